From an optimization exercise on the open Yosys and OpenROAD flow, aimed at small area and a short achievable clock period; shortcuts taken in it are not production practice. RTL that was checked went through simulation tests only; none was proved equivalent to the original. Order is by start time. A run may have started before the one above it ended, and the first run may already hold edits. Not every run is shown, and edits may drop behaviour that the tests do not exercise. The RTL of runs 1 to 5, 10 to 25, 28 and 31 was laid out without a check of its function.

## design/flow/run.sh

```bash
#!/bin/bash
# synth_recipe.tcl (not shown) runs the flow's synth.tcl, then flattens the netlist and writes it again
# the make line also repeats each setting of config.mk as NAME=value (left out here)
make -C /OpenROAD-flow-scripts/flow DESIGN_CONFIG=/design/flow/config.mk WORK_HOME=/design/flow/orfs CLKGATE_MAP_FILE= SYNTH_SCRIPT=/design/flow/synth_recipe.tcl finish
```

## design/flow/config.mk

```make
export PLATFORM = sky130hd
export DESIGN_NAME = xgmii_rx_top
export DESIGN_NICKNAME = xgmii_rx_top
export VERILOG_FILES = /design/flow/design.v
export SDC_FILE = /design/flow/constraint.sdc
export NUM_CORES = 4
export LEC_CHECK = 0
export CAP_MARGIN = 20
export CORE_MARGIN = 2
export CORE_UTILIZATION = 40
export SLEW_MARGIN = 20
```

## design/flow/constraint.sdc

```tcl
create_clock -name core_clock -period 10.5 [get_ports {clk}]
set_input_delay 2.1000 -clock core_clock [delete_from_list [all_inputs] [get_ports {clk}]]
set_output_delay 2.1000 -clock core_clock [all_outputs]
set_load 0.01 [all_outputs]
```

## design/flow/design.v

```verilog
package xgmii_rx_pkg;
    localparam logic [7:0] XGMII_START = 8'hFB;
    localparam logic [7:0] XGMII_TERM  = 8'hFD;
    localparam logic [7:0] XGMII_IDLE  = 8'h07;
    localparam int DATA_W = 64;
    localparam int LANES  = 8;
    typedef logic [13:0] frame_len_t;
    typedef enum logic [3:0] {
        RUNT,
        FRAGMENT,
        SZ_64,
        SZ_65_127,
        SZ_128_255,
        SZ_256_511,
        SZ_512_1023,
        SZ_1024_MAX,
        OVERSIZE,
        JABBER
    } size_class_t;
    localparam logic [31:0] CRC_PRESET = 32'hFFFF_FFFF;
    function automatic logic [31:0] crc_residue(input logic [2:0] t);
        case (t)
            3'd0:    crc_residue = 32'h842A3990;
            3'd1:    crc_residue = 32'h94784E13;
            3'd2:    crc_residue = 32'h1C759789;
            3'd3:    crc_residue = 32'h19F6EB51;
            3'd4:    crc_residue = 32'h9ADD2096;
            3'd5:    crc_residue = 32'h62932081;
            3'd6:    crc_residue = 32'h4E3D5E5C;
            default: crc_residue = 32'h39DD08E2;
        endcase
    endfunction
endpackage
`timescale 1ns/100ps
module xgmii_frame_parser
(
    input  logic        clk,
    input  logic        inv_aresetn,
    input  logic [63:0] xgmii_data_i,
    input  logic [7:0]  xgmii_ctrl_i,
    output logic [63:0] word_o,
    output logic        word_start_o,
    output logic [2:0]  term_lane_o,
    input  logic        crc_match_i,
    output logic [63:0] axis_tdata_o,
    output logic [7:0]  axis_tkeep_o,
    output logic        axis_tvalid_o,
    output logic        axis_tlast_o,
    output logic        axis_tuser_o,
    output xgmii_rx_pkg::frame_len_t frame_len_o
);
    typedef enum logic [1:0] {
        ST_IDLE,
        ST_DATA,
        ST_TAIL
    } state_t;
    logic [7:0]  lane_data;
    logic [63:0] data_mask;
    logic [2:0]  term_lane;
    logic [7:0]  upper_mask;
    logic        lane_is_term;
    logic        is_start;
    logic        term_ok;
    always_comb begin
        lane_data[0] = ~xgmii_ctrl_i[0];
        for (int i = 1; i < xgmii_rx_pkg::LANES; i++) begin
            lane_data[i] = lane_data[i-1] & ~xgmii_ctrl_i[i];
        end
        for (int i = 0; i < xgmii_rx_pkg::LANES; i++) begin
            data_mask[8*i +: 8] = {8{lane_data[i]}};
        end
    end
    always_comb begin
        term_lane = '0;
        for (int i = xgmii_rx_pkg::LANES - 1; i >= 0; i--) begin
            if (xgmii_ctrl_i[i]) begin
                term_lane = 3'(i);
            end
        end
    end
    assign is_start     = (xgmii_ctrl_i == 8'h01) && (xgmii_data_i[7:0] == xgmii_rx_pkg::XGMII_START);
    assign upper_mask   = 8'hFE << term_lane;
    assign lane_is_term = (xgmii_data_i[8*term_lane +: 8] == xgmii_rx_pkg::XGMII_TERM);
    assign term_ok      = lane_is_term && ((xgmii_ctrl_i & upper_mask) == upper_mask);
    logic        w_ctrl_q;
    logic [2:0]  w_lane_q;
    logic        w_term_ok_q;
    logic        w_start_q;
    logic [63:0] w_data_q;
    logic [63:0] hold_q;
    always_ff @(posedge clk) begin
        w_data_q    <= xgmii_data_i & data_mask;
        w_ctrl_q    <= |xgmii_ctrl_i;
        w_lane_q    <= term_lane;
        w_term_ok_q <= term_ok;
        w_start_q   <= is_start && !inv_aresetn;
        hold_q      <= w_data_q;
    end
    assign word_o       = w_data_q;
    assign word_start_o = w_start_q;
    assign term_lane_o  = w_lane_q;
    state_t      state_q;
    state_t      state_d;
    logic        held_vld_q;
    logic        held_vld_d;
    logic [2:0]  tail_lane_q;
    logic        tail_good_q;
    logic [10:0] words_q;
    logic [10:0] words_d;
    logic        good;
    logic        tvalid_d;
    logic        tlast_d;
    logic [7:0]  tkeep_d;
    logic        tuser_d;
    xgmii_rx_pkg::frame_len_t len_d;
    assign good = crc_match_i && w_term_ok_q;
    always_comb begin
        state_d    = state_q;
        held_vld_d = held_vld_q;
        words_d    = words_q;
        tvalid_d   = 1'b0;
        tlast_d    = 1'b0;
        tkeep_d    = 8'hFF;
        tuser_d    = good;
        len_d      = {words_q, 3'd4};
        case (state_q)
            ST_IDLE: begin
                if (w_start_q) begin
                    state_d    = ST_DATA;
                    held_vld_d = 1'b0;
                    words_d    = '0;
                end
            end
            ST_DATA: begin
                if (!w_ctrl_q) begin
                    tvalid_d   = held_vld_q;
                    held_vld_d = 1'b1;
                    words_d    = words_q + 11'd1;
                end else begin
                    held_vld_d = 1'b0;
                    state_d    = ST_IDLE;
                    tvalid_d   = held_vld_q;
                    if (!w_term_ok_q) begin
                        tlast_d = 1'b1;
                    end else if (w_lane_q < 3'd4) begin
                        tlast_d = 1'b1;
                        tkeep_d = 8'hFF >> (3'd4 - w_lane_q);
                        len_d   = {words_q, w_lane_q};
                    end else if (w_lane_q == 3'd4) begin
                        tlast_d = 1'b1;
                        len_d   = {words_q, w_lane_q};
                    end else begin
                        state_d = ST_TAIL;
                    end
                end
            end
            ST_TAIL: begin
                tvalid_d   = 1'b1;
                tlast_d    = 1'b1;
                tkeep_d    = 8'hFF >> (4'd12 - {1'b0, tail_lane_q});
                tuser_d    = tail_good_q;
                len_d      = {words_q, tail_lane_q};
                held_vld_d = 1'b0;
                if (w_start_q) begin
                    state_d = ST_DATA;
                    words_d = '0;
                end else begin
                    state_d = ST_IDLE;
                end
            end
            default: begin
                state_d = ST_IDLE;
            end
        endcase
    end
    always_ff @(posedge clk) begin
        axis_tdata_o <= hold_q;
        axis_tkeep_o <= tkeep_d;
        axis_tlast_o <= tlast_d;
        axis_tuser_o <= tuser_d;
        words_q      <= words_d;
        tail_lane_q  <= w_lane_q;
        tail_good_q  <= good;
        if (tvalid_d && tlast_d) begin
            frame_len_o <= len_d;
        end
        if (inv_aresetn) begin
            state_q       <= ST_IDLE;
            held_vld_q    <= 1'b0;
            axis_tvalid_o <= 1'b0;
        end else begin
            state_q       <= state_d;
            held_vld_q    <= held_vld_d;
            axis_tvalid_o <= tvalid_d;
        end
    end
endmodule
`timescale 1ns/100ps
module xgmii_crc_check
(
    input  logic        clk,
    input  logic [63:0] word_i,
    input  logic        word_start_i,
    input  logic [2:0]  term_lane_i,
    output logic        crc_match_o
);
    logic [31:0] crc_q;
    logic [31:0] x;
    logic [31:0] d_hi;
    logic [31:0] nxt;
    assign x    = crc_q ^ word_i[31:0];
    assign d_hi = word_i[63:32];
    assign nxt[0] = x[1] ^ x[3] ^ x[4] ^ x[6] ^ x[9] ^ x[10] ^ x[11] ^ x[14] ^ x[16] ^ x[17] ^ x[19] ^ x[20] ^ x[27] ^ x[30] ^ d_hi[0] ^ d_hi[1] ^ d_hi[2] ^ d_hi[3] ^ d_hi[4] ^ d_hi[6] ^ d_hi[7] ^ d_hi[8] ^ d_hi[16] ^ d_hi[20] ^ d_hi[22] ^ d_hi[23] ^ d_hi[26];
    assign nxt[1] = x[0] ^ x[2] ^ x[4] ^ x[5] ^ x[7] ^ x[10] ^ x[11] ^ x[12] ^ x[15] ^ x[17] ^ x[18] ^ x[20] ^ x[21] ^ x[28] ^ x[31] ^ d_hi[1] ^ d_hi[2] ^ d_hi[3] ^ d_hi[4] ^ d_hi[5] ^ d_hi[7] ^ d_hi[8] ^ d_hi[9] ^ d_hi[17] ^ d_hi[21] ^ d_hi[23] ^ d_hi[24] ^ d_hi[27];
    assign nxt[2] = x[0] ^ x[1] ^ x[3] ^ x[5] ^ x[6] ^ x[8] ^ x[11] ^ x[12] ^ x[13] ^ x[16] ^ x[18] ^ x[19] ^ x[21] ^ x[22] ^ x[29] ^ d_hi[0] ^ d_hi[2] ^ d_hi[3] ^ d_hi[4] ^ d_hi[5] ^ d_hi[6] ^ d_hi[8] ^ d_hi[9] ^ d_hi[10] ^ d_hi[18] ^ d_hi[22] ^ d_hi[24] ^ d_hi[25] ^ d_hi[28];
    assign nxt[3] = x[0] ^ x[1] ^ x[2] ^ x[4] ^ x[6] ^ x[7] ^ x[9] ^ x[12] ^ x[13] ^ x[14] ^ x[17] ^ x[19] ^ x[20] ^ x[22] ^ x[23] ^ x[30] ^ d_hi[1] ^ d_hi[3] ^ d_hi[4] ^ d_hi[5] ^ d_hi[6] ^ d_hi[7] ^ d_hi[9] ^ d_hi[10] ^ d_hi[11] ^ d_hi[19] ^ d_hi[23] ^ d_hi[25] ^ d_hi[26] ^ d_hi[29];
    assign nxt[4] = x[0] ^ x[1] ^ x[2] ^ x[3] ^ x[5] ^ x[7] ^ x[8] ^ x[10] ^ x[13] ^ x[14] ^ x[15] ^ x[18] ^ x[20] ^ x[21] ^ x[23] ^ x[24] ^ x[31] ^ d_hi[2] ^ d_hi[4] ^ d_hi[5] ^ d_hi[6] ^ d_hi[7] ^ d_hi[8] ^ d_hi[10] ^ d_hi[11] ^ d_hi[12] ^ d_hi[20] ^ d_hi[24] ^ d_hi[26] ^ d_hi[27] ^ d_hi[30];
    assign nxt[5] = x[1] ^ x[2] ^ x[3] ^ x[4] ^ x[6] ^ x[8] ^ x[9] ^ x[11] ^ x[14] ^ x[15] ^ x[16] ^ x[19] ^ x[21] ^ x[22] ^ x[24] ^ x[25] ^ d_hi[0] ^ d_hi[3] ^ d_hi[5] ^ d_hi[6] ^ d_hi[7] ^ d_hi[8] ^ d_hi[9] ^ d_hi[11] ^ d_hi[12] ^ d_hi[13] ^ d_hi[21] ^ d_hi[25] ^ d_hi[27] ^ d_hi[28] ^ d_hi[31];
    assign nxt[6] = x[1] ^ x[2] ^ x[5] ^ x[6] ^ x[7] ^ x[11] ^ x[12] ^ x[14] ^ x[15] ^ x[19] ^ x[22] ^ x[23] ^ x[25] ^ x[26] ^ x[27] ^ x[30] ^ d_hi[0] ^ d_hi[2] ^ d_hi[3] ^ d_hi[9] ^ d_hi[10] ^ d_hi[12] ^ d_hi[13] ^ d_hi[14] ^ d_hi[16] ^ d_hi[20] ^ d_hi[23] ^ d_hi[28] ^ d_hi[29];
    assign nxt[7] = x[0] ^ x[2] ^ x[3] ^ x[6] ^ x[7] ^ x[8] ^ x[12] ^ x[13] ^ x[15] ^ x[16] ^ x[20] ^ x[23] ^ x[24] ^ x[26] ^ x[27] ^ x[28] ^ x[31] ^ d_hi[1] ^ d_hi[3] ^ d_hi[4] ^ d_hi[10] ^ d_hi[11] ^ d_hi[13] ^ d_hi[14] ^ d_hi[15] ^ d_hi[17] ^ d_hi[21] ^ d_hi[24] ^ d_hi[29] ^ d_hi[30];
    assign nxt[8] = x[1] ^ x[3] ^ x[4] ^ x[7] ^ x[8] ^ x[9] ^ x[13] ^ x[14] ^ x[16] ^ x[17] ^ x[21] ^ x[24] ^ x[25] ^ x[27] ^ x[28] ^ x[29] ^ d_hi[0] ^ d_hi[2] ^ d_hi[4] ^ d_hi[5] ^ d_hi[11] ^ d_hi[12] ^ d_hi[14] ^ d_hi[15] ^ d_hi[16] ^ d_hi[18] ^ d_hi[22] ^ d_hi[25] ^ d_hi[30] ^ d_hi[31];
    assign nxt[9] = x[1] ^ x[2] ^ x[3] ^ x[5] ^ x[6] ^ x[8] ^ x[11] ^ x[15] ^ x[16] ^ x[18] ^ x[19] ^ x[20] ^ x[22] ^ x[25] ^ x[26] ^ x[27] ^ x[28] ^ x[29] ^ d_hi[0] ^ d_hi[2] ^ d_hi[4] ^ d_hi[5] ^ d_hi[7] ^ d_hi[8] ^ d_hi[12] ^ d_hi[13] ^ d_hi[15] ^ d_hi[17] ^ d_hi[19] ^ d_hi[20] ^ d_hi[22] ^ d_hi[31];
    assign nxt[10] = x[1] ^ x[2] ^ x[7] ^ x[10] ^ x[11] ^ x[12] ^ x[14] ^ x[21] ^ x[23] ^ x[26] ^ x[28] ^ x[29] ^ d_hi[0] ^ d_hi[2] ^ d_hi[4] ^ d_hi[5] ^ d_hi[7] ^ d_hi[9] ^ d_hi[13] ^ d_hi[14] ^ d_hi[18] ^ d_hi[21] ^ d_hi[22] ^ d_hi[26];
    assign nxt[11] = x[2] ^ x[3] ^ x[8] ^ x[11] ^ x[12] ^ x[13] ^ x[15] ^ x[22] ^ x[24] ^ x[27] ^ x[29] ^ x[30] ^ d_hi[1] ^ d_hi[3] ^ d_hi[5] ^ d_hi[6] ^ d_hi[8] ^ d_hi[10] ^ d_hi[14] ^ d_hi[15] ^ d_hi[19] ^ d_hi[22] ^ d_hi[23] ^ d_hi[27];
    assign nxt[12] = x[3] ^ x[4] ^ x[9] ^ x[12] ^ x[13] ^ x[14] ^ x[16] ^ x[23] ^ x[25] ^ x[28] ^ x[30] ^ x[31] ^ d_hi[2] ^ d_hi[4] ^ d_hi[6] ^ d_hi[7] ^ d_hi[9] ^ d_hi[11] ^ d_hi[15] ^ d_hi[16] ^ d_hi[20] ^ d_hi[23] ^ d_hi[24] ^ d_hi[28];
    assign nxt[13] = x[4] ^ x[5] ^ x[10] ^ x[13] ^ x[14] ^ x[15] ^ x[17] ^ x[24] ^ x[26] ^ x[29] ^ x[31] ^ d_hi[0] ^ d_hi[3] ^ d_hi[5] ^ d_hi[7] ^ d_hi[8] ^ d_hi[10] ^ d_hi[12] ^ d_hi[16] ^ d_hi[17] ^ d_hi[21] ^ d_hi[24] ^ d_hi[25] ^ d_hi[29];
    assign nxt[14] = x[5] ^ x[6] ^ x[11] ^ x[14] ^ x[15] ^ x[16] ^ x[18] ^ x[25] ^ x[27] ^ x[30] ^ d_hi[0] ^ d_hi[1] ^ d_hi[4] ^ d_hi[6] ^ d_hi[8] ^ d_hi[9] ^ d_hi[11] ^ d_hi[13] ^ d_hi[17] ^ d_hi[18] ^ d_hi[22] ^ d_hi[25] ^ d_hi[26] ^ d_hi[30];
    assign nxt[15] = x[6] ^ x[7] ^ x[12] ^ x[15] ^ x[16] ^ x[17] ^ x[19] ^ x[26] ^ x[28] ^ x[31] ^ d_hi[1] ^ d_hi[2] ^ d_hi[5] ^ d_hi[7] ^ d_hi[9] ^ d_hi[10] ^ d_hi[12] ^ d_hi[14] ^ d_hi[18] ^ d_hi[19] ^ d_hi[23] ^ d_hi[26] ^ d_hi[27] ^ d_hi[31];
    assign nxt[16] = x[1] ^ x[3] ^ x[4] ^ x[6] ^ x[7] ^ x[8] ^ x[9] ^ x[10] ^ x[11] ^ x[13] ^ x[14] ^ x[18] ^ x[19] ^ x[29] ^ x[30] ^ d_hi[1] ^ d_hi[4] ^ d_hi[7] ^ d_hi[10] ^ d_hi[11] ^ d_hi[13] ^ d_hi[15] ^ d_hi[16] ^ d_hi[19] ^ d_hi[22] ^ d_hi[23] ^ d_hi[24] ^ d_hi[26] ^ d_hi[27] ^ d_hi[28];
    assign nxt[17] = x[0] ^ x[2] ^ x[4] ^ x[5] ^ x[7] ^ x[8] ^ x[9] ^ x[10] ^ x[11] ^ x[12] ^ x[14] ^ x[15] ^ x[19] ^ x[20] ^ x[30] ^ x[31] ^ d_hi[2] ^ d_hi[5] ^ d_hi[8] ^ d_hi[11] ^ d_hi[12] ^ d_hi[14] ^ d_hi[16] ^ d_hi[17] ^ d_hi[20] ^ d_hi[23] ^ d_hi[24] ^ d_hi[25] ^ d_hi[27] ^ d_hi[28] ^ d_hi[29];
    assign nxt[18] = x[1] ^ x[3] ^ x[5] ^ x[6] ^ x[8] ^ x[9] ^ x[10] ^ x[11] ^ x[12] ^ x[13] ^ x[15] ^ x[16] ^ x[20] ^ x[21] ^ x[31] ^ d_hi[0] ^ d_hi[3] ^ d_hi[6] ^ d_hi[9] ^ d_hi[12] ^ d_hi[13] ^ d_hi[15] ^ d_hi[17] ^ d_hi[18] ^ d_hi[21] ^ d_hi[24] ^ d_hi[25] ^ d_hi[26] ^ d_hi[28] ^ d_hi[29] ^ d_hi[30];
    assign nxt[19] = x[0] ^ x[2] ^ x[4] ^ x[6] ^ x[7] ^ x[9] ^ x[10] ^ x[11] ^ x[12] ^ x[13] ^ x[14] ^ x[16] ^ x[17] ^ x[21] ^ x[22] ^ d_hi[0] ^ d_hi[1] ^ d_hi[4] ^ d_hi[7] ^ d_hi[10] ^ d_hi[13] ^ d_hi[14] ^ d_hi[16] ^ d_hi[18] ^ d_hi[19] ^ d_hi[22] ^ d_hi[25] ^ d_hi[26] ^ d_hi[27] ^ d_hi[29] ^ d_hi[30] ^ d_hi[31];
    assign nxt[20] = x[4] ^ x[5] ^ x[6] ^ x[7] ^ x[8] ^ x[9] ^ x[12] ^ x[13] ^ x[15] ^ x[16] ^ x[18] ^ x[19] ^ x[20] ^ x[22] ^ x[23] ^ x[27] ^ x[30] ^ d_hi[0] ^ d_hi[3] ^ d_hi[4] ^ d_hi[5] ^ d_hi[6] ^ d_hi[7] ^ d_hi[11] ^ d_hi[14] ^ d_hi[15] ^ d_hi[16] ^ d_hi[17] ^ d_hi[19] ^ d_hi[22] ^ d_hi[27] ^ d_hi[28] ^ d_hi[30] ^ d_hi[31];
    assign nxt[21] = x[0] ^ x[1] ^ x[3] ^ x[4] ^ x[5] ^ x[7] ^ x[8] ^ x[11] ^ x[13] ^ x[21] ^ x[23] ^ x[24] ^ x[27] ^ x[28] ^ x[30] ^ x[31] ^ d_hi[0] ^ d_hi[2] ^ d_hi[3] ^ d_hi[5] ^ d_hi[12] ^ d_hi[15] ^ d_hi[17] ^ d_hi[18] ^ d_hi[22] ^ d_hi[26] ^ d_hi[28] ^ d_hi[29] ^ d_hi[31];
    assign nxt[22] = x[2] ^ x[3] ^ x[5] ^ x[8] ^ x[10] ^ x[11] ^ x[12] ^ x[16] ^ x[17] ^ x[19] ^ x[20] ^ x[22] ^ x[24] ^ x[25] ^ x[27] ^ x[28] ^ x[29] ^ x[30] ^ x[31] ^ d_hi[2] ^ d_hi[7] ^ d_hi[8] ^ d_hi[13] ^ d_hi[18] ^ d_hi[19] ^ d_hi[20] ^ d_hi[22] ^ d_hi[26] ^ d_hi[27] ^ d_hi[29] ^ d_hi[30];
    assign nxt[23] = x[0] ^ x[3] ^ x[4] ^ x[6] ^ x[9] ^ x[11] ^ x[12] ^ x[13] ^ x[17] ^ x[18] ^ x[20] ^ x[21] ^ x[23] ^ x[25] ^ x[26] ^ x[28] ^ x[29] ^ x[30] ^ x[31] ^ d_hi[0] ^ d_hi[3] ^ d_hi[8] ^ d_hi[9] ^ d_hi[14] ^ d_hi[19] ^ d_hi[20] ^ d_hi[21] ^ d_hi[23] ^ d_hi[27] ^ d_hi[28] ^ d_hi[30] ^ d_hi[31];
    assign nxt[24] = x[3] ^ x[5] ^ x[6] ^ x[7] ^ x[9] ^ x[11] ^ x[12] ^ x[13] ^ x[16] ^ x[17] ^ x[18] ^ x[20] ^ x[21] ^ x[22] ^ x[24] ^ x[26] ^ x[29] ^ x[31] ^ d_hi[2] ^ d_hi[3] ^ d_hi[6] ^ d_hi[7] ^ d_hi[8] ^ d_hi[9] ^ d_hi[10] ^ d_hi[15] ^ d_hi[16] ^ d_hi[21] ^ d_hi[23] ^ d_hi[24] ^ d_hi[26] ^ d_hi[28] ^ d_hi[29] ^ d_hi[31];
    assign nxt[25] = x[1] ^ x[3] ^ x[7] ^ x[8] ^ x[9] ^ x[11] ^ x[12] ^ x[13] ^ x[16] ^ x[18] ^ x[20] ^ x[21] ^ x[22] ^ x[23] ^ x[25] ^ d_hi[1] ^ d_hi[2] ^ d_hi[6] ^ d_hi[9] ^ d_hi[10] ^ d_hi[11] ^ d_hi[17] ^ d_hi[20] ^ d_hi[23] ^ d_hi[24] ^ d_hi[25] ^ d_hi[26] ^ d_hi[27] ^ d_hi[29] ^ d_hi[30];
    assign nxt[26] = x[0] ^ x[2] ^ x[4] ^ x[8] ^ x[9] ^ x[10] ^ x[12] ^ x[13] ^ x[14] ^ x[17] ^ x[19] ^ x[21] ^ x[22] ^ x[23] ^ x[24] ^ x[26] ^ d_hi[2] ^ d_hi[3] ^ d_hi[7] ^ d_hi[10] ^ d_hi[11] ^ d_hi[12] ^ d_hi[18] ^ d_hi[21] ^ d_hi[24] ^ d_hi[25] ^ d_hi[26] ^ d_hi[27] ^ d_hi[28] ^ d_hi[30] ^ d_hi[31];
    assign nxt[27] = x[0] ^ x[4] ^ x[5] ^ x[6] ^ x[13] ^ x[15] ^ x[16] ^ x[17] ^ x[18] ^ x[19] ^ x[22] ^ x[23] ^ x[24] ^ x[25] ^ x[30] ^ d_hi[0] ^ d_hi[1] ^ d_hi[2] ^ d_hi[6] ^ d_hi[7] ^ d_hi[11] ^ d_hi[12] ^ d_hi[13] ^ d_hi[16] ^ d_hi[19] ^ d_hi[20] ^ d_hi[23] ^ d_hi[25] ^ d_hi[27] ^ d_hi[28] ^ d_hi[29] ^ d_hi[31];
    assign nxt[28] = x[3] ^ x[4] ^ x[5] ^ x[7] ^ x[9] ^ x[10] ^ x[11] ^ x[18] ^ x[23] ^ x[24] ^ x[25] ^ x[26] ^ x[27] ^ x[30] ^ x[31] ^ d_hi[0] ^ d_hi[4] ^ d_hi[6] ^ d_hi[12] ^ d_hi[13] ^ d_hi[14] ^ d_hi[16] ^ d_hi[17] ^ d_hi[21] ^ d_hi[22] ^ d_hi[23] ^ d_hi[24] ^ d_hi[28] ^ d_hi[29] ^ d_hi[30];
    assign nxt[29] = x[4] ^ x[5] ^ x[6] ^ x[8] ^ x[10] ^ x[11] ^ x[12] ^ x[19] ^ x[24] ^ x[25] ^ x[26] ^ x[27] ^ x[28] ^ x[31] ^ d_hi[0] ^ d_hi[1] ^ d_hi[5] ^ d_hi[7] ^ d_hi[13] ^ d_hi[14] ^ d_hi[15] ^ d_hi[17] ^ d_hi[18] ^ d_hi[22] ^ d_hi[23] ^ d_hi[24] ^ d_hi[25] ^ d_hi[29] ^ d_hi[30] ^ d_hi[31];
    assign nxt[30] = x[0] ^ x[1] ^ x[3] ^ x[4] ^ x[5] ^ x[7] ^ x[10] ^ x[12] ^ x[13] ^ x[14] ^ x[16] ^ x[17] ^ x[19] ^ x[25] ^ x[26] ^ x[28] ^ x[29] ^ x[30] ^ d_hi[3] ^ d_hi[4] ^ d_hi[7] ^ d_hi[14] ^ d_hi[15] ^ d_hi[18] ^ d_hi[19] ^ d_hi[20] ^ d_hi[22] ^ d_hi[24] ^ d_hi[25] ^ d_hi[30] ^ d_hi[31];
    assign nxt[31] = x[0] ^ x[2] ^ x[3] ^ x[5] ^ x[8] ^ x[9] ^ x[10] ^ x[13] ^ x[15] ^ x[16] ^ x[18] ^ x[19] ^ x[26] ^ x[29] ^ x[31] ^ d_hi[0] ^ d_hi[1] ^ d_hi[2] ^ d_hi[3] ^ d_hi[5] ^ d_hi[6] ^ d_hi[7] ^ d_hi[15] ^ d_hi[19] ^ d_hi[21] ^ d_hi[22] ^ d_hi[25] ^ d_hi[31];
    assign crc_match_o = (nxt == xgmii_rx_pkg::crc_residue(term_lane_i));
    always_ff @(posedge clk) begin
        if (word_start_i) begin
            crc_q <= xgmii_rx_pkg::CRC_PRESET;
        end else begin
            crc_q <= nxt;
        end
    end
endmodule
`timescale 1ns/100ps
module rx_frame_stats
#(
    parameter int MAX_FRAME_LEN = 1518
) (
    input  logic        clk,
    input  logic        inv_aresetn,
    input  logic        tvalid_i,
    input  logic        tlast_i,
    input  logic        tuser_i,
    input  xgmii_rx_pkg::frame_len_t frame_len_i,
    output logic        stat_valid_o,
    output logic        stat_crc_ok_o,
    output logic [13:0] stat_len_o,
    output logic [3:0]  stat_size_o,
    output logic [31:0] good_frames_o,
    output logic [31:0] bad_frames_o
);
    logic frame_end;
    function automatic xgmii_rx_pkg::size_class_t classify(input xgmii_rx_pkg::frame_len_t len, input logic crc_ok);
        if (len < 14'd64) begin
            classify = crc_ok ? xgmii_rx_pkg::RUNT : xgmii_rx_pkg::FRAGMENT;
        end else if (len == 14'd64) begin
            classify = xgmii_rx_pkg::SZ_64;
        end else if (len < 14'd128) begin
            classify = xgmii_rx_pkg::SZ_65_127;
        end else if (len < 14'd256) begin
            classify = xgmii_rx_pkg::SZ_128_255;
        end else if (len < 14'd512) begin
            classify = xgmii_rx_pkg::SZ_256_511;
        end else if (len < 14'd1024) begin
            classify = xgmii_rx_pkg::SZ_512_1023;
        end else if (len <= 14'(MAX_FRAME_LEN)) begin
            classify = xgmii_rx_pkg::SZ_1024_MAX;
        end else begin
            classify = crc_ok ? xgmii_rx_pkg::OVERSIZE : xgmii_rx_pkg::JABBER;
        end
    endfunction
    assign frame_end  = tvalid_i && tlast_i;
    assign stat_len_o = frame_len_i;
    always_ff @(posedge clk) begin
        stat_crc_ok_o <= tuser_i;
        stat_size_o   <= classify(frame_len_i, tuser_i);
        if (inv_aresetn) begin
            stat_valid_o  <= 1'b0;
            good_frames_o <= '0;
            bad_frames_o  <= '0;
        end else begin
            stat_valid_o <= frame_end;
            if (frame_end && tuser_i) begin
                good_frames_o <= good_frames_o + 32'd1;
            end
            if (frame_end && !tuser_i) begin
                bad_frames_o <= bad_frames_o + 32'd1;
            end
        end
    end
endmodule
`timescale 1ns/100ps
module xgmii_rx_top
#(
    parameter int MAX_FRAME_LEN = 1518
) (
    input  logic        clk,
    input  logic        inv_aresetn,
    input  logic [63:0] xgmii_data_i,
    input  logic [7:0]  xgmii_ctrl_i,
    output logic [63:0] axis_tdata_o,
    output logic [7:0]  axis_tkeep_o,
    output logic        axis_tvalid_o,
    output logic        axis_tlast_o,
    output logic        axis_tuser_o,
    output logic        stat_valid_o,
    output logic        stat_crc_ok_o,
    output logic [13:0] stat_len_o,
    output logic [3:0]  stat_size_o,
    output logic [31:0] good_frames_o,
    output logic [31:0] bad_frames_o
);
    logic [63:0] word;
    logic        word_start;
    logic [2:0]  term_lane;
    logic        crc_match;
    xgmii_rx_pkg::frame_len_t frame_len;
    xgmii_frame_parser u_parser (
        .clk           (clk),
        .inv_aresetn   (inv_aresetn),
        .xgmii_data_i  (xgmii_data_i),
        .xgmii_ctrl_i  (xgmii_ctrl_i),
        .word_o        (word),
        .word_start_o  (word_start),
        .term_lane_o   (term_lane),
        .crc_match_i   (crc_match),
        .axis_tdata_o  (axis_tdata_o),
        .axis_tkeep_o  (axis_tkeep_o),
        .axis_tvalid_o (axis_tvalid_o),
        .axis_tlast_o  (axis_tlast_o),
        .axis_tuser_o  (axis_tuser_o),
        .frame_len_o   (frame_len)
    );
    xgmii_crc_check u_crc_check (
        .clk          (clk),
        .word_i       (word),
        .word_start_i (word_start),
        .term_lane_i  (term_lane),
        .crc_match_o  (crc_match)
    );
    rx_frame_stats #(
        .MAX_FRAME_LEN (MAX_FRAME_LEN)
    ) u_stats (
        .clk           (clk),
        .inv_aresetn   (inv_aresetn),
        .tvalid_i      (axis_tvalid_o),
        .tlast_i       (axis_tlast_o),
        .tuser_i       (axis_tuser_o),
        .frame_len_i   (frame_len),
        .stat_valid_o  (stat_valid_o),
        .stat_crc_ok_o (stat_crc_ok_o),
        .stat_len_o    (stat_len_o),
        .stat_size_o   (stat_size_o),
        .good_frames_o (good_frames_o),
        .bad_frames_o  (bad_frames_o)
    );
endmodule
```

==> run summary, run 1 <==
FMAX 235.4 MHz; delay-heaviest family, CP XOR/XNOR gates; worst-path maximum fanout 4; global route overflow 0; CTS Buffer Depth 3; DRC violations left 0; die area 43,910 um^2; Worst slew margin 0.3326; Worst EP required 11,010 ps; Setup WS post-layout 6252 ps; I/O Buffers 232; Worst-Margin Slew 994.0 ps; Post-CTS Hold Fix Bufs 0; Worst Clk Skew 19.36 ps; largest net degree at the start of global routing 71; Boundary Pins 233; RSZ-0062 raised after global routing no; number of H-tree levels 2; die height 209.5 um; # clock sinks 343; Syn Inst Count 1,458; YS warnings 3; die width 209.5 um; clock latency on the worst-skew pair 560 ps; area grow syn2layout 24.41%; Unique masters post-synth 62; slowest CP cell xor2_1; DR vias/cell 5.075; main flop type after synthesis dfxtp_1; final core utilization 0.5023; Routed WL 52.44 mm; final-layout fill cell count 3,699; Syn Area/Cell 11.59 um^2; Routed wire per std cell 23.18 um; R2R depth 10; Seq cells post-synth 343; Buf+Inv Stages, Crit Path 0; fin crit period 4248 ps; DR vias 11,480; Core Area 41,850 um^2; Hold Crit Depth 0; dpl hpwl 41.00 mm; CTS Root Cell clkbuf_16; Post-Syn Area 16,900 um^2; Largest stage delay, worst path 810 ps; arrival time worst endpoint 4750 ps; CTS tree done; setup bufs post-CTS 0; Max Slew Vio Count 0; post-route setup TNS 0 ps; crit end category flip-flop; PostCTS Resize Cnt 0; fraction of layout cells with a size suffix above 1 0.06214; Iteration-0 DRC Markers 853; Critical Setup Path Class flip-flop to flip-flop; Hold Slack 323.6 ps; Min-Delay Path Class flip-flop to flip-flop; final hold vios 0; initial antenna violation count 5; cell chain of the critical path xor2_1, xor2_1, xnor3_1, xnor2_1, mux2i_1, nand4_1, a221o_1, nor4_1, and4_1, mux2_1; first-pass GRT wire length 76.33 mm; RePlAce Congestion 0.9859; Final Net Count 1,787; most used cell, CP xor2_1; sequential area share after synthesis 0.4211; cts bufs inserted 38; status finished clean; Mapped Nets 1,553; first drt pass iteration count 5; number of global-route vias before repair 11,420; MaxCap Viol Count 0; GRT Util Overall 0.2398; number of enable flip-flop cells after synthesis 25; CP Launch Type flip-flop; pre-CTS setup slack 5781 ps; # rows 75; number of cells on the critical path 10; Routed Antenna Nets 0; Initial Utilization 0.4038; fin crit share 0.4046; Setup Viol. Count Final 0; Async S/R FF share, synth 0; clk slew on worst S/H paths 60 ps
[registers in the layout, summed over array words and instances (netlist names), 2 cells and up]
name	cells
u_crc_check.crc_q	32
u_parser.axis_tdata_o	64
u_parser.axis_tkeep_o	8
u_parser.frame_len_o	14
u_parser.hold_q	64
u_parser.state_q	2
u_parser.tail_lane_q	3
u_parser.w_data_q	64
u_parser.w_lane_q	3
u_parser.words_q	11
u_stats.bad_frames_o	32
u_stats.good_frames_o	32
u_stats.stat_size_o	4
[worst reg2reg max path: cells and delay by family, from the launching register on]
family                    cells  cell delay (ps)
xor gates and xnor gates      4             2330
and+or+nand+nor               3              780
muxes                         2              420
DFF                           1              410
AOI/OAI and AO/OA             1              260
[cell usage after synthesis (9+ instances only)]
cell        n  area (um^2)
nor2_1    105        394.1
nand4_1    25        156.4
and2_1     51        319.1
inv_1      21        78.83
nand4b_1    9        78.83
nand2_1    76        285.3
dfxtp_1   318         6366
xnor3_1   108         2432
clkbuf_1   39        146.4
or2_2       9        56.30
xnor2_1   236         2067
nand2b_1    9        56.30
nand3_1    34        170.2
xor2_1    112        980.9
nor2b_1    15        93.84
ha_1       21        262.8
nor4_1     11        68.82
or3_1      13        81.33
and4_1     12        105.1
nor3_1     11        55.05
edfxtp_1   25        750.7
a21oi_1    34        170.2
o21ai_0    32        160.2
xnor2_2    13        211.5
xor3_1     24        570.6
and3_1     22        137.6
[cell usage in the layout (no fill, tap or decap), types with 14 or more instances in the layout]
cell	count
a21oi_1	34
and2_1	51
and3_1	22
clkbuf_16	38
clkdlybuf4s50_1	231
dfxtp_1	318
edfxtp_1	25
ha_1	21
inv_1	21
nand2_1	76
nand3_1	34
nand4_1	25
nor2_1	105
nor2b_1	14
o21ai_0	32
xnor2_1	236
xnor3_1	108
xor2_1	112
xor3_1	24
[cells by family after synthesis]
family	synth area share
AO/OA/AOI/OAI	0.03998
multiplexers	0.004813
AND/OR/NAND/NOR	0.1263
adder cells (fa/ha/maj)	0.01555
XOR/XNOR	0.3764
buffers and inverters	0.01584
flip-flops	0.4211
[metal layers]
metal	global-route usage	part of all wire	up-vias
li1	-	-	5397
met1	0.3093	0.43	5602
met2	0.4043	0.48	369
met3	0.03681	0.053	106
met4	0.09782	0.038	6
met5	0	0.00076	-
[layout make-up]
type,instances,area (um^2),area share
Antenna cell,1,2.502,0.0001190
Inverter,21,78.83,0.003749
Timing Repair Buffer,242,2392,0.1138
Sequential cell,343,7117,0.3385
Clock inverter,18,157.7,0.007499
Multi-Input combinational cell,1046,9528,0.4532
Tap cell,539,674.4,0.03208
Clock buffer,52,1074,0.05106
[path summary, 6_finish.rpt]
check / slack [ps] / to / startpoint
worst max-delay path: 6250 / u_parser.axis_tuser_o$_DFF_P_ / u_parser.w_data_q[20]$_DFF_P_
worst min-delay path: 320 / u_parser.axis_tdata_o[3]$_DFF_P_ / u_parser.hold_q[3]$_DFF_P_
worst max register to register: 6250 / u_parser.axis_tuser_o$_DFF_P_ / u_parser.w_data_q[20]$_DFF_P_
worst min register to register: 320 / u_parser.axis_tdata_o[3]$_DFF_P_ / u_parser.hold_q[3]$_DFF_P_
[metrics by stage]
stage	instance area, um^2	cells
4_1_cts	21020	2261
2_1_floorplan	16900	1458
3_3_place_gp	19780	2191
5_1_grt	21020	2262
3_5_place_dp	19790	2191
6_report	21020	2262
Power of run 1 is not shown: default switching activity piles up to over one toggle a cycle in this logic, so the estimate is an artifact.
==> run 2: changes to the inputs <==
==> design/flow/design.v (replaced) <==
package xgmii_rx_pkg;
    localparam logic [7:0] XGMII_START = 8'hFB;
    localparam logic [7:0] XGMII_TERM  = 8'hFD;
    localparam logic [7:0] XGMII_IDLE  = 8'h07;
    localparam int DATA_W = 64;
    localparam int LANES  = 8;
    typedef logic [13:0] frame_len_t;
    typedef enum logic [3:0] {
        RUNT,
        FRAGMENT,
        SZ_64,
        SZ_65_127,
        SZ_128_255,
        SZ_256_511,
        SZ_512_1023,
        SZ_1024_MAX,
        OVERSIZE,
        JABBER
    } size_class_t;
    localparam logic [31:0] CRC_PRESET = 32'hFFFF_FFFF;
    function automatic logic [31:0] crc_residue(input logic [2:0] t);
        case (t)
            3'd0:    crc_residue = 32'hE044380B;
            3'd1:    crc_residue = 32'h94784E13;
            3'd2:    crc_residue = 32'h1C759789;
            3'd3:    crc_residue = 32'h19F6EB51;
            3'd4:    crc_residue = 32'h9ADD2096;
            3'd5:    crc_residue = 32'h62932081;
            3'd6:    crc_residue = 32'h4E3D5E5C;
            default: crc_residue = 32'h39DD08E2;
        endcase
    endfunction
endpackage
`timescale 1ns/100ps
module xgmii_frame_parser
(
    input  logic        clk,
    input  logic        inv_aresetn,
    input  logic [63:0] xgmii_data_i,
    input  logic [7:0]  xgmii_ctrl_i,
    output logic [63:0] word_o,
    output logic        word_start_o,
    output logic [2:0]  term_lane_o,
    input  logic        crc_match_i,
    output logic [63:0] axis_tdata_o,
    output logic [7:0]  axis_tkeep_o,
    output logic        axis_tvalid_o,
    output logic        axis_tlast_o,
    output logic        axis_tuser_o,
    output logic [10:0] words_o,
    output logic [2:0]  len_lo_o
);
    typedef enum logic [1:0] {
        ST_IDLE,
        ST_DATA,
        ST_TAIL
    } state_t;
    logic [63:0] data_mask;
    logic [2:0]  term_lane;
    logic [7:0]  upper_mask;
    logic        lane_is_term;
    logic        is_start;
    logic        term_ok;
    always_comb begin
        data_mask[7:0] = 8'hFF;
        for (int i = 1; i < xgmii_rx_pkg::LANES; i++) begin
            data_mask[8*i +: 8] = {8{~xgmii_ctrl_i[i]}};
        end
    end
    always_comb begin
        term_lane = '0;
        for (int i = xgmii_rx_pkg::LANES - 1; i >= 0; i--) begin
            if (xgmii_ctrl_i[i]) begin
                term_lane = 3'(i);
            end
        end
    end
    assign is_start     = (xgmii_ctrl_i == 8'h01) && (xgmii_data_i[7:0] == xgmii_rx_pkg::XGMII_START);
    assign upper_mask   = 8'hFE << term_lane;
    assign lane_is_term = (xgmii_data_i[8*term_lane +: 8] == xgmii_rx_pkg::XGMII_TERM);
    assign term_ok      = lane_is_term && ((xgmii_ctrl_i & upper_mask) == upper_mask);
    logic        w_ctrl_q;
    logic [2:0]  w_lane_q;
    logic        w_term_ok_q;
    logic        w_start_q;
    logic [63:0] w_data_q;
    logic [63:0] hold_q;
    always_ff @(posedge clk) begin
        w_data_q    <= xgmii_data_i & data_mask;
        w_ctrl_q    <= |xgmii_ctrl_i;
        w_lane_q    <= term_lane;
        w_term_ok_q <= term_ok;
        w_start_q   <= is_start && !inv_aresetn;
        hold_q      <= w_data_q;
    end
    assign word_o       = w_data_q;
    assign word_start_o = w_start_q;
    assign term_lane_o  = w_lane_q;
    state_t      state_q;
    state_t      state_d;
    logic        held_vld_q;
    logic        held_vld_d;
    logic [2:0]  tail_lane_q;
    logic        tail_good_q;
    logic [10:0] words_q;
    logic [10:0] words_d;
    logic [2:0]  len_lo_q;
    logic        good;
    logic        tvalid_d;
    logic        tlast_d;
    logic [7:0]  tkeep_d;
    logic        tuser_d;
    logic [2:0]  len_lo_d;
    assign good     = crc_match_i && w_term_ok_q;
    assign words_o  = words_q;
    assign len_lo_o = len_lo_q;
    always_comb begin
        state_d    = state_q;
        held_vld_d = held_vld_q;
        words_d    = words_q;
        tvalid_d   = 1'b0;
        tlast_d    = 1'b0;
        tkeep_d    = 8'hFF;
        tuser_d    = good;
        len_lo_d   = 3'd4;
        case (state_q)
            ST_IDLE: begin
                if (w_start_q) begin
                    state_d    = ST_DATA;
                    held_vld_d = 1'b0;
                end
            end
            ST_DATA: begin
                if (!w_ctrl_q) begin
                    tvalid_d   = held_vld_q;
                    held_vld_d = 1'b1;
                    words_d    = held_vld_q ? words_q + 11'd1 : 11'd1;
                end else begin
                    held_vld_d = 1'b0;
                    state_d    = ST_IDLE;
                    tvalid_d   = held_vld_q;
                    if (!held_vld_q) begin
                        words_d = '0;
                    end
                    if (!w_term_ok_q) begin
                        tlast_d = 1'b1;
                    end else if (w_lane_q < 3'd4) begin
                        tlast_d = 1'b1;
                        tkeep_d  = 8'hFF >> (3'd4 - w_lane_q);
                        len_lo_d = w_lane_q;
                    end else if (w_lane_q == 3'd4) begin
                        tlast_d = 1'b1;
                    end else begin
                        state_d = ST_TAIL;
                    end
                end
            end
            ST_TAIL: begin
                tvalid_d   = 1'b1;
                tlast_d    = 1'b1;
                tkeep_d    = 8'hFF >> (4'd12 - {1'b0, tail_lane_q});
                tuser_d    = tail_good_q;
                len_lo_d   = tail_lane_q;
                held_vld_d = 1'b0;
                state_d    = w_start_q ? ST_DATA : ST_IDLE;
            end
            default: begin
                state_d = ST_IDLE;
            end
        endcase
    end
    always_ff @(posedge clk) begin
        axis_tdata_o <= hold_q;
        axis_tkeep_o <= tkeep_d;
        axis_tlast_o <= tlast_d;
        axis_tuser_o <= tuser_d;
        words_q      <= words_d;
        tail_lane_q  <= w_lane_q;
        tail_good_q  <= good;
        len_lo_q     <= len_lo_d;
        if (inv_aresetn) begin
            state_q       <= ST_IDLE;
            held_vld_q    <= 1'b0;
            axis_tvalid_o <= 1'b0;
        end else begin
            state_q       <= state_d;
            held_vld_q    <= held_vld_d;
            axis_tvalid_o <= tvalid_d;
        end
    end
endmodule
`timescale 1ns/100ps
module xgmii_crc_check
(
    input  logic        clk,
    input  logic [63:0] word_i,
    input  logic        word_start_i,
    input  logic [2:0]  term_lane_i,
    output logic        crc_match_o
);
    logic [31:0] crc_q;
    logic [31:0] x;
    logic [31:0] d_hi;
    logic [31:0] nxt;
    assign x    = crc_q ^ word_i[31:0];
    assign d_hi = word_i[63:32];
    logic [393:0] t;
    crc_xor2 u_x0 (.a(x[3]), .b(x[13]), .y(t[0]));
    crc_xor2 u_x1 (.a(d_hi[0]), .b(x[11]), .y(t[1]));
    crc_xor2 u_x2 (.a(d_hi[7]), .b(x[19]), .y(t[2]));
    crc_xor2 u_x3 (.a(x[4]), .b(x[9]), .y(t[3]));
    crc_xor2 u_x4 (.a(d_hi[3]), .b(x[12]), .y(t[4]));
    crc_xor2 u_x5 (.a(x[6]), .b(x[16]), .y(t[5]));
    crc_xor2 u_x6 (.a(d_hi[4]), .b(d_hi[22]), .y(t[6]));
    crc_xor2 u_x7 (.a(d_hi[5]), .b(x[8]), .y(t[7]));
    crc_xor2 u_x8 (.a(d_hi[2]), .b(x[5]), .y(t[8]));
    crc_xor2 u_x9 (.a(d_hi[23]), .b(x[30]), .y(t[9]));
    crc_xor2 u_x10 (.a(d_hi[24]), .b(x[31]), .y(t[10]));
    crc_xor2 u_x11 (.a(d_hi[14]), .b(x[7]), .y(t[11]));
    crc_xor2 u_x12 (.a(d_hi[15]), .b(t[0]), .y(t[12]));
    crc_xor2 u_x13 (.a(d_hi[6]), .b(x[18]), .y(t[13]));
    crc_xor2 u_x14 (.a(d_hi[25]), .b(x[14]), .y(t[14]));
    crc_xor2 u_x15 (.a(x[2]), .b(x[15]), .y(t[15]));
    crc_xor2 u_x16 (.a(d_hi[31]), .b(t[2]), .y(t[16]));
    crc_xor2 u_x17 (.a(d_hi[13]), .b(t[1]), .y(t[17]));
    crc_xor2 u_x18 (.a(d_hi[17]), .b(d_hi[29]), .y(t[18]));
    crc_xor2 u_x19 (.a(d_hi[18]), .b(d_hi[26]), .y(t[19]));
    crc_xor2 u_x20 (.a(d_hi[12]), .b(d_hi[28]), .y(t[20]));
    crc_xor2 u_x21 (.a(d_hi[11]), .b(d_hi[27]), .y(t[21]));
    crc_xor2 u_x22 (.a(d_hi[20]), .b(x[25]), .y(t[22]));
    crc_xor2 u_x23 (.a(d_hi[8]), .b(x[20]), .y(t[23]));
    crc_xor2 u_x24 (.a(d_hi[9]), .b(x[21]), .y(t[24]));
    crc_xor2 u_x25 (.a(d_hi[10]), .b(x[22]), .y(t[25]));
    crc_xor2 u_x26 (.a(d_hi[30]), .b(x[10]), .y(t[26]));
    crc_xor2 u_x27 (.a(d_hi[21]), .b(x[26]), .y(t[27]));
    crc_xor2 u_x28 (.a(d_hi[16]), .b(t[3]), .y(t[28]));
    crc_xor2 u_x29 (.a(d_hi[1]), .b(d_hi[19]), .y(t[29]));
    crc_xor2 u_x30 (.a(t[6]), .b(x[1]), .y(t[30]));
    crc_xor2 u_x31 (.a(x[24]), .b(x[27]), .y(t[31]));
    crc_xor2 u_x32 (.a(x[0]), .b(x[17]), .y(t[32]));
    crc_xor2 u_x33 (.a(x[28]), .b(x[29]), .y(t[33]));
    crc_xor2 u_x34 (.a(t[10]), .b(t[18]), .y(t[34]));
    crc_xor2 u_x35 (.a(t[4]), .b(x[23]), .y(t[35]));
    crc_xor2 u_x36 (.a(t[8]), .b(t[23]), .y(t[36]));
    crc_xor2 u_x37 (.a(t[7]), .b(t[15]), .y(t[37]));
    crc_xor2 u_x38 (.a(d_hi[26]), .b(x[7]), .y(t[38]));
    crc_xor2 u_x39 (.a(t[5]), .b(t[13]), .y(t[39]));
    crc_xor2 u_x40 (.a(t[11]), .b(t[28]), .y(t[40]));
    crc_xor2 u_x41 (.a(t[20]), .b(x[1]), .y(t[41]));
    crc_xor2 u_x42 (.a(t[21]), .b(x[24]), .y(t[42]));
    crc_xor2 u_x43 (.a(x[5]), .b(x[15]), .y(t[43]));
    crc_xor2 u_x44 (.a(t[19]), .b(x[12]), .y(t[44]));
    crc_xor2 u_x45 (.a(t[4]), .b(t[24]), .y(t[45]));
    crc_xor2 u_x46 (.a(t[9]), .b(x[6]), .y(t[46]));
    crc_xor2 u_x47 (.a(t[22]), .b(x[16]), .y(t[47]));
    crc_xor2 u_x48 (.a(t[32]), .b(x[13]), .y(t[48]));
    crc_xor2 u_x49 (.a(d_hi[7]), .b(t[10]), .y(t[49]));
    crc_xor2 u_x50 (.a(d_hi[19]), .b(t[33]), .y(t[50]));
    crc_xor2 u_x51 (.a(d_hi[22]), .b(t[31]), .y(t[51]));
    crc_xor2 u_x52 (.a(d_hi[29]), .b(t[25]), .y(t[52]));
    crc_xor2 u_x53 (.a(t[16]), .b(x[22]), .y(t[53]));
    crc_xor2 u_x54 (.a(t[17]), .b(x[25]), .y(t[54]));
    crc_xor2 u_x55 (.a(t[12]), .b(x[29]), .y(t[55]));
    crc_xor2 u_x56 (.a(t[36]), .b(x[11]), .y(t[56]));
    crc_xor2 u_x57 (.a(d_hi[1]), .b(d_hi[30]), .y(t[57]));
    crc_xor2 u_x58 (.a(d_hi[4]), .b(d_hi[11]), .y(t[58]));
    crc_xor2 u_x59 (.a(d_hi[10]), .b(d_hi[12]), .y(t[59]));
    crc_xor2 u_x60 (.a(x[14]), .b(x[23]), .y(t[60]));
    crc_xor2 u_x61 (.a(d_hi[24]), .b(x[8]), .y(t[61]));
    crc_xor2 u_x62 (.a(d_hi[17]), .b(x[27]), .y(t[62]));
    crc_xor2 u_x63 (.a(d_hi[27]), .b(t[29]), .y(t[63]));
    crc_xor2 u_x64 (.a(d_hi[31]), .b(x[21]), .y(t[64]));
    crc_xor2 u_x65 (.a(d_hi[3]), .b(x[10]), .y(t[65]));
    crc_xor2 u_x66 (.a(x[4]), .b(x[28]), .y(t[66]));
    crc_xor2 u_x67 (.a(d_hi[25]), .b(x[9]), .y(t[67]));
    crc_xor2 u_x68 (.a(d_hi[2]), .b(x[17]), .y(t[68]));
    crc_xor2 u_x69 (.a(t[26]), .b(x[2]), .y(t[69]));
    crc_xor2 u_x70 (.a(t[9]), .b(t[20]), .y(t[70]));
    crc_xor2 u_x71 (.a(d_hi[8]), .b(t[14]), .y(t[71]));
    crc_xor2 u_x72 (.a(d_hi[6]), .b(t[9]), .y(t[72]));
    crc_xor2 u_x73 (.a(t[26]), .b(x[5]), .y(t[73]));
    crc_xor2 u_x74 (.a(d_hi[18]), .b(t[7]), .y(t[74]));
    crc_xor2 u_x75 (.a(t[11]), .b(x[26]), .y(t[75]));
    crc_xor2 u_x76 (.a(t[8]), .b(x[0]), .y(t[76]));
    crc_xor2 u_x77 (.a(t[38]), .b(x[1]), .y(t[77]));
    crc_xor2 u_x78 (.a(t[5]), .b(x[3]), .y(t[78]));
    crc_xor2 u_x79 (.a(t[35]), .b(t[46]), .y(t[79]));
    crc_xor2 u_x80 (.a(d_hi[28]), .b(t[39]), .y(t[80]));
    crc_xor2 u_x81 (.a(t[27]), .b(t[34]), .y(t[81]));
    crc_xor2 u_x82 (.a(t[14]), .b(t[48]), .y(t[82]));
    crc_xor2 u_x83 (.a(t[6]), .b(t[40]), .y(t[83]));
    crc_xor2 u_x84 (.a(d_hi[5]), .b(d_hi[9]), .y(t[84]));
    crc_xor2 u_x85 (.a(d_hi[5]), .b(d_hi[7]), .y(t[85]));
    crc_xor2 u_x86 (.a(d_hi[6]), .b(d_hi[21]), .y(t[86]));
    crc_xor2 u_x87 (.a(d_hi[1]), .b(d_hi[23]), .y(t[87]));
    crc_xor2 u_x88 (.a(d_hi[0]), .b(d_hi[30]), .y(t[88]));
    crc_xor2 u_x89 (.a(d_hi[13]), .b(d_hi[29]), .y(t[89]));
    crc_xor2 u_x90 (.a(d_hi[10]), .b(d_hi[13]), .y(t[90]));
    crc_xor2 u_x91 (.a(d_hi[0]), .b(d_hi[16]), .y(t[91]));
    crc_xor2 u_x92 (.a(t[21]), .b(x[12]), .y(t[92]));
    crc_xor2 u_x93 (.a(t[19]), .b(x[30]), .y(t[93]));
    crc_xor2 u_x94 (.a(d_hi[27]), .b(x[31]), .y(t[94]));
    crc_xor2 u_x95 (.a(x[17]), .b(x[24]), .y(t[95]));
    crc_xor2 u_x96 (.a(t[58]), .b(x[28]), .y(t[96]));
    crc_xor2 u_x97 (.a(d_hi[28]), .b(x[18]), .y(t[97]));
    crc_xor2 u_x98 (.a(t[57]), .b(x[20]), .y(t[98]));
    crc_xor2 u_x99 (.a(t[18]), .b(x[23]), .y(t[99]));
    crc_xor2 u_x100 (.a(x[14]), .b(x[27]), .y(t[100]));
    crc_xor2 u_x101 (.a(d_hi[15]), .b(x[26]), .y(t[101]));
    crc_xor2 u_x102 (.a(d_hi[20]), .b(x[0]), .y(t[102]));
    crc_xor2 u_x103 (.a(t[91]), .b(x[4]), .y(t[103]));
    crc_xor2 u_x104 (.a(t[25]), .b(x[11]), .y(t[104]));
    crc_xor2 u_x105 (.a(t[30]), .b(t[68]), .y(t[105]));
    crc_xor2 u_x106 (.a(d_hi[2]), .b(t[27]), .y(t[106]));
    crc_xor2 u_x107 (.a(t[41]), .b(t[86]), .y(t[107]));
    crc_xor2 u_x108 (.a(t[43]), .b(x[20]), .y(t[108]));
    crc_xor2 u_x109 (.a(t[0]), .b(t[24]), .y(t[109]));
    crc_xor2 u_x110 (.a(d_hi[24]), .b(t[30]), .y(t[110]));
    crc_xor2 u_x111 (.a(t[30]), .b(x[10]), .y(t[111]));
    crc_xor2 u_x112 (.a(t[8]), .b(t[22]), .y(t[112]));
    crc_xor2 u_x113 (.a(t[5]), .b(t[44]), .y(t[113]));
    crc_xor2 u_x114 (.a(t[3]), .b(t[42]), .y(t[114]));
    crc_xor2 u_x115 (.a(t[2]), .b(t[29]), .y(t[115]));
    crc_xor2 u_x116 (.a(t[66]), .b(x[7]), .y(t[116]));
    crc_xor2 u_x117 (.a(t[1]), .b(t[23]), .y(t[117]));
    crc_xor2 u_x118 (.a(t[13]), .b(t[67]), .y(t[118]));
    crc_xor2 u_x119 (.a(d_hi[31]), .b(t[27]), .y(t[119]));
    crc_xor2 u_x120 (.a(t[5]), .b(x[8]), .y(t[120]));
    crc_xor2 u_x121 (.a(d_hi[4]), .b(t[49]), .y(t[121]));
    crc_xor2 u_x122 (.a(t[50]), .b(x[30]), .y(t[122]));
    crc_xor2 u_x123 (.a(t[17]), .b(t[52]), .y(t[123]));
    crc_xor2 u_x124 (.a(t[70]), .b(x[23]), .y(t[124]));
    crc_xor2 u_x125 (.a(t[37]), .b(t[78]), .y(t[125]));
    crc_xor2 u_x126 (.a(t[76]), .b(x[31]), .y(t[126]));
    crc_xor2 u_x127 (.a(t[12]), .b(t[120]), .y(t[127]));
    crc_xor2 u_x128 (.a(d_hi[25]), .b(t[74]), .y(t[128]));
    crc_xor2 u_x129 (.a(t[43]), .b(t[71]), .y(t[129]));
    crc_xor2 u_x130 (.a(t[22]), .b(t[50]), .y(t[130]));
    crc_xor2 u_x131 (.a(t[28]), .b(t[72]), .y(t[131]));
    crc_xor2 u_x132 (.a(t[12]), .b(t[14]), .y(t[132]));
    crc_xor2 u_x133 (.a(t[37]), .b(t[102]), .y(t[133]));
    crc_xor2 u_x134 (.a(d_hi[14]), .b(t[51]), .y(t[134]));
    crc_xor2 u_x135 (.a(t[16]), .b(t[73]), .y(t[135]));
    crc_xor2 u_x136 (.a(d_hi[2]), .b(t[47]), .y(t[136]));
    crc_xor2 u_x137 (.a(t[63]), .b(t[113]), .y(t[137]));
    crc_xor2 u_x138 (.a(t[3]), .b(t[79]), .y(t[138]));
    crc_xor2 u_x139 (.a(t[31]), .b(t[81]), .y(t[139]));
    crc_xor2 u_x140 (.a(t[56]), .b(x[10]), .y(t[140]));
    crc_xor2 u_x141 (.a(t[47]), .b(t[122]), .y(t[141]));
    crc_xor2 u_x142 (.a(t[38]), .b(t[55]), .y(t[142]));
    crc_xor2 u_x143 (.a(t[53]), .b(t[125]), .y(t[143]));
    crc_xor2 u_x144 (.a(t[37]), .b(t[55]), .y(t[144]));
    crc_xor2 u_x145 (.a(t[69]), .b(t[82]), .y(t[145]));
    crc_xor2 u_x146 (.a(t[45]), .b(t[80]), .y(t[146]));
    crc_xor2 u_x147 (.a(d_hi[1]), .b(d_hi[20]), .y(t[147]));
    crc_xor2 u_x148 (.a(d_hi[26]), .b(t[147]), .y(t[148]));
    crc_xor2 u_x149 (.a(t[2]), .b(t[65]), .y(t[149]));
    crc_xor2 u_x150 (.a(t[100]), .b(t[148]), .y(t[150]));
    crc_xor2 u_x151 (.a(t[78]), .b(t[105]), .y(t[151]));
    crc_xor2 u_x152 (.a(t[117]), .b(t[149]), .y(t[152]));
    crc_xor2 u_x153 (.a(t[150]), .b(t[131]), .y(t[153]));
    crc_xor2 u_x154 (.a(t[151]), .b(t[152]), .y(t[154]));
    crc_xor2 u_x155 (.a(d_hi[5]), .b(d_hi[17]), .y(t[155]));
    crc_xor2 u_x156 (.a(d_hi[21]), .b(d_hi[27]), .y(t[156]));
    crc_xor2 u_x157 (.a(t[87]), .b(x[18]), .y(t[157]));
    crc_xor2 u_x158 (.a(t[155]), .b(t[156]), .y(t[158]));
    crc_xor2 u_x159 (.a(t[15]), .b(t[32]), .y(t[159]));
    crc_xor2 u_x160 (.a(t[157]), .b(t[158]), .y(t[160]));
    crc_xor2 u_x161 (.a(t[45]), .b(t[116]), .y(t[161]));
    crc_xor2 u_x162 (.a(t[159]), .b(t[160]), .y(t[162]));
    crc_xor2 u_x163 (.a(t[121]), .b(t[161]), .y(t[163]));
    crc_xor2 u_x164 (.a(t[162]), .b(t[140]), .y(t[164]));
    crc_xor2 u_x165 (.a(d_hi[8]), .b(x[19]), .y(t[165]));
    crc_xor2 u_x166 (.a(x[29]), .b(t[0]), .y(t[166]));
    crc_xor2 u_x167 (.a(t[1]), .b(t[25]), .y(t[167]));
    crc_xor2 u_x168 (.a(t[165]), .b(t[76]), .y(t[168]));
    crc_xor2 u_x169 (.a(t[110]), .b(t[166]), .y(t[169]));
    crc_xor2 u_x170 (.a(t[167]), .b(t[128]), .y(t[170]));
    crc_xor2 u_x171 (.a(t[168]), .b(t[169]), .y(t[171]));
    crc_xor2 u_x172 (.a(t[146]), .b(t[170]), .y(t[172]));
    crc_xor2 u_x173 (.a(d_hi[6]), .b(t[58]), .y(t[173]));
    crc_xor2 u_x174 (.a(t[84]), .b(x[2]), .y(t[174]));
    crc_xor2 u_x175 (.a(x[20]), .b(t[173]), .y(t[175]));
    crc_xor2 u_x176 (.a(t[174]), .b(t[52]), .y(t[176]));
    crc_xor2 u_x177 (.a(t[77]), .b(t[115]), .y(t[177]));
    crc_xor2 u_x178 (.a(t[175]), .b(t[82]), .y(t[178]));
    crc_xor2 u_x179 (.a(t[176]), .b(t[177]), .y(t[179]));
    crc_xor2 u_x180 (.a(t[138]), .b(t[178]), .y(t[180]));
    crc_xor2 u_x181 (.a(t[59]), .b(x[21]), .y(t[181]));
    crc_xor2 u_x182 (.a(t[0]), .b(t[13]), .y(t[182]));
    crc_xor2 u_x183 (.a(t[26]), .b(t[42]), .y(t[183]));
    crc_xor2 u_x184 (.a(t[60]), .b(t[181]), .y(t[184]));
    crc_xor2 u_x185 (.a(t[36]), .b(t[77]), .y(t[185]));
    crc_xor2 u_x186 (.a(t[182]), .b(t[183]), .y(t[186]));
    crc_xor2 u_x187 (.a(t[184]), .b(t[121]), .y(t[187]));
    crc_xor2 u_x188 (.a(t[133]), .b(t[185]), .y(t[188]));
    crc_xor2 u_x189 (.a(t[186]), .b(t[187]), .y(t[189]));
    crc_xor2 u_x190 (.a(d_hi[3]), .b(t[24]), .y(t[190]));
    crc_xor2 u_x191 (.a(t[71]), .b(t[107]), .y(t[191]));
    crc_xor2 u_x192 (.a(t[114]), .b(t[190]), .y(t[192]));
    crc_xor2 u_x193 (.a(t[54]), .b(t[191]), .y(t[193]));
    crc_xor2 u_x194 (.a(t[192]), .b(t[143]), .y(t[194]));
    crc_xor2 u_x195 (.a(d_hi[9]), .b(d_hi[16]), .y(t[195]));
    crc_xor2 u_x196 (.a(x[19]), .b(t[195]), .y(t[196]));
    crc_xor2 u_x197 (.a(t[15]), .b(t[41]), .y(t[197]));
    crc_xor2 u_x198 (.a(t[100]), .b(t[196]), .y(t[198]));
    crc_xor2 u_x199 (.a(t[75]), .b(t[112]), .y(t[199]));
    crc_xor2 u_x200 (.a(t[197]), .b(t[198]), .y(t[200]));
    crc_xor2 u_x201 (.a(t[79]), .b(t[123]), .y(t[201]));
    crc_xor2 u_x202 (.a(t[199]), .b(t[200]), .y(t[202]));
    crc_xor2 u_x203 (.a(t[90]), .b(x[0]), .y(t[203]));
    crc_xor2 u_x204 (.a(t[11]), .b(t[15]), .y(t[204]));
    crc_xor2 u_x205 (.a(t[96]), .b(t[98]), .y(t[205]));
    crc_xor2 u_x206 (.a(t[203]), .b(t[35]), .y(t[206]));
    crc_xor2 u_x207 (.a(t[204]), .b(t[205]), .y(t[207]));
    crc_xor2 u_x208 (.a(t[127]), .b(t[206]), .y(t[208]));
    crc_xor2 u_x209 (.a(t[207]), .b(t[139]), .y(t[209]));
    crc_xor2 u_x210 (.a(d_hi[11]), .b(d_hi[12]), .y(t[210]));
    crc_xor2 u_x211 (.a(t[88]), .b(x[16]), .y(t[211]));
    crc_xor2 u_x212 (.a(x[25]), .b(t[210]), .y(t[212]));
    crc_xor2 u_x213 (.a(t[31]), .b(t[33]), .y(t[213]));
    crc_xor2 u_x214 (.a(t[64]), .b(t[211]), .y(t[214]));
    crc_xor2 u_x215 (.a(t[212]), .b(t[74]), .y(t[215]));
    crc_xor2 u_x216 (.a(t[105]), .b(t[213]), .y(t[216]));
    crc_xor2 u_x217 (.a(t[214]), .b(t[40]), .y(t[217]));
    crc_xor2 u_x218 (.a(t[132]), .b(t[215]), .y(t[218]));
    crc_xor2 u_x219 (.a(t[216]), .b(t[217]), .y(t[219]));
    crc_xor2 u_x220 (.a(d_hi[12]), .b(x[18]), .y(t[220]));
    crc_xor2 u_x221 (.a(t[30]), .b(t[62]), .y(t[221]));
    crc_xor2 u_x222 (.a(t[101]), .b(t[220]), .y(t[222]));
    crc_xor2 u_x223 (.a(t[17]), .b(t[36]), .y(t[223]));
    crc_xor2 u_x224 (.a(t[221]), .b(t[222]), .y(t[224]));
    crc_xor2 u_x225 (.a(t[130]), .b(t[223]), .y(t[225]));
    crc_xor2 u_x226 (.a(t[224]), .b(t[143]), .y(t[226]));
    crc_xor2 u_x227 (.a(t[85]), .b(x[2]), .y(t[227]));
    crc_xor2 u_x228 (.a(t[11]), .b(t[24]), .y(t[228]));
    crc_xor2 u_x229 (.a(t[33]), .b(t[44]), .y(t[229]));
    crc_xor2 u_x230 (.a(t[60]), .b(t[227]), .y(t[230]));
    crc_xor2 u_x231 (.a(t[17]), .b(t[106]), .y(t[231]));
    crc_xor2 u_x232 (.a(t[111]), .b(t[228]), .y(t[232]));
    crc_xor2 u_x233 (.a(t[229]), .b(t[230]), .y(t[233]));
    crc_xor2 u_x234 (.a(t[231]), .b(t[232]), .y(t[234]));
    crc_xor2 u_x235 (.a(d_hi[8]), .b(t[4]), .y(t[235]));
    crc_xor2 u_x236 (.a(t[63]), .b(t[72]), .y(t[236]));
    crc_xor2 u_x237 (.a(t[104]), .b(t[235]), .y(t[237]));
    crc_xor2 u_x238 (.a(t[134]), .b(t[236]), .y(t[238]));
    crc_xor2 u_x239 (.a(t[237]), .b(t[144]), .y(t[239]));
    crc_xor2 u_x240 (.a(d_hi[9]), .b(d_hi[28]), .y(t[240]));
    crc_xor2 u_x241 (.a(x[12]), .b(t[240]), .y(t[241]));
    crc_xor2 u_x242 (.a(t[60]), .b(t[96]), .y(t[242]));
    crc_xor2 u_x243 (.a(t[241]), .b(t[12]), .y(t[243]));
    crc_xor2 u_x244 (.a(t[49]), .b(t[242]), .y(t[244]));
    crc_xor2 u_x245 (.a(t[131]), .b(t[136]), .y(t[245]));
    crc_xor2 u_x246 (.a(t[243]), .b(t[244]), .y(t[246]));
    crc_xor2 u_x247 (.a(t[59]), .b(t[85]), .y(t[247]));
    crc_xor2 u_x248 (.a(x[13]), .b(x[29]), .y(t[248]));
    crc_xor2 u_x249 (.a(t[65]), .b(t[95]), .y(t[249]));
    crc_xor2 u_x250 (.a(t[103]), .b(t[247]), .y(t[250]));
    crc_xor2 u_x251 (.a(t[248]), .b(t[249]), .y(t[251]));
    crc_xor2 u_x252 (.a(t[250]), .b(t[81]), .y(t[252]));
    crc_xor2 u_x253 (.a(t[129]), .b(t[251]), .y(t[253]));
    crc_xor2 u_x254 (.a(d_hi[9]), .b(d_hi[11]), .y(t[254]));
    crc_xor2 u_x255 (.a(t[6]), .b(t[57]), .y(t[255]));
    crc_xor2 u_x256 (.a(t[254]), .b(t[62]), .y(t[256]));
    crc_xor2 u_x257 (.a(t[93]), .b(t[255]), .y(t[257]));
    crc_xor2 u_x258 (.a(t[39]), .b(t[256]), .y(t[258]));
    crc_xor2 u_x259 (.a(t[257]), .b(t[54]), .y(t[259]));
    crc_xor2 u_x260 (.a(t[129]), .b(t[258]), .y(t[260]));
    crc_xor2 u_x261 (.a(d_hi[23]), .b(t[59]), .y(t[261]));
    crc_xor2 u_x262 (.a(t[84]), .b(x[15]), .y(t[262]));
    crc_xor2 u_x263 (.a(x[28]), .b(x[31]), .y(t[263]));
    crc_xor2 u_x264 (.a(t[68]), .b(t[261]), .y(t[264]));
    crc_xor2 u_x265 (.a(t[262]), .b(t[263]), .y(t[265]));
    crc_xor2 u_x266 (.a(t[16]), .b(t[75]), .y(t[266]));
    crc_xor2 u_x267 (.a(t[264]), .b(t[265]), .y(t[267]));
    crc_xor2 u_x268 (.a(t[137]), .b(t[266]), .y(t[268]));
    crc_xor2 u_x269 (.a(t[21]), .b(t[90]), .y(t[269]));
    crc_xor2 u_x270 (.a(x[11]), .b(x[14]), .y(t[270]));
    crc_xor2 u_x271 (.a(t[61]), .b(t[97]), .y(t[271]));
    crc_xor2 u_x272 (.a(t[269]), .b(t[270]), .y(t[272]));
    crc_xor2 u_x273 (.a(t[28]), .b(t[46]), .y(t[273]));
    crc_xor2 u_x274 (.a(t[111]), .b(t[115]), .y(t[274]));
    crc_xor2 u_x275 (.a(t[271]), .b(t[272]), .y(t[275]));
    crc_xor2 u_x276 (.a(t[273]), .b(t[274]), .y(t[276]));
    crc_xor2 u_x277 (.a(t[275]), .b(t[142]), .y(t[277]));
    crc_xor2 u_x278 (.a(x[19]), .b(t[14]), .y(t[278]));
    crc_xor2 u_x279 (.a(t[92]), .b(t[34]), .y(t[279]));
    crc_xor2 u_x280 (.a(t[70]), .b(t[278]), .y(t[280]));
    crc_xor2 u_x281 (.a(t[40]), .b(t[133]), .y(t[281]));
    crc_xor2 u_x282 (.a(t[279]), .b(t[280]), .y(t[282]));
    crc_xor2 u_x283 (.a(t[140]), .b(t[281]), .y(t[283]));
    crc_xor2 u_x284 (.a(t[19]), .b(t[26]), .y(t[284]));
    crc_xor2 u_x285 (.a(t[67]), .b(t[17]), .y(t[285]));
    crc_xor2 u_x286 (.a(t[34]), .b(t[45]), .y(t[286]));
    crc_xor2 u_x287 (.a(t[107]), .b(t[108]), .y(t[287]));
    crc_xor2 u_x288 (.a(t[284]), .b(t[127]), .y(t[288]));
    crc_xor2 u_x289 (.a(t[285]), .b(t[286]), .y(t[289]));
    crc_xor2 u_x290 (.a(t[287]), .b(t[288]), .y(t[290]));
    crc_xor2 u_x291 (.a(d_hi[7]), .b(t[64]), .y(t[291]));
    crc_xor2 u_x292 (.a(t[291]), .b(t[123]), .y(t[292]));
    crc_xor2 u_x293 (.a(t[137]), .b(t[83]), .y(t[293]));
    crc_xor2 u_x294 (.a(t[145]), .b(t[292]), .y(t[294]));
    crc_xor2 u_x295 (.a(d_hi[15]), .b(d_hi[19]), .y(t[295]));
    crc_xor2 u_x296 (.a(t[21]), .b(t[88]), .y(t[296]));
    crc_xor2 u_x297 (.a(x[13]), .b(x[30]), .y(t[297]));
    crc_xor2 u_x298 (.a(t[295]), .b(t[7]), .y(t[298]));
    crc_xor2 u_x299 (.a(t[62]), .b(t[296]), .y(t[299]));
    crc_xor2 u_x300 (.a(t[297]), .b(t[35]), .y(t[300]));
    crc_xor2 u_x301 (.a(t[108]), .b(t[298]), .y(t[301]));
    crc_xor2 u_x302 (.a(t[299]), .b(t[53]), .y(t[302]));
    crc_xor2 u_x303 (.a(t[80]), .b(t[300]), .y(t[303]));
    crc_xor2 u_x304 (.a(t[301]), .b(t[83]), .y(t[304]));
    crc_xor2 u_x305 (.a(t[302]), .b(t[303]), .y(t[305]));
    crc_xor2 u_x306 (.a(d_hi[3]), .b(t[1]), .y(t[306]));
    crc_xor2 u_x307 (.a(t[7]), .b(t[41]), .y(t[307]));
    crc_xor2 u_x308 (.a(t[64]), .b(t[93]), .y(t[308]));
    crc_xor2 u_x309 (.a(t[99]), .b(t[12]), .y(t[309]));
    crc_xor2 u_x310 (.a(t[51]), .b(t[116]), .y(t[310]));
    crc_xor2 u_x311 (.a(t[306]), .b(t[307]), .y(t[311]));
    crc_xor2 u_x312 (.a(t[308]), .b(t[126]), .y(t[312]));
    crc_xor2 u_x313 (.a(t[309]), .b(t[310]), .y(t[313]));
    crc_xor2 u_x314 (.a(t[311]), .b(t[312]), .y(t[314]));
    crc_xor2 u_x315 (.a(t[89]), .b(x[3]), .y(t[315]));
    crc_xor2 u_x316 (.a(x[8]), .b(x[17]), .y(t[316]));
    crc_xor2 u_x317 (.a(x[22]), .b(t[2]), .y(t[317]));
    crc_xor2 u_x318 (.a(t[44]), .b(t[94]), .y(t[318]));
    crc_xor2 u_x319 (.a(t[315]), .b(t[316]), .y(t[319]));
    crc_xor2 u_x320 (.a(t[51]), .b(t[69]), .y(t[320]));
    crc_xor2 u_x321 (.a(t[317]), .b(t[318]), .y(t[321]));
    crc_xor2 u_x322 (.a(t[319]), .b(t[56]), .y(t[322]));
    crc_xor2 u_x323 (.a(t[320]), .b(t[321]), .y(t[323]));
    crc_xor2 u_x324 (.a(t[141]), .b(t[322]), .y(t[324]));
    crc_xor2 u_x325 (.a(d_hi[14]), .b(d_hi[30]), .y(t[325]));
    crc_xor2 u_x326 (.a(t[325]), .b(t[32]), .y(t[326]));
    crc_xor2 u_x327 (.a(t[94]), .b(t[97]), .y(t[327]));
    crc_xor2 u_x328 (.a(t[109]), .b(t[117]), .y(t[328]));
    crc_xor2 u_x329 (.a(t[119]), .b(t[326]), .y(t[329]));
    crc_xor2 u_x330 (.a(t[327]), .b(t[130]), .y(t[330]));
    crc_xor2 u_x331 (.a(t[328]), .b(t[329]), .y(t[331]));
    crc_xor2 u_x332 (.a(t[138]), .b(t[330]), .y(t[332]));
    crc_xor2 u_x333 (.a(d_hi[16]), .b(d_hi[23]), .y(t[333]));
    crc_xor2 u_x334 (.a(x[9]), .b(t[333]), .y(t[334]));
    crc_xor2 u_x335 (.a(t[95]), .b(t[334]), .y(t[335]));
    crc_xor2 u_x336 (.a(t[49]), .b(t[52]), .y(t[336]));
    crc_xor2 u_x337 (.a(t[119]), .b(t[335]), .y(t[337]));
    crc_xor2 u_x338 (.a(t[56]), .b(t[336]), .y(t[338]));
    crc_xor2 u_x339 (.a(t[337]), .b(t[142]), .y(t[339]));
    crc_xor2 u_x340 (.a(t[146]), .b(t[338]), .y(t[340]));
    crc_xor2 u_x341 (.a(d_hi[23]), .b(t[61]), .y(t[341]));
    crc_xor2 u_x342 (.a(t[92]), .b(t[98]), .y(t[342]));
    crc_xor2 u_x343 (.a(t[99]), .b(t[77]), .y(t[343]));
    crc_xor2 u_x344 (.a(t[104]), .b(t[109]), .y(t[344]));
    crc_xor2 u_x345 (.a(t[118]), .b(t[341]), .y(t[345]));
    crc_xor2 u_x346 (.a(t[342]), .b(t[136]), .y(t[346]));
    crc_xor2 u_x347 (.a(t[343]), .b(t[344]), .y(t[347]));
    crc_xor2 u_x348 (.a(t[345]), .b(t[346]), .y(t[348]));
    crc_xor2 u_x349 (.a(t[19]), .b(t[20]), .y(t[349]));
    crc_xor2 u_x350 (.a(x[21]), .b(t[25]), .y(t[350]));
    crc_xor2 u_x351 (.a(t[61]), .b(t[349]), .y(t[351]));
    crc_xor2 u_x352 (.a(t[16]), .b(t[35]), .y(t[352]));
    crc_xor2 u_x353 (.a(t[106]), .b(t[114]), .y(t[353]));
    crc_xor2 u_x354 (.a(t[350]), .b(t[351]), .y(t[354]));
    crc_xor2 u_x355 (.a(t[352]), .b(t[353]), .y(t[355]));
    crc_xor2 u_x356 (.a(t[354]), .b(t[145]), .y(t[356]));
    crc_xor2 u_x357 (.a(d_hi[25]), .b(t[29]), .y(t[357]));
    crc_xor2 u_x358 (.a(t[89]), .b(x[15]), .y(t[358]));
    crc_xor2 u_x359 (.a(t[42]), .b(t[103]), .y(t[359]));
    crc_xor2 u_x360 (.a(t[357]), .b(t[358]), .y(t[360]));
    crc_xor2 u_x361 (.a(t[39]), .b(t[48]), .y(t[361]));
    crc_xor2 u_x362 (.a(t[112]), .b(t[359]), .y(t[362]));
    crc_xor2 u_x363 (.a(t[360]), .b(t[53]), .y(t[363]));
    crc_xor2 u_x364 (.a(t[124]), .b(t[361]), .y(t[364]));
    crc_xor2 u_x365 (.a(t[362]), .b(t[363]), .y(t[365]));
    crc_xor2 u_x366 (.a(x[3]), .b(t[13]), .y(t[366]));
    crc_xor2 u_x367 (.a(t[73]), .b(t[366]), .y(t[367]));
    crc_xor2 u_x368 (.a(t[54]), .b(t[124]), .y(t[368]));
    crc_xor2 u_x369 (.a(t[367]), .b(t[83]), .y(t[369]));
    crc_xor2 u_x370 (.a(t[139]), .b(t[368]), .y(t[370]));
    crc_xor2 u_x371 (.a(t[87]), .b(x[6]), .y(t[371]));
    crc_xor2 u_x372 (.a(x[12]), .b(t[66]), .y(t[372]));
    crc_xor2 u_x373 (.a(t[101]), .b(t[371]), .y(t[373]));
    crc_xor2 u_x374 (.a(t[34]), .b(t[372]), .y(t[374]));
    crc_xor2 u_x375 (.a(t[373]), .b(t[54]), .y(t[375]));
    crc_xor2 u_x376 (.a(t[128]), .b(t[134]), .y(t[376]));
    crc_xor2 u_x377 (.a(t[135]), .b(t[374]), .y(t[377]));
    crc_xor2 u_x378 (.a(t[375]), .b(t[376]), .y(t[378]));
    crc_xor2 u_x379 (.a(d_hi[18]), .b(x[4]), .y(t[379]));
    crc_xor2 u_x380 (.a(t[4]), .b(t[32]), .y(t[380]));
    crc_xor2 u_x381 (.a(t[379]), .b(t[75]), .y(t[381]));
    crc_xor2 u_x382 (.a(t[110]), .b(t[380]), .y(t[382]));
    crc_xor2 u_x383 (.a(t[132]), .b(t[135]), .y(t[383]));
    crc_xor2 u_x384 (.a(t[381]), .b(t[382]), .y(t[384]));
    crc_xor2 u_x385 (.a(t[141]), .b(t[383]), .y(t[385]));
    crc_xor2 u_x386 (.a(d_hi[0]), .b(d_hi[22]), .y(t[386]));
    crc_xor2 u_x387 (.a(t[29]), .b(x[16]), .y(t[387]));
    crc_xor2 u_x388 (.a(t[386]), .b(t[27]), .y(t[388]));
    crc_xor2 u_x389 (.a(t[65]), .b(t[387]), .y(t[389]));
    crc_xor2 u_x390 (.a(t[16]), .b(t[118]), .y(t[390]));
    crc_xor2 u_x391 (.a(t[388]), .b(t[389]), .y(t[391]));
    crc_xor2 u_x392 (.a(t[126]), .b(t[390]), .y(t[392]));
    crc_xor2 u_x393 (.a(t[391]), .b(t[144]), .y(t[393]));
    crc_xor2 u_n0 (.a(t[153]), .b(t[154]), .y(nxt[0]));
    crc_xor2 u_n1 (.a(t[163]), .b(t[164]), .y(nxt[1]));
    crc_xor2 u_n2 (.a(t[171]), .b(t[172]), .y(nxt[2]));
    crc_xor2 u_n3 (.a(t[179]), .b(t[180]), .y(nxt[3]));
    crc_xor2 u_n4 (.a(t[188]), .b(t[189]), .y(nxt[4]));
    crc_xor2 u_n5 (.a(t[193]), .b(t[194]), .y(nxt[5]));
    crc_xor2 u_n6 (.a(t[201]), .b(t[202]), .y(nxt[6]));
    crc_xor2 u_n7 (.a(t[208]), .b(t[209]), .y(nxt[7]));
    crc_xor2 u_n8 (.a(t[218]), .b(t[219]), .y(nxt[8]));
    crc_xor2 u_n9 (.a(t[225]), .b(t[226]), .y(nxt[9]));
    crc_xor2 u_n10 (.a(t[233]), .b(t[234]), .y(nxt[10]));
    crc_xor2 u_n11 (.a(t[238]), .b(t[239]), .y(nxt[11]));
    crc_xor2 u_n12 (.a(t[245]), .b(t[246]), .y(nxt[12]));
    crc_xor2 u_n13 (.a(t[252]), .b(t[253]), .y(nxt[13]));
    crc_xor2 u_n14 (.a(t[259]), .b(t[260]), .y(nxt[14]));
    crc_xor2 u_n15 (.a(t[267]), .b(t[268]), .y(nxt[15]));
    crc_xor2 u_n16 (.a(t[276]), .b(t[277]), .y(nxt[16]));
    crc_xor2 u_n17 (.a(t[282]), .b(t[283]), .y(nxt[17]));
    crc_xor2 u_n18 (.a(t[289]), .b(t[290]), .y(nxt[18]));
    crc_xor2 u_n19 (.a(t[293]), .b(t[294]), .y(nxt[19]));
    crc_xor2 u_n20 (.a(t[304]), .b(t[305]), .y(nxt[20]));
    crc_xor2 u_n21 (.a(t[313]), .b(t[314]), .y(nxt[21]));
    crc_xor2 u_n22 (.a(t[323]), .b(t[324]), .y(nxt[22]));
    crc_xor2 u_n23 (.a(t[331]), .b(t[332]), .y(nxt[23]));
    crc_xor2 u_n24 (.a(t[339]), .b(t[340]), .y(nxt[24]));
    crc_xor2 u_n25 (.a(t[347]), .b(t[348]), .y(nxt[25]));
    crc_xor2 u_n26 (.a(t[355]), .b(t[356]), .y(nxt[26]));
    crc_xor2 u_n27 (.a(t[364]), .b(t[365]), .y(nxt[27]));
    crc_xor2 u_n28 (.a(t[369]), .b(t[370]), .y(nxt[28]));
    crc_xor2 u_n29 (.a(t[377]), .b(t[378]), .y(nxt[29]));
    crc_xor2 u_n30 (.a(t[384]), .b(t[385]), .y(nxt[30]));
    crc_xor2 u_n31 (.a(t[392]), .b(t[393]), .y(nxt[31]));
    assign crc_match_o = (nxt == xgmii_rx_pkg::crc_residue(term_lane_i));
    always_ff @(posedge clk) begin
        if (word_start_i) begin
            crc_q <= xgmii_rx_pkg::CRC_PRESET;
        end else begin
            crc_q <= nxt;
        end
    end
endmodule
module crc_xor2
(
    input  logic a,
    input  logic b,
    output logic y
);
    assign y = a ^ b;
endmodule
`timescale 1ns/100ps
module rx_frame_stats
#(
    parameter int MAX_FRAME_LEN = 1518
) (
    input  logic        clk,
    input  logic        inv_aresetn,
    input  logic        tvalid_i,
    input  logic        tlast_i,
    input  logic        tuser_i,
    input  logic [10:0] words_i,
    input  logic [2:0]  len_lo_i,
    output logic        stat_valid_o,
    output logic        stat_crc_ok_o,
    output logic [13:0] stat_len_o,
    output logic [3:0]  stat_size_o,
    output logic [31:0] good_frames_o,
    output logic [31:0] bad_frames_o
);
    logic frame_end;
    xgmii_rx_pkg::frame_len_t frame_len;
    function automatic xgmii_rx_pkg::size_class_t classify(input xgmii_rx_pkg::frame_len_t len, input logic crc_ok);
        if (len < 14'd64) begin
            classify = crc_ok ? xgmii_rx_pkg::RUNT : xgmii_rx_pkg::FRAGMENT;
        end else if (len == 14'd64) begin
            classify = xgmii_rx_pkg::SZ_64;
        end else if (len < 14'd128) begin
            classify = xgmii_rx_pkg::SZ_65_127;
        end else if (len < 14'd256) begin
            classify = xgmii_rx_pkg::SZ_128_255;
        end else if (len < 14'd512) begin
            classify = xgmii_rx_pkg::SZ_256_511;
        end else if (len < 14'd1024) begin
            classify = xgmii_rx_pkg::SZ_512_1023;
        end else if (len <= 14'(MAX_FRAME_LEN)) begin
            classify = xgmii_rx_pkg::SZ_1024_MAX;
        end else begin
            classify = crc_ok ? xgmii_rx_pkg::OVERSIZE : xgmii_rx_pkg::JABBER;
        end
    endfunction
    assign frame_end  = tvalid_i && tlast_i;
    assign frame_len  = {words_i, len_lo_i};
    always_ff @(posedge clk) begin
        stat_crc_ok_o <= tuser_i;
        stat_len_o    <= frame_len;
        stat_size_o   <= classify(frame_len, tuser_i);
        if (inv_aresetn) begin
            stat_valid_o  <= 1'b0;
            good_frames_o <= '0;
            bad_frames_o  <= '0;
        end else begin
            stat_valid_o <= frame_end;
            if (frame_end && tuser_i) begin
                good_frames_o <= good_frames_o + 32'd1;
            end
            if (frame_end && !tuser_i) begin
                bad_frames_o <= bad_frames_o + 32'd1;
            end
        end
    end
endmodule
`timescale 1ns/100ps
module xgmii_rx_top
#(
    parameter int MAX_FRAME_LEN = 1518
) (
    input  logic        clk,
    input  logic        inv_aresetn,
    input  logic [63:0] xgmii_data_i,
    input  logic [7:0]  xgmii_ctrl_i,
    output logic [63:0] axis_tdata_o,
    output logic [7:0]  axis_tkeep_o,
    output logic        axis_tvalid_o,
    output logic        axis_tlast_o,
    output logic        axis_tuser_o,
    output logic        stat_valid_o,
    output logic        stat_crc_ok_o,
    output logic [13:0] stat_len_o,
    output logic [3:0]  stat_size_o,
    output logic [31:0] good_frames_o,
    output logic [31:0] bad_frames_o
);
    logic [63:0] word;
    logic        word_start;
    logic [2:0]  term_lane;
    logic        crc_match;
    logic [10:0] words;
    logic [2:0]  len_lo;
    xgmii_frame_parser u_parser (
        .clk           (clk),
        .inv_aresetn   (inv_aresetn),
        .xgmii_data_i  (xgmii_data_i),
        .xgmii_ctrl_i  (xgmii_ctrl_i),
        .word_o        (word),
        .word_start_o  (word_start),
        .term_lane_o   (term_lane),
        .crc_match_i   (crc_match),
        .axis_tdata_o  (axis_tdata_o),
        .axis_tkeep_o  (axis_tkeep_o),
        .axis_tvalid_o (axis_tvalid_o),
        .axis_tlast_o  (axis_tlast_o),
        .axis_tuser_o  (axis_tuser_o),
        .words_o       (words),
        .len_lo_o      (len_lo)
    );
    xgmii_crc_check u_crc_check (
        .clk          (clk),
        .word_i       (word),
        .word_start_i (word_start),
        .term_lane_i  (term_lane),
        .crc_match_o  (crc_match)
    );
    rx_frame_stats #(
        .MAX_FRAME_LEN (MAX_FRAME_LEN)
    ) u_stats (
        .clk           (clk),
        .inv_aresetn   (inv_aresetn),
        .tvalid_i      (axis_tvalid_o),
        .tlast_i       (axis_tlast_o),
        .tuser_i       (axis_tuser_o),
        .words_i       (words),
        .len_lo_i      (len_lo),
        .stat_valid_o  (stat_valid_o),
        .stat_crc_ok_o (stat_crc_ok_o),
        .stat_len_o    (stat_len_o),
        .stat_size_o   (stat_size_o),
        .good_frames_o (good_frames_o),
        .bad_frames_o  (bad_frames_o)
    );
endmodule
==> design/flow/flow/run.sh (new file) <==
#!/bin/bash
# Standard layout, with plain buf_1 port buffers and the CRC xor cells kept
# as synthesized (hierarchical synthesis, flattened afterwards).
set -e
cp config.mk config_in.log
cat >> config.mk <<'EOC'
export BUFFER_PORTS_ARGS = -buffer_cell sky130_fd_sc_hd__buf_1
export SYNTH_HIERARCHICAL = 1
export SETUP_SLACK_MARGIN = 7.3
EOC
bash standard.sh > standard.log 2>&1
==> design/flow/standard.sh (new file) <==
#!/bin/bash
# synth_recipe.tcl (not shown) runs the flow's synth.tcl, then flattens the netlist and writes it again
# the make line also repeats each setting of config.mk as NAME=value (left out here)
make -C /OpenROAD-flow-scripts/flow DESIGN_CONFIG=/design/flow/config.mk WORK_HOME=/design/flow/orfs CLKGATE_MAP_FILE= SYNTH_SCRIPT=/design/flow/synth_recipe.tcl "${@:-finish}"
--- a/design/flow/config.mk
+++ b/design/flow/config.mk
@@ -11 +11,4 @@
 export SLEW_MARGIN = 20
+export BUFFER_PORTS_ARGS = -buffer_cell sky130_fd_sc_hd__buf_1
+export SYNTH_HIERARCHICAL = 1
+export SETUP_SLACK_MARGIN = 7.3
removed: design/flow/run.sh
==> run summary, run 2 <==
fin crit period 3979 ps; main flop type after synthesis dfxtp_1; most common cell after layout, fill and taps aside xor2_1; worst-path maximum fanout 5; Setup WS post-layout 6521 ps; Critical Setup Path Class flip-flop to flip-flop; largest net degree at the start of global routing 78; DR vias/cell 4.966; CTS Buffer Depth 3; number of H-tree levels 2; area grow syn2layout 39.87%; die area 40,100 um^2; Worst-Margin Slew 804.9 ps; initial antenna violation count 0; Mapped Nets 1,610; DRC violations left 0; Worst Clk Skew 23.62 ps; Post-synth top cells xor2_1, dfxtp_1, nor2_1; YS warnings 9; Setup Viol. Count Final 0; Syn Inst Count 1,518; global route overflow 0; delay-heaviest family, CP XOR/XNOR gates; fin crit share 0.3789; Synth top area share 0.4353; Syn Area/Cell 10.15 um^2; status finished clean; Max Slew Vio Count 0; cell chain of the critical path xor2_4, xor2_4, xor2_4, xor2_2, xor2_1, xor2_1, xor2_2, nor2b_4, a22oi_1, o221ai_1, o21ai_1, or4_4, a2111oi_4, and2_4, mux2_4; RSZ-0062 raised after global routing yes; post-route setup TNS 0 ps; cts bufs inserted 39; Iteration-0 DRC Markers 752; FMAX 251.3 MHz; Worst slew margin 0.4634; I/O Buffers 232; # rows 71; number of global-route vias before repair 11,820; CP Launch Type flip-flop; Async S/R FF share, synth 0; DR vias 11,950; first drt pass iteration count 5; die height 200.2 um; final hold vios 0; Post-Syn Area 15,400 um^2; # clock sinks 346; Final Net Count 1,957; wl on met1 21.60 mm; pre-CTS setup slack 5530 ps; most frequent cell after synthesis xor2_1; dpl hpwl 38.14 mm; clk slew on worst S/H paths 60 ps; Initial Utilization 0.4080; arrival time worst endpoint 4480 ps; slowest CP cell or4_4; CTS Root Cell clkbuf_16; Seq cells post-synth 346; first-pass GRT wire length 74.02 mm; Unique masters post-synth 73; Core Area 37,760 um^2; routed wl met3 2.777 mm; crit end category flip-flop; MaxCap Viol Count 0; die width 200.2 um; WL met2 24.00 mm; clock latency on the worst-skew pair 560 ps; Routed Antenna Nets 0; most used cell, CP xor2_4; sequential area share after synthesis 0.4568; Min-Delay Path Class flip-flop to flip-flop; CTS tree done; Worst EP required 11,000 ps; Routed WL 50.66 mm; final core utilization 0.5707; number of enable flip-flop cells after synthesis 11; top cells by area, synth dfxtp_1, xor2_1, nor2b_1; max layer used met4; Largest stage delay, worst path 550 ps; Boundary Pins 233; biggest regs u_parser.axis_tdata_o: 64 flops, u_parser.hold_q: 64 flops, u_parser.w_data_q: 64 flops; Buf+Inv Stages, Crit Path 0; FF-to-FF setup slack 6520 ps; Synth area leader dfxtp_1; RePlAce Congestion 0.9844; leading cell types in the layout, fill and taps excluded xor2_1, dfxtp_1, buf_1; Routed wire per std cell 21.05 um; GRT Util Overall 0.2461; fraction of layout cells with a size suffix above 1 0.3040
## run 2: cell types whose count changed after synthesis, sizes merged, moves of 20 or more
cell    delta
xnor3    -109
xor2     +375
clkbuf    -20
xnor2    -222
or2       +27
nand2     -29
xor3      -25
nor2b     +55
and2      -48
## run 2: final timing paths
| kind | start | to | depth (start not counted) |
|---|---|---|---|
| setup / recovery | u_parser.w_data_q[5]$_DFF_P_ | u_parser.axis_tuser_o$_DFF_P_ | 15 |
| hold / removal | u_parser.hold_q[53]$_DFF_P_ | u_parser.axis_tdata_o[53]$_DFF_P_ | 0 |
| setup reg to reg | u_parser.w_data_q[5]$_DFF_P_ | u_parser.axis_tuser_o$_DFF_P_ | 15 |
| hold reg to reg | u_parser.hold_q[53]$_DFF_P_ | u_parser.axis_tdata_o[53]$_DFF_P_ | 0 |
## run 2: layout make-up
cell class	instances	area (um^2)
sequential	346	7211
fill	3277	16210
multi-input combinational	1110	10300
timing repair buffer	340	1996
clock buffer	57	1166
tap	511	639.4
antenna	1	2.502
clock inverter	14	125.1
inverter	28	105.1
## run 2: logic make-up (layout without fill, tap and decap cells)
logic type,count (synthesis),after routing,share of synthesized area
fa+ha+maj,18,18,0.01462
other cells,0,1,0
compound gates,135,135,0.05580
mux,7,7,0.004711
simple gates,433,433,0.1577
buf+inv,62,439,0.01649
flops,346,346,0.4568
xor+xnor,517,517,0.2939
## run 2: timing repair
| item | CTS | global route |
|---|---|---|
| gates resized for setup | 320 | 108 |
| setup endpoints to repair | 103 | 24 |
| pin swaps | 44 | 35 |
| hold buffers | 0 | 0 |
| setup buffers | 60 | 40 |
## run 2: metal layers
| metal | up-vias | GRT usage |
|---|---|---|
| met1 | 5820 | 0.3136 |
| met4 | 0 | 0.1109 |
| li1 | 5603 | - |
| met5 | - | 0 |
| met3 | 114 | 0.04035 |
| met2 | 417 | 0.4102 |
## run 2: metrics by stage
step	std cells	area (um^2)	hold WS, ps
after detailed placement	2234	17080	312.1
after CTS	2365	20510	321.3
final	2407	21550	319.3
after global routing	2406	21540	324.3
after floorplan	1518	15670	309.6
after global placement	2234	17080	311.5
## run 2: per-module statistics from Yosys (local to each module, per instance), a selection
module / times used / flip-flops and latches
xgmii_crc_check: 1 / 32
crc_xor2: 426 / 0
xgmii_frame_parser: 1 / 230
Power of run 2 is left out for the same reason.
==> run 3: changes to the inputs <==
--- a/design/flow/flow/run.sh
+++ b/design/flow/flow/run.sh
@@ -8,3 +8,2 @@
 export SYNTH_HIERARCHICAL = 1
-export SETUP_SLACK_MARGIN = 7.3
 EOC
--- a/design/flow/config.mk
+++ b/design/flow/config.mk
@@ -13,2 +13 @@
 export SYNTH_HIERARCHICAL = 1
-export SETUP_SLACK_MARGIN = 7.3
==> run summary, run 3 <==
status finished clean; die height 200.2 um; Critical Setup Path Class flip-flop to flip-flop; Post-synth top cells xor2_1, dfxtp_1, nor2_1; most frequent cell after synthesis xor2_1; Mapped Nets 1,610; R2R depth 15; Worst-Margin Slew 1333 ps; # rows 71; main flop type after synthesis dfxtp_1; post-route setup TNS 0 ps; dpl hpwl 37.01 mm; Core Area 37,760 um^2; RR Startpoint u_parser.w_data_q[12]$_DFF_P_; setup bufs post-CTS 0; clock latency on the worst-skew pair 560 ps; Routed Antenna Nets 0; Worst slew margin 0.1031; worst-path maximum fanout 5; final instance area 18,070 um^2; leading cell types in the layout, fill and taps excluded xor2_1, dfxtp_1, buf_1; clk slew on worst S/H paths 60 ps; fin cells 2,305; CTS tree done; top cells by area, synth dfxtp_1, xor2_1, nor2b_1; I/O Buffers 232; Async S/R FF share, synth 0; biggest regs u_parser.axis_tdata_o: 64 flops, u_parser.hold_q: 64 flops, u_parser.w_data_q: 64 flops; Post-CTS Hold Fix Bufs 0; Hold Slack 321.1 ps; Inst Count DP 2,237; Synth area leader dfxtp_1; MaxCap Viol Count 0; YS warnings 9; reg2reg end u_parser.axis_tuser_o$_DFF_P_; Post-Syn Area 15,400 um^2; arrival time worst endpoint 6100 ps; crit end category flip-flop; initial antenna violation count 1; DR vias 11,480; Hold Crit Depth 0; global route overflow 0; DRC violations left 0; Post-DP Area 16,840 um^2; Initial Utilization 0.4080; first drt pass iteration count 4; Routed WL 47.33 mm; Max Slew Vio Count 0; final hold vios 0; Setup Viol. Count Final 0; Iteration-0 DRC Markers 638; CP Launch Type flip-flop; Syn Inst Count 1,518; Final Net Count 1,858; first-pass GRT wire length 70.21 mm; Routed wire per std cell 20.53 um; fin crit period 5606 ps; Seq cells post-synth 346; hold path startpoint u_parser.hold_q[21]$_DFF_P_; RSZ-0062 raised after global routing no; Worst EP required 11,000 ps; number of H-tree levels 2; Syn Area/Cell 10.15 um^2; fraction of layout cells with a size suffix above 1 0.06972; Worst Clk Skew 12.01 ps; most common cell after layout, fill and taps aside xor2_1; number of global-route vias before repair 11,250; die area 40,100 um^2; Unique masters post-synth 73; sequential area share after synthesis 0.4568; FMAX 178.4 MHz; Synth top area share 0.4353; Min-Delay Path Class flip-flop to flip-flop; CTS Root Cell clkbuf_16; Boundary Pins 233; cts bufs inserted 38; area grow syn2layout 17.32%; FF-to-FF setup slack 4890 ps; # clock sinks 346; CTS Buffer Depth 3; DR vias/cell 4.981; worst hold endpoint u_parser.axis_tdata_o[21]$_DFF_P_; fin crit share 0.5339; number of enable flip-flop cells after synthesis 11; RePlAce Congestion 1.090; largest net degree at the start of global routing 78; GRT Util Overall 0.2320; die width 200.2 um; PostCTS Resize Cnt 0
[run 3: cell counts after synthesis]
Identical to the previous run, type by type.
[run 3: critical path: stages (launching register included)]
cell       delay [ps]
dfxtp_1           340
xor2_1            750
xor2_1            740
xor2_1            690
xor2_1            360
xor2_1            280
xor2_1            200
xor2_1            620
xnor2_1           190
nand2_1            70
a21oi_1           130
o21ai_0            90
or4_1             460
a2111oi_2         300
and2_1            180
mux2_2            130
[run 3: cell families (layout without fill, tap and decap cells)]
family / Yosys count / count (layout) / synth area share
buf+inv: 62 / 337 / 0.01649
flops: 346 / 346 / 0.4568
other cells: 0 / 1 / 0
simple gates: 433 / 433 / 0.1577
compound gates: 135 / 135 / 0.05580
mux: 7 / 7 / 0.004711
xor+xnor: 517 / 517 / 0.2939
fa+ha+maj: 18 / 18 / 0.01462
[run 3: final cells by class]
| type | instances | area, um^2 |
|---|---|---|
| fillers | 3647 | 19680 |
| flip-flops and latches | 346 | 7037 |
| diodes | 1 | 2.502 |
| multi-input cells | 1110 | 8118 |
| clock buffers | 55 | 1106 |
| inverters | 28 | 105.1 |
| repair buffers | 242 | 947.2 |
| well taps | 511 | 639.4 |
| clock inverters | 12 | 117.6 |
[run 3: how the worst max path moves through the flow]
stage,startpoint,endpoint
after global placement,u_parser.w_data_q[12]$_DFF_P_,u_parser.axis_tuser_o$_DFF_P_
final,u_parser.w_data_q[12]$_DFF_P_,u_parser.axis_tuser_o$_DFF_P_
after global routing,u_parser.w_data_q[12]$_DFF_P_,u_parser.axis_tuser_o$_DFF_P_
after detailed placement,u_parser.w_data_q[12]$_DFF_P_,u_parser.axis_tuser_o$_DFF_P_
after CTS,u_parser.w_data_q[12]$_DFF_P_,u_parser.axis_tuser_o$_DFF_P_
after floorplan,u_parser.w_data_q[19]$_DFF_P_,u_parser.axis_tuser_o$_DFF_P_
[run 3: stage by stage]
step | setup slack [ps] | utilization
after floorplan | 6462 | -
after global placement | 4892 | 0.4461
after detailed placement | 5003 | 0.4461
after CTS | 4979 | 0.4785
after global routing | 4687 | 0.4786
final | 4894 | 0.4787
[run 3: per-module statistics from Yosys, one instance, submodules excluded, excerpt]
module	times used	cell area, um^2	cells	flip-flops and latches
xgmii_frame_parser	1	6230	466	230
xgmii_crc_check	1	1977	239	32
crc_xor2	426	8.758	1	0
[run 3: routing by layer]
layer | global-route usage | wire length, um | part of all wire
met2 | 0.3678 | 21550 | 0.46
met4 | 0.1186 | 2315 | 0.049
met5 | 0 | 0 | 0
met3 | 0.04116 | 2738 | 0.058
met1 | 0.3030 | 20720 | 0.44
Power of run 3 is left out for the same reason.
==> run 4: changes to the inputs <==
--- a/design/flow/design.v
+++ b/design/flow/design.v
@@ -20,12 +20,12 @@
     localparam logic [31:0] CRC_PRESET = 32'hFFFF_FFFF;
-    function automatic logic [31:0] crc_residue(input logic [2:0] t);
+    function automatic logic [31:0] crc_check_const(input logic [2:0] t);
         case (t)
-            3'd0:    crc_residue = 32'hE044380B;
-            3'd1:    crc_residue = 32'h94784E13;
-            3'd2:    crc_residue = 32'h1C759789;
-            3'd3:    crc_residue = 32'h19F6EB51;
-            3'd4:    crc_residue = 32'h9ADD2096;
-            3'd5:    crc_residue = 32'h62932081;
-            3'd6:    crc_residue = 32'h4E3D5E5C;
-            default: crc_residue = 32'h39DD08E2;
+            3'd0:    crc_check_const = 32'hDEBB201E;
+            3'd1:    crc_check_const = 32'h00BE26ED;
+            3'd2:    crc_check_const = 32'hBE26ED00;
+            3'd3:    crc_check_const = 32'h2DFD1072;
+            3'd4:    crc_check_const = 32'hFFFFFFFF;
+            3'd5:    crc_check_const = 32'h62932081;
+            3'd6:    crc_check_const = 32'h4E3D5E5C;
+            default: crc_check_const = 32'h39DD08E2;
         endcase
@@ -42,3 +42,3 @@
     output logic        word_start_o,
-    output logic [2:0]  term_lane_o,
+    output logic [2:0]  check_lane_o,
     input  logic        crc_match_i,
@@ -63,6 +63,6 @@
     logic        term_ok;
+    logic        to_tail;
     always_comb begin
-        data_mask[7:0] = 8'hFF;
-        for (int i = 1; i < xgmii_rx_pkg::LANES; i++) begin
-            data_mask[8*i +: 8] = {8{~xgmii_ctrl_i[i]}};
+        for (int i = 0; i < xgmii_rx_pkg::LANES; i++) begin
+            data_mask[8*i +: 8] = {8{(i == 0 || !xgmii_ctrl_i[i]) && (i >= 4 || !to_tail)}};
         end
@@ -97,3 +97,2 @@
     assign word_start_o = w_start_q;
-    assign term_lane_o  = w_lane_q;
     state_t      state_q;
@@ -103,3 +102,3 @@
     logic [2:0]  tail_lane_q;
-    logic        tail_good_q;
+    logic        tail_ok_q;
     logic [10:0] words_q;
@@ -113,3 +112,5 @@
     logic [2:0]  len_lo_d;
-    assign good     = crc_match_i && w_term_ok_q;
+    assign check_lane_o = (state_q == ST_TAIL) ? tail_lane_q : w_lane_q;
+    assign good         = crc_match_i && ((state_q == ST_TAIL) ? tail_ok_q : w_term_ok_q);
+    assign to_tail      = (state_d == ST_TAIL);
     assign words_o  = words_q;
@@ -161,3 +162,2 @@
                 tkeep_d    = 8'hFF >> (4'd12 - {1'b0, tail_lane_q});
-                tuser_d    = tail_good_q;
                 len_lo_d   = tail_lane_q;
@@ -178,3 +178,3 @@
         tail_lane_q  <= w_lane_q;
-        tail_good_q  <= good;
+        tail_ok_q    <= w_term_ok_q;
         len_lo_q     <= len_lo_d;
@@ -197,3 +197,3 @@
     input  logic        word_start_i,
-    input  logic [2:0]  term_lane_i,
+    input  logic [2:0]  check_lane_i,
     output logic        crc_match_o
@@ -633,3 +633,3 @@
     crc_xor2 u_n31 (.a(t[392]), .b(t[393]), .y(nxt[31]));
-    assign crc_match_o = (nxt == xgmii_rx_pkg::crc_residue(term_lane_i));
+    assign crc_match_o = (x == xgmii_rx_pkg::crc_check_const(check_lane_i));
     always_ff @(posedge clk) begin
@@ -691,2 +691,15 @@
     assign frame_end  = tvalid_i && tlast_i;
+    function automatic logic [31:0] inc_toggle(input logic [31:0] cnt, input logic en);
+        logic [7:0] c;
+        c[0] = en;
+        for (int k = 1; k < 8; k++) begin
+            c[k] = c[k-1] & (&cnt[4*(k-1) +: 4]);
+        end
+        for (int k = 0; k < 8; k++) begin
+            inc_toggle[4*k] = c[k];
+            for (int j = 1; j < 4; j++) begin
+                inc_toggle[4*k+j] = inc_toggle[4*k+j-1] & cnt[4*k+j-1];
+            end
+        end
+    endfunction
     assign frame_len  = {words_i, len_lo_i};
@@ -702,8 +715,4 @@
             stat_valid_o <= frame_end;
-            if (frame_end && tuser_i) begin
-                good_frames_o <= good_frames_o + 32'd1;
-            end
-            if (frame_end && !tuser_i) begin
-                bad_frames_o <= bad_frames_o + 32'd1;
-            end
+            good_frames_o <= good_frames_o ^ inc_toggle(good_frames_o, frame_end && tuser_i);
+            bad_frames_o  <= bad_frames_o ^ inc_toggle(bad_frames_o, frame_end && !tuser_i);
         end
@@ -734,3 +743,3 @@
     logic        word_start;
-    logic [2:0]  term_lane;
+    logic [2:0]  check_lane;
     logic        crc_match;
@@ -745,3 +754,3 @@
         .word_start_o  (word_start),
-        .term_lane_o   (term_lane),
+        .check_lane_o  (check_lane),
         .crc_match_i   (crc_match),
@@ -759,3 +768,3 @@
         .word_start_i (word_start),
-        .term_lane_i  (term_lane),
+        .check_lane_i (check_lane),
         .crc_match_o  (crc_match)
==> design/flow/flow/run.sh (replaced) <==
#!/bin/bash
# Standard layout (settings from config.mk via config.mk), with plain buf_1
# port buffers instead of the default delay-cell buffers.
set -e
cp config.mk config_in.log
echo 'export BUFFER_PORTS_ARGS = -buffer_cell sky130_fd_sc_hd__buf_1' >> config.mk
bash standard.sh > standard.log 2>&1
--- a/design/flow/config.mk
+++ b/design/flow/config.mk
@@ -11,3 +11,3 @@
 export SLEW_MARGIN = 20
+export SYNTH_HIERARCHICAL = 1
 export BUFFER_PORTS_ARGS = -buffer_cell sky130_fd_sc_hd__buf_1
-export SYNTH_HIERARCHICAL = 1
==> run summary, run 4 <==
status finished clean; Async S/R FF share, synth 0; final hold vios 0; die area 40,310 um^2; # rows 72; largest net degree at the start of global routing 71; area grow syn2layout 17.96%; Iteration-0 DRC Markers 694; fin crit share 0.3485; Mapped Nets 1,562; # clock sinks 346; first drt pass iteration count 5; Core Area 38,470 um^2; CP Launch Type flip-flop; Unique masters post-synth 83; Hold Crit Depth 0; Max Slew Vio Count 0; post-synthesis xor/xnor area fraction 0.2810; MaxCap Viol Count 0; PostCTS Resize Cnt 0; Routed WL 44.83 mm; die width 200.8 um; Post-synth top cells xor2_1, dfxtp_1, nor2b_1; R2R depth 8; Syn Inst Count 1,427; Compound-Gate Fraction of Synth Area 0.04686; Largest stage delay, worst path 860 ps; Min-Delay Path Class flip-flop to flip-flop; CTS Root Cell clkbuf_16; RePlAce Congestion 1.038; cts bufs inserted 38; clk slew on worst S/H paths 60 ps; number of enable flip-flop cells after synthesis 11; clock latency on the worst-skew pair 560 ps; worst-path maximum fanout 7; DR vias/cell 4.851; post-route setup TNS 0 ps; Synth area leader dfxtp_1; initial antenna violation count 1; Setup Viol. Count Final 0; FMAX 273.3 MHz; Critical Setup Path Class flip-flop to flip-flop; global route overflow 0; Worst slew margin 0.2788; main flop type after synthesis dfxtp_1; CTS Buffer Depth 3; most common cell after layout, fill and taps aside xor2_1; slowest CP cell xor2_1; Routed wire per std cell 20.08 um; setup bufs post-CTS 0; GRT Util Overall 0.2209; Buf+Inv Stages, Crit Path 0; Routed Antenna Nets 0; dpl hpwl 35.35 mm; Worst-Margin Slew 1078 ps; Seq cells post-synth 346; most frequent cell after synthesis xor2_1; fraction of layout cells with a size suffix above 1 0.08815; number of global-route vias before repair 10,850; die height 200.8 um; Syn Area/Cell 10.85 um^2; arrival time worst endpoint 4100 ps; Initial Utilization 0.4026; DR vias 10,830; Post-Syn Area 15,490 um^2; YS warnings 9; post-synthesis mux area share 0.01042; RSZ-0062 raised after global routing no; Post-CTS Hold Fix Bufs 0; cell chain of the critical path xor2_1, xor2_1, xor2_1, xor2_1, xor2_1, xor2_1, xor2_1, or2_2; biggest regs u_parser.axis_tdata_o: 64 flops, u_parser.hold_q: 64 flops, u_parser.w_data_q: 64 flops; fin crit period 3659 ps; crit end category flip-flop; top cells by area, synth dfxtp_1, xor2_1, ha_1; Boundary Pins 233; CTS tree done; I/O Buffers 232; Final Net Count 1,818; number of H-tree levels 2; simple-gate share of the synthesized area 0.1383; Worst Clk Skew 19.07 ps; Synth top area share 0.4330; Adder-Cell Fraction of Synth Area 0.04993; delay-heaviest family, CP XOR/XNOR gates; number of cells on the critical path 8; largest family of logic cells by synthesized area XOR/XNOR gates; DRC violations left 0; Worst EP required 10,940 ps; most used cell, CP xor2_1; first-pass GRT wire length 66.76 mm; sequential area share after synthesis 0.4544; leading cell types in the layout, fill and taps excluded xor2_1, dfxtp_1, buf_1
run 4: final cells by class:
cell class                 instances  area (um^2)
timing repair buffer             247        984.7
clock inverter                    16        198.9
tap                              518        648.1
sequential                       346         7037
clock buffer                      54         1092
fill                            3698        20200
inverter                          36        135.1
multi-input combinational       1014         8170
antenna                            1        2.502
run 4: final timing paths:
check / from / to / slack (ps)
setup / recovery: u_parser.w_data_q[17]$_DFF_P_ / u_crc_check.crc_q[3]$_SDFF_PP1_ / 6840
hold / removal: u_parser.hold_q[44]$_DFF_P_ / u_parser.axis_tdata_o[44]$_DFF_P_ / 320
setup reg to reg: u_parser.w_data_q[17]$_DFF_P_ / u_crc_check.crc_q[3]$_SDFF_PP1_ / 6840
hold reg to reg: u_parser.hold_q[44]$_DFF_P_ / u_parser.axis_tdata_o[44]$_DFF_P_ / 320
run 4: per-module statistics from Yosys, one instance, submodules excluded, excerpt:
module | area [um^2] | cells inside | times used | flip-flops and latches
crc_xor2 | 8.758 | 1 | 426 | 0
xgmii_crc_check | 2102 | 235 | 1 | 32
xgmii_frame_parser | 6414 | 487 | 1 | 230
run 4: per-layer routing:
layer  vias to the layer above  GRT usage  wire length (um)
li1                       5216          -                 -
met1                      5113     0.2770             19410
met2                       375     0.3611             20620
met3                       123    0.03539              2213
met4                         0     0.1278              2583
met5                         -          0                 0
run 4: cell families (layout without fill, tap and decap cells):
kind of cell	Yosys count	count (layout)
DFF	346	346
other	0	1
buffers and inverters	67	353
AOI/OAI and AO/OA	103	103
adders and majority gates	62	62
muxes	14	14
and+or+nand+nor	345	345
xor gates and xnor gates	490	490
run 4: stage by stage:
stage / instances / hold WS [ps] / cell area [um^2] / setup slack (ps) / util
global placement: 2161 / 312.0 / 16970 / 6468 / 0.4412
detailed placement: 2161 / 312.1 / 16970 / 6386 / 0.4412
floorplan: 1427 / 309.6 / 15490 / 7147 / -
global route: 2232 / 323.1 / 18270 / 6748 / 0.4749
finish: 2232 / 321.0 / 18270 / 6841 / 0.4749
CTS: 2231 / 318.6 / 18260 / 6926 / 0.4748
Power of run 4 is not shown: the default activity estimate is doubtful for this run.
==> run 5: changes to the inputs <==
==> design/flow/flow/run.sh (replaced) <==
#!/bin/bash
# Standard layout (settings from config.mk via config.mk), with plain buf_1
# port buffers instead of the default delay-cell buffers.
set -e
cp config.mk config_in.log
cat >> config.mk <<'EOC'
export BUFFER_PORTS_ARGS = -buffer_cell sky130_fd_sc_hd__buf_1
export SETUP_SLACK_MARGIN = 7.0
EOC
bash standard.sh > standard.log 2>&1
--- a/design/flow/config.mk
+++ b/design/flow/config.mk
@@ -13 +13,2 @@
 export BUFFER_PORTS_ARGS = -buffer_cell sky130_fd_sc_hd__buf_1
+export SETUP_SLACK_MARGIN = 7.0
==> run summary, run 5 <==
status finished clean; CTS Buffer Depth 3; global route overflow 0; final-layout fill cell count 3,697; largest net degree at the start of global routing 71; CTS tree done; MaxCap Viol Count 0; Routed WL 44.89 mm; Syn Inst Count 1,427; Unique masters post-synth 83; Synth top area share 0.4330; Worst-Margin Slew 972.4 ps; FF-to-FF setup slack 7020 ps; crit end category flip-flop; YS warnings 9; final hold vios 0; biggest regs u_parser.axis_tdata_o: 64 flops, u_parser.hold_q: 64 flops, u_parser.w_data_q: 64 flops; arrival time worst endpoint 3910 ps; die width 200.8 um; number of H-tree levels 2; Syn Area/Cell 10.85 um^2; CP Launch Type flip-flop; die area 40,310 um^2; RePlAce Congestion 1.038; Critical Setup Path Class flip-flop to flip-flop; Initial Utilization 0.4026; fin crit period 3480 ps; number of global-route vias before repair 10,850; Async S/R FF share, synth 0; Iteration-0 DRC Markers 687; # rows 72; most frequent cell after synthesis xor2_1; area grow syn2layout 18.46%; Setup Viol. Count Final 0; Max Slew Vio Count 0; Core Area 38,470 um^2; top cells by area, synth dfxtp_1, xor2_1, ha_1; die height 200.8 um; worst-path maximum fanout 8; # clock sinks 346; Worst EP required 10,930 ps; I/O Buffers 232; DR vias/cell 4.875; Boundary Pins 233; Mapped Nets 1,562; Routed Antenna Nets 0; DR vias 10,880; Min-Delay Path Class flip-flop to flip-flop; number of enable flip-flop cells after synthesis 11; Post-synth top cells xor2_1, dfxtp_1, nor2b_1; first-pass GRT wire length 66.82 mm; initial antenna violation count 1; Worst Clk Skew 20.85 ps; most common cell after layout, fill and taps aside xor2_1; GRT Util Overall 0.2210; Synth area leader dfxtp_1; FMAX 287.4 MHz; main flop type after synthesis dfxtp_1; clk slew on worst S/H paths 60 ps; leading cell types in the layout, fill and taps excluded xor2_1, dfxtp_1, buf_1; RSZ-0062 raised after global routing no; Post-Syn Area 15,490 um^2; dpl hpwl 35.35 mm; DRC violations left 0; fin crit share 0.3314; Final Net Count 1,818; sequential area share after synthesis 0.4544; first drt pass iteration count 4; Seq cells post-synth 346; CTS Root Cell clkbuf_16; Routed wire per std cell 20.11 um; clock latency on the worst-skew pair 560 ps; Worst slew margin 0.3495; post-route setup TNS 0 ps; fraction of layout cells with a size suffix above 1 0.09515; cts bufs inserted 38
run 5: modules after synthesis, one instance, submodules excluded, a selection:
module	copies in the design	area [um^2]	cells inside	flip-flops and latches
crc_xor2	426	8.758	1	0
xgmii_frame_parser	1	6414	487	230
xgmii_crc_check	1	2102	235	32
run 5: final cells by class:
class / instances / area [um^2] / area share
Sequential cell: 346 / 7037 / 0.3836
Inverter: 36 / 135.1 / 0.007366
Antenna cell: 1 / 2.502 / 0.0001364
Clock inverter: 16 / 198.9 / 0.01084
Multi-Input combinational cell: 1014 / 8245 / 0.4494
Tap cell: 518 / 648.1 / 0.03533
Clock buffer: 54 / 1092 / 0.05954
Timing Repair Buffer: 247 / 987.2 / 0.05381
run 5: repair_timing:
item,in CTS,in global routing
setup endpoints to repair,6,13
hold buffers,0,0
setup buffers,0,0
resized for setup,4,8
run 5: stage by stage:
step | instances | utilization | instance area, um^2 | hold WS, ps | worst slack (ps)
floorplan | 1427 | - | 15490 | 309.6 | 7147
global placement | 2161 | 0.4412 | 16970 | 312.0 | 6468
detailed placement | 2161 | 0.4412 | 16970 | 312.1 | 6386
CTS | 2231 | 0.4754 | 18290 | 318.6 | 7032
global route | 2232 | 0.4769 | 18350 | 323.1 | 7003
finish | 2232 | 0.4769 | 18350 | 320.2 | 7020
run 5: cell families after synthesis:
family / synth area share
AO/OA/AOI/OAI: 0.04686
adder cells (fa/ha/maj): 0.04993
XOR/XNOR: 0.2810
AND/OR/NAND/NOR: 0.1383
multiplexers: 0.01042
buffers and inverters: 0.01915
flip-flops: 0.4544
run 5: path summary, 6_finish.rpt:
kind	from	endpoint	depth (start not counted)
max reg2reg	u_parser.w_data_q[18]$_DFF_P_	u_crc_check.crc_q[24]$_SDFF_PP1_	8
max	u_parser.w_data_q[18]$_DFF_P_	u_crc_check.crc_q[24]$_SDFF_PP1_	8
min	u_parser.hold_q[44]$_DFF_P_	u_parser.axis_tdata_o[44]$_DFF_P_	0
min reg2reg	u_parser.hold_q[44]$_DFF_P_	u_parser.axis_tdata_o[44]$_DFF_P_	0
run 5: critical path, stage by stage, from the launching register on:
cell and delay (ps):
dfxtp_1 410, xor2_2 690, xor2_2 450, xor2_1 410
xor2_1 410, xor2_1 380, xor2_1 150, xor2_1 180
or2_2 270
run 5: layer usage:
layer  track usage  vias to the layer above  part of all wire
li1              -                     5206                 -
met1        0.2782                     5183              0.43
met2        0.3655                      373              0.47
met3       0.03360                      118             0.046
met4        0.1190                        0             0.051
met5             0                        -                 0
Power of run 5 is not shown: the default activity estimate is doubtful for this run.
==> run 6: changes to the inputs <==
--- a/design/flow/design.v
+++ b/design/flow/design.v
@@ -59,6 +59,4 @@
     logic [2:0]  term_lane;
-    logic [7:0]  upper_mask;
-    logic        lane_is_term;
     logic        is_start;
-    logic        term_ok;
+    logic [7:0]  term_at;
     logic        to_tail;
@@ -77,8 +75,11 @@
     end
-    assign is_start     = (xgmii_ctrl_i == 8'h01) && (xgmii_data_i[7:0] == xgmii_rx_pkg::XGMII_START);
-    assign upper_mask   = 8'hFE << term_lane;
-    assign lane_is_term = (xgmii_data_i[8*term_lane +: 8] == xgmii_rx_pkg::XGMII_TERM);
-    assign term_ok      = lane_is_term && ((xgmii_ctrl_i & upper_mask) == upper_mask);
+    assign is_start = (xgmii_ctrl_i == 8'h01) && (xgmii_data_i[7:0] == xgmii_rx_pkg::XGMII_START);
+    always_comb begin
+        for (int i = 0; i < xgmii_rx_pkg::LANES; i++) begin
+            term_at[i] = (xgmii_data_i[8*i +: 8] == xgmii_rx_pkg::XGMII_TERM) && ((xgmii_ctrl_i >> i) == (8'hFF >> i));
+        end
+    end
     logic        w_ctrl_q;
     logic [2:0]  w_lane_q;
+    logic [7:0]  w_term_at_q;
     logic        w_term_ok_q;
@@ -91,3 +92,3 @@
         w_lane_q    <= term_lane;
-        w_term_ok_q <= term_ok;
+        w_term_at_q <= term_at;
         w_start_q   <= is_start && !inv_aresetn;
@@ -95,2 +96,3 @@
     end
+    assign w_term_ok_q  = w_term_at_q[w_lane_q];
     assign word_o       = w_data_q;
==> design/flow/flow/run.sh (replaced) <==
#!/bin/bash
# Standard layout (settings from config.mk via config.mk) plus the settings
# in flow/extra.mk: plain buf_1 port buffers instead of the default
# delay-cell buffers, and a larger setup margin for timing repair.
set -e
cp config.mk config_in.log
cat flow/extra.mk >> config.mk
bash standard.sh > standard.log 2>&1
==> design/flow/flow/extra.mk (new file) <==
export BUFFER_PORTS_ARGS = -buffer_cell sky130_fd_sc_hd__buf_1
export SETUP_SLACK_MARGIN = 7.5
--- a/design/flow/config.mk
+++ b/design/flow/config.mk
@@ -13,2 +13,2 @@
 export BUFFER_PORTS_ARGS = -buffer_cell sky130_fd_sc_hd__buf_1
-export SETUP_SLACK_MARGIN = 7.0
+export SETUP_SLACK_MARGIN = 7.5
==> run summary, run 6 <==
GRT Util Overall 0.2335; initial antenna violation count 0; MaxCap Viol Count 0; Worst-Margin Slew 923.0 ps; CTS tree done; Core Area 38,740 um^2; cts bufs inserted 39; I/O Buffers 232; Post-synth top cells xor2_1, dfxtp_1, nor2b_1; YS warnings 9; Synth top area share 0.4346; post-route setup TNS 0 ps; Synth area leader dfxtp_1; Max Slew Vio Count 0; FF-to-FF setup slack 7480 ps; worst-path maximum fanout 2; RR Startpoint u_parser.w_data_q[27]$_DFF_P_; fin crit period 3129 ps; Syn Inst Count 1,463; fraction of layout cells with a size suffix above 1 0.3225; n_diodes 0; CP Launch Type flip-flop; clock latency on the worst-skew pair 560 ps; R2R depth 8; top cells by area, synth dfxtp_1, xor2_1, ha_1; fin crit share 0.2980; main flop type after synthesis dfxtp_1; hold path startpoint u_parser.hold_q[20]$_DFF_P_; Seq cells post-synth 353; FMAX 319.6 MHz; biggest regs u_parser.axis_tdata_o: 64 flops, u_parser.hold_q: 64 flops, u_parser.w_data_q: 64 flops; Critical Setup Path Class flip-flop to output port; clk slew on worst S/H paths 60 ps; cell chain of the critical path buf_6; Initial Utilization 0.4067; CTS Buffer Depth 3; final hold vios 0; Syn Area/Cell 10.77 um^2; number of global-route vias before repair 11,690; Buf+Inv Stages, Crit Path 1; Routed Antenna Nets 0; crit end category output port; delay-heaviest family, CP flip-flops; die area 40,980 um^2; Worst Clk Skew 13.50 ps; Mapped Nets 1,597; Routed WL 49.46 mm; DRC violations left 0; Setup Viol. Count Final 0; first drt pass iteration count 8; DR vias 11,690; area grow syn2layout 34.22%; DR vias/cell 4.958; Worst slew margin 0.3826; RSZ-0062 raised after global routing yes; sequential area share after synthesis 0.4556; Iteration-0 DRC Markers 603; reg2reg end u_crc_check.crc_q[29]$_SDFF_PP1_; die width 202.4 um; Final Net Count 1,944; # rows 72; worst hold endpoint u_parser.axis_tdata_o[20]$_DFF_P_; Min-Delay Path Class flip-flop to flip-flop; Unique masters post-synth 81; Largest stage delay, worst path 360 ps; global route overflow 0; most common cell after layout, fill and taps aside xor2_1; arrival time worst endpoint 1030 ps; Post-Syn Area 15,750 um^2; Hold Crit Depth 0; Worst EP required 8400 ps; first-pass GRT wire length 71.74 mm; Hold Slack 321.0 ps; # clock sinks 353; Routed wire per std cell 20.98 um; final-layout fill cell count 3,356; Post-CTS Hold Fix Bufs 0; number of enable flip-flop cells after synthesis 11; largest net degree at the start of global routing 71; status finished clean; RePlAce Congestion 1.022; Boundary Pins 233; slowest CP cell dfxtp_4; CTS Root Cell clkbuf_16; Async S/R FF share, synth 0; leading cell types in the layout, fill and taps excluded xor2_1, dfxtp_1, buf_6; die height 202.4 um; number of H-tree levels 2; most frequent cell after synthesis xor2_1; dpl hpwl 36.38 mm
run 6: stage by stage:
stage / instance area [um^2] / cells / setup WS (ps) / utilization
after floorplan: 15750 / 1463 / 7647 / -
after global placement: 17210 / 2197 / 6893 / 0.4443
after detailed placement: 17210 / 2197 / 6818 / 0.4444
after CTS: 20270 / 2320 / 7327 / 0.5232
after global routing: 21140 / 2357 / 7337 / 0.5458
final: 21140 / 2357 / 7371 / 0.5458
run 6: kinds of logic after synthesis:
group                      share of synthesized area
buffers and inverters                        0.02232
and+or+nand+nor                               0.1322
AOI/OAI and AO/OA                            0.05504
DFF                                           0.4556
xor gates and xnor gates                      0.2757
adders and majority gates                    0.04829
muxes                                        0.01088
run 6: area by class of cell:
class | count | area [um^2] | area share
well taps | 518 | 648.1 | 0.03065
clock buffers | 51 | 1092 | 0.05166
clock inverters | 19 | 279.0 | 0.01320
repair buffers | 340 | 2686 | 0.1271
inverters | 39 | 150.1 | 0.007101
flip-flops and latches | 353 | 7355 | 0.3479
multi-input cells | 1037 | 8932 | 0.4225
run 6: modules after synthesis (local to each module, per instance), excerpt:
module | cells inside | cell area, um^2 | flip-flops and latches
xgmii_frame_parser | 523 | 6679 | 237
xgmii_crc_check | 235 | 2102 | 32
crc_xor2 | 1 | 8.758 | 0
run 6: what timing repair did:
item | in CTS | in global routing
pin swaps | 3 | 8
setup buffers | 53 | 36
gates cloned | 0 | 1
endpoints found under the setup margin | 192 | 187
endpoints found under the hold margin | 0 | 0
gates resized for setup | 408 | 116
run 6: how the worst max path moves through the flow:
| stage | from | slack (ps) | end | depth (start not counted) |
|---|---|---|---|---|
| floorplan | xgmii_ctrl_i[5] | 7650 | u_parser.w_term_at_q[0]$_DFF_P_ | 4 |
| detailed placement | xgmii_ctrl_i[7] | 6820 | u_parser.w_term_at_q[0]$_DFF_P_ | 5 |
| global route | u_stats.good_frames_o[24]$_SDFF_PP0_ | 7340 | good_frames_o[24] | 1 |
| CTS | u_parser.axis_tuser_o$_DFF_P_ | 7330 | axis_tuser_o | 1 |
| finish | u_parser.axis_tuser_o$_DFF_P_ | 7370 | axis_tuser_o | 1 |
| global placement | u_parser.w_data_q[27]$_DFF_P_ | 6890 | u_crc_check.crc_q[29]$_SDFF_PP1_ | 8 |
run 6: routing by layer:
metal  track usage  wire length [um]  vias to the layer above
met5             0                 0                        -
met4        0.1152              2522                        0
met3       0.04837              2885                      132
met2        0.3941             23580                      476
met1        0.2828             20470                     5585
li1              -                 -                     5493
Power of run 6 is not shown: the default activity estimate is doubtful for this run.
==> run 7: changes to the inputs <==
--- a/design/flow/config.mk
+++ b/design/flow/config.mk
@@ -10,2 +10,4 @@
 export CORE_UTILIZATION = 40
+export CTS_CLUSTER_DIAMETER = 150
+export CTS_CLUSTER_SIZE = 30
 export SLEW_MARGIN = 20
==> run summary, run 7 <==
Max Slew Vio Count 0; arrival time worst endpoint 1030 ps; Synth area leader dfxtp_1; Routed WL 47.66 mm; Syn Area/Cell 10.77 um^2; I/O Buffers 232; worst hold endpoint u_parser.axis_tdata_o[57]$_DFF_P_; die width 202.4 um; Iteration-0 DRC Markers 634; delay-heaviest family, CP flip-flops; simple-gate share of the synthesized area 0.1322; fin crit period 3126 ps; Adder-Cell Fraction of Synth Area 0.04829; DRC violations left 0; Mapped Nets 1,597; Post-synth top cells xor2_1, dfxtp_1, nor2b_1; Worst slew margin 0.3723; Largest stage delay, worst path 380 ps; initial antenna violation count 0; Buf+Inv Stages, Crit Path 1; Setup Viol. Count Final 0; Boundary Pins 233; RR Startpoint u_parser.w_data_q[17]$_DFF_P_; main flop type after synthesis dfxtp_1; most frequent cell after synthesis xor2_1; CP Launch Type flip-flop; Routed wire per std cell 20.72 um; Worst Clk Skew 22.20 ps; Post-Syn Area 15,750 um^2; number of H-tree levels 1; CTS tree done; post-synthesis mux area share 0.01088; worst-path maximum fanout 2; first-pass GRT wire length 69.94 mm; DR vias/cell 4.896; first drt pass iteration count 5; final hold vios 0; number of enable flip-flop cells after synthesis 11; status finished clean; CTS Root Cell clkbuf_16; final instance area 20,110 um^2; Compound-Gate Fraction of Synth Area 0.05504; area grow syn2layout 27.66%; sequential area share after synthesis 0.4556; RSZ-0062 raised after global routing yes; Critical Setup Path Class flip-flop to output port; Multi-input gate area 8912 um^2; hold path startpoint u_parser.hold_q[57]$_DFF_P_; global route overflow 0; die area 40,980 um^2; Hold Slack 324.7 ps; RePlAce Congestion 1.022; Post-CTS Hold Fix Bufs 0; Syn Inst Count 1,463; Final Net Count 1,911; Core Area 38,740 um^2; fraction of layout cells with a size suffix above 1 0.3015; largest family of logic cells by synthesized area XOR/XNOR gates; dpl hpwl 36.38 mm; final-layout fill cell count 3,449; DR vias 11,260; most common cell after layout, fill and taps aside xor2_1; post-synthesis xor/xnor area fraction 0.2757; largest net degree at the start of global routing 71; GRT Util Overall 0.2256; post-route setup TNS 0 ps; biggest regs u_parser.axis_tdata_o: 64 flops, u_parser.hold_q: 64 flops, u_parser.w_data_q: 64 flops; fin crit share 0.2977; Async S/R FF share, synth 0; CTS Buffer Depth 3; Seq cells post-synth 353; cell chain of the critical path buf_6; FF/Latch Area 7346 um^2; clock latency on the worst-skew pair 530 ps; Synth top area share 0.4346; R2R depth 9; MaxCap Viol Count 0; slowest CP cell dfxtp_4; # rows 72; Worst-Margin Slew 938.4 ps; FF-to-FF setup slack 7530 ps; leading cell types in the layout, fill and taps excluded xor2_1, dfxtp_1, buf_6; Worst EP required 8400 ps; YS warnings 9; FMAX 319.9 MHz; Initial Utilization 0.4067; die height 202.4 um; Min-Delay Path Class flip-flop to flip-flop; clk slew on worst S/H paths 120 ps; number of global-route vias before repair 11,300; # clock sinks 353; reg2reg end u_crc_check.crc_q[19]$_SDFF_PP1_; crit end category output port; Post-DP Area 17,210 um^2; cts bufs inserted 15; Unique masters post-synth 81; Hold Crit Depth 0; top cells by area, synth dfxtp_1, xor2_1, ha_1; Routed Antenna Nets 0
## run 7: cells by family (layout without fill, tap and decap cells)
| family | count (synthesis) | count (layout) |
|---|---|---|
| muxes | 14 | 14 |
| other | 0 | 1 |
| DFF | 353 | 353 |
| AOI/OAI and AO/OA | 129 | 129 |
| buffers and inverters | 73 | 391 |
| adders and majority gates | 61 | 61 |
| and+or+nand+nor | 344 | 344 |
| xor gates and xnor gates | 489 | 489 |
## run 7: layout make-up
type,count,area share
Clock inverter,3,0.002178
Multi-Input combinational cell,1037,0.4432
Inverter,39,0.007466
Timing Repair Buffer,331,0.1303
Sequential cell,353,0.3653
Clock buffer,18,0.01922
Antenna cell,1,0.0001244
Tap cell,518,0.03223
## run 7: stage by stage
step	std cells	setup slack (ps)	utilization
2_1_floorplan	1463	7647	-
3_3_place_gp	2197	6893	0.4443
3_5_place_dp	2197	6818	0.4444
4_1_cts	2270	7350	0.4994
5_1_grt	2299	7346	0.5191
6_report	2300	7374	0.5192
## run 7: how the worst max path moves through the flow
stage,end,slack (ps),cells after the start,startpoint
floorplan,u_parser.w_term_at_q[0]$_DFF_P_,7650,4,xgmii_ctrl_i[5]
global placement,u_crc_check.crc_q[29]$_SDFF_PP1_,6890,8,u_parser.w_data_q[27]$_DFF_P_
detailed placement,u_parser.w_term_at_q[0]$_DFF_P_,6820,5,xgmii_ctrl_i[7]
CTS,axis_tuser_o,7350,1,u_parser.axis_tuser_o$_DFF_P_
global route,axis_tuser_o,7350,1,u_parser.axis_tuser_o$_DFF_P_
finish,axis_tuser_o,7370,1,u_parser.axis_tuser_o$_DFF_P_
## run 7: what timing repair did
item / 4_1_cts / 5_1_grt
hold endpoints to repair: 0 / 0
gates resized for setup: 410 / 105
pin swaps: 3 / 8
endpoints found under the setup margin: 192 / 187
setup buffers: 52 / 29
## run 7: per-module statistics from Yosys (local to each module, per instance), a selection
module              times used  cells inside  cell area [um^2]  flip-flops and latches
xgmii_frame_parser           1           523              6679                     237
xgmii_crc_check              1           235              2102                      32
crc_xor2                   426             1             8.758                       0
## run 7: routing by layer
layer | GRT usage | wire [um] | vias up
met5 | 0 | 0 | -
met4 | 0.09672 | 2317 | 0
met3 | 0.03257 | 2461 | 107
met2 | 0.3919 | 22930 | 405
met1 | 0.2786 | 19950 | 5352
li1 | - | - | 5397
Power of run 7 is not shown: the default activity estimate is doubtful for this run.
==> run 8: changes to the inputs <==
==> design/flow/flow/extra.mk (replaced) <==
export BUFFER_PORTS_ARGS = -buffer_cell sky130_fd_sc_hd__buf_1
export SETUP_SLACK_MARGIN = 7.0
--- a/design/flow/config.mk
+++ b/design/flow/config.mk
@@ -10,4 +10,4 @@
 export CORE_UTILIZATION = 40
-export CTS_CLUSTER_DIAMETER = 150
-export CTS_CLUSTER_SIZE = 30
+export CTS_CLUSTER_DIAMETER = 120
+export CTS_CLUSTER_SIZE = 25
 export SLEW_MARGIN = 20
@@ -15,2 +15,2 @@
 export BUFFER_PORTS_ARGS = -buffer_cell sky130_fd_sc_hd__buf_1
-export SETUP_SLACK_MARGIN = 7.5
+export SETUP_SLACK_MARGIN = 7.0
==> run summary, run 8 <==
Core Area 38,740 um^2; initial antenna violation count 1; Unique masters post-synth 81; sequential area share after synthesis 0.4556; final hold vios 0; MaxCap Viol Count 0; CTS tree done; RePlAce Congestion 1.022; Post-CTS Hold Fix Bufs 0; final-layout fill cell count 3,746; setup bufs post-CTS 0; leading cell types in the layout, fill and taps excluded xor2_1, dfxtp_1, buf_1; Mapped Nets 1,597; Post-synth top cells xor2_1, dfxtp_1, nor2b_1; first-pass GRT wire length 68.17 mm; fin crit share 0.3237; Routed WL 46.01 mm; Worst slew margin 0.2790; clock latency on the worst-skew pair 540 ps; # rows 72; Synth top area share 0.4346; fin cells 2,222; most common cell after layout, fill and taps aside xor2_1; most frequent cell after synthesis xor2_1; Setup WS post-layout 7101 ps; DR vias 10,950; top cells by area, synth dfxtp_1, xor2_1, ha_1; FMAX 294.2 MHz; DR vias/cell 4.927; Initial Utilization 0.4067; status finished clean; pre-CTS setup slack 6818 ps; clk slew on worst S/H paths 100 ps; global route overflow 0; arrival time worst endpoint 3830 ps; number of H-tree levels 1; die width 202.4 um; number of enable flip-flop cells after synthesis 11; Min-Delay Path Class flip-flop to flip-flop; Routed wire per std cell 20.71 um; post-route setup TNS 0 ps; I/O Buffers 232; Async S/R FF share, synth 0; Inst Count DP 2,197; fraction of layout cells with a size suffix above 1 0.06925; number of global-route vias before repair 10,940; cts bufs inserted 18; YS warnings 9; RSZ-0062 raised after global routing no; Seq cells post-synth 353; first drt pass iteration count 5; Iteration-0 DRC Markers 658; hold path startpoint u_parser.hold_q[57]$_DFF_P_; worst setup path start u_parser.w_data_q[10]$_DFF_P_; Max Slew Vio Count 0; largest net degree at the start of global routing 71; Worst EP required 10,940 ps; CTS Buffer Depth 3; biggest regs u_parser.axis_tdata_o: 64 flops, u_parser.hold_q: 64 flops, u_parser.w_data_q: 64 flops; DRC violations left 0; CP Launch Type flip-flop; # clock sinks 353; Syn Area/Cell 10.77 um^2; Worst-Margin Slew 1078 ps; main flop type after synthesis dfxtp_1; worst-path maximum fanout 7; Worst Clk Skew 29.06 ps; n_diodes 0; CTS Root Cell clkbuf_16; area grow syn2layout 13.11%; dpl hpwl 36.38 mm; RR Startpoint u_parser.w_data_q[10]$_DFF_P_; die height 202.4 um; Syn Inst Count 1,463; fin crit period 3399 ps; Boundary Pins 233; Critical Setup Path Class flip-flop to flip-flop; crit end category flip-flop; Synth area leader dfxtp_1; GRT Util Overall 0.2201; die area 40,980 um^2; Final Net Count 1,833; Routed Antenna Nets 0; Post-Syn Area 15,750 um^2; Setup Viol. Count Final 0
## run 8: through the flow
stage / area (um^2) / util / hold slack (ps)
final: 17820 / 0.4600 / 327.0
after CTS: 17760 / 0.4585 / 325.8
after global routing: 17820 / 0.4600 / 339.7
after detailed placement: 17210 / 0.4444 / 312.1
after floorplan: 15750 / - / 309.6
after global placement: 17210 / 0.4443 / 311.7
## run 8: layout make-up
cell class / count / area [um^2] / area share
tap: 518 / 648.1 / 0.03637
clock inverter: 4 / 70.07 / 0.003932
sequential: 353 / 7177 / 0.4028
multi-input combinational: 1037 / 8308 / 0.4663
inverter: 39 / 146.4 / 0.008216
timing repair buffer: 250 / 1007 / 0.05653
clock buffer: 21 / 461.7 / 0.02591
## run 8: modules after synthesis, one instance, submodules excluded, a selection
module	flops+latches	cells	times used
xgmii_crc_check	32	235	1
crc_xor2	0	1	426
xgmii_frame_parser	237	523	1
## run 8: worst max-delay path, cell delays in order (launching register included)
cell     delay [ps]
dfxtp_1         380
xor2_1          860
xor2_1          700
xor2_1          320
xor2_1          280
xor2_1          120
xor2_1          190
xor2_1          170
or2_2           270
## run 8: repair_timing
item,in CTS,in global routing
gates resized for setup,2,8
gates cloned,0,0
endpoints found under the setup margin,3,8
hold endpoints to repair,0,0
## run 8: kinds of logic after synthesis
family | share of synthesized area
xor+xnor | 0.2757
flops | 0.4556
simple gates | 0.1322
compound gates | 0.05504
buf+inv | 0.02232
fa+ha+maj | 0.04829
mux | 0.01088
## run 8: metal layers
metal / wire (um) / vias up / track usage
met3: 2554 / 112 / 0.03612
li1: - / 5276 / -
met5: 0 / - / 0
met2: 21390 / 388 / 0.3707
met1: 19670 / 5171 / 0.2759
met4: 2389 / 0 / 0.1009
## run 8: worst paths after layout
path / endpoint / slack [ps] / depth (start not counted)
worst max register to register: u_crc_check.crc_q[30]$_SDFF_PP1_ / 7100 / 8
worst max-delay path: u_crc_check.crc_q[30]$_SDFF_PP1_ / 7100 / 8
worst min register to register: u_parser.axis_tdata_o[57]$_DFF_P_ / 330 / 0
worst min-delay path: u_parser.axis_tdata_o[57]$_DFF_P_ / 330 / 0
Power of run 8 is not shown: the default activity estimate is doubtful for this run.
==> run 9: changes to the inputs <==
==> design/flow/flow/extra.mk (replaced) <==
export BUFFER_PORTS_ARGS = -buffer_cell sky130_fd_sc_hd__buf_1
export SETUP_SLACK_MARGIN = 7.25
--- a/design/flow/config.mk
+++ b/design/flow/config.mk
@@ -9,3 +9,3 @@
 export CORE_MARGIN = 2
-export CORE_UTILIZATION = 40
+export CORE_UTILIZATION = 55
 export CTS_CLUSTER_DIAMETER = 120
@@ -15,2 +15,2 @@
 export BUFFER_PORTS_ARGS = -buffer_cell sky130_fd_sc_hd__buf_1
-export SETUP_SLACK_MARGIN = 7.0
+export SETUP_SLACK_MARGIN = 7.25
==> run summary, run 9 <==
Syn Inst Count 1,463; Max Slew Vio Count 0; most frequent cell after synthesis xor2_1; largest family of logic cells by synthesized area XOR/XNOR gates; Core Area 28,010 um^2; post-route setup TNS 0 ps; die width 173.2 um; Post-Syn Area 15,750 um^2; GRT Max-Usage Layer met2; fin crit period 3200 ps; DR vias/cell 5.243; Initial Utilization 0.5624; first-pass GRT wire length 63.78 mm; DRC violations left 0; biggest regs u_parser.axis_tdata_o: 64 flops, u_parser.hold_q: 64 flops, u_parser.w_data_q: 64 flops; first drt pass iteration count 5; clock latency on the worst-skew pair 530 ps; dpl hpwl 33.37 mm; Async S/R FF share, synth 0; Setup Viol. Count Final 0; met1 Use GR 0.3543; Largest stage delay, worst path 380 ps; number of cells on the critical path 1; fin crit share 0.3047; Seq cells post-synth 353; Buf+Inv Stages, Crit Path 1; number of global-route vias before repair 10,660; largest net degree at the start of global routing 71; met3 usage 0.04167; Unique masters post-synth 81; R2R depth 8; reg2reg end u_crc_check.crc_q[1]$_SDFF_PP1_; FF-to-FF setup slack 7340 ps; RSZ-0062 raised after global routing no; CTS tree done; die height 173.2 um; end of the critical path good_frames_o[1]; Hold Slack 332.4 ps; Adder-Cell Fraction of Synth Area 0.04829; # clock sinks 353; Worst slew margin 0.3918; cts bufs inserted 18; Worst EP required 8400 ps; crit end category output port; final hold vios 0; Boundary Pins 233; die area 30,010 um^2; Routed Antenna Nets 0; Mapped Nets 1,597; RePlAce Congestion 1.050; sequential area share after synthesis 0.4556; Post-CTS Hold Fix Bufs 0; I/O Buffers 232; Routed WL 42.43 mm; MaxCap Viol Count 0; cell chain of the critical path buf_1; Min-Delay Path Class flip-flop to flip-flop; CTS Buffer Depth 3; DR vias 10,930; Critical Setup Path Class flip-flop to output port; n_diodes 0; fraction of layout cells with a size suffix above 1 0.08089; Synth top area share 0.4346; RR Startpoint u_parser.w_data_q[21]$_DFF_P_; Worst-Margin Slew 909.2 ps; Compound-Gate Fraction of Synth Area 0.05504; YS warnings 9; Worst Clk Skew 20.96 ps; slowest CP cell dfxtp_1; Post-synth top cells xor2_1, dfxtp_1, nor2b_1; Final Net Count 1,837; Iteration-0 DRC Markers 904; worst-path maximum fanout 3; simple-gate share of the synthesized area 0.1322; delay-heaviest family, CP flip-flops; Inst Count DP 2,061; GRT Util Overall 0.2767; arrival time worst endpoint 1100 ps; number of H-tree levels 1; number of enable flip-flop cells after synthesis 11; CP Launch Type flip-flop; post-synthesis xor/xnor area fraction 0.2757; Routed wire per std cell 20.36 um; CTS Root Cell clkbuf_16; worst setup path start u_stats.good_frames_o[1]$_SDFF_PP0_; FMAX 312.5 MHz; post-synthesis mux area share 0.01088; grt met2 use 0.4502; most common cell after layout, fill and taps aside xor2_1; main flop type after synthesis dfxtp_1; initial antenna violation count 0; # rows 61; area grow syn2layout 12.67%; top cells by area, synth dfxtp_1, xor2_1, ha_1; clk slew on worst S/H paths 100 ps; Synth area leader dfxtp_1; fin cells 2,084; leading cell types in the layout, fill and taps excluded xor2_1, dfxtp_1, buf_1; global route overflow 0; Syn Area/Cell 10.77 um^2; status finished clean
==> run 9: cell counts after synthesis <==
No cell type changed its count.
==> run 9: routing by layer <==
metal  share of wire  vias to the layer above
met1            0.42                     5136
li1                -                     5271
met4           0.061                        0
met2            0.46                      390
met3           0.057                      130
met5               0                        -
==> run 9: worst min-delay path by stage <==
| stage | depth (start not counted) | from | endpoint | slack [ps] |
|---|---|---|---|---|
| after floorplan | 0 | u_parser.hold_q[0]$_DFF_P_ | u_parser.axis_tdata_o[0]$_DFF_P_ | 310 |
| after global placement | 0 | u_parser.hold_q[24]$_DFF_P_ | u_parser.axis_tdata_o[24]$_DFF_P_ | 310 |
| after detailed placement | 0 | u_parser.hold_q[0]$_DFF_P_ | u_parser.axis_tdata_o[0]$_DFF_P_ | 310 |
| after CTS | 0 | u_parser.hold_q[53]$_DFF_P_ | u_parser.axis_tdata_o[53]$_DFF_P_ | 330 |
| after global routing | 0 | u_parser.hold_q[57]$_DFF_P_ | u_parser.axis_tdata_o[57]$_DFF_P_ | 340 |
| final | 0 | u_parser.hold_q[55]$_DFF_P_ | u_parser.axis_tdata_o[55]$_DFF_P_ | 330 |
==> run 9: area by class of cell <==
cell class              instances  area (um^2)
clock buffers                  21        461.7
clock inverters                 2        46.29
fillers                      2469        10260
inverters                      39        146.4
multi-input cells            1037         8394
flip-flops and latches        353         7186
well taps                     378        473.0
repair buffers                254         1041
==> run 9: logic make-up (layout without fill, tap and decap cells) <==
family / count (synthesis) / after routing
XOR/XNOR: 489 / 489
flip-flops: 353 / 353
AND/OR/NAND/NOR: 344 / 344
AO/OA/AOI/OAI: 129 / 129
buffers and inverters: 73 / 316
adder cells (fa/ha/maj): 61 / 61
multiplexers: 14 / 14
==> run 9: timing repair <==
action                                  4_1_cts  5_1_grt
setup buffers                                 0        0
hold endpoints to repair                      0        0
resized for setup                             9       21
pin swaps                                     0        0
endpoints found under the setup margin       11       24
==> run 9: through the flow <==
step                utilization  area (um^2)  worst slack (ps)
global route             0.6336        17750              7251
global placement         0.6093        17070              7027
finish                   0.6336        17750              7300
detailed placement       0.6094        17070              6992
CTS                      0.6291        17620              7260
floorplan                     -        15750              7647
==> run 9: Yosys stat by module, one instance, submodules excluded, a selection <==
| module | copies in the design | flip-flops and latches | area [um^2] | cells inside |
|---|---|---|---|---|
| xgmii_crc_check | 1 | 32 | 2102 | 235 |
| xgmii_frame_parser | 1 | 237 | 6679 | 523 |
| crc_xor2 | 426 | 0 | 8.758 | 1 |
Power of run 9 is not shown: the default activity estimate is doubtful for this run.
==> run 10: changes to the inputs <==
==> design/flow/design.v (replaced) <==
package xgmii_rx_pkg;
    localparam logic [7:0] XGMII_START = 8'hFB;
    localparam logic [7:0] XGMII_TERM  = 8'hFD;
    localparam logic [7:0] XGMII_IDLE  = 8'h07;
    localparam int DATA_W = 64;
    localparam int LANES  = 8;
    typedef logic [13:0] frame_len_t;
    typedef enum logic [3:0] {
        RUNT,
        FRAGMENT,
        SZ_64,
        SZ_65_127,
        SZ_128_255,
        SZ_256_511,
        SZ_512_1023,
        SZ_1024_MAX,
        OVERSIZE,
        JABBER
    } size_class_t;
    localparam logic [31:0] CRC_PRESET = 32'hFFFF_FFFF;
    function automatic logic [31:0] crc_check_const(input logic [2:0] t);
        case (t)
            3'd0:    crc_check_const = 32'hDEBB201E;
            3'd1:    crc_check_const = 32'h00BE26ED;
            3'd2:    crc_check_const = 32'hBE26ED00;
            3'd3:    crc_check_const = 32'h2DFD1072;
            3'd4:    crc_check_const = 32'hFFFFFFFF;
            3'd5:    crc_check_const = 32'h62932081;
            3'd6:    crc_check_const = 32'h4E3D5E5C;
            default: crc_check_const = 32'h39DD08E2;
        endcase
    endfunction
endpackage
`timescale 1ns/100ps
module xgmii_frame_parser
(
    input  logic        clk,
    input  logic        inv_aresetn,
    input  logic [63:0] xgmii_data_i,
    input  logic [7:0]  xgmii_ctrl_i,
    output logic [63:0] word_o,
    output logic        word_start_o,
    output logic [2:0]  check_lane_o,
    input  logic        crc_match_i,
    output logic [63:0] axis_tdata_o,
    output logic [7:0]  axis_tkeep_o,
    output logic        axis_tvalid_o,
    output logic        axis_tlast_o,
    output logic        axis_tuser_o,
    output logic [10:0] words_o,
    output logic [2:0]  len_lo_o
);
    typedef enum logic [1:0] {
        ST_IDLE,
        ST_DATA,
        ST_TAIL
    } state_t;
    logic [63:0] data_mask;
    logic [2:0]  term_lane;
    logic        is_start;
    logic [7:0]  term_at;
    logic        to_tail;
    always_comb begin
        for (int i = 0; i < xgmii_rx_pkg::LANES; i++) begin
            data_mask[8*i +: 8] = {8{(i == 0 || !xgmii_ctrl_i[i]) && (i >= 4 || !to_tail)}};
        end
    end
    always_comb begin
        term_lane = '0;
        for (int i = xgmii_rx_pkg::LANES - 1; i >= 0; i--) begin
            if (xgmii_ctrl_i[i]) begin
                term_lane = 3'(i);
            end
        end
    end
    assign is_start = (xgmii_ctrl_i == 8'h01) && (xgmii_data_i[7:0] == xgmii_rx_pkg::XGMII_START);
    always_comb begin
        for (int i = 0; i < xgmii_rx_pkg::LANES; i++) begin
            term_at[i] = (xgmii_data_i[8*i +: 8] == xgmii_rx_pkg::XGMII_TERM) && ((xgmii_ctrl_i >> i) == (8'hFF >> i));
        end
    end
    logic        w_ctrl_q;
    logic [2:0]  w_lane_q;
    logic [7:0]  w_term_at_q;
    logic        w_term_ok_q;
    logic        w_start_q;
    logic [63:0] w_data_q;
    logic [63:0] hold_q;
    always_ff @(posedge clk) begin
        w_data_q    <= xgmii_data_i & data_mask;
        w_ctrl_q    <= |xgmii_ctrl_i;
        w_lane_q    <= term_lane;
        w_term_at_q <= term_at;
        w_start_q   <= is_start && !inv_aresetn;
        hold_q      <= w_data_q;
    end
    assign w_term_ok_q  = w_term_at_q[w_lane_q];
    assign word_o       = w_data_q;
    assign word_start_o = w_start_q;
    state_t      state_q;
    state_t      state_d;
    logic        held_vld_q;
    logic        held_vld_d;
    logic [2:0]  tail_lane_q;
    logic        tail_ok_q;
    logic [10:0] words_q;
    logic [10:0] words_d;
    logic [2:0]  len_lo_q;
    logic        cnt_inc_q;
    logic        cnt_first_q;
    logic        cnt_zero_q;
    logic        good;
    logic        tvalid_d;
    logic        tlast_d;
    logic [7:0]  tkeep_d;
    logic        tuser_d;
    logic [2:0]  len_lo_d;
    assign check_lane_o = (state_q == ST_TAIL) ? tail_lane_q : w_lane_q;
    assign good         = crc_match_i && ((state_q == ST_TAIL) ? tail_ok_q : w_term_ok_q);
    assign to_tail      = (state_d == ST_TAIL);
    assign words_o  = words_q;
    assign len_lo_o = len_lo_q;
    always_comb begin
        state_d    = state_q;
        held_vld_d = held_vld_q;
        tvalid_d   = 1'b0;
        tlast_d    = 1'b0;
        tkeep_d    = 8'hFF;
        tuser_d    = good;
        len_lo_d   = 3'd4;
        case (state_q)
            ST_IDLE: begin
                if (w_start_q) begin
                    state_d    = ST_DATA;
                    held_vld_d = 1'b0;
                end
            end
            ST_DATA: begin
                if (!w_ctrl_q) begin
                    tvalid_d   = held_vld_q;
                    held_vld_d = 1'b1;
                end else begin
                    held_vld_d = 1'b0;
                    state_d    = ST_IDLE;
                    tvalid_d   = held_vld_q;
                    if (!w_term_ok_q) begin
                        tlast_d = 1'b1;
                    end else if (w_lane_q < 3'd4) begin
                        tlast_d = 1'b1;
                        tkeep_d  = 8'hFF >> (3'd4 - w_lane_q);
                        len_lo_d = w_lane_q;
                    end else if (w_lane_q == 3'd4) begin
                        tlast_d = 1'b1;
                    end else begin
                        state_d = ST_TAIL;
                    end
                end
            end
            ST_TAIL: begin
                tvalid_d   = 1'b1;
                tlast_d    = 1'b1;
                tkeep_d    = 8'hFF >> (4'd12 - {1'b0, tail_lane_q});
                len_lo_d   = tail_lane_q;
                held_vld_d = 1'b0;
                state_d    = w_start_q ? ST_DATA : ST_IDLE;
            end
            default: begin
                state_d = ST_IDLE;
            end
        endcase
    end
    always_comb begin
        if (cnt_inc_q) begin
            words_d = cnt_first_q ? 11'd1 : words_q + 11'd1;
        end else if (cnt_zero_q) begin
            words_d = '0;
        end else begin
            words_d = words_q;
        end
    end
    always_ff @(posedge clk) begin
        axis_tdata_o <= hold_q;
        axis_tkeep_o <= tkeep_d;
        axis_tlast_o <= tlast_d;
        words_q      <= words_d;
        cnt_inc_q    <= (state_q == ST_DATA) && !w_ctrl_q;
        cnt_first_q  <= !held_vld_q;
        cnt_zero_q   <= (state_q == ST_DATA) && w_ctrl_q && !held_vld_q;
        tail_lane_q  <= w_lane_q;
        tail_ok_q    <= w_term_ok_q;
        if (tvalid_d && tlast_d) begin
            axis_tuser_o <= tuser_d;
            len_lo_q     <= len_lo_d;
        end
        if (inv_aresetn) begin
            state_q       <= ST_IDLE;
            held_vld_q    <= 1'b0;
            axis_tvalid_o <= 1'b0;
        end else begin
            state_q       <= state_d;
            held_vld_q    <= held_vld_d;
            axis_tvalid_o <= tvalid_d;
        end
    end
endmodule
`timescale 1ns/100ps
module xgmii_crc_check
(
    input  logic        clk,
    input  logic [63:0] word_i,
    input  logic        word_start_i,
    input  logic [2:0]  check_lane_i,
    output logic        crc_match_o
);
    logic [31:0] crc_q;
    logic [31:0] x;
    logic [31:0] d_hi;
    logic [31:0] nxt;
    assign x    = crc_q ^ word_i[31:0];
    assign d_hi = word_i[63:32];
    logic [380:0] t;
    crc_xor2 u_x0 (.a(x[3]), .b(x[13]), .y(t[0]));
    crc_xor2 u_x1 (.a(x[11]), .b(x[12]), .y(t[1]));
    crc_xor2 u_x2 (.a(d_hi[7]), .b(x[19]), .y(t[2]));
    crc_xor2 u_x3 (.a(d_hi[0]), .b(d_hi[22]), .y(t[3]));
    crc_xor2 u_x4 (.a(x[6]), .b(x[16]), .y(t[4]));
    crc_xor2 u_x5 (.a(x[4]), .b(x[9]), .y(t[5]));
    crc_xor2 u_x6 (.a(x[5]), .b(x[31]), .y(t[6]));
    crc_xor2 u_x7 (.a(d_hi[4]), .b(x[7]), .y(t[7]));
    crc_xor2 u_x8 (.a(d_hi[5]), .b(x[8]), .y(t[8]));
    crc_xor2 u_x9 (.a(d_hi[24]), .b(x[10]), .y(t[9]));
    crc_xor2 u_x10 (.a(d_hi[23]), .b(x[30]), .y(t[10]));
    crc_xor2 u_x11 (.a(d_hi[15]), .b(t[0]), .y(t[11]));
    crc_xor2 u_x12 (.a(d_hi[2]), .b(d_hi[26]), .y(t[12]));
    crc_xor2 u_x13 (.a(d_hi[3]), .b(d_hi[6]), .y(t[13]));
    crc_xor2 u_x14 (.a(d_hi[11]), .b(x[14]), .y(t[14]));
    crc_xor2 u_x15 (.a(d_hi[12]), .b(x[15]), .y(t[15]));
    crc_xor2 u_x16 (.a(d_hi[19]), .b(t[2]), .y(t[16]));
    crc_xor2 u_x17 (.a(d_hi[14]), .b(d_hi[30]), .y(t[17]));
    crc_xor2 u_x18 (.a(d_hi[16]), .b(d_hi[28]), .y(t[18]));
    crc_xor2 u_x19 (.a(d_hi[18]), .b(d_hi[25]), .y(t[19]));
    crc_xor2 u_x20 (.a(d_hi[13]), .b(d_hi[29]), .y(t[20]));
    crc_xor2 u_x21 (.a(d_hi[21]), .b(x[26]), .y(t[21]));
    crc_xor2 u_x22 (.a(x[1]), .b(x[21]), .y(t[22]));
    crc_xor2 u_x23 (.a(d_hi[27]), .b(x[22]), .y(t[23]));
    crc_xor2 u_x24 (.a(t[3]), .b(x[27]), .y(t[24]));
    crc_xor2 u_x25 (.a(d_hi[20]), .b(x[25]), .y(t[25]));
    crc_xor2 u_x26 (.a(d_hi[31]), .b(x[17]), .y(t[26]));
    crc_xor2 u_x27 (.a(x[0]), .b(x[2]), .y(t[27]));
    crc_xor2 u_x28 (.a(d_hi[8]), .b(x[20]), .y(t[28]));
    crc_xor2 u_x29 (.a(d_hi[9]), .b(t[1]), .y(t[29]));
    crc_xor2 u_x30 (.a(d_hi[1]), .b(d_hi[10]), .y(t[30]));
    crc_xor2 u_x31 (.a(d_hi[17]), .b(t[6]), .y(t[31]));
    crc_xor2 u_x32 (.a(t[5]), .b(t[10]), .y(t[32]));
    crc_xor2 u_x33 (.a(x[18]), .b(x[23]), .y(t[33]));
    crc_xor2 u_x34 (.a(x[28]), .b(x[29]), .y(t[34]));
    crc_xor2 u_x35 (.a(d_hi[31]), .b(t[8]), .y(t[35]));
    crc_xor2 u_x36 (.a(t[4]), .b(t[13]), .y(t[36]));
    crc_xor2 u_x37 (.a(t[7]), .b(t[17]), .y(t[37]));
    crc_xor2 u_x38 (.a(t[9]), .b(t[31]), .y(t[38]));
    crc_xor2 u_x39 (.a(t[12]), .b(x[24]), .y(t[39]));
    crc_xor2 u_x40 (.a(t[24]), .b(x[11]), .y(t[40]));
    crc_xor2 u_x41 (.a(d_hi[0]), .b(t[15]), .y(t[41]));
    crc_xor2 u_x42 (.a(d_hi[25]), .b(d_hi[29]), .y(t[42]));
    crc_xor2 u_x43 (.a(d_hi[2]), .b(x[5]), .y(t[43]));
    crc_xor2 u_x44 (.a(d_hi[3]), .b(x[23]), .y(t[44]));
    crc_xor2 u_x45 (.a(d_hi[30]), .b(x[8]), .y(t[45]));
    crc_xor2 u_x46 (.a(x[24]), .b(x[25]), .y(t[46]));
    crc_xor2 u_x47 (.a(x[18]), .b(x[29]), .y(t[47]));
    crc_xor2 u_x48 (.a(d_hi[9]), .b(t[14]), .y(t[48]));
    crc_xor2 u_x49 (.a(d_hi[27]), .b(t[28]), .y(t[49]));
    crc_xor2 u_x50 (.a(t[26]), .b(x[21]), .y(t[50]));
    crc_xor2 u_x51 (.a(t[25]), .b(t[34]), .y(t[51]));
    crc_xor2 u_x52 (.a(d_hi[6]), .b(t[33]), .y(t[52]));
    crc_xor2 u_x53 (.a(t[5]), .b(t[23]), .y(t[53]));
    crc_xor2 u_x54 (.a(d_hi[28]), .b(t[22]), .y(t[54]));
    crc_xor2 u_x55 (.a(t[18]), .b(t[32]), .y(t[55]));
    crc_xor2 u_x56 (.a(t[16]), .b(x[1]), .y(t[56]));
    crc_xor2 u_x57 (.a(t[11]), .b(x[16]), .y(t[57]));
    crc_xor2 u_x58 (.a(d_hi[11]), .b(d_hi[17]), .y(t[58]));
    crc_xor2 u_x59 (.a(d_hi[5]), .b(d_hi[7]), .y(t[59]));
    crc_xor2 u_x60 (.a(d_hi[3]), .b(x[4]), .y(t[60]));
    crc_xor2 u_x61 (.a(x[12]), .b(x[28]), .y(t[61]));
    crc_xor2 u_x62 (.a(d_hi[10]), .b(x[22]), .y(t[62]));
    crc_xor2 u_x63 (.a(d_hi[16]), .b(x[14]), .y(t[63]));
    crc_xor2 u_x64 (.a(d_hi[13]), .b(x[2]), .y(t[64]));
    crc_xor2 u_x65 (.a(d_hi[26]), .b(t[30]), .y(t[65]));
    crc_xor2 u_x66 (.a(d_hi[23]), .b(x[7]), .y(t[66]));
    crc_xor2 u_x67 (.a(x[5]), .b(x[30]), .y(t[67]));
    crc_xor2 u_x68 (.a(x[2]), .b(x[27]), .y(t[68]));
    crc_xor2 u_x69 (.a(t[3]), .b(x[10]), .y(t[69]));
    crc_xor2 u_x70 (.a(d_hi[1]), .b(x[15]), .y(t[70]));
    crc_xor2 u_x71 (.a(t[19]), .b(t[20]), .y(t[71]));
    crc_xor2 u_x72 (.a(x[12]), .b(x[13]), .y(t[72]));
    crc_xor2 u_x73 (.a(t[58]), .b(x[20]), .y(t[73]));
    crc_xor2 u_x74 (.a(t[61]), .b(x[31]), .y(t[74]));
    crc_xor2 u_x75 (.a(t[28]), .b(x[3]), .y(t[75]));
    crc_xor2 u_x76 (.a(t[8]), .b(t[14]), .y(t[76]));
    crc_xor2 u_x77 (.a(d_hi[2]), .b(t[27]), .y(t[77]));
    crc_xor2 u_x78 (.a(t[6]), .b(t[39]), .y(t[78]));
    crc_xor2 u_x79 (.a(d_hi[4]), .b(t[40]), .y(t[79]));
    crc_xor2 u_x80 (.a(t[36]), .b(t[54]), .y(t[80]));
    crc_xor2 u_x81 (.a(d_hi[15]), .b(t[35]), .y(t[81]));
    crc_xor2 u_x82 (.a(t[29]), .b(x[9]), .y(t[82]));
    crc_xor2 u_x83 (.a(t[21]), .b(t[50]), .y(t[83]));
    crc_xor2 u_x84 (.a(d_hi[7]), .b(d_hi[24]), .y(t[84]));
    crc_xor2 u_x85 (.a(d_hi[14]), .b(d_hi[18]), .y(t[85]));
    crc_xor2 u_x86 (.a(d_hi[18]), .b(x[30]), .y(t[86]));
    crc_xor2 u_x87 (.a(d_hi[23]), .b(x[28]), .y(t[87]));
    crc_xor2 u_x88 (.a(x[14]), .b(x[26]), .y(t[88]));
    crc_xor2 u_x89 (.a(t[12]), .b(t[30]), .y(t[89]));
    crc_xor2 u_x90 (.a(t[30]), .b(x[15]), .y(t[90]));
    crc_xor2 u_x91 (.a(t[19]), .b(x[0]), .y(t[91]));
    crc_xor2 u_x92 (.a(d_hi[14]), .b(x[7]), .y(t[92]));
    crc_xor2 u_x93 (.a(t[17]), .b(x[6]), .y(t[93]));
    crc_xor2 u_x94 (.a(d_hi[17]), .b(x[18]), .y(t[94]));
    crc_xor2 u_x95 (.a(x[0]), .b(x[4]), .y(t[95]));
    crc_xor2 u_x96 (.a(t[59]), .b(x[17]), .y(t[96]));
    crc_xor2 u_x97 (.a(t[18]), .b(t[20]), .y(t[97]));
    crc_xor2 u_x98 (.a(d_hi[8]), .b(x[24]), .y(t[98]));
    crc_xor2 u_x99 (.a(d_hi[12]), .b(t[19]), .y(t[99]));
    crc_xor2 u_x100 (.a(x[10]), .b(x[17]), .y(t[100]));
    crc_xor2 u_x101 (.a(t[23]), .b(x[16]), .y(t[101]));
    crc_xor2 u_x102 (.a(t[25]), .b(t[43]), .y(t[102]));
    crc_xor2 u_x103 (.a(t[46]), .b(x[3]), .y(t[103]));
    crc_xor2 u_x104 (.a(t[10]), .b(t[23]), .y(t[104]));
    crc_xor2 u_x105 (.a(t[4]), .b(x[24]), .y(t[105]));
    crc_xor2 u_x106 (.a(t[47]), .b(t[62]), .y(t[106]));
    crc_xor2 u_x107 (.a(t[92]), .b(x[19]), .y(t[107]));
    crc_xor2 u_x108 (.a(t[4]), .b(t[94]), .y(t[108]));
    crc_xor2 u_x109 (.a(t[1]), .b(t[71]), .y(t[109]));
    crc_xor2 u_x110 (.a(d_hi[24]), .b(t[0]), .y(t[110]));
    crc_xor2 u_x111 (.a(t[27]), .b(t[72]), .y(t[111]));
    crc_xor2 u_x112 (.a(t[7]), .b(t[22]), .y(t[112]));
    crc_xor2 u_x113 (.a(t[7]), .b(x[6]), .y(t[113]));
    crc_xor2 u_x114 (.a(t[15]), .b(x[26]), .y(t[114]));
    crc_xor2 u_x115 (.a(t[9]), .b(t[14]), .y(t[115]));
    crc_xor2 u_x116 (.a(d_hi[20]), .b(t[15]), .y(t[116]));
    crc_xor2 u_x117 (.a(d_hi[22]), .b(t[1]), .y(t[117]));
    crc_xor2 u_x118 (.a(t[24]), .b(t[46]), .y(t[118]));
    crc_xor2 u_x119 (.a(t[39]), .b(t[44]), .y(t[119]));
    crc_xor2 u_x120 (.a(t[21]), .b(t[69]), .y(t[120]));
    crc_xor2 u_x121 (.a(t[60]), .b(t[96]), .y(t[121]));
    crc_xor2 u_x122 (.a(t[63]), .b(x[13]), .y(t[122]));
    crc_xor2 u_x123 (.a(t[20]), .b(t[21]), .y(t[123]));
    crc_xor2 u_x124 (.a(t[66]), .b(t[89]), .y(t[124]));
    crc_xor2 u_x125 (.a(t[98]), .b(x[29]), .y(t[125]));
    crc_xor2 u_x126 (.a(d_hi[1]), .b(t[2]), .y(t[126]));
    crc_xor2 u_x127 (.a(d_hi[7]), .b(t[27]), .y(t[127]));
    crc_xor2 u_x128 (.a(d_hi[29]), .b(t[11]), .y(t[128]));
    crc_xor2 u_x129 (.a(t[37]), .b(t[53]), .y(t[129]));
    crc_xor2 u_x130 (.a(t[51]), .b(t[75]), .y(t[130]));
    crc_xor2 u_x131 (.a(t[41]), .b(t[102]), .y(t[131]));
    crc_xor2 u_x132 (.a(t[26]), .b(t[37]), .y(t[132]));
    crc_xor2 u_x133 (.a(t[45]), .b(t[101]), .y(t[133]));
    crc_xor2 u_x134 (.a(t[49]), .b(t[76]), .y(t[134]));
    crc_xor2 u_x135 (.a(t[65]), .b(t[113]), .y(t[135]));
    crc_xor2 u_x136 (.a(t[18]), .b(t[36]), .y(t[136]));
    crc_xor2 u_x137 (.a(d_hi[21]), .b(t[41]), .y(t[137]));
    crc_xor2 u_x138 (.a(t[16]), .b(t[26]), .y(t[138]));
    crc_xor2 u_x139 (.a(d_hi[6]), .b(t[48]), .y(t[139]));
    crc_xor2 u_x140 (.a(t[68]), .b(t[117]), .y(t[140]));
    crc_xor2 u_x141 (.a(d_hi[12]), .b(t[40]), .y(t[141]));
    crc_xor2 u_x142 (.a(t[29]), .b(t[49]), .y(t[142]));
    crc_xor2 u_x143 (.a(t[70]), .b(t[77]), .y(t[143]));
    crc_xor2 u_x144 (.a(t[2]), .b(t[53]), .y(t[144]));
    crc_xor2 u_x145 (.a(t[11]), .b(t[90]), .y(t[145]));
    crc_xor2 u_x146 (.a(t[37]), .b(t[123]), .y(t[146]));
    crc_xor2 u_x147 (.a(d_hi[25]), .b(t[35]), .y(t[147]));
    crc_xor2 u_x148 (.a(t[38]), .b(t[42]), .y(t[148]));
    crc_xor2 u_x149 (.a(t[57]), .b(t[132]), .y(t[149]));
    crc_xor2 u_x150 (.a(d_hi[22]), .b(t[56]), .y(t[150]));
    crc_xor2 u_x151 (.a(d_hi[28]), .b(t[83]), .y(t[151]));
    crc_xor2 u_x152 (.a(t[56]), .b(x[22]), .y(t[152]));
    crc_xor2 u_x153 (.a(t[80]), .b(t[137]), .y(t[153]));
    crc_xor2 u_x154 (.a(t[116]), .b(t[134]), .y(t[154]));
    crc_xor2 u_x155 (.a(t[38]), .b(t[87]), .y(t[155]));
    crc_xor2 u_x156 (.a(t[79]), .b(t[108]), .y(t[156]));
    crc_xor2 u_x157 (.a(t[97]), .b(t[131]), .y(t[157]));
    crc_xor2 u_x158 (.a(d_hi[20]), .b(t[12]), .y(t[158]));
    crc_xor2 u_x159 (.a(x[1]), .b(t[63]), .y(t[159]));
    crc_xor2 u_x160 (.a(t[100]), .b(t[158]), .y(t[160]));
    crc_xor2 u_x161 (.a(t[32]), .b(t[36]), .y(t[161]));
    crc_xor2 u_x162 (.a(t[75]), .b(t[126]), .y(t[162]));
    crc_xor2 u_x163 (.a(t[159]), .b(t[160]), .y(t[163]));
    crc_xor2 u_x164 (.a(t[79]), .b(t[161]), .y(t[164]));
    crc_xor2 u_x165 (.a(t[162]), .b(t[163]), .y(t[165]));
    crc_xor2 u_x166 (.a(d_hi[21]), .b(x[18]), .y(t[166]));
    crc_xor2 u_x167 (.a(x[21]), .b(t[7]), .y(t[167]));
    crc_xor2 u_x168 (.a(t[166]), .b(t[121]), .y(t[168]));
    crc_xor2 u_x169 (.a(t[167]), .b(t[142]), .y(t[169]));
    crc_xor2 u_x170 (.a(t[143]), .b(t[168]), .y(t[170]));
    crc_xor2 u_x171 (.a(t[155]), .b(t[169]), .y(t[171]));
    crc_xor2 u_x172 (.a(d_hi[4]), .b(d_hi[8]), .y(t[172]));
    crc_xor2 u_x173 (.a(t[3]), .b(x[19]), .y(t[173]));
    crc_xor2 u_x174 (.a(t[172]), .b(t[8]), .y(t[174]));
    crc_xor2 u_x175 (.a(t[43]), .b(t[91]), .y(t[175]));
    crc_xor2 u_x176 (.a(t[173]), .b(t[29]), .y(t[176]));
    crc_xor2 u_x177 (.a(t[106]), .b(t[110]), .y(t[177]));
    crc_xor2 u_x178 (.a(t[174]), .b(t[175]), .y(t[178]));
    crc_xor2 u_x179 (.a(t[80]), .b(t[176]), .y(t[179]));
    crc_xor2 u_x180 (.a(t[177]), .b(t[178]), .y(t[180]));
    crc_xor2 u_x181 (.a(d_hi[5]), .b(t[13]), .y(t[181]));
    crc_xor2 u_x182 (.a(t[42]), .b(x[17]), .y(t[182]));
    crc_xor2 u_x183 (.a(x[20]), .b(x[23]), .y(t[183]));
    crc_xor2 u_x184 (.a(t[181]), .b(t[182]), .y(t[184]));
    crc_xor2 u_x185 (.a(t[183]), .b(t[32]), .y(t[185]));
    crc_xor2 u_x186 (.a(t[48]), .b(t[111]), .y(t[186]));
    crc_xor2 u_x187 (.a(t[184]), .b(t[135]), .y(t[187]));
    crc_xor2 u_x188 (.a(t[185]), .b(t[186]), .y(t[188]));
    crc_xor2 u_x189 (.a(t[152]), .b(t[187]), .y(t[189]));
    crc_xor2 u_x190 (.a(d_hi[10]), .b(d_hi[30]), .y(t[190]));
    crc_xor2 u_x191 (.a(t[190]), .b(t[0]), .y(t[191]));
    crc_xor2 u_x192 (.a(t[9]), .b(t[52]), .y(t[192]));
    crc_xor2 u_x193 (.a(t[78]), .b(t[112]), .y(t[193]));
    crc_xor2 u_x194 (.a(t[127]), .b(t[191]), .y(t[194]));
    crc_xor2 u_x195 (.a(t[192]), .b(t[193]), .y(t[195]));
    crc_xor2 u_x196 (.a(t[194]), .b(t[154]), .y(t[196]));
    crc_xor2 u_x197 (.a(d_hi[8]), .b(x[11]), .y(t[197]));
    crc_xor2 u_x198 (.a(t[64]), .b(t[197]), .y(t[198]));
    crc_xor2 u_x199 (.a(t[48]), .b(t[103]), .y(t[199]));
    crc_xor2 u_x200 (.a(t[198]), .b(t[144]), .y(t[200]));
    crc_xor2 u_x201 (.a(t[147]), .b(t[199]), .y(t[201]));
    crc_xor2 u_x202 (.a(t[153]), .b(t[200]), .y(t[202]));
    crc_xor2 u_x203 (.a(x[1]), .b(x[6]), .y(t[203]));
    crc_xor2 u_x204 (.a(t[10]), .b(t[44]), .y(t[204]));
    crc_xor2 u_x205 (.a(t[62]), .b(t[68]), .y(t[205]));
    crc_xor2 u_x206 (.a(t[88]), .b(t[203]), .y(t[206]));
    crc_xor2 u_x207 (.a(t[29]), .b(t[107]), .y(t[207]));
    crc_xor2 u_x208 (.a(t[204]), .b(t[205]), .y(t[208]));
    crc_xor2 u_x209 (.a(t[206]), .b(t[207]), .y(t[209]));
    crc_xor2 u_x210 (.a(t[208]), .b(t[157]), .y(t[210]));
    crc_xor2 u_x211 (.a(d_hi[24]), .b(x[8]), .y(t[211]));
    crc_xor2 u_x212 (.a(x[27]), .b(t[27]), .y(t[212]));
    crc_xor2 u_x213 (.a(t[44]), .b(t[73]), .y(t[213]));
    crc_xor2 u_x214 (.a(t[211]), .b(t[74]), .y(t[214]));
    crc_xor2 u_x215 (.a(t[105]), .b(t[212]), .y(t[215]));
    crc_xor2 u_x216 (.a(t[213]), .b(t[145]), .y(t[216]));
    crc_xor2 u_x217 (.a(t[146]), .b(t[214]), .y(t[217]));
    crc_xor2 u_x218 (.a(t[215]), .b(t[216]), .y(t[218]));
    crc_xor2 u_x219 (.a(d_hi[2]), .b(d_hi[16]), .y(t[219]));
    crc_xor2 u_x220 (.a(t[219]), .b(t[5]), .y(t[220]));
    crc_xor2 u_x221 (.a(t[22]), .b(t[34]), .y(t[221]));
    crc_xor2 u_x222 (.a(t[99]), .b(t[76]), .y(t[222]));
    crc_xor2 u_x223 (.a(t[118]), .b(t[220]), .y(t[223]));
    crc_xor2 u_x224 (.a(t[221]), .b(t[222]), .y(t[224]));
    crc_xor2 u_x225 (.a(t[223]), .b(t[149]), .y(t[225]));
    crc_xor2 u_x226 (.a(t[43]), .b(t[64]), .y(t[226]));
    crc_xor2 u_x227 (.a(t[114]), .b(t[226]), .y(t[227]));
    crc_xor2 u_x228 (.a(t[81]), .b(t[130]), .y(t[228]));
    crc_xor2 u_x229 (.a(t[227]), .b(t[152]), .y(t[229]));
    crc_xor2 u_x230 (.a(t[156]), .b(t[228]), .y(t[230]));
    crc_xor2 u_x231 (.a(t[12]), .b(t[59]), .y(t[231]));
    crc_xor2 u_x232 (.a(t[85]), .b(x[14]), .y(t[232]));
    crc_xor2 u_x233 (.a(x[23]), .b(t[34]), .y(t[233]));
    crc_xor2 u_x234 (.a(t[64]), .b(t[231]), .y(t[234]));
    crc_xor2 u_x235 (.a(t[232]), .b(t[29]), .y(t[235]));
    crc_xor2 u_x236 (.a(t[112]), .b(t[120]), .y(t[236]));
    crc_xor2 u_x237 (.a(t[233]), .b(t[234]), .y(t[237]));
    crc_xor2 u_x238 (.a(t[235]), .b(t[236]), .y(t[238]));
    crc_xor2 u_x239 (.a(d_hi[14]), .b(d_hi[19]), .y(t[239]));
    crc_xor2 u_x240 (.a(t[13]), .b(t[239]), .y(t[240]));
    crc_xor2 u_x241 (.a(t[8]), .b(t[240]), .y(t[241]));
    crc_xor2 u_x242 (.a(t[104]), .b(t[125]), .y(t[242]));
    crc_xor2 u_x243 (.a(t[241]), .b(t[140]), .y(t[243]));
    crc_xor2 u_x244 (.a(t[145]), .b(t[242]), .y(t[244]));
    crc_xor2 u_x245 (.a(d_hi[2]), .b(d_hi[4]), .y(t[245]));
    crc_xor2 u_x246 (.a(t[84]), .b(x[23]), .y(t[246]));
    crc_xor2 u_x247 (.a(t[245]), .b(t[25]), .y(t[247]));
    crc_xor2 u_x248 (.a(t[246]), .b(t[74]), .y(t[248]));
    crc_xor2 u_x249 (.a(t[247]), .b(t[55]), .y(t[249]));
    crc_xor2 u_x250 (.a(t[57]), .b(t[139]), .y(t[250]));
    crc_xor2 u_x251 (.a(t[248]), .b(t[249]), .y(t[251]));
    crc_xor2 u_x252 (.a(d_hi[10]), .b(t[21]), .y(t[252]));
    crc_xor2 u_x253 (.a(t[41]), .b(t[121]), .y(t[253]));
    crc_xor2 u_x254 (.a(t[122]), .b(t[125]), .y(t[254]));
    crc_xor2 u_x255 (.a(t[252]), .b(t[253]), .y(t[255]));
    crc_xor2 u_x256 (.a(t[254]), .b(t[148]), .y(t[256]));
    crc_xor2 u_x257 (.a(d_hi[8]), .b(d_hi[13]), .y(t[257]));
    crc_xor2 u_x258 (.a(d_hi[26]), .b(d_hi[30]), .y(t[258]));
    crc_xor2 u_x259 (.a(t[19]), .b(x[25]), .y(t[259]));
    crc_xor2 u_x260 (.a(t[257]), .b(t[258]), .y(t[260]));
    crc_xor2 u_x261 (.a(t[67]), .b(t[70]), .y(t[261]));
    crc_xor2 u_x262 (.a(t[259]), .b(t[260]), .y(t[262]));
    crc_xor2 u_x263 (.a(t[261]), .b(t[262]), .y(t[263]));
    crc_xor2 u_x264 (.a(t[139]), .b(t[263]), .y(t[264]));
    crc_xor2 u_x265 (.a(d_hi[5]), .b(d_hi[9]), .y(t[265]));
    crc_xor2 u_x266 (.a(d_hi[27]), .b(t[85]), .y(t[266]));
    crc_xor2 u_x267 (.a(t[265]), .b(t[4]), .y(t[267]));
    crc_xor2 u_x268 (.a(t[266]), .b(t[74]), .y(t[268]));
    crc_xor2 u_x269 (.a(t[114]), .b(t[124]), .y(t[269]));
    crc_xor2 u_x270 (.a(t[267]), .b(t[138]), .y(t[270]));
    crc_xor2 u_x271 (.a(t[268]), .b(t[269]), .y(t[271]));
    crc_xor2 u_x272 (.a(d_hi[13]), .b(d_hi[27]), .y(t[272]));
    crc_xor2 u_x273 (.a(x[8]), .b(x[11]), .y(t[273]));
    crc_xor2 u_x274 (.a(t[272]), .b(t[47]), .y(t[274]));
    crc_xor2 u_x275 (.a(t[273]), .b(t[11]), .y(t[275]));
    crc_xor2 u_x276 (.a(t[115]), .b(t[274]), .y(t[276]));
    crc_xor2 u_x277 (.a(t[55]), .b(t[135]), .y(t[277]));
    crc_xor2 u_x278 (.a(t[275]), .b(t[276]), .y(t[278]));
    crc_xor2 u_x279 (.a(t[150]), .b(t[277]), .y(t[279]));
    crc_xor2 u_x280 (.a(t[1]), .b(t[77]), .y(t[280]));
    crc_xor2 u_x281 (.a(t[107]), .b(t[55]), .y(t[281]));
    crc_xor2 u_x282 (.a(t[280]), .b(t[148]), .y(t[282]));
    crc_xor2 u_x283 (.a(t[154]), .b(t[281]), .y(t[283]));
    crc_xor2 u_x284 (.a(d_hi[26]), .b(x[20]), .y(t[284]));
    crc_xor2 u_x285 (.a(t[45]), .b(t[71]), .y(t[285]));
    crc_xor2 u_x286 (.a(t[284]), .b(t[11]), .y(t[286]));
    crc_xor2 u_x287 (.a(t[285]), .b(t[38]), .y(t[287]));
    crc_xor2 u_x288 (.a(t[82]), .b(t[286]), .y(t[288]));
    crc_xor2 u_x289 (.a(t[153]), .b(t[287]), .y(t[289]));
    crc_xor2 u_x290 (.a(d_hi[19]), .b(t[4]), .y(t[290]));
    crc_xor2 u_x291 (.a(t[65]), .b(t[69]), .y(t[291]));
    crc_xor2 u_x292 (.a(t[50]), .b(t[109]), .y(t[292]));
    crc_xor2 u_x293 (.a(t[122]), .b(t[127]), .y(t[293]));
    crc_xor2 u_x294 (.a(t[290]), .b(t[291]), .y(t[294]));
    crc_xor2 u_x295 (.a(t[129]), .b(t[292]), .y(t[295]));
    crc_xor2 u_x296 (.a(t[293]), .b(t[294]), .y(t[296]));
    crc_xor2 u_x297 (.a(x[15]), .b(t[24]), .y(t[297]));
    crc_xor2 u_x298 (.a(t[33]), .b(t[67]), .y(t[298]));
    crc_xor2 u_x299 (.a(t[72]), .b(t[73]), .y(t[299]));
    crc_xor2 u_x300 (.a(t[16]), .b(t[297]), .y(t[300]));
    crc_xor2 u_x301 (.a(t[298]), .b(t[299]), .y(t[301]));
    crc_xor2 u_x302 (.a(t[81]), .b(t[129]), .y(t[302]));
    crc_xor2 u_x303 (.a(t[136]), .b(t[300]), .y(t[303]));
    crc_xor2 u_x304 (.a(t[301]), .b(t[302]), .y(t[304]));
    crc_xor2 u_x305 (.a(x[7]), .b(x[28]), .y(t[305]));
    crc_xor2 u_x306 (.a(t[86]), .b(t[95]), .y(t[306]));
    crc_xor2 u_x307 (.a(t[305]), .b(t[31]), .y(t[307]));
    crc_xor2 u_x308 (.a(t[35]), .b(t[54]), .y(t[308]));
    crc_xor2 u_x309 (.a(t[119]), .b(t[306]), .y(t[309]));
    crc_xor2 u_x310 (.a(t[128]), .b(t[141]), .y(t[310]));
    crc_xor2 u_x311 (.a(t[307]), .b(t[308]), .y(t[311]));
    crc_xor2 u_x312 (.a(t[309]), .b(t[310]), .y(t[312]));
    crc_xor2 u_x313 (.a(t[20]), .b(t[86]), .y(t[313]));
    crc_xor2 u_x314 (.a(t[100]), .b(t[16]), .y(t[314]));
    crc_xor2 u_x315 (.a(t[78]), .b(t[313]), .y(t[315]));
    crc_xor2 u_x316 (.a(t[130]), .b(t[133]), .y(t[316]));
    crc_xor2 u_x317 (.a(t[140]), .b(t[314]), .y(t[317]));
    crc_xor2 u_x318 (.a(t[315]), .b(t[316]), .y(t[318]));
    crc_xor2 u_x319 (.a(d_hi[0]), .b(d_hi[3]), .y(t[319]));
    crc_xor2 u_x320 (.a(d_hi[19]), .b(x[0]), .y(t[320]));
    crc_xor2 u_x321 (.a(x[31]), .b(t[319]), .y(t[321]));
    crc_xor2 u_x322 (.a(t[0]), .b(t[33]), .y(t[322]));
    crc_xor2 u_x323 (.a(t[93]), .b(t[320]), .y(t[323]));
    crc_xor2 u_x324 (.a(t[321]), .b(t[32]), .y(t[324]));
    crc_xor2 u_x325 (.a(t[51]), .b(t[322]), .y(t[325]));
    crc_xor2 u_x326 (.a(t[323]), .b(t[142]), .y(t[326]));
    crc_xor2 u_x327 (.a(t[324]), .b(t[325]), .y(t[327]));
    crc_xor2 u_x328 (.a(t[151]), .b(t[326]), .y(t[328]));
    crc_xor2 u_x329 (.a(t[84]), .b(t[28]), .y(t[329]));
    crc_xor2 u_x330 (.a(t[66]), .b(t[78]), .y(t[330]));
    crc_xor2 u_x331 (.a(t[106]), .b(t[329]), .y(t[331]));
    crc_xor2 u_x332 (.a(t[82]), .b(t[83]), .y(t[332]));
    crc_xor2 u_x333 (.a(t[128]), .b(t[136]), .y(t[333]));
    crc_xor2 u_x334 (.a(t[330]), .b(t[331]), .y(t[334]));
    crc_xor2 u_x335 (.a(t[332]), .b(t[333]), .y(t[335]));
    crc_xor2 u_x336 (.a(t[42]), .b(t[22]), .y(t[336]));
    crc_xor2 u_x337 (.a(t[25]), .b(t[73]), .y(t[337]));
    crc_xor2 u_x338 (.a(t[52]), .b(t[110]), .y(t[338]));
    crc_xor2 u_x339 (.a(t[124]), .b(t[336]), .y(t[339]));
    crc_xor2 u_x340 (.a(t[337]), .b(t[82]), .y(t[340]));
    crc_xor2 u_x341 (.a(t[133]), .b(t[338]), .y(t[341]));
    crc_xor2 u_x342 (.a(t[339]), .b(t[340]), .y(t[342]));
    crc_xor2 u_x343 (.a(d_hi[10]), .b(t[45]), .y(t[343]));
    crc_xor2 u_x344 (.a(t[99]), .b(t[111]), .y(t[344]));
    crc_xor2 u_x345 (.a(t[115]), .b(t[119]), .y(t[345]));
    crc_xor2 u_x346 (.a(t[343]), .b(t[144]), .y(t[346]));
    crc_xor2 u_x347 (.a(t[344]), .b(t[345]), .y(t[347]));
    crc_xor2 u_x348 (.a(t[151]), .b(t[346]), .y(t[348]));
    crc_xor2 u_x349 (.a(d_hi[1]), .b(d_hi[11]), .y(t[349]));
    crc_xor2 u_x350 (.a(d_hi[25]), .b(x[13]), .y(t[350]));
    crc_xor2 u_x351 (.a(t[349]), .b(t[95]), .y(t[351]));
    crc_xor2 u_x352 (.a(t[350]), .b(t[52]), .y(t[352]));
    crc_xor2 u_x353 (.a(t[104]), .b(t[105]), .y(t[353]));
    crc_xor2 u_x354 (.a(t[351]), .b(t[138]), .y(t[354]));
    crc_xor2 u_x355 (.a(t[352]), .b(t[353]), .y(t[355]));
    crc_xor2 u_x356 (.a(t[157]), .b(t[354]), .y(t[356]));
    crc_xor2 u_x357 (.a(t[52]), .b(t[103]), .y(t[357]));
    crc_xor2 u_x358 (.a(t[38]), .b(t[55]), .y(t[358]));
    crc_xor2 u_x359 (.a(t[141]), .b(t[146]), .y(t[359]));
    crc_xor2 u_x360 (.a(t[357]), .b(t[358]), .y(t[360]));
    crc_xor2 u_x361 (.a(x[4]), .b(x[26]), .y(t[361]));
    crc_xor2 u_x362 (.a(t[93]), .b(t[361]), .y(t[362]));
    crc_xor2 u_x363 (.a(t[109]), .b(t[118]), .y(t[363]));
    crc_xor2 u_x364 (.a(t[126]), .b(t[362]), .y(t[364]));
    crc_xor2 u_x365 (.a(t[81]), .b(t[363]), .y(t[365]));
    crc_xor2 u_x366 (.a(t[364]), .b(t[155]), .y(t[366]));
    crc_xor2 u_x367 (.a(x[12]), .b(t[9]), .y(t[367]));
    crc_xor2 u_x368 (.a(t[60]), .b(t[67]), .y(t[368]));
    crc_xor2 u_x369 (.a(t[88]), .b(t[91]), .y(t[369]));
    crc_xor2 u_x370 (.a(t[51]), .b(t[367]), .y(t[370]));
    crc_xor2 u_x371 (.a(t[368]), .b(t[369]), .y(t[371]));
    crc_xor2 u_x372 (.a(t[370]), .b(t[371]), .y(t[372]));
    crc_xor2 u_x373 (.a(t[149]), .b(t[150]), .y(t[373]));
    crc_xor2 u_x374 (.a(t[13]), .b(x[9]), .y(t[374]));
    crc_xor2 u_x375 (.a(t[6]), .b(t[47]), .y(t[375]));
    crc_xor2 u_x376 (.a(t[374]), .b(t[16]), .y(t[376]));
    crc_xor2 u_x377 (.a(t[120]), .b(t[375]), .y(t[377]));
    crc_xor2 u_x378 (.a(t[57]), .b(t[143]), .y(t[378]));
    crc_xor2 u_x379 (.a(t[147]), .b(t[376]), .y(t[379]));
    crc_xor2 u_x380 (.a(t[377]), .b(t[378]), .y(t[380]));
    crc_xor2 u_n0 (.a(t[164]), .b(t[165]), .y(nxt[0]));
    crc_xor2 u_n1 (.a(t[170]), .b(t[171]), .y(nxt[1]));
    crc_xor2 u_n2 (.a(t[179]), .b(t[180]), .y(nxt[2]));
    crc_xor2 u_n3 (.a(t[188]), .b(t[189]), .y(nxt[3]));
    crc_xor2 u_n4 (.a(t[195]), .b(t[196]), .y(nxt[4]));
    crc_xor2 u_n5 (.a(t[201]), .b(t[202]), .y(nxt[5]));
    crc_xor2 u_n6 (.a(t[209]), .b(t[210]), .y(nxt[6]));
    crc_xor2 u_n7 (.a(t[217]), .b(t[218]), .y(nxt[7]));
    crc_xor2 u_n8 (.a(t[224]), .b(t[225]), .y(nxt[8]));
    crc_xor2 u_n9 (.a(t[229]), .b(t[230]), .y(nxt[9]));
    crc_xor2 u_n10 (.a(t[237]), .b(t[238]), .y(nxt[10]));
    crc_xor2 u_n11 (.a(t[243]), .b(t[244]), .y(nxt[11]));
    crc_xor2 u_n12 (.a(t[250]), .b(t[251]), .y(nxt[12]));
    crc_xor2 u_n13 (.a(t[255]), .b(t[256]), .y(nxt[13]));
    crc_xor2 u_n14 (.a(t[156]), .b(t[264]), .y(nxt[14]));
    crc_xor2 u_n15 (.a(t[270]), .b(t[271]), .y(nxt[15]));
    crc_xor2 u_n16 (.a(t[278]), .b(t[279]), .y(nxt[16]));
    crc_xor2 u_n17 (.a(t[282]), .b(t[283]), .y(nxt[17]));
    crc_xor2 u_n18 (.a(t[288]), .b(t[289]), .y(nxt[18]));
    crc_xor2 u_n19 (.a(t[295]), .b(t[296]), .y(nxt[19]));
    crc_xor2 u_n20 (.a(t[303]), .b(t[304]), .y(nxt[20]));
    crc_xor2 u_n21 (.a(t[311]), .b(t[312]), .y(nxt[21]));
    crc_xor2 u_n22 (.a(t[317]), .b(t[318]), .y(nxt[22]));
    crc_xor2 u_n23 (.a(t[327]), .b(t[328]), .y(nxt[23]));
    crc_xor2 u_n24 (.a(t[334]), .b(t[335]), .y(nxt[24]));
    crc_xor2 u_n25 (.a(t[341]), .b(t[342]), .y(nxt[25]));
    crc_xor2 u_n26 (.a(t[347]), .b(t[348]), .y(nxt[26]));
    crc_xor2 u_n27 (.a(t[355]), .b(t[356]), .y(nxt[27]));
    crc_xor2 u_n28 (.a(t[359]), .b(t[360]), .y(nxt[28]));
    crc_xor2 u_n29 (.a(t[365]), .b(t[366]), .y(nxt[29]));
    crc_xor2 u_n30 (.a(t[372]), .b(t[373]), .y(nxt[30]));
    crc_xor2 u_n31 (.a(t[379]), .b(t[380]), .y(nxt[31]));
    assign crc_match_o = (x == xgmii_rx_pkg::crc_check_const(check_lane_i));
    always_ff @(posedge clk) begin
        if (word_start_i) begin
            crc_q <= xgmii_rx_pkg::CRC_PRESET;
        end else begin
            crc_q <= nxt;
        end
    end
endmodule
module crc_xor2
(
    input  logic a,
    input  logic b,
    output logic y
);
    assign y = a ^ b;
endmodule
`timescale 1ns/100ps
module rx_frame_stats
#(
    parameter int MAX_FRAME_LEN = 1518
) (
    input  logic        clk,
    input  logic        inv_aresetn,
    input  logic        tvalid_i,
    input  logic        tlast_i,
    input  logic        tuser_i,
    input  logic [10:0] words_i,
    input  logic [2:0]  len_lo_i,
    output logic        stat_valid_o,
    output logic        stat_crc_ok_o,
    output logic [13:0] stat_len_o,
    output logic [3:0]  stat_size_o,
    output logic [31:0] good_frames_o,
    output logic [31:0] bad_frames_o
);
    logic frame_end;
    xgmii_rx_pkg::frame_len_t frame_len;
    function automatic xgmii_rx_pkg::size_class_t classify(input xgmii_rx_pkg::frame_len_t len, input logic crc_ok);
        if (len < 14'd64) begin
            classify = crc_ok ? xgmii_rx_pkg::RUNT : xgmii_rx_pkg::FRAGMENT;
        end else if (len == 14'd64) begin
            classify = xgmii_rx_pkg::SZ_64;
        end else if (len < 14'd128) begin
            classify = xgmii_rx_pkg::SZ_65_127;
        end else if (len < 14'd256) begin
            classify = xgmii_rx_pkg::SZ_128_255;
        end else if (len < 14'd512) begin
            classify = xgmii_rx_pkg::SZ_256_511;
        end else if (len < 14'd1024) begin
            classify = xgmii_rx_pkg::SZ_512_1023;
        end else if (len <= 14'(MAX_FRAME_LEN)) begin
            classify = xgmii_rx_pkg::SZ_1024_MAX;
        end else begin
            classify = crc_ok ? xgmii_rx_pkg::OVERSIZE : xgmii_rx_pkg::JABBER;
        end
    endfunction
    assign frame_end  = tvalid_i && tlast_i;
    function automatic logic [31:0] inc_toggle(input logic [31:0] cnt, input logic en);
        logic [7:0] c;
        c[0] = en;
        for (int k = 1; k < 8; k++) begin
            c[k] = c[k-1] & (&cnt[4*(k-1) +: 4]);
        end
        for (int k = 0; k < 8; k++) begin
            inc_toggle[4*k] = c[k];
            for (int j = 1; j < 4; j++) begin
                inc_toggle[4*k+j] = inc_toggle[4*k+j-1] & cnt[4*k+j-1];
            end
        end
    endfunction
    assign frame_len     = {words_i, len_lo_i};
    assign stat_len_o    = frame_len;
    assign stat_crc_ok_o = tuser_i;
    always_ff @(posedge clk) begin
        stat_size_o   <= classify(frame_len, tuser_i);
        if (inv_aresetn) begin
            stat_valid_o  <= 1'b0;
            good_frames_o <= '0;
            bad_frames_o  <= '0;
        end else begin
            stat_valid_o <= frame_end;
            good_frames_o <= good_frames_o ^ inc_toggle(good_frames_o, frame_end && tuser_i);
            bad_frames_o  <= bad_frames_o ^ inc_toggle(bad_frames_o, frame_end && !tuser_i);
        end
    end
endmodule
`timescale 1ns/100ps
module xgmii_rx_top
#(
    parameter int MAX_FRAME_LEN = 1518
) (
    input  logic        clk,
    input  logic        inv_aresetn,
    input  logic [63:0] xgmii_data_i,
    input  logic [7:0]  xgmii_ctrl_i,
    output logic [63:0] axis_tdata_o,
    output logic [7:0]  axis_tkeep_o,
    output logic        axis_tvalid_o,
    output logic        axis_tlast_o,
    output logic        axis_tuser_o,
    output logic        stat_valid_o,
    output logic        stat_crc_ok_o,
    output logic [13:0] stat_len_o,
    output logic [3:0]  stat_size_o,
    output logic [31:0] good_frames_o,
    output logic [31:0] bad_frames_o
);
    logic [63:0] word;
    logic        word_start;
    logic [2:0]  check_lane;
    logic        crc_match;
    logic [10:0] words;
    logic [2:0]  len_lo;
    xgmii_frame_parser u_parser (
        .clk           (clk),
        .inv_aresetn   (inv_aresetn),
        .xgmii_data_i  (xgmii_data_i),
        .xgmii_ctrl_i  (xgmii_ctrl_i),
        .word_o        (word),
        .word_start_o  (word_start),
        .check_lane_o  (check_lane),
        .crc_match_i   (crc_match),
        .axis_tdata_o  (axis_tdata_o),
        .axis_tkeep_o  (axis_tkeep_o),
        .axis_tvalid_o (axis_tvalid_o),
        .axis_tlast_o  (axis_tlast_o),
        .axis_tuser_o  (axis_tuser_o),
        .words_o       (words),
        .len_lo_o      (len_lo)
    );
    xgmii_crc_check u_crc_check (
        .clk          (clk),
        .word_i       (word),
        .word_start_i (word_start),
        .check_lane_i (check_lane),
        .crc_match_o  (crc_match)
    );
    rx_frame_stats #(
        .MAX_FRAME_LEN (MAX_FRAME_LEN)
    ) u_stats (
        .clk           (clk),
        .inv_aresetn   (inv_aresetn),
        .tvalid_i      (axis_tvalid_o),
        .tlast_i       (axis_tlast_o),
        .tuser_i       (axis_tuser_o),
        .words_i       (words),
        .len_lo_i      (len_lo),
        .stat_valid_o  (stat_valid_o),
        .stat_crc_ok_o (stat_crc_ok_o),
        .stat_len_o    (stat_len_o),
        .stat_size_o   (stat_size_o),
        .good_frames_o (good_frames_o),
        .bad_frames_o  (bad_frames_o)
    );
endmodule
==> design/flow/flow/extra.mk (replaced) <==
export BUFFER_PORTS_ARGS = -buffer_cell sky130_fd_sc_hd__buf_1
export SETUP_SLACK_MARGIN = 7.4
--- a/design/flow/config.mk
+++ b/design/flow/config.mk
@@ -9,3 +9,3 @@
 export CORE_MARGIN = 2
-export CORE_UTILIZATION = 55
+export CORE_UTILIZATION = 65
 export CTS_CLUSTER_DIAMETER = 120
@@ -15,2 +15,2 @@
 export BUFFER_PORTS_ARGS = -buffer_cell sky130_fd_sc_hd__buf_1
-export SETUP_SLACK_MARGIN = 7.25
+export SETUP_SLACK_MARGIN = 7.4
==> run summary, run 10 <==
sequential area share after synthesis 0.4422; Post-Syn Area 15,780 um^2; # rows 57; initial antenna violation count 1; Iteration-0 DRC Markers 1,316; n_diodes 0; global route overflow 0; Seq cells post-synth 341; most common cell after layout, fill and taps aside xor2_1; MaxCap Viol Count 0; status finished clean; Post-synth top cells xor2_1, dfxtp_1, nor2b_1; Synth top area share 0.4137; Max Slew Vio Count 0; Setup Viol. Count Final 0; FMAX 303.0 MHz; fraction of layout cells with a size suffix above 1 0.2771; first-pass GRT wire length 68.32 mm; DR vias 12,220; dpl hpwl 33.29 mm; Syn Area/Cell 10.76 um^2; fin crit share 0.3143; RePlAce Congestion 1.066; Worst-Margin Slew 1122 ps; number of enable flip-flop cells after synthesis 15; Worst slew margin 0.2517; clock latency on the worst-skew pair 510 ps; Worst Clk Skew 21.25 ps; I/O Buffers 232; number of H-tree levels 1; clk slew on worst S/H paths 110 ps; Routed WL 50.98 mm; DR vias/cell 5.801; final hold vios 0; CTS tree done; YS warnings 9; area grow syn2layout 20.73%; fin crit period 3300 ps; largest net degree at the start of global routing 71; die height 159.8 um; cell chain of the critical path buf_1; Syn Inst Count 1,466; Buf+Inv Stages, Crit Path 1; number of global-route vias before repair 11,420; Core Area 24,110 um^2; Routed Antenna Nets 0; Synth area leader dfxtp_1; GRT Util Overall 0.3491; Min-Delay Path Class flip-flop to flip-flop; top cells by area, synth dfxtp_1, xor2_1, ha_1; slowest CP cell edfxtp_1; # clock sinks 341; CTS Root Cell clkbuf_16; DRC violations left 0; biggest regs u_parser.axis_tdata_o: 64 flops, u_parser.hold_q: 64 flops, u_parser.w_data_q: 64 flops; final core utilization 0.7901; RSZ-0062 raised after global routing yes; Routed wire per std cell 24.19 um; Final Net Count 1,913; arrival time worst endpoint 1200 ps; die width 159.8 um; Async S/R FF share, synth 0; Initial Utilization 0.6545; crit end category output port; cts bufs inserted 17; Critical Setup Path Class flip-flop to output port; die area 25,530 um^2; post-route setup TNS 0 ps; delay-heaviest family, CP flip-flops; leading cell types in the layout, fill and taps excluded xor2_1, dfxtp_1, buf_4; Largest stage delay, worst path 510 ps; Unique masters post-synth 78; main flop type after synthesis dfxtp_1; CP Launch Type flip-flop; worst-path maximum fanout 3; Boundary Pins 233; CTS Buffer Depth 3; most frequent cell after synthesis xor2_1; Mapped Nets 1,600; Worst EP required 8400 ps; first drt pass iteration count 7
[run 10: path summary, 6_finish.rpt]
path                                        start                                 to  slack (ps)  cells past startpoint
setup reg to reg    u_parser.w_data_q[25]$_DFF_P_    u_crc_check.crc_q[6]$_SDFF_PP1_        7400                      8
hold reg to reg       u_parser.hold_q[42]$_DFF_P_  u_parser.axis_tdata_o[42]$_DFF_P_         310                      0
hold / removal        u_parser.hold_q[42]$_DFF_P_  u_parser.axis_tdata_o[42]$_DFF_P_         310                      0
setup / recovery  u_parser.axis_tuser_o$_DFFE_PP_                       axis_tuser_o        7200                      1
[run 10: through the flow]
step           setup slack [ps]  instance area (um^2)  std cells  hold slack [ps]
3_3_place_gp               6926                 16880       1987            309.7
5_1_grt                    7180                 19050       2107            312.8
4_1_cts                    7206                 18050       2052            312.8
3_5_place_dp               6862                 16880       1987            312.1
2_1_floorplan              7563                 15780       1466            309.6
6_report                   7200                 19050       2107            308.6
[run 10: cells by family (layout without fill, tap and decap cells)]
group           count (synthesis)  in the layout  share of synthesized area
compound gates                127            127                    0.07003
xor+xnor                      476            476                     0.2681
fa+ha+maj                      61             61                    0.04822
buf+inv                       124            441                    0.03719
flops                         341            341                     0.4422
mux                            11             11                   0.009358
simple gates                  326            326                     0.1249
[run 10: modules after synthesis (local to each module, per instance), excerpt]
| module | times used | flops+latches |
|---|---|---|
| xgmii_frame_parser | 1 | 240 |
| crc_xor2 | 413 | 0 |
| xgmii_crc_check | 1 | 32 |
[run 10: cell type report]
class                           instances  area, um^2
Clock buffer                           22       444.2
Clock inverter                          1       11.26
Fill cell                            1472        5059
Inverter                               72       274.0
Multi-Input combinational cell       1001        8662
Sequential cell                       341        7082
Tap cell                              324       405.4
Timing Repair Buffer                  346        2168
[run 10: what timing repair did]
item,in CTS,in global routing
pin swaps,0,2
resized for setup,186,142
setup endpoints to repair,137,138
hold buffers,0,0
setup buffers,42,54
[run 10: per-layer routing]
metal	up-vias	part of all wire	routed length [um]	track usage
li1	5408	-	-	-
met1	5866	0.39	19650	0.4409
met2	740	0.47	23810	0.5913
met3	207	0.079	4009	0.05221
met4	2	0.069	3492	0.1642
met5	-	0.00022	11	0
Power of run 10 is not shown: the default activity estimate is doubtful for this run.
==> run 11: changes to the inputs <==
==> design/flow/flow/extra.mk (replaced) <==
export BUFFER_PORTS_ARGS = -buffer_cell sky130_fd_sc_hd__buf_1
export SETUP_SLACK_MARGIN = 7.0
--- a/design/flow/config.mk
+++ b/design/flow/config.mk
@@ -9,3 +9,3 @@
 export CORE_MARGIN = 2
-export CORE_UTILIZATION = 65
+export CORE_UTILIZATION = 55
 export CTS_CLUSTER_DIAMETER = 120
@@ -15,2 +15,2 @@
 export BUFFER_PORTS_ARGS = -buffer_cell sky130_fd_sc_hd__buf_1
-export SETUP_SLACK_MARGIN = 7.4
+export SETUP_SLACK_MARGIN = 7.0
==> run summary, run 11 <==
cell chain of the critical path xnor2_1, inv_1, xor2_1, xor2_1, xor2_1, xor2_1, xor2_1, or2_2; RSZ-0062 raised after global routing no; MaxCap Viol Count 0; Final Net Count 1,821; Setup WS post-layout 7079 ps; worst-path maximum fanout 4; GRT Util Overall 0.2909; # clock sinks 341; Boundary Pins 233; Worst EP required 10,920 ps; CP Launch Type flip-flop; YS warnings 9; dpl hpwl 34.52 mm; FF-to-FF setup slack 7080 ps; CTS tree done; clk slew on worst S/H paths 100 ps; Synth top area share 0.4137; Unique masters post-synth 78; reg2reg end u_crc_check.crc_q[14]$_SDFF_PP1_; setup bufs post-CTS 0; post-route setup TNS 0 ps; die width 173.4 um; DR vias 11,250; Syn Area/Cell 10.76 um^2; I/O Buffers 232; Critical Setup Path Class flip-flop to flip-flop; fin cells 2,077; global route overflow 0; area grow syn2layout 10.96%; Iteration-0 DRC Markers 929; Synth area leader dfxtp_1; pre-CTS setup slack 6934 ps; number of enable flip-flop cells after synthesis 15; largest net degree at the start of global routing 71; fraction of layout cells with a size suffix above 1 0.08215; most frequent cell after synthesis xor2_1; number of H-tree levels 1; DRC violations left 0; fin crit share 0.3258; initial antenna violation count 0; cts bufs inserted 17; clock latency on the worst-skew pair 540 ps; status finished clean; CTS Buffer Depth 3; Mapped Nets 1,600; die height 173.4 um; Routed wire per std cell 21.59 um; fin crit period 3421 ps; delay-heaviest family, CP XOR/XNOR gates; Max Slew Vio Count 0; most used cell, CP xor2_1; Min-Delay Path Class flip-flop to flip-flop; most common cell after layout, fill and taps aside xor2_1; arrival time worst endpoint 3840 ps; CTS Root Cell clkbuf_16; FF/Latch Area 6977 um^2; leading cell types in the layout, fill and taps excluded xor2_1, dfxtp_1, buf_1; slowest CP cell xor2_1; Core Area 28,470 um^2; Routed Antenna Nets 0; Post-synth top cells xor2_1, dfxtp_1, nor2b_1; Seq cells post-synth 341; hold path startpoint u_parser.hold_q[37]$_DFF_P_; Worst slew margin 0.3647; Multi-input gate area 8269 um^2; sequential area share after synthesis 0.4422; top cells by area, synth dfxtp_1, xor2_1, ha_1; Post-Syn Area 15,780 um^2; Worst-Margin Slew 952.9 ps; Hold Crit Depth 0; final-layout fill cell count 2,487; first-pass GRT wire length 65.96 mm; biggest regs u_parser.axis_tdata_o: 64 flops, u_parser.hold_q: 64 flops, u_parser.w_data_q: 64 flops; # rows 62; FMAX 292.3 MHz; number of global-route vias before repair 10,470; final hold vios 0; Buf+Inv Stages, Crit Path 1; worst hold endpoint u_parser.axis_tdata_o[37]$_DFF_P_; RR Startpoint u_parser.w_data_q[14]$_DFF_P_; Worst Clk Skew 29.55 ps; RePlAce Congestion 1.083; Async S/R FF share, synth 0; R2R depth 8; crit end category flip-flop; DR vias/cell 5.415; Syn Inst Count 1,466; Inst Count DP 2,051; die area 30,060 um^2; first drt pass iteration count 5; Initial Utilization 0.5541; number of cells on the critical path 8; Routed WL 44.85 mm; Setup Viol. Count Final 0; Largest stage delay, worst path 510 ps; main flop type after synthesis dfxtp_1
-- run 11: worst max-delay path by stage --
stage | startpoint | to | slack, ps
final | u_parser.w_data_q[14]$_DFF_P_ | u_crc_check.crc_q[14]$_SDFF_PP1_ | 7080
after CTS | u_parser.w_data_q[7]$_DFF_P_ | u_crc_check.crc_q[3]$_SDFF_PP1_ | 7000
after floorplan | xgmii_ctrl_i[3] | u_parser.w_term_at_q[3]$_DFF_P_ | 7560
after global routing | u_parser.w_data_q[12]$_DFF_P_ | u_crc_check.crc_q[25]$_SDFF_PP1_ | 7020
after detailed placement | xgmii_ctrl_i[3] | u_parser.w_term_at_q[0]$_DFF_P_ | 6930
after global placement | xgmii_ctrl_i[3] | u_parser.w_term_at_q[0]$_DFF_P_ | 6950
-- run 11: modules after synthesis (local to each module, per instance), a selection --
module,cells,copies in the design,flip-flops and latches
xgmii_frame_parser,539,1,240
xgmii_crc_check,235,1,32
crc_xor2,1,413,0
-- run 11: stage by stage --
stage	cell area (um^2)	util	hold slack [ps]
after floorplan	15780	-	309.6
after global placement	16990	0.5966	310.6
after detailed placement	16990	0.5966	312.1
after CTS	17460	0.6132	329.2
after global routing	17500	0.6148	336.0
final	17510	0.6149	329.1
-- run 11: final cells by class --
class / instances / area share
timing repair buffer: 254 / 0.05911
sequential: 341 / 0.3985
clock buffer: 22 / 0.02595
tap: 384 / 0.02745
inverter: 72 / 0.01544
clock inverter: 2 / 0.001001
antenna: 1 / 0.0001429
multi-input combinational: 1001 / 0.4724
-- run 11: cells by family after synthesis --
logic type / after synthesis / synth area share
AND/OR/NAND/NOR: 326 / 0.1249
adder cells (fa/ha/maj): 61 / 0.04822
flip-flops: 341 / 0.4422
XOR/XNOR: 476 / 0.2681
AO/OA/AOI/OAI: 127 / 0.07003
multiplexers: 11 / 0.009358
buffers and inverters: 124 / 0.03719
-- run 11: per-layer routing --
layer	wire, um	vias to the layer above	track usage
li1	-	5264	-
met4	1433	0	0.09216
met2	20470	476	0.4683
met3	3316	94	0.04737
met5	0	-	0
met1	19630	5412	0.4011
-- run 11: repair_timing --
action / in CTS / in global routing
hold buffers: 0 / 0
endpoints found under the setup margin: 0 / 10
resized for setup: 0 / 6
endpoints found under the hold margin: 0 / 0
Power of run 11 is not shown: the default activity estimate is doubtful for this run.
==> run 12: changes to the inputs <==
==> design/flow/flow/extra.mk (replaced) <==
export BUFFER_PORTS_ARGS = -buffer_cell sky130_fd_sc_hd__buf_1
export SETUP_SLACK_MARGIN = 7.25
--- a/design/flow/config.mk
+++ b/design/flow/config.mk
@@ -15,2 +15,2 @@
 export BUFFER_PORTS_ARGS = -buffer_cell sky130_fd_sc_hd__buf_1
-export SETUP_SLACK_MARGIN = 7.0
+export SETUP_SLACK_MARGIN = 7.25
==> run summary, run 12 <==
cell chain of the critical path buf_1; Setup WS post-layout 7194 ps; Initial Utilization 0.5541; cts bufs inserted 17; sequential area share after synthesis 0.4422; CTS Root Cell clkbuf_16; global route overflow 0; YS warnings 9; Async S/R FF share, synth 0; fin crit period 3306 ps; Seq cells post-synth 341; delay-heaviest family, CP flip-flops; status finished clean; Routed WL 45.15 mm; Worst Clk Skew 29.98 ps; crit end category output port; Max Slew Vio Count 0; Worst slew margin 0.3684; Hold Slack 329.7 ps; FMAX 302.5 MHz; first drt pass iteration count 5; fraction of layout cells with a size suffix above 1 0.1082; Worst EP required 8400 ps; fin crit share 0.3149; I/O Buffers 232; RSZ-0062 raised after global routing yes; DR vias 11,240; area grow syn2layout 13.01%; Mapped Nets 1,600; MaxCap Viol Count 0; Post-synth top cells xor2_1, dfxtp_1, nor2b_1; die height 173.4 um; worst-path maximum fanout 3; largest net degree at the start of global routing 71; final core utilization 0.6262; die area 30,060 um^2; pre-CTS setup slack 6934 ps; main flop type after synthesis dfxtp_1; slowest CP cell edfxtp_1; Syn Inst Count 1,466; Iteration-0 DRC Markers 979; Post-Syn Area 15,780 um^2; Setup Viol. Count Final 0; Core Area 28,470 um^2; Min-Delay Path Class flip-flop to flip-flop; post-route setup TNS 0 ps; RePlAce Congestion 1.083; Largest stage delay, worst path 500 ps; initial antenna violation count 0; CTS Buffer Depth 3; most common cell after layout, fill and taps aside xor2_1; # clock sinks 341; biggest regs u_parser.axis_tdata_o: 64 flops, u_parser.hold_q: 64 flops, u_parser.w_data_q: 64 flops; leading cell types in the layout, fill and taps excluded xor2_1, dfxtp_1, buf_1; # rows 62; FF-to-FF setup slack 7240 ps; Boundary Pins 233; clk slew on worst S/H paths 100 ps; final hold vios 0; Synth area leader dfxtp_1; first-pass GRT wire length 66.43 mm; Routed wire per std cell 21.56 um; GRT Util Overall 0.2933; CP Launch Type flip-flop; DR vias/cell 5.369; arrival time worst endpoint 1210 ps; number of global-route vias before repair 10,540; Worst-Margin Slew 947.4 ps; top cells by area, synth dfxtp_1, xor2_1, ha_1; clock latency on the worst-skew pair 540 ps; Unique masters post-synth 78; Buf+Inv Stages, Crit Path 1; Critical Setup Path Class flip-flop to output port; number of enable flip-flop cells after synthesis 15; n_diodes 0; DRC violations left 0; most frequent cell after synthesis xor2_1; Syn Area/Cell 10.76 um^2; Routed Antenna Nets 0; Synth top area share 0.4137; die width 173.4 um; Final Net Count 1,839; CTS tree done; dpl hpwl 34.52 mm; number of H-tree levels 1
-- run 12: changes by cell type in the layout (fill, tap and decap cells not counted), moves of 2 or more --
| cell | before | now |
|---|---|---|
| dfxtp_4 | 0 | 2 |
| dfxtp_1 | 326 | 323 |
| clkbuf_2 | 2 | 11 |
| buf_4 | 21 | 39 |
| xor2_4 | 0 | 4 |
| xor2_1 | 432 | 420 |
| buf_1 | 231 | 222 |
| xnor2_2 | 3 | 6 |
| xor2_2 | 10 | 18 |
| xnor2_1 | 31 | 28 |
-- run 12: logic make-up (layout without fill, tap and decap cells) --
group / after synthesis / in the layout / synth area share
and+or+nand+nor: 326 / 326 / 0.1249
muxes: 11 / 11 / 0.009358
DFF: 341 / 341 / 0.4422
xor gates and xnor gates: 476 / 476 / 0.2681
AOI/OAI and AO/OA: 127 / 127 / 0.07003
buffers and inverters: 124 / 368 / 0.03719
adders and majority gates: 61 / 61 / 0.04822
-- run 12: routing by layer --
metal | up-vias | share of wire | track usage
met4 | 0 | 0.035 | 0.09675
met1 | 5349 | 0.43 | 0.4042
li1 | 5303 | - | -
met2 | 493 | 0.46 | 0.4722
met5 | - | 0 | 0
met3 | 98 | 0.076 | 0.04627
-- run 12: layout make-up --
type	instances	area [um^2]
Multi-Input combinational cell	1001	8439
Fill cell	2434	10640
Tap cell	384	480.5
Inverter	72	270.3
Sequential cell	341	6985
Clock buffer	22	454.2
Timing Repair Buffer	272	1181
Clock inverter	2	17.52
-- run 12: modules after synthesis (local to each module, per instance), excerpt --
module | cells | flip-flops and latches | cell area [um^2] | times used
xgmii_crc_check | 235 | 32 | 2102 | 1
xgmii_frame_parser | 539 | 240 | 7004 | 1
crc_xor2 | 1 | 0 | 8.758 | 413
-- run 12: what timing repair did --
| action | CTS | global route |
|---|---|---|
| endpoints found under the hold margin | 0 | 0 |
| pin swaps | 0 | 1 |
| setup buffers | 12 | 6 |
| hold buffers | 0 | 0 |
| setup endpoints to repair | 31 | 39 |
| gates resized for setup | 14 | 27 |
-- run 12: metrics by stage --
| step | std cells | cell area [um^2] |
|---|---|---|
| floorplan | 1466 | 15780 |
| global placement | 2051 | 16990 |
| detailed placement | 2051 | 16990 |
| CTS | 2087 | 17640 |
| global route | 2094 | 17830 |
| finish | 2094 | 17830 |
-- run 12: final timing paths --
path                              startpoint                                end  depth (start not counted)
min reg2reg      u_parser.hold_q[37]$_DFF_P_  u_parser.axis_tdata_o[37]$_DFF_P_                          0
max reg2reg    u_parser.w_data_q[54]$_DFF_P_    u_crc_check.crc_q[9]$_SDFF_PP1_                          8
min              u_parser.hold_q[37]$_DFF_P_  u_parser.axis_tdata_o[37]$_DFF_P_                          0
max          u_parser.axis_tuser_o$_DFFE_PP_                      stat_crc_ok_o                          1
Power of run 12 is not shown: the default activity estimate is doubtful for this run.
==> run 13: changes to the inputs <==
--- a/design/flow/design.v
+++ b/design/flow/design.v
@@ -58,5 +58,4 @@
     logic [63:0] data_mask;
-    logic [2:0]  term_lane;
     logic        is_start;
-    logic [7:0]  term_at;
+    logic [7:0]  is_term;
     logic        to_tail;
@@ -64,11 +63,4 @@
         for (int i = 0; i < xgmii_rx_pkg::LANES; i++) begin
-            data_mask[8*i +: 8] = {8{(i == 0 || !xgmii_ctrl_i[i]) && (i >= 4 || !to_tail)}};
-        end
-    end
-    always_comb begin
-        term_lane = '0;
-        for (int i = xgmii_rx_pkg::LANES - 1; i >= 0; i--) begin
-            if (xgmii_ctrl_i[i]) begin
-                term_lane = 3'(i);
-            end
+            data_mask[8*i +: 8] = {8{(i == 0 || i == 4 || !xgmii_ctrl_i[i]) && (i >= 4 || !to_tail)}};
+            is_term[i] = (xgmii_data_i[8*i +: 8] == xgmii_rx_pkg::XGMII_TERM);
         end
@@ -76,11 +68,4 @@
     assign is_start = (xgmii_ctrl_i == 8'h01) && (xgmii_data_i[7:0] == xgmii_rx_pkg::XGMII_START);
-    always_comb begin
-        for (int i = 0; i < xgmii_rx_pkg::LANES; i++) begin
-            term_at[i] = (xgmii_data_i[8*i +: 8] == xgmii_rx_pkg::XGMII_TERM) && ((xgmii_ctrl_i >> i) == (8'hFF >> i));
-        end
-    end
-    logic        w_ctrl_q;
-    logic [2:0]  w_lane_q;
-    logic [7:0]  w_term_at_q;
-    logic        w_term_ok_q;
+    logic [7:0]  w_ctrl8_q;
+    logic [7:0]  w_is_term_q;
     logic        w_start_q;
@@ -90,5 +75,4 @@
         w_data_q    <= xgmii_data_i & data_mask;
-        w_ctrl_q    <= |xgmii_ctrl_i;
-        w_lane_q    <= term_lane;
-        w_term_at_q <= term_at;
+        w_ctrl8_q   <= xgmii_ctrl_i;
+        w_is_term_q <= is_term;
         w_start_q   <= is_start && !inv_aresetn;
@@ -96,3 +80,15 @@
     end
-    assign w_term_ok_q  = w_term_at_q[w_lane_q];
+    logic        w_ctrl_q;
+    logic [2:0]  w_lane_q;
+    logic        w_term_ok_q;
+    always_comb begin
+        w_lane_q = '0;
+        for (int i = xgmii_rx_pkg::LANES - 1; i >= 0; i--) begin
+            if (w_ctrl8_q[i]) begin
+                w_lane_q = 3'(i);
+            end
+        end
+    end
+    assign w_ctrl_q    = |w_ctrl8_q;
+    assign w_term_ok_q = w_is_term_q[w_lane_q] && ((w_ctrl8_q >> w_lane_q) == (8'hFF >> w_lane_q));
     assign word_o       = w_data_q;
==> design/flow/flow/extra.mk (replaced) <==
export BUFFER_PORTS_ARGS = -buffer_cell sky130_fd_sc_hd__buf_1
export SETUP_SLACK_MARGIN = 7.5
--- a/design/flow/config.mk
+++ b/design/flow/config.mk
@@ -15,2 +15,2 @@
 export BUFFER_PORTS_ARGS = -buffer_cell sky130_fd_sc_hd__buf_1
-export SETUP_SLACK_MARGIN = 7.25
+export SETUP_SLACK_MARGIN = 7.5
==> run summary, run 13 <==
arrival time worst endpoint 1130 ps; Max Slew Vio Count 0; Worst-Margin Slew 815.5 ps; Post-synth top cells xor2_1, dfxtp_1, nor2b_1; Worst EP required 8400 ps; CTS tree done; # rows 62; I/O Buffers 232; number of enable flip-flop cells after synthesis 15; RSZ-0062 raised after global routing yes; CTS Buffer Depth 3; number of H-tree levels 1; Routed WL 49.75 mm; Initial Utilization 0.5566; Syn Inst Count 1,491; Async S/R FF share, synth 0; die area 30,350 um^2; number of global-route vias before repair 12,060; post-route setup TNS 0 ps; CTS Root Cell clkbuf_16; Iteration-0 DRC Markers 1,015; Post-Syn Area 15,930 um^2; WL met2 22.74 mm; Core Area 28,630 um^2; final-layout fill cell count 1,979; hold path startpoint u_parser.hold_q[61]$_DFF_P_; Synth top area share 0.4146; main flop type after synthesis dfxtp_1; clk slew on worst S/H paths 100 ps; Setup Viol. Count Final 0; leading cell types in the layout, fill and taps excluded xor2_1, dfxtp_1, buf_4; Synth area leader dfxtp_1; FMAX 309.3 MHz; Syn Area/Cell 10.69 um^2; fin crit period 3233 ps; sequential area share after synthesis 0.4429; worst hold endpoint u_parser.axis_tdata_o[61]$_DFF_P_; die height 174.2 um; Seq cells post-synth 345; final hold vios 0; final core utilization 0.7304; first drt pass iteration count 5; Min-Delay Path Class flip-flop to flip-flop; fraction of layout cells with a size suffix above 1 0.3519; biggest regs u_parser.axis_tdata_o: 64 flops, u_parser.hold_q: 64 flops, u_parser.w_data_q: 64 flops; Final Net Count 1,999; Largest stage delay, worst path 450 ps; cell chain of the critical path buf_1; worst-path maximum fanout 3; delay-heaviest family, CP flip-flops; Worst slew margin 0.4558; CP Launch Type flip-flop; Mapped Nets 1,627; most common cell after layout, fill and taps aside xor2_1; area grow syn2layout 31.21%; crit end category output port; Unique masters post-synth 91; Buf+Inv Stages, Crit Path 1; RR Startpoint u_parser.w_ctrl8_q[1]$_DFF_P_; DR vias 12,280; Critical Setup Path Class flip-flop to output port; dpl hpwl 33.51 mm; status finished clean; Worst Clk Skew 24.97 ps; reg2reg end u_parser.axis_tuser_o$_DFFE_PP_; DRC violations left 0; first-pass GRT wire length 72.13 mm; fin crit share 0.3079; routed wl met3 3.797 mm; YS warnings 9; Hold Crit Depth 0; RePlAce Congestion 1.032; MaxCap Viol Count 0; clock latency on the worst-skew pair 530 ps; die width 174.2 um; most frequent cell after synthesis xor2_1; Routed wire per std cell 22.10 um; n_diodes 0; Post-CTS Hold Fix Bufs 0; global route overflow 0; # clock sinks 345; Routed Antenna Nets 0; GRT Util Overall 0.3132; largest net degree at the start of global routing 71; DR vias/cell 5.455; R2R depth 13; wl on met1 20.99 mm; max layer used met4; Boundary Pins 233; slowest CP cell edfxtp_1; initial antenna violation count 0; cts bufs inserted 17; top cells by area, synth dfxtp_1, xor2_1, ha_1; FF-to-FF setup slack 7270 ps
-- run 13: changes by cell type after synthesis, moves of 8 or more --
| cell | change |
|---|---|
| a2111oi_2 | -15 |
| a211oi_1 | -9 |
| a21oi_1 | +8 |
| and2_1 | +9 |
| and3b_1 | +24 |
| inv_1 | -35 |
| nand2_1 | +14 |
| nor2_1 | +10 |
| o21ai_0 | +11 |
-- run 13: worst max path at each step --
| stage | from | endpoint | cells past startpoint |
|---|---|---|---|
| after floorplan | u_parser.w_ctrl8_q[0]$_DFF_P_ | u_parser.axis_tuser_o$_DFFE_PP_ | 17 |
| after global placement | u_parser.w_ctrl8_q[7]$_DFF_P_ | u_parser.axis_tuser_o$_DFFE_PP_ | 14 |
| after detailed placement | u_parser.w_ctrl8_q[7]$_DFF_P_ | u_parser.axis_tuser_o$_DFFE_PP_ | 14 |
| after CTS | u_parser.axis_tuser_o$_DFFE_PP_ | axis_tuser_o | 1 |
| after global routing | u_parser.w_ctrl8_q[2]$_DFF_P_ | u_parser.axis_tuser_o$_DFFE_PP_ | 16 |
| final | u_parser.axis_tuser_o$_DFFE_PP_ | stat_crc_ok_o | 1 |
-- run 13: cell families after synthesis --
logic type,after synthesis,share of synthesized area
adders and majority gates,63,0.04931
and+or+nand+nor,386,0.1503
buffers and inverters,87,0.03015
xor gates and xnor gates,473,0.2638
AOI/OAI and AO/OA,129,0.05717
muxes,8,0.006439
DFF,345,0.4429
-- run 13: area by class of cell --
class                   instances  area, um^2  area share
inverters                      39       151.4    0.007242
multi-input cells            1064        9444      0.4517
flip-flops and latches        345        7228      0.3457
repair buffers                396        3138      0.1501
clock inverters                 2       13.76   0.0006583
clock buffers                  21       450.4     0.02155
well taps                     384       480.5     0.02298
-- run 13: modules after synthesis (local to each module, per instance), a selection --
module | flip-flops and latches | area [um^2] | times used | cells
xgmii_crc_check | 32 | 2102 | 1 | 235
crc_xor2 | 0 | 8.758 | 413 | 1
xgmii_frame_parser | 244 | 7162 | 1 | 564
-- run 13: metrics by stage --
| stage | setup WS (ps) | cell area (um^2) | hold slack (ps) | std cells |
|---|---|---|---|---|
| after global routing | 7141 | 20910 | 321.4 | 2251 |
| after CTS | 7250 | 19950 | 319.9 | 2202 |
| final | 7267 | 20910 | 314.1 | 2251 |
| after global placement | 6313 | 17060 | 309.9 | 2072 |
| after detailed placement | 6320 | 17070 | 312.1 | 2072 |
| after floorplan | 7516 | 15950 | 309.6 | 1491 |
-- run 13: metal layers --
metal	GRT usage	vias to the layer above
met2	0.4987	588
met1	0.4319	5910
met5	0	-
met4	0.1148	0
met3	0.04878	148
li1	-	5634
-- run 13: repair_timing --
item | CTS | global route
endpoints found under the setup margin | 237 | 223
pin swaps | 25 | 37
setup buffers | 100 | 48
gates resized for setup | 437 | 127
cloned | 7 | 1
Power of run 13 is not shown: the default activity estimate is doubtful for this run.
==> run 14: changes to the inputs <==
==> design/flow/flow/extra.mk (replaced) <==
export BUFFER_PORTS_ARGS = -buffer_cell sky130_fd_sc_hd__buf_1
export SETUP_SLACK_MARGIN = 7.25
--- a/design/flow/config.mk
+++ b/design/flow/config.mk
@@ -15,2 +15,2 @@
 export BUFFER_PORTS_ARGS = -buffer_cell sky130_fd_sc_hd__buf_1
-export SETUP_SLACK_MARGIN = 7.5
+export SETUP_SLACK_MARGIN = 7.25
==> run summary, run 14 <==
Routed WL 46.31 mm; die height 174.2 um; dpl hpwl 33.86 mm; Syn Area/Cell 10.69 um^2; Final Net Count 1,900; Syn Inst Count 1,491; Worst Clk Skew 31.08 ps; FMAX 308.3 MHz; RSZ-0062 raised after global routing yes; Mapped Nets 1,627; die width 174.2 um; most common cell after layout, fill and taps aside xor2_1; first drt pass iteration count 5; RePlAce Congestion 1.066; I/O Buffers 232; DRC violations left 0; worst hold endpoint u_parser.axis_tdata_o[39]$_DFF_P_; reg2reg end u_crc_check.crc_q[3]$_SDFF_PP1_; Post-synth top cells xor2_1, dfxtp_1, nor2b_1; Initial Utilization 0.5566; Synth top area share 0.4146; Worst EP required 8400 ps; Critical Setup Path Class flip-flop to output port; top cells by area, synth dfxtp_1, xor2_1, ha_1; most frequent cell after synthesis xor2_1; number of global-route vias before repair 11,040; Boundary Pins 233; Max Slew Vio Count 0; largest net degree at the start of global routing 71; Routed wire per std cell 21.53 um; hold path startpoint u_parser.hold_q[39]$_DFF_P_; status finished clean; fraction of layout cells with a size suffix above 1 0.1399; Min-Delay Path Class flip-flop to flip-flop; Post-CTS Hold Fix Bufs 0; cell chain of the critical path clkbuf_2; final hold vios 0; first-pass GRT wire length 66.20 mm; DR vias 11,550; number of enable flip-flop cells after synthesis 15; area grow syn2layout 16.21%; main flop type after synthesis dfxtp_1; die area 30,350 um^2; Hold Crit Depth 0; number of H-tree levels 1; leading cell types in the layout, fill and taps excluded xor2_1, dfxtp_1, buf_1; Unique masters post-synth 91; crit end category output port; worst-path maximum fanout 2; Async S/R FF share, synth 0; fin crit share 0.3089; Setup Viol. Count Final 0; CP Launch Type flip-flop; post-route setup TNS 0 ps; YS warnings 9; sequential area share after synthesis 0.4429; CTS tree done; Core Area 28,630 um^2; Worst-Margin Slew 1013 ps; fin crit period 3244 ps; clk slew on worst S/H paths 110 ps; Routed Antenna Nets 0; CTS Root Cell clkbuf_16; initial antenna violation count 3; FF-to-FF setup slack 7280 ps; Buf+Inv Stages, Crit Path 1; MaxCap Viol Count 0; arrival time worst endpoint 1140 ps; Seq cells post-synth 345; GRT Util Overall 0.2877; RR Startpoint u_parser.w_data_q[19]$_DFF_P_; R2R depth 9; delay-heaviest family, CP flip-flops; clock latency on the worst-skew pair 530 ps; # clock sinks 345; Synth area leader dfxtp_1; cts bufs inserted 17; DR vias/cell 5.370; # rows 62; biggest regs u_parser.axis_tdata_o: 64 flops, u_parser.hold_q: 64 flops, u_parser.w_data_q: 64 flops; Post-Syn Area 15,930 um^2; slowest CP cell edfxtp_1; Largest stage delay, worst path 470 ps; Worst slew margin 0.3207; Iteration-0 DRC Markers 940; CTS Buffer Depth 3; global route overflow 0
-- run 14: cell counts after synthesis --
No cell type changed its count.
-- run 14: kinds of logic after synthesis --
kind of cell	after synthesis	synth area share
compound gates	129	0.05717
fa+ha+maj	63	0.04931
buf+inv	87	0.03015
simple gates	386	0.1503
flops	345	0.4429
mux	8	0.006439
xor+xnor	473	0.2638
-- run 14: per-layer routing --
| layer | share of wire | vias to the layer above | GRT usage |
|---|---|---|---|
| li1 | - | 5451 | - |
| met1 | 0.44 | 5535 | 0.3995 |
| met2 | 0.44 | 479 | 0.4453 |
| met3 | 0.089 | 86 | 0.06321 |
| met4 | 0.039 | 0 | 0.09524 |
| met5 | 0 | - | 0 |
-- run 14: Yosys stat by module (local to each module, per instance), a selection --
module	copies in the design	flops+latches
xgmii_frame_parser	1	244
xgmii_crc_check	1	32
crc_xor2	413	0
-- run 14: worst max path at each step --
stage               depth (start not counted)  slack (ps)                               to                         startpoint
floorplan                                  16        7360  u_parser.axis_tuser_o$_DFFE_PP_      u_parser.w_ctrl8_q[2]$_DFF_P_
global placement                           15        6540  u_parser.axis_tuser_o$_DFFE_PP_      u_parser.w_ctrl8_q[2]$_DFF_P_
global route                               15        7110  u_parser.axis_tuser_o$_DFFE_PP_      u_parser.w_ctrl8_q[0]$_DFF_P_
CTS                                        15        7240  u_parser.axis_tuser_o$_DFFE_PP_      u_parser.w_ctrl8_q[0]$_DFF_P_
finish                                      1        7260                    stat_len_o[8]  u_parser.words_q[5]$_SDFFCE_PP0P_
detailed placement                         15        6520  u_parser.axis_tuser_o$_DFFE_PP_      u_parser.w_ctrl8_q[2]$_DFF_P_
-- run 14: repair_timing --
item,CTS,global route
endpoints found under the setup margin,78,60
cloned,2,4
resized for setup,59,63
pin swaps,13,30
setup buffers,35,13
-- run 14: cell type report --
cell class,instances,area [um^2]
flip-flops and latches,345,7084
clock buffers,19,432.9
repair buffers,299,1440
diodes,2,5.005
clock inverters,1,7.507
fillers,2428,10110
multi-input cells,1062,8911
well taps,384,480.5
inverters,39,155.1
-- run 14: through the flow --
stage	instance area (um^2)	hold WS, ps	setup WS, ps	utilization	cells
floorplan	15930	309.6	7361	-	1491
global placement	17080	309.7	6535	0.5966	2075
detailed placement	17080	312.1	6517	0.5966	2075
CTS	18060	302.4	7236	0.6310	2132
global route	18510	306.4	7105	0.6467	2149
finish	18520	305.1	7256	0.6469	2151
Power of run 14 is not shown: the default activity estimate is doubtful for this run.
==> run 15: changes to the inputs <==
--- a/design/flow/design.v
+++ b/design/flow/design.v
@@ -60,2 +60,3 @@
     logic [7:0]  is_term;
+    logic [2:0]  term_lane;
     logic        to_tail;
@@ -68,4 +69,13 @@
     assign is_start = (xgmii_ctrl_i == 8'h01) && (xgmii_data_i[7:0] == xgmii_rx_pkg::XGMII_START);
+    always_comb begin
+        term_lane = '0;
+        for (int i = xgmii_rx_pkg::LANES - 1; i >= 0; i--) begin
+            if (xgmii_ctrl_i[i]) begin
+                term_lane = 3'(i);
+            end
+        end
+    end
     logic [7:0]  w_ctrl8_q;
     logic [7:0]  w_is_term_q;
+    logic [2:0]  w_lane_q;
     logic        w_start_q;
@@ -77,2 +87,3 @@
         w_is_term_q <= is_term;
+        w_lane_q    <= term_lane;
         w_start_q   <= is_start && !inv_aresetn;
@@ -81,12 +92,3 @@
     logic        w_ctrl_q;
-    logic [2:0]  w_lane_q;
     logic        w_term_ok_q;
-    always_comb begin
-        w_lane_q = '0;
-        for (int i = xgmii_rx_pkg::LANES - 1; i >= 0; i--) begin
-            if (w_ctrl8_q[i]) begin
-                w_lane_q = 3'(i);
-            end
-        end
-    end
     assign w_ctrl_q    = |w_ctrl8_q;
@@ -186,5 +188,5 @@
         tail_ok_q    <= w_term_ok_q;
+        axis_tuser_o <= tuser_d;
         if (tvalid_d && tlast_d) begin
-            axis_tuser_o <= tuser_d;
-            len_lo_q     <= len_lo_d;
+            len_lo_q <= len_lo_d;
         end
@@ -703,4 +705,4 @@
     assign stat_len_o    = frame_len;
-    assign stat_crc_ok_o = tuser_i;
     always_ff @(posedge clk) begin
+        stat_crc_ok_o <= tuser_i;
         stat_size_o   <= classify(frame_len, tuser_i);
==> run summary, run 15 <==
GRT Util Overall 0.2694; Critical Setup Path Class flip-flop to output port; FF-to-FF setup slack 7310 ps; Core Area 28,010 um^2; die height 173.2 um; crit end category output port; global route overflow 0; YS warnings 9; Compound-Gate Fraction of Synth Area 0.04506; Worst slew margin 0.4585; Max Slew Vio Count 0; fin crit share 0.3043; Buf+Inv Stages, Crit Path 1; largest net degree at the start of global routing 71; worst-path maximum fanout 2; Adder-Cell Fraction of Synth Area 0.05070; Min-Delay Path Class flip-flop to flip-flop; status finished clean; die width 173.2 um; Mapped Nets 1,585; dpl hpwl 32.42 mm; cts bufs inserted 17; Setup Viol. Count Final 0; Post-CTS Hold Fix Bufs 0; area grow syn2layout 12.35%; Iteration-0 DRC Markers 774; arrival time worst endpoint 1100 ps; Routed Antenna Nets 0; DR vias/cell 5.227; fraction of layout cells with a size suffix above 1 0.09436; Post-synth top cells xor2_1, dfxtp_1, nor2b_1; Routed WL 41.32 mm; I/O Buffers 232; # rows 61; Syn Area/Cell 10.87 um^2; Worst EP required 8400 ps; CP Launch Type flip-flop; Boundary Pins 233; largest family of logic cells by synthesized area XOR/XNOR gates; die area 29,990 um^2; fin crit period 3195 ps; Largest stage delay, worst path 440 ps; end of the critical path stat_len_o[4]; DR vias 10,780; RePlAce Congestion 1.077; CTS Root Cell clkbuf_16; Synth top area share 0.4260; CTS tree done; leading cell types in the layout, fill and taps excluded xor2_1, dfxtp_1, buf_1; number of enable flip-flop cells after synthesis 14; number of H-tree levels 1; n_diodes 0; simple-gate share of the synthesized area 0.1403; cell chain of the critical path buf_1; first drt pass iteration count 5; CTS Buffer Depth 3; R2R depth 8; Initial Utilization 0.5621; sequential area share after synthesis 0.4527; Routed wire per std cell 20.03 um; worst setup path start u_parser.words_q[1]$_SDFFCE_PP0P_; delay-heaviest family, CP flip-flops; Syn Inst Count 1,448; clock latency on the worst-skew pair 500 ps; number of cells on the critical path 1; most frequent cell after synthesis xor2_1; Worst Clk Skew 12.42 ps; reg2reg end u_crc_check.crc_q[9]$_SDFF_PP1_; Worst-Margin Slew 812.2 ps; post-synthesis mux area share 0.01399; Synth area leader dfxtp_1; # clock sinks 349; MaxCap Viol Count 0; first-pass GRT wire length 62.24 mm; main flop type after synthesis dfxtp_1; biggest regs u_parser.axis_tdata_o: 64 flops, u_parser.hold_q: 64 flops, u_parser.w_data_q: 64 flops; Unique masters post-synth 83; final hold vios 0; FMAX 313.0 MHz; Async S/R FF share, synth 0; DRC violations left 0; RR Startpoint u_parser.w_data_q[54]$_DFF_P_; most common cell after layout, fill and taps aside xor2_1; slowest CP cell edfxtp_1; post-route setup TNS 0 ps; clk slew on worst S/H paths 100 ps; top cells by area, synth dfxtp_1, xor2_1, ha_1; number of global-route vias before repair 10,660; initial antenna violation count 0; Seq cells post-synth 349; Post-Syn Area 15,740 um^2; post-synthesis xor/xnor area fraction 0.2686; RSZ-0062 raised after global routing no; Final Net Count 1,822
-- run 15: cell types whose count changed after synthesis, moves of 9 or more --
cell,change
and3b_1,-24
nor3b_1,+9
nor4b_1,+21
o21ai_0,-11
-- run 15: modules after synthesis (local to each module, per instance), a selection --
module,times used,cells,flip-flops and latches
crc_xor2,413,1,0
xgmii_crc_check,1,235,32
xgmii_frame_parser,1,521,247
-- run 15: worst min-delay path by stage --
| stage | start | end | slack (ps) | depth (start not counted) |
|---|---|---|---|---|
| after detailed placement | u_parser.hold_q[37]$_DFF_P_ | u_parser.axis_tdata_o[37]$_DFF_P_ | 310 | 0 |
| after floorplan | u_parser.hold_q[0]$_DFF_P_ | u_parser.axis_tdata_o[0]$_DFF_P_ | 310 | 0 |
| final | u_parser.hold_q[4]$_DFF_P_ | u_parser.axis_tdata_o[4]$_DFF_P_ | 320 | 0 |
| after CTS | u_parser.hold_q[4]$_DFF_P_ | u_parser.axis_tdata_o[4]$_DFF_P_ | 320 | 0 |
| after global routing | u_parser.hold_q[24]$_DFF_P_ | u_parser.axis_tdata_o[24]$_DFF_P_ | 340 | 0 |
| after global placement | u_parser.hold_q[63]$_DFF_P_ | u_parser.axis_tdata_o[63]$_DFF_P_ | 310 | 0 |
-- run 15: stage by stage --
| stage | setup WS, ps | hold WS, ps | cell area [um^2] | instances | util |
|---|---|---|---|---|---|
| 2_1_floorplan | 7671 | 309.6 | 15740 | 1448 | - |
| 3_3_place_gp | 6942 | 309.8 | 16940 | 2029 | 0.6046 |
| 3_5_place_dp | 6980 | 312.1 | 16940 | 2029 | 0.6046 |
| 4_1_cts | 7255 | 319.4 | 17490 | 2057 | 0.6245 |
| 5_1_grt | 7235 | 337.5 | 17690 | 2063 | 0.6315 |
| 6_report | 7305 | 323.2 | 17690 | 2063 | 0.6315 |
-- run 15: per-layer routing --
| layer | global-route usage | share of wire |
|---|---|---|
| met1 | 0.3500 | 0.43 |
| met3 | 0.03870 | 0.055 |
| met5 | 0 | 0 |
| met2 | 0.4508 | 0.47 |
| met4 | 0.1116 | 0.046 |
-- run 15: final cells by class --
cell class                      instances  area [um^2]
Inverter                               40        150.1
Multi-Input combinational cell       1012         8378
Timing Repair Buffer                  265         1121
Fill cell                            2389        10320
Sequential cell                       349         7133
Clock buffer                           19        432.9
Tap cell                              378        473.0
-- run 15: what timing repair did --
| action | in CTS | in global routing |
|---|---|---|
| setup buffers | 9 | 6 |
| setup endpoints to repair | 23 | 50 |
| pin swaps | 0 | 1 |
| resized for setup | 10 | 24 |
-- run 15: logic make-up after synthesis --
kind of cell	after synthesis
flip-flops	349
multiplexers	16
XOR/XNOR	476
buffers and inverters	87
AO/OA/AOI/OAI	102
adder cells (fa/ha/maj)	64
AND/OR/NAND/NOR	354
Power of run 15 is not shown: the default activity estimate is doubtful for this run.
==> run 16: changes to the inputs <==
==> design/flow/flow/extra.mk (replaced) <==
export BUFFER_PORTS_ARGS = -buffer_cell sky130_fd_sc_hd__buf_1
export SETUP_SLACK_MARGIN = 7.4
--- a/design/flow/config.mk
+++ b/design/flow/config.mk
@@ -15,2 +15,2 @@
 export BUFFER_PORTS_ARGS = -buffer_cell sky130_fd_sc_hd__buf_1
-export SETUP_SLACK_MARGIN = 7.25
+export SETUP_SLACK_MARGIN = 7.4
==> run summary, run 16 <==
CTS tree done; largest family of logic cells by synthesized area XOR/XNOR gates; worst-path maximum fanout 2; area grow syn2layout 20.00%; Largest stage delay, worst path 440 ps; RSZ-0062 raised after global routing yes; R2R depth 11; CTS Buffer Depth 3; DR vias/cell 5.230; routed wl met3 2.328 mm; Initial Utilization 0.5621; # rows 61; MaxCap Viol Count 0; Synth top area share 0.4260; post-route setup TNS 0 ps; Boundary Pins 233; crit end category output port; first drt pass iteration count 5; CTS Root Cell clkbuf_16; final-layout fill cell count 2,171; initial antenna violation count 0; GRT Util Overall 0.2734; cell chain of the critical path clkbuf_2; Seq cells post-synth 349; pre-CTS setup slack 6980 ps; biggest regs u_parser.axis_tdata_o: 64 flops, u_parser.hold_q: 64 flops, u_parser.w_data_q: 64 flops; Worst EP required 8400 ps; I/O Buffers 232; Hold Slack 315.9 ps; Synth area leader dfxtp_1; first-pass GRT wire length 63.18 mm; Routed wire per std cell 20.28 um; Worst slew margin 0.4587; DR vias 11,080; Final Net Count 1,877; number of H-tree levels 1; largest net degree at the start of global routing 71; die area 29,990 um^2; YS warnings 9; Setup Viol. Count Final 0; fin crit period 3196 ps; worst setup path start u_parser.words_q[1]$_SDFFCE_PP0P_; leading cell types in the layout, fill and taps excluded xor2_1, dfxtp_1, buf_4; DRC violations left 0; Post-Syn Area 15,740 um^2; clock latency on the worst-skew pair 510 ps; Unique masters post-synth 83; number of global-route vias before repair 10,850; # clock sinks 349; Routed Antenna Nets 0; clk slew on worst S/H paths 100 ps; Buf+Inv Stages, Crit Path 1; RR Startpoint u_parser.state_q[0]$_SDFF_PP0_; number of enable flip-flop cells after synthesis 14; Hold Crit Depth 0; RePlAce Congestion 1.077; Worst-Margin Slew 812.0 ps; post-synthesis xor/xnor area fraction 0.2686; Setup WS post-layout 7304 ps; Min-Delay Path Class flip-flop to flip-flop; slowest CP cell edfxtp_1; FF-to-FF setup slack 7430 ps; Post-DP Area 16,940 um^2; Worst Clk Skew 20.57 ps; Syn Area/Cell 10.87 um^2; fin crit share 0.3044; arrival time worst endpoint 1100 ps; status finished clean; dpl hpwl 32.42 mm; top cells by area, synth dfxtp_1, xor2_1, ha_1; number of cells on the critical path 1; Syn Inst Count 1,448; Adder-Cell Fraction of Synth Area 0.05070; Routed WL 42.96 mm; Core Area 28,010 um^2; n_diodes 0; Iteration-0 DRC Markers 728; end of the critical path stat_len_o[4]; hold path startpoint u_parser.hold_q[4]$_DFF_P_; most frequent cell after synthesis xor2_1; FMAX 312.9 MHz; max layer used met4; Max Slew Vio Count 0; delay-heaviest family, CP flip-flops; simple-gate share of the synthesized area 0.1403; main flop type after synthesis dfxtp_1; WL met2 20.56 mm; most common cell after layout, fill and taps aside xor2_1; final hold vios 0; Critical Setup Path Class flip-flop to output port; Async S/R FF share, synth 0; CP Launch Type flip-flop; die width 173.2 um; final instance area 18,890 um^2; cts bufs inserted 17; reg2reg end u_parser.axis_tuser_o$_DFF_P_; Post-synth top cells xor2_1, dfxtp_1, nor2b_1; sequential area share after synthesis 0.4527; wl on met1 18.19 mm; die height 173.2 um; post-synthesis mux area share 0.01399; global route overflow 0; Compound-Gate Fraction of Synth Area 0.04506; Mapped Nets 1,585; fraction of layout cells with a size suffix above 1 0.2598
[run 16: layout make-up]
type | instances | area, um^2 | area share
tap | 378 | 473.0 | 0.02503
timing repair buffer | 320 | 2031 | 0.1075
sequential | 349 | 7234 | 0.3829
clock buffer | 19 | 432.9 | 0.02292
multi-input combinational | 1012 | 8571 | 0.4537
inverter | 40 | 150.1 | 0.007948
[run 16: kinds of logic after synthesis]
group	Yosys count
multiplexers	16
buffers and inverters	87
AO/OA/AOI/OAI	102
flip-flops	349
AND/OR/NAND/NOR	354
adder cells (fa/ha/maj)	64
XOR/XNOR	476
[run 16: metal layers]
metal,track usage,vias up
met5,0,-
met4,0.1105,0
met3,0.03694,97
met2,0.4612,377
met1,0.3547,5280
li1,-,5324
[run 16: through the flow]
step                      instances    util
after CTS                      2081  0.6437
final                          2118  0.6745
after detailed placement       2029  0.6046
after floorplan                1448       -
after global placement         2029  0.6046
after global routing           2118  0.6745
[run 16: worst min-delay path by stage]
stage                                   endpoint
5_1_grt        u_parser.axis_tdata_o[16]$_DFF_P_
2_1_floorplan   u_parser.axis_tdata_o[0]$_DFF_P_
3_5_place_dp   u_parser.axis_tdata_o[37]$_DFF_P_
6_report        u_parser.axis_tdata_o[4]$_DFF_P_
3_3_place_gp   u_parser.axis_tdata_o[63]$_DFF_P_
4_1_cts         u_parser.axis_tdata_o[4]$_DFF_P_
[run 16: timing repair]
action,in CTS,in global routing
setup endpoints to repair,156,151
resized for setup,190,145
hold buffers,0,0
hold endpoints to repair,0,0
setup buffers,33,37
pin swaps,0,3
[run 16: per-module statistics from Yosys (local to each module, per instance), excerpt]
| module | area, um^2 | times used |
|---|---|---|
| xgmii_crc_check | 2102 | 1 |
| xgmii_frame_parser | 6959 | 1 |
| crc_xor2 | 8.758 | 413 |
Power of run 16 is not shown: the default activity estimate is doubtful for this run.
==> run 17: changes to the inputs <==
--- a/design/flow/design.v
+++ b/design/flow/design.v
@@ -58,3 +58,3 @@
     logic [63:0] data_mask;
-    logic        is_start;
+    logic        is_sfd_lane;
     logic [7:0]  is_term;
@@ -68,3 +68,3 @@
     end
-    assign is_start = (xgmii_ctrl_i == 8'h01) && (xgmii_data_i[7:0] == xgmii_rx_pkg::XGMII_START);
+    assign is_sfd_lane = (xgmii_data_i[7:0] == xgmii_rx_pkg::XGMII_START) && !inv_aresetn;
     always_comb begin
@@ -80,2 +80,3 @@
     logic [2:0]  w_lane_q;
+    logic        w_start_lane_q;
     logic        w_start_q;
@@ -88,3 +89,3 @@
         w_lane_q    <= term_lane;
-        w_start_q   <= is_start && !inv_aresetn;
+        w_start_lane_q <= is_sfd_lane;
         hold_q      <= w_data_q;
@@ -94,2 +95,3 @@
     assign w_ctrl_q    = |w_ctrl8_q;
+    assign w_start_q   = w_start_lane_q && (w_ctrl8_q == 8'h01);
     assign w_term_ok_q = w_is_term_q[w_lane_q] && ((w_ctrl8_q >> w_lane_q) == (8'hFF >> w_lane_q));
--- a/design/flow/config.mk
+++ b/design/flow/config.mk
@@ -9,7 +9,8 @@
 export CORE_MARGIN = 2
-export CORE_UTILIZATION = 55
+export CORE_UTILIZATION = 60
 export CTS_CLUSTER_DIAMETER = 120
-export CTS_CLUSTER_SIZE = 25
+export CTS_CLUSTER_SIZE = 30
 export SLEW_MARGIN = 20
 export SYNTH_HIERARCHICAL = 1
+export TNS_END_PERCENT = 30
 export BUFFER_PORTS_ARGS = -buffer_cell sky130_fd_sc_hd__buf_1
==> run summary, run 17 <==
status finished clean; Final Net Count 1,866; Worst Clk Skew 19.01 ps; fin cells 2,066; number of cells on the critical path 1; R2R depth 9; Buf+Inv Stages, Crit Path 1; most frequent cell after synthesis xor2_1; worst-path maximum fanout 2; area grow syn2layout 17.21%; RePlAce Congestion 1.069; I/O Buffers 232; Hold Crit Depth 0; fraction of layout cells with a size suffix above 1 0.1704; Mapped Nets 1,592; number of H-tree levels 1; sequential area share after synthesis 0.4537; Synth top area share 0.4270; top cells by area, synth dfxtp_1, xor2_1, ha_1; slowest CP cell edfxtp_1; YS warnings 9; cell chain of the critical path clkbuf_2; Syn Area/Cell 10.80 um^2; Async S/R FF share, synth 0; Unique masters post-synth 85; Critical Setup Path Class flip-flop to output port; delay-heaviest family, CP flip-flops; arrival time worst endpoint 1100 ps; Routed wire per std cell 20.53 um; Syn Inst Count 1,455; Min-Delay Path Class flip-flop to flip-flop; Largest stage delay, worst path 440 ps; Post-CTS Hold Fix Bufs 0; dpl hpwl 32.54 mm; CTS Root Cell clkbuf_16; Post-Syn Area 15,710 um^2; # rows 59; Initial Utilization 0.6062; initial antenna violation count 0; post-route setup TNS 0 ps; n_diodes 0; clk slew on worst S/H paths 110 ps; most common cell after layout, fill and taps aside xor2_1; Max Slew Vio Count 0; CP Launch Type flip-flop; biggest regs u_parser.axis_tdata_o: 64 flops, u_parser.hold_q: 64 flops, u_parser.w_data_q: 64 flops; largest net degree at the start of global routing 71; DR vias 11,150; RSZ-0062 raised after global routing yes; leading cell types in the layout, fill and taps excluded xor2_1, dfxtp_1, buf_1; CTS tree done; Synth area leader dfxtp_1; first drt pass iteration count 5; # clock sinks 349; Boundary Pins 233; cts bufs inserted 15; GRT Util Overall 0.2949; Post-synth top cells xor2_1, dfxtp_1, nor2b_1; FMAX 312.4 MHz; DR vias/cell 5.398; Routed Antenna Nets 0; Worst-Margin Slew 773.6 ps; Core Area 25,910 um^2; die height 165.8 um; Routed WL 42.42 mm; fin crit period 3201 ps; die width 165.8 um; first-pass GRT wire length 62.63 mm; CTS Buffer Depth 3; Worst EP required 8400 ps; MaxCap Viol Count 0; Seq cells post-synth 349; number of global-route vias before repair 10,690; final instance area 18,410 um^2; main flop type after synthesis dfxtp_1; die area 27,490 um^2; DRC violations left 0; number of enable flip-flop cells after synthesis 14; Setup Viol. Count Final 0; fin crit share 0.3048; clock latency on the worst-skew pair 510 ps; global route overflow 0; Post-DP Area 16,860 um^2; Worst slew margin 0.4843; crit end category output port; final hold vios 0; Inst Count DP 1,996; Iteration-0 DRC Markers 1,008
==> run 17: changes by cell type after synthesis, moves of 3 or more <==
cell,previous run,this run
nor4b_1,24,2
nor3b_1,12,26
nand4_1,21,27
nor2b_1,80,86
clkbuf_1,21,16
nand3_1,10,15
buf_2,1,5
nor4_1,8,4
buf_6,8,5
inv_1,39,42
nor3_1,16,19
o221ai_1,5,2
==> run 17: cell families after synthesis <==
group / after synthesis / synth area share
and+or+nand+nor: 364 / 0.1408
buffers and inverters: 86 / 0.02716
muxes: 15 / 0.01378
adders and majority gates: 64 / 0.05082
AOI/OAI and AO/OA: 101 / 0.04445
xor gates and xnor gates: 476 / 0.2692
DFF: 349 / 0.4537
==> run 17: area by class of cell <==
class / count / area [um^2]
multi-input cells: 1020 / 8556
inverters: 43 / 161.4
fillers: 1960 / 7501
well taps: 335 / 419.2
clock buffers: 17 / 382.9
clock inverters: 2 / 25.02
flip-flops and latches: 349 / 7199
repair buffers: 300 / 1667
==> run 17: repair_timing <==
item                                    CTS  global route
setup buffers                            24            26
gates cloned                              0             0
endpoints found under the setup margin  143           190
pin swaps                                 0             1
gates resized for setup                  52           167
==> run 17: metal layers <==
metal | GRT usage | routed length, um | up-vias
met5 | 0 | 0 | -
met4 | 0.1512 | 2423 | 0
met3 | 0.04171 | 2440 | 136
met2 | 0.4949 | 20050 | 438
met1 | 0.3726 | 17500 | 5276
li1 | - | - | 5303
==> run 17: per-module statistics from Yosys, one instance, submodules excluded, a selection <==
module	cell area, um^2	flops+latches	cells inside	copies in the design
crc_xor2	8.758	0	1	413
xgmii_frame_parser	6923	247	528	1
xgmii_crc_check	2102	32	235	1
==> run 17: through the flow <==
step | worst slack [ps] | utilization | hold WS [ps]
after floorplan | 7671 | - | 309.6
after global placement | 7090 | 0.6509 | 310.4
after detailed placement | 7128 | 0.6509 | 312.1
after CTS | 7288 | 0.6821 | 326.9
after global routing | 7264 | 0.7105 | 331.2
final | 7299 | 0.7105 | 321.5
==> run 17: worst paths after layout <==
check                                   startpoint                                end  slack [ps]
hold reg to reg        u_parser.hold_q[49]$_DFF_P_  u_parser.axis_tdata_o[49]$_DFF_P_         320
hold / removal         u_parser.hold_q[49]$_DFF_P_  u_parser.axis_tdata_o[49]$_DFF_P_         320
setup / recovery    u_parser.len_lo_q[1]$_DFFE_PP_                      stat_len_o[1]        7300
setup reg to reg  u_crc_check.crc_q[17]$_SDFF_PP1_   u_crc_check.crc_q[26]$_SDFF_PP1_        7380
Power of run 17 is not shown: the default activity estimate is doubtful for this run.
==> run 18: changes to the inputs <==
==> design/flow/flow/extra.mk (replaced) <==
export BUFFER_PORTS_ARGS = -buffer_cell sky130_fd_sc_hd__buf_1
export SETUP_SLACK_MARGIN = 7.25
--- a/design/flow/config.mk
+++ b/design/flow/config.mk
@@ -9,9 +9,8 @@
 export CORE_MARGIN = 2
-export CORE_UTILIZATION = 60
+export CORE_UTILIZATION = 55
 export CTS_CLUSTER_DIAMETER = 120
-export CTS_CLUSTER_SIZE = 30
+export CTS_CLUSTER_SIZE = 25
 export SLEW_MARGIN = 20
 export SYNTH_HIERARCHICAL = 1
-export TNS_END_PERCENT = 30
 export BUFFER_PORTS_ARGS = -buffer_cell sky130_fd_sc_hd__buf_1
-export SETUP_SLACK_MARGIN = 7.4
+export SETUP_SLACK_MARGIN = 7.25
==> run summary, run 18 <==
final hold vios 0; arrival time worst endpoint 1090 ps; biggest regs u_parser.axis_tdata_o: 64 flops, u_parser.hold_q: 64 flops, u_parser.w_data_q: 64 flops; Min-Delay Path Class flip-flop to flip-flop; Mapped Nets 1,592; cell chain of the critical path buf_1; I/O Buffers 232; Core Area 27,930 um^2; delay-heaviest family, CP flip-flops; FF-to-FF setup slack 7360 ps; RSZ-0062 raised after global routing no; Buf+Inv Stages, Crit Path 1; largest net degree at the start of global routing 71; n_diodes 0; CTS Buffer Depth 3; Routed wire per std cell 20.33 um; first drt pass iteration count 7; Async S/R FF share, synth 0; area grow syn2layout 12.71%; dpl hpwl 33.34 mm; DR vias 10,900; Final Net Count 1,840; Synth area leader dfxtp_1; worst setup path start u_parser.len_lo_q[2]$_DFFE_PP_; number of global-route vias before repair 10,600; die area 29,930 um^2; status finished clean; Boundary Pins 233; Iteration-0 DRC Markers 691; YS warnings 9; number of enable flip-flop cells after synthesis 14; fin crit share 0.3037; Initial Utilization 0.5623; Synth top area share 0.4270; Routed WL 42.32 mm; first-pass GRT wire length 63.18 mm; # clock sinks 349; Largest stage delay, worst path 430 ps; die height 173.0 um; fraction of layout cells with a size suffix above 1 0.09331; slowest CP cell edfxtp_1; Critical Setup Path Class flip-flop to output port; # rows 61; MaxCap Viol Count 0; RePlAce Congestion 1.028; CTS tree done; CP Launch Type flip-flop; hold path startpoint u_parser.hold_q[33]$_DFF_P_; leading cell types in the layout, fill and taps excluded xor2_1, dfxtp_1, buf_1; number of H-tree levels 1; die width 173.0 um; main flop type after synthesis dfxtp_1; DR vias/cell 5.237; clock latency on the worst-skew pair 520 ps; initial antenna violation count 0; global route overflow 0; FMAX 313.6 MHz; GRT Util Overall 0.2752; RR Startpoint u_parser.w_data_q[3]$_DFF_P_; cts bufs inserted 17; worst-path maximum fanout 3; most frequent cell after synthesis xor2_1; Post-synth top cells xor2_1, dfxtp_1, nor2b_1; CTS Root Cell clkbuf_16; Worst Clk Skew 19.36 ps; clk slew on worst S/H paths 100 ps; Worst slew margin 0.3134; top cells by area, synth dfxtp_1, xor2_1, ha_1; Setup Viol. Count Final 0; Syn Area/Cell 10.80 um^2; post-route setup TNS 0 ps; Worst EP required 8400 ps; Seq cells post-synth 349; crit end category output port; Unique masters post-synth 85; Worst-Margin Slew 1029 ps; Max Slew Vio Count 0; most common cell after layout, fill and taps aside xor2_1; final-layout fill cell count 2,352; Routed Antenna Nets 0; Post-Syn Area 15,710 um^2; fin crit period 3189 ps; sequential area share after synthesis 0.4537; DRC violations left 0; Syn Inst Count 1,455
run 18: path summary, 6_finish.rpt:
path / depth (start not counted) / to
worst min register to register: 0 / u_parser.axis_tdata_o[33]$_DFF_P_
worst max-delay path: 1 / stat_len_o[2]
worst min-delay path: 0 / u_parser.axis_tdata_o[33]$_DFF_P_
worst max register to register: 9 / u_crc_check.crc_q[8]$_SDFF_PP1_
run 18: final cells by class:
cell class / instances / area, um^2 / area share
sequential: 349 / 7133 / 0.4029
timing repair buffer: 272 / 1172 / 0.06622
inverter: 43 / 161.4 / 0.009117
multi-input combinational: 1020 / 8328 / 0.4704
tap: 378 / 473.0 / 0.02671
clock buffer: 20 / 436.7 / 0.02466
run 18: metal layers:
| metal | vias to the layer above | routed length [um] | track usage |
|---|---|---|---|
| met5 | - | 0 | 0 |
| met4 | 0 | 2079 | 0.1144 |
| met3 | 103 | 2393 | 0.03936 |
| met2 | 401 | 20120 | 0.4785 |
| met1 | 5155 | 17720 | 0.3423 |
| li1 | 5245 | - | - |
run 18: kinds of logic (layout without fill, tap and decap cells):
group / count (synthesis) / after routing / share of synthesized area
buffers and inverters: 86 / 335 / 0.02716
adder cells (fa/ha/maj): 64 / 64 / 0.05082
XOR/XNOR: 476 / 476 / 0.2692
multiplexers: 15 / 15 / 0.01378
AO/OA/AOI/OAI: 101 / 101 / 0.04445
flip-flops: 349 / 349 / 0.4537
AND/OR/NAND/NOR: 364 / 364 / 0.1408
run 18: timing repair:
| item | 4_1_cts | 5_1_grt |
|---|---|---|
| setup endpoints to repair | 27 | 51 |
| resized for setup | 11 | 18 |
| hold buffers | 0 | 0 |
| setup buffers | 10 | 6 |
run 18: through the flow:
step           setup WS [ps]  area, um^2    util  std cells  hold slack (ps)
6_report                7311       17700  0.6338       2082            321.0
5_1_grt                 7260       17700  0.6338       2082            327.2
4_1_cts                 7216       17540  0.6280       2076            323.7
3_5_place_dp            7010       16970  0.6075       2046            312.1
3_3_place_gp            6927       16970  0.6075       2046            310.6
2_1_floorplan           7671       15710       -       1455            309.6
run 18: modules after synthesis, one instance, submodules excluded, excerpt:
module              times used  cells inside  cell area, um^2  flip-flops and latches
xgmii_frame_parser           1           528             6923                     247
xgmii_crc_check              1           235             2102                      32
crc_xor2                   413             1            8.758                       0
Power of run 18 is not shown: the default activity estimate is doubtful for this run.
==> run 19: changes to the inputs <==
--- a/design/flow/design.v
+++ b/design/flow/design.v
@@ -217,4 +217,8 @@
     logic [31:0] d_hi;
+    logic [31:0] nxt_a;
+    logic [31:0] nxt_b;
     logic [31:0] nxt;
-    assign x    = crc_q ^ word_i[31:0];
+    for (genvar i = 0; i < 32; i++) begin : g_x
+        crc_xor2 u_x (.a(crc_q[i]), .b(word_i[i]), .y(x[i]));
+    end
     assign d_hi = word_i[63:32];
@@ -602,34 +606,67 @@
     crc_xor2 u_x380 (.a(t[377]), .b(t[378]), .y(t[380]));
-    crc_xor2 u_n0 (.a(t[164]), .b(t[165]), .y(nxt[0]));
-    crc_xor2 u_n1 (.a(t[170]), .b(t[171]), .y(nxt[1]));
-    crc_xor2 u_n2 (.a(t[179]), .b(t[180]), .y(nxt[2]));
-    crc_xor2 u_n3 (.a(t[188]), .b(t[189]), .y(nxt[3]));
-    crc_xor2 u_n4 (.a(t[195]), .b(t[196]), .y(nxt[4]));
-    crc_xor2 u_n5 (.a(t[201]), .b(t[202]), .y(nxt[5]));
-    crc_xor2 u_n6 (.a(t[209]), .b(t[210]), .y(nxt[6]));
-    crc_xor2 u_n7 (.a(t[217]), .b(t[218]), .y(nxt[7]));
-    crc_xor2 u_n8 (.a(t[224]), .b(t[225]), .y(nxt[8]));
-    crc_xor2 u_n9 (.a(t[229]), .b(t[230]), .y(nxt[9]));
-    crc_xor2 u_n10 (.a(t[237]), .b(t[238]), .y(nxt[10]));
-    crc_xor2 u_n11 (.a(t[243]), .b(t[244]), .y(nxt[11]));
-    crc_xor2 u_n12 (.a(t[250]), .b(t[251]), .y(nxt[12]));
-    crc_xor2 u_n13 (.a(t[255]), .b(t[256]), .y(nxt[13]));
-    crc_xor2 u_n14 (.a(t[156]), .b(t[264]), .y(nxt[14]));
-    crc_xor2 u_n15 (.a(t[270]), .b(t[271]), .y(nxt[15]));
-    crc_xor2 u_n16 (.a(t[278]), .b(t[279]), .y(nxt[16]));
-    crc_xor2 u_n17 (.a(t[282]), .b(t[283]), .y(nxt[17]));
-    crc_xor2 u_n18 (.a(t[288]), .b(t[289]), .y(nxt[18]));
-    crc_xor2 u_n19 (.a(t[295]), .b(t[296]), .y(nxt[19]));
-    crc_xor2 u_n20 (.a(t[303]), .b(t[304]), .y(nxt[20]));
-    crc_xor2 u_n21 (.a(t[311]), .b(t[312]), .y(nxt[21]));
-    crc_xor2 u_n22 (.a(t[317]), .b(t[318]), .y(nxt[22]));
-    crc_xor2 u_n23 (.a(t[327]), .b(t[328]), .y(nxt[23]));
-    crc_xor2 u_n24 (.a(t[334]), .b(t[335]), .y(nxt[24]));
-    crc_xor2 u_n25 (.a(t[341]), .b(t[342]), .y(nxt[25]));
-    crc_xor2 u_n26 (.a(t[347]), .b(t[348]), .y(nxt[26]));
-    crc_xor2 u_n27 (.a(t[355]), .b(t[356]), .y(nxt[27]));
-    crc_xor2 u_n28 (.a(t[359]), .b(t[360]), .y(nxt[28]));
-    crc_xor2 u_n29 (.a(t[365]), .b(t[366]), .y(nxt[29]));
-    crc_xor2 u_n30 (.a(t[372]), .b(t[373]), .y(nxt[30]));
-    crc_xor2 u_n31 (.a(t[379]), .b(t[380]), .y(nxt[31]));
+    assign nxt_a[0] = t[164];
+    assign nxt_b[0] = t[165];
+    assign nxt_a[1] = t[170];
+    assign nxt_b[1] = t[171];
+    assign nxt_a[2] = t[179];
+    assign nxt_b[2] = t[180];
+    assign nxt_a[3] = t[188];
+    assign nxt_b[3] = t[189];
+    assign nxt_a[4] = t[195];
+    assign nxt_b[4] = t[196];
+    assign nxt_a[5] = t[201];
+    assign nxt_b[5] = t[202];
+    assign nxt_a[6] = t[209];
+    assign nxt_b[6] = t[210];
+    assign nxt_a[7] = t[217];
+    assign nxt_b[7] = t[218];
+    assign nxt_a[8] = t[224];
+    assign nxt_b[8] = t[225];
+    assign nxt_a[9] = t[229];
+    assign nxt_b[9] = t[230];
+    assign nxt_a[10] = t[237];
+    assign nxt_b[10] = t[238];
+    assign nxt_a[11] = t[243];
+    assign nxt_b[11] = t[244];
+    assign nxt_a[12] = t[250];
+    assign nxt_b[12] = t[251];
+    assign nxt_a[13] = t[255];
+    assign nxt_b[13] = t[256];
+    assign nxt_a[14] = t[156];
+    assign nxt_b[14] = t[264];
+    assign nxt_a[15] = t[270];
+    assign nxt_b[15] = t[271];
+    assign nxt_a[16] = t[278];
+    assign nxt_b[16] = t[279];
+    assign nxt_a[17] = t[282];
+    assign nxt_b[17] = t[283];
+    assign nxt_a[18] = t[288];
+    assign nxt_b[18] = t[289];
+    assign nxt_a[19] = t[295];
+    assign nxt_b[19] = t[296];
+    assign nxt_a[20] = t[303];
+    assign nxt_b[20] = t[304];
+    assign nxt_a[21] = t[311];
+    assign nxt_b[21] = t[312];
+    assign nxt_a[22] = t[317];
+    assign nxt_b[22] = t[318];
+    assign nxt_a[23] = t[327];
+    assign nxt_b[23] = t[328];
+    assign nxt_a[24] = t[334];
+    assign nxt_b[24] = t[335];
+    assign nxt_a[25] = t[341];
+    assign nxt_b[25] = t[342];
+    assign nxt_a[26] = t[347];
+    assign nxt_b[26] = t[348];
+    assign nxt_a[27] = t[355];
+    assign nxt_b[27] = t[356];
+    assign nxt_a[28] = t[359];
+    assign nxt_b[28] = t[360];
+    assign nxt_a[29] = t[365];
+    assign nxt_b[29] = t[366];
+    assign nxt_a[30] = t[372];
+    assign nxt_b[30] = t[373];
+    assign nxt_a[31] = t[379];
+    assign nxt_b[31] = t[380];
+    assign nxt = nxt_a ^ nxt_b;
     assign crc_match_o = (x == xgmii_rx_pkg::crc_check_const(check_lane_i));
--- a/design/flow/config.mk
+++ b/design/flow/config.mk
@@ -10,4 +10,4 @@
 export CORE_UTILIZATION = 55
-export CTS_CLUSTER_DIAMETER = 120
-export CTS_CLUSTER_SIZE = 25
+export CTS_CLUSTER_DIAMETER = 90
+export CTS_CLUSTER_SIZE = 35
 export SLEW_MARGIN = 20
==> run summary, run 19 <==
status finished clean; YS warnings 9; final hold vios 0; arrival time worst endpoint 3710 ps; dpl hpwl 31.37 mm; Syn Area/Cell 10.70 um^2; Worst-Margin Slew 1118 ps; Worst EP required 10,970 ps; DR vias 10,920; CTS Buffer Depth 3; CTS tree done; worst-path maximum fanout 33; RePlAce Congestion 0.9936; Synth top area share 0.4281; CTS Root Cell clkbuf_16; Max Slew Vio Count 0; post-route setup TNS 0 ps; clk slew on worst S/H paths 120 ps; Syn Inst Count 1,464; most common cell after layout, fill and taps aside xor2_1; Setup Viol. Count Final 0; die area 29,850 um^2; leading cell types in the layout, fill and taps excluded xor2_1, dfxtp_1, buf_1; Boundary Pins 233; Routed WL 40.47 mm; RSZ-0062 raised after global routing yes; Initial Utilization 0.5608; number of enable flip-flop cells after synthesis 14; Async S/R FF share, synth 0; Worst slew margin 0.2522; clock latency on the worst-skew pair 520 ps; DRC violations left 0; sequential area share after synthesis 0.4549; CP Launch Type flip-flop; Post-synth top cells xor2_1, dfxtp_1, nor2b_1; fin crit share 0.3090; first drt pass iteration count 5; Unique masters post-synth 81; first-pass GRT wire length 60.93 mm; cts bufs inserted 14; Synth area leader dfxtp_1; FMAX 308.2 MHz; Post-CTS Hold Fix Bufs 0; # rows 61; Iteration-0 DRC Markers 826; Seq cells post-synth 349; Routed wire per std cell 19.34 um; initial antenna violation count 0; Mapped Nets 1,601; GRT Util Overall 0.2623; Critical Setup Path Class flip-flop to flip-flop; main flop type after synthesis dfxtp_1; I/O Buffers 232; most frequent cell after synthesis xor2_1; area grow syn2layout 12.38%; number of global-route vias before repair 10,490; fraction of layout cells with a size suffix above 1 0.06706; Post-Syn Area 15,670 um^2; Final Net Count 1,847; n_diodes 0; die height 172.8 um; fin crit period 3245 ps; largest net degree at the start of global routing 71; Min-Delay Path Class flip-flop to flip-flop; Worst Clk Skew 30.82 ps; crit end category flip-flop; # clock sinks 349; global route overflow 0; Core Area 27,930 um^2; top cells by area, synth dfxtp_1, xor2_1, ha_1; DR vias/cell 5.217; number of H-tree levels 1; biggest regs u_parser.axis_tdata_o: 64 flops, u_parser.hold_q: 64 flops, u_parser.w_data_q: 64 flops; die width 172.8 um; Routed Antenna Nets 0; MaxCap Viol Count 0
## run 19: changes by cell type in the layout (fill, tap and decap cells not counted), moves of 10 or more
cell,previous run,this run
or2_2,33,1
nand2b_1,8,37
xnor2_1,28,53
xor2_2,23,7
inv_1,42,29
nand2_1,36,46
## run 19: area by class of cell
class / instances / area (um^2)
flip-flops and latches: 349 / 7133
inverters: 31 / 118.9
clock inverters: 3 / 65.06
repair buffers: 277 / 1219
multi-input cells: 1037 / 8210
clock buffers: 18 / 386.6
well taps: 378 / 473.0
fillers: 2415 / 10330
## run 19: cells by family after synthesis
family	share of synthesized area
flip-flops	0.4549
multiplexers	0.01254
AO/OA/AOI/OAI	0.04664
XOR/XNOR	0.2656
AND/OR/NAND/NOR	0.1434
adder cells (fa/ha/maj)	0.05167
buffers and inverters	0.02524
## run 19: worst paths after layout
path                                                      start                                end  slack (ps)  cells after the start
worst min register to register      u_parser.hold_q[60]$_DFF_P_  u_parser.axis_tdata_o[60]$_DFF_P_         340                      0
worst max register to register  u_parser.w_lane_q[1]$_SDFF_PP0_      u_parser.axis_tuser_o$_DFF_P_        7260                      9
worst max-delay path            u_parser.w_lane_q[1]$_SDFF_PP0_      u_parser.axis_tuser_o$_DFF_P_        7260                      9
worst min-delay path                u_parser.hold_q[60]$_DFF_P_  u_parser.axis_tdata_o[60]$_DFF_P_         340                      0
## run 19: per-layer routing
metal  GRT usage  vias up  wire [um]  part of all wire
met5           0        -          0                 0
met4      0.1194        0       2045             0.051
met3     0.03034      106       2183             0.054
met2      0.4354      394      18690              0.46
met1      0.3446     5110      17560              0.43
li1            -     5309          -                 -
## run 19: through the flow
step	worst slack (ps)	instances	hold WS (ps)	area (um^2)	utilization
final	7255	2093	335.1	17610	0.6303
after global routing	7151	2093	339.3	17610	0.6303
after CTS	7255	2092	335.9	17550	0.6282
after detailed placement	7169	2058	312.1	16980	0.6078
after global placement	7256	2058	310.1	16980	0.6078
after floorplan	7663	1464	309.6	15670	-
## run 19: worst max-delay path: stages (launching register included)
cell and delay [ps]:
dfxtp_1 710, inv_1 270, o21ai_2 200, buf_4 350, nand2b_1 130, o32ai_1 300, a21oi_1 140, or4_1 550
nor4_2 330, o311a_1 210
## run 19: Yosys stat by module (local to each module, per instance), excerpt
module,copies in the design,flip-flops and latches,cell area [um^2],cells inside
xgmii_frame_parser,1,247,6923,528
xgmii_crc_check,1,32,2061,244
crc_xor2,413,0,8.758,1
## run 19: repair_timing
item                                    CTS  global route
endpoints found under the setup margin   21            19
gates resized for setup                   6            12
cloned                                    0             0
setup buffers                            13             1
Power of run 19 is not shown: the default activity estimate is doubtful for this run.
==> run 20: changes to the inputs <==
--- a/design/flow/config.mk
+++ b/design/flow/config.mk
@@ -10,4 +10,4 @@
 export CORE_UTILIZATION = 55
-export CTS_CLUSTER_DIAMETER = 90
-export CTS_CLUSTER_SIZE = 35
+export CTS_CLUSTER_DIAMETER = 120
+export CTS_CLUSTER_SIZE = 25
 export SLEW_MARGIN = 20
==> run summary, run 20 <==
status finished clean; Post-DP Area 16,980 um^2; die area 29,850 um^2; leading cell types in the layout, fill and taps excluded xor2_1, dfxtp_1, buf_1; FF/Latch Area 7132 um^2; MaxCap Viol Count 0; clk slew on worst S/H paths 100 ps; CTS Buffer Depth 3; Worst Clk Skew 31.03 ps; Post-Syn Area 15,670 um^2; post-route setup TNS 0 ps; sequential area share after synthesis 0.4549; most common cell after layout, fill and taps aside xor2_1; final instance area 17,580 um^2; Boundary Pins 233; Syn Area/Cell 10.70 um^2; first drt pass iteration count 6; clock latency on the worst-skew pair 520 ps; met1 Use GR 0.3435; Routed wire per std cell 19.36 um; die height 172.8 um; number of global-route vias before repair 10,500; RSZ-0062 raised after global routing yes; fin crit share 0.3073; CTS Root Cell clkbuf_16; worst-path maximum fanout 33; Synth top area share 0.4281; grt met2 use 0.4393; GRT Util Overall 0.2631; CTS tree done; most frequent cell after synthesis xor2_1; Worst slew margin 0.2622; biggest regs u_parser.axis_tdata_o: 64 flops, u_parser.hold_q: 64 flops, u_parser.w_data_q: 64 flops; arrival time worst endpoint 3690 ps; first-pass GRT wire length 60.99 mm; Syn Inst Count 1,464; FF-to-FF setup slack 7270 ps; Routed Antenna Nets 0; Worst EP required 10,960 ps; I/O Buffers 232; CP Launch Type flip-flop; Post-synth top cells xor2_1, dfxtp_1, nor2b_1; Async S/R FF share, synth 0; Min-Delay Path Class flip-flop to flip-flop; Final Net Count 1,849; FMAX 310.0 MHz; DRC violations left 0; die width 172.8 um; DR vias/cell 5.198; Post-CTS Hold Fix Bufs 0; # rows 61; final hold vios 0; Initial Utilization 0.5608; met3 usage 0.03276; Setup Viol. Count Final 0; GRT Max-Usage Layer met2; fraction of layout cells with a size suffix above 1 0.06363; Routed WL 40.48 mm; Worst-Margin Slew 1103 ps; initial antenna violation count 0; global route overflow 0; dpl hpwl 31.37 mm; number of H-tree levels 1; Core Area 27,930 um^2; main flop type after synthesis dfxtp_1; largest net degree at the start of global routing 71; DR vias 10,870; area grow syn2layout 12.20%; RePlAce Congestion 0.9936; Unique masters post-synth 81; Multi-input gate area 8210 um^2; fin crit period 3226 ps; Synth area leader dfxtp_1; Max Slew Vio Count 0; Mapped Nets 1,601; Seq cells post-synth 349; # clock sinks 349; n_diodes 0; number of enable flip-flop cells after synthesis 14; Critical Setup Path Class flip-flop to flip-flop; top cells by area, synth dfxtp_1, xor2_1, ha_1; cts bufs inserted 17; Iteration-0 DRC Markers 860; YS warnings 9; final-layout fill cell count 2,414; crit end category flip-flop
## run 20: repair_timing
item / 4_1_cts / 5_1_grt
setup buffers: 9 / 4
resized for setup: 6 / 8
setup endpoints to repair: 17 / 15
## run 20: worst max-delay path, cell delays in order (launching register included)
cell      delay (ps)
dfxtp_1          690
inv_1            270
o21ai_2          190
buf_4            350
nand2b_1         130
o32ai_1          310
a21oi_1          140
or4_1            550
nor4_2           330
o311a_1          210
## run 20: cell type report
type | count | share of cell area
clock buffers | 20 | 0.02484
inverters | 31 | 0.006762
multi-input cells | 1037 | 0.4671
flip-flops and latches | 349 | 0.4057
well taps | 378 | 0.02691
repair buffers | 276 | 0.06869
## run 20: kinds of logic after synthesis
logic type | count (synthesis) | share of synthesized area
AO/OA/AOI/OAI | 110 | 0.04664
AND/OR/NAND/NOR | 372 | 0.1434
flip-flops | 349 | 0.4549
buffers and inverters | 78 | 0.02524
multiplexers | 15 | 0.01254
adder cells (fa/ha/maj) | 65 | 0.05167
XOR/XNOR | 475 | 0.2656
## run 20: path summary, 6_finish.rpt
kind / start / cells past startpoint / endpoint
worst max-delay path: u_parser.w_lane_q[1]$_SDFF_PP0_ / 9 / u_parser.axis_tuser_o$_DFF_P_
worst min-delay path: u_parser.hold_q[21]$_DFF_P_ / 0 / u_parser.axis_tdata_o[21]$_DFF_P_
worst max register to register: u_parser.w_lane_q[1]$_SDFF_PP0_ / 9 / u_parser.axis_tuser_o$_DFF_P_
worst min register to register: u_parser.hold_q[21]$_DFF_P_ / 0 / u_parser.axis_tdata_o[21]$_DFF_P_
## run 20: per-module statistics from Yosys, one instance, submodules excluded, a selection
module | flip-flops and latches | copies in the design | area [um^2]
crc_xor2 | 0 | 413 | 8.758
xgmii_crc_check | 32 | 1 | 2061
xgmii_frame_parser | 247 | 1 | 6923
## run 20: metrics by stage
stage / worst slack [ps] / instances / hold slack [ps] / utilization
final: 7274 / 2091 / 330.4 / 0.6293
after global routing: 7169 / 2091 / 331.1 / 0.6293
after CTS: 7257 / 2087 / 323.6 / 0.6266
after detailed placement: 7169 / 2058 / 312.1 / 0.6078
after global placement: 7256 / 2058 / 310.1 / 0.6078
after floorplan: 7663 / 1464 / 309.6 / -
## run 20: routing by layer
metal  up-vias  wire (um)
met1      5051      17440
met5         -          0
li1       5323          -
met4         0       2129
met2       391      18680
met3       105       2230
Power of run 20 is not shown: the default activity estimate is doubtful for this run.
==> run 21: changes to the inputs <==
--- a/design/flow/design.v
+++ b/design/flow/design.v
@@ -88,3 +88,3 @@
         w_is_term_q <= is_term;
-        w_lane_q    <= term_lane;
+        w_lane_q    <= to_tail ? w_lane_q : term_lane;
         w_start_lane_q <= is_sfd_lane;
@@ -103,3 +103,2 @@
     logic        held_vld_d;
-    logic [2:0]  tail_lane_q;
     logic        tail_ok_q;
@@ -117,3 +116,3 @@
     logic [2:0]  len_lo_d;
-    assign check_lane_o = (state_q == ST_TAIL) ? tail_lane_q : w_lane_q;
+    assign check_lane_o = w_lane_q;
     assign good         = crc_match_i && ((state_q == ST_TAIL) ? tail_ok_q : w_term_ok_q);
@@ -161,4 +160,4 @@
                 tlast_d    = 1'b1;
-                tkeep_d    = 8'hFF >> (4'd12 - {1'b0, tail_lane_q});
-                len_lo_d   = tail_lane_q;
+                tkeep_d    = 8'hFF >> (4'd12 - {1'b0, w_lane_q});
+                len_lo_d   = w_lane_q;
                 held_vld_d = 1'b0;
@@ -188,3 +187,2 @@
         cnt_zero_q   <= (state_q == ST_DATA) && w_ctrl_q && !held_vld_q;
-        tail_lane_q  <= w_lane_q;
         tail_ok_q    <= w_term_ok_q;
==> design/flow/flow/extra.mk (replaced) <==
export BUFFER_PORTS_ARGS = -buffer_cell sky130_fd_sc_hd__buf_1
export SETUP_SLACK_MARGIN = 7.4
--- a/design/flow/config.mk
+++ b/design/flow/config.mk
@@ -15,2 +15,2 @@
 export BUFFER_PORTS_ARGS = -buffer_cell sky130_fd_sc_hd__buf_1
-export SETUP_SLACK_MARGIN = 7.25
+export SETUP_SLACK_MARGIN = 7.4
==> run summary, run 21 <==
status finished clean; Critical Setup Path Class flip-flop to output port; final instance area 18,890 um^2; final-layout fill cell count 2,335; RePlAce Congestion 1.059; Mapped Nets 1,616; Async S/R FF share, synth 0; CTS tree done; first-pass GRT wire length 63.69 mm; CP Launch Type flip-flop; die area 30,220 um^2; Worst Clk Skew 34.34 ps; Synth top area share 0.4152; global route overflow 0; number of global-route vias before repair 10,950; first drt pass iteration count 5; Final Net Count 1,924; MaxCap Viol Count 0; cell chain of the critical path clkbuf_2; Core Area 28,550 um^2; die height 173.8 um; RSZ-0062 raised after global routing yes; GRT Util Overall 0.2729; # rows 62; FMAX 312.7 MHz; Post-DP Area 17,060 um^2; Initial Utilization 0.5557; final hold vios 0; Worst-Margin Slew 806.8 ps; fin cells 2,176; most common cell after layout, fill and taps aside xor2_1; YS warnings 9; Boundary Pins 233; Min-Delay Path Class flip-flop to flip-flop; Seq cells post-synth 346; pre-CTS setup slack 7064 ps; Syn Inst Count 1,482; Worst EP required 8400 ps; Routed WL 42.87 mm; I/O Buffers 232; die width 173.8 um; area grow syn2layout 19.09%; DR vias/cell 5.235; worst-path maximum fanout 2; delay-heaviest family, CP flip-flops; sequential area share after synthesis 0.4474; Post-synth top cells xor2_1, dfxtp_1, nor2b_1; top cells by area, synth dfxtp_1, xor2_1, ha_1; Unique masters post-synth 88; Synth area leader dfxtp_1; Routed Antenna Nets 0; number of enable flip-flop cells after synthesis 17; CTS Root Cell clkbuf_16; dpl hpwl 31.77 mm; number of H-tree levels 1; Syn Area/Cell 10.70 um^2; fraction of layout cells with a size suffix above 1 0.2366; leading cell types in the layout, fill and taps excluded xor2_1, dfxtp_1, buf_4; largest net degree at the start of global routing 71; Post-Syn Area 15,860 um^2; post-route setup TNS 0 ps; n_diodes 0; initial antenna violation count 0; clock latency on the worst-skew pair 520 ps; slowest CP cell edfxtp_1; Buf+Inv Stages, Crit Path 1; Setup WS post-layout 7302 ps; fin crit period 3198 ps; fin crit share 0.3046; Setup Viol. Count Final 0; Iteration-0 DRC Markers 843; Worst slew margin 0.4603; Post-CTS Hold Fix Bufs 0; # clock sinks 346; Routed wire per std cell 19.70 um; main flop type after synthesis dfxtp_1; Max Slew Vio Count 0; DR vias 11,390; arrival time worst endpoint 1100 ps; cts bufs inserted 17; biggest regs u_parser.axis_tdata_o: 64 flops, u_parser.hold_q: 64 flops, u_parser.w_data_q: 64 flops; Inst Count DP 2,076; CTS Buffer Depth 3; Largest stage delay, worst path 440 ps; clk slew on worst S/H paths 100 ps; DRC violations left 0; most frequent cell after synthesis xor2_1; crit end category output port
run 21: final timing paths:
check                                                        from                          endpoint  slack (ps)  depth (start not counted)
worst max register to register       u_parser.w_data_q[8]$_DFF_P_  u_crc_check.crc_q[17]$_SDFF_PP1_        7450                          8
worst max-delay path            u_parser.words_q[3]$_SDFFCE_PP0P_                     stat_len_o[6]        7300                          1
worst min-delay path                   u_parser.hold_q[8]$_DFF_P_  u_parser.axis_tdata_o[8]$_DFF_P_         320                          0
worst min register to register         u_parser.hold_q[8]$_DFF_P_  u_parser.axis_tdata_o[8]$_DFF_P_         320                          0
run 21: Yosys stat by module, one instance, submodules excluded, a selection:
| module | copies in the design | cells | flip-flops and latches | area [um^2] |
|---|---|---|---|---|
| xgmii_frame_parser | 1 | 546 | 244 | 7121 |
| crc_xor2 | 413 | 1 | 0 | 8.758 |
| xgmii_crc_check | 1 | 244 | 32 | 2061 |
run 21: kinds of logic (layout without fill, tap and decap cells):
kind of cell	Yosys count	count (layout)	synth area share
muxes	20	20	0.01404
buffers and inverters	78	388	0.03068
AOI/OAI and AO/OA	118	118	0.05048
and+or+nand+nor	385	385	0.1476
adders and majority gates	62	62	0.04866
DFF	346	346	0.4474
xor gates and xnor gates	473	473	0.2611
run 21: per-layer routing:
metal,up-vias,part of all wire,global-route usage
met2,414,0.48,0.4582
li1,5522,-,-
met3,105,0.059,0.03443
met1,5351,0.41,0.3495
met5,-,0,0
met4,0,0.050,0.1306
run 21: final cells by class:
| class | count | area, um^2 | area share |
|---|---|---|---|
| clock inverters | 1 | 30.03 | 0.001589 |
| multi-input cells | 1058 | 8416 | 0.4454 |
| repair buffers | 341 | 2215 | 0.1172 |
| inverters | 26 | 100.1 | 0.005298 |
| clock buffers | 20 | 436.7 | 0.02311 |
| well taps | 384 | 480.5 | 0.02543 |
| flip-flops and latches | 346 | 7216 | 0.3819 |
run 21: metrics by stage:
step / hold slack [ps] / util
after floorplan: 309.6 / -
after global placement: 309.9 / 0.5974
after detailed placement: 312.1 / 0.5974
after CTS: 331.0 / 0.6390
after global routing: 326.5 / 0.6618
final: 322.5 / 0.6618
run 21: what timing repair did:
action / 4_1_cts / 5_1_grt
endpoints found under the hold margin: 0 / 0
setup endpoints to repair: 153 / 151
resized for setup: 193 / 128
setup buffers: 48 / 31
Power of run 21 is not shown: the default activity estimate is doubtful for this run.
==> run 22: changes to the inputs <==
==> design/flow/flow/extra.mk (replaced) <==
export BUFFER_PORTS_ARGS = -buffer_cell sky130_fd_sc_hd__buf_1
export SETUP_SLACK_MARGIN = 7.25
--- a/design/flow/config.mk
+++ b/design/flow/config.mk
@@ -15,2 +15,2 @@
 export BUFFER_PORTS_ARGS = -buffer_cell sky130_fd_sc_hd__buf_1
-export SETUP_SLACK_MARGIN = 7.4
+export SETUP_SLACK_MARGIN = 7.25
==> run summary, run 22 <==
RePlAce Congestion 1.059; die width 173.8 um; dpl hpwl 31.77 mm; number of H-tree levels 1; cts bufs inserted 17; Post-Syn Area 15,860 um^2; die area 30,220 um^2; global route overflow 0; Inst Count DP 2,076; Min-Delay Path Class flip-flop to flip-flop; most used cell, CP xor2_1; Routed WL 41.18 mm; Core Area 28,550 um^2; crit end category flip-flop; CTS tree done; fin cells 2,111; Mapped Nets 1,616; Syn Area/Cell 10.70 um^2; DR vias/cell 5.259; DR vias 11,100; I/O Buffers 232; fin crit period 3240 ps; fraction of layout cells with a size suffix above 1 0.07064; most common cell after layout, fill and taps aside xor2_1; routed wl met3 2.587 mm; YS warnings 9; die height 173.8 um; CTS Buffer Depth 3; top cells by area, synth dfxtp_1, xor2_1, ha_1; max layer used met4; delay-heaviest family, CP XOR/XNOR gates; # rows 62; FMAX 308.7 MHz; Setup Viol. Count Final 0; Synth top area share 0.4152; first drt pass iteration count 6; wl on met1 17.16 mm; first-pass GRT wire length 62.20 mm; DRC violations left 0; slowest CP cell xor2_1; Worst Clk Skew 34.72 ps; area grow syn2layout 11.76%; Seq cells post-synth 346; fin crit share 0.3085; Routed wire per std cell 19.51 um; largest net degree at the start of global routing 71; RSZ-0062 raised after global routing no; Buf+Inv Stages, Crit Path 1; sequential area share after synthesis 0.4474; Synth area leader dfxtp_1; Worst-Margin Slew 1150 ps; clk slew on worst S/H paths 100 ps; clock latency on the worst-skew pair 520 ps; Boundary Pins 233; MaxCap Viol Count 0; Routed Antenna Nets 0; GRT Util Overall 0.2668; worst-path maximum fanout 8; Worst EP required 10,910 ps; Async S/R FF share, synth 0; Post-synth top cells xor2_1, dfxtp_1, nor2b_1; # clock sinks 346; status finished clean; most frequent cell after synthesis xor2_1; number of global-route vias before repair 10,680; Worst slew margin 0.2305; CP Launch Type flip-flop; Largest stage delay, worst path 750 ps; main flop type after synthesis dfxtp_1; Max Slew Vio Count 0; Iteration-0 DRC Markers 811; Unique masters post-synth 88; final hold vios 0; Initial Utilization 0.5557; Final Net Count 1,859; initial antenna violation count 1; Critical Setup Path Class flip-flop to flip-flop; arrival time worst endpoint 3650 ps; WL met2 19.43 mm; Post-CTS Hold Fix Bufs 0; CTS Root Cell clkbuf_16; n_diodes 0; Syn Inst Count 1,482; final core utilization 0.6211; leading cell types in the layout, fill and taps excluded xor2_1, dfxtp_1, buf_1; cell chain of the critical path xor2_1, buf_4, xor2_1, xor2_1, xor2_1, xor2_1, xor2_1, xnor2_1, nand2b_1; biggest regs u_parser.axis_tdata_o: 64 flops, u_parser.hold_q: 64 flops, u_parser.w_data_q: 64 flops; number of enable flip-flop cells after synthesis 17; post-route setup TNS 0 ps
-- run 22: cell types whose count changed in the layout (fill, tap and decap cells not counted), sizes merged --
cell / previous run / this run
buf: 299 / 273
clkbuf: 62 / 23
-- run 22: worst paths after layout --
| kind | depth (start not counted) | slack [ps] | start | end |
|---|---|---|---|---|
| hold / removal | 0 | 320 | u_parser.hold_q[8]$_DFF_P_ | u_parser.axis_tdata_o[8]$_DFF_P_ |
| setup reg to reg | 9 | 7260 | u_parser.w_data_q[19]$_DFF_P_ | u_crc_check.crc_q[16]$_SDFF_PP1_ |
| setup / recovery | 9 | 7260 | u_parser.w_data_q[19]$_DFF_P_ | u_crc_check.crc_q[16]$_SDFF_PP1_ |
| hold reg to reg | 0 | 320 | u_parser.hold_q[8]$_DFF_P_ | u_parser.axis_tdata_o[8]$_DFF_P_ |
-- run 22: through the flow --
stage	hold slack (ps)	cell area, um^2	worst slack (ps)
after floorplan	309.6	15860	7615
after global placement	309.9	17060	7203
after detailed placement	312.1	17060	7064
after CTS	330.9	17630	7251
after global routing	329.8	17730	7240
final	324.5	17730	7260
-- run 22: cell type report --
class | instances | area, um^2
clock buffers | 20 | 436.7
clock inverters | 1 | 30.03
repair buffers | 276 | 1225
fillers | 2517 | 10820
inverters | 26 | 100.1
multi-input cells | 1058 | 8357
flip-flops and latches | 346 | 7101
well taps | 384 | 480.5
-- run 22: layer usage --
layer  vias up  GRT usage
met2       410     0.4487
li1       5394          -
met3        98    0.03860
met4         0     0.1194
met5         -          0
met1      5200     0.3411
-- run 22: kinds of logic after synthesis --
| family | Yosys count | share of synthesized area |
|---|---|---|
| muxes | 20 | 0.01404 |
| and+or+nand+nor | 385 | 0.1476 |
| adders and majority gates | 62 | 0.04866 |
| AOI/OAI and AO/OA | 118 | 0.05048 |
| buffers and inverters | 78 | 0.03068 |
| DFF | 346 | 0.4474 |
| xor gates and xnor gates | 473 | 0.2611 |
-- run 22: modules after synthesis (local to each module, per instance), excerpt --
module | copies in the design | area [um^2]
xgmii_frame_parser | 1 | 7121
crc_xor2 | 413 | 8.758
xgmii_crc_check | 1 | 2061
-- run 22: what timing repair did --
item	CTS	global route
setup buffers	10	3
endpoints found under the hold margin	0	0
gates resized for setup	6	11
setup endpoints to repair	27	28
Power of run 22 is not shown: the default activity estimate is doubtful for this run.
==> run 23: changes to the inputs <==
--- a/design/flow/config.mk
+++ b/design/flow/config.mk
@@ -10,4 +10,4 @@
 export CORE_UTILIZATION = 55
-export CTS_CLUSTER_DIAMETER = 120
-export CTS_CLUSTER_SIZE = 25
+export CTS_CLUSTER_DIAMETER = 70
+export CTS_CLUSTER_SIZE = 30
 export SLEW_MARGIN = 20
==> run summary, run 23 <==
global route overflow 0; Worst slew margin 0.3131; cell chain of the critical path buf_1; Compound-Gate Fraction of Synth Area 0.05048; area grow syn2layout 13.55%; Min-Delay Path Class flip-flop to flip-flop; first drt pass iteration count 6; largest net degree at the start of global routing 71; number of H-tree levels 1; Routed Antenna Nets 0; clock latency on the worst-skew pair 540 ps; crit end category output port; R2R depth 9; DR vias 11,120; Max Slew Vio Count 0; RePlAce Congestion 1.059; post-synthesis xor/xnor area fraction 0.2611; Boundary Pins 233; # clock sinks 346; DRC violations left 0; Iteration-0 DRC Markers 806; Worst-Margin Slew 1027 ps; RSZ-0062 raised after global routing no; hold path startpoint u_parser.hold_q[21]$_DFF_P_; FMAX 311.1 MHz; Buf+Inv Stages, Crit Path 1; YS warnings 9; post-route setup TNS 0 ps; largest family of logic cells by synthesized area XOR/XNOR gates; FF-to-FF setup slack 7300 ps; Unique masters post-synth 88; Syn Area/Cell 10.70 um^2; most common cell after layout, fill and taps aside xor2_1; reg2reg end u_crc_check.crc_q[16]$_SDFF_PP1_; Routed WL 41.31 mm; cts bufs inserted 20; Syn Inst Count 1,482; most frequent cell after synthesis xor2_1; die height 173.8 um; GRT Util Overall 0.2670; clk slew on worst S/H paths 100 ps; Post-synth top cells xor2_1, dfxtp_1, nor2b_1; Adder-Cell Fraction of Synth Area 0.04866; I/O Buffers 232; Post-CTS Hold Fix Bufs 0; Core Area 28,550 um^2; fin cells 2,125; Hold Crit Depth 0; Setup WS post-layout 7286 ps; main flop type after synthesis dfxtp_1; die area 30,220 um^2; Setup Viol. Count Final 0; dpl hpwl 31.77 mm; Routed wire per std cell 19.44 um; MaxCap Viol Count 0; CP Launch Type flip-flop; leading cell types in the layout, fill and taps excluded xor2_1, dfxtp_1, buf_1; sequential area share after synthesis 0.4474; Seq cells post-synth 346; delay-heaviest family, CP flip-flops; Worst Clk Skew 32.05 ps; post-synthesis mux area share 0.01404; Worst EP required 8400 ps; first-pass GRT wire length 62.24 mm; Synth top area share 0.4152; Mapped Nets 1,616; number of enable flip-flop cells after synthesis 17; CTS tree done; Initial Utilization 0.5557; arrival time worst endpoint 1110 ps; worst-path maximum fanout 2; # rows 62; Async S/R FF share, synth 0; slowest CP cell edfxtp_1; n_diodes 0; fin crit share 0.3061; Post-Syn Area 15,860 um^2; status finished clean; Inst Count DP 2,076; final hold vios 0; initial antenna violation count 1; pre-CTS setup slack 7064 ps; Final Net Count 1,862; DR vias/cell 5.231; simple-gate share of the synthesized area 0.1476; top cells by area, synth dfxtp_1, xor2_1, ha_1; number of global-route vias before repair 10,780; die width 173.8 um; fraction of layout cells with a size suffix above 1 0.08903; biggest regs u_parser.axis_tdata_o: 64 flops, u_parser.hold_q: 64 flops, u_parser.w_data_q: 64 flops; Synth area leader dfxtp_1; fin crit period 3214 ps; worst hold endpoint u_parser.axis_tdata_o[21]$_DFF_P_; RR Startpoint u_parser.w_data_q[19]$_DFF_P_; Critical Setup Path Class flip-flop to output port; Largest stage delay, worst path 430 ps; CTS Root Cell clkbuf_16; CTS Buffer Depth 3
## run 23: changes by cell type in the layout (fill, tap and decap cells not counted), sizes merged
cell,before,now
buf,273,265
clkinv,0,5
inv,26,34
clkbuf,23,32
## run 23: layer usage
metal,up-vias,routed length (um),global-route usage
li1,5413,-,-
met1,5172,17190,0.3400
met2,417,19380,0.4439
met3,113,2428,0.03772
met4,0,2311,0.1348
met5,-,0,0
## run 23: layout make-up
| class | instances | area, um^2 |
|---|---|---|
| timing repair buffer | 276 | 1222 |
| tap | 384 | 480.5 |
| inverter | 26 | 100.1 |
| sequential | 346 | 7106 |
| fill | 2475 | 10530 |
| multi-input combinational | 1058 | 8362 |
| clock buffer | 21 | 525.5 |
| clock inverter | 14 | 217.7 |
## run 23: modules after synthesis (local to each module, per instance), excerpt
module / cell area [um^2] / flops+latches / cells
xgmii_crc_check: 2061 / 32 / 244
crc_xor2: 8.758 / 0 / 1
xgmii_frame_parser: 7121 / 244 / 546
## run 23: cells by family (layout without fill, tap and decap cells)
group / count (synthesis) / count (layout)
AOI/OAI and AO/OA: 118 / 118
xor gates and xnor gates: 473 / 473
adders and majority gates: 62 / 62
buffers and inverters: 78 / 337
DFF: 346 / 346
muxes: 20 / 20
and+or+nand+nor: 385 / 385
## run 23: what timing repair did
item,in CTS,in global routing
setup buffers,13,1
resized for setup,7,23
endpoints found under the setup margin,30,61
hold endpoints to repair,0,0
## run 23: worst max path at each step
stage / start / end / cells after the start
2_1_floorplan: xgmii_ctrl_i[5] / u_parser.w_lane_q[1]$_SDFFCE_PP0N_ / 4
3_3_place_gp: u_parser.w_data_q[9]$_DFF_P_ / u_crc_check.crc_q[12]$_SDFF_PP1_ / 9
3_5_place_dp: u_parser.w_data_q[13]$_DFF_P_ / u_crc_check.crc_q[30]$_SDFF_PP1_ / 8
4_1_cts: u_stats.good_frames_o[27]$_SDFF_PP0_ / good_frames_o[27] / 1
5_1_grt: u_stats.good_frames_o[10]$_SDFF_PP0_ / good_frames_o[10] / 1
6_report: u_parser.words_q[3]$_SDFFCE_PP0P_ / stat_len_o[6] / 1
## run 23: per-stage QoR
| stage | util | hold WS, ps | area [um^2] |
|---|---|---|---|
| after CTS | 0.6279 | 322.4 | 17930 |
| after global placement | 0.5974 | 309.9 | 17060 |
| after global routing | 0.6310 | 317.9 | 18010 |
| after detailed placement | 0.5974 | 312.1 | 17060 |
| after floorplan | - | 309.6 | 15860 |
| final | 0.6310 | 322.3 | 18010 |
Power of run 23 is not shown: the default activity estimate is doubtful for this run.
## Run 24: large edit since run 23, in outline
design/flow/design.v: 825 -> 854 lines; modules unchanged: 4
  xgmii_crc_check: edited, 474 -> 503 lines, shown in part
==> module xgmii_crc_check, changes in run 24, first 35 of 846 lines <==
@@ -18,3 +18,3 @@
     assign d_hi = word_i[63:32];
-    logic [380:0] t;
+    logic [409:0] t;
     crc_xor2 u_x0 (.a(x[3]), .b(x[13]), .y(t[0]));
@@ -56,410 +56,439 @@
     crc_xor2 u_x36 (.a(t[4]), .b(t[13]), .y(t[36]));
-    crc_xor2 u_x37 (.a(t[7]), .b(t[17]), .y(t[37]));
-    crc_xor2 u_x38 (.a(t[9]), .b(t[31]), .y(t[38]));
-    crc_xor2 u_x39 (.a(t[12]), .b(x[24]), .y(t[39]));
-    crc_xor2 u_x40 (.a(t[24]), .b(x[11]), .y(t[40]));
-    crc_xor2 u_x41 (.a(d_hi[0]), .b(t[15]), .y(t[41]));
-    crc_xor2 u_x42 (.a(d_hi[25]), .b(d_hi[29]), .y(t[42]));
-    crc_xor2 u_x43 (.a(d_hi[2]), .b(x[5]), .y(t[43]));
-    crc_xor2 u_x44 (.a(d_hi[3]), .b(x[23]), .y(t[44]));
-    crc_xor2 u_x45 (.a(d_hi[30]), .b(x[8]), .y(t[45]));
-    crc_xor2 u_x46 (.a(x[24]), .b(x[25]), .y(t[46]));
-    crc_xor2 u_x47 (.a(x[18]), .b(x[29]), .y(t[47]));
+    crc_xor2 u_x37 (.a(t[9]), .b(t[31]), .y(t[37]));
+    crc_xor2 u_x38 (.a(t[12]), .b(x[24]), .y(t[38]));
+    crc_xor2 u_x39 (.a(t[24]), .b(x[11]), .y(t[39]));
+    crc_xor2 u_x40 (.a(t[7]), .b(t[27]), .y(t[40]));
+    crc_xor2 u_x41 (.a(d_hi[25]), .b(d_hi[29]), .y(t[41]));
+    crc_xor2 u_x42 (.a(d_hi[3]), .b(x[23]), .y(t[42]));
+    crc_xor2 u_x43 (.a(x[18]), .b(x[29]), .y(t[43]));
+    crc_xor2 u_x44 (.a(t[17]), .b(t[19]), .y(t[44]));
+    crc_xor2 u_x45 (.a(t[20]), .b(x[24]), .y(t[45]));
+    crc_xor2 u_x46 (.a(d_hi[30]), .b(x[8]), .y(t[46]));
+    crc_xor2 u_x47 (.a(d_hi[2]), .b(t[18]), .y(t[47]));
     crc_xor2 u_x48 (.a(d_hi[9]), .b(t[14]), .y(t[48]));
     crc_xor2 u_x49 (.a(d_hi[27]), .b(t[28]), .y(t[49]));
-    crc_xor2 u_x50 (.a(t[26]), .b(x[21]), .y(t[50]));
-    crc_xor2 u_x51 (.a(t[25]), .b(t[34]), .y(t[51]));
-    crc_xor2 u_x52 (.a(d_hi[6]), .b(t[33]), .y(t[52]));
-    crc_xor2 u_x53 (.a(t[5]), .b(t[23]), .y(t[53]));
--- a/design/flow/config.mk
+++ b/design/flow/config.mk
@@ -10,4 +10,4 @@
 export CORE_UTILIZATION = 55
-export CTS_CLUSTER_DIAMETER = 70
-export CTS_CLUSTER_SIZE = 30
+export CTS_CLUSTER_DIAMETER = 120
+export CTS_CLUSTER_SIZE = 25
 export SLEW_MARGIN = 20
==> run summary, run 24 <==
Final Net Count 1,886; wl on met1 17.70 mm; Mapped Nets 1,645; Worst Clk Skew 21.14 ps; MaxCap Viol Count 0; leading cell types in the layout, fill and taps excluded xor2_1, dfxtp_1, buf_1; fin crit share 0.3048; Routed wire per std cell 19.80 um; Boundary Pins 233; Synth area leader dfxtp_1; Setup Viol. Count Final 0; Async S/R FF share, synth 0; DRC violations left 0; Core Area 28,780 um^2; biggest regs u_parser.axis_tdata_o: 64 flops, u_parser.hold_q: 64 flops, u_parser.w_data_q: 64 flops; number of enable flip-flop cells after synthesis 17; RSZ-0062 raised after global routing yes; dpl hpwl 33.07 mm; Post-Syn Area 16,120 um^2; Multi-input gate area 8548 um^2; delay-heaviest family, CP flip-flops; YS warnings 9; FMAX 312.4 MHz; # rows 62; status finished clean; initial antenna violation count 0; # clock sinks 346; largest net degree at the start of global routing 71; CP Launch Type flip-flop; first-pass GRT wire length 63.91 mm; I/O Buffers 232; Max Slew Vio Count 0; Initial Utilization 0.5600; final hold vios 0; Adder-Cell Fraction of Synth Area 0.04790; routed wl met3 2.390 mm; arrival time worst endpoint 1100 ps; Routed WL 42.38 mm; die width 175.2 um; worst-path maximum fanout 4; RePlAce Congestion 0.9867; first drt pass iteration count 6; Worst EP required 8400 ps; number of global-route vias before repair 10,940; max layer used met4; clock latency on the worst-skew pair 500 ps; Synth top area share 0.4086; Compound-Gate Fraction of Synth Area 0.04968; top cells by area, synth dfxtp_1, xor2_1, ha_1; Min-Delay Path Class flip-flop to flip-flop; Critical Setup Path Class flip-flop to output port; cts bufs inserted 17; die height 175.2 um; Seq cells post-synth 346; CTS Root Cell clkbuf_16; die area 30,690 um^2; GRT Util Overall 0.2724; Unique masters post-synth 88; post-synthesis mux area share 0.01382; Buf+Inv Stages, Crit Path 1; CTS Buffer Depth 3; largest family of logic cells by synthesized area XOR/XNOR gates; most frequent cell after synthesis xor2_1; area grow syn2layout 10.89%; global route overflow 0; simple-gate share of the synthesized area 0.1453; Iteration-0 DRC Markers 732; most common cell after layout, fill and taps aside xor2_1; Routed Antenna Nets 0; WL met2 20.16 mm; cell chain of the critical path buf_1; final-layout fill cell count 2,520; Syn Area/Cell 10.67 um^2; main flop type after synthesis dfxtp_1; Syn Inst Count 1,511; CTS tree done; n_diodes 0; fraction of layout cells with a size suffix above 1 0.06435; Post-synth top cells xor2_1, dfxtp_1, nor2b_1; Worst-Margin Slew 1143 ps; post-route setup TNS 0 ps; slowest CP cell edfxtp_1; DR vias 11,260; crit end category output port; DR vias/cell 5.263; number of H-tree levels 1; post-synthesis xor/xnor area fraction 0.2728; clk slew on worst S/H paths 100 ps; Largest stage delay, worst path 450 ps; fin crit period 3201 ps; sequential area share after synthesis 0.4403; Post-CTS Hold Fix Bufs 0; Worst slew margin 0.2355; FF/Latch Area 7099 um^2
run 24: cell count changes in the layout (fill, tap and decap cells not counted), moves of 9 or more:
cell | before | now
buf_1 | 221 | 230
clkbuf_2 | 11 | 2
xor2_1 | 411 | 449
xor2_2 | 10 | 1
run 24: per-layer routing:
layer,GRT usage,vias up
met5,0,-
met4,0.1285,0
met3,0.03329,98
met2,0.4641,371
met1,0.3435,5313
li1,-,5481
run 24: kinds of logic (layout without fill, tap and decap cells):
kind of cell             Yosys count  count (layout)
XOR/XNOR                         502             502
AND/OR/NAND/NOR                  385             385
flip-flops                       346             346
AO/OA/AOI/OAI                    118             118
buffers and inverters             78             323
adder cells (fa/ha/maj)           62              62
multiplexers                      20              20
run 24: worst register-to-register path, cell delays in order (launching register included):
cell      delay [ps]
dfxtp_1          400
xor2_1           900
xor2_1           470
xor2_1           540
xor2_1           380
xor2_1           210
xnor2_1          130
nand2b_1          70
run 24: path summary, 6_finish.rpt:
kind                                          start                                end  slack (ps)  cells after the start
setup reg to reg      u_parser.w_data_q[27]$_DFF_P_    u_crc_check.crc_q[9]$_SDFF_PP1_        7310                      7
setup / recovery  u_parser.words_q[9]$_SDFFCE_PP0P_                     stat_len_o[12]        7300                      1
hold reg to reg         u_parser.hold_q[58]$_DFF_P_  u_parser.axis_tdata_o[58]$_DFF_P_         320                      0
hold / removal          u_parser.hold_q[58]$_DFF_P_  u_parser.axis_tdata_o[58]$_DFF_P_         320                      0
run 24: area by class of cell:
class | count | share of cell area
inverter | 26 | 0.005600
clock inverter | 1 | 0.0002800
timing repair buffer | 274 | 0.06692
multi-input combinational | 1087 | 0.4783
tap | 384 | 0.02688
sequential | 346 | 0.3972
clock buffer | 22 | 0.02485
run 24: per-stage QoR:
step | util | instances | setup WS [ps] | instance area, um^2 | hold WS [ps]
after floorplan | - | 1511 | 7615 | 16120 | 309.6
after global placement | 0.6017 | 2105 | 7169 | 17320 | 310.8
after detailed placement | 0.6017 | 2105 | 7153 | 17320 | 312.1
after CTS | 0.6195 | 2136 | 7253 | 17830 | 324.2
after global routing | 0.6210 | 2140 | 7246 | 17870 | 329.0
final | 0.6210 | 2140 | 7299 | 17870 | 323.3
run 24: modules after synthesis, one instance, submodules excluded, a selection:
module / area, um^2 / copies in the design / flip-flops and latches
crc_xor2: 8.758 / 442 / 0
xgmii_crc_check: 2061 / 1 / 32
xgmii_frame_parser: 7121 / 1 / 244
run 24: what timing repair did:
action	4_1_cts	5_1_grt
setup buffers	8	4
setup endpoints to repair	11	18
pin swaps	0	0
endpoints found under the hold margin	0	0
gates resized for setup	1	5
Power of run 24 is not shown: the default activity estimate is doubtful for this run.
==> run 25: changes to the inputs <==
--- a/design/flow/design.v
+++ b/design/flow/design.v
@@ -108,4 +108,4 @@
     logic        cnt_inc_q;
-    logic        cnt_first_q;
-    logic        cnt_zero_q;
+    logic        cnt_clr_q;
+    logic [10:0] words_tgl;
     logic        good;
@@ -171,9 +171,7 @@
     always_comb begin
-        if (cnt_inc_q) begin
-            words_d = cnt_first_q ? 11'd1 : words_q + 11'd1;
-        end else if (cnt_zero_q) begin
-            words_d = '0;
-        end else begin
-            words_d = words_q;
+        words_tgl[0] = cnt_inc_q;
+        for (int i = 1; i < 11; i++) begin
+            words_tgl[i] = words_tgl[i-1] & words_q[i-1];
         end
+        words_d = cnt_clr_q ? {10'd0, cnt_inc_q} : (words_q ^ words_tgl);
     end
@@ -185,4 +183,3 @@
         cnt_inc_q    <= (state_q == ST_DATA) && !w_ctrl_q;
-        cnt_first_q  <= !held_vld_q;
-        cnt_zero_q   <= (state_q == ST_DATA) && w_ctrl_q && !held_vld_q;
+        cnt_clr_q    <= (state_q == ST_DATA) && !held_vld_q;
         tail_ok_q    <= w_term_ok_q;
==> run summary, run 25 <==
# clock sinks 345; fin crit period 3196 ps; number of global-route vias before repair 10,470; Iteration-0 DRC Markers 725; Syn Inst Count 1,443; Synth top area share 0.4340; MaxCap Viol Count 0; Buf+Inv Stages, Crit Path 1; status finished clean; slowest CP cell dfxtp_1; n_diodes 0; leading cell types in the layout, fill and taps excluded xor2_1, dfxtp_1, buf_1; initial antenna violation count 0; first drt pass iteration count 5; Hold Crit Depth 0; most common cell after layout, fill and taps aside xor2_1; largest net degree at the start of global routing 71; Min-Delay Path Class flip-flop to flip-flop; Worst EP required 8400 ps; die area 29,790 um^2; Routed wire per std cell 19.53 um; Setup Viol. Count Final 0; die width 172.6 um; Max Slew Vio Count 0; cell chain of the critical path buf_1; top cells by area, synth dfxtp_1, xor2_1, ha_1; crit end category output port; final core utilization 0.6281; arrival time worst endpoint 1100 ps; final-layout fill cell count 2,432; Synth area leader dfxtp_1; cts bufs inserted 17; dpl hpwl 30.85 mm; DR vias/cell 5.197; Routed WL 40.21 mm; RSZ-0062 raised after global routing no; post-route setup TNS 0 ps; Post-Syn Area 15,640 um^2; Post-CTS Hold Fix Bufs 0; global route overflow 0; R2R depth 9; FMAX 312.9 MHz; biggest regs u_parser.axis_tdata_o: 64 flops, u_parser.hold_q: 64 flops, u_parser.w_data_q: 64 flops; Async S/R FF share, synth 0; sequential area share after synthesis 0.4455; DRC violations left 0; most frequent cell after synthesis xor2_1; main flop type after synthesis dfxtp_1; die height 172.6 um; fin crit share 0.3044; clock latency on the worst-skew pair 510 ps; YS warnings 9; DR vias 10,700; final hold vios 0; Worst slew margin 0.3314; Worst Clk Skew 27.46 ps; Worst-Margin Slew 999.5 ps; Largest stage delay, worst path 420 ps; Seq cells post-synth 345; clk slew on worst S/H paths 100 ps; # rows 61; Syn Area/Cell 10.84 um^2; number of cells on the critical path 1; CTS tree done; CTS Root Cell clkbuf_16; Post-synth top cells xor2_1, dfxtp_1, nor2b_1; Hold Slack 304.1 ps; Unique masters post-synth 80; GRT Util Overall 0.2655; CP Launch Type flip-flop; Critical Setup Path Class flip-flop to output port; CTS Buffer Depth 3; number of H-tree levels 1; worst-path maximum fanout 4; Boundary Pins 233; fraction of layout cells with a size suffix above 1 0.05889; Core Area 27,860 um^2; I/O Buffers 232; Final Net Count 1,823; number of enable flip-flop cells after synthesis 6; Mapped Nets 1,586; area grow syn2layout 11.90%; delay-heaviest family, CP flip-flops; Routed Antenna Nets 0; RePlAce Congestion 1.052; first-pass GRT wire length 61.29 mm; Initial Utilization 0.5613
[run 25: changes by cell type after synthesis, moves of 11 or more]
cell	delta
nor2b_1	+19
nor3b_1	+22
nor4b_1	-22
edfxtp_1	-11
nand2_1	-24
nor2_1	-18
[run 25: worst paths after layout]
check / slack [ps] / from / end
setup / recovery: 7300 / u_parser.words_q[2]$_SDFF_PP0_ / stat_len_o[5]
hold / removal: 300 / u_parser.hold_q[41]$_DFF_P_ / u_parser.axis_tdata_o[41]$_DFF_P_
setup reg to reg: 7400 / u_parser.w_data_q[28]$_DFF_P_ / u_parser.axis_tuser_o$_DFF_P_
hold reg to reg: 300 / u_parser.hold_q[41]$_DFF_P_ / u_parser.axis_tdata_o[41]$_DFF_P_
[run 25: through the flow]
stage               instance area [um^2]  worst slack [ps]  cells
floorplan                          15640              7615   1443
global placement                   16900              6992   2034
detailed placement                 16900              6924   2034
CTS                                17410              7258   2057
global route                       17500              7255   2059
finish                             17500              7304   2059
[run 25: cells by family after synthesis]
kind of cell,share of synthesized area
AO/OA/AOI/OAI,0.04385
adder cells (fa/ha/maj),0.05657
flip-flops,0.4455
multiplexers,0.01528
buffers and inverters,0.02344
AND/OR/NAND/NOR,0.1358
XOR/XNOR,0.2795
[run 25: Yosys stat by module (local to each module, per instance), excerpt]
module,cell area [um^2],flip-flops and latches,times used
crc_xor2,8.758,0,442
xgmii_crc_check,2061,32,1
xgmii_frame_parser,6639,243,1
[run 25: area by class of cell]
class                           count  area [um^2]  area share
Clock inverter                      1        30.03    0.001716
Sequential cell                   345         6978      0.3988
Clock buffer                       19        432.9     0.02474
Timing Repair Buffer              263         1121     0.06407
Inverter                           21        81.33    0.004648
Multi-Input combinational cell   1032         8381      0.4790
Tap cell                          378        473.0     0.02703
[run 25: metal layers]
metal | GRT usage | up-vias | part of all wire
met2 | 0.4572 | 344 | 0.48
li1 | - | 5218 | -
met3 | 0.04156 | 102 | 0.053
met1 | 0.3295 | 5037 | 0.42
met4 | 0.1161 | 0 | 0.048
met5 | 0 | - | 0
[run 25: timing repair]
| item | in CTS | in global routing |
|---|---|---|
| setup buffers | 2 | 2 |
| cloned | 1 | 0 |
| gates resized for setup | 6 | 13 |
| pin swaps | 1 | 0 |
| setup endpoints to repair | 40 | 38 |
Power of run 25 is not shown: default switching activity piles up to over one toggle a cycle in this logic, so the estimate is an artifact.
==> run 26: changes to the inputs <==
==> design/flow/design.v (replaced) <==
package xgmii_rx_pkg;
    localparam logic [7:0] XGMII_START = 8'hFB;
    localparam logic [7:0] XGMII_TERM  = 8'hFD;
    localparam logic [7:0] XGMII_IDLE  = 8'h07;
    localparam int DATA_W = 64;
    localparam int LANES  = 8;
    typedef logic [13:0] frame_len_t;
    typedef enum logic [3:0] {
        RUNT,
        FRAGMENT,
        SZ_64,
        SZ_65_127,
        SZ_128_255,
        SZ_256_511,
        SZ_512_1023,
        SZ_1024_MAX,
        OVERSIZE,
        JABBER
    } size_class_t;
    localparam logic [31:0] CRC_PRESET = 32'hFFFF_FFFF;
    function automatic logic [31:0] crc_check_const(input logic [2:0] t);
        case (t)
            3'd0:    crc_check_const = 32'hDEBB201E;
            3'd1:    crc_check_const = 32'h00BE26ED;
            3'd2:    crc_check_const = 32'hBE26ED00;
            3'd3:    crc_check_const = 32'h2DFD1072;
            3'd4:    crc_check_const = 32'hFFFFFFFF;
            3'd5:    crc_check_const = 32'h62932081;
            3'd6:    crc_check_const = 32'h4E3D5E5C;
            default: crc_check_const = 32'h39DD08E2;
        endcase
    endfunction
endpackage
`timescale 1ns/100ps
module xgmii_frame_parser
(
    input  logic        clk,
    input  logic        inv_aresetn,
    input  logic [63:0] xgmii_data_i,
    input  logic [7:0]  xgmii_ctrl_i,
    output logic [63:0] word_o,
    output logic        word_start_o,
    output logic [2:0]  check_lane_o,
    input  logic        crc_match_i,
    output logic [63:0] axis_tdata_o,
    output logic [7:0]  axis_tkeep_o,
    output logic        axis_tvalid_o,
    output logic        axis_tlast_o,
    output logic        axis_tuser_o,
    output logic [10:0] words_o,
    output logic [2:0]  len_lo_o
);
    typedef enum logic [1:0] {
        ST_IDLE,
        ST_DATA,
        ST_TAIL
    } state_t;
    logic [63:0] data_mask;
    logic        is_sfd_lane;
    logic [7:0]  is_term;
    logic [2:0]  term_lane;
    logic        to_tail;
    always_comb begin
        for (int i = 0; i < xgmii_rx_pkg::LANES; i++) begin
            data_mask[8*i +: 8] = {8{(i == 0 || i == 4 || !xgmii_ctrl_i[i]) && (i >= 4 || !to_tail)}};
            is_term[i] = (xgmii_data_i[8*i +: 8] == xgmii_rx_pkg::XGMII_TERM);
        end
    end
    assign is_sfd_lane = (xgmii_data_i[7:0] == xgmii_rx_pkg::XGMII_START) && !inv_aresetn;
    always_comb begin
        term_lane = '0;
        for (int i = xgmii_rx_pkg::LANES - 1; i >= 0; i--) begin
            if (xgmii_ctrl_i[i]) begin
                term_lane = 3'(i);
            end
        end
    end
    logic [7:0]  w_ctrl8_q;
    logic [7:0]  w_is_term_q;
    logic [2:0]  w_lane_q;
    logic        w_start_lane_q;
    logic        w_start_q;
    logic [63:0] w_data_q;
    logic [63:0] hold_q;
    always_ff @(posedge clk) begin
        w_data_q    <= xgmii_data_i & data_mask;
        w_ctrl8_q   <= xgmii_ctrl_i;
        w_is_term_q <= is_term;
        w_lane_q    <= to_tail ? w_lane_q : term_lane;
        w_start_lane_q <= is_sfd_lane;
        hold_q      <= w_data_q;
    end
    logic        w_ctrl_q;
    logic        w_term_ok_q;
    assign w_ctrl_q    = |w_ctrl8_q;
    assign w_start_q   = w_start_lane_q && (w_ctrl8_q == 8'h01);
    assign w_term_ok_q = w_is_term_q[w_lane_q] && ((w_ctrl8_q >> w_lane_q) == (8'hFF >> w_lane_q));
    assign word_o       = w_data_q;
    assign word_start_o = w_start_q;
    state_t      state_q;
    state_t      state_d;
    logic        held_vld_q;
    logic        held_vld_d;
    logic        tail_ok_q;
    logic [10:0] words_q;
    logic [10:0] words_d;
    logic [2:0]  len_lo_q;
    logic        cnt_inc_q;
    logic        cnt_clr_q;
    logic [10:0] words_tgl;
    logic        good;
    logic        tvalid_d;
    logic        tlast_d;
    logic [7:0]  tkeep_d;
    logic        tuser_d;
    logic [2:0]  len_lo_d;
    assign check_lane_o = w_lane_q;
    assign good         = crc_match_i && ((state_q == ST_TAIL) ? tail_ok_q : w_term_ok_q);
    assign to_tail      = (state_d == ST_TAIL);
    assign words_o  = words_q;
    assign len_lo_o = len_lo_q;
    always_comb begin
        state_d    = state_q;
        held_vld_d = held_vld_q;
        tvalid_d   = 1'b0;
        tlast_d    = 1'b0;
        tkeep_d    = 8'hFF;
        tuser_d    = good;
        len_lo_d   = 3'd4;
        case (state_q)
            ST_IDLE: begin
                if (w_start_q) begin
                    state_d    = ST_DATA;
                    held_vld_d = 1'b0;
                end
            end
            ST_DATA: begin
                if (!w_ctrl_q) begin
                    tvalid_d   = held_vld_q;
                    held_vld_d = 1'b1;
                end else begin
                    held_vld_d = 1'b0;
                    state_d    = ST_IDLE;
                    tvalid_d   = held_vld_q;
                    if (!w_term_ok_q) begin
                        tlast_d = 1'b1;
                    end else if (w_lane_q < 3'd4) begin
                        tlast_d = 1'b1;
                        tkeep_d  = 8'hFF >> (3'd4 - w_lane_q);
                        len_lo_d = w_lane_q;
                    end else if (w_lane_q == 3'd4) begin
                        tlast_d = 1'b1;
                    end else begin
                        state_d = ST_TAIL;
                    end
                end
            end
            ST_TAIL: begin
                tvalid_d   = 1'b1;
                tlast_d    = 1'b1;
                tkeep_d    = 8'hFF >> (4'd12 - {1'b0, w_lane_q});
                len_lo_d   = w_lane_q;
                held_vld_d = 1'b0;
                state_d    = w_start_q ? ST_DATA : ST_IDLE;
            end
            default: begin
                state_d = ST_IDLE;
            end
        endcase
    end
    always_comb begin
        words_tgl[0] = cnt_inc_q;
        for (int i = 1; i < 11; i++) begin
            words_tgl[i] = words_tgl[i-1] & words_q[i-1];
        end
        words_d = cnt_clr_q ? {10'd0, cnt_inc_q} : (words_q ^ words_tgl);
    end
    always_ff @(posedge clk) begin
        axis_tdata_o <= hold_q;
        axis_tkeep_o <= tkeep_d;
        axis_tlast_o <= tlast_d;
        words_q      <= words_d;
        cnt_inc_q    <= (state_q == ST_DATA) && !w_ctrl_q;
        cnt_clr_q    <= (state_q == ST_DATA) && !held_vld_q;
        tail_ok_q    <= w_term_ok_q;
        axis_tuser_o <= tuser_d;
        if (tvalid_d && tlast_d) begin
            len_lo_q <= len_lo_d;
        end
        if (inv_aresetn) begin
            state_q       <= ST_IDLE;
            held_vld_q    <= 1'b0;
            axis_tvalid_o <= 1'b0;
        end else begin
            state_q       <= state_d;
            held_vld_q    <= held_vld_d;
            axis_tvalid_o <= tvalid_d;
        end
    end
endmodule
`timescale 1ns/100ps
module xgmii_crc_check
(
    input  logic        clk,
    input  logic [63:0] word_i,
    input  logic        word_start_i,
    input  logic [2:0]  check_lane_i,
    output logic        crc_match_o
);
    logic [31:0] crc_q;
    logic [31:0] x;
    logic [31:0] d_hi;
    logic [31:0] nxt_a;
    logic [31:0] nxt_b;
    logic [31:0] nxt;
    for (genvar i = 0; i < 32; i++) begin : g_x
        crc_xor2 u_x (.a(crc_q[i]), .b(word_i[i]), .y(x[i]));
    end
    assign d_hi = word_i[63:32];
    logic [380:0] t;
    crc_xor2 u_x0 (.a(x[3]), .b(x[13]), .y(t[0]));
    crc_xor2 u_x1 (.a(x[11]), .b(x[12]), .y(t[1]));
    crc_xor2 u_x2 (.a(d_hi[7]), .b(x[19]), .y(t[2]));
    crc_xor2 u_x3 (.a(d_hi[0]), .b(d_hi[22]), .y(t[3]));
    crc_xor2 u_x4 (.a(x[6]), .b(x[16]), .y(t[4]));
    crc_xor2 u_x5 (.a(x[4]), .b(x[9]), .y(t[5]));
    crc_xor2 u_x6 (.a(x[5]), .b(x[31]), .y(t[6]));
    crc_xor2 u_x7 (.a(d_hi[4]), .b(x[7]), .y(t[7]));
    crc_xor2 u_x8 (.a(d_hi[5]), .b(x[8]), .y(t[8]));
    crc_xor2 u_x9 (.a(d_hi[24]), .b(x[10]), .y(t[9]));
    crc_xor2 u_x10 (.a(d_hi[23]), .b(x[30]), .y(t[10]));
    crc_xor2 u_x11 (.a(d_hi[15]), .b(t[0]), .y(t[11]));
    crc_xor2 u_x12 (.a(d_hi[2]), .b(d_hi[26]), .y(t[12]));
    crc_xor2 u_x13 (.a(d_hi[3]), .b(d_hi[6]), .y(t[13]));
    crc_xor2 u_x14 (.a(d_hi[11]), .b(x[14]), .y(t[14]));
    crc_xor2 u_x15 (.a(d_hi[12]), .b(x[15]), .y(t[15]));
    crc_xor2 u_x16 (.a(d_hi[19]), .b(t[2]), .y(t[16]));
    crc_xor2 u_x17 (.a(d_hi[14]), .b(d_hi[30]), .y(t[17]));
    crc_xor2 u_x18 (.a(d_hi[16]), .b(d_hi[28]), .y(t[18]));
    crc_xor2 u_x19 (.a(d_hi[18]), .b(d_hi[25]), .y(t[19]));
    crc_xor2 u_x20 (.a(d_hi[13]), .b(d_hi[29]), .y(t[20]));
    crc_xor2 u_x21 (.a(d_hi[21]), .b(x[26]), .y(t[21]));
    crc_xor2 u_x22 (.a(x[1]), .b(x[21]), .y(t[22]));
    crc_xor2 u_x23 (.a(d_hi[27]), .b(x[22]), .y(t[23]));
    crc_xor2 u_x24 (.a(t[3]), .b(x[27]), .y(t[24]));
    crc_xor2 u_x25 (.a(d_hi[20]), .b(x[25]), .y(t[25]));
    crc_xor2 u_x26 (.a(d_hi[31]), .b(x[17]), .y(t[26]));
    crc_xor2 u_x27 (.a(x[0]), .b(x[2]), .y(t[27]));
    crc_xor2 u_x28 (.a(d_hi[8]), .b(x[20]), .y(t[28]));
    crc_xor2 u_x29 (.a(d_hi[9]), .b(t[1]), .y(t[29]));
    crc_xor2 u_x30 (.a(d_hi[1]), .b(d_hi[10]), .y(t[30]));
    crc_xor2 u_x31 (.a(d_hi[17]), .b(t[6]), .y(t[31]));
    crc_xor2 u_x32 (.a(t[5]), .b(t[10]), .y(t[32]));
    crc_xor2 u_x33 (.a(x[18]), .b(x[23]), .y(t[33]));
    crc_xor2 u_x34 (.a(x[28]), .b(x[29]), .y(t[34]));
    crc_xor2 u_x35 (.a(d_hi[31]), .b(t[8]), .y(t[35]));
    crc_xor2 u_x36 (.a(t[4]), .b(t[13]), .y(t[36]));
    crc_xor2 u_x37 (.a(t[7]), .b(t[17]), .y(t[37]));
    crc_xor2 u_x38 (.a(t[9]), .b(t[31]), .y(t[38]));
    crc_xor2 u_x39 (.a(t[12]), .b(x[24]), .y(t[39]));
    crc_xor2 u_x40 (.a(t[24]), .b(x[11]), .y(t[40]));
    crc_xor2 u_x41 (.a(d_hi[0]), .b(t[15]), .y(t[41]));
    crc_xor2 u_x42 (.a(d_hi[25]), .b(d_hi[29]), .y(t[42]));
    crc_xor2 u_x43 (.a(d_hi[2]), .b(x[5]), .y(t[43]));
    crc_xor2 u_x44 (.a(d_hi[3]), .b(x[23]), .y(t[44]));
    crc_xor2 u_x45 (.a(d_hi[30]), .b(x[8]), .y(t[45]));
    crc_xor2 u_x46 (.a(x[24]), .b(x[25]), .y(t[46]));
    crc_xor2 u_x47 (.a(x[18]), .b(x[29]), .y(t[47]));
    crc_xor2 u_x48 (.a(d_hi[9]), .b(t[14]), .y(t[48]));
    crc_xor2 u_x49 (.a(d_hi[27]), .b(t[28]), .y(t[49]));
    crc_xor2 u_x50 (.a(t[26]), .b(x[21]), .y(t[50]));
    crc_xor2 u_x51 (.a(t[25]), .b(t[34]), .y(t[51]));
    crc_xor2 u_x52 (.a(d_hi[6]), .b(t[33]), .y(t[52]));
    crc_xor2 u_x53 (.a(t[5]), .b(t[23]), .y(t[53]));
    crc_xor2 u_x54 (.a(d_hi[28]), .b(t[22]), .y(t[54]));
    crc_xor2 u_x55 (.a(t[18]), .b(t[32]), .y(t[55]));
    crc_xor2 u_x56 (.a(t[16]), .b(x[1]), .y(t[56]));
    crc_xor2 u_x57 (.a(t[11]), .b(x[16]), .y(t[57]));
    crc_xor2 u_x58 (.a(d_hi[11]), .b(d_hi[17]), .y(t[58]));
    crc_xor2 u_x59 (.a(d_hi[5]), .b(d_hi[7]), .y(t[59]));
    crc_xor2 u_x60 (.a(d_hi[3]), .b(x[4]), .y(t[60]));
    crc_xor2 u_x61 (.a(x[12]), .b(x[28]), .y(t[61]));
    crc_xor2 u_x62 (.a(d_hi[10]), .b(x[22]), .y(t[62]));
    crc_xor2 u_x63 (.a(d_hi[16]), .b(x[14]), .y(t[63]));
    crc_xor2 u_x64 (.a(d_hi[13]), .b(x[2]), .y(t[64]));
    crc_xor2 u_x65 (.a(d_hi[26]), .b(t[30]), .y(t[65]));
    crc_xor2 u_x66 (.a(d_hi[23]), .b(x[7]), .y(t[66]));
    crc_xor2 u_x67 (.a(x[5]), .b(x[30]), .y(t[67]));
    crc_xor2 u_x68 (.a(x[2]), .b(x[27]), .y(t[68]));
    crc_xor2 u_x69 (.a(t[3]), .b(x[10]), .y(t[69]));
    crc_xor2 u_x70 (.a(d_hi[1]), .b(x[15]), .y(t[70]));
    crc_xor2 u_x71 (.a(t[19]), .b(t[20]), .y(t[71]));
    crc_xor2 u_x72 (.a(x[12]), .b(x[13]), .y(t[72]));
    crc_xor2 u_x73 (.a(t[58]), .b(x[20]), .y(t[73]));
    crc_xor2 u_x74 (.a(t[61]), .b(x[31]), .y(t[74]));
    crc_xor2 u_x75 (.a(t[28]), .b(x[3]), .y(t[75]));
    crc_xor2 u_x76 (.a(t[8]), .b(t[14]), .y(t[76]));
    crc_xor2 u_x77 (.a(d_hi[2]), .b(t[27]), .y(t[77]));
    crc_xor2 u_x78 (.a(t[6]), .b(t[39]), .y(t[78]));
    crc_xor2 u_x79 (.a(d_hi[4]), .b(t[40]), .y(t[79]));
    crc_xor2 u_x80 (.a(t[36]), .b(t[54]), .y(t[80]));
    crc_xor2 u_x81 (.a(d_hi[15]), .b(t[35]), .y(t[81]));
    crc_xor2 u_x82 (.a(t[29]), .b(x[9]), .y(t[82]));
    crc_xor2 u_x83 (.a(t[21]), .b(t[50]), .y(t[83]));
    crc_xor2 u_x84 (.a(d_hi[7]), .b(d_hi[24]), .y(t[84]));
    crc_xor2 u_x85 (.a(d_hi[14]), .b(d_hi[18]), .y(t[85]));
    crc_xor2 u_x86 (.a(d_hi[18]), .b(x[30]), .y(t[86]));
    crc_xor2 u_x87 (.a(d_hi[23]), .b(x[28]), .y(t[87]));
    crc_xor2 u_x88 (.a(x[14]), .b(x[26]), .y(t[88]));
    crc_xor2 u_x89 (.a(t[12]), .b(t[30]), .y(t[89]));
    crc_xor2 u_x90 (.a(t[30]), .b(x[15]), .y(t[90]));
    crc_xor2 u_x91 (.a(t[19]), .b(x[0]), .y(t[91]));
    crc_xor2 u_x92 (.a(d_hi[14]), .b(x[7]), .y(t[92]));
    crc_xor2 u_x93 (.a(t[17]), .b(x[6]), .y(t[93]));
    crc_xor2 u_x94 (.a(d_hi[17]), .b(x[18]), .y(t[94]));
    crc_xor2 u_x95 (.a(x[0]), .b(x[4]), .y(t[95]));
    crc_xor2 u_x96 (.a(t[59]), .b(x[17]), .y(t[96]));
    crc_xor2 u_x97 (.a(t[18]), .b(t[20]), .y(t[97]));
    crc_xor2 u_x98 (.a(d_hi[8]), .b(x[24]), .y(t[98]));
    crc_xor2 u_x99 (.a(d_hi[12]), .b(t[19]), .y(t[99]));
    crc_xor2 u_x100 (.a(x[10]), .b(x[17]), .y(t[100]));
    crc_xor2 u_x101 (.a(t[23]), .b(x[16]), .y(t[101]));
    crc_xor2 u_x102 (.a(t[25]), .b(t[43]), .y(t[102]));
    crc_xor2 u_x103 (.a(t[46]), .b(x[3]), .y(t[103]));
    crc_xor2 u_x104 (.a(t[10]), .b(t[23]), .y(t[104]));
    crc_xor2 u_x105 (.a(t[4]), .b(x[24]), .y(t[105]));
    crc_xor2 u_x106 (.a(t[47]), .b(t[62]), .y(t[106]));
    crc_xor2 u_x107 (.a(t[92]), .b(x[19]), .y(t[107]));
    crc_xor2 u_x108 (.a(t[4]), .b(t[94]), .y(t[108]));
    crc_xor2 u_x109 (.a(t[1]), .b(t[71]), .y(t[109]));
    crc_xor2 u_x110 (.a(d_hi[24]), .b(t[0]), .y(t[110]));
    crc_xor2 u_x111 (.a(t[27]), .b(t[72]), .y(t[111]));
    crc_xor2 u_x112 (.a(t[7]), .b(t[22]), .y(t[112]));
    crc_xor2 u_x113 (.a(t[7]), .b(x[6]), .y(t[113]));
    crc_xor2 u_x114 (.a(t[15]), .b(x[26]), .y(t[114]));
    crc_xor2 u_x115 (.a(t[9]), .b(t[14]), .y(t[115]));
    crc_xor2 u_x116 (.a(d_hi[20]), .b(t[15]), .y(t[116]));
    crc_xor2 u_x117 (.a(d_hi[22]), .b(t[1]), .y(t[117]));
    crc_xor2 u_x118 (.a(t[24]), .b(t[46]), .y(t[118]));
    crc_xor2 u_x119 (.a(t[39]), .b(t[44]), .y(t[119]));
    crc_xor2 u_x120 (.a(t[21]), .b(t[69]), .y(t[120]));
    crc_xor2 u_x121 (.a(t[60]), .b(t[96]), .y(t[121]));
    crc_xor2 u_x122 (.a(t[63]), .b(x[13]), .y(t[122]));
    crc_xor2 u_x123 (.a(t[20]), .b(t[21]), .y(t[123]));
    crc_xor2 u_x124 (.a(t[66]), .b(t[89]), .y(t[124]));
    crc_xor2 u_x125 (.a(t[98]), .b(x[29]), .y(t[125]));
    crc_xor2 u_x126 (.a(d_hi[1]), .b(t[2]), .y(t[126]));
    crc_xor2 u_x127 (.a(d_hi[7]), .b(t[27]), .y(t[127]));
    crc_xor2 u_x128 (.a(d_hi[29]), .b(t[11]), .y(t[128]));
    crc_xor2 u_x129 (.a(t[37]), .b(t[53]), .y(t[129]));
    crc_xor2 u_x130 (.a(t[51]), .b(t[75]), .y(t[130]));
    crc_xor2 u_x131 (.a(t[41]), .b(t[102]), .y(t[131]));
    crc_xor2 u_x132 (.a(t[26]), .b(t[37]), .y(t[132]));
    crc_xor2 u_x133 (.a(t[45]), .b(t[101]), .y(t[133]));
    crc_xor2 u_x134 (.a(t[49]), .b(t[76]), .y(t[134]));
    crc_xor2 u_x135 (.a(t[65]), .b(t[113]), .y(t[135]));
    crc_xor2 u_x136 (.a(t[18]), .b(t[36]), .y(t[136]));
    crc_xor2 u_x137 (.a(d_hi[21]), .b(t[41]), .y(t[137]));
    crc_xor2 u_x138 (.a(t[16]), .b(t[26]), .y(t[138]));
    crc_xor2 u_x139 (.a(d_hi[6]), .b(t[48]), .y(t[139]));
    crc_xor2 u_x140 (.a(t[68]), .b(t[117]), .y(t[140]));
    crc_xor2 u_x141 (.a(d_hi[12]), .b(t[40]), .y(t[141]));
    crc_xor2 u_x142 (.a(t[29]), .b(t[49]), .y(t[142]));
    crc_xor2 u_x143 (.a(t[70]), .b(t[77]), .y(t[143]));
    crc_xor2 u_x144 (.a(t[2]), .b(t[53]), .y(t[144]));
    crc_xor2 u_x145 (.a(t[11]), .b(t[90]), .y(t[145]));
    crc_xor2 u_x146 (.a(t[37]), .b(t[123]), .y(t[146]));
    crc_xor2 u_x147 (.a(d_hi[25]), .b(t[35]), .y(t[147]));
    crc_xor2 u_x148 (.a(t[38]), .b(t[42]), .y(t[148]));
    crc_xor2 u_x149 (.a(t[57]), .b(t[132]), .y(t[149]));
    crc_xor2 u_x150 (.a(d_hi[22]), .b(t[56]), .y(t[150]));
    crc_xor2 u_x151 (.a(d_hi[28]), .b(t[83]), .y(t[151]));
    crc_xor2 u_x152 (.a(t[56]), .b(x[22]), .y(t[152]));
    crc_xor2 u_x153 (.a(t[80]), .b(t[137]), .y(t[153]));
    crc_xor2 u_x154 (.a(t[116]), .b(t[134]), .y(t[154]));
    crc_xor2 u_x155 (.a(t[38]), .b(t[87]), .y(t[155]));
    crc_xor2 u_x156 (.a(t[79]), .b(t[108]), .y(t[156]));
    crc_xor2 u_x157 (.a(t[97]), .b(t[131]), .y(t[157]));
    crc_xor2 u_x158 (.a(d_hi[20]), .b(t[12]), .y(t[158]));
    crc_xor2 u_x159 (.a(x[1]), .b(t[63]), .y(t[159]));
    crc_xor2 u_x160 (.a(t[100]), .b(t[158]), .y(t[160]));
    crc_xor2 u_x161 (.a(t[32]), .b(t[36]), .y(t[161]));
    crc_xor2 u_x162 (.a(t[75]), .b(t[126]), .y(t[162]));
    crc_xor2 u_x163 (.a(t[159]), .b(t[160]), .y(t[163]));
    crc_xor2 u_x164 (.a(t[79]), .b(t[161]), .y(t[164]));
    crc_xor2 u_x165 (.a(t[162]), .b(t[163]), .y(t[165]));
    crc_xor2 u_x166 (.a(d_hi[21]), .b(x[18]), .y(t[166]));
    crc_xor2 u_x167 (.a(x[21]), .b(t[7]), .y(t[167]));
    crc_xor2 u_x168 (.a(t[166]), .b(t[121]), .y(t[168]));
    crc_xor2 u_x169 (.a(t[167]), .b(t[142]), .y(t[169]));
    crc_xor2 u_x170 (.a(t[143]), .b(t[168]), .y(t[170]));
    crc_xor2 u_x171 (.a(t[155]), .b(t[169]), .y(t[171]));
    crc_xor2 u_x172 (.a(d_hi[4]), .b(d_hi[8]), .y(t[172]));
    crc_xor2 u_x173 (.a(t[3]), .b(x[19]), .y(t[173]));
    crc_xor2 u_x174 (.a(t[172]), .b(t[8]), .y(t[174]));
    crc_xor2 u_x175 (.a(t[43]), .b(t[91]), .y(t[175]));
    crc_xor2 u_x176 (.a(t[173]), .b(t[29]), .y(t[176]));
    crc_xor2 u_x177 (.a(t[106]), .b(t[110]), .y(t[177]));
    crc_xor2 u_x178 (.a(t[174]), .b(t[175]), .y(t[178]));
    crc_xor2 u_x179 (.a(t[80]), .b(t[176]), .y(t[179]));
    crc_xor2 u_x180 (.a(t[177]), .b(t[178]), .y(t[180]));
    crc_xor2 u_x181 (.a(d_hi[5]), .b(t[13]), .y(t[181]));
    crc_xor2 u_x182 (.a(t[42]), .b(x[17]), .y(t[182]));
    crc_xor2 u_x183 (.a(x[20]), .b(x[23]), .y(t[183]));
    crc_xor2 u_x184 (.a(t[181]), .b(t[182]), .y(t[184]));
    crc_xor2 u_x185 (.a(t[183]), .b(t[32]), .y(t[185]));
    crc_xor2 u_x186 (.a(t[48]), .b(t[111]), .y(t[186]));
    crc_xor2 u_x187 (.a(t[184]), .b(t[135]), .y(t[187]));
    crc_xor2 u_x188 (.a(t[185]), .b(t[186]), .y(t[188]));
    crc_xor2 u_x189 (.a(t[152]), .b(t[187]), .y(t[189]));
    crc_xor2 u_x190 (.a(d_hi[10]), .b(d_hi[30]), .y(t[190]));
    crc_xor2 u_x191 (.a(t[190]), .b(t[0]), .y(t[191]));
    crc_xor2 u_x192 (.a(t[9]), .b(t[52]), .y(t[192]));
    crc_xor2 u_x193 (.a(t[78]), .b(t[112]), .y(t[193]));
    crc_xor2 u_x194 (.a(t[127]), .b(t[191]), .y(t[194]));
    crc_xor2 u_x195 (.a(t[192]), .b(t[193]), .y(t[195]));
    crc_xor2 u_x196 (.a(t[194]), .b(t[154]), .y(t[196]));
    crc_xor2 u_x197 (.a(d_hi[8]), .b(x[11]), .y(t[197]));
    crc_xor2 u_x198 (.a(t[64]), .b(t[197]), .y(t[198]));
    crc_xor2 u_x199 (.a(t[48]), .b(t[103]), .y(t[199]));
    crc_xor2 u_x200 (.a(t[198]), .b(t[144]), .y(t[200]));
    crc_xor2 u_x201 (.a(t[147]), .b(t[199]), .y(t[201]));
    crc_xor2 u_x202 (.a(t[153]), .b(t[200]), .y(t[202]));
    crc_xor2 u_x203 (.a(x[1]), .b(x[6]), .y(t[203]));
    crc_xor2 u_x204 (.a(t[10]), .b(t[44]), .y(t[204]));
    crc_xor2 u_x205 (.a(t[62]), .b(t[68]), .y(t[205]));
    crc_xor2 u_x206 (.a(t[88]), .b(t[203]), .y(t[206]));
    crc_xor2 u_x207 (.a(t[29]), .b(t[107]), .y(t[207]));
    crc_xor2 u_x208 (.a(t[204]), .b(t[205]), .y(t[208]));
    crc_xor2 u_x209 (.a(t[206]), .b(t[207]), .y(t[209]));
    crc_xor2 u_x210 (.a(t[208]), .b(t[157]), .y(t[210]));
    crc_xor2 u_x211 (.a(d_hi[24]), .b(x[8]), .y(t[211]));
    crc_xor2 u_x212 (.a(x[27]), .b(t[27]), .y(t[212]));
    crc_xor2 u_x213 (.a(t[44]), .b(t[73]), .y(t[213]));
    crc_xor2 u_x214 (.a(t[211]), .b(t[74]), .y(t[214]));
    crc_xor2 u_x215 (.a(t[105]), .b(t[212]), .y(t[215]));
    crc_xor2 u_x216 (.a(t[213]), .b(t[145]), .y(t[216]));
    crc_xor2 u_x217 (.a(t[146]), .b(t[214]), .y(t[217]));
    crc_xor2 u_x218 (.a(t[215]), .b(t[216]), .y(t[218]));
    crc_xor2 u_x219 (.a(d_hi[2]), .b(d_hi[16]), .y(t[219]));
    crc_xor2 u_x220 (.a(t[219]), .b(t[5]), .y(t[220]));
    crc_xor2 u_x221 (.a(t[22]), .b(t[34]), .y(t[221]));
    crc_xor2 u_x222 (.a(t[99]), .b(t[76]), .y(t[222]));
    crc_xor2 u_x223 (.a(t[118]), .b(t[220]), .y(t[223]));
    crc_xor2 u_x224 (.a(t[221]), .b(t[222]), .y(t[224]));
    crc_xor2 u_x225 (.a(t[223]), .b(t[149]), .y(t[225]));
    crc_xor2 u_x226 (.a(t[43]), .b(t[64]), .y(t[226]));
    crc_xor2 u_x227 (.a(t[114]), .b(t[226]), .y(t[227]));
    crc_xor2 u_x228 (.a(t[81]), .b(t[130]), .y(t[228]));
    crc_xor2 u_x229 (.a(t[227]), .b(t[152]), .y(t[229]));
    crc_xor2 u_x230 (.a(t[156]), .b(t[228]), .y(t[230]));
    crc_xor2 u_x231 (.a(t[12]), .b(t[59]), .y(t[231]));
    crc_xor2 u_x232 (.a(t[85]), .b(x[14]), .y(t[232]));
    crc_xor2 u_x233 (.a(x[23]), .b(t[34]), .y(t[233]));
    crc_xor2 u_x234 (.a(t[64]), .b(t[231]), .y(t[234]));
    crc_xor2 u_x235 (.a(t[232]), .b(t[29]), .y(t[235]));
    crc_xor2 u_x236 (.a(t[112]), .b(t[120]), .y(t[236]));
    crc_xor2 u_x237 (.a(t[233]), .b(t[234]), .y(t[237]));
    crc_xor2 u_x238 (.a(t[235]), .b(t[236]), .y(t[238]));
    crc_xor2 u_x239 (.a(d_hi[14]), .b(d_hi[19]), .y(t[239]));
    crc_xor2 u_x240 (.a(t[13]), .b(t[239]), .y(t[240]));
    crc_xor2 u_x241 (.a(t[8]), .b(t[240]), .y(t[241]));
    crc_xor2 u_x242 (.a(t[104]), .b(t[125]), .y(t[242]));
    crc_xor2 u_x243 (.a(t[241]), .b(t[140]), .y(t[243]));
    crc_xor2 u_x244 (.a(t[145]), .b(t[242]), .y(t[244]));
    crc_xor2 u_x245 (.a(d_hi[2]), .b(d_hi[4]), .y(t[245]));
    crc_xor2 u_x246 (.a(t[84]), .b(x[23]), .y(t[246]));
    crc_xor2 u_x247 (.a(t[245]), .b(t[25]), .y(t[247]));
    crc_xor2 u_x248 (.a(t[246]), .b(t[74]), .y(t[248]));
    crc_xor2 u_x249 (.a(t[247]), .b(t[55]), .y(t[249]));
    crc_xor2 u_x250 (.a(t[57]), .b(t[139]), .y(t[250]));
    crc_xor2 u_x251 (.a(t[248]), .b(t[249]), .y(t[251]));
    crc_xor2 u_x252 (.a(d_hi[10]), .b(t[21]), .y(t[252]));
    crc_xor2 u_x253 (.a(t[41]), .b(t[121]), .y(t[253]));
    crc_xor2 u_x254 (.a(t[122]), .b(t[125]), .y(t[254]));
    crc_xor2 u_x255 (.a(t[252]), .b(t[253]), .y(t[255]));
    crc_xor2 u_x256 (.a(t[254]), .b(t[148]), .y(t[256]));
    crc_xor2 u_x257 (.a(d_hi[8]), .b(d_hi[13]), .y(t[257]));
    crc_xor2 u_x258 (.a(d_hi[26]), .b(d_hi[30]), .y(t[258]));
    crc_xor2 u_x259 (.a(t[19]), .b(x[25]), .y(t[259]));
    crc_xor2 u_x260 (.a(t[257]), .b(t[258]), .y(t[260]));
    crc_xor2 u_x261 (.a(t[67]), .b(t[70]), .y(t[261]));
    crc_xor2 u_x262 (.a(t[259]), .b(t[260]), .y(t[262]));
    crc_xor2 u_x263 (.a(t[261]), .b(t[262]), .y(t[263]));
    crc_xor2 u_x264 (.a(t[139]), .b(t[263]), .y(t[264]));
    crc_xor2 u_x265 (.a(d_hi[5]), .b(d_hi[9]), .y(t[265]));
    crc_xor2 u_x266 (.a(d_hi[27]), .b(t[85]), .y(t[266]));
    crc_xor2 u_x267 (.a(t[265]), .b(t[4]), .y(t[267]));
    crc_xor2 u_x268 (.a(t[266]), .b(t[74]), .y(t[268]));
    crc_xor2 u_x269 (.a(t[114]), .b(t[124]), .y(t[269]));
    crc_xor2 u_x270 (.a(t[267]), .b(t[138]), .y(t[270]));
    crc_xor2 u_x271 (.a(t[268]), .b(t[269]), .y(t[271]));
    crc_xor2 u_x272 (.a(d_hi[13]), .b(d_hi[27]), .y(t[272]));
    crc_xor2 u_x273 (.a(x[8]), .b(x[11]), .y(t[273]));
    crc_xor2 u_x274 (.a(t[272]), .b(t[47]), .y(t[274]));
    crc_xor2 u_x275 (.a(t[273]), .b(t[11]), .y(t[275]));
    crc_xor2 u_x276 (.a(t[115]), .b(t[274]), .y(t[276]));
    crc_xor2 u_x277 (.a(t[55]), .b(t[135]), .y(t[277]));
    crc_xor2 u_x278 (.a(t[275]), .b(t[276]), .y(t[278]));
    crc_xor2 u_x279 (.a(t[150]), .b(t[277]), .y(t[279]));
    crc_xor2 u_x280 (.a(t[1]), .b(t[77]), .y(t[280]));
    crc_xor2 u_x281 (.a(t[107]), .b(t[55]), .y(t[281]));
    crc_xor2 u_x282 (.a(t[280]), .b(t[148]), .y(t[282]));
    crc_xor2 u_x283 (.a(t[154]), .b(t[281]), .y(t[283]));
    crc_xor2 u_x284 (.a(d_hi[26]), .b(x[20]), .y(t[284]));
    crc_xor2 u_x285 (.a(t[45]), .b(t[71]), .y(t[285]));
    crc_xor2 u_x286 (.a(t[284]), .b(t[11]), .y(t[286]));
    crc_xor2 u_x287 (.a(t[285]), .b(t[38]), .y(t[287]));
    crc_xor2 u_x288 (.a(t[82]), .b(t[286]), .y(t[288]));
    crc_xor2 u_x289 (.a(t[153]), .b(t[287]), .y(t[289]));
    crc_xor2 u_x290 (.a(d_hi[19]), .b(t[4]), .y(t[290]));
    crc_xor2 u_x291 (.a(t[65]), .b(t[69]), .y(t[291]));
    crc_xor2 u_x292 (.a(t[50]), .b(t[109]), .y(t[292]));
    crc_xor2 u_x293 (.a(t[122]), .b(t[127]), .y(t[293]));
    crc_xor2 u_x294 (.a(t[290]), .b(t[291]), .y(t[294]));
    crc_xor2 u_x295 (.a(t[129]), .b(t[292]), .y(t[295]));
    crc_xor2 u_x296 (.a(t[293]), .b(t[294]), .y(t[296]));
    crc_xor2 u_x297 (.a(x[15]), .b(t[24]), .y(t[297]));
    crc_xor2 u_x298 (.a(t[33]), .b(t[67]), .y(t[298]));
    crc_xor2 u_x299 (.a(t[72]), .b(t[73]), .y(t[299]));
    crc_xor2 u_x300 (.a(t[16]), .b(t[297]), .y(t[300]));
    crc_xor2 u_x301 (.a(t[298]), .b(t[299]), .y(t[301]));
    crc_xor2 u_x302 (.a(t[81]), .b(t[129]), .y(t[302]));
    crc_xor2 u_x303 (.a(t[136]), .b(t[300]), .y(t[303]));
    crc_xor2 u_x304 (.a(t[301]), .b(t[302]), .y(t[304]));
    crc_xor2 u_x305 (.a(x[7]), .b(x[28]), .y(t[305]));
    crc_xor2 u_x306 (.a(t[86]), .b(t[95]), .y(t[306]));
    crc_xor2 u_x307 (.a(t[305]), .b(t[31]), .y(t[307]));
    crc_xor2 u_x308 (.a(t[35]), .b(t[54]), .y(t[308]));
    crc_xor2 u_x309 (.a(t[119]), .b(t[306]), .y(t[309]));
    crc_xor2 u_x310 (.a(t[128]), .b(t[141]), .y(t[310]));
    crc_xor2 u_x311 (.a(t[307]), .b(t[308]), .y(t[311]));
    crc_xor2 u_x312 (.a(t[309]), .b(t[310]), .y(t[312]));
    crc_xor2 u_x313 (.a(t[20]), .b(t[86]), .y(t[313]));
    crc_xor2 u_x314 (.a(t[100]), .b(t[16]), .y(t[314]));
    crc_xor2 u_x315 (.a(t[78]), .b(t[313]), .y(t[315]));
    crc_xor2 u_x316 (.a(t[130]), .b(t[133]), .y(t[316]));
    crc_xor2 u_x317 (.a(t[140]), .b(t[314]), .y(t[317]));
    crc_xor2 u_x318 (.a(t[315]), .b(t[316]), .y(t[318]));
    crc_xor2 u_x319 (.a(d_hi[0]), .b(d_hi[3]), .y(t[319]));
    crc_xor2 u_x320 (.a(d_hi[19]), .b(x[0]), .y(t[320]));
    crc_xor2 u_x321 (.a(x[31]), .b(t[319]), .y(t[321]));
    crc_xor2 u_x322 (.a(t[0]), .b(t[33]), .y(t[322]));
    crc_xor2 u_x323 (.a(t[93]), .b(t[320]), .y(t[323]));
    crc_xor2 u_x324 (.a(t[321]), .b(t[32]), .y(t[324]));
    crc_xor2 u_x325 (.a(t[51]), .b(t[322]), .y(t[325]));
    crc_xor2 u_x326 (.a(t[323]), .b(t[142]), .y(t[326]));
    crc_xor2 u_x327 (.a(t[324]), .b(t[325]), .y(t[327]));
    crc_xor2 u_x328 (.a(t[151]), .b(t[326]), .y(t[328]));
    crc_xor2 u_x329 (.a(t[84]), .b(t[28]), .y(t[329]));
    crc_xor2 u_x330 (.a(t[66]), .b(t[78]), .y(t[330]));
    crc_xor2 u_x331 (.a(t[106]), .b(t[329]), .y(t[331]));
    crc_xor2 u_x332 (.a(t[82]), .b(t[83]), .y(t[332]));
    crc_xor2 u_x333 (.a(t[128]), .b(t[136]), .y(t[333]));
    crc_xor2 u_x334 (.a(t[330]), .b(t[331]), .y(t[334]));
    crc_xor2 u_x335 (.a(t[332]), .b(t[333]), .y(t[335]));
    crc_xor2 u_x336 (.a(t[42]), .b(t[22]), .y(t[336]));
    crc_xor2 u_x337 (.a(t[25]), .b(t[73]), .y(t[337]));
    crc_xor2 u_x338 (.a(t[52]), .b(t[110]), .y(t[338]));
    crc_xor2 u_x339 (.a(t[124]), .b(t[336]), .y(t[339]));
    crc_xor2 u_x340 (.a(t[337]), .b(t[82]), .y(t[340]));
    crc_xor2 u_x341 (.a(t[133]), .b(t[338]), .y(t[341]));
    crc_xor2 u_x342 (.a(t[339]), .b(t[340]), .y(t[342]));
    crc_xor2 u_x343 (.a(d_hi[10]), .b(t[45]), .y(t[343]));
    crc_xor2 u_x344 (.a(t[99]), .b(t[111]), .y(t[344]));
    crc_xor2 u_x345 (.a(t[115]), .b(t[119]), .y(t[345]));
    crc_xor2 u_x346 (.a(t[343]), .b(t[144]), .y(t[346]));
    crc_xor2 u_x347 (.a(t[344]), .b(t[345]), .y(t[347]));
    crc_xor2 u_x348 (.a(t[151]), .b(t[346]), .y(t[348]));
    crc_xor2 u_x349 (.a(d_hi[1]), .b(d_hi[11]), .y(t[349]));
    crc_xor2 u_x350 (.a(d_hi[25]), .b(x[13]), .y(t[350]));
    crc_xor2 u_x351 (.a(t[349]), .b(t[95]), .y(t[351]));
    crc_xor2 u_x352 (.a(t[350]), .b(t[52]), .y(t[352]));
    crc_xor2 u_x353 (.a(t[104]), .b(t[105]), .y(t[353]));
    crc_xor2 u_x354 (.a(t[351]), .b(t[138]), .y(t[354]));
    crc_xor2 u_x355 (.a(t[352]), .b(t[353]), .y(t[355]));
    crc_xor2 u_x356 (.a(t[157]), .b(t[354]), .y(t[356]));
    crc_xor2 u_x357 (.a(t[52]), .b(t[103]), .y(t[357]));
    crc_xor2 u_x358 (.a(t[38]), .b(t[55]), .y(t[358]));
    crc_xor2 u_x359 (.a(t[141]), .b(t[146]), .y(t[359]));
    crc_xor2 u_x360 (.a(t[357]), .b(t[358]), .y(t[360]));
    crc_xor2 u_x361 (.a(x[4]), .b(x[26]), .y(t[361]));
    crc_xor2 u_x362 (.a(t[93]), .b(t[361]), .y(t[362]));
    crc_xor2 u_x363 (.a(t[109]), .b(t[118]), .y(t[363]));
    crc_xor2 u_x364 (.a(t[126]), .b(t[362]), .y(t[364]));
    crc_xor2 u_x365 (.a(t[81]), .b(t[363]), .y(t[365]));
    crc_xor2 u_x366 (.a(t[364]), .b(t[155]), .y(t[366]));
    crc_xor2 u_x367 (.a(x[12]), .b(t[9]), .y(t[367]));
    crc_xor2 u_x368 (.a(t[60]), .b(t[67]), .y(t[368]));
    crc_xor2 u_x369 (.a(t[88]), .b(t[91]), .y(t[369]));
    crc_xor2 u_x370 (.a(t[51]), .b(t[367]), .y(t[370]));
    crc_xor2 u_x371 (.a(t[368]), .b(t[369]), .y(t[371]));
    crc_xor2 u_x372 (.a(t[370]), .b(t[371]), .y(t[372]));
    crc_xor2 u_x373 (.a(t[149]), .b(t[150]), .y(t[373]));
    crc_xor2 u_x374 (.a(t[13]), .b(x[9]), .y(t[374]));
    crc_xor2 u_x375 (.a(t[6]), .b(t[47]), .y(t[375]));
    crc_xor2 u_x376 (.a(t[374]), .b(t[16]), .y(t[376]));
    crc_xor2 u_x377 (.a(t[120]), .b(t[375]), .y(t[377]));
    crc_xor2 u_x378 (.a(t[57]), .b(t[143]), .y(t[378]));
    crc_xor2 u_x379 (.a(t[147]), .b(t[376]), .y(t[379]));
    crc_xor2 u_x380 (.a(t[377]), .b(t[378]), .y(t[380]));
    assign nxt_a[0] = t[164];
    assign nxt_b[0] = t[165];
    assign nxt_a[1] = t[170];
    assign nxt_b[1] = t[171];
    assign nxt_a[2] = t[179];
    assign nxt_b[2] = t[180];
    assign nxt_a[3] = t[188];
    assign nxt_b[3] = t[189];
    assign nxt_a[4] = t[195];
    assign nxt_b[4] = t[196];
    assign nxt_a[5] = t[201];
    assign nxt_b[5] = t[202];
    assign nxt_a[6] = t[209];
    assign nxt_b[6] = t[210];
    assign nxt_a[7] = t[217];
    assign nxt_b[7] = t[218];
    assign nxt_a[8] = t[224];
    assign nxt_b[8] = t[225];
    assign nxt_a[9] = t[229];
    assign nxt_b[9] = t[230];
    assign nxt_a[10] = t[237];
    assign nxt_b[10] = t[238];
    assign nxt_a[11] = t[243];
    assign nxt_b[11] = t[244];
    assign nxt_a[12] = t[250];
    assign nxt_b[12] = t[251];
    assign nxt_a[13] = t[255];
    assign nxt_b[13] = t[256];
    assign nxt_a[14] = t[156];
    assign nxt_b[14] = t[264];
    assign nxt_a[15] = t[270];
    assign nxt_b[15] = t[271];
    assign nxt_a[16] = t[278];
    assign nxt_b[16] = t[279];
    assign nxt_a[17] = t[282];
    assign nxt_b[17] = t[283];
    assign nxt_a[18] = t[288];
    assign nxt_b[18] = t[289];
    assign nxt_a[19] = t[295];
    assign nxt_b[19] = t[296];
    assign nxt_a[20] = t[303];
    assign nxt_b[20] = t[304];
    assign nxt_a[21] = t[311];
    assign nxt_b[21] = t[312];
    assign nxt_a[22] = t[317];
    assign nxt_b[22] = t[318];
    assign nxt_a[23] = t[327];
    assign nxt_b[23] = t[328];
    assign nxt_a[24] = t[334];
    assign nxt_b[24] = t[335];
    assign nxt_a[25] = t[341];
    assign nxt_b[25] = t[342];
    assign nxt_a[26] = t[347];
    assign nxt_b[26] = t[348];
    assign nxt_a[27] = t[355];
    assign nxt_b[27] = t[356];
    assign nxt_a[28] = t[359];
    assign nxt_b[28] = t[360];
    assign nxt_a[29] = t[365];
    assign nxt_b[29] = t[366];
    assign nxt_a[30] = t[372];
    assign nxt_b[30] = t[373];
    assign nxt_a[31] = t[379];
    assign nxt_b[31] = t[380];
    assign nxt = nxt_a ^ nxt_b;
    assign crc_match_o = (x == xgmii_rx_pkg::crc_check_const(check_lane_i));
    always_ff @(posedge clk) begin
        if (word_start_i) begin
            crc_q <= xgmii_rx_pkg::CRC_PRESET;
        end else begin
            crc_q <= nxt;
        end
    end
endmodule
module crc_xor2
(
    input  logic a,
    input  logic b,
    output logic y
);
    assign y = a ^ b;
endmodule
`timescale 1ns/100ps
module rx_frame_stats
#(
    parameter int MAX_FRAME_LEN = 1518
) (
    input  logic        clk,
    input  logic        inv_aresetn,
    input  logic        tvalid_i,
    input  logic        tlast_i,
    input  logic        tuser_i,
    input  logic [10:0] words_i,
    input  logic [2:0]  len_lo_i,
    output logic        stat_valid_o,
    output logic        stat_crc_ok_o,
    output logic [13:0] stat_len_o,
    output logic [3:0]  stat_size_o,
    output logic [31:0] good_frames_o,
    output logic [31:0] bad_frames_o
);
    logic frame_end;
    xgmii_rx_pkg::frame_len_t frame_len;
    function automatic xgmii_rx_pkg::size_class_t classify(input xgmii_rx_pkg::frame_len_t len, input logic crc_ok);
        if (len < 14'd64) begin
            classify = crc_ok ? xgmii_rx_pkg::RUNT : xgmii_rx_pkg::FRAGMENT;
        end else if (len == 14'd64) begin
            classify = xgmii_rx_pkg::SZ_64;
        end else if (len < 14'd128) begin
            classify = xgmii_rx_pkg::SZ_65_127;
        end else if (len < 14'd256) begin
            classify = xgmii_rx_pkg::SZ_128_255;
        end else if (len < 14'd512) begin
            classify = xgmii_rx_pkg::SZ_256_511;
        end else if (len < 14'd1024) begin
            classify = xgmii_rx_pkg::SZ_512_1023;
        end else if (len <= 14'(MAX_FRAME_LEN)) begin
            classify = xgmii_rx_pkg::SZ_1024_MAX;
        end else begin
            classify = crc_ok ? xgmii_rx_pkg::OVERSIZE : xgmii_rx_pkg::JABBER;
        end
    endfunction
    assign frame_end  = tvalid_i && tlast_i;
    function automatic logic [31:0] inc_toggle(input logic [31:0] cnt, input logic en);
        logic [7:0] c;
        c[0] = en;
        for (int k = 1; k < 8; k++) begin
            c[k] = c[k-1] & (&cnt[4*(k-1) +: 4]);
        end
        for (int k = 0; k < 8; k++) begin
            inc_toggle[4*k] = c[k];
            for (int j = 1; j < 4; j++) begin
                inc_toggle[4*k+j] = inc_toggle[4*k+j-1] & cnt[4*k+j-1];
            end
        end
    endfunction
    assign frame_len     = {words_i, len_lo_i};
    assign stat_len_o    = frame_len;
    always_ff @(posedge clk) begin
        stat_crc_ok_o <= tuser_i;
        stat_size_o   <= classify(frame_len, tuser_i);
        if (inv_aresetn) begin
            stat_valid_o  <= 1'b0;
            good_frames_o <= '0;
            bad_frames_o  <= '0;
        end else begin
            stat_valid_o <= frame_end;
            good_frames_o <= good_frames_o ^ inc_toggle(good_frames_o, frame_end && tuser_i);
            bad_frames_o  <= bad_frames_o ^ inc_toggle(bad_frames_o, frame_end && !tuser_i);
        end
    end
endmodule
`timescale 1ns/100ps
module xgmii_rx_top
#(
    parameter int MAX_FRAME_LEN = 1518
) (
    input  logic        clk,
    input  logic        inv_aresetn,
    input  logic [63:0] xgmii_data_i,
    input  logic [7:0]  xgmii_ctrl_i,
    output logic [63:0] axis_tdata_o,
    output logic [7:0]  axis_tkeep_o,
    output logic        axis_tvalid_o,
    output logic        axis_tlast_o,
    output logic        axis_tuser_o,
    output logic        stat_valid_o,
    output logic        stat_crc_ok_o,
    output logic [13:0] stat_len_o,
    output logic [3:0]  stat_size_o,
    output logic [31:0] good_frames_o,
    output logic [31:0] bad_frames_o
);
    logic [63:0] word;
    logic        word_start;
    logic [2:0]  check_lane;
    logic        crc_match;
    logic [10:0] words;
    logic [2:0]  len_lo;
    xgmii_frame_parser u_parser (
        .clk           (clk),
        .inv_aresetn   (inv_aresetn),
        .xgmii_data_i  (xgmii_data_i),
        .xgmii_ctrl_i  (xgmii_ctrl_i),
        .word_o        (word),
        .word_start_o  (word_start),
        .check_lane_o  (check_lane),
        .crc_match_i   (crc_match),
        .axis_tdata_o  (axis_tdata_o),
        .axis_tkeep_o  (axis_tkeep_o),
        .axis_tvalid_o (axis_tvalid_o),
        .axis_tlast_o  (axis_tlast_o),
        .axis_tuser_o  (axis_tuser_o),
        .words_o       (words),
        .len_lo_o      (len_lo)
    );
    xgmii_crc_check u_crc_check (
        .clk          (clk),
        .word_i       (word),
        .word_start_i (word_start),
        .check_lane_i (check_lane),
        .crc_match_o  (crc_match)
    );
    rx_frame_stats #(
        .MAX_FRAME_LEN (MAX_FRAME_LEN)
    ) u_stats (
        .clk           (clk),
        .inv_aresetn   (inv_aresetn),
        .tvalid_i      (axis_tvalid_o),
        .tlast_i       (axis_tlast_o),
        .tuser_i       (axis_tuser_o),
        .words_i       (words),
        .len_lo_i      (len_lo),
        .stat_valid_o  (stat_valid_o),
        .stat_crc_ok_o (stat_crc_ok_o),
        .stat_len_o    (stat_len_o),
        .stat_size_o   (stat_size_o),
        .good_frames_o (good_frames_o),
        .bad_frames_o  (bad_frames_o)
    );
endmodule
==> run summary, run 26 <==
DR vias/cell 5.151; Seq cells post-synth 345; Max Slew Vio Count 0; YS warnings 9; first drt pass iteration count 7; RePlAce Congestion 1.021; die height 171.2 um; sequential area share after synthesis 0.4529; number of global-route vias before repair 10,040; Worst slew margin 0.3789; initial antenna violation count 2; worst-path maximum fanout 4; leading cell types in the layout, fill and taps excluded xor2_1, dfxtp_1, buf_1; status finished clean; Routed Antenna Nets 0; Syn Inst Count 1,414; number of enable flip-flop cells after synthesis 6; final core utilization 0.6253; Post-synth top cells xor2_1, dfxtp_1, nor2b_1; first-pass GRT wire length 57.59 mm; Min-Delay Path Class flip-flop to flip-flop; DR vias 10,510; Buf+Inv Stages, Crit Path 1; number of H-tree levels 1; Synth top area share 0.4412; Post-DP Area 16,710 um^2; slowest CP cell edfxtp_1; cell chain of the critical path clkbuf_2; fraction of layout cells with a size suffix above 1 0.06442; global route overflow 0; RSZ-0062 raised after global routing yes; Core Area 27,630 um^2; # rows 61; CTS tree done; CTS Root Cell clkbuf_16; Async S/R FF share, synth 0; Critical Setup Path Class flip-flop to output port; die area 29,320 um^2; final instance area 17,280 um^2; Routed WL 39.38 mm; post-route setup TNS 0 ps; die width 171.2 um; area grow syn2layout 12.31%; most frequent cell after synthesis xor2_1; Initial Utilization 0.5567; # clock sinks 345; Post-Syn Area 15,380 um^2; fin crit period 3222 ps; final-layout fill cell count 2,413; Post-CTS Hold Fix Bufs 0; crit end category output port; Largest stage delay, worst path 460 ps; top cells by area, synth dfxtp_1, xor2_1, ha_1; delay-heaviest family, CP flip-flops; most common cell after layout, fill and taps aside xor2_1; main flop type after synthesis dfxtp_1; Unique masters post-synth 80; MaxCap Viol Count 0; Final Net Count 1,802; cts bufs inserted 17; GRT Util Overall 0.2635; Boundary Pins 233; largest net degree at the start of global routing 71; Iteration-0 DRC Markers 614; CTS Buffer Depth 3; Worst Clk Skew 15.50 ps; clk slew on worst S/H paths 90 ps; FMAX 310.4 MHz; Setup Viol. Count Final 0; DRC violations left 0; CP Launch Type flip-flop; arrival time worst endpoint 1120 ps; dpl hpwl 30.27 mm; Worst EP required 8400 ps; clock latency on the worst-skew pair 510 ps; final hold vios 0; I/O Buffers 232; Worst-Margin Slew 928.5 ps; Mapped Nets 1,557; Synth area leader dfxtp_1; Syn Area/Cell 10.88 um^2; fin crit share 0.3069; biggest regs u_parser.axis_tdata_o: 64 flops, u_parser.hold_q: 64 flops, u_parser.w_data_q: 64 flops; Routed wire per std cell 19.30 um
-- run 26: Yosys stat by module, one instance, submodules excluded, a selection --
module              flip-flops and latches  cells  copies in the design
crc_xor2                                 0      1                   413
xgmii_frame_parser                     243    478                     1
xgmii_crc_check                         32    244                     1
-- run 26: path summary, 6_finish.rpt --
| path | slack [ps] | startpoint | endpoint | depth (start not counted) |
|---|---|---|---|---|
| worst max-delay path | 7280 | u_parser.len_lo_q[1]$_DFFE_PP_ | stat_len_o[1] | 1 |
| worst min-delay path | 330 | u_parser.hold_q[59]$_DFF_P_ | u_parser.axis_tdata_o[59]$_DFF_P_ | 0 |
| worst max register to register | 7320 | u_parser.w_data_q[29]$_DFF_P_ | u_crc_check.crc_q[9]$_SDFF_PP1_ | 8 |
| worst min register to register | 330 | u_parser.hold_q[59]$_DFF_P_ | u_parser.axis_tdata_o[59]$_DFF_P_ | 0 |
-- run 26: repair_timing --
item / CTS / global route
gates cloned: 1 / 0
gates resized for setup: 6 / 14
setup buffers: 2 / 3
setup endpoints to repair: 40 / 55
pin swaps: 1 / 1
endpoints found under the hold margin: 0 / 0
-- run 26: kinds of logic after synthesis --
kind of cell,after synthesis,share of synthesized area
AOI/OAI and AO/OA,100,0.04458
muxes,17,0.01554
DFF,345,0.4529
adders and majority gates,71,0.05751
buffers and inverters,67,0.02383
xor gates and xnor gates,470,0.2676
and+or+nand+nor,344,0.1380
-- run 26: worst register-to-register path: cells and delay by family (launching register included) --
family	cells	cell delay, ps
xor gates and xnor gates	7	2640
DFF	1	380
and+or+nand+nor	1	60
-- run 26: per-layer routing --
layer | vias up | global-route usage | wire [um] | part of all wire
met2 | 337 | 0.4430 | 18480 | 0.47
met3 | 101 | 0.03682 | 2022 | 0.051
met4 | 2 | 0.1363 | 2133 | 0.054
li1 | 5147 | - | - | -
met5 | - | 0 | 19 | 0.00048
met1 | 4921 | 0.3303 | 16730 | 0.42
-- run 26: cell type report --
type                    count  area [um^2]  area share
clock inverters             1        7.507   0.0004346
inverters                  21        81.33    0.004708
flip-flops and latches    345         6982      0.4041
multi-input cells        1003         8098      0.4687
well taps                 378        473.0     0.02738
clock buffers              20        436.7     0.02528
repair buffers            271         1195     0.06917
diodes                      1        2.502   0.0001449
-- run 26: stage by stage --
stage	setup WS, ps	std cells	hold WS, ps
floorplan	7615	1414	309.6
global route	7214	2040	334.9
CTS	7250	2036	333.6
global placement	6994	2011	310.2
finish	7278	2040	329.9
detailed placement	6897	2012	312.1
Power of run 26 is left out for the same reason.
==> run 27: changes to the inputs <==
--- a/design/flow/config.mk
+++ b/design/flow/config.mk
@@ -9,3 +9,3 @@
 export CORE_MARGIN = 2
-export CORE_UTILIZATION = 55
+export CORE_UTILIZATION = 65
 export CTS_CLUSTER_DIAMETER = 120
==> run summary, run 27 <==
fraction of layout cells with a size suffix above 1 0.06341; YS warnings 9; Mapped Nets 1,557; worst-path maximum fanout 3; CP Launch Type flip-flop; cts bufs inserted 17; sequential area share after synthesis 0.4529; Setup Viol. Count Final 0; post-route setup TNS 0 ps; first-pass GRT wire length 58.28 mm; Buf+Inv Stages, Crit Path 1; dpl hpwl 30.31 mm; # rows 56; global route overflow 0; RSZ-0062 raised after global routing no; Worst slew margin 0.2384; Worst EP required 8400 ps; Syn Area/Cell 10.88 um^2; RR Startpoint u_parser.w_data_q[12]$_DFF_P_; die width 157.8 um; hold path startpoint u_parser.hold_q[62]$_DFF_P_; area grow syn2layout 11.79%; Initial Utilization 0.6593; Routed wire per std cell 19.93 um; Final Net Count 1,797; fin crit share 0.3043; Syn Inst Count 1,414; main flop type after synthesis dfxtp_1; Worst Clk Skew 22.60 ps; Post-synth top cells xor2_1, dfxtp_1, nor2b_1; Post-CTS Hold Fix Bufs 0; GRT Util Overall 0.3120; Iteration-0 DRC Markers 852; Routed WL 39.37 mm; DRC violations left 0; biggest regs u_parser.axis_tdata_o: 64 flops, u_parser.hold_q: 64 flops, u_parser.w_data_q: 64 flops; Boundary Pins 233; final hold vios 0; most frequent cell after synthesis xor2_1; Seq cells post-synth 345; number of H-tree levels 1; I/O Buffers 232; most common cell after layout, fill and taps aside xor2_1; # clock sinks 345; cell chain of the critical path buf_1; clk slew on worst S/H paths 90 ps; status finished clean; Largest stage delay, worst path 430 ps; arrival time worst endpoint 1090 ps; Unique masters post-synth 80; Core Area 23,330 um^2; RePlAce Congestion 0.9835; FMAX 313.0 MHz; Worst-Margin Slew 1139 ps; fin crit period 3195 ps; crit end category output port; largest net degree at the start of global routing 71; Min-Delay Path Class flip-flop to flip-flop; Post-Syn Area 15,380 um^2; worst setup path start u_parser.len_lo_q[2]$_DFFE_PP_; leading cell types in the layout, fill and taps excluded xor2_1, dfxtp_1, buf_1; die height 157.8 um; clock latency on the worst-skew pair 510 ps; Synth top area share 0.4412; number of global-route vias before repair 10,410; Critical Setup Path Class flip-flop to output port; Max Slew Vio Count 0; top cells by area, synth dfxtp_1, xor2_1, ha_1; Routed Antenna Nets 0; CTS Buffer Depth 3; CTS Root Cell clkbuf_16; first drt pass iteration count 7; MaxCap Viol Count 0; Synth area leader dfxtp_1; delay-heaviest family, CP flip-flops; die area 24,910 um^2; DR vias/cell 5.470; DR vias 10,810; number of enable flip-flop cells after synthesis 6; Async S/R FF share, synth 0; CTS tree done; initial antenna violation count 2; slowest CP cell edfxtp_1
==> run 27: cell counts after synthesis <==
No cell type changed its count.
==> run 27: per-layer routing <==
metal / track usage / vias to the layer above / wire length (um)
met4: 0.1628 / 0 / 2156
met3: 0.04572 / 127 / 2778
li1: - / 5126 / -
met5: 0 / - / 0
met2: 0.5410 / 452 / 18970
met1: 0.3752 / 5104 / 15470
==> run 27: final timing paths <==
path	depth (start not counted)	endpoint	slack (ps)
hold / removal	0	u_parser.axis_tdata_o[62]$_DFF_P_	330
hold reg to reg	0	u_parser.axis_tdata_o[62]$_DFF_P_	330
setup reg to reg	8	u_crc_check.crc_q[24]$_SDFF_PP1_	7320
setup / recovery	1	stat_len_o[2]	7310
==> run 27: what timing repair did <==
item	CTS	global route
gates resized for setup	7	14
gates cloned	1	0
pin swaps	1	0
endpoints found under the hold margin	0	0
setup buffers	3	2
setup endpoints to repair	48	43
==> run 27: logic make-up (layout without fill, tap and decap cells) <==
| group | after synthesis | count (layout) | share of synthesized area |
|---|---|---|---|
| AOI/OAI and AO/OA | 100 | 101 | 0.04458 |
| xor gates and xnor gates | 470 | 470 | 0.2676 |
| adders and majority gates | 71 | 71 | 0.05751 |
| buffers and inverters | 67 | 308 | 0.02383 |
| DFF | 345 | 345 | 0.4529 |
| muxes | 17 | 17 | 0.01554 |
| other | 0 | 1 | 0 |
| and+or+nand+nor | 344 | 344 | 0.1380 |
==> run 27: modules after synthesis (local to each module, per instance), a selection <==
module              flip-flops and latches  cells inside
xgmii_crc_check                         32           244
xgmii_frame_parser                     243           478
crc_xor2                                 0             1
==> run 27: final cells by class <==
class	count	area, um^2
multi-input combinational	1003	8148
fill	1756	6136
tap	319	399.1
clock buffer	20	436.7
timing repair buffer	266	1145
sequential	345	6977
antenna	1	2.502
inverter	21	81.33
clock inverter	1	7.507
==> run 27: stage by stage <==
step / util / worst slack (ps) / std cells / hold slack [ps] / cell area [um^2]
after floorplan: - / 7615 / 1414 / 309.6 / 15380
after global placement: 0.7110 / 7022 / 1948 / 309.6 / 16590
after detailed placement: 0.7112 / 6929 / 1948 / 312.1 / 16590
after CTS: 0.7338 / 7255 / 1973 / 324.5 / 17120
after global routing: 0.7369 / 7251 / 1975 / 328.1 / 17190
final: 0.7370 / 7305 / 1976 / 327.4 / 17200
Power of run 27 is left out for the same reason.
==> run 28: changes to the inputs <==
--- a/design/flow/design.v
+++ b/design/flow/design.v
@@ -58,4 +58,4 @@
     logic [63:0] data_mask;
-    logic        is_sfd_lane;
-    logic [7:0]  is_term;
+    logic        is_start;
+    logic [7:0]  term_at;
     logic [2:0]  term_lane;
@@ -65,6 +65,6 @@
             data_mask[8*i +: 8] = {8{(i == 0 || i == 4 || !xgmii_ctrl_i[i]) && (i >= 4 || !to_tail)}};
-            is_term[i] = (xgmii_data_i[8*i +: 8] == xgmii_rx_pkg::XGMII_TERM);
+            term_at[i] = (xgmii_data_i[8*i +: 8] == xgmii_rx_pkg::XGMII_TERM) && ((xgmii_ctrl_i >> i) == (8'hFF >> i));
         end
     end
-    assign is_sfd_lane = (xgmii_data_i[7:0] == xgmii_rx_pkg::XGMII_START) && !inv_aresetn;
+    assign is_start = (xgmii_ctrl_i == 8'h01) && (xgmii_data_i[7:0] == xgmii_rx_pkg::XGMII_START);
     always_comb begin
@@ -77,6 +77,5 @@
     end
-    logic [7:0]  w_ctrl8_q;
-    logic [7:0]  w_is_term_q;
+    logic        w_ctrl_q;
+    logic [7:0]  w_term_at_q;
     logic [2:0]  w_lane_q;
-    logic        w_start_lane_q;
     logic        w_start_q;
@@ -86,13 +85,10 @@
         w_data_q    <= xgmii_data_i & data_mask;
-        w_ctrl8_q   <= xgmii_ctrl_i;
-        w_is_term_q <= is_term;
+        w_ctrl_q    <= |xgmii_ctrl_i;
+        w_term_at_q <= term_at;
         w_lane_q    <= to_tail ? w_lane_q : term_lane;
-        w_start_lane_q <= is_sfd_lane;
+        w_start_q   <= is_start && !inv_aresetn;
         hold_q      <= w_data_q;
     end
-    logic        w_ctrl_q;
     logic        w_term_ok_q;
-    assign w_ctrl_q    = |w_ctrl8_q;
-    assign w_start_q   = w_start_lane_q && (w_ctrl8_q == 8'h01);
-    assign w_term_ok_q = w_is_term_q[w_lane_q] && ((w_ctrl8_q >> w_lane_q) == (8'hFF >> w_lane_q));
+    assign w_term_ok_q  = w_term_at_q[w_lane_q];
     assign word_o       = w_data_q;
--- a/design/flow/config.mk
+++ b/design/flow/config.mk
@@ -9,3 +9,3 @@
 export CORE_MARGIN = 2
-export CORE_UTILIZATION = 65
+export CORE_UTILIZATION = 55
 export CTS_CLUSTER_DIAMETER = 120
==> run summary, run 28 <==
main flop type after synthesis dfxtp_1; Worst EP required 10,830 ps; delay-heaviest family, CP simple AND/OR/NAND/NOR gates; dpl hpwl 31.31 mm; DRC violations left 0; Max Slew Vio Count 0; Min-Delay Path Class flip-flop to flip-flop; most frequent cell after synthesis xor2_1; RSZ-0062 raised after global routing no; slowest CP cell nor4_1; YS warnings 9; Critical Setup Path Class input port to flip-flop; Setup Viol. Count Final 0; initial antenna violation count 0; Boundary Pins 233; CTS Buffer Depth 3; DR vias/cell 5.173; clk slew on worst S/H paths 100 ps; Async S/R FF share, synth 0; top cells by area, synth dfxtp_1, xor2_1, ha_1; global route overflow 0; die height 170.7 um; number of global-route vias before repair 9,828; biggest regs u_parser.axis_tdata_o: 64 flops, u_parser.hold_q: 64 flops, u_parser.w_data_q: 64 flops; # rows 61; Syn Area/Cell 10.90 um^2; Routed Antenna Nets 0; Seq cells post-synth 338; RePlAce Congestion 1.015; Routed WL 40.41 mm; fin crit share 0.3078; I/O Buffers 232; cell chain of the critical path buf_1, inv_1, nor4_1; final-layout fill cell count 2,397; leading cell types in the layout, fill and taps excluded xor2_1, dfxtp_1, buf_1; cts bufs inserted 17; number of H-tree levels 1; status finished clean; Initial Utilization 0.5545; die width 170.7 um; area grow syn2layout 12.08%; die area 29,130 um^2; Worst-Margin Slew 1124 ps; FF-to-FF setup slack 7350 ps; CP Launch Type input port; GRT Util Overall 0.2716; Mapped Nets 1,542; Post-synth top cells xor2_1, dfxtp_1, nor2b_1; CTS tree done; arrival time worst endpoint 3570 ps; Iteration-0 DRC Markers 765; fraction of layout cells with a size suffix above 1 0.08359; Final Net Count 1,777; worst-path maximum fanout 12; largest net degree at the start of global routing 71; final hold vios 0; CTS Root Cell clkbuf_16; first drt pass iteration count 5; number of enable flip-flop cells after synthesis 6; Synth area leader dfxtp_1; Syn Inst Count 1,402; first-pass GRT wire length 58.76 mm; Core Area 27,550 um^2; sequential area share after synthesis 0.4468; Largest stage delay, worst path 740 ps; fin crit period 3232 ps; post-route setup TNS 0 ps; FMAX 309.4 MHz; Worst slew margin 0.2485; n_diodes 0; Post-Syn Area 15,280 um^2; Buf+Inv Stages, Crit Path 2; Synth top area share 0.4351; Post-CTS Hold Fix Bufs 0; MaxCap Viol Count 0; Unique masters post-synth 85; # clock sinks 338; clock latency on the worst-skew pair 530 ps; crit end category flip-flop; Routed wire per std cell 20.03 um; DR vias 10,430; most common cell after layout, fill and taps aside xor2_1; Worst Clk Skew 20.47 ps
## run 28: changes by cell type after synthesis, moves of 4 or more
cell and delta:
nor3b_1 -23, nor2b_2 +5, a21o_2 -5, nor3b_2 +24, nor2_1 -11, mux4_1 -4
dfxtp_1 -7, nand3_1 +12, buf_6 +4, nor2b_1 -4
## run 28: cell type report
cell class | count | area, um^2 | share of cell area
multi-input cells | 990 | 8113 | 0.4738
repair buffers | 267 | 1147 | 0.06701
clock inverters | 2 | 25.02 | 0.001461
flip-flops and latches | 338 | 6843 | 0.3996
inverters | 23 | 88.84 | 0.005188
well taps | 378 | 473.0 | 0.02762
clock buffers | 19 | 432.9 | 0.02528
## run 28: through the flow
| stage | util | hold WS (ps) | area (um^2) | setup slack, ps | std cells |
|---|---|---|---|---|---|
| final | 0.6215 | 325.6 | 17120 | 7268 | 2017 |
| after global routing | 0.6215 | 336.4 | 17120 | 7250 | 2017 |
| after CTS | 0.6184 | 328.0 | 17040 | 7253 | 2015 |
| after detailed placement | 0.6005 | 312.1 | 16550 | 6779 | 1993 |
| after global placement | 0.6005 | 310.4 | 16550 | 6805 | 1993 |
| after floorplan | - | 309.6 | 15280 | 7489 | 1402 |
## run 28: what timing repair did
action | in CTS | in global routing
setup buffers | 1 | 2
pin swaps | 1 | 0
endpoints found under the hold margin | 0 | 0
gates resized for setup | 9 | 17
endpoints found under the setup margin | 39 | 31
## run 28: worst register-to-register path, delay by kind of cell, from the launching register on
kind,cells,cell delay (ps)
buffers and inverters,4,1040
and+or+nand+nor,2,760
adders and majority gates,2,440
AOI/OAI and AO/OA,1,360
DFF,1,330
## run 28: worst paths after layout
path / from / end / depth (start not counted)
hold reg to reg: u_parser.hold_q[38]$_DFF_P_ / u_parser.axis_tdata_o[38]$_DFF_P_ / 0
hold / removal: u_parser.hold_q[38]$_DFF_P_ / u_parser.axis_tdata_o[38]$_DFF_P_ / 0
setup reg to reg: u_parser.w_lane_q[1]$_SDFFCE_PP0N_ / u_parser.w_lane_q[2]$_SDFFCE_PP0N_ / 9
setup / recovery: xgmii_ctrl_i[5] / u_parser.w_term_at_q[5]$_DFF_P_ / 3
## run 28: cells by family after synthesis
| kind of cell | synth area share |
|---|---|
| adders and majority gates | 0.05545 |
| and+or+nand+nor | 0.1503 |
| xor gates and xnor gates | 0.2677 |
| AOI/OAI and AO/OA | 0.04210 |
| muxes | 0.01106 |
| DFF | 0.4468 |
| buffers and inverters | 0.02654 |
## run 28: per-module statistics from Yosys (local to each module, per instance), a selection
module	area [um^2]	flops+latches
xgmii_frame_parser	6534	236
xgmii_crc_check	2061	32
crc_xor2	8.758	0
## run 28: routing by layer
layer  share of wire  wire (um)  GRT usage  vias up
met2            0.45      18280     0.4369      392
li1                -          -          -     5078
met5               0          0          0        -
met3           0.069       2772    0.04719       94
met1            0.43      17210     0.3510     4870
met4           0.053       2146     0.1390        0
Power of run 28 is not shown: the default activity estimate is doubtful for this run.
==> run 29: changes to the inputs <==
--- a/design/flow/design.v
+++ b/design/flow/design.v
@@ -54,2 +54,3 @@
         ST_IDLE,
+        ST_FIRST,
         ST_DATA,
@@ -97,5 +98,3 @@
     state_t      state_d;
-    logic        held_vld_q;
-    logic        held_vld_d;
-    logic        tail_ok_q;
+    logic        held_vld;
     logic [10:0] words_q;
@@ -113,3 +112,4 @@
     assign check_lane_o = w_lane_q;
-    assign good         = crc_match_i && ((state_q == ST_TAIL) ? tail_ok_q : w_term_ok_q);
+    assign held_vld   = (state_q == ST_DATA);
+    assign good         = crc_match_i && ((state_q == ST_TAIL) || w_term_ok_q);
     assign to_tail      = (state_d == ST_TAIL);
@@ -119,3 +119,2 @@
         state_d    = state_q;
-        held_vld_d = held_vld_q;
         tvalid_d   = 1'b0;
@@ -128,14 +127,12 @@
                 if (w_start_q) begin
-                    state_d    = ST_DATA;
-                    held_vld_d = 1'b0;
+                    state_d = ST_FIRST;
                 end
             end
-            ST_DATA: begin
+            ST_FIRST, ST_DATA: begin
                 if (!w_ctrl_q) begin
-                    tvalid_d   = held_vld_q;
-                    held_vld_d = 1'b1;
+                    tvalid_d = held_vld;
+                    state_d  = ST_DATA;
                 end else begin
-                    held_vld_d = 1'b0;
                     state_d    = ST_IDLE;
-                    tvalid_d   = held_vld_q;
+                    tvalid_d   = held_vld;
                     if (!w_term_ok_q) begin
@@ -158,4 +155,3 @@
                 len_lo_d   = w_lane_q;
-                held_vld_d = 1'b0;
-                state_d    = w_start_q ? ST_DATA : ST_IDLE;
+                state_d    = w_start_q ? ST_FIRST : ST_IDLE;
             end
@@ -178,5 +174,4 @@
         words_q      <= words_d;
-        cnt_inc_q    <= (state_q == ST_DATA) && !w_ctrl_q;
-        cnt_clr_q    <= (state_q == ST_DATA) && !held_vld_q;
-        tail_ok_q    <= w_term_ok_q;
+        cnt_inc_q    <= (state_q == ST_FIRST || state_q == ST_DATA) && !w_ctrl_q;
+        cnt_clr_q    <= (state_q == ST_FIRST);
         axis_tuser_o <= tuser_d;
@@ -187,3 +182,2 @@
             state_q       <= ST_IDLE;
-            held_vld_q    <= 1'b0;
             axis_tvalid_o <= 1'b0;
@@ -191,3 +185,2 @@
             state_q       <= state_d;
-            held_vld_q    <= held_vld_d;
             axis_tvalid_o <= tvalid_d;
==> design/flow/flow/extra.mk (replaced) <==
export BUFFER_PORTS_ARGS = -buffer_cell sky130_fd_sc_hd__buf_1
export SETUP_SLACK_MARGIN = 7.35
--- a/design/flow/config.mk
+++ b/design/flow/config.mk
@@ -15,2 +15,2 @@
 export BUFFER_PORTS_ARGS = -buffer_cell sky130_fd_sc_hd__buf_1
-export SETUP_SLACK_MARGIN = 7.25
+export SETUP_SLACK_MARGIN = 7.35
==> run summary, run 29 <==
die height 170.3 um; I/O Buffers 232; Adder-Cell Fraction of Synth Area 0.05571; final hold vios 0; Max Slew Vio Count 0; Core Area 27,030 um^2; Boundary Pins 233; Initial Utilization 0.5626; reg2reg end u_crc_check.crc_q[3]$_SDFF_PP1_; delay-heaviest family, CP flip-flops; MaxCap Viol Count 0; CTS Buffer Depth 3; slowest CP cell edfxtp_1; Setup WS post-layout 7284 ps; n_diodes 0; first drt pass iteration count 5; YS warnings 9; worst setup path start u_parser.len_lo_q[1]$_DFFE_PP_; FMAX 310.9 MHz; first-pass GRT wire length 59.15 mm; final core utilization 0.6449; leading cell types in the layout, fill and taps excluded xor2_1, dfxtp_1, buf_1; Synth area leader dfxtp_1; largest family of logic cells by synthesized area XOR/XNOR gates; Syn Inst Count 1,427; Critical Setup Path Class flip-flop to output port; Worst slew margin 0.4573; DR vias 10,680; biggest regs u_parser.axis_tdata_o: 64 flops, u_parser.hold_q: 64 flops, u_parser.w_data_q: 64 flops; Worst EP required 8400 ps; Routed wire per std cell 19.83 um; top cells by area, synth dfxtp_1, xor2_1, ha_1; RSZ-0062 raised after global routing yes; area grow syn2layout 14.62%; CP Launch Type flip-flop; number of cells on the critical path 1; Final Net Count 1,823; clock latency on the worst-skew pair 520 ps; main flop type after synthesis dfxtp_1; post-synthesis xor/xnor area fraction 0.2690; fin crit period 3216 ps; post-synthesis mux area share 0.01004; Seq cells post-synth 336; Synth top area share 0.4345; Largest stage delay, worst path 450 ps; die area 28,990 um^2; Post-synth top cells xor2_1, dfxtp_1, nor2b_1; R2R depth 9; simple-gate share of the synthesized area 0.1330; FF-to-FF setup slack 7380 ps; GRT Util Overall 0.2705; global route overflow 0; number of H-tree levels 1; pre-CTS setup slack 6700 ps; Worst-Margin Slew 811.3 ps; sequential area share after synthesis 0.4463; clk slew on worst S/H paths 100 ps; Iteration-0 DRC Markers 783; end of the critical path stat_len_o[1]; Setup Viol. Count Final 0; fraction of layout cells with a size suffix above 1 0.1727; crit end category output port; status finished clean; Syn Area/Cell 10.65 um^2; Unique masters post-synth 84; Min-Delay Path Class flip-flop to flip-flop; # clock sinks 336; Compound-Gate Fraction of Synth Area 0.05851; Buf+Inv Stages, Crit Path 1; Async S/R FF share, synth 0; # rows 60; post-route setup TNS 0 ps; Mapped Nets 1,567; fin crit share 0.3063; Routed Antenna Nets 0; Hold Crit Depth 0; largest net degree at the start of global routing 70; Routed WL 40.17 mm; Inst Count DP 1,980; RR Startpoint u_crc_check.crc_q[19]$_SDFF_PP1_; CTS Root Cell clkbuf_16; CTS tree done; cell chain of the critical path clkbuf_2; initial antenna violation count 0; die width 170.3 um; dpl hpwl 30.59 mm; most frequent cell after synthesis xor2_1; RePlAce Congestion 1.036; worst-path maximum fanout 4; most common cell after layout, fill and taps aside xor2_1; cts bufs inserted 17; Worst Clk Skew 27.14 ps; DR vias/cell 5.272; Post-CTS Hold Fix Bufs 0; fin cells 2,026; Post-Syn Area 15,200 um^2; number of global-route vias before repair 10,200; arrival time worst endpoint 1120 ps; DRC violations left 0; number of enable flip-flop cells after synthesis 6
-- run 29: changes by cell type after synthesis, moves of 6 or more --
cell | before | now
a21oi_1 | 21 | 47
buf_2 | 4 | 10
nand2_1 | 30 | 38
nand2b_1 | 38 | 53
nand3_1 | 17 | 7
nor2_1 | 42 | 57
nor3b_2 | 24 | 0
-- run 29: cell families (layout without fill, tap and decap cells) --
family          Yosys count  in the layout
compound gates          129            130
xor+xnor                467            467
fa+ha+maj                68             68
buf+inv                  76            333
flops                   336            336
mux                      13             13
simple gates            338            338
-- run 29: how the worst min path moves through the flow --
stage                                            from                                 to  slack [ps]
final                     u_parser.hold_q[46]$_DFF_P_  u_parser.axis_tdata_o[46]$_DFF_P_         320
after global routing      u_parser.hold_q[46]$_DFF_P_  u_parser.axis_tdata_o[46]$_DFF_P_         320
after CTS                 u_parser.hold_q[46]$_DFF_P_  u_parser.axis_tdata_o[46]$_DFF_P_         320
after detailed placement   u_parser.hold_q[2]$_DFF_P_   u_parser.axis_tdata_o[2]$_DFF_P_         310
after global placement    u_parser.hold_q[19]$_DFF_P_  u_parser.axis_tdata_o[19]$_DFF_P_         310
after floorplan            u_parser.hold_q[0]$_DFF_P_   u_parser.axis_tdata_o[0]$_DFF_P_         310
-- run 29: timing repair --
action	CTS	global route
setup buffers	8	16
cloned	1	0
pin swaps	1	0
hold endpoints to repair	0	0
resized for setup	106	87
endpoints found under the setup margin	77	89
-- run 29: final cells by class --
class                      instances  area (um^2)
fill                            2306         9598
multi-input combinational       1016         8103
sequential                       336         6903
timing repair buffer             290         1453
clock buffer                      19        432.9
tap                              341        426.7
inverter                          22        85.08
clock inverter                     2        25.02
-- run 29: per-layer routing --
layer / global-route usage / wire length (um) / vias to the layer above
met5: 0 / 0 / -
met4: 0.1174 / 1865 / 0
met3: 0.04047 / 2426 / 96
met2: 0.4608 / 19030 / 373
met1: 0.3411 / 16860 / 5002
li1: - / - / 5210
-- run 29: Yosys stat by module, one instance, submodules excluded, a selection --
module | cells inside | area, um^2 | times used | flip-flops and latches
xgmii_frame_parser | 491 | 6461 | 1 | 234
xgmii_crc_check | 244 | 2061 | 1 | 32
crc_xor2 | 1 | 8.758 | 413 | 0
-- run 29: through the flow --
step           hold slack [ps]  instance area [um^2]
6_report                 320.5                 17430
3_3_place_gp             310.7                 16430
4_1_cts                  315.0                 17130
5_1_grt                  320.1                 17430
2_1_floorplan            309.6                 15200
3_5_place_dp             312.1                 16430
Power of run 29 is not shown: the default activity estimate is doubtful for this run.
==> run 30: changes to the inputs <==
==> design/flow/flow/extra.mk (replaced) <==
export BUFFER_PORTS_ARGS = -buffer_cell sky130_fd_sc_hd__buf_1
export SETUP_SLACK_MARGIN = 7.25
--- a/design/flow/config.mk
+++ b/design/flow/config.mk
@@ -15,2 +15,2 @@
 export BUFFER_PORTS_ARGS = -buffer_cell sky130_fd_sc_hd__buf_1
-export SETUP_SLACK_MARGIN = 7.35
+export SETUP_SLACK_MARGIN = 7.25
==> run summary, run 30 <==
CTS Buffer Depth 3; FMAX 311.3 MHz; GRT Util Overall 0.2659; most common cell after layout, fill and taps aside xor2_1; DR vias 10,570; top cells by area, synth dfxtp_1, xor2_1, ha_1; Synth area leader dfxtp_1; hold path startpoint u_parser.hold_q[46]$_DFF_P_; most frequent cell after synthesis xor2_1; worst-path maximum fanout 4; Routed Antenna Nets 0; die width 170.3 um; Buf+Inv Stages, Crit Path 1; CTS tree done; Boundary Pins 233; Routed wire per std cell 19.88 um; Mapped Nets 1,567; Syn Area/Cell 10.65 um^2; final-layout fill cell count 2,365; DR vias/cell 5.279; RePlAce Congestion 1.036; first-pass GRT wire length 58.24 mm; final instance area 16,970 um^2; Initial Utilization 0.5626; worst setup path start u_parser.len_lo_q[1]$_DFFE_PP_; Syn Inst Count 1,427; MaxCap Viol Count 0; Final Net Count 1,800; Min-Delay Path Class flip-flop to flip-flop; leading cell types in the layout, fill and taps excluded xor2_1, dfxtp_1, buf_1; area grow syn2layout 11.62%; Worst slew margin 0.2776; Routed WL 39.82 mm; Post-DP Area 16,430 um^2; crit end category output port; Post-Syn Area 15,200 um^2; initial antenna violation count 0; Core Area 27,030 um^2; Max Slew Vio Count 0; number of H-tree levels 1; Critical Setup Path Class flip-flop to output port; YS warnings 9; I/O Buffers 232; # clock sinks 336; fin crit share 0.3059; DRC violations left 0; cts bufs inserted 17; cell chain of the critical path clkbuf_2; Worst Clk Skew 24.93 ps; die height 170.3 um; Unique masters post-synth 84; main flop type after synthesis dfxtp_1; n_diodes 0; dpl hpwl 30.59 mm; number of global-route vias before repair 10,120; # rows 60; sequential area share after synthesis 0.4463; status finished clean; biggest regs u_parser.axis_tdata_o: 64 flops, u_parser.hold_q: 64 flops, u_parser.w_data_q: 64 flops; Largest stage delay, worst path 450 ps; Setup Viol. Count Final 0; clock latency on the worst-skew pair 520 ps; CP Launch Type flip-flop; die area 28,990 um^2; Synth top area share 0.4345; global route overflow 0; RSZ-0062 raised after global routing yes; Worst-Margin Slew 1084 ps; final hold vios 0; first drt pass iteration count 5; number of enable flip-flop cells after synthesis 6; fraction of layout cells with a size suffix above 1 0.06739; slowest CP cell edfxtp_1; Iteration-0 DRC Markers 874; largest net degree at the start of global routing 70; delay-heaviest family, CP flip-flops; Async S/R FF share, synth 0; CTS Root Cell clkbuf_16; Worst EP required 8400 ps; Post-synth top cells xor2_1, dfxtp_1, nor2b_1; fin crit period 3212 ps; arrival time worst endpoint 1110 ps; post-route setup TNS 0 ps; Seq cells post-synth 336; RR Startpoint u_parser.w_data_q[8]$_DFF_P_; clk slew on worst S/H paths 100 ps
run 30: cell counts after synthesis:
Identical to the previous run, type by type.
run 30: cells by family (layout without fill, tap and decap cells):
kind of cell,Yosys count,after routing,synth area share
XOR/XNOR,467,467,0.2690
AND/OR/NAND/NOR,338,338,0.1330
flip-flops,336,336,0.4463
AO/OA/AOI/OAI,129,130,0.05851
buffers and inverters,76,310,0.02740
adder cells (fa/ha/maj),68,68,0.05571
multiplexers,13,13,0.01004
run 30: per-layer routing:
layer / global-route usage / up-vias / part of all wire
met1: 0.3346 / 4956 / 0.42
met2: 0.4560 / 376 / 0.47
li1: - / 5156 / -
met5: 0 / - / 0
met3: 0.03837 / 86 / 0.060
met4: 0.1126 / 0 / 0.045
run 30: metrics by stage:
step	hold WS (ps)	std cells	setup WS (ps)	utilization
CTS	315.0	2001	7257	0.6256
global route	320.1	2003	7227	0.6280
detailed placement	312.1	1980	6700	0.6081
finish	320.7	2003	7288	0.6280
floorplan	309.6	1427	7587	-
global placement	310.7	1980	6824	0.6081
run 30: final cells by class:
cell class              instances  area, um^2  share of cell area
clock buffers                  19       432.9             0.02551
clock inverters                 2       25.02            0.001474
inverters                      22       85.08            0.005013
multi-input cells            1016        8058              0.4748
flip-flops and latches        336        6802              0.4008
well taps                     341       426.7             0.02514
repair buffers                267        1142             0.06731
run 30: repair_timing:
item	in CTS	in global routing
hold buffers	0	0
setup endpoints to repair	10	25
setup buffers	0	1
hold endpoints to repair	0	0
pin swaps	0	1
gates cloned	0	1
resized for setup	9	14
run 30: modules after synthesis, one instance, submodules excluded, excerpt:
module	cell area, um^2	times used	cells inside
xgmii_frame_parser	6461	1	491
crc_xor2	8.758	413	1
xgmii_crc_check	2061	1	244
run 30: path summary, 6_finish.rpt:
kind,to,cells after the start,slack (ps)
worst max register to register,u_crc_check.crc_q[9]$_SDFF_PP1_,9,7350
worst min-delay path,u_parser.axis_tdata_o[46]$_DFF_P_,0,320
worst max-delay path,stat_len_o[1],1,7290
worst min register to register,u_parser.axis_tdata_o[46]$_DFF_P_,0,320
Power of run 30 is left out: the tool's default activity adds up to more than one toggle a clock period on the data nets, which glitch-free logic cannot reach.
==> run 31: changes to the inputs <==
--- a/design/flow/design.v
+++ b/design/flow/design.v
@@ -59,4 +59,4 @@
     logic [63:0] data_mask;
-    logic        is_start;
-    logic [7:0]  term_at;
+    logic        is_sfd_lane;
+    logic [7:0]  is_term;
     logic [2:0]  term_lane;
@@ -66,6 +66,6 @@
             data_mask[8*i +: 8] = {8{(i == 0 || i == 4 || !xgmii_ctrl_i[i]) && (i >= 4 || !to_tail)}};
-            term_at[i] = (xgmii_data_i[8*i +: 8] == xgmii_rx_pkg::XGMII_TERM) && ((xgmii_ctrl_i >> i) == (8'hFF >> i));
+            is_term[i] = (xgmii_data_i[8*i +: 8] == xgmii_rx_pkg::XGMII_TERM);
         end
     end
-    assign is_start = (xgmii_ctrl_i == 8'h01) && (xgmii_data_i[7:0] == xgmii_rx_pkg::XGMII_START);
+    assign is_sfd_lane = (xgmii_data_i[7:0] == xgmii_rx_pkg::XGMII_START) && !inv_aresetn;
     always_comb begin
@@ -78,5 +78,6 @@
     end
-    logic        w_ctrl_q;
-    logic [7:0]  w_term_at_q;
+    logic [7:0]  w_ctrl8_q;
+    logic [7:0]  w_is_term_q;
     logic [2:0]  w_lane_q;
+    logic        w_start_lane_q;
     logic        w_start_q;
@@ -86,10 +87,13 @@
         w_data_q    <= xgmii_data_i & data_mask;
-        w_ctrl_q    <= |xgmii_ctrl_i;
-        w_term_at_q <= term_at;
+        w_ctrl8_q   <= xgmii_ctrl_i;
+        w_is_term_q <= is_term;
         w_lane_q    <= to_tail ? w_lane_q : term_lane;
-        w_start_q   <= is_start && !inv_aresetn;
+        w_start_lane_q <= is_sfd_lane;
         hold_q      <= w_data_q;
     end
+    logic        w_ctrl_q;
     logic        w_term_ok_q;
-    assign w_term_ok_q  = w_term_at_q[w_lane_q];
+    assign w_ctrl_q    = |w_ctrl8_q;
+    assign w_start_q   = w_start_lane_q && (w_ctrl8_q == 8'h01);
+    assign w_term_ok_q = w_is_term_q[w_lane_q] && ((w_ctrl8_q >> w_lane_q) == (8'hFF >> w_lane_q));
     assign word_o       = w_data_q;
@@ -112,3 +116,3 @@
     assign check_lane_o = w_lane_q;
-    assign held_vld   = (state_q == ST_DATA);
+    assign held_vld     = (state_q == ST_DATA);
     assign good         = crc_match_i && ((state_q == ST_TAIL) || w_term_ok_q);
==> run summary, run 31 <==
status finished clean; DR vias/cell 5.190; clk slew on worst S/H paths 100 ps; Unique masters post-synth 76; final hold vios 0; Post-synth top cells xor2_1, dfxtp_1, nor2b_1; worst-path maximum fanout 4; DRC violations left 0; Routed WL 40.23 mm; largest family of logic cells by synthesized area XOR/XNOR gates; number of enable flip-flop cells after synthesis 6; Post-CTS Hold Fix Bufs 0; fin crit period 3200 ps; Post-Syn Area 15,300 um^2; post-route setup TNS 0 ps; final-layout fill cell count 2,408; YS warnings 9; RePlAce Congestion 1.040; post-synthesis xor/xnor area fraction 0.2691; crit end category flip-flop; # rows 61; Routed wire per std cell 19.71 um; FF/Latch Area 6940 um^2; area grow syn2layout 12.41%; Mapped Nets 1,565; Synth top area share 0.4410; arrival time worst endpoint 3610 ps; I/O Buffers 232; die height 170.8 um; FMAX 312.5 MHz; initial antenna violation count 1; Min-Delay Path Class flip-flop to flip-flop; main flop type after synthesis dfxtp_1; first-pass GRT wire length 59.47 mm; first drt pass iteration count 5; CP Launch Type flip-flop; Compound-Gate Fraction of Synth Area 0.04310; die width 170.8 um; CTS Root Cell clkbuf_16; Routed Antenna Nets 0; fin crit share 0.3048; Max Slew Vio Count 0; GRT Util Overall 0.2731; Boundary Pins 233; cts bufs inserted 17; top cells by area, synth dfxtp_1, xor2_1, ha_1; Synth area leader dfxtp_1; DR vias 10,590; leading cell types in the layout, fill and taps excluded xor2_1, dfxtp_1, buf_1; global route overflow 0; Adder-Cell Fraction of Synth Area 0.05782; Worst-Margin Slew 1141 ps; dpl hpwl 30.51 mm; Worst EP required 10,910 ps; # clock sinks 343; Multi-input gate area 8095 um^2; simple-gate share of the synthesized area 0.1408; Core Area 27,550 um^2; Worst slew margin 0.2366; clock latency on the worst-skew pair 510 ps; CTS tree done; largest net degree at the start of global routing 70; fraction of layout cells with a size suffix above 1 0.06073; MaxCap Viol Count 0; RSZ-0062 raised after global routing no; Async S/R FF share, synth 0; Critical Setup Path Class flip-flop to flip-flop; biggest regs u_parser.axis_tdata_o: 64 flops, u_parser.hold_q: 64 flops, u_parser.w_data_q: 64 flops; number of H-tree levels 1; Iteration-0 DRC Markers 691; die area 29,170 um^2; CTS Buffer Depth 3; Final Net Count 1,805; sequential area share after synthesis 0.4528; number of global-route vias before repair 10,070; Initial Utilization 0.5552; Seq cells post-synth 343; most frequent cell after synthesis xor2_1; most common cell after layout, fill and taps aside xor2_1; Syn Inst Count 1,422; Setup Viol. Count Final 0; Worst Clk Skew 22.24 ps; n_diodes 0; Syn Area/Cell 10.76 um^2; post-synthesis mux area share 0.01178
-- run 31: cell types whose count changed after synthesis, sizes merged, moves of 4 or more --
| cell | change |
|---|---|
| nor2 | +4 |
| o32a | -4 |
| a21boi | -9 |
| nand2b | -14 |
| nor3b | +25 |
| dfxtp | +7 |
| nor3 | +7 |
| buf | -8 |
| nand3 | -4 |
| nand2 | -4 |
| a21oi | -19 |
-- run 31: final timing paths --
path / startpoint / slack (ps) / end / cells past startpoint
setup / recovery: u_parser.w_data_q[54]$_DFF_P_ / 7300 / u_crc_check.crc_q[9]$_SDFF_PP1_ / 8
hold / removal: u_parser.hold_q[2]$_DFF_P_ / 320 / u_parser.axis_tdata_o[2]$_DFF_P_ / 0
setup reg to reg: u_parser.w_data_q[54]$_DFF_P_ / 7300 / u_crc_check.crc_q[9]$_SDFF_PP1_ / 8
hold reg to reg: u_parser.hold_q[2]$_DFF_P_ / 320 / u_parser.axis_tdata_o[2]$_DFF_P_ / 0
-- run 31: area by class of cell --
cell class,count,share of cell area
clock inverter,1,0.0005093
inverter,23,0.005166
multi-input combinational,1010,0.4708
sequential,343,0.4036
timing repair buffer,267,0.06730
tap,378,0.02750
clock buffer,19,0.02517
-- run 31: routing by layer --
layer,part of all wire,GRT usage
met1,0.42,0.3465
met3,0.058,0.03724
met5,0.00027,0
met2,0.47,0.4587
met4,0.050,0.1319
-- run 31: timing repair --
item,4_1_cts,5_1_grt
cloned,1,0
endpoints found under the setup margin,44,58
pin swaps,1,1
gates resized for setup,10,15
setup buffers,0,5
-- run 31: per-module statistics from Yosys, one instance, submodules excluded, excerpt --
module              copies in the design  flip-flops and latches
xgmii_crc_check                        1                      32
xgmii_frame_parser                     1                     241
crc_xor2                             413                       0
-- run 31: logic make-up (layout without fill, tap and decap cells) --
family | after synthesis | after routing
flip-flops | 343 | 343
AND/OR/NAND/NOR | 353 | 353
XOR/XNOR | 470 | 470
multiplexers | 14 | 14
adder cells (fa/ha/maj) | 71 | 71
AO/OA/AOI/OAI | 101 | 102
buffers and inverters | 70 | 310
-- run 31: per-stage QoR --
stage | utilization | hold slack [ps] | std cells | cell area, um^2 | setup slack [ps]
after global routing | 0.6241 | 330.0 | 2041 | 17200 | 7250
final | 0.6241 | 324.8 | 2041 | 17200 | 7300
after detailed placement | 0.6018 | 312.1 | 2015 | 16580 | 6916
after floorplan | - | 309.6 | 1422 | 15300 | 7615
after CTS | 0.6197 | 327.2 | 2036 | 17080 | 7259
after global placement | 0.6018 | 310.2 | 2015 | 16580 | 6995
-- run 31: critical path, stage by stage (launching register included) --
cell and delay [ps]:
dfxtp_1 520, xor2_1 450, xor2_1 490, xor2_1 350, xor2_1 400, xor2_1 440
xor2_1 220, xnor2_1 140, nand2b_1 70
Power of run 31 is not shown: the default activity estimate is doubtful for this run.
==> run 32: changes to the inputs <==
--- a/design/flow/design.v
+++ b/design/flow/design.v
@@ -59,4 +59,4 @@
     logic [63:0] data_mask;
-    logic        is_sfd_lane;
-    logic [7:0]  is_term;
+    logic        is_start;
+    logic [7:0]  term_at;
     logic [2:0]  term_lane;
@@ -66,6 +66,6 @@
             data_mask[8*i +: 8] = {8{(i == 0 || i == 4 || !xgmii_ctrl_i[i]) && (i >= 4 || !to_tail)}};
-            is_term[i] = (xgmii_data_i[8*i +: 8] == xgmii_rx_pkg::XGMII_TERM);
+            term_at[i] = (xgmii_data_i[8*i +: 8] == xgmii_rx_pkg::XGMII_TERM) && ((xgmii_ctrl_i >> i) == (8'hFF >> i));
         end
     end
-    assign is_sfd_lane = (xgmii_data_i[7:0] == xgmii_rx_pkg::XGMII_START) && !inv_aresetn;
+    assign is_start = (xgmii_ctrl_i == 8'h01) && (xgmii_data_i[7:0] == xgmii_rx_pkg::XGMII_START);
     always_comb begin
@@ -78,6 +78,5 @@
     end
-    logic [7:0]  w_ctrl8_q;
-    logic [7:0]  w_is_term_q;
+    logic        w_ctrl_q;
+    logic [7:0]  w_term_at_q;
     logic [2:0]  w_lane_q;
-    logic        w_start_lane_q;
     logic        w_start_q;
@@ -87,13 +86,10 @@
         w_data_q    <= xgmii_data_i & data_mask;
-        w_ctrl8_q   <= xgmii_ctrl_i;
-        w_is_term_q <= is_term;
+        w_ctrl_q    <= |xgmii_ctrl_i;
+        w_term_at_q <= term_at;
         w_lane_q    <= to_tail ? w_lane_q : term_lane;
-        w_start_lane_q <= is_sfd_lane;
+        w_start_q   <= is_start && !inv_aresetn;
         hold_q      <= w_data_q;
     end
-    logic        w_ctrl_q;
     logic        w_term_ok_q;
-    assign w_ctrl_q    = |w_ctrl8_q;
-    assign w_start_q   = w_start_lane_q && (w_ctrl8_q == 8'h01);
-    assign w_term_ok_q = w_is_term_q[w_lane_q] && ((w_ctrl8_q >> w_lane_q) == (8'hFF >> w_lane_q));
+    assign w_term_ok_q  = w_term_at_q[w_lane_q];
     assign word_o       = w_data_q;
@@ -116,3 +112,3 @@
     assign check_lane_o = w_lane_q;
-    assign held_vld     = (state_q == ST_DATA);
+    assign held_vld   = (state_q == ST_DATA);
     assign good         = crc_match_i && ((state_q == ST_TAIL) || w_term_ok_q);
--- a/design/flow/config.mk
+++ b/design/flow/config.mk
@@ -9,3 +9,3 @@
 export CORE_MARGIN = 2
-export CORE_UTILIZATION = 55
+export CORE_UTILIZATION = 60
 export CTS_CLUSTER_DIAMETER = 120
==> run summary, run 32 <==
status finished clean; first drt pass iteration count 6; leading cell types in the layout, fill and taps excluded xor2_1, dfxtp_1, buf_1; Min-Delay Path Class flip-flop to flip-flop; Seq cells post-synth 336; Setup Viol. Count Final 0; Worst Clk Skew 34.49 ps; R2R depth 9; Buf+Inv Stages, Crit Path 1; Mapped Nets 1,567; CTS tree done; Async S/R FF share, synth 0; post-route setup TNS 0 ps; Multi-input gate area 8088 um^2; Post-CTS Hold Fix Bufs 0; FMAX 312.6 MHz; # clock sinks 336; Syn Area/Cell 10.65 um^2; Unique masters post-synth 84; die area 26,630 um^2; Largest stage delay, worst path 410 ps; final-layout fill cell count 2,085; worst-path maximum fanout 7; Critical Setup Path Class flip-flop to output port; Synth top area share 0.4345; Post-synth top cells xor2_1, dfxtp_1, nor2b_1; Routed WL 39.83 mm; Worst slew margin 0.1736; Iteration-0 DRC Markers 877; die height 163.2 um; Max Slew Vio Count 0; CTS Buffer Depth 3; Final Net Count 1,798; RSZ-0062 raised after global routing no; main flop type after synthesis dfxtp_1; RePlAce Congestion 1.085; Syn Inst Count 1,427; worst hold endpoint u_parser.axis_tdata_o[51]$_DFF_P_; CTS Root Cell clkbuf_16; RR Startpoint u_parser.w_data_q[8]$_DFF_P_; number of enable flip-flop cells after synthesis 6; Core Area 25,040 um^2; arrival time worst endpoint 1100 ps; Hold Crit Depth 0; fin crit period 3199 ps; initial antenna violation count 0; dpl hpwl 30.37 mm; FF/Latch Area 6803 um^2; biggest regs u_parser.axis_tdata_o: 64 flops, u_parser.hold_q: 64 flops, u_parser.w_data_q: 64 flops; Boundary Pins 233; clock latency on the worst-skew pair 530 ps; first-pass GRT wire length 57.88 mm; crit end category output port; # rows 58; clk slew on worst S/H paths 110 ps; hold path startpoint u_parser.hold_q[51]$_DFF_P_; DRC violations left 0; most frequent cell after synthesis xor2_1; fin crit share 0.3046; top cells by area, synth dfxtp_1, xor2_1, ha_1; sequential area share after synthesis 0.4463; DR vias/cell 5.385; Routed Antenna Nets 0; reg2reg end u_crc_check.crc_q[4]$_SDFF_PP1_; area grow syn2layout 11.59%; DR vias 10,720; CP Launch Type flip-flop; FF-to-FF setup slack 7330 ps; delay-heaviest family, CP flip-flops; largest net degree at the start of global routing 70; Synth area leader dfxtp_1; Post-Syn Area 15,200 um^2; Worst EP required 8400 ps; final hold vios 0; slowest CP cell dfxtp_2; number of H-tree levels 1; global route overflow 0; GRT Util Overall 0.2880; number of global-route vias before repair 10,190; I/O Buffers 232; most common cell after layout, fill and taps aside xor2_1; die width 163.2 um; YS warnings 9; Routed wire per std cell 20.01 um; cell chain of the critical path buf_1; Initial Utilization 0.6073; Hold Slack 331.4 ps; n_diodes 0; fraction of layout cells with a size suffix above 1 0.06566; Worst-Margin Slew 1235 ps; cts bufs inserted 17; MaxCap Viol Count 0
[run 32: cells by family (layout without fill, tap and decap cells)]
family | Yosys count | in the layout | share of synthesized area
XOR/XNOR | 467 | 467 | 0.2690
AND/OR/NAND/NOR | 338 | 338 | 0.1330
AO/OA/AOI/OAI | 129 | 130 | 0.05851
adder cells (fa/ha/maj) | 68 | 68 | 0.05571
buffers and inverters | 76 | 308 | 0.02740
multiplexers | 13 | 13 | 0.01004
flip-flops | 336 | 336 | 0.4463
[run 32: worst max-delay path by stage]
| stage | start | end | slack (ps) | depth (start not counted) |
|---|---|---|---|---|
| 3_5_place_dp | xgmii_ctrl_i[7] | u_parser.w_term_at_q[0]$_DFF_P_ | 6770 | 5 |
| 2_1_floorplan | xgmii_ctrl_i[7] | u_parser.w_lane_q[2]$_SDFFCE_PP0N_ | 7590 | 2 |
| 4_1_cts | u_parser.words_q[5]$_SDFF_PP0_ | stat_len_o[8] | 7260 | 1 |
| 6_report | u_parser.words_q[6]$_SDFF_PP0_ | stat_len_o[9] | 7300 | 1 |
| 5_1_grt | u_stats.bad_frames_o[7]$_SDFF_PP0_ | bad_frames_o[7] | 7250 | 1 |
| 3_3_place_gp | xgmii_ctrl_i[7] | u_parser.w_term_at_q[0]$_DFF_P_ | 6860 | 5 |
[run 32: per-layer routing]
| metal | part of all wire | GRT usage |
|---|---|---|
| met1 | 0.40 | 0.3552 |
| met3 | 0.073 | 0.04368 |
| met2 | 0.47 | 0.4862 |
| met4 | 0.057 | 0.1533 |
| met5 | 0 | 0 |
[run 32: cell type report]
cell class,count,share of cell area
clock buffers,19,0.02552
inverters,22,0.005015
flip-flops and latches,336,0.4010
well taps,330,0.02434
clock inverters,2,0.001475
repair buffers,265,0.06600
multi-input cells,1016,0.4767
[run 32: metrics by stage]
stage / cell area, um^2 / cells / utilization / setup slack, ps
6_report: 16970 / 1990 / 0.6777 / 7301
2_1_floorplan: 15200 / 1427 / - / 7587
3_5_place_dp: 16400 / 1966 / 0.6550 / 6770
4_1_cts: 16900 / 1989 / 0.6748 / 7260
5_1_grt: 16970 / 1990 / 0.6777 / 7250
3_3_place_gp: 16400 / 1966 / 0.6549 / 6859
[run 32: what timing repair did]
item / CTS / global route
setup buffers: 2 / 0
gates cloned: 0 / 1
pin swaps: 0 / 1
gates resized for setup: 9 / 12
setup endpoints to repair: 14 / 22
[run 32: Yosys stat by module, one instance, submodules excluded, excerpt]
| module | cells | flip-flops and latches | times used |
|---|---|---|---|
| xgmii_crc_check | 244 | 32 | 1 |
| crc_xor2 | 1 | 0 | 413 |
| xgmii_frame_parser | 491 | 234 | 1 |
Power of run 32 is not shown: the default activity estimate is doubtful for this run.
==> run 33: changes to the inputs <==
--- a/design/flow/config.mk
+++ b/design/flow/config.mk
@@ -9,5 +9,5 @@
 export CORE_MARGIN = 2
-export CORE_UTILIZATION = 60
-export CTS_CLUSTER_DIAMETER = 120
-export CTS_CLUSTER_SIZE = 25
+export CORE_UTILIZATION = 55
+export CTS_CLUSTER_DIAMETER = 100
+export CTS_CLUSTER_SIZE = 20
 export SLEW_MARGIN = 20
==> run summary, run 33 <==
Synth top area share 0.4345; I/O Buffers 232; CTS Buffer Depth 3; first drt pass iteration count 5; Final Net Count 1,804; CTS tree done; arrival time worst endpoint 1110 ps; number of global-route vias before repair 10,190; final hold vios 0; top cells by area, synth dfxtp_1, xor2_1, ha_1; DR vias 10,610; clock latency on the worst-skew pair 520 ps; dpl hpwl 30.59 mm; Routed WL 40.15 mm; worst-path maximum fanout 4; Post-CTS Hold Fix Bufs 0; first-pass GRT wire length 58.65 mm; Worst-Margin Slew 1120 ps; Setup Viol. Count Final 0; CP Launch Type flip-flop; largest net degree at the start of global routing 70; # clock sinks 336; Unique masters post-synth 84; sequential area share after synthesis 0.4463; fraction of layout cells with a size suffix above 1 0.06783; Max Slew Vio Count 0; number of H-tree levels 1; YS warnings 9; die area 28,990 um^2; most common cell after layout, fill and taps aside xor2_1; die height 170.3 um; Syn Area/Cell 10.65 um^2; Seq cells post-synth 336; RePlAce Congestion 1.036; delay-heaviest family, CP flip-flops; Min-Delay Path Class flip-flop to flip-flop; FMAX 311.2 MHz; cell chain of the critical path clkbuf_2; Initial Utilization 0.5626; global route overflow 0; MaxCap Viol Count 0; die width 170.3 um; Iteration-0 DRC Markers 762; status finished clean; Worst slew margin 0.2535; Worst EP required 8400 ps; slowest CP cell edfxtp_1; Post-Syn Area 15,200 um^2; most frequent cell after synthesis xor2_1; DR vias/cell 5.286; biggest regs u_parser.axis_tdata_o: 64 flops, u_parser.hold_q: 64 flops, u_parser.w_data_q: 64 flops; cts bufs inserted 21; clk slew on worst S/H paths 80 ps; Syn Inst Count 1,427; leading cell types in the layout, fill and taps excluded xor2_1, dfxtp_1, buf_1; Post-synth top cells xor2_1, dfxtp_1, nor2b_1; Largest stage delay, worst path 450 ps; CTS Root Cell clkbuf_16; Boundary Pins 233; Core Area 27,030 um^2; GRT Util Overall 0.2673; Mapped Nets 1,567; main flop type after synthesis dfxtp_1; initial antenna violation count 0; post-route setup TNS 0 ps; area grow syn2layout 12.28%; DRC violations left 0; Critical Setup Path Class flip-flop to output port; n_diodes 0; fin crit share 0.3060; Buf+Inv Stages, Crit Path 1; Synth area leader dfxtp_1; # rows 60; Worst Clk Skew 18.36 ps; crit end category output port; Async S/R FF share, synth 0; RSZ-0062 raised after global routing yes; Routed wire per std cell 20.01 um; number of enable flip-flop cells after synthesis 6; fin crit period 3213 ps; Routed Antenna Nets 0
==> run 33: cell counts after synthesis <==
Identical to the previous run, type by type.
==> run 33: routing by layer <==
metal  GRT usage  vias to the layer above  wire length [um]
met1      0.3341                     4943             16910
li1            -                     5168                 -
met5           0                        -                 0
met4      0.1130                        0              1808
met3     0.04163                       98              2447
met2      0.4588                      401             18990
==> run 33: kinds of logic (layout without fill, tap and decap cells) <==
group / count (synthesis) / count (layout) / share of synthesized area
compound gates: 129 / 130 / 0.05851
simple gates: 338 / 338 / 0.1330
mux: 13 / 13 / 0.01004
fa+ha+maj: 68 / 68 / 0.05571
xor+xnor: 467 / 467 / 0.2690
flops: 336 / 336 / 0.4463
buf+inv: 76 / 314 / 0.02740
==> run 33: worst paths after layout <==
check / from / end / slack, ps / cells past startpoint
setup reg to reg: u_parser.w_data_q[54]$_DFF_P_ / u_crc_check.crc_q[9]$_SDFF_PP1_ / 7360 / 8
hold / removal: u_parser.hold_q[8]$_DFF_P_ / u_parser.axis_tdata_o[8]$_DFF_P_ / 320 / 0
setup / recovery: u_parser.len_lo_q[1]$_DFFE_PP_ / stat_len_o[1] / 7290 / 1
hold reg to reg: u_parser.hold_q[8]$_DFF_P_ / u_parser.axis_tdata_o[8]$_DFF_P_ / 320 / 0
==> run 33: final cells by class <==
class / instances / area [um^2]
well taps: 341 / 426.7
multi-input cells: 1016 / 8050
clock buffers: 23 / 533.0
inverters: 22 / 85.08
fillers: 2363 / 9955
clock inverters: 2 / 32.53
flip-flops and latches: 336 / 6802
repair buffers: 267 / 1142
==> run 33: stage by stage <==
| step | hold slack (ps) | instances | cell area (um^2) | util | worst slack [ps] |
|---|---|---|---|---|---|
| after floorplan | 309.6 | 1427 | 15200 | - | 7587 |
| after global placement | 310.7 | 1980 | 16430 | 0.6081 | 6824 |
| after detailed placement | 312.1 | 1980 | 16430 | 0.6081 | 6700 |
| after CTS | 322.6 | 2005 | 17020 | 0.6296 | 7259 |
| after global routing | 328.5 | 2007 | 17070 | 0.6317 | 7231 |
| final | 320.6 | 2007 | 17070 | 0.6317 | 7287 |
==> run 33: Yosys stat by module (local to each module, per instance), excerpt <==
module | flops+latches | times used | area [um^2] | cells
xgmii_frame_parser | 234 | 1 | 6461 | 491
xgmii_crc_check | 32 | 1 | 2061 | 244
crc_xor2 | 0 | 413 | 8.758 | 1
==> run 33: timing repair <==
item,in CTS,in global routing
pin swaps,0,1
resized for setup,8,13
setup endpoints to repair,9,22
setup buffers,0,1
gates cloned,0,1
hold endpoints to repair,0,0
Power of run 33 is left out: the tool's default activity adds up to more than one toggle a clock period on the data nets, which glitch-free logic cannot reach.
==> run 34: changes to the inputs <==
--- a/design/flow/config.mk
+++ b/design/flow/config.mk
@@ -10,4 +10,5 @@
 export CORE_UTILIZATION = 55
-export CTS_CLUSTER_DIAMETER = 100
-export CTS_CLUSTER_SIZE = 20
+export CTS_BUF_LIST = sky130_fd_sc_hd__clkbuf_16 sky130_fd_sc_hd__clkbuf_8 sky130_fd_sc_hd__clkbuf_4
+export CTS_CLUSTER_DIAMETER = 120
+export CTS_CLUSTER_SIZE = 25
 export SLEW_MARGIN = 20
==> run summary, run 34 <==
end of the critical path stat_len_o[2]; final-layout fill cell count 2,361; leading cell types in the layout, fill and taps excluded xor2_1, dfxtp_1, buf_1; Core Area 27,030 um^2; Iteration-0 DRC Markers 857; Setup Viol. Count Final 0; RePlAce Congestion 1.036; Largest stage delay, worst path 440 ps; Mapped Nets 1,567; largest net degree at the start of global routing 70; routed wl met3 2.610 mm; Post-Syn Area 15,200 um^2; number of H-tree levels 1; global route overflow 0; Boundary Pins 233; first-pass GRT wire length 58.26 mm; fraction of layout cells with a size suffix above 1 0.06859; clock latency on the worst-skew pair 520 ps; Async S/R FF share, synth 0; fin crit share 0.3056; biggest regs u_parser.axis_tdata_o: 64 flops, u_parser.hold_q: 64 flops, u_parser.w_data_q: 64 flops; cts bufs inserted 17; Worst-Margin Slew 1091 ps; clk slew on worst S/H paths 100 ps; Worst slew margin 0.2727; Initial Utilization 0.5626; wl on met1 16.58 mm; CP Launch Type flip-flop; reg2reg end u_crc_check.crc_q[21]$_SDFF_PP1_; Synth top area share 0.4345; R2R depth 8; FMAX 311.6 MHz; # rows 60; CTS tree done; main flop type after synthesis dfxtp_1; die width 170.3 um; RR Startpoint u_parser.w_data_q[54]$_DFF_P_; status finished clean; final hold vios 0; arrival time worst endpoint 1110 ps; Worst EP required 8400 ps; fin crit period 3209 ps; Routed wire per std cell 19.88 um; number of cells on the critical path 1; Synth area leader dfxtp_1; first drt pass iteration count 5; initial antenna violation count 0; Final Net Count 1,800; Post-synth top cells xor2_1, dfxtp_1, nor2b_1; YS warnings 9; dpl hpwl 30.59 mm; GRT Util Overall 0.2660; post-route setup TNS 0 ps; most common cell after layout, fill and taps aside xor2_1; slowest CP cell edfxtp_1; MaxCap Viol Count 0; die height 170.3 um; CTS Root Cell clkbuf_16; Min-Delay Path Class flip-flop to flip-flop; max layer used met4; DR vias/cell 5.283; cell chain of the critical path clkbuf_2; DR vias 10,580; number of global-route vias before repair 10,120; delay-heaviest family, CP flip-flops; Critical Setup Path Class flip-flop to output port; Routed WL 39.81 mm; CTS Buffer Depth 3; Buf+Inv Stages, Crit Path 1; Max Slew Vio Count 0; Syn Area/Cell 10.65 um^2; Seq cells post-synth 336; area grow syn2layout 11.67%; # clock sinks 336; DRC violations left 0; top cells by area, synth dfxtp_1, xor2_1, ha_1; I/O Buffers 232; RSZ-0062 raised after global routing yes; worst-path maximum fanout 3; Worst Clk Skew 23.93 ps; FF-to-FF setup slack 7360 ps; number of enable flip-flop cells after synthesis 6; most frequent cell after synthesis xor2_1; n_diodes 0; WL met2 18.83 mm; sequential area share after synthesis 0.4463; Syn Inst Count 1,427; die area 28,990 um^2; crit end category output port; Unique masters post-synth 84; worst setup path start u_parser.len_lo_q[2]$_DFFE_PP_; Routed Antenna Nets 0
run 34: cell types whose count changed in the layout (fill, tap and decap cells not counted), sizes merged:
cell	change
clkbuf	-4
inv	+2
clkinv	-2
run 34: metal layers:
metal,vias up,global-route usage
met1,4942,0.3348
met5,-,0
met3,83,0.03837
met4,0,0.1148
met2,404,0.4551
li1,5152,-
run 34: how the worst min path moves through the flow:
| stage | startpoint | to | slack (ps) | depth (start not counted) |
|---|---|---|---|---|
| detailed placement | u_parser.hold_q[2]$_DFF_P_ | u_parser.axis_tdata_o[2]$_DFF_P_ | 310 | 0 |
| global route | u_parser.hold_q[46]$_DFF_P_ | u_parser.axis_tdata_o[46]$_DFF_P_ | 320 | 0 |
| global placement | u_parser.hold_q[19]$_DFF_P_ | u_parser.axis_tdata_o[19]$_DFF_P_ | 310 | 0 |
| CTS | u_parser.hold_q[46]$_DFF_P_ | u_parser.axis_tdata_o[46]$_DFF_P_ | 320 | 0 |
| floorplan | u_parser.hold_q[0]$_DFF_P_ | u_parser.axis_tdata_o[0]$_DFF_P_ | 310 | 0 |
| finish | u_parser.hold_q[46]$_DFF_P_ | u_parser.axis_tdata_o[46]$_DFF_P_ | 320 | 0 |
run 34: per-module statistics from Yosys, one instance, submodules excluded, excerpt:
module | cells | area (um^2)
xgmii_frame_parser | 491 | 6461
xgmii_crc_check | 244 | 2061
crc_xor2 | 1 | 8.758
run 34: timing repair:
action	in CTS	in global routing
setup buffers	0	1
gates resized for setup	9	14
hold buffers	0	0
setup endpoints to repair	10	25
pin swaps	0	1
gates cloned	0	1
endpoints found under the hold margin	0	0
run 34: cell families after synthesis:
kind of cell    count (synthesis)  synth area share
flops                         336            0.4463
mux                            13           0.01004
simple gates                  338            0.1330
buf+inv                        76           0.02740
xor+xnor                      467            0.2690
fa+ha+maj                      68           0.05571
compound gates                129           0.05851
run 34: layout make-up:
type,count,area [um^2],area share
Multi-Input combinational cell,1016,8058,0.4746
Sequential cell,336,6802,0.4006
Timing Repair Buffer,267,1142,0.06728
Clock buffer,19,440.4,0.02594
Tap cell,341,426.7,0.02513
Inverter,22,85.08,0.005011
Clock inverter,2,25.02,0.001474
run 34: worst register-to-register path, cell delays in order, from the launching register on:
cell	delay, ps
dfxtp_1	590
xor2_1	430
xor2_1	430
xor2_1	450
xor2_1	400
xor2_1	240
xor2_1	220
xnor2_1	170
nand2b_1	90
run 34: through the flow:
stage / hold WS [ps] / cells / setup slack (ps) / cell area (um^2) / util
floorplan: 309.6 / 1427 / 7587 / 15200 / -
global placement: 310.7 / 1980 / 6824 / 16430 / 0.6081
detailed placement: 312.1 / 1980 / 6700 / 16430 / 0.6081
CTS: 315.0 / 2001 / 7257 / 16920 / 0.6259
global route: 320.1 / 2003 / 7227 / 16980 / 0.6282
finish: 322.5 / 2003 / 7291 / 16980 / 0.6282
Power of run 34 is left out for the same reason.

## what the ideal ports hide
In the flow no input, the clock included, has a driving cell. The finished layouts below were timed again as built, in two steps. Step 1 (the two cells are an assumption about what drives the block):
set clk [get_ports {clk}]
set_driving_cell -lib_cell sky130_fd_sc_hd__clkbuf_16 $clk
set_driving_cell -lib_cell sky130_fd_sc_hd__buf_2 [delete_from_list [all_inputs] $clk]
Step 2 adds t to the input delays and takes it off the output delays; t is the mean of the earliest and latest rising clock arrival at the registers after step 1. Input paths then give back, and output paths get back, about the clock's delay inside the block. Slacks: ideal / step 1 / step 2; pairs: ideal / step 1.
| run | t, ns | setup slack, ns | worst setup path at the end |
|---|---|---|---|
| run 1 | 0.609 | 6.252 / 6.252 / 5.884 | input to register |
| run 2 | 0.605 | 6.521 / 6.521 / 6.521 | register to register |
| run 3 | 0.603 | 4.894 / 4.894 / 4.894 | register to register |
| run 4 | 0.602 | 6.841 / 6.841 / 6.364 | input to register |
| run 5 | 0.603 | 7.020 / 7.020 / 6.539 | input to register |
| run 6 | 0.601 | 7.371 / 7.319 / 7.045 | input to register |
| run 7 | 0.570 | 7.374 / 7.323 / 7.027 | input to register |
| run 8 | 0.585 | 7.101 / 7.101 / 6.791 | input to register |
| run 9 | 0.574 | 7.300 / 7.246 / 6.923 | input to register |
| run 10 | 0.555 | 7.200 / 7.148 / 6.986 | input to register |
| run 11 | 0.576 | 7.079 / 7.079 / 6.910 | input to register |
| run 12 | 0.579 | 7.194 / 7.138 / 6.914 | input to register |
| run 13 | 0.570 | 7.267 / 7.213 / 7.191 | input to register |
| run 14 | 0.568 | 7.256 / 7.201 / 7.261 | input to register |
| run 15 | 0.544 | 7.305 / 7.255 / 7.124 | input to register |
| run 16 | 0.550 | 7.304 / 7.253 / 7.101 | input to register |
| run 17 | 0.551 | 7.299 / 7.247 / 7.300 | input to register |
| run 18 | 0.555 | 7.311 / 7.262 / 7.231 | input to register |
| run 19 | 0.554 | 7.255 / 7.210 / 7.242 | input to register |
| run 20 | 0.554 | 7.274 / 7.242 / 7.214 | input to register |
| run 21 | 0.549 | 7.302 / 7.253 / 7.219 | input to register |
| run 22 | 0.552 | 7.260 / 7.259 / 7.235 | input to register |
| run 23 | 0.574 | 7.286 / 7.234 / 7.244 | input to register |
| run 24 | 0.544 | 7.299 / 7.249 / 7.131 | input to register |
| run 25 | 0.546 | 7.304 / 7.255 / 7.257 | input to register |
| run 26 | 0.547 | 7.278 / 7.232 / 7.134 | input to register |
| run 27 | 0.548 | 7.305 / 7.256 / 7.144 | input to register |
| run 28 | 0.568 | 7.268 / 7.255 / 6.693 | input to register |
| run 29 | 0.552 | 7.284 / 7.237 / 7.007 | input to register |
| run 30 | 0.553 | 7.288 / 7.241 / 6.872 | input to register |
| run 31 | 0.553 | 7.300 / 7.248 / 7.128 | input to register |
| run 32 | 0.562 | 7.301 / 7.253 / 6.766 | input to register |
| run 33 | 0.557 | 7.287 / 7.239 / 6.840 | input to register |
| run 34 | 0.553 | 7.291 / 7.243 / 6.906 | input to register |
After both steps setup and hold are still met in every run listed. The setup slack of run 28, which loses most, moves by -0.013 ns with the drivers and by -0.575 ns with both steps.
